From an optimization exercise on the open Yosys and OpenROAD flow, aimed at a short achievable clock period and few clock cycles per item; shortcuts taken in it are not production practice. Where RTL was checked, it was by simulation tests only, not by an equivalence proof against the original. Runs are listed by start time; runs that overlapped did not see each other's results, and the first one shown may already differ from the original design. Not every run is shown, and edits may drop behaviour that the tests do not exercise. The RTL of runs 2 to 7, 10 to 16, 18 to 22, 24, 25 and 27 was laid out without a check of its function.

`flow/config.mk`:
```
export PLATFORM = sky130hd
export DESIGN_NAME = lc4_superscalar
export DESIGN_NICKNAME = lc4_superscalar
export VERILOG_FILES = /design/flow/design.v
export SDC_FILE = /design/flow/constraint.sdc
export NUM_CORES = 4
export LEC_CHECK = 0
export CAP_MARGIN = 20
export CORE_MARGIN = 2
export CORE_UTILIZATION = 40
export SLEW_MARGIN = 20
```
`flow/constraint.sdc`:
```
create_clock -name core_clock -period 5.0 [get_ports {gwe}]
set_input_delay 1.0000 -clock core_clock [delete_from_list [all_inputs] [get_ports {gwe}]]
set_output_delay 1.0000 -clock core_clock [all_outputs]
set_load 0.01 [all_outputs]
```
`flow/design.v`:
```
package lc4_pkg;
   typedef logic [15:0] word_t;      
   typedef logic [2:0]  reg_sel_t;   
   localparam int NUM_REGS = 8;
   typedef enum logic [3:0] {
      OP_NOP   = 4'b0000,
      OP_ARITH = 4'b0001,   
      OP_LOGIC = 4'b0101,   
      OP_CONST = 4'b1001
   } opcode_e;
   typedef enum logic [2:0] {
      ALU_ADD,
      ALU_SUB,
      ALU_AND,
      ALU_OR,
      ALU_PASS_IMM   
   } alu_op_e;
   localparam word_t NOP_INSN = 16'h0000;
endpackage
module lc4_decoder (
   input  lc4_pkg::word_t    i_insn,
   output lc4_pkg::reg_sel_t o_rs,
   output lc4_pkg::reg_sel_t o_rt,
   output lc4_pkg::reg_sel_t o_rd,
   output logic              o_rs_re,
   output logic              o_rt_re,
   output logic              o_rd_we,
   output lc4_pkg::alu_op_e  o_alu_op,
   output lc4_pkg::word_t    o_imm
);
   lc4_pkg::opcode_e opcode;
   logic [2:0]       sub_op;
   assign opcode = lc4_pkg::opcode_e'(i_insn[15:12]);
   assign sub_op = i_insn[5:3];
   assign o_rd = i_insn[11:9];
   assign o_rs = i_insn[8:6];
   assign o_rt = i_insn[2:0];
   always_comb begin
      o_rs_re  = 1'b0;
      o_rt_re  = 1'b0;
      o_rd_we  = 1'b0;
      o_alu_op = lc4_pkg::ALU_ADD;
      o_imm    = {{11{i_insn[4]}}, i_insn[4:0]};   
      case (opcode)
         lc4_pkg::OP_ARITH: begin
            if (i_insn[5]) begin   
               o_rs_re = 1'b1;
               o_rd_we = 1'b1;
            end else if (sub_op == 3'b000 || sub_op == 3'b010) begin
               o_rs_re  = 1'b1;
               o_rt_re  = 1'b1;
               o_rd_we  = 1'b1;
               o_alu_op = (sub_op == 3'b010) ? lc4_pkg::ALU_SUB : lc4_pkg::ALU_ADD;
            end
         end
         lc4_pkg::OP_LOGIC: begin
            o_alu_op = lc4_pkg::ALU_AND;
            if (i_insn[5]) begin   
               o_rs_re = 1'b1;
               o_rd_we = 1'b1;
            end else if (sub_op == 3'b000 || sub_op == 3'b010) begin
               o_rs_re  = 1'b1;
               o_rt_re  = 1'b1;
               o_rd_we  = 1'b1;
               o_alu_op = (sub_op == 3'b010) ? lc4_pkg::ALU_OR : lc4_pkg::ALU_AND;
            end
         end
         lc4_pkg::OP_CONST: begin
            o_rd_we  = 1'b1;
            o_alu_op = lc4_pkg::ALU_PASS_IMM;
            o_imm    = {{7{i_insn[8]}}, i_insn[8:0]};   
         end
         default: ;   
      endcase
   end
endmodule
module lc4_alu (
   input  lc4_pkg::alu_op_e i_op,
   input  lc4_pkg::word_t   i_a,
   input  lc4_pkg::word_t   i_b,
   input  lc4_pkg::word_t   i_imm,
   input  logic             i_use_imm,
   output lc4_pkg::word_t   o_result
);
   lc4_pkg::word_t opnd_b;
   assign opnd_b = i_use_imm ? i_imm : i_b;
   always_comb begin
      case (i_op)
         lc4_pkg::ALU_ADD:      o_result = i_a + opnd_b;
         lc4_pkg::ALU_SUB:      o_result = i_a - opnd_b;
         lc4_pkg::ALU_AND:      o_result = i_a & opnd_b;
         lc4_pkg::ALU_OR:       o_result = i_a | opnd_b;
         lc4_pkg::ALU_PASS_IMM: o_result = i_imm;   
         default:               o_result = '0;
      endcase
   end
endmodule
module lc4_regfile_dual (
   input  logic              gwe,
   input  logic              i_rst,
   input  lc4_pkg::reg_sel_t i_rs_a,
   input  lc4_pkg::reg_sel_t i_rt_a,
   input  lc4_pkg::reg_sel_t i_rs_b,
   input  lc4_pkg::reg_sel_t i_rt_b,
   output lc4_pkg::word_t    o_rs_data_a,
   output lc4_pkg::word_t    o_rt_data_a,
   output lc4_pkg::word_t    o_rs_data_b,
   output lc4_pkg::word_t    o_rt_data_b,
   input  lc4_pkg::reg_sel_t i_rd_a,
   input  lc4_pkg::word_t    i_wdata_a,
   input  logic              i_we_a,
   input  lc4_pkg::reg_sel_t i_rd_b,
   input  lc4_pkg::word_t    i_wdata_b,
   input  logic              i_we_b
);
   lc4_pkg::word_t regs [0:lc4_pkg::NUM_REGS-1];
   function automatic logic [15:0] rd_fwd(input logic [2:0] sel);
      if (i_we_b && i_rd_b == sel)      rd_fwd = i_wdata_b;
      else if (i_we_a && i_rd_a == sel) rd_fwd = i_wdata_a;
      else                              rd_fwd = regs[sel];
   endfunction
   always_comb begin
      o_rs_data_a = rd_fwd(i_rs_a);
      o_rt_data_a = rd_fwd(i_rt_a);
      o_rs_data_b = rd_fwd(i_rs_b);
      o_rt_data_b = rd_fwd(i_rt_b);
   end
   always_ff @(posedge gwe) begin
      if (i_rst) begin
         for (int i = 0; i < lc4_pkg::NUM_REGS; i++) begin
            regs[i] <= '0;
         end
      end else begin
         if (i_we_a) regs[i_rd_a] <= i_wdata_a;
         if (i_we_b) regs[i_rd_b] <= i_wdata_b;   
      end
   end
endmodule
module lc4_bypass (
   input  lc4_pkg::reg_sel_t i_rs_a,
   input  lc4_pkg::reg_sel_t i_rt_a,
   input  logic              i_rs_re_a,
   input  logic              i_rt_re_a,
   input  lc4_pkg::reg_sel_t i_rs_b,
   input  lc4_pkg::reg_sel_t i_rt_b,
   input  logic              i_rs_re_b,
   input  logic              i_rt_re_b,
   input  lc4_pkg::reg_sel_t i_m_rd_a,
   input  lc4_pkg::reg_sel_t i_m_rd_b,
   input  logic              i_m_we_a,
   input  logic              i_m_we_b,
   input  lc4_pkg::word_t    i_m_data_a,
   input  lc4_pkg::word_t    i_m_data_b,
   input  lc4_pkg::reg_sel_t i_w_rd_a,
   input  lc4_pkg::reg_sel_t i_w_rd_b,
   input  logic              i_w_we_a,
   input  logic              i_w_we_b,
   input  lc4_pkg::word_t    i_w_data_a,
   input  lc4_pkg::word_t    i_w_data_b,
   input  lc4_pkg::word_t    i_rs_data_a,
   input  lc4_pkg::word_t    i_rt_data_a,
   input  lc4_pkg::word_t    i_rs_data_b,
   input  lc4_pkg::word_t    i_rt_data_b,
   output lc4_pkg::word_t    o_op1_a,
   output lc4_pkg::word_t    o_op2_a,
   output lc4_pkg::word_t    o_op1_b,
   output lc4_pkg::word_t    o_op2_b
);
   function automatic logic [15:0] pick(input logic [2:0]  sel,
                                        input logic        re,
                                        input logic [15:0] rf_val);
      if (!re)                              pick = rf_val;
      else if (i_m_we_b && i_m_rd_b == sel) pick = i_m_data_b;   
      else if (i_m_we_a && i_m_rd_a == sel) pick = i_m_data_a;
      else if (i_w_we_b && i_w_rd_b == sel) pick = i_w_data_b;   
      else if (i_w_we_a && i_w_rd_a == sel) pick = i_w_data_a;
      else                                  pick = rf_val;
   endfunction
   always_comb begin
      o_op1_a = pick(i_rs_a, i_rs_re_a, i_rs_data_a);
      o_op2_a = pick(i_rt_a, i_rt_re_a, i_rt_data_a);
      o_op1_b = pick(i_rs_b, i_rs_re_b, i_rs_data_b);
      o_op2_b = pick(i_rt_b, i_rt_re_b, i_rt_data_b);
   end
endmodule
module lc4_issue_ctrl #(
   parameter lc4_pkg::word_t RESET_PC = 16'h8200
) (
   input  logic              gwe,
   input  logic              i_rst,
   input  lc4_pkg::word_t    i_insn_a,
   input  lc4_pkg::word_t    i_insn_b,
   output lc4_pkg::word_t    o_cur_pc,
   output logic              o_issue_a,
   output lc4_pkg::word_t    o_pc_a,
   output lc4_pkg::reg_sel_t o_rs_a,
   output lc4_pkg::reg_sel_t o_rt_a,
   output logic              o_rs_re_a,
   output logic              o_rt_re_a,
   output lc4_pkg::reg_sel_t o_rd_a,
   output logic              o_rd_we_a,
   output lc4_pkg::alu_op_e  o_alu_op_a,
   output lc4_pkg::word_t    o_imm_a,
   output logic              o_issue_b,
   output lc4_pkg::word_t    o_pc_b,
   output lc4_pkg::reg_sel_t o_rs_b,
   output lc4_pkg::reg_sel_t o_rt_b,
   output logic              o_rs_re_b,
   output logic              o_rt_re_b,
   output lc4_pkg::reg_sel_t o_rd_b,
   output logic              o_rd_we_b,
   output lc4_pkg::alu_op_e  o_alu_op_b,
   output lc4_pkg::word_t    o_imm_b
);
   lc4_pkg::word_t pc;
   lc4_pkg::word_t pc_plus_one;
   lc4_pkg::word_t d_insn_a;
   lc4_pkg::word_t d_insn_b;
   lc4_pkg::word_t d_pc_a;
   lc4_pkg::word_t d_pc_b;
   logic           d_valid;   
   logic           split;
   lc4_decoder dec_a_i (
      .i_insn   (d_insn_a),
      .o_rs     (o_rs_a),
      .o_rt     (o_rt_a),
      .o_rd     (o_rd_a),
      .o_rs_re  (o_rs_re_a),
      .o_rt_re  (o_rt_re_a),
      .o_rd_we  (o_rd_we_a),
      .o_alu_op (o_alu_op_a),
      .o_imm    (o_imm_a)
   );
   lc4_decoder dec_b_i (
      .i_insn   (d_insn_b),
      .o_rs     (o_rs_b),
      .o_rt     (o_rt_b),
      .o_rd     (o_rd_b),
      .o_rs_re  (o_rs_re_b),
      .o_rt_re  (o_rt_re_b),
      .o_rd_we  (o_rd_we_b),
      .o_alu_op (o_alu_op_b),
      .o_imm    (o_imm_b)
   );
   assign split = o_rd_we_a && ((o_rs_re_b && o_rs_b == o_rd_a) ||
                                (o_rt_re_b && o_rt_b == o_rd_a));
   assign pc_plus_one = pc + 16'd1;
   always_ff @(posedge gwe) begin
      if (i_rst) begin
         pc       <= RESET_PC;
         d_insn_a <= lc4_pkg::NOP_INSN;
         d_insn_b <= lc4_pkg::NOP_INSN;
         d_valid  <= 1'b0;
      end else if (split) begin
         pc       <= pc_plus_one;
         d_insn_a <= d_insn_b;   
         d_insn_b <= i_insn_a;
         d_valid  <= 1'b1;
      end else begin
         pc       <= pc + 16'd2;
         d_insn_a <= i_insn_a;
         d_insn_b <= i_insn_b;
         d_valid  <= 1'b1;
      end
   end
   always_ff @(posedge gwe) begin
      if (split) begin
         d_pc_a <= d_pc_b;
         d_pc_b <= pc;
      end else begin
         d_pc_a <= pc;
         d_pc_b <= pc_plus_one;
      end
   end
   assign o_cur_pc  = pc;
   assign o_pc_a    = d_pc_a;
   assign o_pc_b    = d_pc_b;
   assign o_issue_a = d_valid;
   assign o_issue_b = d_valid && !split;   
endmodule
module lc4_exec_pipe (
   input  logic              gwe,
   input  logic              i_rst,
   input  logic              i_issue_a,
   input  lc4_pkg::word_t    i_pc_a,
   input  lc4_pkg::reg_sel_t i_rs_a,
   input  lc4_pkg::reg_sel_t i_rt_a,
   input  logic              i_rs_re_a,
   input  logic              i_rt_re_a,
   input  lc4_pkg::reg_sel_t i_rd_a,
   input  logic              i_rd_we_a,
   input  lc4_pkg::alu_op_e  i_alu_op_a,
   input  lc4_pkg::word_t    i_imm_a,
   input  logic              i_issue_b,
   input  lc4_pkg::word_t    i_pc_b,
   input  lc4_pkg::reg_sel_t i_rs_b,
   input  lc4_pkg::reg_sel_t i_rt_b,
   input  logic              i_rs_re_b,
   input  logic              i_rt_re_b,
   input  lc4_pkg::reg_sel_t i_rd_b,
   input  logic              i_rd_we_b,
   input  lc4_pkg::alu_op_e  i_alu_op_b,
   input  lc4_pkg::word_t    i_imm_b,
   input  lc4_pkg::word_t    i_rs_data_a,
   input  lc4_pkg::word_t    i_rt_data_a,
   input  lc4_pkg::word_t    i_rs_data_b,
   input  lc4_pkg::word_t    i_rt_data_b,
   output logic              o_wb_we_a,
   output lc4_pkg::reg_sel_t o_wb_rd_a,
   output lc4_pkg::word_t    o_wb_data_a,
   output lc4_pkg::word_t    o_wb_pc_a,
   output logic              o_wb_we_b,
   output lc4_pkg::reg_sel_t o_wb_rd_b,
   output lc4_pkg::word_t    o_wb_data_b,
   output lc4_pkg::word_t    o_wb_pc_b
);
   logic              x_we_a, x_we_b;
   logic              x_rs_re_a, x_rt_re_a, x_rs_re_b, x_rt_re_b;
   lc4_pkg::reg_sel_t x_rs_a, x_rt_a, x_rd_a, x_rs_b, x_rt_b, x_rd_b;
   lc4_pkg::alu_op_e  x_op_a, x_op_b;
   lc4_pkg::word_t    x_pc_a, x_imm_a, x_rs_data_a, x_rt_data_a;
   lc4_pkg::word_t    x_pc_b, x_imm_b, x_rs_data_b, x_rt_data_b;
   lc4_pkg::word_t    op1_a, op2_a, op1_b, op2_b;
   lc4_pkg::word_t    alu_res_a, alu_res_b;
   logic              m_we_a, m_we_b;
   lc4_pkg::reg_sel_t m_rd_a, m_rd_b;
   lc4_pkg::word_t    m_data_a, m_data_b, m_pc_a, m_pc_b;
   always_ff @(posedge gwe) begin
      if (i_rst) begin
         x_we_a    <= 1'b0;
         x_we_b    <= 1'b0;
         m_we_a    <= 1'b0;
         m_we_b    <= 1'b0;
         o_wb_we_a <= 1'b0;
         o_wb_we_b <= 1'b0;
      end else begin
         x_we_a    <= i_issue_a && i_rd_we_a;   
         x_we_b    <= i_issue_b && i_rd_we_b;
         m_we_a    <= x_we_a;
         m_we_b    <= x_we_b;
         o_wb_we_a <= m_we_a;
         o_wb_we_b <= m_we_b;
      end
   end
   always_ff @(posedge gwe) begin
      x_pc_a      <= i_pc_a;
      x_rs_a      <= i_rs_a;
      x_rt_a      <= i_rt_a;
      x_rs_re_a   <= i_rs_re_a;
      x_rt_re_a   <= i_rt_re_a;
      x_rd_a      <= i_rd_a;
      x_op_a      <= i_alu_op_a;
      x_imm_a     <= i_imm_a;
      x_rs_data_a <= i_rs_data_a;
      x_rt_data_a <= i_rt_data_a;
      x_pc_b      <= i_pc_b;
      x_rs_b      <= i_rs_b;
      x_rt_b      <= i_rt_b;
      x_rs_re_b   <= i_rs_re_b;
      x_rt_re_b   <= i_rt_re_b;
      x_rd_b      <= i_rd_b;
      x_op_b      <= i_alu_op_b;
      x_imm_b     <= i_imm_b;
      x_rs_data_b <= i_rs_data_b;
      x_rt_data_b <= i_rt_data_b;
      m_rd_a      <= x_rd_a;
      m_rd_b      <= x_rd_b;
      m_data_a    <= alu_res_a;
      m_data_b    <= alu_res_b;
      m_pc_a      <= x_pc_a;
      m_pc_b      <= x_pc_b;
      o_wb_rd_a   <= m_rd_a;
      o_wb_rd_b   <= m_rd_b;
      o_wb_data_a <= m_data_a;
      o_wb_data_b <= m_data_b;
      o_wb_pc_a   <= m_pc_a;
      o_wb_pc_b   <= m_pc_b;
   end
   lc4_bypass bypass_i (
      .i_rs_a      (x_rs_a),      .i_rt_a      (x_rt_a),
      .i_rs_re_a   (x_rs_re_a),   .i_rt_re_a   (x_rt_re_a),
      .i_rs_b      (x_rs_b),      .i_rt_b      (x_rt_b),
      .i_rs_re_b   (x_rs_re_b),   .i_rt_re_b   (x_rt_re_b),
      .i_m_rd_a    (m_rd_a),      .i_m_rd_b    (m_rd_b),
      .i_m_we_a    (m_we_a),      .i_m_we_b    (m_we_b),
      .i_m_data_a  (m_data_a),    .i_m_data_b  (m_data_b),
      .i_w_rd_a    (o_wb_rd_a),   .i_w_rd_b    (o_wb_rd_b),
      .i_w_we_a    (o_wb_we_a),   .i_w_we_b    (o_wb_we_b),
      .i_w_data_a  (o_wb_data_a), .i_w_data_b  (o_wb_data_b),
      .i_rs_data_a (x_rs_data_a), .i_rt_data_a (x_rt_data_a),
      .i_rs_data_b (x_rs_data_b), .i_rt_data_b (x_rt_data_b),
      .o_op1_a     (op1_a),       .o_op2_a     (op2_a),
      .o_op1_b     (op1_b),       .o_op2_b     (op2_b)
   );
   lc4_alu alu_a_i (
      .i_op      (x_op_a),
      .i_a       (op1_a),
      .i_b       (op2_a),
      .i_imm     (x_imm_a),
      .i_use_imm (!x_rt_re_a),   
      .o_result  (alu_res_a)
   );
   lc4_alu alu_b_i (
      .i_op      (x_op_b),
      .i_a       (op1_b),
      .i_b       (op2_b),
      .i_imm     (x_imm_b),
      .i_use_imm (!x_rt_re_b),
      .o_result  (alu_res_b)
   );
endmodule
module lc4_superscalar #(
   parameter lc4_pkg::word_t RESET_PC = 16'h8200
) (
   input  logic              gwe,
   input  logic              i_rst,
   output lc4_pkg::word_t    o_cur_pc,
   input  lc4_pkg::word_t    i_insn_a,
   input  lc4_pkg::word_t    i_insn_b,
   output logic              o_wb_we_a,
   output lc4_pkg::reg_sel_t o_wb_rd_a,
   output lc4_pkg::word_t    o_wb_data_a,
   output lc4_pkg::word_t    o_wb_pc_a,
   output logic              o_wb_we_b,
   output lc4_pkg::reg_sel_t o_wb_rd_b,
   output lc4_pkg::word_t    o_wb_data_b,
   output lc4_pkg::word_t    o_wb_pc_b
);
   logic              issue_a, issue_b;
   logic              rs_re_a, rt_re_a, rd_we_a, rs_re_b, rt_re_b, rd_we_b;
   lc4_pkg::reg_sel_t rs_a, rt_a, rd_a, rs_b, rt_b, rd_b;
   lc4_pkg::alu_op_e  alu_op_a, alu_op_b;
   lc4_pkg::word_t    pc_a, imm_a, pc_b, imm_b;
   lc4_pkg::word_t    rs_data_a, rt_data_a, rs_data_b, rt_data_b;
   lc4_issue_ctrl #(.RESET_PC(RESET_PC)) issue_i (
      .gwe        (gwe),      .i_rst      (i_rst),
      .i_insn_a   (i_insn_a), .i_insn_b   (i_insn_b),
      .o_cur_pc   (o_cur_pc),
      .o_issue_a  (issue_a),  .o_pc_a     (pc_a),
      .o_rs_a     (rs_a),     .o_rt_a     (rt_a),
      .o_rs_re_a  (rs_re_a),  .o_rt_re_a  (rt_re_a),
      .o_rd_a     (rd_a),     .o_rd_we_a  (rd_we_a),
      .o_alu_op_a (alu_op_a), .o_imm_a    (imm_a),
      .o_issue_b  (issue_b),  .o_pc_b     (pc_b),
      .o_rs_b     (rs_b),     .o_rt_b     (rt_b),
      .o_rs_re_b  (rs_re_b),  .o_rt_re_b  (rt_re_b),
      .o_rd_b     (rd_b),     .o_rd_we_b  (rd_we_b),
      .o_alu_op_b (alu_op_b), .o_imm_b    (imm_b)
   );
   lc4_regfile_dual regfile_i (
      .gwe         (gwe),       .i_rst       (i_rst),
      .i_rs_a      (rs_a),      .i_rt_a      (rt_a),
      .i_rs_b      (rs_b),      .i_rt_b      (rt_b),
      .o_rs_data_a (rs_data_a), .o_rt_data_a (rt_data_a),
      .o_rs_data_b (rs_data_b), .o_rt_data_b (rt_data_b),
      .i_rd_a      (o_wb_rd_a), .i_wdata_a   (o_wb_data_a), .i_we_a (o_wb_we_a),
      .i_rd_b      (o_wb_rd_b), .i_wdata_b   (o_wb_data_b), .i_we_b (o_wb_we_b)
   );
   lc4_exec_pipe exec_i (
      .gwe         (gwe),         .i_rst       (i_rst),
      .i_issue_a   (issue_a),     .i_pc_a      (pc_a),
      .i_rs_a      (rs_a),        .i_rt_a      (rt_a),
      .i_rs_re_a   (rs_re_a),     .i_rt_re_a   (rt_re_a),
      .i_rd_a      (rd_a),        .i_rd_we_a   (rd_we_a),
      .i_alu_op_a  (alu_op_a),    .i_imm_a     (imm_a),
      .i_issue_b   (issue_b),     .i_pc_b      (pc_b),
      .i_rs_b      (rs_b),        .i_rt_b      (rt_b),
      .i_rs_re_b   (rs_re_b),     .i_rt_re_b   (rt_re_b),
      .i_rd_b      (rd_b),        .i_rd_we_b   (rd_we_b),
      .i_alu_op_b  (alu_op_b),    .i_imm_b     (imm_b),
      .i_rs_data_a (rs_data_a),   .i_rt_data_a (rt_data_a),
      .i_rs_data_b (rs_data_b),   .i_rt_data_b (rt_data_b),
      .o_wb_we_a   (o_wb_we_a),   .o_wb_rd_a   (o_wb_rd_a),
      .o_wb_data_a (o_wb_data_a), .o_wb_pc_a   (o_wb_pc_a),
      .o_wb_we_b   (o_wb_we_b),   .o_wb_rd_b   (o_wb_rd_b),
      .o_wb_data_b (o_wb_data_b), .o_wb_pc_b   (o_wb_pc_b)
   );
endmodule
```
`flow/run.sh`:
```
#!/bin/bash
# synth_recipe.tcl (not shown) runs the flow's synth.tcl, then flattens the netlist and writes it again
# the make line also repeats each setting of config.mk as NAME=value (left out here)
make -C /OpenROAD-flow-scripts/flow DESIGN_CONFIG=/design/flow/config.mk WORK_HOME=/design/flow/orfs CLKGATE_MAP_FILE= SYNTH_SCRIPT=/design/flow/synth_recipe.tcl finish
```
==> results.toml, run 1 <==
[status]
status = "finished clean"

[timing]
fin_tns_setup_ns = 0
drv_slew = 0
fin_skew_ns = 0.0476
min_period_ns = 4.86
fin_crit_sh_pct = 97.2
tightestPinTransition_ns = 1.23
relSlewSlack_pct = 18.0
rsz0062_at_grt = "false"
setup_viol = 0
hold_viol = 0
timing.fmax_mhz = 206

[worst_setup_path]
cp-end-kind = "register"
cp.arrival_ns = 5.35
worstSetupStartpointType = "register"
critical_path_required_ns = 5.49
crit_type = "register to register"
reg2regPathDepth = 20
path_max_fanout = 6

[synth]
ys_ff_latch = 491
synth_nets = 2677
synth_area_leaders = "dfxtp_1, edfxtp_1, mux4_2, mux2i_1, a22o_1"
synth.cell_area_um2 = 26600
synth_edf_count = 128
ys_types = 89
yosys_most_used_dff = "dfxtp_1"
synthCells = 2596
yosysTopAreaCell = "dfxtp_1"
synth-seq-area-share_pct = 41.8
ys_warn_count = 6
synth_top_area_share_pct = 27.4
synthArstFlopShare_pct = 0
syn_area_per_cell_um2 = 10.2
synthTopCellsByCount = "dfxtp_1, nand2_1, nor2_1"
synth.most_common_cell = "dfxtp_1"

[cts]
clk_latency_ns = 0.64
clk_pin_slew_ns = 0.06
cts_made_buffers = 55
cts_hold_buf = 0
clock_path_buffers = 3
root_buffer = "clkbuf_16"
h-tree-depth = 2
cts_tree = "done"
cts_sinks = 491

[global_routing]
grt_remaining_overflow = 0
grt_util_met1_pct = 38.7
grt_usage_pct = 28.8
grt_busiest_layer = "met2"
grt_pass1_wl_um = 146000
grt_max_degree = 61
grt_use_met2_pct = 46.2
first_global_vias = 21700
antenna_found_initial = 1
grt_use_met3_pct = 4.28

[floorplan]
die_area_um2 = 68500
core_area_um2 = 65700
num_rows = 94
initial_core_util_pct = 40.4
die_h_um = 262
die_w_um = 262
io_pins = 122

[drt]
vias = 22400
wire_per_inst_um = 27.8
routed_wl_um = 101000
detail-route-antenna-nets = 0
drt_iter0_drc = 2595
via_per_inst = 6.17
drc = 0
first_pass_iters = 6

[finish]
n_antenna_cell = 0
layout.nets = 2803
top_register = "regfile_i.regs"
layout-drive-gt1-share_pct = 19.1
largest_reg_flops = 128
area_growth_pct = 18.4
fillCellCount = 5915
regArea_um2 = 11100
multi_input_area_um2 = 14600

[worst_hold_path]
hold_depth = 0
hp-class = "register to register"

[flow_run]
maxCapViolCount = 0

[placed_design]
routabilityCongestion = 0.988
dpl.hpwl_um = 71200
portBuffers = 121
-- metrics by stage --
step,setup WS [ns],utilization (%),instance area [um^2],hold WS (ns),instances
after CTS,0.0688,47.6,31300,0.326,3629
final,0.142,47.8,31400,0.322,3632
after floorplan,0.214,-,26600,0.310,2596
after detailed placement,0.0206,44.6,29300,0.312,3524
after global routing,0.00161,47.8,31400,0.331,3632
after global placement,0.0553,44.6,29300,0.310,3524
-- placed cells by master (no fill, tap or decap), types with 49 or more instances in the layout --
master	n
dfxtp_1	351
nand2_1	285
nor2_1	187
o21ai_0	182
buf_4	166
mux2i_1	130
a21oi_1	129
a22o_1	129
mux4_2	128
edfxtp_1	128
clkdlybuf4s50_1	120
xnor2_1	105
clkbuf_16	55
xor2_1	49
-- path summary, 6_finish.rpt --
check / to / start / slack (ns)
max reg2reg: exec_i.m_data_b[15] / exec_i.x_rt_b[1] / 0.14
min: exec_i.m_pc_a[4] / exec_i.x_pc_a[4] / 0.32
max: exec_i.m_data_b[15] / exec_i.x_rt_b[1] / 0.14
min reg2reg: exec_i.m_pc_a[4] / exec_i.x_pc_a[4] / 0.32
-- per-layer routing --
| layer | vias to the layer above | wire [um] |
|---|---|---|
| met2 | 1323 | 46500 |
| met4 | 0 | 4550 |
| li1 | 9843 | - |
| met5 | - | 0 |
| met1 | 10900 | 41500 |
| met3 | 294 | 8260 |
-- area by class of cell --
type                            count  share of cell area [%]
Clock buffer                       76                    5.04
Clock inverter                     27                    1.15
Inverter                           42                   0.501
Multi-Input combinational cell   1842                    46.5
Sequential cell                   491                    35.4
Tap cell                          864                    3.44
Timing Repair Buffer              290                    7.93
-- critical path: stages (launching register included) --
cell	delay (ns)
dfxtp_1	0.42
buf_4	0.25
xnor2_1	0.12
buf_4	0.17
and4_1	0.27
o311ai_1	0.59
a21oi_2	0.19
nor2_1	0.17
and4_1	0.29
a21oi_1	0.11
xnor2_1	0.17
ha_1	0.40
nand3_1	0.12
nand2_1	0.05
a41o_1	0.23
o41ai_1	0.28
buf_4	0.17
o21a_1	0.14
o21ai_0	0.13
xnor2_1	0.15
a221o_1	0.29
-- cells by family (layout without fill, tap and decap cells) --
group           count (synthesis)  in the layout  share of synthesized area [%]
compound gates                643            643                           16.3
flops                         491            491                           41.8
mux                           304            304                           17.7
fa+ha+maj                      67             67                           3.02
xor+xnor                      164            164                           5.78
buf+inv                       263            435                           4.11
simple gates                  664            664                           11.3
-- what timing repair did --
item,in CTS,in global routing
resized for setup,1,33
setup buffers,2,3
pin swaps,1,2
endpoints found under the setup margin,1,9
Testbench counts, summed over its fixed seeds: cycles 7,272, insns 12,800.
Power of run 1 is not shown: the default activity estimate is doubtful for this run.
==> run 2: changes to the inputs <==
==> flow/design.v (replaced) <==
package lc4_pkg;
   typedef logic [15:0] word_t;      
   typedef logic [2:0]  reg_sel_t;   
   localparam int NUM_REGS = 8;
   typedef enum logic [3:0] {
      OP_NOP   = 4'b0000,
      OP_ARITH = 4'b0001,   
      OP_LOGIC = 4'b0101,   
      OP_CONST = 4'b1001
   } opcode_e;
   typedef enum logic [2:0] {
      ALU_ADD,
      ALU_SUB,
      ALU_AND,
      ALU_OR,
      ALU_PASS_IMM   
   } alu_op_e;
   localparam word_t NOP_INSN = 16'h0000;
endpackage
module lc4_decoder (
   input  lc4_pkg::word_t    i_insn,
   output lc4_pkg::reg_sel_t o_rs,
   output lc4_pkg::reg_sel_t o_rt,
   output lc4_pkg::reg_sel_t o_rd,
   output logic              o_rs_re,    
   output logic              o_rt_re,    
   output logic              o_rd_we,
   output logic              o_const,    
   output logic              o_sub,      
   output logic              o_logic,    
   output logic              o_or,
   output lc4_pkg::word_t    o_imm
);
   logic arith, logic_op, rr_ok, imm_form;
   assign arith    = (i_insn[15:12] == 4'b0001);
   assign logic_op = (i_insn[15:12] == 4'b0101);
   assign o_const  = (i_insn[15:12] == 4'b1001);
   assign imm_form = i_insn[5];
   assign rr_ok    = (i_insn[5:3] == 3'b000) || (i_insn[5:3] == 3'b010);
   assign o_rd = i_insn[11:9];
   assign o_rs = i_insn[8:6];
   assign o_rt = i_insn[2:0];
   assign o_rs_re = (arith || logic_op) && (imm_form || rr_ok);
   assign o_rt_re = (arith || logic_op) && !imm_form && rr_ok;
   assign o_rd_we = o_rs_re || o_const;
   assign o_sub   = arith && !imm_form && i_insn[4];
   assign o_logic = logic_op;
   assign o_or    = logic_op && !imm_form && i_insn[4];
   assign o_imm   = o_const ? {{7{i_insn[8]}}, i_insn[8:0]} : {{11{i_insn[4]}}, i_insn[4:0]};
endmodule
module lc4_alu (
   input  logic           i_s1_ra, i_s1_rb,    
   input  logic           i_s2_ra, i_s2_rb,    
   input  lc4_pkg::word_t i_c1, i_c2,          
   input  lc4_pkg::word_t i_ra, i_rb,          
   input  logic           i_sub,
   input  logic           i_logic,
   input  logic           i_or,
   output lc4_pkg::word_t o_result
);
   lc4_pkg::word_t a, b, sum;
   logic [15:0] g0, p0;
   logic [15:0] g1, p1, g2, p2, g3, p3, g4, p4, g5;
   logic [15:0] c;
   assign a = ({16{i_s1_ra}} & i_ra) | ({16{i_s1_rb}} & i_rb) | i_c1;
   assign b = ({16{i_s2_ra}} & (i_ra ^ {16{i_sub}})) |
              ({16{i_s2_rb}} & (i_rb ^ {16{i_sub}})) | i_c2;
   assign g0 = a & b;
   assign p0 = a ^ b;
   always_comb begin
      g1 = g0;
      p1 = p0;
      g1[0] = g0[0] | (p0[0] & i_sub);
      p1[0] = 1'b0;
      g2 = g1; p2 = p1;
      for (int i = 1; i < 16; i++) begin
         g2[i] = g1[i] | (p1[i] & g1[i-1]);
         p2[i] = p1[i] & p1[i-1];
      end
      g3 = g2; p3 = p2;
      for (int i = 2; i < 16; i++) begin
         g3[i] = g2[i] | (p2[i] & g2[i-2]);
         p3[i] = p2[i] & p2[i-2];
      end
      g4 = g3; p4 = p3;
      for (int i = 4; i < 16; i++) begin
         g4[i] = g3[i] | (p3[i] & g3[i-4]);
         p4[i] = p3[i] & p3[i-4];
      end
      g5 = g4;
      for (int i = 8; i < 16; i++) begin
         g5[i] = g4[i] | (p4[i] & g4[i-8]);
      end
   end
   assign c   = {g5[14:0], i_sub};
   assign sum = p0 ^ c;
   always_comb begin
      if (!i_logic)  o_result = sum;
      else if (i_or) o_result = a | b;
      else           o_result = a & b;
   end
endmodule
module lc4_regfile_dual (
   input  logic              gwe,
   input  logic              i_rst,
   input  lc4_pkg::reg_sel_t i_rs_a,
   input  lc4_pkg::reg_sel_t i_rt_a,
   input  lc4_pkg::reg_sel_t i_rs_b,
   input  lc4_pkg::reg_sel_t i_rt_b,
   output lc4_pkg::word_t    o_rs_data_a,
   output lc4_pkg::word_t    o_rt_data_a,
   output lc4_pkg::word_t    o_rs_data_b,
   output lc4_pkg::word_t    o_rt_data_b,
   input  lc4_pkg::reg_sel_t i_rd_a,
   input  lc4_pkg::word_t    i_wdata_a,
   input  logic              i_we_a,
   input  lc4_pkg::reg_sel_t i_rd_b,
   input  lc4_pkg::word_t    i_wdata_b,
   input  logic              i_we_b
);
   lc4_pkg::word_t regs [0:lc4_pkg::NUM_REGS-1];
   function automatic logic [15:0] rd_fwd(input logic [2:0] sel);
      if (i_we_b && i_rd_b == sel)      rd_fwd = i_wdata_b;
      else if (i_we_a && i_rd_a == sel) rd_fwd = i_wdata_a;
      else                              rd_fwd = regs[sel];
   endfunction
   always_comb begin
      o_rs_data_a = rd_fwd(i_rs_a);
      o_rt_data_a = rd_fwd(i_rt_a);
      o_rs_data_b = rd_fwd(i_rs_b);
      o_rt_data_b = rd_fwd(i_rt_b);
   end
   always_ff @(posedge gwe) begin
      if (i_rst) begin
         for (int i = 0; i < lc4_pkg::NUM_REGS; i++) begin
            regs[i] <= '0;
         end
      end else begin
         if (i_we_a) regs[i_rd_a] <= i_wdata_a;
         if (i_we_b) regs[i_rd_b] <= i_wdata_b;   
      end
   end
endmodule
module lc4_superscalar #(
   parameter lc4_pkg::word_t RESET_PC = 16'h8200
) (
   input  logic              gwe,
   input  logic              i_rst,
   output lc4_pkg::word_t    o_cur_pc,
   input  lc4_pkg::word_t    i_insn_a,
   input  lc4_pkg::word_t    i_insn_b,
   output logic              o_wb_we_a,
   output lc4_pkg::reg_sel_t o_wb_rd_a,
   output lc4_pkg::word_t    o_wb_data_a,
   output lc4_pkg::word_t    o_wb_pc_a,
   output logic              o_wb_we_b,
   output lc4_pkg::reg_sel_t o_wb_rd_b,
   output lc4_pkg::word_t    o_wb_data_b,
   output lc4_pkg::word_t    o_wb_pc_b
);
   lc4_pkg::word_t    pc;
   lc4_pkg::reg_sel_t rs_a, rt_a, rd_a, rs_b, rt_b, rd_b;
   logic              rs_re_a, rt_re_a, we_a, const_a, sub_a, logic_a, or_a;
   logic              rs_re_b, rt_re_b, we_b, const_b, sub_b, logic_b, or_b;
   lc4_pkg::word_t    imm_a, imm_b;
   logic              split;
   lc4_decoder dec_a_i (
      .i_insn (i_insn_a), .o_rs (rs_a), .o_rt (rt_a), .o_rd (rd_a),
      .o_rs_re (rs_re_a), .o_rt_re (rt_re_a), .o_rd_we (we_a), .o_const (const_a),
      .o_sub (sub_a), .o_logic (logic_a), .o_or (or_a), .o_imm (imm_a)
   );
   lc4_decoder dec_b_i (
      .i_insn (i_insn_b), .o_rs (rs_b), .o_rt (rt_b), .o_rd (rd_b),
      .o_rs_re (rs_re_b), .o_rt_re (rt_re_b), .o_rd_we (we_b), .o_const (const_b),
      .o_sub (sub_b), .o_logic (logic_b), .o_or (or_b), .o_imm (imm_b)
   );
   logic b_rs_from_a, b_rt_from_a;
   assign b_rs_from_a = we_a && rs_re_b && (rs_b == rd_a);
   assign b_rt_from_a = we_a && rt_re_b && (rt_b == rd_a);
   assign split = !const_a && (b_rs_from_a || b_rt_from_a);
   logic              x_we_a, x_we_b;
   lc4_pkg::reg_sel_t x_rd_a, x_rd_b;
   lc4_pkg::word_t    x_pc_a, x_pc_b;
   logic              x_s1ra_a, x_s1rb_a, x_s2ra_a, x_s2rb_a;
   logic              x_s1ra_b, x_s1rb_b, x_s2ra_b, x_s2rb_b;
   lc4_pkg::word_t    x_c1_a, x_c2_a, x_c1_b, x_c2_b;
   logic              x_sub_a, x_logic_a, x_or_a, x_sub_b, x_logic_b, x_or_b;
   lc4_pkg::word_t    res_a, res_b;
   lc4_pkg::word_t rf_rs_a, rf_rt_a, rf_rs_b, rf_rt_b;
   lc4_regfile_dual regfile_i (
      .gwe         (gwe),       .i_rst       (i_rst),
      .i_rs_a      (rs_a),      .i_rt_a      (rt_a),
      .i_rs_b      (rs_b),      .i_rt_b      (rt_b),
      .o_rs_data_a (rf_rs_a),   .o_rt_data_a (rf_rt_a),
      .o_rs_data_b (rf_rs_b),   .o_rt_data_b (rf_rt_b),
      .i_rd_a      (o_wb_rd_a), .i_wdata_a   (o_wb_data_a), .i_we_a (o_wb_we_a),
      .i_rd_b      (o_wb_rd_b), .i_wdata_b   (o_wb_data_b), .i_we_b (o_wb_we_b)
   );
   logic hit_rs_xb_a, hit_rs_xa_a, hit_rt_xb_a, hit_rt_xa_a;
   logic hit_rs_xb_b, hit_rs_xa_b, hit_rt_xb_b, hit_rt_xa_b;
   assign hit_rs_xb_a = x_we_b && (x_rd_b == rs_a);
   assign hit_rs_xa_a = x_we_a && (x_rd_a == rs_a);
   assign hit_rt_xb_a = x_we_b && (x_rd_b == rt_a);
   assign hit_rt_xa_a = x_we_a && (x_rd_a == rt_a);
   assign hit_rs_xb_b = x_we_b && (x_rd_b == rs_b);
   assign hit_rs_xa_b = x_we_a && (x_rd_a == rs_b);
   assign hit_rt_xb_b = x_we_b && (x_rd_b == rt_b);
   assign hit_rt_xa_b = x_we_a && (x_rd_a == rt_b);
   logic s1ra_a, s1rb_a, s2ra_a, s2rb_a, s1ra_b, s1rb_b, s2ra_b, s2rb_b;
   lc4_pkg::word_t c1_a, c2_a, c1_b, c2_b;
   always_comb begin
      s1rb_a = rs_re_a && hit_rs_xb_a;
      s1ra_a = rs_re_a && !hit_rs_xb_a && hit_rs_xa_a;
      s2rb_a = rt_re_a && hit_rt_xb_a;
      s2ra_a = rt_re_a && !hit_rt_xb_a && hit_rt_xa_a;
      c1_a   = (!rs_re_a || s1rb_a || s1ra_a) ? 16'h0000 : rf_rs_a;
      if (!rt_re_a)              c2_a = imm_a ^ {16{sub_a}};
      else if (s2rb_a || s2ra_a) c2_a = 16'h0000;
      else                       c2_a = rf_rt_a ^ {16{sub_a}};
      s1rb_b = rs_re_b && !b_rs_from_a && hit_rs_xb_b;
      s1ra_b = rs_re_b && !b_rs_from_a && !hit_rs_xb_b && hit_rs_xa_b;
      s2rb_b = rt_re_b && !b_rt_from_a && hit_rt_xb_b;
      s2ra_b = rt_re_b && !b_rt_from_a && !hit_rt_xb_b && hit_rt_xa_b;
      if (!rs_re_b || s1rb_b || s1ra_b) c1_b = 16'h0000;
      else if (b_rs_from_a)             c1_b = imm_a;
      else                              c1_b = rf_rs_b;
      if (!rt_re_b)                c2_b = imm_b ^ {16{sub_b}};
      else if (s2rb_b || s2ra_b)   c2_b = 16'h0000;
      else if (b_rt_from_a)        c2_b = imm_a ^ {16{sub_b}};
      else                         c2_b = rf_rt_b ^ {16{sub_b}};
   end
   always_ff @(posedge gwe) begin
      if (i_rst) begin
         pc     <= RESET_PC;
         x_we_a <= 1'b0;
         x_we_b <= 1'b0;
      end else begin
         pc     <= split ? pc + 16'd1 : pc + 16'd2;
         x_we_a <= we_a;
         x_we_b <= we_b && !split;
      end
   end
   always_ff @(posedge gwe) begin
      x_rd_a    <= rd_a;
      x_rd_b    <= rd_b;
      x_pc_a    <= pc;
      x_pc_b    <= pc + 16'd1;
      x_s1ra_a  <= s1ra_a;  x_s1rb_a <= s1rb_a;
      x_s2ra_a  <= s2ra_a;  x_s2rb_a <= s2rb_a;
      x_s1ra_b  <= s1ra_b;  x_s1rb_b <= s1rb_b;
      x_s2ra_b  <= s2ra_b;  x_s2rb_b <= s2rb_b;
      x_c1_a    <= c1_a;    x_c2_a   <= c2_a;
      x_c1_b    <= c1_b;    x_c2_b   <= c2_b;
      x_sub_a   <= sub_a;   x_logic_a <= logic_a; x_or_a <= or_a;
      x_sub_b   <= sub_b;   x_logic_b <= logic_b; x_or_b <= or_b;
   end
   assign o_cur_pc = pc;
   lc4_alu alu_a_i (
      .i_s1_ra (x_s1ra_a), .i_s1_rb (x_s1rb_a), .i_s2_ra (x_s2ra_a), .i_s2_rb (x_s2rb_a),
      .i_c1 (x_c1_a), .i_c2 (x_c2_a), .i_ra (o_wb_data_a), .i_rb (o_wb_data_b),
      .i_sub (x_sub_a), .i_logic (x_logic_a), .i_or (x_or_a), .o_result (res_a)
   );
   lc4_alu alu_b_i (
      .i_s1_ra (x_s1ra_b), .i_s1_rb (x_s1rb_b), .i_s2_ra (x_s2ra_b), .i_s2_rb (x_s2rb_b),
      .i_c1 (x_c1_b), .i_c2 (x_c2_b), .i_ra (o_wb_data_a), .i_rb (o_wb_data_b),
      .i_sub (x_sub_b), .i_logic (x_logic_b), .i_or (x_or_b), .o_result (res_b)
   );
   always_ff @(posedge gwe) begin
      if (i_rst) begin
         o_wb_we_a <= 1'b0;
         o_wb_we_b <= 1'b0;
      end else begin
         o_wb_we_a <= x_we_a;
         o_wb_we_b <= x_we_b;
      end
   end
   always_ff @(posedge gwe) begin
      o_wb_rd_a   <= x_rd_a;
      o_wb_rd_b   <= x_rd_b;
      o_wb_data_a <= res_a;
      o_wb_data_b <= res_b;
      o_wb_pc_a   <= x_pc_a;
      o_wb_pc_b   <= x_pc_b;
   end
endmodule
--- a/flow/config.mk
+++ b/flow/config.mk
@@ -6,6 +6,8 @@
 export NUM_CORES = 4
 export LEC_CHECK = 0
+export ABC_CLOCK_PERIOD_IN_PS = 2000
 export CAP_MARGIN = 20
 export CORE_MARGIN = 2
 export CORE_UTILIZATION = 40
+export SETUP_SLACK_MARGIN = 3.0
 export SLEW_MARGIN = 20
==> run 2 against run 1 <==
  * Still clean on timing, DRC and antenna
  * Sequential cell count down 157
  * Clock skew fell by 0.012 ns
  * First-iteration DRC count rose by 0.23%
  * Setup slack improved by 2.0 ns
  * Final cell count down 14%
  * Cell area shrank 0.71%
  * Critical path depth down 5
==> results.toml, run 2 <==
[cts]
cts_sinks = 334
cts_tree = "done"
root_buffer = "clkbuf_16"
clock_path_buffers = 3
clk_latency_ns = 0.59
h-tree-depth = 2
clk_pin_slew_ns = 0.06
cts_made_buffers = 38

[drt]
via_per_inst = 6.48
first_pass_iters = 8
detail-route-antenna-nets = 0
routed_wl_um = 88000
vias = 20200
drt_iter0_drc = 2601
wire_per_inst_um = 28.2
drc = 0

[synth]
synthTopCellsByCount = "dfxtp_1, clkbuf_1, a22o_1"
ys_types = 87
synthCells = 2070
synthArstFlopShare_pct = 0
syn_area_per_cell_um2 = 10.4
synth_nets = 2174
ys_warn_count = 3
synth.most_common_cell = "dfxtp_1"
synth_area_leaders = "dfxtp_1, edfxtp_1, mux4_2, a22o_1, mux2i_1"
yosys_most_used_dff = "dfxtp_1"
synth-seq-area-share_pct = 36.8
synth_edf_count = 128
synth.cell_area_um2 = 21600
synth_top_area_share_pct = 19.1
ys_ff_latch = 334
yosysTopAreaCell = "dfxtp_1"

[finish]
layout.nets = 2499
layout-drive-gt1-share_pct = 45.7
stdcell_area_um2 = 31200
area_growth_pct = 44.4
top_register = "regfile_i.regs"
mostFrequentLayoutCells = "buf_4, a22o_1, buf_6, edfxtp_1"
largest_reg_flops = 128
n_antenna_cell = 0
final_common_cell = "buf_4"

[worst_setup_path]
worstSetupStartpointType = "register"
cp.arrival_ns = 3.38
reg2reg_slack_ns = 2.11
crit_chain = "buf_8 > inv_8 > o221ai_2 > a21o_1 > fa_2 > inv_2 > fa_2 > nor2b_4 > o211ai_1 > buf_4 > a211oi_2 > buf_4 > o21ai_2 > a2111o_1 > nand3_1"
cp_slowest_cell = "fa_2"
critPathBufInv = 5
reg2regPathDepth = 15
crit_family = "compound AO/OA/AOI/OAI gates"
crit_path_max_incr_delay_ns = 0.41
cp-end-kind = "register"
critical_path_required_ns = 5.49
path_max_fanout = 16
crit_type = "register to register"
r2r-end = "o_wb_data_b[14]"
crit_start = "x_s2ra_b"
r2r_start = "x_s2ra_b"

[global_routing]
grt_use_met2_pct = 48.9
grt_max_degree = 37
grt_util_met1_pct = 37.2
grt_usage_pct = 29.8
grt_remaining_overflow = 0
grt_busiest_layer = "met2"
antenna_found_initial = 0
first_global_vias = 19300
grt_use_met3_pct = 5.34
grt_pass1_wl_um = 126000

[timing]
min_period_ns = 2.89
fin_skew_ns = 0.0351
rsz0062_at_grt = "true"
setup_viol = 0
relSlewSlack_pct = 58.7
timing.fmax_mhz = 346
fin_tns_setup_ns = 0
tightestPinTransition_ns = 0.620
fin_crit_sh_pct = 57.8
drv_slew = 0
hold_viol = 0

[floorplan]
core_area_um2 = 53600
die_h_um = 236
die_area_um2 = 55900
io_pins = 122
initial_core_util_pct = 40.3
die_w_um = 236
num_rows = 85

[placed_design]
placed_area_um2 = 23600
dpl.hpwl_um = 50800
routabilityCongestion = 0.936
portBuffers = 121

[worst_hold_path]
hold_depth = 0
holdPathEnd = "o_wb_pc_a[6]"
hp-class = "register to register"
worstHoldStart = "x_pc_a[6]"

[flow_run]
maxCapViolCount = 0

[status]
status = "finished clean"
-- run 2: layout make-up --
type	count	area (um^2)
tap	696	871
fill	4136	22400
timing repair buffer	504	5660
sequential	334	8210
clock buffer	51	1040
clock inverter	19	171
timing repair inverter	3	33.8
inverter	107	458
multi-input combinational	1407	14800
-- run 2: per-layer routing --
metal  wire length [um]  part of all wire [%]
met1              32300                    37
met2              41000                    47
met3               8740                   9.9
met4               5920                   6.7
met5                  0                     0
-- run 2: what timing repair did --
| action | 4_1_cts | 5_1_grt |
|---|---|---|
| hold buffers | 0 | 0 |
| endpoints found under the hold margin | 0 | 0 |
| pin swaps | 146 | 118 |
| cloned | 22 | 9 |
| gates resized for setup | 1005 | 208 |
| setup buffers | 257 | 57 |
| endpoints found under the setup margin | 473 | 316 |
-- run 2: worst reg2reg max path, stage by stage, from the launching register on --
cell	delay (ns)
dfxtp_2	0.34
buf_8	0.13
inv_8	0.07
o221ai_2	0.16
a21o_1	0.19
fa_2	0.24
inv_2	0.05
fa_2	0.41
nor2b_4	0.12
o211ai_1	0.09
buf_4	0.16
a211oi_2	0.16
buf_4	0.18
o21ai_2	0.08
a2111o_1	0.36
nand3_1	0.06
-- run 2: worst max path at each step --
stage / end / slack [ns] / depth (start not counted)
3_3_place_gp: x_c2_b[14] / 1.10 / 8
6_report: o_wb_data_b[14] / 2.11 / 15
2_1_floorplan: o_wb_data_a[14] / 2.28 / 14
4_1_cts: o_wb_data_a[14] / 2.13 / 12
3_5_place_dp: x_c2_b[10] / 0.98 / 6
5_1_grt: o_wb_data_a[14] / 1.99 / 13
-- run 2: kinds of logic (layout without fill, tap and decap cells) --
| kind of cell | count (synthesis) | in the layout | synth area share (%) |
|---|---|---|---|
| DFF | 334 | 334 | 36.8 |
| AOI/OAI and AO/OA | 584 | 584 | 20.6 |
| muxes | 245 | 245 | 18.8 |
| adders and majority gates | 70 | 70 | 4.19 |
| buffers and inverters | 331 | 684 | 6.32 |
| and+or+nand+nor | 407 | 409 | 9.24 |
| xor gates and xnor gates | 99 | 99 | 4.01 |
-- run 2: per-stage QoR --
stage               cells  utilization [%]  hold slack, ns  setup WS, ns
finish               3121             58.2           0.325          2.11
global route         3121             58.2           0.326          1.99
CTS                  3055             55.1           0.326          2.13
detailed placement   2706             44.1           0.312         0.977
global placement     2706             44.1           0.310          1.10
floorplan            2070                -           0.310          2.28
Power of run 2 is not shown: the default activity estimate is doubtful for this run.
==> run 3: changes to the inputs <==
--- a/flow/config.mk
+++ b/flow/config.mk
@@ -10,4 +10,3 @@
 export CORE_MARGIN = 2
 export CORE_UTILIZATION = 40
-export SETUP_SLACK_MARGIN = 3.0
 export SLEW_MARGIN = 20
==> run 3 against run 2 <==
  * First-iteration DRC count is 32% lower
  * Cell area is 22% lower
  * Synthesized area stayed put
  * Worst hold slack hardly changed
  * Via count is 12% lower
  * Final cell count is 11% lower
  * Sequential share of layout area is 6.3 points higher
  * Synthesized cell count stayed put
  * Setup slack worse by 1.1 ns
  * Routed wire length is 16% lower
==> results.toml, run 3 <==
[status]
status = "finished clean"

[synth]
synth_area_leaders = "dfxtp_1, edfxtp_1, mux4_2, a22o_1, mux2i_1"
yosys.area_share.adder_pct = 4.19
synth.cell_area_um2 = 21600
synth.area.mux_share_pct = 18.8
syn_area_per_cell_um2 = 10.4
ys_warn_count = 3
ys_ff_latch = 334
yosys_most_used_dff = "dfxtp_1"
synthTopCellsByCount = "dfxtp_1, clkbuf_1, a22o_1"
synth_top_area_share_pct = 19.1
synth_comb_area_leader = "compound AO/OA/AOI/OAI gates"
synthCells = 2070
synth-seq-area-share_pct = 36.8
synth_nets = 2174
synth.most_common_cell = "dfxtp_1"
synth-xor-area-share_pct = 4.01
synth_compound_area_share_pct = 20.6
synthArstFlopShare_pct = 0
yosysTopAreaCell = "dfxtp_1"
synth_edf_count = 128
synth-simple-area-share_pct = 9.24
ys_types = 87

[drt]
routed_wl_um = 73900
detail-route-antenna-nets = 0
wire_per_inst_um = 26.5
drt_iter0_drc = 1761
via_per_inst = 6.39
vias = 17800
drc = 0
first_pass_iters = 7

[worst_setup_path]
path_max_fanout = 17
critical_path_required_ns = 5.50
cp-end-kind = "register"
crit_path_max_incr_delay_ns = 0.73
crit_type = "register to register"
cp.arrival_ns = 4.45
cp_slowest_cell = "dfxtp_1"
worstSetupStartpointType = "register"
crit_chain = "inv_1 > o221ai_1 > a21o_1 > fa_1 > inv_1 > fa_1 > nor2b_1 > o2111ai_1 > a21boi_0 > buf_4 > a41oi_1 > a2111o_1 > nand3_1"

[timing]
fin_skew_ns = 0.0135
tightestPinTransition_ns = 1.24
rsz0062_at_grt = "false"
drv_slew = 0
fin_tns_setup_ns = 0
timing.fmax_mhz = 253
timing.hold.ws_ns = 0.326
relSlewSlack_pct = 17.4
hold_viol = 0
setup_viol = 0
min_period_ns = 3.95
fin_crit_sh_pct = 78.9

[cts]
cts_sinks = 334
cts_made_buffers = 38
clk_latency_ns = 0.57
ctsResizeCount = 0
clk_pin_slew_ns = 0.06
post_cts_buffers = 0
h-tree-depth = 2
cts_hold_buf = 0
clock_path_buffers = 3
cts_tree = "done"
root_buffer = "clkbuf_16"

[finish]
regArea_um2 = 7970
mostFrequentLayoutCells = "dfxtp_1, a22o_1, nor2_1, edfxtp_1, mux4_2"
top_register = "regfile_i.regs"
layoutNonFillerInstCount = 2787
n_antenna_cell = 0
final_common_cell = "dfxtp_1"
largest_reg_flops = 128
area_growth_pct = 13.1
multi_input_area_um2 = 12400
layout-drive-gt1-share_pct = 15.5
fillCellCount = 4953
layout.nets = 2165

[floorplan]
die_w_um = 236
die_h_um = 236
die_area_um2 = 55900
initial_core_util_pct = 40.3
num_rows = 85
core_area_um2 = 53600
io_pins = 122

[placed_design]
portBuffers = 121
dpl.cell_count = 2717
routabilityCongestion = 0.918
dpl.hpwl_um = 51600

[global_routing]
grt_pass1_wl_um = 111000
grt_max_degree = 40
grt_usage_pct = 26.1
grt_remaining_overflow = 0
first_global_vias = 17100
antenna_found_initial = 2

[worst_hold_path]
hp-class = "register to register"

[flow_run]
maxCapViolCount = 0
[run 3: kinds of logic after synthesis]
| group | after synthesis |
|---|---|
| xor gates and xnor gates | 99 |
| and+or+nand+nor | 407 |
| buffers and inverters | 331 |
| DFF | 334 |
| AOI/OAI and AO/OA | 584 |
| adders and majority gates | 70 |
| muxes | 245 |
[run 3: final timing paths]
kind	from	to	slack, ns	depth (start not counted)
max reg2reg	x_s2ra_a	o_wb_data_a[14]	1.05	13
min	x_pc_a[11]	o_wb_pc_a[11]	0.33	0
max	x_s2ra_a	o_wb_data_a[14]	1.05	13
min reg2reg	x_pc_a[11]	o_wb_pc_a[11]	0.33	0
[run 3: area by class of cell]
class | instances | share of cell area, %
Multi-Input combinational cell | 1405 | 50.6
Sequential cell | 334 | 32.6
Timing Repair Buffer | 175 | 6.50
Clock buffer | 49 | 4.31
Tap cell | 696 | 3.56
Inverter | 107 | 1.64
Clock inverter | 21 | 0.722
[run 3: metal layers]
metal	routed length [um]	GRT usage, %	part of all wire, %	vias to the layer above
li1	-	-	-	7850
met1	30000	34.8	41	8802
met2	34100	42.0	46	972
met5	12	0	0.016	-
met4	2860	10.4	3.9	2
met3	6930	4.84	9.4	190
[run 3: critical path, delay by kind of cell, from the launching register on]
family	cells	cell delay [ns]
fa+ha+maj	2	0.68
simple gates	2	0.24
buf+inv	3	0.69
flops	1	0.73
compound gates	6	1.53
[run 3: metrics by stage]
step,area (um^2),setup slack [ns],util [%]
6_report,24400,1.05,45.6
5_1_grt,24400,0.764,45.6
4_1_cts,24400,1.09,45.6
3_5_place_dp,23200,1.03,43.3
3_3_place_gp,23200,1.05,43.3
2_1_floorplan,21600,1.73,-
Power of run 3 is not shown: the default activity estimate is doubtful for this run.
==> run 4: changes to the inputs <==
--- a/flow/design.v
+++ b/flow/design.v
@@ -63,7 +63,7 @@
    logic [15:0] g1, p1, g2, p2, g3, p3, g4, p4, g5;
    logic [15:0] c;
-   assign a = ({16{i_s1_ra}} & i_ra) | ({16{i_s1_rb}} & i_rb) | i_c1;
-   assign b = ({16{i_s2_ra}} & (i_ra ^ {16{i_sub}})) |
-              ({16{i_s2_rb}} & (i_rb ^ {16{i_sub}})) | i_c2;
+   assign a = ({16{i_s1_ra}} & (i_ra ^ {16{i_sub}})) |
+              ({16{i_s1_rb}} & (i_rb ^ {16{i_sub}})) | i_c1;
+   assign b = ({16{i_s2_ra}} & i_ra) | ({16{i_s2_rb}} & i_rb) | i_c2;
    assign g0 = a & b;
    assign p0 = a ^ b;
@@ -71,5 +71,4 @@
       g1 = g0;
       p1 = p0;
-      g1[0] = g0[0] | (p0[0] & i_sub);
       p1[0] = 1'b0;
       g2 = g1; p2 = p1;
@@ -93,6 +92,6 @@
       end
    end
-   assign c   = {g5[14:0], i_sub};
-   assign sum = p0 ^ c;
+   assign c   = {g5[14:0], 1'b0};
+   assign sum = (p0 ^ {16{i_sub}}) ^ c;
    always_comb begin
       if (!i_logic)  o_result = sum;
@@ -112,16 +111,14 @@
    output lc4_pkg::word_t    o_rs_data_b,
    output lc4_pkg::word_t    o_rt_data_b,
-   input  lc4_pkg::reg_sel_t i_rd_a,
+   input  logic [7:0]        i_wmask_a,
    input  lc4_pkg::word_t    i_wdata_a,
-   input  logic              i_we_a,
-   input  lc4_pkg::reg_sel_t i_rd_b,
-   input  lc4_pkg::word_t    i_wdata_b,
-   input  logic              i_we_b
+   input  logic [7:0]        i_wmask_b,
+   input  lc4_pkg::word_t    i_wdata_b
 );
    lc4_pkg::word_t regs [0:lc4_pkg::NUM_REGS-1];
    function automatic logic [15:0] rd_fwd(input logic [2:0] sel);
-      if (i_we_b && i_rd_b == sel)      rd_fwd = i_wdata_b;
-      else if (i_we_a && i_rd_a == sel) rd_fwd = i_wdata_a;
-      else                              rd_fwd = regs[sel];
+      if (i_wmask_b[sel])      rd_fwd = i_wdata_b;
+      else if (i_wmask_a[sel]) rd_fwd = i_wdata_a;
+      else                     rd_fwd = regs[sel];
    endfunction
    always_comb begin
@@ -132,11 +129,8 @@
    end
    always_ff @(posedge gwe) begin
-      if (i_rst) begin
-         for (int i = 0; i < lc4_pkg::NUM_REGS; i++) begin
-            regs[i] <= '0;
-         end
-      end else begin
-         if (i_we_a) regs[i_rd_a] <= i_wdata_a;
-         if (i_we_b) regs[i_rd_b] <= i_wdata_b;   
+      for (int i = 0; i < lc4_pkg::NUM_REGS; i++) begin
+         if (i_rst)             regs[i] <= '0;
+         else if (i_wmask_b[i]) regs[i] <= i_wdata_b;   
+         else if (i_wmask_a[i]) regs[i] <= i_wdata_a;
       end
    end
@@ -159,24 +153,64 @@
    output lc4_pkg::word_t    o_wb_pc_b
 );
-   lc4_pkg::word_t    pc;
+   lc4_pkg::word_t pc, pc_p1, pc_p2;       
+   lc4_pkg::word_t pc_p3, pc_p4;
+   lc4_pkg::word_t d_insn_a, d_insn_b, d_pc_a, d_pc_b;
+   logic           d_valid;
+   logic           split;
+   assign pc_p3 = pc_p2 + 16'd1;
+   assign pc_p4 = pc_p2 + 16'd2;
+   always_ff @(posedge gwe) begin
+      if (i_rst) begin
+         pc      <= RESET_PC;
+         pc_p1   <= RESET_PC + 16'd1;
+         pc_p2   <= RESET_PC + 16'd2;
+         d_valid <= 1'b0;
+      end else if (split) begin
+         pc      <= pc_p1;
+         pc_p1   <= pc_p2;
+         pc_p2   <= pc_p3;
+         d_valid <= 1'b1;
+      end else begin
+         pc      <= pc_p2;
+         pc_p1   <= pc_p3;
+         pc_p2   <= pc_p4;
+         d_valid <= 1'b1;
+      end
+   end
+   always_ff @(posedge gwe) begin
+      if (split) begin
+         d_insn_a <= d_insn_b;    
+         d_insn_b <= i_insn_a;
+         d_pc_a   <= d_pc_b;
+         d_pc_b   <= pc;
+      end else begin
+         d_insn_a <= i_insn_a;
+         d_insn_b <= i_insn_b;
+         d_pc_a   <= pc;
+         d_pc_b   <= pc_p1;
+      end
+   end
+   assign o_cur_pc = pc;
    lc4_pkg::reg_sel_t rs_a, rt_a, rd_a, rs_b, rt_b, rd_b;
-   logic              rs_re_a, rt_re_a, we_a, const_a, sub_a, logic_a, or_a;
-   logic              rs_re_b, rt_re_b, we_b, const_b, sub_b, logic_b, or_b;
+   logic              rs_re_a, rt_re_a, dwe_a, const_a, sub_a, logic_a, or_a;
+   logic              rs_re_b, rt_re_b, dwe_b, const_b, sub_b, logic_b, or_b;
+   logic              we_a, we_b;
    lc4_pkg::word_t    imm_a, imm_b;
-   logic              split;
    lc4_decoder dec_a_i (
-      .i_insn (i_insn_a), .o_rs (rs_a), .o_rt (rt_a), .o_rd (rd_a),
-      .o_rs_re (rs_re_a), .o_rt_re (rt_re_a), .o_rd_we (we_a), .o_const (const_a),
+      .i_insn (d_insn_a), .o_rs (rs_a), .o_rt (rt_a), .o_rd (rd_a),
+      .o_rs_re (rs_re_a), .o_rt_re (rt_re_a), .o_rd_we (dwe_a), .o_const (const_a),
       .o_sub (sub_a), .o_logic (logic_a), .o_or (or_a), .o_imm (imm_a)
    );
    lc4_decoder dec_b_i (
-      .i_insn (i_insn_b), .o_rs (rs_b), .o_rt (rt_b), .o_rd (rd_b),
-      .o_rs_re (rs_re_b), .o_rt_re (rt_re_b), .o_rd_we (we_b), .o_const (const_b),
+      .i_insn (d_insn_b), .o_rs (rs_b), .o_rt (rt_b), .o_rd (rd_b),
+      .o_rs_re (rs_re_b), .o_rt_re (rt_re_b), .o_rd_we (dwe_b), .o_const (const_b),
       .o_sub (sub_b), .o_logic (logic_b), .o_or (or_b), .o_imm (imm_b)
    );
+   assign we_a = d_valid && dwe_a;
+   assign we_b = d_valid && dwe_b;
    logic b_rs_from_a, b_rt_from_a;
-   assign b_rs_from_a = we_a && rs_re_b && (rs_b == rd_a);
-   assign b_rt_from_a = we_a && rt_re_b && (rt_b == rd_a);
-   assign split = !const_a && (b_rs_from_a || b_rt_from_a);
+   assign b_rs_from_a = dwe_a && rs_re_b && (rs_b == rd_a);
+   assign b_rt_from_a = dwe_a && rt_re_b && (rt_b == rd_a);
+   assign split = d_valid && !const_a && (b_rs_from_a || b_rt_from_a);
    logic              x_we_a, x_we_b;
    lc4_pkg::reg_sel_t x_rd_a, x_rd_b;
@@ -187,4 +221,6 @@
    logic              x_sub_a, x_logic_a, x_or_a, x_sub_b, x_logic_b, x_or_b;
    lc4_pkg::word_t    res_a, res_b;
+   logic [7:0]        r_wmask_a, r_wmask_b;
+   lc4_pkg::word_t    r_data_a, r_data_b;
    lc4_pkg::word_t rf_rs_a, rf_rt_a, rf_rs_b, rf_rt_b;
    lc4_regfile_dual regfile_i (
@@ -194,6 +230,6 @@
       .o_rs_data_a (rf_rs_a),   .o_rt_data_a (rf_rt_a),
       .o_rs_data_b (rf_rs_b),   .o_rt_data_b (rf_rt_b),
-      .i_rd_a      (o_wb_rd_a), .i_wdata_a   (o_wb_data_a), .i_we_a (o_wb_we_a),
-      .i_rd_b      (o_wb_rd_b), .i_wdata_b   (o_wb_data_b), .i_we_b (o_wb_we_b)
+      .i_wmask_a   (r_wmask_a), .i_wdata_a   (r_data_a),
+      .i_wmask_b   (r_wmask_b), .i_wdata_b   (r_data_b)
    );
    logic hit_rs_xb_a, hit_rs_xa_a, hit_rt_xb_a, hit_rt_xa_a;
@@ -214,8 +250,8 @@
       s2rb_a = rt_re_a && hit_rt_xb_a;
       s2ra_a = rt_re_a && !hit_rt_xb_a && hit_rt_xa_a;
-      c1_a   = (!rs_re_a || s1rb_a || s1ra_a) ? 16'h0000 : rf_rs_a;
-      if (!rt_re_a)              c2_a = imm_a ^ {16{sub_a}};
+      c1_a   = (!rs_re_a || s1rb_a || s1ra_a) ? 16'h0000 : rf_rs_a ^ {16{sub_a}};
+      if (!rt_re_a)              c2_a = imm_a;
       else if (s2rb_a || s2ra_a) c2_a = 16'h0000;
-      else                       c2_a = rf_rt_a ^ {16{sub_a}};
+      else                       c2_a = rf_rt_a;
       s1rb_b = rs_re_b && !b_rs_from_a && hit_rs_xb_b;
       s1ra_b = rs_re_b && !b_rs_from_a && !hit_rs_xb_b && hit_rs_xa_b;
@@ -223,18 +259,16 @@
       s2ra_b = rt_re_b && !b_rt_from_a && !hit_rt_xb_b && hit_rt_xa_b;
       if (!rs_re_b || s1rb_b || s1ra_b) c1_b = 16'h0000;
-      else if (b_rs_from_a)             c1_b = imm_a;
-      else                              c1_b = rf_rs_b;
-      if (!rt_re_b)                c2_b = imm_b ^ {16{sub_b}};
+      else if (b_rs_from_a)             c1_b = imm_a ^ {16{sub_b}};
+      else                              c1_b = rf_rs_b ^ {16{sub_b}};
+      if (!rt_re_b)                c2_b = imm_b;
       else if (s2rb_b || s2ra_b)   c2_b = 16'h0000;
-      else if (b_rt_from_a)        c2_b = imm_a ^ {16{sub_b}};
-      else                         c2_b = rf_rt_b ^ {16{sub_b}};
+      else if (b_rt_from_a)        c2_b = imm_a;
+      else                         c2_b = rf_rt_b;
    end
    always_ff @(posedge gwe) begin
       if (i_rst) begin
-         pc     <= RESET_PC;
          x_we_a <= 1'b0;
          x_we_b <= 1'b0;
       end else begin
-         pc     <= split ? pc + 16'd1 : pc + 16'd2;
          x_we_a <= we_a;
          x_we_b <= we_b && !split;
@@ -244,6 +278,6 @@
       x_rd_a    <= rd_a;
       x_rd_b    <= rd_b;
-      x_pc_a    <= pc;
-      x_pc_b    <= pc + 16'd1;
+      x_pc_a    <= d_pc_a;
+      x_pc_b    <= d_pc_b;
       x_s1ra_a  <= s1ra_a;  x_s1rb_a <= s1rb_a;
       x_s2ra_a  <= s2ra_a;  x_s2rb_a <= s2rb_a;
@@ -255,16 +289,23 @@
       x_sub_b   <= sub_b;   x_logic_b <= logic_b; x_or_b <= or_b;
    end
-   assign o_cur_pc = pc;
    lc4_alu alu_a_i (
       .i_s1_ra (x_s1ra_a), .i_s1_rb (x_s1rb_a), .i_s2_ra (x_s2ra_a), .i_s2_rb (x_s2rb_a),
-      .i_c1 (x_c1_a), .i_c2 (x_c2_a), .i_ra (o_wb_data_a), .i_rb (o_wb_data_b),
+      .i_c1 (x_c1_a), .i_c2 (x_c2_a), .i_ra (r_data_a), .i_rb (r_data_b),
       .i_sub (x_sub_a), .i_logic (x_logic_a), .i_or (x_or_a), .o_result (res_a)
    );
    lc4_alu alu_b_i (
       .i_s1_ra (x_s1ra_b), .i_s1_rb (x_s1rb_b), .i_s2_ra (x_s2ra_b), .i_s2_rb (x_s2rb_b),
-      .i_c1 (x_c1_b), .i_c2 (x_c2_b), .i_ra (o_wb_data_a), .i_rb (o_wb_data_b),
+      .i_c1 (x_c1_b), .i_c2 (x_c2_b), .i_ra (r_data_a), .i_rb (r_data_b),
       .i_sub (x_sub_b), .i_logic (x_logic_b), .i_or (x_or_b), .o_result (res_b)
    );
    always_ff @(posedge gwe) begin
+      for (int i = 0; i < 8; i++) begin
+         r_wmask_a[i] <= !i_rst && x_we_a && (x_rd_a == 3'(i));
+         r_wmask_b[i] <= !i_rst && x_we_b && (x_rd_b == 3'(i));
+      end
+      if (x_we_a) r_data_a <= res_a;
+      if (x_we_b) r_data_b <= res_b;
+   end
+   always_ff @(posedge gwe) begin
       if (i_rst) begin
          o_wb_we_a <= 1'b0;
--- a/flow/config.mk
+++ b/flow/config.mk
@@ -6,7 +6,8 @@
 export NUM_CORES = 4
 export LEC_CHECK = 0
-export ABC_CLOCK_PERIOD_IN_PS = 2000
+export ABC_CLOCK_PERIOD_IN_PS = 1800
 export CAP_MARGIN = 20
 export CORE_MARGIN = 2
 export CORE_UTILIZATION = 40
+export SETUP_SLACK_MARGIN = 3.2
 export SLEW_MARGIN = 20
==> run 4 against run 3 <==
  * Routed wire length is 69% higher
  * Register-to-register slack better by 1.1 ns
  * Sequential share of layout area decreased by 7.2 points
  * Setup slack better by 1.1 ns
  * Synthesized area is 25% higher
  * Global-route usage rose by 7.2 points
  * First-iteration DRC count grew 120%
  * Synthesized cell count up 54%
  * Worst hold slack worse by 0.0043 ns
  * Highest routed layer is now met4
==> results.toml, run 4 <==
[floorplan]
num_rows = 95
io_pins = 122
die_h_um = 264
die_w_um = 264
core_area_um2 = 67000
initial_core_util_pct = 40.3
die_area_um2 = 69600

[global_routing]
grt_util_met1_pct = 42.1
antenna_found_initial = 3
grt_use_met3_pct = 9.15
grt_use_met2_pct = 50.3
grt_max_degree = 129
grt_busiest_layer = "met2"
grt_remaining_overflow = 0
grt_pass1_wl_um = 176000
grt_usage_pct = 33.3
first_global_vias = 26800

[worst_setup_path]
path_max_fanout = 4
cp.arrival_ns = 3.20
r2r_start = "r_data_a[6]"
worstSetupStartpointType = "register"
crit_family = "buffers and inverters"
crit_chain = "buf_6 > a221o_1 > a21oi_2 > inv_2 > ha_4 > nand4_1 > buf_4 > nor2_4 > nor3_2 > buf_4 > buf_6 > xnor2_2 > nor2_1 > a21oi_2"
critPathBufInv = 5
r2r-end = "r_data_a[9]"
reg2reg_slack_ns = 2.16
crit_path_max_incr_delay_ns = 0.45
reg2regPathDepth = 14
cp_slowest_cell = "edfxtp_1"
crit_type = "register to register"
cp-end-kind = "register"
critical_path_required_ns = 5.35
cp.depth = 14

[placed_design]
placed_area_um2 = 29500
dpl.hpwl_um = 68200
routabilityCongestion = 0.974
portBuffers = 121

[drt]
drc = 0
via_per_inst = 6.33
routed_wl_um = 125000
drt_iter0_drc = 3881
vias = 28400
detail-route-antenna-nets = 0
first_pass_iters = 7
wire_per_inst_um = 27.9

[finish]
multi_input_area_um2 = 19600
stdcell_area_um2 = 39900
layout-drive-gt1-share_pct = 41.1
regArea_um2 = 10100
top_register = "regfile_i.regs"
area_growth_pct = 47.6
largest_reg_flops = 128
fillCellCount = 5300
mostFrequentLayoutCells = "nor2_1, dfxtp_1, buf_4, mux2i_1, a21oi_1"
layout.nets = 3666
final_common_cell = "nor2_1"

[synth]
synth_nets = 3292
syn_area_per_cell_um2 = 8.47
yosysTopAreaCell = "dfxtp_1"
synthArstFlopShare_pct = 0
synth.most_common_cell = "dfxtp_1"
synthCells = 3189
synth_edf_count = 32
synthTopCellsByCount = "dfxtp_1, nor2_1, nand2_1"
ys_types = 80
synth.cell_area_um2 = 27000
ys_ff_latch = 479
synth-seq-area-share_pct = 36.7
yosys_most_used_dff = "dfxtp_1"
synth_top_area_share_pct = 33.1
ys_warn_count = 4
synth_area_leaders = "dfxtp_1, mux2i_1, a21oi_1, nor2_1, nand2_1"

[timing]
setup_viol = 0
fin_skew_ns = 0.0364
rsz0062_at_grt = "true"
relSlewSlack_pct = 33.3
hold_viol = 0
fin_tns_setup_ns = 0
min_period_ns = 2.84
fin_crit_sh_pct = 56.9
drv_slew = 0
timing.fmax_mhz = 352
tightestPinTransition_ns = 0.999

[cts]
cts_made_buffers = 54
clock_path_buffers = 3
cts_tree = "done"
h-tree-depth = 2
cts_sinks = 479
root_buffer = "clkbuf_16"
clk_latency_ns = 0.65
clk_pin_slew_ns = 0.07

[flow_run]
maxCapViolCount = 0

[worst_hold_path]
worstHoldStart = "d_pc_a[2]"
holdPathEnd = "x_pc_a[2]"
hold_depth = 0
hp-class = "register to register"

[status]
status = "finished clean"
==> run 4: cell families (layout without fill, tap and decap cells) <==
group	count (synthesis)	count (layout)	share of synthesized area, %
other cells	0	3	0
mux	347	356	15.1
flops	479	479	36.7
fa+ha+maj	69	69	3.20
xor+xnor	116	116	3.76
compound gates	797	797	19.6
simple gates	963	976	15.4
buf+inv	418	814	6.22
==> run 4: stage by stage <==
stage	util (%)	std cells	setup slack (ns)	hold WS (ns)
after floorplan	-	3189	2.47	0.310
after global placement	44.0	3937	1.60	0.311
after detailed placement	44.0	3937	1.61	0.312
after CTS	55.8	4399	2.17	0.322
after global routing	59.5	4480	2.04	0.326
final	59.5	4483	2.16	0.321
==> run 4: worst max path at each step <==
stage / startpoint / to / slack [ns]
5_1_grt: r_data_a[5] / r_data_b[11] / 2.04
4_1_cts: r_data_b[1] / r_data_b[12] / 2.17
3_3_place_gp: d_insn_a[7] / x_c1_a[2] / 1.60
2_1_floorplan: x_s1ra_a / r_data_a[13] / 2.47
6_report: r_data_a[6] / r_data_a[9] / 2.16
3_5_place_dp: d_insn_a[7] / x_c1_a[2] / 1.61
==> run 4: routing by layer <==
| metal | vias up | share of wire (%) |
|---|---|---|
| met5 | - | 0 |
| met1 | 13600 | 38 |
| met2 | 2102 | 43 |
| met4 | 0 | 7.5 |
| met3 | 648 | 12 |
| li1 | 12100 | - |
==> run 4: area by class of cell <==
type,instances,area share (%)
clock inverters,31,1.28
inverters,110,1.16
well taps,873,2.74
repair inverters,14,0.693
flip-flops and latches,479,25.4
repair buffers,590,15.7
diodes,3,0.0188
multi-input cells,2314,49.2
clock buffers,69,3.79
==> run 4: worst reg2reg max path, cell delays in order, from the launching register on <==
cell and delay, ns:
edfxtp_1 0.45, buf_6 0.15, a221o_1 0.34, a21oi_2 0.18, inv_2 0.06, ha_4 0.28
nand4_1 0.17, buf_4 0.20, nor2_4 0.08, nor3_2 0.04, buf_4 0.17, buf_6 0.12
xnor2_2 0.11, nor2_1 0.15, a21oi_2 0.06
==> run 4: timing repair <==
item / CTS / global route
resized for setup: 1088 / 419
gates cloned: 42 / 7
setup endpoints to repair: 337 / 388
hold buffers: 0 / 0
setup buffers: 320 / 74
pin swaps: 212 / 259
Power of run 4 is not shown: the default activity estimate is doubtful for this run.
==> run 5: changes to the inputs <==
--- a/flow/design.v
+++ b/flow/design.v
@@ -50,30 +50,39 @@
 endmodule
 module lc4_alu (
-   input  logic           i_s1_ra, i_s1_rb,    
-   input  logic           i_s2_ra, i_s2_rb,    
-   input  lc4_pkg::word_t i_c1, i_c2,          
-   input  lc4_pkg::word_t i_ra, i_rb,          
+   input  lc4_pkg::word_t i_src0, i_src1, i_src2, i_src3,
+   input  logic [3:0]     i_s1,         
+   input  logic           i_c1_en,      
+   input  lc4_pkg::word_t i_c1,
+   input  logic [3:0]     i_s2,
+   input  logic           i_c2_en,
+   input  lc4_pkg::word_t i_c2,
    input  logic           i_sub,
    input  logic           i_logic,
    input  logic           i_or,
-   output lc4_pkg::word_t o_result
+   input  logic           i_pass_sel,
+   input  lc4_pkg::word_t i_pass,
+   input  logic           i_we,
+   input  lc4_pkg::word_t i_hold,       
+   output lc4_pkg::word_t o_result,
+   output lc4_pkg::word_t o_result_out,
+   output lc4_pkg::word_t o_result_hold
 );
-   lc4_pkg::word_t a, b, sum;
-   logic [15:0] g0, p0;
-   logic [15:0] g1, p1, g2, p2, g3, p3, g4, p4, g5;
+   lc4_pkg::word_t op1, a, b, sum, lres;
+   logic [15:0] g0, p0, g2, p2, g3, p3, g4, p4, g5;
    logic [15:0] c;
-   assign a = ({16{i_s1_ra}} & (i_ra ^ {16{i_sub}})) |
-              ({16{i_s1_rb}} & (i_rb ^ {16{i_sub}})) | i_c1;
-   assign b = ({16{i_s2_ra}} & i_ra) | ({16{i_s2_rb}} & i_rb) | i_c2;
+   assign op1 = ({16{i_s1[0]}} & i_src0) | ({16{i_s1[1]}} & i_src1) |
+                ({16{i_s1[2]}} & i_src2) | ({16{i_s1[3]}} & i_src3) |
+                ({16{i_c1_en}} & i_c1);
+   assign b   = ({16{i_s2[0]}} & i_src0) | ({16{i_s2[1]}} & i_src1) |
+                ({16{i_s2[2]}} & i_src2) | ({16{i_s2[3]}} & i_src3) |
+                ({16{i_c2_en}} & i_c2);
+   assign a   = op1 ^ {16{i_sub}};
    assign g0 = a & b;
    assign p0 = a ^ b;
    always_comb begin
-      g1 = g0;
-      p1 = p0;
-      p1[0] = 1'b0;
-      g2 = g1; p2 = p1;
+      g2 = g0; p2 = p0;
       for (int i = 1; i < 16; i++) begin
-         g2[i] = g1[i] | (p1[i] & g1[i-1]);
-         p2[i] = p1[i] & p1[i-1];
+         g2[i] = g0[i] | (p0[i] & g0[i-1]);
+         p2[i] = p0[i] & p0[i-1];
       end
       g3 = g2; p3 = p2;
@@ -92,11 +101,17 @@
       end
    end
-   assign c   = {g5[14:0], 1'b0};
-   assign sum = (p0 ^ {16{i_sub}}) ^ c;
-   always_comb begin
-      if (!i_logic)  o_result = sum;
-      else if (i_or) o_result = a | b;
-      else           o_result = a & b;
-   end
+   assign c    = {g5[14:0], 1'b0};
+   assign sum  = (p0 ^ {16{i_sub}}) ^ c;
+   assign lres = i_or ? (op1 | b) : (op1 & b);
+   logic sel_sum, sel_log, sel_pass, out_sum, out_log, out_pass;
+   assign sel_sum  = !i_pass_sel && !i_logic;
+   assign sel_log  = !i_pass_sel && i_logic;
+   assign sel_pass = i_pass_sel;
+   assign out_sum  = i_we && sel_sum;
+   assign out_log  = i_we && sel_log;
+   assign out_pass = i_we && sel_pass;
+   assign o_result     = ({16{sel_sum}} & sum) | ({16{sel_log}} & lres) | ({16{sel_pass}} & i_pass);
+   assign o_result_out = ({16{out_sum}} & sum) | ({16{out_log}} & lres) | ({16{out_pass}} & i_pass);
+   assign o_result_hold = o_result_out | ({16{!i_we}} & i_hold);
 endmodule
 module lc4_regfile_dual (
@@ -209,18 +224,54 @@
    assign we_a = d_valid && dwe_a;
    assign we_b = d_valid && dwe_b;
-   logic b_rs_from_a, b_rt_from_a;
-   assign b_rs_from_a = dwe_a && rs_re_b && (rs_b == rd_a);
-   assign b_rt_from_a = dwe_a && rt_re_b && (rt_b == rd_a);
-   assign split = d_valid && !const_a && (b_rs_from_a || b_rt_from_a);
-   logic              x_we_a, x_we_b;
-   lc4_pkg::reg_sel_t x_rd_a, x_rd_b;
-   lc4_pkg::word_t    x_pc_a, x_pc_b;
-   logic              x_s1ra_a, x_s1rb_a, x_s2ra_a, x_s2rb_a;
-   logic              x_s1ra_b, x_s1rb_b, x_s2ra_b, x_s2rb_b;
-   lc4_pkg::word_t    x_c1_a, x_c2_a, x_c1_b, x_c2_b;
-   logic              x_sub_a, x_logic_a, x_or_a, x_sub_b, x_logic_b, x_or_b;
-   lc4_pkg::word_t    res_a, res_b;
-   logic [7:0]        r_wmask_a, r_wmask_b;
-   lc4_pkg::word_t    r_data_a, r_data_b;
+   logic              x1_we_a, x1_we_b, x1_late_a, x1_late_b;
+   lc4_pkg::reg_sel_t x1_rd_a, x1_rd_b;
+   logic              x2_we_a, x2_we_b, x2_late_a, x2_late_b;
+   lc4_pkg::reg_sel_t x2_rd_a, x2_rd_b;
+   localparam int OWN = 5, X1B = 4, X1A = 3, X2B = 2, X2A = 1, LATE = 0;
+   function automatic logic [5:0] find_src(input logic [2:0] s, input logic re, input logic in_b,
+                                     input logic a_we, input logic [2:0] a_rd, input logic a_const,
+                                     input logic x1we_a, input logic [2:0] x1rd_a, input logic x1lt_a,
+                                     input logic x1we_b, input logic [2:0] x1rd_b, input logic x1lt_b,
+                                     input logic x2we_a, input logic [2:0] x2rd_a,
+                                     input logic x2we_b, input logic [2:0] x2rd_b);
+      logic h_own, h1b, h1a, h2b, h2a;
+      logic f_own, f1b, f1a, f2b, f2a, f_late;
+      h_own  = in_b && a_we && (a_rd == s);
+      h1b    = x1we_b && (x1rd_b == s);
+      h1a    = x1we_a && (x1rd_a == s);
+      h2b    = x2we_b && (x2rd_b == s);
+      h2a    = x2we_a && (x2rd_a == s);
+      f_own  = re && h_own && !a_const;
+      f1b    = re && !h_own && h1b;
+      f1a    = re && !h_own && !h1b && h1a;
+      f2b    = re && !h_own && !h1b && !h1a && h2b;
+      f2a    = re && !h_own && !h1b && !h1a && !h2b && h2a;
+      f_late = f_own || (f1b && x1lt_b) || (f1a && x1lt_a);
+      find_src = {f_own, f1b, f1a, f2b, f2a, f_late};
+   endfunction
+   function automatic logic [3:0] e_sel(input logic [5:0] s);
+      e_sel = {s[X2B], s[X2A], s[X1B], s[X1A]};    
+   endfunction
+   logic [5:0] s1_a, s2_a, s1_b, s2_b;
+   always_comb begin
+      s1_a = find_src(rs_a, rs_re_a, 1'b0, dwe_a, rd_a, const_a,
+                      x1_we_a, x1_rd_a, x1_late_a, x1_we_b, x1_rd_b, x1_late_b,
+                      x2_we_a, x2_rd_a, x2_we_b, x2_rd_b);
+      s2_a = find_src(rt_a, rt_re_a, 1'b0, dwe_a, rd_a, const_a,
+                      x1_we_a, x1_rd_a, x1_late_a, x1_we_b, x1_rd_b, x1_late_b,
+                      x2_we_a, x2_rd_a, x2_we_b, x2_rd_b);
+      s1_b = find_src(rs_b, rs_re_b, 1'b1, dwe_a, rd_a, const_a,
+                      x1_we_a, x1_rd_a, x1_late_a, x1_we_b, x1_rd_b, x1_late_b,
+                      x2_we_a, x2_rd_a, x2_we_b, x2_rd_b);
+      s2_b = find_src(rt_b, rt_re_b, 1'b1, dwe_a, rd_a, const_a,
+                      x1_we_a, x1_rd_a, x1_late_a, x1_we_b, x1_rd_b, x1_late_b,
+                      x2_we_a, x2_rd_a, x2_we_b, x2_rd_b);
+   end
+   logic late_a, late_b;
+   assign late_a = s1_a[LATE] || s2_a[LATE];
+   assign late_b = s1_b[LATE] || s2_b[LATE];
+   assign split  = d_valid && late_a && (s1_b[OWN] || s2_b[OWN]);
+   logic [7:0]     r_wmask_a, r_wmask_b;
+   lc4_pkg::word_t r_data_a, r_data_b, w_data_a, w_data_b;
    lc4_pkg::word_t rf_rs_a, rf_rt_a, rf_rs_b, rf_rt_b;
    lc4_regfile_dual regfile_i (
@@ -230,80 +281,136 @@
       .o_rs_data_a (rf_rs_a),   .o_rt_data_a (rf_rt_a),
       .o_rs_data_b (rf_rs_b),   .o_rt_data_b (rf_rt_b),
-      .i_wmask_a   (r_wmask_a), .i_wdata_a   (r_data_a),
-      .i_wmask_b   (r_wmask_b), .i_wdata_b   (r_data_b)
+      .i_wmask_a   (r_wmask_a), .i_wdata_a   (w_data_a),
+      .i_wmask_b   (r_wmask_b), .i_wdata_b   (w_data_b)
    );
-   logic hit_rs_xb_a, hit_rs_xa_a, hit_rt_xb_a, hit_rt_xa_a;
-   logic hit_rs_xb_b, hit_rs_xa_b, hit_rt_xb_b, hit_rt_xa_b;
-   assign hit_rs_xb_a = x_we_b && (x_rd_b == rs_a);
-   assign hit_rs_xa_a = x_we_a && (x_rd_a == rs_a);
-   assign hit_rt_xb_a = x_we_b && (x_rd_b == rt_a);
-   assign hit_rt_xa_a = x_we_a && (x_rd_a == rt_a);
-   assign hit_rs_xb_b = x_we_b && (x_rd_b == rs_b);
-   assign hit_rs_xa_b = x_we_a && (x_rd_a == rs_b);
-   assign hit_rt_xb_b = x_we_b && (x_rd_b == rt_b);
-   assign hit_rt_xa_b = x_we_a && (x_rd_a == rt_b);
-   logic s1ra_a, s1rb_a, s2ra_a, s2rb_a, s1ra_b, s1rb_b, s2ra_b, s2rb_b;
+   logic b_rs_const, b_rt_const;
+   assign b_rs_const = const_a && dwe_a && rs_re_b && (rs_b == rd_a);
+   assign b_rt_const = const_a && dwe_a && rt_re_b && (rt_b == rd_a);
    lc4_pkg::word_t c1_a, c2_a, c1_b, c2_b;
    always_comb begin
-      s1rb_a = rs_re_a && hit_rs_xb_a;
-      s1ra_a = rs_re_a && !hit_rs_xb_a && hit_rs_xa_a;
-      s2rb_a = rt_re_a && hit_rt_xb_a;
-      s2ra_a = rt_re_a && !hit_rt_xb_a && hit_rt_xa_a;
-      c1_a   = (!rs_re_a || s1rb_a || s1ra_a) ? 16'h0000 : rf_rs_a ^ {16{sub_a}};
-      if (!rt_re_a)              c2_a = imm_a;
-      else if (s2rb_a || s2ra_a) c2_a = 16'h0000;
-      else                       c2_a = rf_rt_a;
-      s1rb_b = rs_re_b && !b_rs_from_a && hit_rs_xb_b;
-      s1ra_b = rs_re_b && !b_rs_from_a && !hit_rs_xb_b && hit_rs_xa_b;
-      s2rb_b = rt_re_b && !b_rt_from_a && hit_rt_xb_b;
-      s2ra_b = rt_re_b && !b_rt_from_a && !hit_rt_xb_b && hit_rt_xa_b;
-      if (!rs_re_b || s1rb_b || s1ra_b) c1_b = 16'h0000;
-      else if (b_rs_from_a)             c1_b = imm_a ^ {16{sub_b}};
-      else                              c1_b = rf_rs_b ^ {16{sub_b}};
-      if (!rt_re_b)                c2_b = imm_b;
-      else if (s2rb_b || s2ra_b)   c2_b = 16'h0000;
-      else if (b_rt_from_a)        c2_b = imm_a;
-      else                         c2_b = rf_rt_b;
+      c1_a = const_a ? 16'h0000 : rf_rs_a;
+      c2_a = rt_re_a ? rf_rt_a : imm_a;
+      if (const_b)         c1_b = 16'h0000;
+      else if (b_rs_const) c1_b = imm_a;
+      else                 c1_b = rf_rs_b;
+      if (!rt_re_b)        c2_b = imm_b;
+      else if (b_rt_const) c2_b = imm_a;
+      else                 c2_b = rf_rt_b;
+   end
+   lc4_pkg::word_t x1_pc_a, x1_pc_b;
+   logic           x1_sub_a, x1_logic_a, x1_or_a, x1_sub_b, x1_logic_b, x1_or_b;
+   lc4_pkg::word_t x1_c1_a, x1_c2_a, x1_c1_b, x1_c2_b;
+   logic [5:0]     x1_s1_a, x1_s2_a, x1_s1_b, x1_s2_b;
+   logic           x1_ce1_a, x1_ce2_a, x1_ce1_b, x1_ce2_b;    
+   always_ff @(posedge gwe) begin
+      if (i_rst) begin
+         x1_we_a <= 1'b0;
+         x1_we_b <= 1'b0;
+      end else begin
+         x1_we_a <= we_a;
+         x1_we_b <= we_b && !split;
+      end
    end
    always_ff @(posedge gwe) begin
+      x1_rd_a    <= rd_a;      x1_rd_b    <= rd_b;
+      x1_late_a  <= late_a;    x1_late_b  <= late_b;
+      x1_pc_a    <= d_pc_a;    x1_pc_b    <= d_pc_b;
+      x1_sub_a   <= sub_a;     x1_sub_b   <= sub_b;
+      x1_logic_a <= logic_a;   x1_logic_b <= logic_b;
+      x1_or_a    <= or_a;      x1_or_b    <= or_b;
+      x1_c1_a    <= c1_a;      x1_c2_a    <= c2_a;
+      x1_c1_b    <= c1_b;      x1_c2_b    <= c2_b;
+      x1_s1_a    <= s1_a;      x1_s2_a    <= s2_a;
+      x1_s1_b    <= s1_b;      x1_s2_b    <= s2_b;
+      x1_ce1_a   <= e_sel(s1_a) == 4'b0;
+      x1_ce2_a   <= e_sel(s2_a) == 4'b0;
+      x1_ce1_b   <= e_sel(s1_b) == 4'b0;
+      x1_ce2_b   <= e_sel(s2_b) == 4'b0;
+   end
+   lc4_pkg::word_t e_res_a, e_res_b;       
+   lc4_pkg::word_t e_out_a, e_out_b, e_unused_a, e_unused_b;
+   lc4_alu e_alu_a_i (
+      .i_src0 (e_res_a), .i_src1 (e_res_b), .i_src2 (r_data_a), .i_src3 (r_data_b),
+      .i_s1 (e_sel(x1_s1_a)), .i_c1_en (x1_ce1_a), .i_c1 (x1_c1_a),
+      .i_s2 (e_sel(x1_s2_a)), .i_c2_en (x1_ce2_a), .i_c2 (x1_c2_a),
+      .i_sub (x1_sub_a), .i_logic (x1_logic_a), .i_or (x1_or_a),
+      .i_pass_sel (1'b0), .i_pass (16'h0000), .i_we (1'b0), .i_hold (16'h0000),
+      .o_result (e_out_a), .o_result_out (e_unused_a), .o_result_hold ()
+   );
+   lc4_alu e_alu_b_i (
+      .i_src0 (e_res_a), .i_src1 (e_res_b), .i_src2 (r_data_a), .i_src3 (r_data_b),
+      .i_s1 (e_sel(x1_s1_b)), .i_c1_en (x1_ce1_b), .i_c1 (x1_c1_b),
+      .i_s2 (e_sel(x1_s2_b)), .i_c2_en (x1_ce2_b), .i_c2 (x1_c2_b),
+      .i_sub (x1_sub_b), .i_logic (x1_logic_b), .i_or (x1_or_b),
+      .i_pass_sel (1'b0), .i_pass (16'h0000), .i_we (1'b0), .i_hold (16'h0000),
+      .o_result (e_out_b), .o_result_out (e_unused_b), .o_result_hold ()
+   );
+   function automatic logic [15:0] recap(input logic [5:0] s, input logic [15:0] c,
+                                         input logic [15:0] ra, input logic [15:0] rb);
+      if (s[X2B])      recap = rb;
+      else if (s[X2A]) recap = ra;
+      else             recap = c;
+   endfunction
+   lc4_pkg::word_t x2_pc_a, x2_pc_b;
+   logic           x2_sub_a, x2_logic_a, x2_or_a, x2_sub_b, x2_logic_b, x2_or_b;
+   lc4_pkg::word_t x2_c1_a, x2_c2_a, x2_c1_b, x2_c2_b;
+   logic [2:0]     x2_l1_a, x2_l2_a, x2_l1_b, x2_l2_b;   
+   logic           x2_ce1_a, x2_ce2_a, x2_ce1_b, x2_ce2_b;
+   always_ff @(posedge gwe) begin
       if (i_rst) begin
-         x_we_a <= 1'b0;
-         x_we_b <= 1'b0;
+         x2_we_a <= 1'b0;
+         x2_we_b <= 1'b0;
       end else begin
-         x_we_a <= we_a;
-         x_we_b <= we_b && !split;
+         x2_we_a <= x1_we_a;
+         x2_we_b <= x1_we_b;
       end
    end
    always_ff @(posedge gwe) begin
-      x_rd_a    <= rd_a;
-      x_rd_b    <= rd_b;
-      x_pc_a    <= d_pc_a;
-      x_pc_b    <= d_pc_b;
-      x_s1ra_a  <= s1ra_a;  x_s1rb_a <= s1rb_a;
-      x_s2ra_a  <= s2ra_a;  x_s2rb_a <= s2rb_a;
-      x_s1ra_b  <= s1ra_b;  x_s1rb_b <= s1rb_b;
-      x_s2ra_b  <= s2ra_b;  x_s2rb_b <= s2rb_b;
-      x_c1_a    <= c1_a;    x_c2_a   <= c2_a;
-      x_c1_b    <= c1_b;    x_c2_b   <= c2_b;
-      x_sub_a   <= sub_a;   x_logic_a <= logic_a; x_or_a <= or_a;
-      x_sub_b   <= sub_b;   x_logic_b <= logic_b; x_or_b <= or_b;
-   end
-   lc4_alu alu_a_i (
-      .i_s1_ra (x_s1ra_a), .i_s1_rb (x_s1rb_a), .i_s2_ra (x_s2ra_a), .i_s2_rb (x_s2rb_a),
-      .i_c1 (x_c1_a), .i_c2 (x_c2_a), .i_ra (r_data_a), .i_rb (r_data_b),
-      .i_sub (x_sub_a), .i_logic (x_logic_a), .i_or (x_or_a), .o_result (res_a)
+      x2_rd_a    <= x1_rd_a;     x2_rd_b    <= x1_rd_b;
+      x2_late_a  <= x1_late_a;   x2_late_b  <= x1_late_b;
+      x2_pc_a    <= x1_pc_a;     x2_pc_b    <= x1_pc_b;
+      x2_sub_a   <= x1_sub_a;    x2_sub_b   <= x1_sub_b;
+      x2_logic_a <= x1_logic_a;  x2_logic_b <= x1_logic_b;
+      x2_or_a    <= x1_or_a;     x2_or_b    <= x1_or_b;
+      e_res_a    <= e_out_a;     e_res_b    <= e_out_b;
+      x2_c1_a    <= recap(x1_s1_a, x1_c1_a, r_data_a, r_data_b);
+      x2_c2_a    <= recap(x1_s2_a, x1_c2_a, r_data_a, r_data_b);
+      x2_c1_b    <= recap(x1_s1_b, x1_c1_b, r_data_a, r_data_b);
+      x2_c2_b    <= recap(x1_s2_b, x1_c2_b, r_data_a, r_data_b);
+      x2_l1_a    <= {x1_s1_a[OWN], x1_s1_a[X1B], x1_s1_a[X1A]};
+      x2_l2_a    <= {x1_s2_a[OWN], x1_s2_a[X1B], x1_s2_a[X1A]};
+      x2_l1_b    <= {x1_s1_b[OWN], x1_s1_b[X1B], x1_s1_b[X1A]};
+      x2_l2_b    <= {x1_s2_b[OWN], x1_s2_b[X1B], x1_s2_b[X1A]};
+      x2_ce1_a   <= !(x1_s1_a[OWN] || x1_s1_a[X1B] || x1_s1_a[X1A]);
+      x2_ce2_a   <= !(x1_s2_a[OWN] || x1_s2_a[X1B] || x1_s2_a[X1A]);
+      x2_ce1_b   <= !(x1_s1_b[OWN] || x1_s1_b[X1B] || x1_s1_b[X1A]);
+      x2_ce2_b   <= !(x1_s2_b[OWN] || x1_s2_b[X1B] || x1_s2_b[X1A]);
+   end
+   lc4_pkg::word_t res_a, res_b, out_a, out_b, wres_a, wres_b;
+   lc4_alu l_alu_a_i (
+      .i_src0 (e_res_a), .i_src1 (r_data_a), .i_src2 (r_data_b), .i_src3 (16'h0000),
+      .i_s1 ({1'b0, x2_l1_a[1], x2_l1_a[0], x2_l1_a[2]}), .i_c1_en (x2_ce1_a), .i_c1 (x2_c1_a),
+      .i_s2 ({1'b0, x2_l2_a[1], x2_l2_a[0], x2_l2_a[2]}), .i_c2_en (x2_ce2_a), .i_c2 (x2_c2_a),
+      .i_sub (x2_sub_a), .i_logic (x2_logic_a), .i_or (x2_or_a),
+      .i_pass_sel (!x2_late_a), .i_pass (e_res_a), .i_we (x2_we_a), .i_hold (w_data_a),
+      .o_result (res_a), .o_result_out (out_a), .o_result_hold (wres_a)
    );
-   lc4_alu alu_b_i (
-      .i_s1_ra (x_s1ra_b), .i_s1_rb (x_s1rb_b), .i_s2_ra (x_s2ra_b), .i_s2_rb (x_s2rb_b),
-      .i_c1 (x_c1_b), .i_c2 (x_c2_b), .i_ra (r_data_a), .i_rb (r_data_b),
-      .i_sub (x_sub_b), .i_logic (x_logic_b), .i_or (x_or_b), .o_result (res_b)
+   lc4_alu l_alu_b_i (
+      .i_src0 (e_res_a), .i_src1 (r_data_a), .i_src2 (r_data_b), .i_src3 (16'h0000),
+      .i_s1 ({1'b0, x2_l1_b[1], x2_l1_b[0], x2_l1_b[2]}), .i_c1_en (x2_ce1_b), .i_c1 (x2_c1_b),
+      .i_s2 ({1'b0, x2_l2_b[1], x2_l2_b[0], x2_l2_b[2]}), .i_c2_en (x2_ce2_b), .i_c2 (x2_c2_b),
+      .i_sub (x2_sub_b), .i_logic (x2_logic_b), .i_or (x2_or_b),
+      .i_pass_sel (!x2_late_b), .i_pass (e_res_b), .i_we (x2_we_b), .i_hold (w_data_b),
+      .o_result (res_b), .o_result_out (out_b), .o_result_hold (wres_b)
    );
    always_ff @(posedge gwe) begin
       for (int i = 0; i < 8; i++) begin
-         r_wmask_a[i] <= !i_rst && x_we_a && (x_rd_a == 3'(i));
-         r_wmask_b[i] <= !i_rst && x_we_b && (x_rd_b == 3'(i));
+         r_wmask_a[i] <= !i_rst && x2_we_a && (x2_rd_a == 3'(i));
+         r_wmask_b[i] <= !i_rst && x2_we_b && (x2_rd_b == 3'(i));
       end
-      if (x_we_a) r_data_a <= res_a;
-      if (x_we_b) r_data_b <= res_b;
+      r_data_a <= res_a;
+      r_data_b <= res_b;
+      w_data_a <= wres_a;
+      w_data_b <= wres_b;
    end
    always_ff @(posedge gwe) begin
@@ -312,15 +419,15 @@
          o_wb_we_b <= 1'b0;
       end else begin
-         o_wb_we_a <= x_we_a;
-         o_wb_we_b <= x_we_b;
+         o_wb_we_a <= x2_we_a;
+         o_wb_we_b <= x2_we_b;
       end
    end
    always_ff @(posedge gwe) begin
-      o_wb_rd_a   <= x_rd_a;
-      o_wb_rd_b   <= x_rd_b;
-      o_wb_data_a <= res_a;
-      o_wb_data_b <= res_b;
-      o_wb_pc_a   <= x_pc_a;
-      o_wb_pc_b   <= x_pc_b;
+      o_wb_rd_a   <= x2_rd_a;
+      o_wb_rd_b   <= x2_rd_b;
+      o_wb_data_a <= out_a;
+      o_wb_data_b <= out_b;
+      o_wb_pc_a   <= x2_pc_a;
+      o_wb_pc_b   <= x2_pc_b;
    end
 endmodule
==> run 5 against run 4 <==
  * Sequential cell count up 206
  * Synthesized cell count up 35%
  * Global-route usage down 0.79 points
  * Highest routed layer is now met5
  * Still clean on timing, DRC and antenna
  * Register-to-register slack worse by 0.17 ns
  * Clock skew down 0.0066 ns
  * Maximum frequency down 5.6%
  * Final cell count up 31%
  * Core utilization down 3.4 points
==> results.toml, run 5 <==
[floorplan]
die_h_um = 306
num_rows = 110
io_pins = 122
initial_core_util_pct = 40.4
die_w_um = 306
die_area_um2 = 93700
core_area_um2 = 90300

[synth]
ys_warn_count = 4
synth-seq-area-share_pct = 37.6
ys_ff_latch = 685
synth.cell_area_um2 = 36500
synth.most_common_cell = "dfxtp_1"
synthTopCellsByCount = "dfxtp_1, nand2_1, nor2_1"
ys_types = 81
yosys_most_used_dff = "dfxtp_1"
synth_edf_count = 0
synth_area_leaders = "dfxtp_1, mux2i_1, nand2_1, nor2_1, a21oi_1"
synthCells = 4300
syn_area_per_cell_um2 = 8.49
synth_top_area_share_pct = 37.6
synth_nets = 4397
synthArstFlopShare_pct = 0
yosysTopAreaCell = "dfxtp_1"

[cts]
clk_pin_slew_ns = 0.06
cts_made_buffers = 75
cts_sinks = 685
h-tree-depth = 3
clk_latency_ns = 0.67
cts_tree = "done"
cts_hold_buf = 0
root_buffer = "clkbuf_16"
clock_path_buffers = 3

[drt]
detail-route-antenna-nets = 0
routed_wl_um = 161000
first_pass_iters = 12
wire_per_inst_um = 27.3
drt_iter0_drc = 5559
drc = 0
vias = 37200
via_per_inst = 6.33

[worst_setup_path]
r2r_start = "r_data_a[4]"
cp.arrival_ns = 3.56
reg2regPathDepth = 11
worstSetupStartpointType = "register"
cp-end-kind = "register"
crit_type = "register to register"
reg2reg_slack_ns = 1.99
path_max_fanout = 5
r2r-end = "w_data_a[7]"
critical_path_required_ns = 5.54

[timing]
tightestPinTransition_ns = 1.28
fin_skew_ns = 0.0298
relSlewSlack_pct = 15.0
rsz0062_at_grt = "true"
drv_slew = 0
fin_crit_sh_pct = 60.3
setup_viol = 0
fin_tns_setup_ns = 0
timing.fmax_mhz = 332
hold_viol = 0
min_period_ns = 3.01

[global_routing]
grt_remaining_overflow = 0
antenna_found_initial = 8
grt_pass1_wl_um = 231000
first_global_vias = 35000
grt_usage_pct = 32.5
grt_max_degree = 171

[finish]
stdcell_area_um2 = 50700
layout.nets = 4735
layout-drive-gt1-share_pct = 36.1
final_common_cell = "dfxtp_1"
fillCellCount = 7620
top_register = "regfile_i.regs"
area_growth_pct = 38.8
largest_reg_flops = 128
mostFrequentLayoutCells = "dfxtp_1, nor2_1, nand2_1, buf_4, mux2i_1"

[worst_hold_path]
hp-class = "register to register"
holdPathEnd = "x1_pc_a[12]"
worstHoldStart = "d_pc_a[12]"
hold_depth = 0

[placed_design]
portBuffers = 121
placed_area_um2 = 38600
routabilityCongestion = 0.977
dpl.hpwl_um = 97000

[status]
status = "finished clean"

[flow_run]
maxCapViolCount = 0
run 5: what timing repair did:
item                       4_1_cts  5_1_grt
pin swaps                      317      264
gates resized for setup       1226      461
gates cloned                    52        5
setup endpoints to repair      427      412
setup buffers                  328      104
run 5: layout make-up:
cell class,count,area (um^2),area share [%]
well taps,1176,1470,2.90
repair inverters,15,298,0.588
inverters,66,290,0.573
multi-input cells,3159,25100,49.6
clock inverters,40,520,1.03
flip-flops and latches,685,14100,27.8
clock buffers,100,2130,4.21
repair buffers,636,6730,13.3
diodes,1,2.50,0.00494
run 5: metal layers:
layer | up-vias | track usage (%) | routed length, um
met1 | 17700 | 40.3 | 59700
met4 | 8 | 21.0 | 12900
met2 | 2552 | 49.3 | 69200
met5 | - | 0 | 78
met3 | 790 | 9.31 | 18800
li1 | 16100 | - | -
run 5: critical path, stage by stage, from the launching register on:
cell      delay [ns]
dfxtp_4         0.37
a222oi_1        0.33
buf_4           0.18
xnor2_1         0.06
ha_1            0.38
buf_4           0.17
and4_4          0.18
o211ai_1        0.30
a21oi_2         0.10
o311ai_2        0.35
o21ai_4         0.17
mux2_4          0.30
run 5: worst max-delay path by stage:
stage           startpoint      endpoint  slack [ns]
4_1_cts         e_res_a[8]   e_res_a[15]        2.05
6_report       r_data_a[4]   w_data_a[7]        1.99
2_1_floorplan   x2_l1_a[0]  r_data_a[15]        2.06
3_5_place_dp   d_insn_b[1]      pc_p1[0]        1.07
3_3_place_gp   d_insn_b[1]      pc_p1[0]        1.09
5_1_grt         x2_l2_a[0]  w_data_a[14]        1.88
run 5: metrics by stage:
stage	util, %	setup slack, ns	hold slack [ns]	cells
after floorplan	-	2.06	0.310	4300
after global placement	42.7	1.09	0.310	5248
after detailed placement	42.7	1.07	0.312	5248
after CTS	53.0	2.05	0.325	5768
after global routing	56.1	1.88	0.329	5877
final	56.1	1.99	0.322	5878
run 5: cell families after synthesis:
group | count (synthesis) | share of synthesized area (%)
simple gates | 1370 | 16.8
fa+ha+maj | 113 | 3.53
flops | 685 | 37.6
buf+inv | 475 | 5.19
xor+xnor | 221 | 5.30
mux | 382 | 12.5
compound gates | 1054 | 19.1
Power of run 5 is not shown: the default activity estimate is doubtful for this run.
==> run 6: changes to the inputs <==
==> flow/design.v (replaced) <==
package lc4_pkg;
   typedef logic [15:0] word_t;      
   typedef logic [2:0]  reg_sel_t;   
   localparam int NUM_REGS = 8;
   typedef enum logic [3:0] {
      OP_NOP   = 4'b0000,
      OP_ARITH = 4'b0001,   
      OP_LOGIC = 4'b0101,   
      OP_CONST = 4'b1001
   } opcode_e;
   typedef enum logic [2:0] {
      ALU_ADD,
      ALU_SUB,
      ALU_AND,
      ALU_OR,
      ALU_PASS_IMM   
   } alu_op_e;
   localparam word_t NOP_INSN = 16'h0000;
endpackage
module lc4_decoder (
   input  lc4_pkg::word_t    i_insn,
   output lc4_pkg::reg_sel_t o_rs,
   output lc4_pkg::reg_sel_t o_rt,
   output lc4_pkg::reg_sel_t o_rd,
   output logic              o_rs_re,    
   output logic              o_rt_re,    
   output logic              o_rd_we,
   output logic              o_const,    
   output logic              o_sub,      
   output logic              o_logic,    
   output logic              o_or,
   output lc4_pkg::word_t    o_imm
);
   logic arith, logic_op, rr_ok, imm_form;
   assign arith    = (i_insn[15:12] == 4'b0001);
   assign logic_op = (i_insn[15:12] == 4'b0101);
   assign o_const  = (i_insn[15:12] == 4'b1001);
   assign imm_form = i_insn[5];
   assign rr_ok    = (i_insn[5:3] == 3'b000) || (i_insn[5:3] == 3'b010);
   assign o_rd = i_insn[11:9];
   assign o_rs = i_insn[8:6];
   assign o_rt = i_insn[2:0];
   assign o_rs_re = (arith || logic_op) && (imm_form || rr_ok);
   assign o_rt_re = (arith || logic_op) && !imm_form && rr_ok;
   assign o_rd_we = o_rs_re || o_const;
   assign o_sub   = arith && !imm_form && i_insn[4];
   assign o_logic = logic_op;
   assign o_or    = logic_op && !imm_form && i_insn[4];
   assign o_imm   = o_const ? {{7{i_insn[8]}}, i_insn[8:0]} : {{11{i_insn[4]}}, i_insn[4:0]};
endmodule
module lc4_alu (
   input  lc4_pkg::word_t i_src0, i_src1, i_src2, i_src3,
   input  logic [3:0]     i_s1,         
   input  logic           i_c1_en,      
   input  lc4_pkg::word_t i_c1,
   input  logic [3:0]     i_s2,
   input  logic           i_c2_en,
   input  lc4_pkg::word_t i_c2,
   input  logic           i_sub,
   input  logic           i_logic,
   input  logic           i_or,
   input  logic           i_pass_sel,
   input  lc4_pkg::word_t i_pass,
   input  logic           i_we,
   input  lc4_pkg::word_t i_hold,       
   output lc4_pkg::word_t o_result,
   output lc4_pkg::word_t o_result_out,
   output lc4_pkg::word_t o_result_hold
);
   lc4_pkg::word_t op1, a, b, sum, lres;
   logic [15:0] g0, p0, g2, p2, g3, p3, g4, p4, g5;
   logic [15:0] c;
   assign op1 = ({16{i_s1[0]}} & i_src0) | ({16{i_s1[1]}} & i_src1) |
                ({16{i_s1[2]}} & i_src2) | ({16{i_s1[3]}} & i_src3) |
                ({16{i_c1_en}} & i_c1);
   assign b   = ({16{i_s2[0]}} & i_src0) | ({16{i_s2[1]}} & i_src1) |
                ({16{i_s2[2]}} & i_src2) | ({16{i_s2[3]}} & i_src3) |
                ({16{i_c2_en}} & i_c2);
   assign a   = op1 ^ {16{i_sub}};
   assign g0 = a & b;
   assign p0 = a ^ b;
   always_comb begin
      g2 = g0; p2 = p0;
      for (int i = 1; i < 16; i++) begin
         g2[i] = g0[i] | (p0[i] & g0[i-1]);
         p2[i] = p0[i] & p0[i-1];
      end
      g3 = g2; p3 = p2;
      for (int i = 2; i < 16; i++) begin
         g3[i] = g2[i] | (p2[i] & g2[i-2]);
         p3[i] = p2[i] & p2[i-2];
      end
      g4 = g3; p4 = p3;
      for (int i = 4; i < 16; i++) begin
         g4[i] = g3[i] | (p3[i] & g3[i-4]);
         p4[i] = p3[i] & p3[i-4];
      end
      g5 = g4;
      for (int i = 8; i < 16; i++) begin
         g5[i] = g4[i] | (p4[i] & g4[i-8]);
      end
   end
   assign c    = {g5[14:0], 1'b0};
   assign sum  = (p0 ^ {16{i_sub}}) ^ c;
   assign lres = i_or ? (op1 | b) : (op1 & b);
   logic sel_sum, sel_log, sel_pass, out_sum, out_log, out_pass;
   assign sel_sum  = !i_pass_sel && !i_logic;
   assign sel_log  = !i_pass_sel && i_logic;
   assign sel_pass = i_pass_sel;
   assign out_sum  = i_we && sel_sum;
   assign out_log  = i_we && sel_log;
   assign out_pass = i_we && sel_pass;
   assign o_result     = ({16{sel_sum}} & sum) | ({16{sel_log}} & lres) | ({16{sel_pass}} & i_pass);
   assign o_result_out = ({16{out_sum}} & sum) | ({16{out_log}} & lres) | ({16{out_pass}} & i_pass);
   assign o_result_hold = o_result_out | ({16{!i_we}} & i_hold);
endmodule
module lc4_regfile_dual (
   input  logic              gwe,
   input  logic              i_rst,
   input  lc4_pkg::reg_sel_t i_rs_a,
   input  lc4_pkg::reg_sel_t i_rt_a,
   input  lc4_pkg::reg_sel_t i_rs_b,
   input  lc4_pkg::reg_sel_t i_rt_b,
   output lc4_pkg::word_t    o_rs_data_a,
   output lc4_pkg::word_t    o_rt_data_a,
   output lc4_pkg::word_t    o_rs_data_b,
   output lc4_pkg::word_t    o_rt_data_b,
   input  logic [7:0]        i_wmask_a,
   input  lc4_pkg::word_t    i_wdata_a,
   input  logic [7:0]        i_wmask_b,
   input  lc4_pkg::word_t    i_wdata_b
);
   lc4_pkg::word_t regs [0:lc4_pkg::NUM_REGS-1];
   function automatic logic [15:0] rd_fwd(input logic [2:0] sel);
      if (i_wmask_b[sel])      rd_fwd = i_wdata_b;
      else if (i_wmask_a[sel]) rd_fwd = i_wdata_a;
      else                     rd_fwd = regs[sel];
   endfunction
   always_comb begin
      o_rs_data_a = rd_fwd(i_rs_a);
      o_rt_data_a = rd_fwd(i_rt_a);
      o_rs_data_b = rd_fwd(i_rs_b);
      o_rt_data_b = rd_fwd(i_rt_b);
   end
   always_ff @(posedge gwe) begin
      for (int i = 0; i < lc4_pkg::NUM_REGS; i++) begin
         if (i_rst)             regs[i] <= '0;
         else if (i_wmask_b[i]) regs[i] <= i_wdata_b;   
         else if (i_wmask_a[i]) regs[i] <= i_wdata_a;
      end
   end
endmodule
module lc4_superscalar #(
   parameter lc4_pkg::word_t RESET_PC = 16'h8200
) (
   input  logic              gwe,
   input  logic              i_rst,
   output lc4_pkg::word_t    o_cur_pc,
   input  lc4_pkg::word_t    i_insn_a,
   input  lc4_pkg::word_t    i_insn_b,
   output logic              o_wb_we_a,
   output lc4_pkg::reg_sel_t o_wb_rd_a,
   output lc4_pkg::word_t    o_wb_data_a,
   output lc4_pkg::word_t    o_wb_pc_a,
   output logic              o_wb_we_b,
   output lc4_pkg::reg_sel_t o_wb_rd_b,
   output lc4_pkg::word_t    o_wb_data_b,
   output lc4_pkg::word_t    o_wb_pc_b
);
   lc4_pkg::word_t pc, pc_p1, pc_p2;       
   lc4_pkg::word_t pc_p3, pc_p4;
   lc4_pkg::word_t d_insn_a, d_insn_b, d_pc_a, d_pc_b;
   logic           d_valid;
   logic           split;
   assign pc_p3 = pc_p2 + 16'd1;
   assign pc_p4 = pc_p2 + 16'd2;
   always_ff @(posedge gwe) begin
      if (i_rst) begin
         pc      <= RESET_PC;
         pc_p1   <= RESET_PC + 16'd1;
         pc_p2   <= RESET_PC + 16'd2;
         d_valid <= 1'b0;
      end else if (split) begin
         pc      <= pc_p1;
         pc_p1   <= pc_p2;
         pc_p2   <= pc_p3;
         d_valid <= 1'b1;
      end else begin
         pc      <= pc_p2;
         pc_p1   <= pc_p3;
         pc_p2   <= pc_p4;
         d_valid <= 1'b1;
      end
   end
   always_ff @(posedge gwe) begin
      if (split) begin
         d_insn_a <= d_insn_b;    
         d_insn_b <= i_insn_a;
         d_pc_a   <= d_pc_b;
         d_pc_b   <= pc;
      end else begin
         d_insn_a <= i_insn_a;
         d_insn_b <= i_insn_b;
         d_pc_a   <= pc;
         d_pc_b   <= pc_p1;
      end
   end
   assign o_cur_pc = pc;
   lc4_pkg::reg_sel_t rs_a, rt_a, rd_a, rs_b, rt_b, rd_b;
   logic              rs_re_a, rt_re_a, dwe_a, const_a, sub_a, logic_a, or_a;
   logic              rs_re_b, rt_re_b, dwe_b, const_b, sub_b, logic_b, or_b;
   logic              we_a, we_b;
   lc4_pkg::word_t    imm_a, imm_b;
   lc4_decoder dec_a_i (
      .i_insn (d_insn_a), .o_rs (rs_a), .o_rt (rt_a), .o_rd (rd_a),
      .o_rs_re (rs_re_a), .o_rt_re (rt_re_a), .o_rd_we (dwe_a), .o_const (const_a),
      .o_sub (sub_a), .o_logic (logic_a), .o_or (or_a), .o_imm (imm_a)
   );
   lc4_decoder dec_b_i (
      .i_insn (d_insn_b), .o_rs (rs_b), .o_rt (rt_b), .o_rd (rd_b),
      .o_rs_re (rs_re_b), .o_rt_re (rt_re_b), .o_rd_we (dwe_b), .o_const (const_b),
      .o_sub (sub_b), .o_logic (logic_b), .o_or (or_b), .o_imm (imm_b)
   );
   assign we_a = d_valid && dwe_a;
   assign we_b = d_valid && dwe_b;
   logic b_rs_from_a, b_rt_from_a;
   assign b_rs_from_a = dwe_a && rs_re_b && (rs_b == rd_a);
   assign b_rt_from_a = dwe_a && rt_re_b && (rt_b == rd_a);
   assign split = d_valid && !const_a && (b_rs_from_a || b_rt_from_a);
   logic              x_we_a, x_we_b;
   lc4_pkg::reg_sel_t x_rd_a, x_rd_b;
   lc4_pkg::word_t    x_pc_a, x_pc_b;
   logic              x_s1ra_a, x_s1rb_a, x_s2ra_a, x_s2rb_a;
   logic              x_s1ra_b, x_s1rb_b, x_s2ra_b, x_s2rb_b;
   lc4_pkg::word_t    x_c1_a, x_c2_a, x_c1_b, x_c2_b;
   logic              x_sub_a, x_logic_a, x_or_a, x_sub_b, x_logic_b, x_or_b;
   logic              x_ce1_a, x_ce2_a, x_ce1_b, x_ce2_b;
   lc4_pkg::word_t    res_a, res_b;
   logic [7:0]        r_wmask_a, r_wmask_b;
   lc4_pkg::word_t    r_data_a, r_data_b, w_data_a, w_data_b;
   lc4_pkg::word_t rf_rs_a, rf_rt_a, rf_rs_b, rf_rt_b;
   lc4_regfile_dual regfile_i (
      .gwe         (gwe),       .i_rst       (i_rst),
      .i_rs_a      (rs_a),      .i_rt_a      (rt_a),
      .i_rs_b      (rs_b),      .i_rt_b      (rt_b),
      .o_rs_data_a (rf_rs_a),   .o_rt_data_a (rf_rt_a),
      .o_rs_data_b (rf_rs_b),   .o_rt_data_b (rf_rt_b),
      .i_wmask_a   (r_wmask_a), .i_wdata_a   (w_data_a),
      .i_wmask_b   (r_wmask_b), .i_wdata_b   (w_data_b)
   );
   logic hit_rs_xb_a, hit_rs_xa_a, hit_rt_xb_a, hit_rt_xa_a;
   logic hit_rs_xb_b, hit_rs_xa_b, hit_rt_xb_b, hit_rt_xa_b;
   assign hit_rs_xb_a = x_we_b && (x_rd_b == rs_a);
   assign hit_rs_xa_a = x_we_a && (x_rd_a == rs_a);
   assign hit_rt_xb_a = x_we_b && (x_rd_b == rt_a);
   assign hit_rt_xa_a = x_we_a && (x_rd_a == rt_a);
   assign hit_rs_xb_b = x_we_b && (x_rd_b == rs_b);
   assign hit_rs_xa_b = x_we_a && (x_rd_a == rs_b);
   assign hit_rt_xb_b = x_we_b && (x_rd_b == rt_b);
   assign hit_rt_xa_b = x_we_a && (x_rd_a == rt_b);
   logic s1ra_a, s1rb_a, s2ra_a, s2rb_a, s1ra_b, s1rb_b, s2ra_b, s2rb_b;
   lc4_pkg::word_t c1_a, c2_a, c1_b, c2_b;
   always_comb begin
      s1rb_a = rs_re_a && hit_rs_xb_a;
      s1ra_a = rs_re_a && !hit_rs_xb_a && hit_rs_xa_a;
      s2rb_a = rt_re_a && hit_rt_xb_a;
      s2ra_a = rt_re_a && !hit_rt_xb_a && hit_rt_xa_a;
      c1_a   = (!rs_re_a || s1rb_a || s1ra_a) ? 16'h0000 : rf_rs_a;
      if (!rt_re_a)              c2_a = imm_a;
      else if (s2rb_a || s2ra_a) c2_a = 16'h0000;
      else                       c2_a = rf_rt_a;
      s1rb_b = rs_re_b && !b_rs_from_a && hit_rs_xb_b;
      s1ra_b = rs_re_b && !b_rs_from_a && !hit_rs_xb_b && hit_rs_xa_b;
      s2rb_b = rt_re_b && !b_rt_from_a && hit_rt_xb_b;
      s2ra_b = rt_re_b && !b_rt_from_a && !hit_rt_xb_b && hit_rt_xa_b;
      if (!rs_re_b || s1rb_b || s1ra_b) c1_b = 16'h0000;
      else if (b_rs_from_a)             c1_b = imm_a;
      else                              c1_b = rf_rs_b;
      if (!rt_re_b)                c2_b = imm_b;
      else if (s2rb_b || s2ra_b)   c2_b = 16'h0000;
      else if (b_rt_from_a)        c2_b = imm_a;
      else                         c2_b = rf_rt_b;
   end
   always_ff @(posedge gwe) begin
      if (i_rst) begin
         x_we_a <= 1'b0;
         x_we_b <= 1'b0;
      end else begin
         x_we_a <= we_a;
         x_we_b <= we_b && !split;
      end
   end
   always_ff @(posedge gwe) begin
      x_rd_a    <= rd_a;
      x_rd_b    <= rd_b;
      x_pc_a    <= d_pc_a;
      x_pc_b    <= d_pc_b;
      x_s1ra_a  <= s1ra_a;  x_s1rb_a <= s1rb_a;
      x_s2ra_a  <= s2ra_a;  x_s2rb_a <= s2rb_a;
      x_s1ra_b  <= s1ra_b;  x_s1rb_b <= s1rb_b;
      x_s2ra_b  <= s2ra_b;  x_s2rb_b <= s2rb_b;
      x_c1_a    <= c1_a;    x_c2_a   <= c2_a;
      x_c1_b    <= c1_b;    x_c2_b   <= c2_b;
      x_sub_a   <= sub_a;   x_logic_a <= logic_a; x_or_a <= or_a;
      x_sub_b   <= sub_b;   x_logic_b <= logic_b; x_or_b <= or_b;
      x_ce1_a   <= !(s1ra_a || s1rb_a);  x_ce2_a <= !(s2ra_a || s2rb_a);
      x_ce1_b   <= !(s1ra_b || s1rb_b);  x_ce2_b <= !(s2ra_b || s2rb_b);
   end
   lc4_pkg::word_t out_a, out_b, wres_a, wres_b;
   lc4_alu alu_a_i (
      .i_src0 (r_data_a), .i_src1 (r_data_b), .i_src2 (16'h0000), .i_src3 (16'h0000),
      .i_s1 ({2'b00, x_s1rb_a, x_s1ra_a}), .i_c1_en (x_ce1_a), .i_c1 (x_c1_a),
      .i_s2 ({2'b00, x_s2rb_a, x_s2ra_a}), .i_c2_en (x_ce2_a), .i_c2 (x_c2_a),
      .i_sub (x_sub_a), .i_logic (x_logic_a), .i_or (x_or_a),
      .i_pass_sel (1'b0), .i_pass (16'h0000), .i_we (x_we_a), .i_hold (w_data_a),
      .o_result (res_a), .o_result_out (out_a), .o_result_hold (wres_a)
   );
   lc4_alu alu_b_i (
      .i_src0 (r_data_a), .i_src1 (r_data_b), .i_src2 (16'h0000), .i_src3 (16'h0000),
      .i_s1 ({2'b00, x_s1rb_b, x_s1ra_b}), .i_c1_en (x_ce1_b), .i_c1 (x_c1_b),
      .i_s2 ({2'b00, x_s2rb_b, x_s2ra_b}), .i_c2_en (x_ce2_b), .i_c2 (x_c2_b),
      .i_sub (x_sub_b), .i_logic (x_logic_b), .i_or (x_or_b),
      .i_pass_sel (1'b0), .i_pass (16'h0000), .i_we (x_we_b), .i_hold (w_data_b),
      .o_result (res_b), .o_result_out (out_b), .o_result_hold (wres_b)
   );
   always_ff @(posedge gwe) begin
      for (int i = 0; i < 8; i++) begin
         r_wmask_a[i] <= !i_rst && x_we_a && (x_rd_a == 3'(i));
         r_wmask_b[i] <= !i_rst && x_we_b && (x_rd_b == 3'(i));
      end
      r_data_a <= res_a;
      r_data_b <= res_b;
      w_data_a <= wres_a;
      w_data_b <= wres_b;
   end
   always_ff @(posedge gwe) begin
      if (i_rst) begin
         o_wb_we_a <= 1'b0;
         o_wb_we_b <= 1'b0;
      end else begin
         o_wb_we_a <= x_we_a;
         o_wb_we_b <= x_we_b;
      end
   end
   always_ff @(posedge gwe) begin
      o_wb_rd_a   <= x_rd_a;
      o_wb_rd_b   <= x_rd_b;
      o_wb_data_a <= out_a;
      o_wb_data_b <= out_b;
      o_wb_pc_a   <= x_pc_a;
      o_wb_pc_b   <= x_pc_b;
   end
endmodule
--- a/flow/config.mk
+++ b/flow/config.mk
@@ -9,5 +9,5 @@
 export CAP_MARGIN = 20
 export CORE_MARGIN = 2
-export CORE_UTILIZATION = 40
+export CORE_UTILIZATION = 60
 export SETUP_SLACK_MARGIN = 3.2
 export SLEW_MARGIN = 20
==> run 6 against run 5 <==
  * Synthesized cell count fell by 28%
  * The flow now stops in global routing
  * Synthesized area is 29% lower
==> results.toml, run 6 <==
[floorplan]
die_w_um = 212
initial_core_util_pct = 60.6
io_pins = 122
die_h_um = 212
num_rows = 76

[cts]
clock_path_buffers = 3
cts_hold_buf = 0
cts_made_buffers = 50
root_buffer = "clkbuf_16"
h-tree-depth = 2
cts_sinks = 515

[placed_design]
portBuffers = 121
placed_area_um2 = 27700
dpl.hpwl_um = 64100
routabilityCongestion = 1.02

[synth]
synth-seq-area-share_pct = 39.6
synth_top_area_share_pct = 39.6
ys_types = 72
synthCells = 3101
synth_edf_count = 0
synth_area_leaders = "dfxtp_1, mux2i_1, nand2_1, nor2_1, a21oi_1"
ys_warn_count = 4
synthTopCellsByCount = "dfxtp_1, nand2_1, nor2_1"
yosysTopAreaCell = "dfxtp_1"
synth.most_common_cell = "dfxtp_1"
yosys_most_used_dff = "dfxtp_1"
synth_nets = 3168
ys_ff_latch = 515
syn_area_per_cell_um2 = 8.39
synthArstFlopShare_pct = 0
synth.cell_area_um2 = 26000

[global_routing]
grt_max_degree = 83
grt_usage_pct = 79.8
grt_remaining_overflow = 402

[status]
error_line = "[ERROR GRT-0232] Routing congestion too high. Check the congestion heatmap in the GUI."
stop_stage = "global routing"
status = "aborted with a tool error"

[timing]
endpoint_type = "sequential cell input"
worstEndpointGrtRepair = "w_data_a[15]$_DFF_P_/D"
run 6: cell types whose count changed after synthesis, sizes merged, moves of 92 or more:
cell    change
a22oi     -114
dfxtp     -170
nand3      -92
nand2     -109
mux2i     -100
clkbuf    -121
run 6: repair_timing:
action	in CTS
endpoints found under the hold margin	0
cloned	42
resized for setup	1061
setup endpoints to repair	443
setup buffers	248
pin swaps	200
run 6: worst max-delay path by stage:
stage / start / to / slack (ns) / depth (start not counted)
2_1_floorplan: x_s1ra_a / w_data_a[15] / 2.21 / 12
3_3_place_gp: x_sub_b / w_data_b[15] / 1.72 / 11
3_5_place_dp: x_sub_b / w_data_b[15] / 1.61 / 11
4_1_cts: x_s1ra_a / w_data_a[15] / 2.10 / 12
run 6: stage by stage:
stage / cells / hold WS, ns / worst slack (ns) / utilization, %
4_1_cts: 3967 / 0.326 / 2.10 / 80.8
3_5_place_dp: 3589 / 0.312 / 1.61 / 64.5
3_3_place_gp: 3589 / 0.311 / 1.72 / 64.5
2_1_floorplan: 3101 / 0.310 / 2.21 / -
run 6: logic make-up after synthesis:
| family | share of synthesized area (%) |
|---|---|
| muxes | 13.1 |
| adders and majority gates | 2.66 |
| buffers and inverters | 5.01 |
| xor gates and xnor gates | 4.64 |
| and+or+nand+nor | 16.1 |
| DFF | 39.6 |
| AOI/OAI and AO/OA | 18.9 |
run 6: layer usage:
metal  track usage, %  GRT overflow
met1             79.8            23
met2             93.7           197
met3             66.1            24
met4             78.6           154
met5             49.9             4
==> run 7: changes to the inputs <==
--- a/flow/config.mk
+++ b/flow/config.mk
@@ -9,5 +9,5 @@
 export CAP_MARGIN = 20
 export CORE_MARGIN = 2
-export CORE_UTILIZATION = 60
+export CORE_UTILIZATION = 45
 export SETUP_SLACK_MARGIN = 3.2
 export SLEW_MARGIN = 20
==> run 7 against run 6 <==
  * The run now finishes clean
  * Synthesized area stayed put
  * Synthesized cell count stayed put
==> results.toml, run 7 <==
[status]
status = "finished clean"

[floorplan]
die_area_um2 = 59800
initial_core_util_pct = 45.3
num_rows = 88
die_w_um = 244
die_h_um = 244
core_area_um2 = 57500
io_pins = 122

[global_routing]
grt_remaining_overflow = 0
antenna_found_initial = 4
first_global_vias = 26000
grt_max_degree = 106
grt_pass1_wl_um = 174000
grt_usage_pct = 39.0

[flow_run]
maxCapViolCount = 0

[worst_setup_path]
cp-end-kind = "register"
cp.arrival_ns = 3.63
crit_chain = "clkbuf_4 > a222oi_1 > inv_1 > ha_2 > or3_4 > or3_4 > o21ai_4 > a31oi_4 > buf_4 > a41oi_2 > o21ai_2 > mux2_2"
path_max_fanout = 9
cp_slowest_cell = "a222oi_1"
crit_path_max_incr_delay_ns = 0.48
worstSetupStartpointType = "register"
critical_path_required_ns = 5.52
cp.depth = 12
crit_type = "register to register"
critPathBufInv = 3
path_common_cell = "or3_4"
crit_family = "compound AO/OA/AOI/OAI gates"
reg2regPathDepth = 12

[synth]
ys_warn_count = 4
synthCells = 3101
synth.most_common_cell = "dfxtp_1"
synth_nets = 3168
synth-seq-area-share_pct = 39.6
synthTopCellsByCount = "dfxtp_1, nand2_1, nor2_1"
synth.cell_area_um2 = 26000
ys_types = 72
synthArstFlopShare_pct = 0
syn_area_per_cell_um2 = 8.39
synth_edf_count = 0
ys_ff_latch = 515
yosysTopAreaCell = "dfxtp_1"
yosys_most_used_dff = "dfxtp_1"
synth_top_area_share_pct = 39.6
synth_area_leaders = "dfxtp_1, mux2i_1, nand2_1, nor2_1, a21oi_1"

[timing]
timing.hold.ws_ns = 0.324
setup_viol = 0
hold_viol = 0
min_period_ns = 3.11
tightestPinTransition_ns = 1.02
fin_crit_sh_pct = 62.2
fin_skew_ns = 0.0382
timing.fmax_mhz = 322
relSlewSlack_pct = 31.7
fin_tns_setup_ns = 0
rsz0062_at_grt = "true"
drv_slew = 0

[cts]
cts_made_buffers = 56
cts_sinks = 515
clk_pin_slew_ns = 0.07
h-tree-depth = 2
root_buffer = "clkbuf_16"
clock_path_buffers = 3
cts_tree = "done"
cts_hold_buf = 0
clk_latency_ns = 0.65

[finish]
largest_reg_flops = 128
top_register = "regfile_i.regs"
layout-drive-gt1-share_pct = 39.2
final_common_cell = "dfxtp_1"
mostFrequentLayoutCells = "dfxtp_1, nor2_1, buf_4, nand2_1, a21oi_1"
area_growth_pct = 47.7
layout.nets = 3575
layoutNonFillerInstCount = 4320

[placed_design]
routabilityCongestion = 0.974
dpl.cell_count = 3768
portBuffers = 121
dpl.hpwl_um = 69300

[drt]
via_per_inst = 6.45
wire_per_inst_um = 28.9
drt_iter0_drc = 4144
first_pass_iters = 8
detail-route-antenna-nets = 0
routed_wl_um = 125000
drc = 0
vias = 27900

[worst_hold_path]
hold_depth = 0
hp-class = "register to register"
## run 7: final timing paths
path / startpoint / endpoint / slack [ns]
max: x_s2ra_a / w_data_a[15] / 1.89
min: x_pc_b[4] / o_wb_pc_b[4] / 0.32
max reg2reg: x_s2ra_a / w_data_a[15] / 1.89
min reg2reg: x_pc_b[4] / o_wb_pc_b[4] / 0.32
## run 7: cells by family after synthesis
kind of cell               count (synthesis)  share of synthesized area, %
muxes                                    272                          13.1
xor gates and xnor gates                 138                          4.64
AOI/OAI and AO/OA                        780                          18.9
adders and majority gates                 61                          2.66
DFF                                      515                          39.6
buffers and inverters                    338                          5.01
and+or+nand+nor                          997                          16.1
## run 7: stage by stage
step / worst slack [ns] / cell area, um^2 / utilization, %
5_1_grt: 1.84 / 38400 / 66.9
6_report: 1.89 / 38400 / 66.9
2_1_floorplan: 2.21 / 26900 / -
3_3_place_gp: 1.67 / 28000 / 48.7
3_5_place_dp: 1.59 / 28000 / 48.7
4_1_cts: 2.07 / 35800 / 62.2
## run 7: what timing repair did
item	in CTS	in global routing
pin swaps	221	248
setup endpoints to repair	389	381
cloned	53	3
resized for setup	1064	405
setup buffers	279	112
## run 7: worst reg2reg max path, cell delays in order (launching register included)
cell	delay, ns
dfxtp_4	0.40
clkbuf_4	0.22
a222oi_1	0.49
inv_1	0.10
ha_2	0.21
or3_4	0.36
or3_4	0.39
o21ai_4	0.08
a31oi_4	0.07
buf_4	0.16
a41oi_2	0.14
o21ai_2	0.09
mux2_2	0.27
## run 7: per-layer routing
layer	global-route usage (%)	wire, um	part of all wire [%]
met1	48.3	44900	36
met2	59.5	54100	43
met3	11.6	15600	13
met4	24.4	10100	8.1
met5	0.163	48	0.038
## run 7: area by class of cell
type / instances / area [um^2]
multi-input combinational: 2264 / 17700
sequential: 515 / 10600
timing repair buffer: 599 / 6900
clock buffer: 72 / 1580
clock inverter: 30 / 443
tap: 765 / 957
fill: 4317 / 19000
inverter: 72 / 297
antenna: 3 / 7.51
Power of run 7 is not shown: the default activity estimate is doubtful for this run.
==> run 8: changes to the inputs <==
==> flow/design.v (replaced) <==
package lc4_pkg;
   typedef logic [15:0] word_t;      
   typedef logic [2:0]  reg_sel_t;   
   localparam int NUM_REGS = 8;
   typedef enum logic [3:0] {
      OP_NOP   = 4'b0000,
      OP_ARITH = 4'b0001,   
      OP_LOGIC = 4'b0101,   
      OP_CONST = 4'b1001
   } opcode_e;
   typedef enum logic [2:0] {
      ALU_ADD,
      ALU_SUB,
      ALU_AND,
      ALU_OR,
      ALU_PASS_IMM   
   } alu_op_e;
   localparam word_t NOP_INSN = 16'h0000;
endpackage
module lc4_decoder (
   input  lc4_pkg::word_t    i_insn,
   output lc4_pkg::reg_sel_t o_rs,
   output lc4_pkg::reg_sel_t o_rt,
   output lc4_pkg::reg_sel_t o_rd,
   output logic              o_rs_re,    
   output logic              o_rt_re,    
   output logic              o_rd_we,
   output logic              o_const,    
   output logic              o_sub,      
   output logic              o_logic,    
   output logic              o_or,
   output lc4_pkg::word_t    o_imm
);
   logic arith, logic_op, rr_ok, imm_form;
   assign arith    = (i_insn[15:12] == 4'b0001);
   assign logic_op = (i_insn[15:12] == 4'b0101);
   assign o_const  = (i_insn[15:12] == 4'b1001);
   assign imm_form = i_insn[5];
   assign rr_ok    = (i_insn[5:3] == 3'b000) || (i_insn[5:3] == 3'b010);
   assign o_rd = i_insn[11:9];
   assign o_rs = i_insn[8:6];
   assign o_rt = i_insn[2:0];
   assign o_rs_re = (arith || logic_op) && (imm_form || rr_ok);
   assign o_rt_re = (arith || logic_op) && !imm_form && rr_ok;
   assign o_rd_we = o_rs_re || o_const;
   assign o_sub   = arith && !imm_form && i_insn[4];
   assign o_logic = logic_op;
   assign o_or    = logic_op && !imm_form && i_insn[4];
   assign o_imm   = o_const ? {{7{i_insn[8]}}, i_insn[8:0]} : {{11{i_insn[4]}}, i_insn[4:0]};
endmodule
module lc4_alu (
   input  logic [7:0] i_src0, i_src1, i_src2, i_src3,
   input  logic [3:0] i_s1,         
   input  logic       i_c1_en,      
   input  logic [7:0] i_c1,
   input  logic [3:0] i_s2,
   input  logic       i_c2_en,
   input  logic [7:0] i_c2,
   input  logic       i_cin,
   input  logic       i_sub,
   input  logic       i_logic,
   input  logic       i_or,
   input  logic       i_we,
   input  logic [7:0] i_hold,
   output logic [7:0] o_res,
   output logic [7:0] o_res_out,
   output logic [7:0] o_res_hold,
   output logic       o_cout
);
   logic [7:0] op1, a, b, sum, lres;
   logic [7:0] g0, p0, g1, p1, g2, p2, g3, p3;
   logic [8:0] c;
   assign op1 = ({8{i_s1[0]}} & i_src0) | ({8{i_s1[1]}} & i_src1) |
                ({8{i_s1[2]}} & i_src2) | ({8{i_s1[3]}} & i_src3) |
                ({8{i_c1_en}} & i_c1);
   assign b   = ({8{i_s2[0]}} & i_src0) | ({8{i_s2[1]}} & i_src1) |
                ({8{i_s2[2]}} & i_src2) | ({8{i_s2[3]}} & i_src3) |
                ({8{i_c2_en}} & i_c2);
   assign a   = op1 ^ {8{i_sub}};
   assign g0 = a & b;
   assign p0 = a ^ b;
   always_comb begin
      g1 = g0; p1 = p0;
      for (int i = 1; i < 8; i++) begin
         g1[i] = g0[i] | (p0[i] & g0[i-1]);
         p1[i] = p0[i] & p0[i-1];
      end
      g2 = g1; p2 = p1;
      for (int i = 2; i < 8; i++) begin
         g2[i] = g1[i] | (p1[i] & g1[i-2]);
         p2[i] = p1[i] & p1[i-2];
      end
      g3 = g2; p3 = p2;
      for (int i = 4; i < 8; i++) begin
         g3[i] = g2[i] | (p2[i] & g2[i-4]);
         p3[i] = p2[i] & p2[i-4];
      end
   end
   assign c[0] = i_cin;
   assign c[8:1] = g3 | (p3 & {8{i_cin}});
   assign sum    = (p0 ^ {8{i_sub}}) ^ c[7:0];
   assign o_cout = c[8];
   assign lres   = i_or ? (op1 | b) : (op1 & b);
   logic sel_sum, sel_log, out_sum, out_log;
   assign sel_sum = !i_logic;
   assign sel_log = i_logic;
   assign out_sum = i_we && !i_logic;
   assign out_log = i_we && i_logic;
   assign o_res      = ({8{sel_sum}} & sum) | ({8{sel_log}} & lres);
   assign o_res_out  = ({8{out_sum}} & sum) | ({8{out_log}} & lres);
   assign o_res_hold = o_res_out | ({8{!i_we}} & i_hold);
endmodule
module lc4_regfile_dual (
   input  logic              gwe,
   input  logic              i_rst,
   input  lc4_pkg::reg_sel_t i_rs_a,
   input  lc4_pkg::reg_sel_t i_rt_a,
   input  lc4_pkg::reg_sel_t i_rs_b,
   input  lc4_pkg::reg_sel_t i_rt_b,
   output lc4_pkg::word_t    o_rs_data_a,
   output lc4_pkg::word_t    o_rt_data_a,
   output lc4_pkg::word_t    o_rs_data_b,
   output lc4_pkg::word_t    o_rt_data_b,
   input  logic [7:0]        i_wmask_a,
   input  lc4_pkg::word_t    i_wdata_a,
   input  logic [7:0]        i_wmask_b,
   input  lc4_pkg::word_t    i_wdata_b
);
   lc4_pkg::word_t regs [0:lc4_pkg::NUM_REGS-1];
   function automatic logic [15:0] rd_fwd(input logic [2:0] sel);
      if (i_wmask_b[sel])      rd_fwd = i_wdata_b;
      else if (i_wmask_a[sel]) rd_fwd = i_wdata_a;
      else                     rd_fwd = regs[sel];
   endfunction
   always_comb begin
      o_rs_data_a = rd_fwd(i_rs_a);
      o_rt_data_a = rd_fwd(i_rt_a);
      o_rs_data_b = rd_fwd(i_rs_b);
      o_rt_data_b = rd_fwd(i_rt_b);
   end
   always_ff @(posedge gwe) begin
      for (int i = 0; i < lc4_pkg::NUM_REGS; i++) begin
         if (i_rst)             regs[i] <= '0;
         else if (i_wmask_b[i]) regs[i] <= i_wdata_b;   
         else if (i_wmask_a[i]) regs[i] <= i_wdata_a;
      end
   end
endmodule
module lc4_superscalar #(
   parameter lc4_pkg::word_t RESET_PC = 16'h8200
) (
   input  logic              gwe,
   input  logic              i_rst,
   output lc4_pkg::word_t    o_cur_pc,
   input  lc4_pkg::word_t    i_insn_a,
   input  lc4_pkg::word_t    i_insn_b,
   output logic              o_wb_we_a,
   output lc4_pkg::reg_sel_t o_wb_rd_a,
   output lc4_pkg::word_t    o_wb_data_a,
   output lc4_pkg::word_t    o_wb_pc_a,
   output logic              o_wb_we_b,
   output lc4_pkg::reg_sel_t o_wb_rd_b,
   output lc4_pkg::word_t    o_wb_data_b,
   output lc4_pkg::word_t    o_wb_pc_b
);
   lc4_pkg::word_t pc, pc_p1, pc_p2;       
   lc4_pkg::word_t pc_p3, pc_p4;
   lc4_pkg::word_t d_insn_a, d_insn_b, d_pc_a, d_pc_b;
   logic           d_valid;
   logic           split;
   assign pc_p3 = pc_p2 + 16'd1;
   assign pc_p4 = pc_p2 + 16'd2;
   always_ff @(posedge gwe) begin
      if (i_rst) begin
         pc      <= RESET_PC;
         pc_p1   <= RESET_PC + 16'd1;
         pc_p2   <= RESET_PC + 16'd2;
         d_valid <= 1'b0;
      end else if (split) begin
         pc      <= pc_p1;
         pc_p1   <= pc_p2;
         pc_p2   <= pc_p3;
         d_valid <= 1'b1;
      end else begin
         pc      <= pc_p2;
         pc_p1   <= pc_p3;
         pc_p2   <= pc_p4;
         d_valid <= 1'b1;
      end
   end
   always_ff @(posedge gwe) begin
      if (split) begin
         d_insn_a <= d_insn_b;    
         d_insn_b <= i_insn_a;
         d_pc_a   <= d_pc_b;
         d_pc_b   <= pc;
      end else begin
         d_insn_a <= i_insn_a;
         d_insn_b <= i_insn_b;
         d_pc_a   <= pc;
         d_pc_b   <= pc_p1;
      end
   end
   assign o_cur_pc = pc;
   lc4_pkg::reg_sel_t rs_a, rt_a, rd_a, rs_b, rt_b, rd_b;
   logic              rs_re_a, rt_re_a, dwe_a, const_a, sub_a, logic_a, or_a;
   logic              rs_re_b, rt_re_b, dwe_b, const_b, sub_b, logic_b, or_b;
   logic              we_a, we_b;
   lc4_pkg::word_t    imm_a, imm_b;
   lc4_decoder dec_a_i (
      .i_insn (d_insn_a), .o_rs (rs_a), .o_rt (rt_a), .o_rd (rd_a),
      .o_rs_re (rs_re_a), .o_rt_re (rt_re_a), .o_rd_we (dwe_a), .o_const (const_a),
      .o_sub (sub_a), .o_logic (logic_a), .o_or (or_a), .o_imm (imm_a)
   );
   lc4_decoder dec_b_i (
      .i_insn (d_insn_b), .o_rs (rs_b), .o_rt (rt_b), .o_rd (rd_b),
      .o_rs_re (rs_re_b), .o_rt_re (rt_re_b), .o_rd_we (dwe_b), .o_const (const_b),
      .o_sub (sub_b), .o_logic (logic_b), .o_or (or_b), .o_imm (imm_b)
   );
   assign we_a = d_valid && dwe_a;
   assign we_b = d_valid && dwe_b;
   logic b_rs_from_a, b_rt_from_a;
   assign b_rs_from_a = dwe_a && rs_re_b && (rs_b == rd_a);
   assign b_rt_from_a = dwe_a && rt_re_b && (rt_b == rd_a);
   assign split = d_valid && !const_a && (b_rs_from_a || b_rt_from_a);
   logic              x_we_a, x_we_b, m_we_a, m_we_b;
   lc4_pkg::reg_sel_t x_rd_a, x_rd_b, m_rd_a, m_rd_b;
   function automatic logic [3:0] find_src(input logic [2:0] s, input logic re,
                                           input logic xwe_a, input logic [2:0] xrd_a,
                                           input logic xwe_b, input logic [2:0] xrd_b,
                                           input logic mwe_a, input logic [2:0] mrd_a,
                                           input logic mwe_b, input logic [2:0] mrd_b);
      logic h1b, h1a, h2b, h2a;
      h1b = xwe_b && (xrd_b == s);
      h1a = xwe_a && (xrd_a == s);
      h2b = mwe_b && (mrd_b == s);
      h2a = mwe_a && (mrd_a == s);
      find_src = {re && !h1b && !h1a && h2b,
                  re && !h1b && !h1a && !h2b && h2a,
                  re && h1b,
                  re && !h1b && h1a};
   endfunction
   logic [3:0] s1_a, s2_a, s1_b, s2_b;
   always_comb begin
      s1_a = find_src(rs_a, rs_re_a, x_we_a, x_rd_a, x_we_b, x_rd_b, m_we_a, m_rd_a, m_we_b, m_rd_b);
      s2_a = find_src(rt_a, rt_re_a, x_we_a, x_rd_a, x_we_b, x_rd_b, m_we_a, m_rd_a, m_we_b, m_rd_b);
      s1_b = find_src(rs_b, rs_re_b && !b_rs_from_a, x_we_a, x_rd_a, x_we_b, x_rd_b, m_we_a, m_rd_a, m_we_b, m_rd_b);
      s2_b = find_src(rt_b, rt_re_b && !b_rt_from_a, x_we_a, x_rd_a, x_we_b, x_rd_b, m_we_a, m_rd_a, m_we_b, m_rd_b);
   end
   logic [7:0]     r_wmask_a, r_wmask_b;
   lc4_pkg::word_t w_data_a, w_data_b;
   lc4_pkg::word_t rf_rs_a, rf_rt_a, rf_rs_b, rf_rt_b;
   lc4_regfile_dual regfile_i (
      .gwe         (gwe),       .i_rst       (i_rst),
      .i_rs_a      (rs_a),      .i_rt_a      (rt_a),
      .i_rs_b      (rs_b),      .i_rt_b      (rt_b),
      .o_rs_data_a (rf_rs_a),   .o_rt_data_a (rf_rt_a),
      .o_rs_data_b (rf_rs_b),   .o_rt_data_b (rf_rt_b),
      .i_wmask_a   (r_wmask_a), .i_wdata_a   (w_data_a),
      .i_wmask_b   (r_wmask_b), .i_wdata_b   (w_data_b)
   );
   lc4_pkg::word_t c1_a, c2_a, c1_b, c2_b;
   always_comb begin
      c1_a = const_a ? 16'h0000 : rf_rs_a;
      c2_a = rt_re_a ? rf_rt_a : imm_a;
      if (const_b)          c1_b = 16'h0000;
      else if (b_rs_from_a) c1_b = imm_a;
      else                  c1_b = rf_rs_b;
      if (!rt_re_b)         c2_b = imm_b;
      else if (b_rt_from_a) c2_b = imm_a;
      else                  c2_b = rf_rt_b;
   end
   lc4_pkg::word_t x_pc_a, x_pc_b;
   logic           x_sub_a, x_logic_a, x_or_a, x_sub_b, x_logic_b, x_or_b;
   lc4_pkg::word_t x_c1_a, x_c2_a, x_c1_b, x_c2_b;
   logic [3:0]     x_s1_a, x_s2_a, x_s1_b, x_s2_b;
   logic           x_ce1_a, x_ce2_a, x_ce1_b, x_ce2_b;
   always_ff @(posedge gwe) begin
      if (i_rst) begin
         x_we_a <= 1'b0;
         x_we_b <= 1'b0;
      end else begin
         x_we_a <= we_a;
         x_we_b <= we_b && !split;
      end
   end
   always_ff @(posedge gwe) begin
      x_rd_a    <= rd_a;      x_rd_b    <= rd_b;
      x_pc_a    <= d_pc_a;    x_pc_b    <= d_pc_b;
      x_sub_a   <= sub_a;     x_sub_b   <= sub_b;
      x_logic_a <= logic_a;   x_logic_b <= logic_b;
      x_or_a    <= or_a;      x_or_b    <= or_b;
      x_c1_a    <= c1_a;      x_c2_a    <= c2_a;
      x_c1_b    <= c1_b;      x_c2_b    <= c2_b;
      x_s1_a    <= s1_a;      x_s2_a    <= s2_a;
      x_s1_b    <= s1_b;      x_s2_b    <= s2_b;
      x_ce1_a   <= s1_a == 4'b0;
      x_ce2_a   <= s2_a == 4'b0;
      x_ce1_b   <= s1_b == 4'b0;
      x_ce2_b   <= s2_b == 4'b0;
   end
   logic [7:0] m_lo_a, m_lo_b, r_lo_a, r_lo_b, r_hi_a, r_hi_b;
   logic [7:0] lo_a, lo_b;
   logic       co_a, co_b;
   lc4_alu lo_alu_a_i (
      .i_src0 (m_lo_a), .i_src1 (m_lo_b), .i_src2 (r_lo_a), .i_src3 (r_lo_b),
      .i_s1 (x_s1_a), .i_c1_en (x_ce1_a), .i_c1 (x_c1_a[7:0]),
      .i_s2 (x_s2_a), .i_c2_en (x_ce2_a), .i_c2 (x_c2_a[7:0]),
      .i_cin (1'b0), .i_sub (x_sub_a), .i_logic (x_logic_a), .i_or (x_or_a),
      .i_we (1'b0), .i_hold (8'h00),
      .o_res (lo_a), .o_res_out (), .o_res_hold (), .o_cout (co_a)
   );
   lc4_alu lo_alu_b_i (
      .i_src0 (m_lo_a), .i_src1 (m_lo_b), .i_src2 (r_lo_a), .i_src3 (r_lo_b),
      .i_s1 (x_s1_b), .i_c1_en (x_ce1_b), .i_c1 (x_c1_b[7:0]),
      .i_s2 (x_s2_b), .i_c2_en (x_ce2_b), .i_c2 (x_c2_b[7:0]),
      .i_cin (1'b0), .i_sub (x_sub_b), .i_logic (x_logic_b), .i_or (x_or_b),
      .i_we (1'b0), .i_hold (8'h00),
      .o_res (lo_b), .o_res_out (), .o_res_hold (), .o_cout (co_b)
   );
   function automatic logic [7:0] recap(input logic [3:0] s, input logic [7:0] c,
                                        input logic [7:0] ra, input logic [7:0] rb);
      if (s[3])      recap = rb;
      else if (s[2]) recap = ra;
      else           recap = c;
   endfunction
   lc4_pkg::word_t m_pc_a, m_pc_b;
   logic           m_sub_a, m_logic_a, m_or_a, m_sub_b, m_logic_b, m_or_b;
   logic           m_co_a, m_co_b;
   logic [7:0]     m_c1_a, m_c2_a, m_c1_b, m_c2_b;
   logic [1:0]     m_s1_a, m_s2_a, m_s1_b, m_s2_b;    
   logic           m_ce1_a, m_ce2_a, m_ce1_b, m_ce2_b;
   always_ff @(posedge gwe) begin
      if (i_rst) begin
         m_we_a <= 1'b0;
         m_we_b <= 1'b0;
      end else begin
         m_we_a <= x_we_a;
         m_we_b <= x_we_b;
      end
   end
   always_ff @(posedge gwe) begin
      m_rd_a    <= x_rd_a;     m_rd_b    <= x_rd_b;
      m_pc_a    <= x_pc_a;     m_pc_b    <= x_pc_b;
      m_sub_a   <= x_sub_a;    m_sub_b   <= x_sub_b;
      m_logic_a <= x_logic_a;  m_logic_b <= x_logic_b;
      m_or_a    <= x_or_a;     m_or_b    <= x_or_b;
      m_lo_a    <= lo_a;       m_lo_b    <= lo_b;
      m_co_a    <= co_a;       m_co_b    <= co_b;
      m_c1_a    <= recap(x_s1_a, x_c1_a[15:8], r_hi_a, r_hi_b);
      m_c2_a    <= recap(x_s2_a, x_c2_a[15:8], r_hi_a, r_hi_b);
      m_c1_b    <= recap(x_s1_b, x_c1_b[15:8], r_hi_a, r_hi_b);
      m_c2_b    <= recap(x_s2_b, x_c2_b[15:8], r_hi_a, r_hi_b);
      m_s1_a    <= x_s1_a[1:0];  m_s2_a <= x_s2_a[1:0];
      m_s1_b    <= x_s1_b[1:0];  m_s2_b <= x_s2_b[1:0];
      m_ce1_a   <= x_s1_a[1:0] == 2'b0;
      m_ce2_a   <= x_s2_a[1:0] == 2'b0;
      m_ce1_b   <= x_s1_b[1:0] == 2'b0;
      m_ce2_b   <= x_s2_b[1:0] == 2'b0;
   end
   logic [7:0] hi_a, hi_b, hi_out_a, hi_out_b, hi_w_a, hi_w_b;
   lc4_alu hi_alu_a_i (
      .i_src0 (r_hi_a), .i_src1 (r_hi_b), .i_src2 (8'h00), .i_src3 (8'h00),
      .i_s1 ({2'b00, m_s1_a}), .i_c1_en (m_ce1_a), .i_c1 (m_c1_a),
      .i_s2 ({2'b00, m_s2_a}), .i_c2_en (m_ce2_a), .i_c2 (m_c2_a),
      .i_cin (m_co_a), .i_sub (m_sub_a), .i_logic (m_logic_a), .i_or (m_or_a),
      .i_we (m_we_a), .i_hold (w_data_a[15:8]),
      .o_res (hi_a), .o_res_out (hi_out_a), .o_res_hold (hi_w_a), .o_cout ()
   );
   lc4_alu hi_alu_b_i (
      .i_src0 (r_hi_a), .i_src1 (r_hi_b), .i_src2 (8'h00), .i_src3 (8'h00),
      .i_s1 ({2'b00, m_s1_b}), .i_c1_en (m_ce1_b), .i_c1 (m_c1_b),
      .i_s2 ({2'b00, m_s2_b}), .i_c2_en (m_ce2_b), .i_c2 (m_c2_b),
      .i_cin (m_co_b), .i_sub (m_sub_b), .i_logic (m_logic_b), .i_or (m_or_b),
      .i_we (m_we_b), .i_hold (w_data_b[15:8]),
      .o_res (hi_b), .o_res_out (hi_out_b), .o_res_hold (hi_w_b), .o_cout ()
   );
   always_ff @(posedge gwe) begin
      for (int i = 0; i < 8; i++) begin
         r_wmask_a[i] <= !i_rst && m_we_a && (m_rd_a == 3'(i));
         r_wmask_b[i] <= !i_rst && m_we_b && (m_rd_b == 3'(i));
      end
      r_hi_a   <= hi_a;
      r_hi_b   <= hi_b;
      r_lo_a   <= m_lo_a;
      r_lo_b   <= m_lo_b;
      w_data_a <= {hi_w_a, m_we_a ? m_lo_a : w_data_a[7:0]};
      w_data_b <= {hi_w_b, m_we_b ? m_lo_b : w_data_b[7:0]};
   end
   always_ff @(posedge gwe) begin
      if (i_rst) begin
         o_wb_we_a <= 1'b0;
         o_wb_we_b <= 1'b0;
      end else begin
         o_wb_we_a <= m_we_a;
         o_wb_we_b <= m_we_b;
      end
   end
   always_ff @(posedge gwe) begin
      o_wb_rd_a   <= m_rd_a;
      o_wb_rd_b   <= m_rd_b;
      o_wb_data_a <= {hi_out_a, m_lo_a & {8{m_we_a}}};
      o_wb_data_b <= {hi_out_b, m_lo_b & {8{m_we_b}}};
      o_wb_pc_a   <= m_pc_a;
      o_wb_pc_b   <= m_pc_b;
   end
endmodule
--- a/flow/config.mk
+++ b/flow/config.mk
@@ -9,5 +9,5 @@
 export CAP_MARGIN = 20
 export CORE_MARGIN = 2
-export CORE_UTILIZATION = 45
+export CORE_UTILIZATION = 40
 export SETUP_SLACK_MARGIN = 3.2
 export SLEW_MARGIN = 20
==> run 8 against run 7 <==
  * Still clean
  * Worst hold slack is essentially flat
  * Clock skew shrank 0.013 ns
  * Synthesized area grew 15%
  * Critical path type unchanged
==> results.toml, run 8 <==
[placed_design]
placed_area_um2 = 32000
routabilityCongestion = 0.948
portBuffers = 121
dpl.hpwl_um = 71000
pre_cts_ws_ns = 1.92

[timing]
relSlewSlack_pct = 42.5
fin_tns_setup_ns = 0
timing.hold.ws_ns = 0.324
rsz0062_at_grt = "true"
min_period_ns = 2.84
tightestPinTransition_ns = 0.862
fin_crit_sh_pct = 56.9
drv_slew = 0
hold_viol = 0
setup_ws_ns = 2.16
timing.fmax_mhz = 352
setup_viol = 0
fin_skew_ns = 0.0255

[finish]
regArea_um2 = 13000
multi_input_area_um2 = 18500
n_antenna_cell = 0
area_growth_pct = 37.9
mostFrequentLayoutCells = "dfxtp_1, nor2_1, nand2_1, mux2i_1, buf_4"
layout.nets = 3715
layout-drive-gt1-share_pct = 34.1
final_common_cell = "dfxtp_1"
stdcell_area_um2 = 41200
fillCellCount = 6166
top_register = "regfile_i.regs"
largest_reg_flops = 128

[worst_setup_path]
critical_path_required_ns = 5.52
cp.arrival_ns = 3.36
path_max_fanout = 5
worstSetupStartpointType = "register"
crit_type = "register to register"
r2r_start = "x_s1_a[0]"
cp-end-kind = "register"
crit_start = "x_s1_a[0]"

[floorplan]
io_pins = 122
die_h_um = 277
initial_core_util_pct = 40.2
core_area_um2 = 74200
num_rows = 100
die_area_um2 = 76800
die_w_um = 277

[drt]
drc = 0
wire_per_inst_um = 24.8
first_pass_iters = 11
drt_iter0_drc = 3590
detail-route-antenna-nets = 0
via_per_inst = 6.03
vias = 28100
routed_wl_um = 116000

[worst_hold_path]
hp-class = "register to register"
worstHoldStart = "x_pc_a[14]"

[synth]
synth_top_area_share_pct = 41.2
syn_area_per_cell_um2 = 8.85
ys_warn_count = 4
synth_edf_count = 16
synthCells = 3372
ys_ff_latch = 631
synth.cell_area_um2 = 29900
yosys_most_used_dff = "dfxtp_1"
synth-seq-area-share_pct = 42.8
synth_nets = 3439
synthArstFlopShare_pct = 0
synthTopCellsByCount = "dfxtp_1, nor2_1, nand2_1"
yosysTopAreaCell = "dfxtp_1"
ys_types = 82
synth.most_common_cell = "dfxtp_1"
synth_area_leaders = "dfxtp_1, mux2i_1, nor2_1, nand2_1, a21oi_1"

[cts]
cts_made_buffers = 67
clock_path_buffers = 3
clk_pin_slew_ns = 0.06
cts_hold_buf = 0
cts_tree = "done"
root_buffer = "clkbuf_16"
cts_sinks = 631
h-tree-depth = 3
clk_latency_ns = 0.64

[global_routing]
antenna_found_initial = 1
first_global_vias = 26100
grt_max_degree = 117
grt_remaining_overflow = 0
grt_usage_pct = 28.3
grt_pass1_wl_um = 167000

[flow_run]
maxCapViolCount = 0

[status]
status = "finished clean"
[run 8: cell count changes after synthesis, moves of 24 or more]
| cell | change |
|---|---|
| dfxtp_1 | +100 |
| clkbuf_1 | +61 |
| a221oi_1 | +57 |
| o21ai_0 | -42 |
| o211ai_1 | -39 |
| mux2i_1 | +35 |
| a21oi_1 | -34 |
| nor2b_1 | +25 |
| nand2_1 | -24 |
[run 8: cell families after synthesis]
kind of cell | Yosys count | synth area share (%)
compound gates | 769 | 17.2
fa+ha+maj | 56 | 2.15
flops | 631 | 42.8
buf+inv | 373 | 4.83
mux | 321 | 12.9
simple gates | 1071 | 15.6
xor+xnor | 151 | 4.43
[run 8: layer usage]
layer  GRT usage, %  share of wire, %  vias up
met3           6.29                10      443
li1               -                 -    12500
met4           13.4               5.3        0
met5              0                 0        -
met1           38.1                41    13500
met2           43.2                44     1738
[run 8: critical path: stages (launching register included)]
cell and delay (ns):
dfxtp_4 0.36, a222oi_1 0.41, nand2_1 0.15, xor2_1 0.18
ha_1 0.33, a21o_1 0.19, a21o_1 0.19, a2111o_1 0.41
a31oi_2 0.18, xnor2_1 0.08, mux2_2 0.25
[run 8: path summary, 6_finish.rpt]
check | end | slack, ns | cells after the start
setup reg to reg | m_lo_a[7] | 2.16 | 10
hold reg to reg | m_pc_a[14] | 0.32 | 0
hold / removal | m_pc_a[14] | 0.32 | 0
setup / recovery | m_lo_a[7] | 2.16 | 10
[run 8: through the flow]
stage,utilization (%),instances
floorplan,-,3372
detailed placement,43.2,4208
finish,55.5,4665
CTS,52.3,4579
global placement,43.2,4208
global route,55.5,4665
[run 8: area by class of cell]
class / count / share of cell area [%]
multi-input combinational: 2377 / 45.1
sequential: 631 / 31.7
timing repair buffer: 516 / 14.3
clock buffer: 91 / 4.61
tap: 969 / 2.95
clock inverter: 26 / 0.803
inverter: 55 / 0.550
[run 8: repair_timing]
action	in CTS	in global routing
endpoints found under the setup margin	361	347
gates cloned	32	8
gates resized for setup	1003	349
setup buffers	222	78
hold endpoints to repair	0	0
pin swaps	151	177
Testbench counts for the RTL of run 8, summed over its fixed seeds: cycles 7,144, insns 12,800.
Power of run 8 is not shown: the default activity estimate is doubtful for this run.
==> run 9: changes to the inputs <==
--- a/flow/config.mk
+++ b/flow/config.mk
@@ -6,4 +6,5 @@
 export NUM_CORES = 4
 export LEC_CHECK = 0
+export ABC_AREA = 1
 export ABC_CLOCK_PERIOD_IN_PS = 1800
 export CAP_MARGIN = 20
==> run 9 against run 8 <==
  * Still clean
  * Synthesized cell count up 25%
  * Critical path depth is 4 higher
  * Clock skew increased by 0.025 ns
  * Core utilization is 4.0 points higher
  * Setup slack improved by 0.39 ns
  * Largest cell class unchanged
==> results.toml, run 9 <==
[status]
status = "finished clean"

[timing]
tightestPinTransition_ns = 0.895
fin_crit_sh_pct = 49.0
fin_skew_ns = 0.0506
fin_tns_setup_ns = 0
hold_viol = 0
setup_viol = 0
rsz0062_at_grt = "true"
relSlewSlack_pct = 40.3
drv_slew = 0
min_period_ns = 2.45
setup_ws_ns = 2.55
timing.fmax_mhz = 408

[worst_setup_path]
r2r-end = "m_lo_b[5]"
cp-end-kind = "register"
cp.depth = 14
path_common_cell = "nand2_2"
reg2reg_slack_ns = 2.55
crit_start = "x_s1_b[2]"
critical_path_required_ns = 5.56
critPathBufInv = 0
cp.arrival_ns = 3.01
path_max_fanout = 5
crit_type = "register to register"
r2r_start = "x_s1_b[2]"
crit_family = "compound AO/OA/AOI/OAI gates"
reg2regPathDepth = 14
crit_chain = "a22o_1 > a211oi_4 > xor2_2 > ha_4 > nand2_2 > nand2_2 > a21o_1 > nand2_2 > nand2_2 > nand2_4 > nand2_2 > xor2_1 > nand2_1 > nand2_1"
cp_slowest_cell = "dfxtp_4"
worstSetupStartpointType = "register"
setup.worst_path.end = "m_lo_b[5]"
crit_path_max_incr_delay_ns = 0.38

[synth]
synth_top_area_share_pct = 40.4
yosys_most_used_dff = "dfxtp_1"
synth.cell_area_um2 = 30500
synth.most_common_cell = "nand2_1"
synth_edf_count = 16
yosysTopAreaCell = "dfxtp_1"
synth_area_leaders = "dfxtp_1, nand2_1, inv_1, o21ai_0, o221ai_1"
synth-seq-area-share_pct = 42.0
synthTopCellsByCount = "nand2_1, dfxtp_1, inv_1"
synth_nets = 4279
ys_types = 60
synthCells = 4212
ys_warn_count = 4
ys_ff_latch = 631
syn_area_per_cell_um2 = 7.23
synthArstFlopShare_pct = 0

[cts]
cts_made_buffers = 72
root_buffer = "clkbuf_16"
cts_hold_buf = 0
clock_path_buffers = 3
h-tree-depth = 3
clk_latency_ns = 0.68
clk_pin_slew_ns = 0.06
cts_sinks = 631
cts_tree = "done"

[placed_design]
portBuffers = 121
dpl.hpwl_um = 85500
routabilityCongestion = 1.04
pre_cts_ws_ns = 1.89

[finish]
layout.nets = 4688
layout-drive-gt1-share_pct = 34.5
regArea_um2 = 13100
largest_reg_flops = 128
area_growth_pct = 47.7
mostFrequentLayoutCells = "nand2_1, dfxtp_1, inv_1, nor2_1, buf_4"
final_common_cell = "nand2_1"
post-route-util_pct = 59.5
top_register = "regfile_i.regs"
multi_input_area_um2 = 19300
fillCellCount = 6218

[drt]
via_per_inst = 6.22
vias = 35200
detail-route-antenna-nets = 0
wire_per_inst_um = 26.7
routed_wl_um = 151000
drt_iter0_drc = 4959
drc = 0
first_pass_iters = 9

[floorplan]
die_h_um = 280
io_pins = 122
die_w_um = 280
num_rows = 101
core_area_um2 = 75700
initial_core_util_pct = 40.2
die_area_um2 = 78400

[global_routing]
grt_pass1_wl_um = 205000
grt_usage_pct = 34.9
grt_max_degree = 86
antenna_found_initial = 5
grt_remaining_overflow = 0
first_global_vias = 32000

[worst_hold_path]
hp-class = "register to register"

[flow_run]
maxCapViolCount = 0
run 9: cell types whose count changed in the layout (fill, tap and decap cells not counted), moves of 117 or more:
cell      delta
nor2_1     -180
mux2i_1    -219
a31oi_1    +117
o221ai_1   +126
inv_1      +377
nand2_1    +517
run 9: repair_timing:
action,CTS,global route
pin swaps,202,328
gates cloned,57,17
endpoints found under the setup margin,478,403
resized for setup,1282,766
setup buffers,248,92
run 9: how the worst min path moves through the flow:
stage                     from            end  slack, ns  cells past startpoint
detailed placement   m_pc_a[8]   o_wb_pc_a[8]       0.31                      0
finish              m_pc_a[14]  o_wb_pc_a[14]       0.32                      0
global placement     x_pc_a[8]      m_pc_a[8]       0.31                      0
CTS                 d_pc_a[11]     x_pc_a[11]       0.32                      0
floorplan            x_pc_a[0]      m_pc_a[0]       0.31                      0
global route        x_pc_b[13]     m_pc_b[13]       0.33                      0
run 9: logic make-up (layout without fill, tap and decap cells):
family	Yosys count	after routing	share of synthesized area (%)
AO/OA/AOI/OAI	979	980	19.7
XOR/XNOR	126	126	3.68
adder cells (fa/ha/maj)	47	47	1.82
buffers and inverters	753	1192	9.90
flip-flops	631	631	42.0
other	0	2	0
AND/OR/NAND/NOR	1676	1702	22.9
run 9: layout make-up:
cell class              count  area share [%]
multi-input cells        2855            42.9
flip-flops and latches    631            29.0
repair buffers            542            14.4
inverters                 507            4.81
clock buffers              94            4.34
well taps                 978            2.72
clock inverters            37            1.33
repair inverters           12           0.517
diodes                      2          0.0111
run 9: metrics by stage:
step / hold WS (ns) / std cells / cell area (um^2)
floorplan: 0.310 / 4212 / 30800
global placement: 0.310 / 5111 / 32300
detailed placement: 0.312 / 5111 / 32300
CTS: 0.325 / 5547 / 40900
global route: 0.328 / 5657 / 45000
finish: 0.323 / 5658 / 45000
run 9: routing by layer:
metal  global-route usage, %  wire (um)
met5                       0         67
met4                    18.7      10700
met3                    9.82      20200
met2                    51.0      62700
met1                    46.6      57300
Power of run 9 is not shown: the default activity estimate is doubtful for this run.
==> run 10: changes to the inputs <==
--- a/flow/design.v
+++ b/flow/design.v
@@ -50,9 +50,10 @@
 endmodule
 module lc4_alu (
-   input  logic [7:0] i_src0, i_src1, i_src2, i_src3,
-   input  logic [3:0] i_s1,         
+   input  logic [7:0] i_src0, i_src1,
+   input  logic [1:0] i_s1p,        
+   input  logic [1:0] i_s1n,        
    input  logic       i_c1_en,      
    input  logic [7:0] i_c1,
-   input  logic [3:0] i_s2,
+   input  logic [1:0] i_s2,
    input  logic       i_c2_en,
    input  logic [7:0] i_c2,
@@ -68,14 +69,12 @@
    output logic       o_cout
 );
-   logic [7:0] op1, a, b, sum, lres;
+   logic [7:0] a, b, sum, lres;
    logic [7:0] g0, p0, g1, p1, g2, p2, g3, p3;
    logic [8:0] c;
-   assign op1 = ({8{i_s1[0]}} & i_src0) | ({8{i_s1[1]}} & i_src1) |
-                ({8{i_s1[2]}} & i_src2) | ({8{i_s1[3]}} & i_src3) |
-                ({8{i_c1_en}} & i_c1);
-   assign b   = ({8{i_s2[0]}} & i_src0) | ({8{i_s2[1]}} & i_src1) |
-                ({8{i_s2[2]}} & i_src2) | ({8{i_s2[3]}} & i_src3) |
-                ({8{i_c2_en}} & i_c2);
-   assign a   = op1 ^ {8{i_sub}};
+   assign a = ({8{i_s1p[0]}} & i_src0) | ({8{i_s1p[1]}} & i_src1) |
+              ({8{i_s1n[0]}} & ~i_src0) | ({8{i_s1n[1]}} & ~i_src1) |
+              ({8{i_c1_en}} & i_c1);
+   assign b = ({8{i_s2[0]}} & i_src0) | ({8{i_s2[1]}} & i_src1) |
+              ({8{i_c2_en}} & i_c2);
    assign g0 = a & b;
    assign p0 = a ^ b;
@@ -101,5 +100,5 @@
    assign sum    = (p0 ^ {8{i_sub}}) ^ c[7:0];
    assign o_cout = c[8];
-   assign lres   = i_or ? (op1 | b) : (op1 & b);
+   assign lres   = i_or ? (a | b) : (a & b);    
    logic sel_sum, sel_log, out_sum, out_log;
    assign sel_sum = !i_logic;
@@ -260,5 +259,17 @@
       .i_wmask_b   (r_wmask_b), .i_wdata_b   (w_data_b)
    );
+   logic [7:0] m_lo_a, m_lo_b;
+   function automatic logic [15:0] cap_lo(input logic [3:0] s, input logic [15:0] v,
+                                          input logic [7:0] la, input logic [7:0] lb);
+      if (s[3])      cap_lo = {v[15:8], lb};
+      else if (s[2]) cap_lo = {v[15:8], la};
+      else           cap_lo = v;
+   endfunction
    lc4_pkg::word_t c1_a, c2_a, c1_b, c2_b;
+   lc4_pkg::word_t v1_a, v2_a, v1_b, v2_b;
+   assign v1_a = cap_lo(s1_a, c1_a, m_lo_a, m_lo_b);
+   assign v2_a = cap_lo(s2_a, c2_a, m_lo_a, m_lo_b);
+   assign v1_b = cap_lo(s1_b, c1_b, m_lo_a, m_lo_b);
+   assign v2_b = cap_lo(s2_b, c2_b, m_lo_a, m_lo_b);
    always_comb begin
       c1_a = const_a ? 16'h0000 : rf_rs_a;
@@ -276,4 +287,5 @@
    logic [3:0]     x_s1_a, x_s2_a, x_s1_b, x_s2_b;
    logic           x_ce1_a, x_ce2_a, x_ce1_b, x_ce2_b;
+   logic [1:0]     x_s1p_a, x_s1n_a, x_s1p_b, x_s1n_b;
    always_ff @(posedge gwe) begin
       if (i_rst) begin
@@ -291,20 +303,24 @@
       x_logic_a <= logic_a;   x_logic_b <= logic_b;
       x_or_a    <= or_a;      x_or_b    <= or_b;
-      x_c1_a    <= c1_a;      x_c2_a    <= c2_a;
-      x_c1_b    <= c1_b;      x_c2_b    <= c2_b;
+      x_c1_a    <= v1_a ^ {16{sub_a}};  x_c2_a <= v2_a;
+      x_c1_b    <= v1_b ^ {16{sub_b}};  x_c2_b <= v2_b;
       x_s1_a    <= s1_a;      x_s2_a    <= s2_a;
       x_s1_b    <= s1_b;      x_s2_b    <= s2_b;
-      x_ce1_a   <= s1_a == 4'b0;
-      x_ce2_a   <= s2_a == 4'b0;
-      x_ce1_b   <= s1_b == 4'b0;
-      x_ce2_b   <= s2_b == 4'b0;
+      x_s1n_a   <= s1_a[1:0] & {2{sub_a}};
+      x_s1n_b   <= s1_b[1:0] & {2{sub_b}};
+      x_s1p_a   <= s1_a[1:0] & {2{!sub_a}};
+      x_s1p_b   <= s1_b[1:0] & {2{!sub_b}};
+      x_ce1_a   <= s1_a[1:0] == 2'b0;
+      x_ce2_a   <= s2_a[1:0] == 2'b0;
+      x_ce1_b   <= s1_b[1:0] == 2'b0;
+      x_ce2_b   <= s2_b[1:0] == 2'b0;
    end
-   logic [7:0] m_lo_a, m_lo_b, r_lo_a, r_lo_b, r_hi_a, r_hi_b;
+   logic [7:0] r_hi_a, r_hi_b;
    logic [7:0] lo_a, lo_b;
    logic       co_a, co_b;
    lc4_alu lo_alu_a_i (
-      .i_src0 (m_lo_a), .i_src1 (m_lo_b), .i_src2 (r_lo_a), .i_src3 (r_lo_b),
-      .i_s1 (x_s1_a), .i_c1_en (x_ce1_a), .i_c1 (x_c1_a[7:0]),
-      .i_s2 (x_s2_a), .i_c2_en (x_ce2_a), .i_c2 (x_c2_a[7:0]),
+      .i_src0 (m_lo_a), .i_src1 (m_lo_b),
+      .i_s1p (x_s1p_a), .i_s1n (x_s1n_a), .i_c1_en (x_ce1_a), .i_c1 (x_c1_a[7:0]),
+      .i_s2 (x_s2_a[1:0]), .i_c2_en (x_ce2_a), .i_c2 (x_c2_a[7:0]),
       .i_cin (1'b0), .i_sub (x_sub_a), .i_logic (x_logic_a), .i_or (x_or_a),
       .i_we (1'b0), .i_hold (8'h00),
@@ -312,7 +328,7 @@
    );
    lc4_alu lo_alu_b_i (
-      .i_src0 (m_lo_a), .i_src1 (m_lo_b), .i_src2 (r_lo_a), .i_src3 (r_lo_b),
-      .i_s1 (x_s1_b), .i_c1_en (x_ce1_b), .i_c1 (x_c1_b[7:0]),
-      .i_s2 (x_s2_b), .i_c2_en (x_ce2_b), .i_c2 (x_c2_b[7:0]),
+      .i_src0 (m_lo_a), .i_src1 (m_lo_b),
+      .i_s1p (x_s1p_b), .i_s1n (x_s1n_b), .i_c1_en (x_ce1_b), .i_c1 (x_c1_b[7:0]),
+      .i_s2 (x_s2_b[1:0]), .i_c2_en (x_ce2_b), .i_c2 (x_c2_b[7:0]),
       .i_cin (1'b0), .i_sub (x_sub_b), .i_logic (x_logic_b), .i_or (x_or_b),
       .i_we (1'b0), .i_hold (8'h00),
@@ -348,7 +364,7 @@
       m_lo_a    <= lo_a;       m_lo_b    <= lo_b;
       m_co_a    <= co_a;       m_co_b    <= co_b;
-      m_c1_a    <= recap(x_s1_a, x_c1_a[15:8], r_hi_a, r_hi_b);
+      m_c1_a    <= recap(x_s1_a, x_c1_a[15:8], r_hi_a ^ {8{x_sub_a}}, r_hi_b ^ {8{x_sub_a}});
       m_c2_a    <= recap(x_s2_a, x_c2_a[15:8], r_hi_a, r_hi_b);
-      m_c1_b    <= recap(x_s1_b, x_c1_b[15:8], r_hi_a, r_hi_b);
+      m_c1_b    <= recap(x_s1_b, x_c1_b[15:8], r_hi_a ^ {8{x_sub_b}}, r_hi_b ^ {8{x_sub_b}});
       m_c2_b    <= recap(x_s2_b, x_c2_b[15:8], r_hi_a, r_hi_b);
       m_s1_a    <= x_s1_a[1:0];  m_s2_a <= x_s2_a[1:0];
@@ -361,7 +377,7 @@
    logic [7:0] hi_a, hi_b, hi_out_a, hi_out_b, hi_w_a, hi_w_b;
    lc4_alu hi_alu_a_i (
-      .i_src0 (r_hi_a), .i_src1 (r_hi_b), .i_src2 (8'h00), .i_src3 (8'h00),
-      .i_s1 ({2'b00, m_s1_a}), .i_c1_en (m_ce1_a), .i_c1 (m_c1_a),
-      .i_s2 ({2'b00, m_s2_a}), .i_c2_en (m_ce2_a), .i_c2 (m_c2_a),
+      .i_src0 (r_hi_a), .i_src1 (r_hi_b),
+      .i_s1p (m_s1_a & {2{!m_sub_a}}), .i_s1n (m_s1_a & {2{m_sub_a}}), .i_c1_en (m_ce1_a), .i_c1 (m_c1_a),
+      .i_s2 (m_s2_a), .i_c2_en (m_ce2_a), .i_c2 (m_c2_a),
       .i_cin (m_co_a), .i_sub (m_sub_a), .i_logic (m_logic_a), .i_or (m_or_a),
       .i_we (m_we_a), .i_hold (w_data_a[15:8]),
@@ -369,7 +385,7 @@
    );
    lc4_alu hi_alu_b_i (
-      .i_src0 (r_hi_a), .i_src1 (r_hi_b), .i_src2 (8'h00), .i_src3 (8'h00),
-      .i_s1 ({2'b00, m_s1_b}), .i_c1_en (m_ce1_b), .i_c1 (m_c1_b),
-      .i_s2 ({2'b00, m_s2_b}), .i_c2_en (m_ce2_b), .i_c2 (m_c2_b),
+      .i_src0 (r_hi_a), .i_src1 (r_hi_b),
+      .i_s1p (m_s1_b & {2{!m_sub_b}}), .i_s1n (m_s1_b & {2{m_sub_b}}), .i_c1_en (m_ce1_b), .i_c1 (m_c1_b),
+      .i_s2 (m_s2_b), .i_c2_en (m_ce2_b), .i_c2 (m_c2_b),
       .i_cin (m_co_b), .i_sub (m_sub_b), .i_logic (m_logic_b), .i_or (m_or_b),
       .i_we (m_we_b), .i_hold (w_data_b[15:8]),
@@ -383,6 +399,4 @@
       r_hi_a   <= hi_a;
       r_hi_b   <= hi_b;
-      r_lo_a   <= m_lo_a;
-      r_lo_b   <= m_lo_b;
       w_data_a <= {hi_w_a, m_we_a ? m_lo_a : w_data_a[7:0]};
       w_data_b <= {hi_w_b, m_we_b ? m_lo_b : w_data_b[7:0]};
==> run 10 against run 9 <==
  * Critical path depth grew 2
  * Sequential share of layout area is 2.7 points lower
  * Register-to-register slack got worse by 0.20 ns
==> results.toml, run 10 <==
[status]
status = "finished clean"

[floorplan]
die_w_um = 287
num_rows = 103
core_area_um2 = 79000
initial_core_util_pct = 40.4
io_pins = 122
die_area_um2 = 82100
die_h_um = 287

[finish]
top_register = "regfile_i.regs"
area_growth_pct = 53.4
mostFrequentLayoutCells = "nand2_1, dfxtp_1, inv_1, buf_4, nor2_1"
layout-drive-gt1-share_pct = 38.3
post-route-util_pct = 62.0
multi_input_area_um2 = 21400
n_antenna_cell = 0
largest_reg_flops = 128
regArea_um2 = 12900
final_common_cell = "nand2_1"
layout.nets = 5160
fillCellCount = 6310

[cts]
clk_latency_ns = 0.72
cts_tree = "done"
clk_pin_slew_ns = 0.06
h-tree-depth = 3
root_buffer = "clkbuf_16"
cts_made_buffers = 72
clock_path_buffers = 3
cts_hold_buf = 0
cts_sinks = 623

[synth]
ys_warn_count = 4
synth_edf_count = 16
yosys_most_used_dff = "dfxtp_1"
synth-seq-area-share_pct = 39.6
synth.most_common_cell = "nand2_1"
synth_nets = 4625
synthArstFlopShare_pct = 0
synthCells = 4524
ys_ff_latch = 623
synth_area_leaders = "dfxtp_1, nand2_1, inv_1, o21ai_0, o221ai_1"
syn_area_per_cell_um2 = 7.06
ys_types = 58
synth.cell_area_um2 = 31900
yosysTopAreaCell = "dfxtp_1"
synth_top_area_share_pct = 38.1
synthTopCellsByCount = "nand2_1, dfxtp_1, inv_1"

[worst_setup_path]
path_max_fanout = 4
path_common_cell = "buf_6"
cp-end-kind = "register"
r2r-end = "x_c2_a[7]"
reg2regPathDepth = 16
r2r_start = "d_insn_a[2]"
crit_path_max_incr_delay_ns = 0.47
cp.arrival_ns = 3.20
reg2reg_slack_ns = 2.35
critical_path_required_ns = 5.55
cp_slowest_cell = "o211ai_1"
worstSetupStartpointType = "register"
crit_type = "register to register"
crit_chain = "buf_12 > clkinvlp_4 > buf_6 > buf_6 > buf_6 > buf_6 > nand2_8 > buf_4 > clkbuf_16 > buf_4 > o211ai_1 > nand2_1 > nand2_2 > nand2_2 > nand3_2 > nand2_2"

[drt]
routed_wl_um = 160000
via_per_inst = 6.17
drc = 0
drt_iter0_drc = 5629
first_pass_iters = 9
wire_per_inst_um = 26.0
vias = 38100
detail-route-antenna-nets = 0

[worst_hold_path]
holdPathEnd = "x_pc_a[10]"
hp-class = "register to register"
hold_depth = 0
worstHoldStart = "d_pc_a[10]"

[timing]
fin_tns_setup_ns = 0
rsz0062_at_grt = "true"
timing.fmax_mhz = 377
fin_skew_ns = 0.0893
min_period_ns = 2.65
tightestPinTransition_ns = 0.888
hold_viol = 0
drv_slew = 0
relSlewSlack_pct = 40.7
fin_crit_sh_pct = 53.0
setup_ws_ns = 2.35
setup_viol = 0

[global_routing]
grt_remaining_overflow = 0
grt_pass1_wl_um = 218000
antenna_found_initial = 3
grt_usage_pct = 35.1
first_global_vias = 34800
grt_max_degree = 38

[flow_run]
maxCapViolCount = 0

[placed_design]
routabilityCongestion = 1.00
portBuffers = 121
dpl.hpwl_um = 88400
pre_cts_ws_ns = 1.74
-- run 10: cell types whose count changed in the layout (fill, tap and decap cells not counted), moves of 18 or more --
cell      change
a21oi_1      +22
buf_4        +95
buf_6        +31
ha_1         +28
inv_1        +25
inv_2        +18
nand2_1     +103
nand2_2      +46
o211ai_1     -35
o21ai_2      +23
o22ai_1      -32
xor2_1       -38
-- run 10: worst max-delay path by stage --
stage                start            to  slack, ns  depth (start not counted)
5_1_grt        d_insn_a[2]     x_c2_a[5]       2.38                         17
2_1_floorplan      m_sub_b  w_data_b[13]       2.72                         16
3_5_place_dp   d_insn_b[7]      pc_p1[0]       1.74                         12
6_report       d_insn_a[2]     x_c2_a[7]       2.35                         16
4_1_cts            m_sub_a  w_data_a[14]       2.51                         13
3_3_place_gp   d_insn_b[7]      pc_p1[0]       1.79                         12
-- run 10: final cells by class --
class	count	share of cell area [%]
Multi-Input combinational cell	3091	43.7
Sequential cell	623	26.3
Timing Repair Buffer	682	15.9
Inverter	567	5.01
Clock buffer	94	4.18
Tap cell	1050	2.68
Clock inverter	39	1.46
Timing Repair inverter	22	0.720
-- run 10: timing repair --
item | 4_1_cts | 5_1_grt
endpoints found under the setup margin | 488 | 357
pin swaps | 321 | 380
gates cloned | 63 | 9
setup buffers | 346 | 141
resized for setup | 1537 | 687
hold endpoints to repair | 0 | 0
-- run 10: through the flow --
stage,hold slack (ns),std cells,instance area [um^2]
after floorplan,0.310,4524,32600
after global placement,0.311,5475,34100
after detailed placement,0.312,5476,34100
after CTS,0.326,6018,45000
after global routing,0.327,6168,49000
final,0.323,6168,49000
-- run 10: worst max-delay path, delay by kind of cell, from the launching register on --
family / cells / cell delay, ns
buffers and inverters: 9 / 1.16
and+or+nand+nor: 6 / 0.57
DFF: 1 / 0.33
AOI/OAI and AO/OA: 1 / 0.47
-- run 10: cells by family after synthesis --
family / after synthesis / synth area share (%)
AO/OA/AOI/OAI: 1040 / 20.2
AND/OR/NAND/NOR: 1877 / 24.7
XOR/XNOR: 87 / 2.39
buffers and inverters: 830 / 10.5
flip-flops: 623 / 39.6
adder cells (fa/ha/maj): 67 / 2.63
-- run 10: metal layers --
| layer | part of all wire [%] | global-route usage (%) |
|---|---|---|
| met1 | 37 | 45.1 |
| met2 | 42 | 52.2 |
| met3 | 14 | 10.6 |
| met4 | 7.4 | 20.1 |
| met5 | 0.019 | 0.0581 |
Power of run 10 is not shown: the default activity estimate is doubtful for this run.
--- run 11: outline of the changes from run 10 ---
flow/design.v: 421 -> 497 lines; modules unchanged: 2
  lc4_alu: edited, 61 -> 64 lines
  lc4_superscalar: edited, 274 -> 347 lines, shown in part
==> module lc4_alu as of run 11 <==
module lc4_alu (
   input  logic [7:0] i_src0, i_src1, i_src2,
   input  logic [2:0] i_s1p,        
   input  logic [2:0] i_s1n,        
   input  logic       i_c1_en,      
   input  logic [7:0] i_c1,
   input  logic [2:0] i_s2,
   input  logic       i_c2_en,
   input  logic [7:0] i_c2,
   input  logic       i_cin,
   input  logic       i_sub,
   input  logic       i_logic,
   input  logic       i_or,
   input  logic       i_pass_sel,
   input  logic [7:0] i_pass,
   input  logic       i_we,
   input  logic [7:0] i_hold,
   output logic [7:0] o_res,
   output logic [7:0] o_res_out,
   output logic [7:0] o_res_hold,
   output logic       o_cout
);
   logic [7:0] a, b, sum, lres;
   logic [7:0] g0, p0, g1, p1, g2, p2, g3, p3;
   logic [8:0] c;
   assign a = ({8{i_s1p[0]}} & i_src0) | ({8{i_s1p[1]}} & i_src1) | ({8{i_s1p[2]}} & i_src2) |
              ({8{i_s1n[0]}} & ~i_src0) | ({8{i_s1n[1]}} & ~i_src1) | ({8{i_s1n[2]}} & ~i_src2) |
              ({8{i_c1_en}} & i_c1);
   assign b = ({8{i_s2[0]}} & i_src0) | ({8{i_s2[1]}} & i_src1) | ({8{i_s2[2]}} & i_src2) |
              ({8{i_c2_en}} & i_c2);
   assign g0 = a & b;
   assign p0 = a ^ b;
   always_comb begin
      g1 = g0; p1 = p0;
      for (int i = 1; i < 8; i++) begin
         g1[i] = g0[i] | (p0[i] & g0[i-1]);
         p1[i] = p0[i] & p0[i-1];
      end
      g2 = g1; p2 = p1;
      for (int i = 2; i < 8; i++) begin
         g2[i] = g1[i] | (p1[i] & g1[i-2]);
         p2[i] = p1[i] & p1[i-2];
      end
      g3 = g2; p3 = p2;
      for (int i = 4; i < 8; i++) begin
         g3[i] = g2[i] | (p2[i] & g2[i-4]);
         p3[i] = p2[i] & p2[i-4];
      end
   end
   assign c[0] = i_cin;
   assign c[8:1] = g3 | (p3 & {8{i_cin}});
   assign sum    = (p0 ^ {8{i_sub}}) ^ c[7:0];
   assign o_cout = c[8];
   assign lres   = i_or ? (a | b) : (a & b);    
   logic sel_sum, sel_log, out_sum, out_log, out_pass;
   assign sel_sum  = !i_pass_sel && !i_logic;
   assign sel_log  = !i_pass_sel && i_logic;
   assign out_sum  = i_we && sel_sum;
   assign out_log  = i_we && sel_log;
   assign out_pass = i_we && i_pass_sel;
   assign o_res      = ({8{sel_sum}} & sum) | ({8{sel_log}} & lres) | ({8{i_pass_sel}} & i_pass);
   assign o_res_out  = ({8{out_sum}} & sum) | ({8{out_log}} & lres) | ({8{out_pass}} & i_pass);
   assign o_res_hold = o_res_out | ({8{!i_we}} & i_hold);
endmodule
==> module lc4_superscalar, changes in run 11, first 34 of 472 lines <==
@@ -55,56 +55,79 @@
    end
    assign o_cur_pc = pc;
-   lc4_pkg::reg_sel_t rs_a, rt_a, rd_a, rs_b, rt_b, rd_b;
-   logic              rs_re_a, rt_re_a, dwe_a, const_a, sub_a, logic_a, or_a;
-   logic              rs_re_b, rt_re_b, dwe_b, const_b, sub_b, logic_b, or_b;
-   logic              we_a, we_b;
-   lc4_pkg::word_t    imm_a, imm_b;
+   logic [1:0][2:0]  rs, rt, rd;
+   logic [1:0]       rs_re, rt_re, dwe, cnst, sub, lg, orr;
+   logic [1:0][15:0] imm;
+   logic [1:0][15:0] d_pc;
    lc4_decoder dec_a_i (
-      .i_insn (d_insn_a), .o_rs (rs_a), .o_rt (rt_a), .o_rd (rd_a),
-      .o_rs_re (rs_re_a), .o_rt_re (rt_re_a), .o_rd_we (dwe_a), .o_const (const_a),
-      .o_sub (sub_a), .o_logic (logic_a), .o_or (or_a), .o_imm (imm_a)
+      .i_insn (d_insn_a), .o_rs (rs[0]), .o_rt (rt[0]), .o_rd (rd[0]),
+      .o_rs_re (rs_re[0]), .o_rt_re (rt_re[0]), .o_rd_we (dwe[0]), .o_const (cnst[0]),
+      .o_sub (sub[0]), .o_logic (lg[0]), .o_or (orr[0]), .o_imm (imm[0])
    );
    lc4_decoder dec_b_i (
-      .i_insn (d_insn_b), .o_rs (rs_b), .o_rt (rt_b), .o_rd (rd_b),
-      .o_rs_re (rs_re_b), .o_rt_re (rt_re_b), .o_rd_we (dwe_b), .o_const (const_b),
-      .o_sub (sub_b), .o_logic (logic_b), .o_or (or_b), .o_imm (imm_b)
+      .i_insn (d_insn_b), .o_rs (rs[1]), .o_rt (rt[1]), .o_rd (rd[1]),
+      .o_rs_re (rs_re[1]), .o_rt_re (rt_re[1]), .o_rd_we (dwe[1]), .o_const (cnst[1]),
+      .o_sub (sub[1]), .o_logic (lg[1]), .o_or (orr[1]), .o_imm (imm[1])
    );
-   assign we_a = d_valid && dwe_a;
-   assign we_b = d_valid && dwe_b;
-   logic b_rs_from_a, b_rt_from_a;
-   assign b_rs_from_a = dwe_a && rs_re_b && (rs_b == rd_a);
-   assign b_rt_from_a = dwe_a && rt_re_b && (rt_b == rd_a);
-   assign split = d_valid && !const_a && (b_rs_from_a || b_rt_from_a);
==> run 11 against run 10 <==
  * Still clean
  * Synthesized cell count rose by 48%
  * First-iteration DRC count increased by 67%
  * Non-clock buffer count is 374 higher
  * Setup slack got worse by 0.19 ns
  * Critical path depth up 2
  * Sequential share of layout area down 0.88 points
  * Critical path type unchanged
  * Critical endpoint is now pc_p1[3]
  * Largest cell class unchanged
==> results.toml, run 11 <==
[drt]
detail-route-antenna-nets = 0
wire_per_inst_um = 28.6
drt_iter0_drc = 9408
vias = 57100
drc = 0
first_pass_iters = 10
via_per_inst = 6.31
routed_wl_um = 259000

[worst_setup_path]
cp-end-kind = "register"
worstSetupStartpointType = "register"
crit_type = "register to register"
crit_start = "d_insn_a[1]"
r2r_start = "d_insn_a[1]"
reg2reg_slack_ns = 2.15
crit_path_max_incr_delay_ns = 0.41
critical_path_required_ns = 5.68
reg2regPathDepth = 18
path_common_cell = "buf_6"
setup.worst_path.end = "pc_p1[3]"
crit_chain = "clkinvlp_4 > buf_6 > o211ai_1 > nor2_1 > nand2_2 > buf_6 > nor2_4 > nand2_2 > nand4_1 > nor2_4 > buf_6 > nand2_8 > buf_6 > buf_6 > buf_8 > nand3_4 > nand2_1 > a21oi_1"
r2r-end = "pc_p1[3]"
cp.arrival_ns = 3.52
cp_slowest_cell = "dfxtp_4"
path_max_fanout = 6

[synth]
synth_comb_area_leader = "compound AO/OA/AOI/OAI gates"
synth.area.mux_share_pct = 0.0482
ys_warn_count = 4
yosysTopAreaCell = "dfxtp_1"
ys_ff_latch = 861
synthArstFlopShare_pct = 0
synth_area_leaders = "dfxtp_1, nand2_1, inv_1, o21ai_0, nor2_1"
yosys.area_share.adder_pct = 3.51
synthCells = 6688
synth_compound_area_share_pct = 22.8
synth.most_common_cell = "nand2_1"
synth.cell_area_um2 = 46700
syn_area_per_cell_um2 = 6.98
synth_nets = 6853
synth-seq-area-share_pct = 37.2
ys_types = 57
yosys_most_used_dff = "dfxtp_1"
synth-simple-area-share_pct = 22.0
synth-xor-area-share_pct = 3.71
synthTopCellsByCount = "nand2_1, dfxtp_1, inv_1"
synth_top_area_share_pct = 36.2
synth_edf_count = 16

[cts]
clk_latency_ns = 0.77
clock_path_buffers = 3
cts_hold_buf = 0
cts_sinks = 861
h-tree-depth = 3
cts_tree = "done"
root_buffer = "clkbuf_16"
clk_pin_slew_ns = 0.07
cts_made_buffers = 95

[placed_design]
placed_area_um2 = 49700
dpl.hpwl_um = 152000
portBuffers = 121
routabilityCongestion = 1.05

[timing]
hold_viol = 0
fin_crit_sh_pct = 56.9
relSlewSlack_pct = 37.9
setup_viol = 0
fin_skew_ns = 0.0776
tightestPinTransition_ns = 0.930
fin_tns_setup_ns = 0
timing.fmax_mhz = 351
drv_slew = 0
min_period_ns = 2.85
rsz0062_at_grt = "true"

[finish]
area_growth_pct = 49.6
layout-drive-gt1-share_pct = 35.0
top_register = "regfile_i.regs"
stdcell_area_um2 = 69900
mostFrequentLayoutCells = "nand2_1, dfxtp_1, inv_1, buf_4, o21ai_0"
layout.nets = 7592
final_common_cell = "nand2_1"
post-route-util_pct = 60.2
largest_reg_flops = 128

[global_routing]
grt_max_degree = 48
grt_usage_pct = 39.3
grt_remaining_overflow = 0
grt_pass1_wl_um = 349000
antenna_found_initial = 10
first_global_vias = 51400

[floorplan]
die_area_um2 = 120000
io_pins = 122
core_area_um2 = 116000
die_h_um = 346
num_rows = 125
initial_core_util_pct = 40.3
die_w_um = 346

[worst_hold_path]
hold_depth = 0
worstHoldStart = "d_pc_a[2]"
hp-class = "register to register"

[status]
status = "finished clean"

[flow_run]
maxCapViolCount = 0
## run 11: metrics by stage
step / setup slack [ns] / cells / hold slack, ns
after floorplan: 2.47 / 6688 / 0.310
after global placement: 1.31 / 8000 / 0.310
after detailed placement: 1.51 / 8001 / 0.312
after CTS: 2.39 / 8830 / 0.323
after global routing: 2.14 / 9032 / 0.326
final: 2.15 / 9046 / 0.322
## run 11: what timing repair did
item	4_1_cts	5_1_grt
endpoints found under the setup margin	621	521
pin swaps	396	399
setup buffers	583	191
gates resized for setup	1975	829
cloned	68	11
## run 11: metal layers
metal / vias up / track usage, % / share of wire [%]
li1: 24000 / - / -
met1: 26800 / 50.6 / 36
met2: 4898 / 57.5 / 41
met3: 1468 / 11.5 / 14
met4: 10 / 24.4 / 8.5
met5: - / 0 / 0.052
## run 11: worst max-delay path, delay by kind of cell, from the launching register on
kind / cells / cell delay [ns]
AOI/OAI and AO/OA: 2 / 0.39
DFF: 1 / 0.41
and+or+nand+nor: 9 / 1.01
buffers and inverters: 7 / 0.93
## run 11: cell families after synthesis
| family | count (synthesis) |
|---|---|
| flops | 861 |
| fa+ha+maj | 131 |
| xor+xnor | 198 |
| mux | 2 |
| buf+inv | 1292 |
| simple gates | 2497 |
| compound gates | 1707 |
## run 11: worst min path at each step
stage               slack (ns)           end
floorplan                 0.31  o_wb_pc_a[0]
global placement          0.31     x2_pc[17]
detailed placement        0.31      x3_pc[0]
CTS                       0.32      x1_pc[2]
global route              0.33     x3_pc[10]
finish                    0.32      x1_pc[2]
## run 11: final cells by class
class                      instances  area (um^2)
antenna                           14         35.0
fill                            9640        46200
inverter                         842         3850
clock inverter                    55          813
clock buffer                     123         2660
sequential                       861        17800
tap                             1524         1910
multi-input combinational       4563        31200
timing repair buffer            1056        11500
timing repair inverter             8         60.1
Power of run 11 is not shown: the default activity estimate is doubtful for this run.
==> run 12: changes to the inputs <==
--- a/flow/design.v
+++ b/flow/design.v
@@ -114,36 +114,44 @@
 endmodule
 module lc4_regfile_dual (
-   input  logic              gwe,
-   input  logic              i_rst,
-   input  lc4_pkg::reg_sel_t i_rs_a,
-   input  lc4_pkg::reg_sel_t i_rt_a,
-   input  lc4_pkg::reg_sel_t i_rs_b,
-   input  lc4_pkg::reg_sel_t i_rt_b,
-   output lc4_pkg::word_t    o_rs_data_a,
-   output lc4_pkg::word_t    o_rt_data_a,
-   output lc4_pkg::word_t    o_rs_data_b,
-   output lc4_pkg::word_t    o_rt_data_b,
-   input  logic [7:0]        i_wmask_a,
-   input  lc4_pkg::word_t    i_wdata_a,
-   input  logic [7:0]        i_wmask_b,
-   input  lc4_pkg::word_t    i_wdata_b
+   input  logic           gwe,
+   input  logic           i_rst,
+   input  logic [7:0]     i_rs_a,       
+   input  logic [7:0]     i_rt_a,
+   input  logic [7:0]     i_rs_b,
+   input  logic [7:0]     i_rt_b,
+   output lc4_pkg::word_t o_rs_data_a,
+   output lc4_pkg::word_t o_rt_data_a,
+   output lc4_pkg::word_t o_rs_data_b,
+   output lc4_pkg::word_t o_rt_data_b,
+   input  logic [7:0]     i_wmask_a,
+   input  lc4_pkg::word_t i_wdata_a,
+   input  logic [7:0]     i_wmask_b,
+   input  lc4_pkg::word_t i_wdata_b
 );
    lc4_pkg::word_t regs [0:lc4_pkg::NUM_REGS-1];
-   function automatic logic [15:0] rd_fwd(input logic [2:0] sel);
-      if (i_wmask_b[sel])      rd_fwd = i_wdata_b;
-      else if (i_wmask_a[sel]) rd_fwd = i_wdata_a;
-      else                     rd_fwd = regs[sel];
+   lc4_pkg::word_t view [0:lc4_pkg::NUM_REGS-1];    
+   always_comb begin
+      for (int i = 0; i < lc4_pkg::NUM_REGS; i++) begin
+         if (i_wmask_b[i])      view[i] = i_wdata_b;
+         else if (i_wmask_a[i]) view[i] = i_wdata_a;
+         else                   view[i] = regs[i];
+      end
+   end
+   function automatic logic [15:0] rd_oh(input logic [7:0] sel);
+      rd_oh = '0;
+      for (int i = 0; i < lc4_pkg::NUM_REGS; i++) begin
+         rd_oh = rd_oh | ({16{sel[i]}} & view[i]);
+      end
    endfunction
    always_comb begin
-      o_rs_data_a = rd_fwd(i_rs_a);
-      o_rt_data_a = rd_fwd(i_rt_a);
-      o_rs_data_b = rd_fwd(i_rs_b);
-      o_rt_data_b = rd_fwd(i_rt_b);
+      o_rs_data_a = rd_oh(i_rs_a);
+      o_rt_data_a = rd_oh(i_rt_a);
+      o_rs_data_b = rd_oh(i_rs_b);
+      o_rt_data_b = rd_oh(i_rt_b);
    end
    always_ff @(posedge gwe) begin
       for (int i = 0; i < lc4_pkg::NUM_REGS; i++) begin
-         if (i_rst)             regs[i] <= '0;
-         else if (i_wmask_b[i]) regs[i] <= i_wdata_b;   
-         else if (i_wmask_a[i]) regs[i] <= i_wdata_a;
+         if (i_rst) regs[i] <= '0;
+         else       regs[i] <= view[i];
       end
    end
@@ -191,15 +199,27 @@
       end
    end
+   logic [7:0] d_rs_oh_a, d_rt_oh_a, d_rs_oh_b, d_rt_oh_b;
+   function automatic logic [7:0] onehot(input logic [2:0] r);
+      onehot = 8'b1 << r;
+   endfunction
    always_ff @(posedge gwe) begin
       if (split) begin
-         d_insn_a <= d_insn_b;    
-         d_insn_b <= i_insn_a;
-         d_pc_a   <= d_pc_b;
-         d_pc_b   <= pc;
+         d_insn_a  <= d_insn_b;    
+         d_insn_b  <= i_insn_a;
+         d_rs_oh_a <= d_rs_oh_b;
+         d_rt_oh_a <= d_rt_oh_b;
+         d_rs_oh_b <= onehot(i_insn_a[8:6]);
+         d_rt_oh_b <= onehot(i_insn_a[2:0]);
+         d_pc_a    <= d_pc_b;
+         d_pc_b    <= pc;
       end else begin
-         d_insn_a <= i_insn_a;
-         d_insn_b <= i_insn_b;
-         d_pc_a   <= pc;
-         d_pc_b   <= pc_p1;
+         d_insn_a  <= i_insn_a;
+         d_insn_b  <= i_insn_b;
+         d_rs_oh_a <= onehot(i_insn_a[8:6]);
+         d_rt_oh_a <= onehot(i_insn_a[2:0]);
+         d_rs_oh_b <= onehot(i_insn_b[8:6]);
+         d_rt_oh_b <= onehot(i_insn_b[2:0]);
+         d_pc_a    <= pc;
+         d_pc_b    <= pc_p1;
       end
    end
@@ -278,6 +298,6 @@
    lc4_regfile_dual regfile_i (
       .gwe         (gwe),       .i_rst       (i_rst),
-      .i_rs_a      (rs[0]),     .i_rt_a      (rt[0]),
-      .i_rs_b      (rs[1]),     .i_rt_b      (rt[1]),
+      .i_rs_a      (d_rs_oh_a), .i_rt_a      (d_rt_oh_a),
+      .i_rs_b      (d_rs_oh_b), .i_rt_b      (d_rt_oh_b),
       .o_rs_data_a (rf_rs_a),   .o_rt_data_a (rf_rt_a),
       .o_rs_data_b (rf_rs_b),   .o_rt_data_b (rf_rt_b),
==> run 12 against run 11 <==
  * Critical path type unchanged
  * Largest cell class unchanged
  * Sequential share of layout area is 1.2 points higher
  * Core utilization is 0.46 points lower
  * Highest routed layer unchanged
  * Worst hold slack got worse by 0.012 ns
  * Sequential cell count rose by 32
  * Die area barely moved
  * Routed wire length shrank 5.6%
  * Global-route usage down 1.1 points
  * Count of clock-buffer cells in the layout grew 9
  * First-iteration DRC count down 24%
  * Synthesized cell count rose by 1.8%
  * Still clean on timing, DRC and antenna
==> results.toml, run 12 <==
[status]
status = "finished clean"

[timing]
rsz0062_at_grt = "true"
drv_slew = 0
hold_viol = 0
fin_skew_ns = 0.0758
min_period_ns = 2.73
fin_crit_sh_pct = 54.6
fin_tns_setup_ns = 0
setup_viol = 0
relSlewSlack_pct = 36.6
tightestPinTransition_ns = 0.950
timing.fmax_mhz = 366

[worst_setup_path]
crit_type = "register to register"
worstSetupStartpointType = "register"
critical_path_required_ns = 5.61
path_max_fanout = 4
r2r_start = "x3_ehi[1]"
crit_start = "x3_ehi[1]"
cp-end-kind = "register"
cp.arrival_ns = 3.34

[global_routing]
grt_use_met2_pct = 57.1
antenna_found_initial = 10
grt_util_met1_pct = 48.7
grt_busiest_layer = "met2"
grt_use_met3_pct = 10.4
grt_remaining_overflow = 0
grt_pass1_wl_um = 340000
grt_max_degree = 76
grt_usage_pct = 38.2
first_global_vias = 50000

[synth]
ys_ff_latch = 893
synthCells = 6806
synth.most_common_cell = "nand2_1"
synth_edf_count = 16
yosysTopAreaCell = "dfxtp_1"
synthTopCellsByCount = "nand2_1, dfxtp_1, inv_1"
synth-seq-area-share_pct = 38.6
ys_warn_count = 5
ys_types = 60
synth_nets = 6971
syn_area_per_cell_um2 = 6.87
synth_area_leaders = "dfxtp_1, nand2_1, o21ai_0, inv_1, nor2_1"
yosys_most_used_dff = "dfxtp_1"
synthArstFlopShare_pct = 0
synth.cell_area_um2 = 46700
synth_top_area_share_pct = 37.6

[finish]
final_common_cell = "nand2_1"
area_growth_pct = 48.4
top_register = "regfile_i.regs"
layoutNonFillerInstCount = 9115
layout-drive-gt1-share_pct = 36.4
largest_reg_flops = 128
mostFrequentLayoutCells = "nand2_1, dfxtp_1, inv_1, buf_4, nor2_1"
post-route-util_pct = 59.8
layout.nets = 7669

[drt]
detail-route-antenna-nets = 0
wire_per_inst_um = 26.8
first_pass_iters = 9
drc = 0
vias = 54500
routed_wl_um = 245000
via_per_inst = 5.98
drt_iter0_drc = 7110

[cts]
cts_hold_buf = 0
cts_sinks = 893
clk_latency_ns = 0.74
root_buffer = "clkbuf_16"
clock_path_buffers = 3
h-tree-depth = 3
clk_pin_slew_ns = 0.07
cts_tree = "done"
cts_made_buffers = 97

[placed_design]
routabilityCongestion = 1.06
dpl.hpwl_um = 150000
dpl.cell_count = 8145
portBuffers = 121

[flow_run]
maxCapViolCount = 0

[floorplan]
die_w_um = 346
io_pins = 122
initial_core_util_pct = 40.3
die_h_um = 346
die_area_um2 = 120000
num_rows = 125
core_area_um2 = 116000

[worst_hold_path]
hp-class = "register to register"
worstHoldStart = "x2_pc[17]"
[run 12: logic make-up (layout without fill, tap and decap cells)]
| logic type | Yosys count | count (layout) | share of synthesized area, % |
|---|---|---|---|
| other | 0 | 7 | 0 |
| and+or+nand+nor | 3029 | 3051 | 27.0 |
| DFF | 893 | 893 | 38.6 |
| adders and majority gates | 131 | 131 | 3.51 |
| buffers and inverters | 1164 | 1920 | 9.67 |
| AOI/OAI and AO/OA | 1391 | 1391 | 17.5 |
| xor gates and xnor gates | 198 | 198 | 3.71 |
[run 12: final timing paths]
path / endpoint / slack [ns] / cells after the start
worst max-delay path: w_data_b[12] / 2.27 / 18
worst max register to register: w_data_b[12] / 2.27 / 18
worst min-delay path: x3_pc[17] / 0.31 / 0
worst min register to register: x3_pc[17] / 0.31 / 0
[run 12: per-layer routing]
layer | part of all wire [%] | routed length (um) | up-vias
met3 | 13 | 31900 | 1153
met2 | 42 | 102000 | 4012
met1 | 37 | 91200 | 25500
met5 | 0.011 | 27 | -
li1 | - | - | 23800
met4 | 8.0 | 19500 | 4
[run 12: repair_timing]
| item | in CTS | in global routing |
|---|---|---|
| endpoints found under the setup margin | 600 | 516 |
| resized for setup | 2145 | 821 |
| gates cloned | 50 | 4 |
| setup buffers | 555 | 175 |
| pin swaps | 466 | 420 |
[run 12: critical path, stage by stage, from the launching register on]
cell and delay, ns:
dfxtp_2 0.33, buf_12 0.13, buf_8 0.14, nand2_2 0.06, o211ai_1 0.12, nor3_2 0.36, inv_1 0.13, ha_4 0.32
inv_2 0.04, o21ai_2 0.15, nand2_1 0.09, nand2_2 0.09, nand2_2 0.05, nand2_2 0.08, xor2_1 0.07, nand2_1 0.07
nand3_2 0.10, and2_4 0.16, a21o_1 0.15
[run 12: final cells by class]
| class | count | area [um^2] |
|---|---|---|
| antenna | 7 | 17.5 |
| clock buffer | 132 | 2780 |
| clock inverter | 47 | 742 |
| fill | 9984 | 46700 |
| inverter | 755 | 3510 |
| multi-input combinational | 4771 | 31800 |
| sequential | 893 | 18400 |
| tap | 1524 | 1910 |
| timing repair buffer | 968 | 9900 |
| timing repair inverter | 18 | 307 |
[run 12: per-stage QoR]
stage          hold WS [ns]  setup slack [ns]  instance area (um^2)
3_3_place_gp          0.311              1.38                 49800
4_1_cts               0.309              2.36                 64600
2_1_floorplan         0.310              2.36                 48100
5_1_grt               0.312              2.21                 69300
6_report              0.311              2.27                 69400
3_5_place_dp          0.312              1.38                 49800
Power of run 12 is not shown: the default activity estimate is doubtful for this run.
==> run 13: changes to the inputs <==
==> flow/design.v (replaced) <==
package lc4_pkg;
   typedef logic [15:0] word_t;      
   typedef logic [2:0]  reg_sel_t;   
   localparam int NUM_REGS = 8;
   typedef enum logic [3:0] {
      OP_NOP   = 4'b0000,
      OP_ARITH = 4'b0001,   
      OP_LOGIC = 4'b0101,   
      OP_CONST = 4'b1001
   } opcode_e;
   typedef enum logic [2:0] {
      ALU_ADD,
      ALU_SUB,
      ALU_AND,
      ALU_OR,
      ALU_PASS_IMM   
   } alu_op_e;
   localparam word_t NOP_INSN = 16'h0000;
endpackage
module lc4_decoder (
   input  lc4_pkg::word_t    i_insn,
   output lc4_pkg::reg_sel_t o_rs,
   output lc4_pkg::reg_sel_t o_rt,
   output lc4_pkg::reg_sel_t o_rd,
   output logic              o_rs_re,    
   output logic              o_rt_re,    
   output logic              o_rd_we,
   output logic              o_const,    
   output logic              o_sub,      
   output logic              o_logic,    
   output logic              o_or,
   output lc4_pkg::word_t    o_imm
);
   logic arith, logic_op, rr_ok, imm_form;
   assign arith    = (i_insn[15:12] == 4'b0001);
   assign logic_op = (i_insn[15:12] == 4'b0101);
   assign o_const  = (i_insn[15:12] == 4'b1001);
   assign imm_form = i_insn[5];
   assign rr_ok    = (i_insn[5:3] == 3'b000) || (i_insn[5:3] == 3'b010);
   assign o_rd = i_insn[11:9];
   assign o_rs = i_insn[8:6];
   assign o_rt = i_insn[2:0];
   assign o_rs_re = (arith || logic_op) && (imm_form || rr_ok);
   assign o_rt_re = (arith || logic_op) && !imm_form && rr_ok;
   assign o_rd_we = o_rs_re || o_const;
   assign o_sub   = arith && !imm_form && i_insn[4];
   assign o_logic = logic_op;
   assign o_or    = logic_op && !imm_form && i_insn[4];
   assign o_imm   = o_const ? {{7{i_insn[8]}}, i_insn[8:0]} : {{11{i_insn[4]}}, i_insn[4:0]};
endmodule
module lc4_alu (
   input  logic [7:0] i_src0, i_src1,
   input  logic [1:0] i_s1p,        
   input  logic [1:0] i_s1n,        
   input  logic       i_c1_en,      
   input  logic [7:0] i_c1,
   input  logic [1:0] i_s2,
   input  logic       i_c2_en,
   input  logic [7:0] i_c2,
   input  logic       i_cin,
   input  logic       i_sub,
   input  logic       i_logic,
   input  logic       i_or,
   input  logic       i_we,
   input  logic [7:0] i_hold,
   output logic [7:0] o_res,
   output logic [7:0] o_res_out,
   output logic [7:0] o_res_hold,
   output logic       o_cout
);
   logic [7:0] a, b, sum, lres;
   logic [7:0] g0, p0, g1, p1, g2, p2, g3, p3;
   logic [8:0] c;
   assign a = ({8{i_s1p[0]}} & i_src0) | ({8{i_s1p[1]}} & i_src1) |
              ({8{i_s1n[0]}} & ~i_src0) | ({8{i_s1n[1]}} & ~i_src1) |
              ({8{i_c1_en}} & i_c1);
   assign b = ({8{i_s2[0]}} & i_src0) | ({8{i_s2[1]}} & i_src1) |
              ({8{i_c2_en}} & i_c2);
   assign g0 = a & b;
   assign p0 = a ^ b;
   always_comb begin
      g1 = g0; p1 = p0;
      for (int i = 1; i < 8; i++) begin
         g1[i] = g0[i] | (p0[i] & g0[i-1]);
         p1[i] = p0[i] & p0[i-1];
      end
      g2 = g1; p2 = p1;
      for (int i = 2; i < 8; i++) begin
         g2[i] = g1[i] | (p1[i] & g1[i-2]);
         p2[i] = p1[i] & p1[i-2];
      end
      g3 = g2; p3 = p2;
      for (int i = 4; i < 8; i++) begin
         g3[i] = g2[i] | (p2[i] & g2[i-4]);
         p3[i] = p2[i] & p2[i-4];
      end
   end
   assign c[0] = i_cin;
   assign c[8:1] = g3 | (p3 & {8{i_cin}});
   assign sum    = (p0 ^ {8{i_sub}}) ^ c[7:0];
   assign o_cout = c[8];
   assign lres   = i_or ? (a | b) : (a & b);    
   logic sel_sum, sel_log, out_sum, out_log;
   assign sel_sum = !i_logic;
   assign sel_log = i_logic;
   assign out_sum = i_we && !i_logic;
   assign out_log = i_we && i_logic;
   assign o_res      = ({8{sel_sum}} & sum) | ({8{sel_log}} & lres);
   assign o_res_out  = ({8{out_sum}} & sum) | ({8{out_log}} & lres);
   assign o_res_hold = o_res_out | ({8{!i_we}} & i_hold);
endmodule
module lc4_regfile_dual (
   input  logic           gwe,
   input  logic           i_rst,
   input  logic [7:0]     i_rs_a,       
   input  logic [7:0]     i_rt_a,
   input  logic [7:0]     i_rs_b,
   input  logic [7:0]     i_rt_b,
   output lc4_pkg::word_t o_rs_data_a,
   output lc4_pkg::word_t o_rt_data_a,
   output lc4_pkg::word_t o_rs_data_b,
   output lc4_pkg::word_t o_rt_data_b,
   input  logic [7:0]     i_wmask_a,
   input  lc4_pkg::word_t i_wdata_a,
   input  logic [7:0]     i_wmask_b,
   input  lc4_pkg::word_t i_wdata_b
);
   lc4_pkg::word_t regs [0:lc4_pkg::NUM_REGS-1];
   lc4_pkg::word_t view [0:lc4_pkg::NUM_REGS-1];    
   always_comb begin
      for (int i = 0; i < lc4_pkg::NUM_REGS; i++) begin
         if (i_wmask_b[i])      view[i] = i_wdata_b;
         else if (i_wmask_a[i]) view[i] = i_wdata_a;
         else                   view[i] = regs[i];
      end
   end
   function automatic logic [15:0] rd_oh(input logic [7:0] sel);
      rd_oh = '0;
      for (int i = 0; i < lc4_pkg::NUM_REGS; i++) begin
         rd_oh = rd_oh | ({16{sel[i]}} & view[i]);
      end
   endfunction
   always_comb begin
      o_rs_data_a = rd_oh(i_rs_a);
      o_rt_data_a = rd_oh(i_rt_a);
      o_rs_data_b = rd_oh(i_rs_b);
      o_rt_data_b = rd_oh(i_rt_b);
   end
   always_ff @(posedge gwe) begin
      for (int i = 0; i < lc4_pkg::NUM_REGS; i++) begin
         if (i_rst) regs[i] <= '0;
         else       regs[i] <= view[i];
      end
   end
endmodule
module lc4_superscalar #(
   parameter lc4_pkg::word_t RESET_PC = 16'h8200
) (
   input  logic              gwe,
   input  logic              i_rst,
   output lc4_pkg::word_t    o_cur_pc,
   input  lc4_pkg::word_t    i_insn_a,
   input  lc4_pkg::word_t    i_insn_b,
   output logic              o_wb_we_a,
   output lc4_pkg::reg_sel_t o_wb_rd_a,
   output lc4_pkg::word_t    o_wb_data_a,
   output lc4_pkg::word_t    o_wb_pc_a,
   output logic              o_wb_we_b,
   output lc4_pkg::reg_sel_t o_wb_rd_b,
   output lc4_pkg::word_t    o_wb_data_b,
   output lc4_pkg::word_t    o_wb_pc_b
);
   lc4_pkg::word_t pc, pc_p1, pc_p2;       
   lc4_pkg::word_t pc_p3, pc_p4;
   lc4_pkg::word_t d_insn_a, d_insn_b, d_pc_a, d_pc_b;
   logic           d_valid;
   logic           split;
   assign pc_p3 = pc_p2 + 16'd1;
   assign pc_p4 = pc_p2 + 16'd2;
   always_ff @(posedge gwe) begin
      if (i_rst) begin
         pc      <= RESET_PC;
         pc_p1   <= RESET_PC + 16'd1;
         pc_p2   <= RESET_PC + 16'd2;
         d_valid <= 1'b0;
      end else if (split) begin
         pc      <= pc_p1;
         pc_p1   <= pc_p2;
         pc_p2   <= pc_p3;
         d_valid <= 1'b1;
      end else begin
         pc      <= pc_p2;
         pc_p1   <= pc_p3;
         pc_p2   <= pc_p4;
         d_valid <= 1'b1;
      end
   end
   logic [7:0] d_rs_oh_a, d_rt_oh_a, d_rs_oh_b, d_rt_oh_b;
   function automatic logic [7:0] onehot(input logic [2:0] r);
      onehot = 8'b1 << r;
   endfunction
   always_ff @(posedge gwe) begin
      if (split) begin
         d_insn_a  <= d_insn_b;    
         d_insn_b  <= i_insn_a;
         d_rs_oh_a <= d_rs_oh_b;
         d_rt_oh_a <= d_rt_oh_b;
         d_rs_oh_b <= onehot(i_insn_a[8:6]);
         d_rt_oh_b <= onehot(i_insn_a[2:0]);
         d_pc_a    <= d_pc_b;
         d_pc_b    <= pc;
      end else begin
         d_insn_a  <= i_insn_a;
         d_insn_b  <= i_insn_b;
         d_rs_oh_a <= onehot(i_insn_a[8:6]);
         d_rt_oh_a <= onehot(i_insn_a[2:0]);
         d_rs_oh_b <= onehot(i_insn_b[8:6]);
         d_rt_oh_b <= onehot(i_insn_b[2:0]);
         d_pc_a    <= pc;
         d_pc_b    <= pc_p1;
      end
   end
   assign o_cur_pc = pc;
   lc4_pkg::reg_sel_t rs_a, rt_a, rd_a, rs_b, rt_b, rd_b;
   logic              rs_re_a, rt_re_a, dwe_a, const_a, sub_a, logic_a, or_a;
   logic              rs_re_b, rt_re_b, dwe_b, const_b, sub_b, logic_b, or_b;
   logic              we_a, we_b;
   lc4_pkg::word_t    imm_a, imm_b;
   lc4_decoder dec_a_i (
      .i_insn (d_insn_a), .o_rs (rs_a), .o_rt (rt_a), .o_rd (rd_a),
      .o_rs_re (rs_re_a), .o_rt_re (rt_re_a), .o_rd_we (dwe_a), .o_const (const_a),
      .o_sub (sub_a), .o_logic (logic_a), .o_or (or_a), .o_imm (imm_a)
   );
   lc4_decoder dec_b_i (
      .i_insn (d_insn_b), .o_rs (rs_b), .o_rt (rt_b), .o_rd (rd_b),
      .o_rs_re (rs_re_b), .o_rt_re (rt_re_b), .o_rd_we (dwe_b), .o_const (const_b),
      .o_sub (sub_b), .o_logic (logic_b), .o_or (or_b), .o_imm (imm_b)
   );
   assign we_a = d_valid && dwe_a;
   assign we_b = d_valid && dwe_b;
   logic b_rs_from_a, b_rt_from_a;
   assign b_rs_from_a = dwe_a && rs_re_b && (rs_b == rd_a);
   assign b_rt_from_a = dwe_a && rt_re_b && (rt_b == rd_a);
   assign split = d_valid && !const_a && (b_rs_from_a || b_rt_from_a);
   logic              x_we_a, x_we_b, m_we_a, m_we_b;
   lc4_pkg::reg_sel_t x_rd_a, x_rd_b, m_rd_a, m_rd_b;
   function automatic logic [3:0] find_src(input logic [2:0] s, input logic re,
                                           input logic xwe_a, input logic [2:0] xrd_a,
                                           input logic xwe_b, input logic [2:0] xrd_b,
                                           input logic mwe_a, input logic [2:0] mrd_a,
                                           input logic mwe_b, input logic [2:0] mrd_b);
      logic h1b, h1a, h2b, h2a;
      h1b = xwe_b && (xrd_b == s);
      h1a = xwe_a && (xrd_a == s);
      h2b = mwe_b && (mrd_b == s);
      h2a = mwe_a && (mrd_a == s);
      find_src = {re && !h1b && !h1a && h2b,
                  re && !h1b && !h1a && !h2b && h2a,
                  re && h1b,
                  re && !h1b && h1a};
   endfunction
   logic [3:0] s1_a, s2_a, s1_b, s2_b;
   always_comb begin
      s1_a = find_src(rs_a, rs_re_a, x_we_a, x_rd_a, x_we_b, x_rd_b, m_we_a, m_rd_a, m_we_b, m_rd_b);
      s2_a = find_src(rt_a, rt_re_a, x_we_a, x_rd_a, x_we_b, x_rd_b, m_we_a, m_rd_a, m_we_b, m_rd_b);
      s1_b = find_src(rs_b, rs_re_b && !b_rs_from_a, x_we_a, x_rd_a, x_we_b, x_rd_b, m_we_a, m_rd_a, m_we_b, m_rd_b);
      s2_b = find_src(rt_b, rt_re_b && !b_rt_from_a, x_we_a, x_rd_a, x_we_b, x_rd_b, m_we_a, m_rd_a, m_we_b, m_rd_b);
   end
   logic [7:0]     r_wmask_a, r_wmask_b;
   lc4_pkg::word_t w_data_a, w_data_b;
   lc4_pkg::word_t rf_rs_a, rf_rt_a, rf_rs_b, rf_rt_b;
   lc4_regfile_dual regfile_i (
      .gwe         (gwe),       .i_rst       (i_rst),
      .i_rs_a      (d_rs_oh_a), .i_rt_a      (d_rt_oh_a),
      .i_rs_b      (d_rs_oh_b), .i_rt_b      (d_rt_oh_b),
      .o_rs_data_a (rf_rs_a),   .o_rt_data_a (rf_rt_a),
      .o_rs_data_b (rf_rs_b),   .o_rt_data_b (rf_rt_b),
      .i_wmask_a   (r_wmask_a), .i_wdata_a   (w_data_a),
      .i_wmask_b   (r_wmask_b), .i_wdata_b   (w_data_b)
   );
   logic [7:0] m_lo_a, m_lo_b;
   function automatic logic [15:0] cap_lo(input logic [3:0] s, input logic [15:0] v,
                                          input logic [7:0] la, input logic [7:0] lb);
      if (s[3])      cap_lo = {v[15:8], lb};
      else if (s[2]) cap_lo = {v[15:8], la};
      else           cap_lo = v;
   endfunction
   lc4_pkg::word_t c1_a, c2_a, c1_b, c2_b;
   lc4_pkg::word_t v1_a, v2_a, v1_b, v2_b;
   assign v1_a = cap_lo(s1_a, c1_a, m_lo_a, m_lo_b);
   assign v2_a = cap_lo(s2_a, c2_a, m_lo_a, m_lo_b);
   assign v1_b = cap_lo(s1_b, c1_b, m_lo_a, m_lo_b);
   assign v2_b = cap_lo(s2_b, c2_b, m_lo_a, m_lo_b);
   always_comb begin
      c1_a = const_a ? 16'h0000 : rf_rs_a;
      c2_a = rt_re_a ? rf_rt_a : imm_a;
      if (const_b)          c1_b = 16'h0000;
      else if (b_rs_from_a) c1_b = imm_a;
      else                  c1_b = rf_rs_b;
      if (!rt_re_b)         c2_b = imm_b;
      else if (b_rt_from_a) c2_b = imm_a;
      else                  c2_b = rf_rt_b;
   end
   lc4_pkg::word_t x_pc_a, x_pc_b;
   logic           x_sub_a, x_logic_a, x_or_a, x_sub_b, x_logic_b, x_or_b;
   lc4_pkg::word_t x_c1_a, x_c2_a, x_c1_b, x_c2_b;
   logic [3:0]     x_s1_a, x_s2_a, x_s1_b, x_s2_b;
   logic           x_ce1_a, x_ce2_a, x_ce1_b, x_ce2_b;
   logic [1:0]     x_s1p_a, x_s1n_a, x_s1p_b, x_s1n_b;
   always_ff @(posedge gwe) begin
      if (i_rst) begin
         x_we_a <= 1'b0;
         x_we_b <= 1'b0;
      end else begin
         x_we_a <= we_a;
         x_we_b <= we_b && !split;
      end
   end
   always_ff @(posedge gwe) begin
      x_rd_a    <= rd_a;      x_rd_b    <= rd_b;
      x_pc_a    <= d_pc_a;    x_pc_b    <= d_pc_b;
      x_sub_a   <= sub_a;     x_sub_b   <= sub_b;
      x_logic_a <= logic_a;   x_logic_b <= logic_b;
      x_or_a    <= or_a;      x_or_b    <= or_b;
      x_c1_a    <= v1_a ^ {16{sub_a}};  x_c2_a <= v2_a;
      x_c1_b    <= v1_b ^ {16{sub_b}};  x_c2_b <= v2_b;
      x_s1_a    <= s1_a;      x_s2_a    <= s2_a;
      x_s1_b    <= s1_b;      x_s2_b    <= s2_b;
      x_s1n_a   <= s1_a[1:0] & {2{sub_a}};
      x_s1n_b   <= s1_b[1:0] & {2{sub_b}};
      x_s1p_a   <= s1_a[1:0] & {2{!sub_a}};
      x_s1p_b   <= s1_b[1:0] & {2{!sub_b}};
      x_ce1_a   <= s1_a[1:0] == 2'b0;
      x_ce2_a   <= s2_a[1:0] == 2'b0;
      x_ce1_b   <= s1_b[1:0] == 2'b0;
      x_ce2_b   <= s2_b[1:0] == 2'b0;
   end
   logic [7:0] r_hi_a, r_hi_b;
   logic [7:0] lo_a, lo_b;
   logic       co_a, co_b;
   lc4_alu lo_alu_a_i (
      .i_src0 (m_lo_a), .i_src1 (m_lo_b),
      .i_s1p (x_s1p_a), .i_s1n (x_s1n_a), .i_c1_en (x_ce1_a), .i_c1 (x_c1_a[7:0]),
      .i_s2 (x_s2_a[1:0]), .i_c2_en (x_ce2_a), .i_c2 (x_c2_a[7:0]),
      .i_cin (1'b0), .i_sub (x_sub_a), .i_logic (x_logic_a), .i_or (x_or_a),
      .i_we (1'b0), .i_hold (8'h00),
      .o_res (lo_a), .o_res_out (), .o_res_hold (), .o_cout (co_a)
   );
   lc4_alu lo_alu_b_i (
      .i_src0 (m_lo_a), .i_src1 (m_lo_b),
      .i_s1p (x_s1p_b), .i_s1n (x_s1n_b), .i_c1_en (x_ce1_b), .i_c1 (x_c1_b[7:0]),
      .i_s2 (x_s2_b[1:0]), .i_c2_en (x_ce2_b), .i_c2 (x_c2_b[7:0]),
      .i_cin (1'b0), .i_sub (x_sub_b), .i_logic (x_logic_b), .i_or (x_or_b),
      .i_we (1'b0), .i_hold (8'h00),
      .o_res (lo_b), .o_res_out (), .o_res_hold (), .o_cout (co_b)
   );
   function automatic logic [7:0] recap(input logic [3:0] s, input logic [7:0] c,
                                        input logic [7:0] ra, input logic [7:0] rb);
      if (s[3])      recap = rb;
      else if (s[2]) recap = ra;
      else           recap = c;
   endfunction
   lc4_pkg::word_t m_pc_a, m_pc_b;
   logic           m_sub_a, m_logic_a, m_or_a, m_sub_b, m_logic_b, m_or_b;
   logic           m_co_a, m_co_b;
   logic [7:0]     m_c1_a, m_c2_a, m_c1_b, m_c2_b;
   logic [1:0]     m_s1_a, m_s2_a, m_s1_b, m_s2_b;    
   logic           m_ce1_a, m_ce2_a, m_ce1_b, m_ce2_b;
   always_ff @(posedge gwe) begin
      if (i_rst) begin
         m_we_a <= 1'b0;
         m_we_b <= 1'b0;
      end else begin
         m_we_a <= x_we_a;
         m_we_b <= x_we_b;
      end
   end
   always_ff @(posedge gwe) begin
      m_rd_a    <= x_rd_a;     m_rd_b    <= x_rd_b;
      m_pc_a    <= x_pc_a;     m_pc_b    <= x_pc_b;
      m_sub_a   <= x_sub_a;    m_sub_b   <= x_sub_b;
      m_logic_a <= x_logic_a;  m_logic_b <= x_logic_b;
      m_or_a    <= x_or_a;     m_or_b    <= x_or_b;
      m_lo_a    <= lo_a;       m_lo_b    <= lo_b;
      m_co_a    <= co_a;       m_co_b    <= co_b;
      m_c1_a    <= recap(x_s1_a, x_c1_a[15:8], r_hi_a ^ {8{x_sub_a}}, r_hi_b ^ {8{x_sub_a}});
      m_c2_a    <= recap(x_s2_a, x_c2_a[15:8], r_hi_a, r_hi_b);
      m_c1_b    <= recap(x_s1_b, x_c1_b[15:8], r_hi_a ^ {8{x_sub_b}}, r_hi_b ^ {8{x_sub_b}});
      m_c2_b    <= recap(x_s2_b, x_c2_b[15:8], r_hi_a, r_hi_b);
      m_s1_a    <= x_s1_a[1:0];  m_s2_a <= x_s2_a[1:0];
      m_s1_b    <= x_s1_b[1:0];  m_s2_b <= x_s2_b[1:0];
      m_ce1_a   <= x_s1_a[1:0] == 2'b0;
      m_ce2_a   <= x_s2_a[1:0] == 2'b0;
      m_ce1_b   <= x_s1_b[1:0] == 2'b0;
      m_ce2_b   <= x_s2_b[1:0] == 2'b0;
   end
   logic [7:0] hi_a, hi_b, hi_out_a, hi_out_b, hi_w_a, hi_w_b;
   lc4_alu hi_alu_a_i (
      .i_src0 (r_hi_a), .i_src1 (r_hi_b),
      .i_s1p (m_s1_a & {2{!m_sub_a}}), .i_s1n (m_s1_a & {2{m_sub_a}}), .i_c1_en (m_ce1_a), .i_c1 (m_c1_a),
      .i_s2 (m_s2_a), .i_c2_en (m_ce2_a), .i_c2 (m_c2_a),
      .i_cin (m_co_a), .i_sub (m_sub_a), .i_logic (m_logic_a), .i_or (m_or_a),
      .i_we (m_we_a), .i_hold (w_data_a[15:8]),
      .o_res (hi_a), .o_res_out (hi_out_a), .o_res_hold (hi_w_a), .o_cout ()
   );
   lc4_alu hi_alu_b_i (
      .i_src0 (r_hi_a), .i_src1 (r_hi_b),
      .i_s1p (m_s1_b & {2{!m_sub_b}}), .i_s1n (m_s1_b & {2{m_sub_b}}), .i_c1_en (m_ce1_b), .i_c1 (m_c1_b),
      .i_s2 (m_s2_b), .i_c2_en (m_ce2_b), .i_c2 (m_c2_b),
      .i_cin (m_co_b), .i_sub (m_sub_b), .i_logic (m_logic_b), .i_or (m_or_b),
      .i_we (m_we_b), .i_hold (w_data_b[15:8]),
      .o_res (hi_b), .o_res_out (hi_out_b), .o_res_hold (hi_w_b), .o_cout ()
   );
   always_ff @(posedge gwe) begin
      for (int i = 0; i < 8; i++) begin
         r_wmask_a[i] <= !i_rst && m_we_a && (m_rd_a == 3'(i));
         r_wmask_b[i] <= !i_rst && m_we_b && (m_rd_b == 3'(i));
      end
      r_hi_a   <= hi_a;
      r_hi_b   <= hi_b;
      w_data_a <= {hi_w_a, m_we_a ? m_lo_a : w_data_a[7:0]};
      w_data_b <= {hi_w_b, m_we_b ? m_lo_b : w_data_b[7:0]};
   end
   always_ff @(posedge gwe) begin
      if (i_rst) begin
         o_wb_we_a <= 1'b0;
         o_wb_we_b <= 1'b0;
      end else begin
         o_wb_we_a <= m_we_a;
         o_wb_we_b <= m_we_b;
      end
   end
   always_ff @(posedge gwe) begin
      o_wb_rd_a   <= m_rd_a;
      o_wb_rd_b   <= m_rd_b;
      o_wb_data_a <= {hi_out_a, m_lo_a & {8{m_we_a}}};
      o_wb_data_b <= {hi_out_b, m_lo_b & {8{m_we_b}}};
      o_wb_pc_a   <= m_pc_a;
      o_wb_pc_b   <= m_pc_b;
   end
endmodule
==> run 13 against run 12 <==
  * Final cell count is 34% lower
  * Sequential share of layout area is 2.5 points higher
  * Worst hold slack better by 0.0047 ns
  * First-iteration DRC count is 33% lower
  * Via count is 35% lower
  * Setup slack better by 0.27 ns
  * Core utilization is 0.91 points higher
  * Count of clock-buffer cells in the layout is 35 lower
  * Critical endpoint is now o_wb_data_b[13]
  * Die area is 33% lower
  * Critical path depth is 3 lower
==> results.toml, run 13 <==
[worst_setup_path]
cp.arrival_ns = 3.04
crit_type = "register to register"
cp_slowest_cell = "dfxtp_4"
crit_family = "simple AND/OR/NAND/NOR gates"
r2r-end = "o_wb_data_b[13]"
r2r_start = "r_hi_a[0]"
crit_chain = "clkinvlp_4 > nand2_2 > o21ai_2 > nor4_2 > inv_1 > ha_4 > a21oi_4 > o21ai_2 > nand2_1 > nand2_2 > inv_2 > o21bai_1 > xor2_1 > nand2_1 > nand2_1"
path_max_fanout = 4
reg2reg_slack_ns = 2.54
crit_path_max_incr_delay_ns = 0.38
critPathBufInv = 3
cp-end-kind = "register"
worstSetupStartpointType = "register"
critical_path_required_ns = 5.58
path_common_cell = "nand2_1"
reg2regPathDepth = 15

[floorplan]
io_pins = 122
initial_core_util_pct = 40.4
die_area_um2 = 80500
die_w_um = 284
core_area_um2 = 77500
num_rows = 102
die_h_um = 284

[worst_hold_path]
hp-class = "register to register"
holdPathEnd = "x_pc_a[13]"
hold_depth = 0
worstHoldStart = "d_pc_a[13]"

[finish]
fillCellCount = 6481
layout-drive-gt1-share_pct = 38.9
largest_reg_flops = 128
top_register = "regfile_i.regs"
layout.nets = 5023
mostFrequentLayoutCells = "nand2_1, dfxtp_1, nor2_1, inv_1, buf_4"
final_common_cell = "nand2_1"
area_growth_pct = 50.2

[synth]
synth_nets = 4546
ys_ff_latch = 655
synthArstFlopShare_pct = 0
synth-seq-area-share_pct = 42.4
synth_top_area_share_pct = 40.9
synth_edf_count = 16
synth.cell_area_um2 = 31300
yosysTopAreaCell = "dfxtp_1"
synthTopCellsByCount = "nand2_1, dfxtp_1, inv_1"
syn_area_per_cell_um2 = 7.04
yosys_most_used_dff = "dfxtp_1"
synth.most_common_cell = "nand2_1"
synth_area_leaders = "dfxtp_1, nand2_1, nand3_1, o21ai_0, inv_1"
synthCells = 4445
ys_types = 54
ys_warn_count = 5

[drt]
routed_wl_um = 148000
wire_per_inst_um = 24.6
drt_iter0_drc = 4782
drc = 0
via_per_inst = 5.89
vias = 35400
detail-route-antenna-nets = 0
first_pass_iters = 7

[timing]
relSlewSlack_pct = 45.4
tightestPinTransition_ns = 0.819
min_period_ns = 2.46
setup_viol = 0
fin_skew_ns = 0.0504
drv_slew = 0
fin_tns_setup_ns = 0
timing.hold.ws_ns = 0.315
fin_crit_sh_pct = 49.2
timing.fmax_mhz = 407
hold_viol = 0
rsz0062_at_grt = "true"

[cts]
root_buffer = "clkbuf_16"
cts_tree = "done"
clk_latency_ns = 0.66
cts_sinks = 655
cts_hold_buf = 0
clk_pin_slew_ns = 0.06
h-tree-depth = 3
clock_path_buffers = 3
cts_made_buffers = 71

[status]
status = "finished clean"

[placed_design]
dpl.hpwl_um = 83800
routabilityCongestion = 1.02
portBuffers = 121

[global_routing]
grt_usage_pct = 33.5
grt_pass1_wl_um = 204000
grt_max_degree = 66
grt_remaining_overflow = 0
antenna_found_initial = 2
first_global_vias = 31900

[flow_run]
maxCapViolCount = 0
==> run 13: cell count changes in the layout (fill, tap and decap cells not counted), moves of 50 or more <==
cell	previous run	this run
nand2_1	1395	974
dfxtp_1	683	456
buf_4	500	282
inv_1	517	299
o21ai_0	326	118
nor2_1	486	337
buf_6	265	153
a21oi_1	180	81
xor2_1	142	63
nand2_2	241	173
o22ai_1	200	137
a22oi_1	51	0
ha_1	89	39
==> run 13: cell type report <==
cell class	instances	area, um^2	area share [%]
multi-input cells	3119	20500	43.6
flip-flops and latches	655	13700	29.0
repair buffers	612	6790	14.4
inverters	449	2070	4.40
clock buffers	97	2030	4.33
well taps	1040	1300	2.77
clock inverters	32	445	0.948
repair inverters	14	211	0.450
diodes	1	2.50	0.00532
==> run 13: metal layers <==
layer	GRT usage, %	vias up	part of all wire, %
met5	0	-	0.042
met4	19.4	2	7.9
met3	7.59	790	12
met2	50.6	2660	43
met1	43.9	16500	37
li1	-	15400	-
==> run 13: worst max-delay path by stage <==
stage	from	end	slack, ns	depth (start not counted)
finish	r_hi_a[0]	o_wb_data_b[13]	2.54	15
global placement	d_insn_a[12]	pc_p1[1]	1.45	11
floorplan	m_sub_a	w_data_a[13]	2.72	16
global route	r_hi_a[0]	o_wb_data_b[13]	2.39	15
detailed placement	d_insn_a[15]	pc_p1[1]	1.28	11
CTS	m_sub_b	o_wb_data_b[13]	2.59	15
==> run 13: logic make-up (layout without fill, tap and decap cells) <==
group / after synthesis / after routing / share of synthesized area, %
simple gates: 2165 / 2178 / 28.8
compound gates: 759 / 759 / 14.1
buf+inv: 684 / 1204 / 8.74
flops: 655 / 655 / 42.4
xor+xnor: 115 / 115 / 3.22
fa+ha+maj: 67 / 67 / 2.68
other cells: 0 / 1 / 0
==> run 13: worst reg2reg max path, cell delays in order (launching register included) <==
cell	delay, ns
dfxtp_4	0.38
clkinvlp_4	0.19
nand2_2	0.12
o21ai_2	0.06
nor4_2	0.20
inv_1	0.12
ha_4	0.30
a21oi_4	0.05
o21ai_2	0.13
nand2_1	0.08
nand2_2	0.13
inv_2	0.04
o21bai_1	0.15
xor2_1	0.24
nand2_1	0.11
nand2_1	0.09
==> run 13: metrics by stage <==
stage | std cells | cell area, um^2 | setup slack [ns] | util [%]
4_1_cts | 5890 | 42900 | 2.59 | 55.4
3_3_place_gp | 5403 | 33200 | 1.45 | 42.9
2_1_floorplan | 4445 | 31600 | 2.72 | -
3_5_place_dp | 5403 | 33200 | 1.28 | 42.9
6_report | 6019 | 47000 | 2.54 | 60.7
5_1_grt | 6018 | 47000 | 2.39 | 60.7
==> run 13: repair_timing <==
item                                    4_1_cts  5_1_grt
cloned                                       52       10
endpoints found under the setup margin      459      398
pin swaps                                   240      271
resized for setup                          1620      767
setup buffers                               306      118
Power of run 13 is not shown: the default activity estimate is doubtful for this run.
--- run 14: outline of the changes from run 13 ---
flow/design.v: 441 -> 516 lines; modules unchanged: 2
  lc4_alu: edited, 61 -> 64 lines
  lc4_superscalar: edited, 286 -> 358 lines, shown in part
==> module lc4_alu as of run 14 <==
module lc4_alu (
   input  logic [7:0] i_src0, i_src1, i_src2,
   input  logic [2:0] i_s1p,        
   input  logic [2:0] i_s1n,        
   input  logic       i_c1_en,      
   input  logic [7:0] i_c1,
   input  logic [2:0] i_s2,
   input  logic       i_c2_en,
   input  logic [7:0] i_c2,
   input  logic       i_cin,
   input  logic       i_sub,
   input  logic       i_logic,
   input  logic       i_or,
   input  logic       i_pass_sel,
   input  logic [7:0] i_pass,
   input  logic       i_we,
   input  logic [7:0] i_hold,
   output logic [7:0] o_res,
   output logic [7:0] o_res_out,
   output logic [7:0] o_res_hold,
   output logic       o_cout
);
   logic [7:0] a, b, sum, lres;
   logic [7:0] g0, p0, g1, p1, g2, p2, g3, p3;
   logic [8:0] c;
   assign a = ({8{i_s1p[0]}} & i_src0) | ({8{i_s1p[1]}} & i_src1) | ({8{i_s1p[2]}} & i_src2) |
              ({8{i_s1n[0]}} & ~i_src0) | ({8{i_s1n[1]}} & ~i_src1) | ({8{i_s1n[2]}} & ~i_src2) |
              ({8{i_c1_en}} & i_c1);
   assign b = ({8{i_s2[0]}} & i_src0) | ({8{i_s2[1]}} & i_src1) | ({8{i_s2[2]}} & i_src2) |
              ({8{i_c2_en}} & i_c2);
   assign g0 = a & b;
   assign p0 = a ^ b;
   always_comb begin
      g1 = g0; p1 = p0;
      for (int i = 1; i < 8; i++) begin
         g1[i] = g0[i] | (p0[i] & g0[i-1]);
         p1[i] = p0[i] & p0[i-1];
      end
      g2 = g1; p2 = p1;
      for (int i = 2; i < 8; i++) begin
         g2[i] = g1[i] | (p1[i] & g1[i-2]);
         p2[i] = p1[i] & p1[i-2];
      end
      g3 = g2; p3 = p2;
      for (int i = 4; i < 8; i++) begin
         g3[i] = g2[i] | (p2[i] & g2[i-4]);
         p3[i] = p2[i] & p2[i-4];
      end
   end
   assign c[0] = i_cin;
   assign c[8:1] = g3 | (p3 & {8{i_cin}});
   assign sum    = (p0 ^ {8{i_sub}}) ^ c[7:0];
   assign o_cout = c[8];
   assign lres   = i_or ? (a | b) : (a & b);    
   logic sel_sum, sel_log, out_sum, out_log, out_pass;
   assign sel_sum  = !i_pass_sel && !i_logic;
   assign sel_log  = !i_pass_sel && i_logic;
   assign out_sum  = i_we && sel_sum;
   assign out_log  = i_we && sel_log;
   assign out_pass = i_we && i_pass_sel;
   assign o_res      = ({8{sel_sum}} & sum) | ({8{sel_log}} & lres) | ({8{i_pass_sel}} & i_pass);
   assign o_res_out  = ({8{out_sum}} & sum) | ({8{out_log}} & lres) | ({8{out_pass}} & i_pass);
   assign o_res_hold = o_res_out | ({8{!i_we}} & i_hold);
endmodule
==> module lc4_superscalar, changes in run 14, first 47 of 560 lines <==
@@ -16,107 +16,129 @@
    output lc4_pkg::word_t    o_wb_pc_b
 );
-   lc4_pkg::word_t pc, pc_p1, pc_p2;       
-   lc4_pkg::word_t pc_p3, pc_p4;
-   lc4_pkg::word_t d_insn_a, d_insn_b, d_pc_a, d_pc_b;
+   lc4_pkg::word_t pc;
    logic           d_valid;
    logic           split;
-   assign pc_p3 = pc_p2 + 16'd1;
-   assign pc_p4 = pc_p2 + 16'd2;
    always_ff @(posedge gwe) begin
       if (i_rst) begin
          pc      <= RESET_PC;
-         pc_p1   <= RESET_PC + 16'd1;
-         pc_p2   <= RESET_PC + 16'd2;
          d_valid <= 1'b0;
-      end else if (split) begin
-         pc      <= pc_p1;
-         pc_p1   <= pc_p2;
-         pc_p2   <= pc_p3;
-         d_valid <= 1'b1;
       end else begin
-         pc      <= pc_p2;
-         pc_p1   <= pc_p3;
-         pc_p2   <= pc_p4;
+         pc      <= split ? pc + 16'd1 : pc + 16'd2;
          d_valid <= 1'b1;
       end
    end
-   logic [7:0] d_rs_oh_a, d_rt_oh_a, d_rs_oh_b, d_rt_oh_b;
+   assign o_cur_pc = pc;
+   logic [1:0][2:0]  f_rs, f_rt, f_rd;
+   logic [1:0]       f_rs_re, f_rt_re, f_dwe, f_cnst, f_sub, f_lg, f_or;
+   logic [1:0][15:0] f_imm;
+   lc4_decoder fdec_a_i (
+      .i_insn (i_insn_a), .o_rs (f_rs[0]), .o_rt (f_rt[0]), .o_rd (f_rd[0]),
+      .o_rs_re (f_rs_re[0]), .o_rt_re (f_rt_re[0]), .o_rd_we (f_dwe[0]), .o_const (f_cnst[0]),
+      .o_sub (f_sub[0]), .o_logic (f_lg[0]), .o_or (f_or[0]), .o_imm (f_imm[0])
+   );
+   lc4_decoder fdec_b_i (
+      .i_insn (i_insn_b), .o_rs (f_rs[1]), .o_rt (f_rt[1]), .o_rd (f_rd[1]),
+      .o_rs_re (f_rs_re[1]), .o_rt_re (f_rt_re[1]), .o_rd_we (f_dwe[1]), .o_const (f_cnst[1]),
+      .o_sub (f_sub[1]), .o_logic (f_lg[1]), .o_or (f_or[1]), .o_imm (f_imm[1])
+   );
+   logic [1:0][2:0]  rs, rt, rd;
+   logic [1:0]       rs_re, rt_re, dwe, cnst, sub, lg, orr;
==> run 14 against run 13 <==
  * Still clean on timing, DRC and antenna
  * Sequential share of layout area fell by 2.9 points
  * Worst hold slack improved by 0.0052 ns
  * Critical path depth rose by 2
  * Register-to-register slack got worse by 0.18 ns
  * Sequential cell count rose by 188
  * Core utilization increased by 0.11 points
==> results.toml, run 14 <==
[placed_design]
portBuffers = 121
routabilityCongestion = 1.03
dpl.hpwl_um = 140000

[timing]
hold_viol = 0
tightestPinTransition_ns = 1.16
fin_crit_sh_pct = 52.7
timing.fmax_mhz = 379
fin_tns_setup_ns = 0
rsz0062_at_grt = "true"
relSlewSlack_pct = 22.3
setup_viol = 0
min_period_ns = 2.64
fin_skew_ns = 0.0399
drv_slew = 0

[synth]
synth_area_leaders = "dfxtp_1, nand2_1, o21ai_0, inv_1, nor2_1"
ys_ff_latch = 843
synth.most_common_cell = "nand2_1"
synth_edf_count = 16
synth-seq-area-share_pct = 38.4
yosysTopAreaCell = "dfxtp_1"
synth.cell_area_um2 = 44400
syn_area_per_cell_um2 = 6.94
synthCells = 6400
yosys_most_used_dff = "dfxtp_1"
synth_nets = 6567
synthTopCellsByCount = "nand2_1, dfxtp_1, inv_1"
synth_top_area_share_pct = 37.3
ys_warn_count = 5
synthArstFlopShare_pct = 0
ys_types = 58

[cts]
h-tree-depth = 3
cts_made_buffers = 92
cts_tree = "done"
root_buffer = "clkbuf_16"
clk_latency_ns = 0.73
clock_path_buffers = 3
cts_sinks = 843
clk_pin_slew_ns = 0.07

[drt]
routed_wl_um = 231000
wire_per_inst_um = 26.5
detail-route-antenna-nets = 0
first_pass_iters = 10
via_per_inst = 6.05
drc = 0
vias = 52700
drt_iter0_drc = 8014

[floorplan]
initial_core_util_pct = 40.2
die_w_um = 337
core_area_um2 = 110000
num_rows = 122
die_h_um = 337
io_pins = 122
die_area_um2 = 114000

[global_routing]
first_global_vias = 47900
grt_usage_pct = 37.7
grt_max_degree = 68
antenna_found_initial = 7
grt_remaining_overflow = 0
grt_pass1_wl_um = 317000

[worst_setup_path]
cp-end-kind = "register"
cp.arrival_ns = 3.24
path_max_fanout = 5
crit_chain = "inv_8 > a221oi_4 > and2_4 > inv_2 > ha_4 > nand2_2 > nand2_2 > a21o_1 > a21o_1 > nand2_1 > nand2_2 > nand2_2 > nand2_4 > xor2_2 > nand2_1 > nand3_2 > a21o_1"
critical_path_required_ns = 5.60
worstSetupStartpointType = "register"
cp_slowest_cell = "dfxtp_4"
crit_path_max_incr_delay_ns = 0.44
crit_type = "register to register"
path_common_cell = "nand2_2"

[finish]
layout-drive-gt1-share_pct = 37.8
largest_reg_flops = 128
area_growth_pct = 51.1
layout.nets = 7305
top_register = "regfile_i.regs"
mostFrequentLayoutCells = "nand2_1, dfxtp_1, buf_4, nor2_1, inv_1"
final_common_cell = "nand2_1"

[worst_hold_path]
hp-class = "register to register"

[flow_run]
maxCapViolCount = 0

[status]
status = "finished clean"
-- run 14: cell types whose count changed after synthesis, sizes merged, moves of 89 or more --
cell	delta
o21ai	+253
clkbuf	+168
dfxtp	+188
inv	+225
nor2	+139
xor2	+89
a21oi	+110
nand2	+308
o22ai	+142
-- run 14: final cells by class --
cell class / count / area [um^2]
repair inverters: 8 / 85.1
well taps: 1488 / 1860
clock inverters: 56 / 741
clock buffers: 117 / 2530
flip-flops and latches: 843 / 17600
diodes: 5 / 12.5
multi-input cells: 4477 / 30800
fillers: 9162 / 43300
inverters: 703 / 3410
repair buffers: 1013 / 10100
-- run 14: kinds of logic after synthesis --
family / after synthesis / share of synthesized area, %
DFF: 843 / 38.4
xor gates and xnor gates: 218 / 4.30
muxes: 2 / 0.0451
buffers and inverters: 1098 / 9.63
adders and majority gates: 133 / 3.75
AOI/OAI and AO/OA: 1434 / 19.2
and+or+nand+nor: 2672 / 24.7
-- run 14: stage by stage --
step | utilization, % | cells | area [um^2] | hold slack, ns | setup WS, ns
floorplan | - | 6400 | 45800 | 0.310 | 2.53
finish | 60.8 | 8710 | 67100 | 0.321 | 2.36
global placement | 42.9 | 7686 | 47300 | 0.310 | 1.63
CTS | 55.8 | 8470 | 61600 | 0.321 | 2.43
global route | 60.8 | 8706 | 67100 | 0.324 | 2.24
detailed placement | 42.9 | 7686 | 47300 | 0.312 | 1.58
-- run 14: path summary, 6_finish.rpt --
check	startpoint	endpoint	slack (ns)	cells after the start
worst max-delay path	x3_ehi[0]	w_data_b[13]	2.36	17
worst max register to register	x3_ehi[0]	w_data_b[13]	2.36	17
worst min-delay path	x1_pc[6]	x2_pc[6]	0.32	0
worst min register to register	x1_pc[6]	x2_pc[6]	0.32	0
-- run 14: critical path: cells and delay by family, from the launching register on --
family,cells,cell delay (ns)
DFF,1,0.44
and+or+nand+nor,9,0.83
xor gates and xnor gates,1,0.15
buffers and inverters,2,0.11
adders and majority gates,1,0.21
AOI/OAI and AO/OA,4,0.79
-- run 14: timing repair --
action | in CTS | in global routing
cloned | 32 | 9
setup endpoints to repair | 462 | 490
gates resized for setup | 2136 | 840
pin swaps | 402 | 420
setup buffers | 579 | 226
hold buffers | 0 | 0
-- run 14: metal layers --
layer	part of all wire (%)	global-route usage, %
met1	37	48.5
met2	41	56.0
met3	14	10.0
met4	8.1	23.2
met5	0.022	0
Power of run 14 is not shown: the default activity estimate is doubtful for this run.
==> run 15: changes to the inputs <==
==> flow/design.v: back to that of run 13 <==
--- a/flow/config.mk
+++ b/flow/config.mk
@@ -11,4 +11,7 @@
 export CORE_MARGIN = 2
 export CORE_UTILIZATION = 40
+export CTS_BUF_LIST = sky130_fd_sc_hd__clkbuf_16
+export CTS_CLUSTER_DIAMETER = 60
+export CTS_CLUSTER_SIZE = 30
 export SETUP_SLACK_MARGIN = 3.2
 export SLEW_MARGIN = 20
==> run 15 against run 14 <==
  * Setup slack gained 0.076 ns
  * Core utilization is 0.18 points lower
  * Cell area shrank 30%
  * Critical endpoint is now w_data_b[8]
  * Sequential share of layout area rose by 2.9 points
  * Sequential cell count decreased by 188
  * Worst hold slack worse by 0.0028 ns
  * Maximum frequency up 3.0%
  * Synthesized area shrank 29%
  * Clock skew grew 0.046 ns
==> results.toml, run 15 <==
[synth]
synthTopCellsByCount = "nand2_1, dfxtp_1, inv_1"
syn_area_per_cell_um2 = 7.04
yosys.area_share.adder_pct = 2.68
ys_ff_latch = 655
synth_top_area_share_pct = 40.9
ys_types = 54
synth.cell_area_um2 = 31300
ys_warn_count = 5
synth_comb_area_leader = "simple AND/OR/NAND/NOR gates"
synthCells = 4445
synth-xor-area-share_pct = 3.22
synth-simple-area-share_pct = 28.8
synthArstFlopShare_pct = 0
synth-seq-area-share_pct = 42.4
synth.area.mux_share_pct = 0
synth_edf_count = 16
synth_compound_area_share_pct = 14.1
synth.most_common_cell = "nand2_1"
synth_nets = 4546
yosysTopAreaCell = "dfxtp_1"
yosys_most_used_dff = "dfxtp_1"
synth_area_leaders = "dfxtp_1, nand2_1, nand3_1, o21ai_0, inv_1"

[cts]
cts_made_buffers = 54
root_buffer = "clkbuf_16"
clk_pin_slew_ns = 0.10
cts_tree = "done"
clk_latency_ns = 0.70
clock_path_buffers = 3
cts_sinks = 655
cts_hold_buf = 0
h-tree-depth = 2

[drt]
wire_per_inst_um = 24.0
routed_wl_um = 145000
via_per_inst = 5.80
detail-route-antenna-nets = 0
drc = 0
first_pass_iters = 9
vias = 35000
drt_iter0_drc = 4516

[finish]
final_common_cell = "nand2_1"
layout-drive-gt1-share_pct = 39.0
mostFrequentLayoutCells = "nand2_1, dfxtp_1, nor2_1, inv_1, buf_4"
regArea_um2 = 13700
area_growth_pct = 50.0
stdcell_area_um2 = 46900
fillCellCount = 6545
multi_input_area_um2 = 20600
layoutNonFillerInstCount = 6030
largest_reg_flops = 128
layout.nets = 5046
top_register = "regfile_i.regs"

[floorplan]
die_h_um = 284
die_w_um = 284
core_area_um2 = 77500
initial_core_util_pct = 40.4
io_pins = 122
num_rows = 102
die_area_um2 = 80500

[placed_design]
routabilityCongestion = 1.02
placed_area_um2 = 33200
dpl.hpwl_um = 83800
dpl.cell_count = 5403
portBuffers = 121

[worst_setup_path]
path_max_fanout = 7
worstSetupStartpointType = "register"
crit_path_max_incr_delay_ns = 0.38
critical_path_required_ns = 5.57
path_common_cell = "buf_6"
crit_family = "simple AND/OR/NAND/NOR gates"
crit_type = "register to register"
crit_chain = "buf_6 > nand2_8 > nor2_4 > nor4_4 > inv_1 > ha_4 > buf_6 > buf_6 > buf_6 > xnor2_4 > xnor2_1 > nand2_1 > o21ai_4 > and2_4 > a21o_1"
cp-end-kind = "register"
cp_slowest_cell = "dfxtp_4"
cp.arrival_ns = 3.13
critPathBufInv = 5

[timing]
relSlewSlack_pct = 36.7
fin_skew_ns = 0.0856
tightestPinTransition_ns = 0.949
fin_crit_sh_pct = 51.2
drv_slew = 0
hold_viol = 0
setup_viol = 0
min_period_ns = 2.56
rsz0062_at_grt = "true"
timing.fmax_mhz = 391
fin_tns_setup_ns = 0

[global_routing]
grt_pass1_wl_um = 202000
first_global_vias = 31700
grt_remaining_overflow = 0
grt_max_degree = 66
grt_usage_pct = 33.0
antenna_found_initial = 2

[worst_hold_path]
hp-class = "register to register"

[flow_run]
maxCapViolCount = 0

[status]
status = "finished clean"
run 15: path summary, 6_finish.rpt:
kind                       end      start  slack [ns]  cells after the start
setup / recovery   w_data_b[8]    m_sub_b        2.44                     15
hold / removal    o_wb_pc_a[4]  m_pc_a[4]        0.32                      0
setup reg to reg   w_data_b[8]    m_sub_b        2.44                     15
hold reg to reg   o_wb_pc_a[4]  m_pc_a[4]        0.32                      0
run 15: cell families after synthesis:
group	count (synthesis)
simple gates	2165
flops	655
compound gates	759
fa+ha+maj	67
buf+inv	684
xor+xnor	115
run 15: area by class of cell:
cell class | instances | area share (%)
Multi-Input combinational cell | 3118 | 43.8
Sequential cell | 655 | 29.1
Timing Repair Buffer | 652 | 15.2
Inverter | 449 | 4.38
Clock buffer | 54 | 2.88
Tap cell | 1040 | 2.77
Clock inverter | 46 | 1.44
Timing Repair inverter | 15 | 0.461
Antenna cell | 1 | 0.00533
run 15: timing repair:
| action | CTS | global route |
|---|---|---|
| gates cloned | 49 | 13 |
| endpoints found under the setup margin | 481 | 411 |
| pin swaps | 289 | 335 |
| resized for setup | 1640 | 772 |
| setup buffers | 316 | 148 |
run 15: through the flow:
stage / hold slack (ns) / util, % / setup WS (ns)
5_1_grt: 0.325 / 60.6 / 2.31
6_report: 0.318 / 60.6 / 2.44
3_3_place_gp: 0.311 / 42.9 / 1.45
3_5_place_dp: 0.312 / 42.9 / 1.28
2_1_floorplan: 0.310 / - / 2.72
4_1_cts: 0.320 / 55.0 / 2.57
run 15: layer usage:
metal  track usage [%]  routed length, um  vias to the layer above
li1                  -                  -                    15500
met1              42.9              54600                    16400
met2              50.2              62500                     2418
met3              7.61              17000                      655
met4              18.9              10800                        0
met5                 0                  0                        -
Power of run 15 is not shown: the default activity estimate is doubtful for this run.
--- run 16: outline of the changes from run 15 ---
flow/design.v: 441 -> 491 lines; modules unchanged: 2
  lc4_alu: edited, 61 -> 55 lines
  lc4_superscalar: edited, 286 -> 342 lines, shown in part
==> module lc4_alu as of run 16 <==
module lc4_alu (
   input  logic [7:0] i_a,
   input  logic [7:0] i_b,
   input  logic       i_cin,
   input  logic       i_sub,
   input  logic       i_logic,
   input  logic       i_or,
   input  logic       i_pass_sel,
   input  logic [7:0] i_pass,
   input  logic       i_we,
   input  logic [7:0] i_hold,
   output logic [7:0] o_raw,
   output logic [7:0] o_res,
   output logic [7:0] o_res_out,
   output logic [7:0] o_res_hold,
   output logic       o_cout
);
   logic [7:0] sum, lres;
   logic [7:0] g0, p0, g1, p1, g2, p2, g3, p3;
   logic [8:0] c;
   assign g0 = i_a & i_b;
   assign p0 = i_a ^ i_b;
   always_comb begin
      g1 = g0; p1 = p0;
      for (int i = 1; i < 8; i++) begin
         g1[i] = g0[i] | (p0[i] & g0[i-1]);
         p1[i] = p0[i] & p0[i-1];
      end
      g2 = g1; p2 = p1;
      for (int i = 2; i < 8; i++) begin
         g2[i] = g1[i] | (p1[i] & g1[i-2]);
         p2[i] = p1[i] & p1[i-2];
      end
      g3 = g2; p3 = p2;
      for (int i = 4; i < 8; i++) begin
         g3[i] = g2[i] | (p2[i] & g2[i-4]);
         p3[i] = p2[i] & p2[i-4];
      end
   end
   assign c[0] = i_cin;
   assign c[8:1] = g3 | (p3 & {8{i_cin}});
   assign sum    = (p0 ^ {8{i_sub}}) ^ c[7:0];
   assign o_cout = c[8];
   assign lres   = i_or ? (i_a | i_b) : (i_a & i_b);    
   logic sel_sum, sel_log, out_sum, out_log, out_pass;
   assign sel_sum  = !i_pass_sel && !i_logic;
   assign sel_log  = !i_pass_sel && i_logic;
   assign out_sum  = i_we && sel_sum;
   assign out_log  = i_we && sel_log;
   assign out_pass = i_we && i_pass_sel;
   assign o_raw      = ({8{!i_logic}} & sum) | ({8{i_logic}} & lres);
   assign o_res      = ({8{sel_sum}} & sum) | ({8{sel_log}} & lres) | ({8{i_pass_sel}} & i_pass);
   assign o_res_out  = ({8{out_sum}} & sum) | ({8{out_log}} & lres) | ({8{out_pass}} & i_pass);
   assign o_res_hold = o_res_out | ({8{!i_we}} & i_hold);
endmodule
==> module lc4_superscalar, changes in run 16, first 47 of 547 lines <==
@@ -16,107 +16,151 @@
    output lc4_pkg::word_t    o_wb_pc_b
 );
-   lc4_pkg::word_t pc, pc_p1, pc_p2;       
-   lc4_pkg::word_t pc_p3, pc_p4;
-   lc4_pkg::word_t d_insn_a, d_insn_b, d_pc_a, d_pc_b;
+   lc4_pkg::word_t pc;
    logic           d_valid;
    logic           split;
-   assign pc_p3 = pc_p2 + 16'd1;
-   assign pc_p4 = pc_p2 + 16'd2;
    always_ff @(posedge gwe) begin
       if (i_rst) begin
          pc      <= RESET_PC;
-         pc_p1   <= RESET_PC + 16'd1;
-         pc_p2   <= RESET_PC + 16'd2;
          d_valid <= 1'b0;
-      end else if (split) begin
-         pc      <= pc_p1;
-         pc_p1   <= pc_p2;
-         pc_p2   <= pc_p3;
-         d_valid <= 1'b1;
       end else begin
-         pc      <= pc_p2;
-         pc_p1   <= pc_p3;
-         pc_p2   <= pc_p4;
+         pc      <= split ? pc + 16'd1 : pc + 16'd2;
          d_valid <= 1'b1;
       end
    end
-   logic [7:0] d_rs_oh_a, d_rt_oh_a, d_rs_oh_b, d_rt_oh_b;
+   assign o_cur_pc = pc;
+   logic [1:0][2:0]  f_rs, f_rt, f_rd;
+   logic [1:0]       f_rs_re, f_rt_re, f_dwe, f_cnst, f_sub, f_lg, f_or;
+   logic [1:0][15:0] f_imm;
+   lc4_decoder fdec_a_i (
+      .i_insn (i_insn_a), .o_rs (f_rs[0]), .o_rt (f_rt[0]), .o_rd (f_rd[0]),
+      .o_rs_re (f_rs_re[0]), .o_rt_re (f_rt_re[0]), .o_rd_we (f_dwe[0]), .o_const (f_cnst[0]),
+      .o_sub (f_sub[0]), .o_logic (f_lg[0]), .o_or (f_or[0]), .o_imm (f_imm[0])
+   );
+   lc4_decoder fdec_b_i (
+      .i_insn (i_insn_b), .o_rs (f_rs[1]), .o_rt (f_rt[1]), .o_rd (f_rd[1]),
+      .o_rs_re (f_rs_re[1]), .o_rt_re (f_rt_re[1]), .o_rd_we (f_dwe[1]), .o_const (f_cnst[1]),
+      .o_sub (f_sub[1]), .o_logic (f_lg[1]), .o_or (f_or[1]), .o_imm (f_imm[1])
+   );
+   logic [1:0][2:0]  rs, rt, rd;
+   logic [1:0]       rs_re, rt_re, dwe, cnst, sub, lg, orr;
--- a/flow/config.mk
+++ b/flow/config.mk
@@ -11,7 +11,4 @@
 export CORE_MARGIN = 2
 export CORE_UTILIZATION = 40
-export CTS_BUF_LIST = sky130_fd_sc_hd__clkbuf_16
-export CTS_CLUSTER_DIAMETER = 60
-export CTS_CLUSTER_SIZE = 30
 export SETUP_SLACK_MARGIN = 3.2
 export SLEW_MARGIN = 20
==> run 16 against run 15 <==
  * Worst hold slack about the same
  * Clock skew shrank 0.0067 ns
  * Sequential share of layout area fell by 4.0 points
  * Register-to-register slack improved by 0.02 ns
  * Non-clock buffer count up 191
  * First-iteration DRC count rose by 53%
  * Routed wire length is 58% higher
  * Via count up 49%
  * Count of clock-buffer cells in the layout increased by 65
  * Largest cell class unchanged
  * Global-route usage rose by 5.3 points
  * Critical path depth stayed put
  * Critical path type unchanged
==> results.toml, run 16 <==
[finish]
fillCellCount = 9646
final_common_cell = "nand2_1"
area_growth_pct = 47.4
largest_reg_flops = 128
mostFrequentLayoutCells = "nand2_1, dfxtp_1, nor2_1, o21ai_0, buf_4"
stdcell_area_um2 = 65000
layout-drive-gt1-share_pct = 37.9
top_register = "regfile_i.regs"
layout.nets = 7339

[cts]
clock_path_buffers = 3
h-tree-depth = 3
cts_hold_buf = 0
clk_latency_ns = 0.73
root_buffer = "clkbuf_16"
cts_tree = "done"
cts_made_buffers = 88
clk_pin_slew_ns = 0.07
cts_sinks = 783

[synth]
ys_warn_count = 5
synthTopCellsByCount = "nand2_1, o21ai_0, dfxtp_1"
synthCells = 6579
synth-seq-area-share_pct = 35.9
synthArstFlopShare_pct = 0
synth.cell_area_um2 = 44100
synth_area_leaders = "dfxtp_1, nand2_1, o21ai_0, inv_1, a21oi_1"
synth_edf_count = 16
ys_types = 59
ys_ff_latch = 783
synth_top_area_share_pct = 34.8
syn_area_per_cell_um2 = 6.71
synth_nets = 6746
synth.most_common_cell = "nand2_1"
yosys_most_used_dff = "dfxtp_1"
yosysTopAreaCell = "dfxtp_1"

[timing]
rsz0062_at_grt = "true"
fin_crit_sh_pct = 50.8
setup_viol = 0
relSlewSlack_pct = 28.7
timing.fmax_mhz = 393
hold_viol = 0
drv_slew = 0
tightestPinTransition_ns = 1.07
min_period_ns = 2.54
fin_skew_ns = 0.0789
fin_tns_setup_ns = 0

[worst_setup_path]
cp.arrival_ns = 3.08
path_max_fanout = 5
critical_path_required_ns = 5.54
crit_type = "register to register"
worstSetupStartpointType = "register"
cp-end-kind = "register"

[global_routing]
first_global_vias = 48100
antenna_found_initial = 6
grt_pass1_wl_um = 320000
grt_usage_pct = 38.2
grt_max_degree = 75
grt_remaining_overflow = 0

[placed_design]
routabilityCongestion = 1.05
portBuffers = 121
dpl.hpwl_um = 150000
placed_area_um2 = 47000

[drt]
wire_per_inst_um = 26.2
via_per_inst = 5.97
routed_wl_um = 229000
drc = 0
drt_iter0_drc = 6920
first_pass_iters = 8
detail-route-antenna-nets = 0
vias = 52100

[status]
status = "finished clean"

[floorplan]
num_rows = 121
core_area_um2 = 109000
io_pins = 122
die_h_um = 336
die_w_um = 336
die_area_um2 = 113000
initial_core_util_pct = 40.4

[flow_run]
maxCapViolCount = 0

[worst_hold_path]
hp-class = "register to register"
run 16: cell count changes in the layout (fill, tap and decap cells not counted), sizes merged, moves of 39 or more:
| cell | delta |
|---|---|
| o21ai | +447 |
| a21oi | +330 |
| nand2 | +320 |
| buf | +191 |
| inv | +163 |
| nor2 | +159 |
| dfxtp | +128 |
| xor2 | +108 |
| ha | +66 |
| clkbuf | +65 |
| o211ai | +59 |
| nand3 | +50 |
| o22ai | +48 |
| clkinvlp | +39 |
run 16: area by class of cell:
class / instances / area (um^2) / area share [%]
tap: 1476 / 1850 / 2.84
clock inverter: 45 / 822 / 1.26
clock buffer: 119 / 2550 / 3.92
timing repair buffer: 843 / 8480 / 13.0
sequential: 783 / 16300 / 25.1
inverter: 672 / 3020 / 4.65
multi-input combinational: 4775 / 31900 / 49.0
timing repair inverter: 9 / 111 / 0.171
antenna: 2 / 5.00 / 0.00770
run 16: final timing paths:
kind                      from      endpoint  slack, ns  cells after the start
setup / recovery  r_wmask_b[6]      x1_c2[1]       2.46                     15
hold / removal        x3_pc[7]  o_wb_pc_a[7]       0.32                      0
setup reg to reg  r_wmask_b[6]      x1_c2[1]       2.46                     15
hold reg to reg       x3_pc[7]  o_wb_pc_a[7]       0.32                      0
run 16: cells by family after synthesis:
group	synth area share [%]
DFF	35.9
xor gates and xnor gates	4.90
and+or+nand+nor	25.2
adders and majority gates	3.77
buffers and inverters	9.22
AOI/OAI and AO/OA	21.1
run 16: what timing repair did:
action | 4_1_cts | 5_1_grt
cloned | 30 | 9
endpoints found under the setup margin | 477 | 442
gates resized for setup | 2186 | 886
setup buffers | 474 | 168
pin swaps | 397 | 451
run 16: critical path: stages (launching register included):
cell and delay (ns):
dfxtp_4 0.36, clkinvlp_4 0.23, buf_8 0.23, buf_6 0.12, o21ai_4 0.22, o22ai_2 0.09, nor2_1 0.13, nand3b_1 0.24
o21ai_2 0.17, nand2_1 0.09, nand2_1 0.08, nand2_1 0.06, nand2_1 0.07, nand2_2 0.08, nand2_4 0.10, nand2_4 0.06
run 16: metal layers:
metal / part of all wire, % / track usage [%] / wire (um) / vias to the layer above
li1: - / - / - / 23000
met1: 37 / 48.0 / 85300 / 24500
met2: 43 / 58.3 / 98300 / 3502
met3: 12 / 9.44 / 26600 / 1010
met4: 8.1 / 24.7 / 18500 / 4
met5: 0.0087 / 0 / 20 / -
run 16: metrics by stage:
step           utilization, %  hold slack (ns)  instances  setup slack, ns
4_1_cts                  55.1            0.326       8544             2.67
2_1_floorplan               -            0.310       6579             3.11
3_5_place_dp             43.1            0.312       7876             1.58
6_report                 59.6            0.318       8724             2.46
3_3_place_gp             43.1            0.310       7876             1.57
5_1_grt                  59.6            0.326       8722             2.39
Power of run 16 is not shown: the default activity estimate is doubtful for this run.
==> run 17: changes to the inputs <==
==> flow/design.v (replaced) <==
package lc4_pkg;
   typedef logic [15:0] word_t;      
   typedef logic [2:0]  reg_sel_t;   
   localparam int NUM_REGS = 8;
   typedef enum logic [3:0] {
      OP_NOP   = 4'b0000,
      OP_ARITH = 4'b0001,   
      OP_LOGIC = 4'b0101,   
      OP_CONST = 4'b1001
   } opcode_e;
   typedef enum logic [2:0] {
      ALU_ADD,
      ALU_SUB,
      ALU_AND,
      ALU_OR,
      ALU_PASS_IMM   
   } alu_op_e;
   localparam word_t NOP_INSN = 16'h0000;
endpackage
module lc4_decoder (
   input  lc4_pkg::word_t    i_insn,
   output lc4_pkg::reg_sel_t o_rs,
   output lc4_pkg::reg_sel_t o_rt,
   output lc4_pkg::reg_sel_t o_rd,
   output logic              o_rs_re,    
   output logic              o_rt_re,    
   output logic              o_rd_we,
   output logic              o_const,    
   output logic              o_sub,      
   output logic              o_logic,    
   output logic              o_or,
   output lc4_pkg::word_t    o_imm
);
   logic arith, logic_op, rr_ok, imm_form;
   assign arith    = (i_insn[15:12] == 4'b0001);
   assign logic_op = (i_insn[15:12] == 4'b0101);
   assign o_const  = (i_insn[15:12] == 4'b1001);
   assign imm_form = i_insn[5];
   assign rr_ok    = (i_insn[5:3] == 3'b000) || (i_insn[5:3] == 3'b010);
   assign o_rd = i_insn[11:9];
   assign o_rs = i_insn[8:6];
   assign o_rt = i_insn[2:0];
   assign o_rs_re = (arith || logic_op) && (imm_form || rr_ok);
   assign o_rt_re = (arith || logic_op) && !imm_form && rr_ok;
   assign o_rd_we = o_rs_re || o_const;
   assign o_sub   = arith && !imm_form && i_insn[4];
   assign o_logic = logic_op;
   assign o_or    = logic_op && !imm_form && i_insn[4];
   assign o_imm   = o_const ? {{7{i_insn[8]}}, i_insn[8:0]} : {{11{i_insn[4]}}, i_insn[4:0]};
endmodule
module lc4_alu (
   input  logic [7:0] i_a,
   input  logic [7:0] i_b,
   input  logic       i_cin,
   input  logic       i_sub,
   input  logic       i_logic,
   input  logic       i_or,
   input  logic       i_we,
   input  logic [7:0] i_hold,
   output logic [7:0] o_res,
   output logic [7:0] o_res_out,
   output logic [7:0] o_res_hold,
   output logic       o_cout
);
   logic [7:0] sum, lres;
   logic [7:0] g0, p0, g1, p1, g2, p2, g3, p3;
   logic [8:0] c;
   assign g0 = i_a & i_b;
   assign p0 = i_a ^ i_b;
   always_comb begin
      g1 = g0; p1 = p0;
      for (int i = 1; i < 8; i++) begin
         g1[i] = g0[i] | (p0[i] & g0[i-1]);
         p1[i] = p0[i] & p0[i-1];
      end
      g2 = g1; p2 = p1;
      for (int i = 2; i < 8; i++) begin
         g2[i] = g1[i] | (p1[i] & g1[i-2]);
         p2[i] = p1[i] & p1[i-2];
      end
      g3 = g2; p3 = p2;
      for (int i = 4; i < 8; i++) begin
         g3[i] = g2[i] | (p2[i] & g2[i-4]);
         p3[i] = p2[i] & p2[i-4];
      end
   end
   assign c[0] = i_cin;
   assign c[8:1] = g3 | (p3 & {8{i_cin}});
   assign sum    = (p0 ^ {8{i_sub}}) ^ c[7:0];
   assign o_cout = c[8];
   assign lres   = i_or ? (i_a | i_b) : (i_a & i_b);    
   logic out_sum, out_log;
   assign out_sum = i_we && !i_logic;
   assign out_log = i_we && i_logic;
   assign o_res      = ({8{!i_logic}} & sum) | ({8{i_logic}} & lres);
   assign o_res_out  = ({8{out_sum}} & sum) | ({8{out_log}} & lres);
   assign o_res_hold = o_res_out | ({8{!i_we}} & i_hold);
endmodule
module lc4_regfile_dual (
   input  logic           gwe,
   input  logic           i_rst,
   input  logic [7:0]     i_rs_a,       
   input  logic [7:0]     i_rt_a,
   input  logic [7:0]     i_rs_b,
   input  logic [7:0]     i_rt_b,
   output lc4_pkg::word_t o_rs_data_a,
   output lc4_pkg::word_t o_rt_data_a,
   output lc4_pkg::word_t o_rs_data_b,
   output lc4_pkg::word_t o_rt_data_b,
   input  logic [7:0]     i_wmask_a,
   input  lc4_pkg::word_t i_wdata_a,
   input  logic [7:0]     i_wmask_b,
   input  lc4_pkg::word_t i_wdata_b
);
   lc4_pkg::word_t regs [0:lc4_pkg::NUM_REGS-1];
   lc4_pkg::word_t view [0:lc4_pkg::NUM_REGS-1];    
   always_comb begin
      for (int i = 0; i < lc4_pkg::NUM_REGS; i++) begin
         if (i_wmask_b[i])      view[i] = i_wdata_b;
         else if (i_wmask_a[i]) view[i] = i_wdata_a;
         else                   view[i] = regs[i];
      end
   end
   function automatic logic [15:0] rd_oh(input logic [7:0] sel);
      rd_oh = '0;
      for (int i = 0; i < lc4_pkg::NUM_REGS; i++) begin
         rd_oh = rd_oh | ({16{sel[i]}} & view[i]);
      end
   endfunction
   always_comb begin
      o_rs_data_a = rd_oh(i_rs_a);
      o_rt_data_a = rd_oh(i_rt_a);
      o_rs_data_b = rd_oh(i_rs_b);
      o_rt_data_b = rd_oh(i_rt_b);
   end
   always_ff @(posedge gwe) begin
      for (int i = 0; i < lc4_pkg::NUM_REGS; i++) begin
         if (i_rst) regs[i] <= '0;
         else       regs[i] <= view[i];
      end
   end
endmodule
module lc4_superscalar #(
   parameter lc4_pkg::word_t RESET_PC = 16'h8200
) (
   input  logic              gwe,
   input  logic              i_rst,
   output lc4_pkg::word_t    o_cur_pc,
   input  lc4_pkg::word_t    i_insn_a,
   input  lc4_pkg::word_t    i_insn_b,
   output logic              o_wb_we_a,
   output lc4_pkg::reg_sel_t o_wb_rd_a,
   output lc4_pkg::word_t    o_wb_data_a,
   output lc4_pkg::word_t    o_wb_pc_a,
   output logic              o_wb_we_b,
   output lc4_pkg::reg_sel_t o_wb_rd_b,
   output lc4_pkg::word_t    o_wb_data_b,
   output lc4_pkg::word_t    o_wb_pc_b
);
   lc4_pkg::word_t pc;
   logic           d_valid;
   logic           split;
   always_ff @(posedge gwe) begin
      if (i_rst) begin
         pc      <= RESET_PC;
         d_valid <= 1'b0;
      end else begin
         pc      <= split ? pc + 16'd1 : pc + 16'd2;
         d_valid <= 1'b1;
      end
   end
   assign o_cur_pc = pc;
   logic [1:0][2:0]  f_rs, f_rt, f_rd;
   logic [1:0]       f_rs_re, f_rt_re, f_dwe, f_cnst, f_sub, f_lg, f_or;
   logic [1:0][15:0] f_imm;
   lc4_decoder fdec_a_i (
      .i_insn (i_insn_a), .o_rs (f_rs[0]), .o_rt (f_rt[0]), .o_rd (f_rd[0]),
      .o_rs_re (f_rs_re[0]), .o_rt_re (f_rt_re[0]), .o_rd_we (f_dwe[0]), .o_const (f_cnst[0]),
      .o_sub (f_sub[0]), .o_logic (f_lg[0]), .o_or (f_or[0]), .o_imm (f_imm[0])
   );
   lc4_decoder fdec_b_i (
      .i_insn (i_insn_b), .o_rs (f_rs[1]), .o_rt (f_rt[1]), .o_rd (f_rd[1]),
      .o_rs_re (f_rs_re[1]), .o_rt_re (f_rt_re[1]), .o_rd_we (f_dwe[1]), .o_const (f_cnst[1]),
      .o_sub (f_sub[1]), .o_logic (f_lg[1]), .o_or (f_or[1]), .o_imm (f_imm[1])
   );
   logic [1:0][2:0]  rs, rt, rd;
   logic [1:0]       rs_re, rt_re, dwe, cnst, sub, lg, orr;
   logic [1:0][15:0] imm;
   logic [1:0][7:0]  rs_oh, rt_oh;        
   logic             own_rs, own_rt;      
   function automatic logic [7:0] onehot(input logic [2:0] r);
      onehot = 8'b1 << r;
   endfunction
   logic [1:0][2:0]  n_rs, n_rt, n_rd;
   logic [1:0]       n_rs_re, n_rt_re, n_dwe, n_cnst, n_sub, n_lg, n_or;
   logic [1:0][15:0] n_imm;
   always_comb begin
      if (split) begin
         n_rs = {f_rs[0], rs[1]};           n_rt = {f_rt[0], rt[1]};
         n_rd = {f_rd[0], rd[1]};           n_rs_re = {f_rs_re[0], rs_re[1]};
         n_rt_re = {f_rt_re[0], rt_re[1]};  n_dwe = {f_dwe[0], dwe[1]};
         n_cnst = {f_cnst[0], cnst[1]};     n_sub = {f_sub[0], sub[1]};
         n_lg = {f_lg[0], lg[1]};           n_or = {f_or[0], orr[1]};
         n_imm = {f_imm[0], imm[1]};
      end else begin
         n_rs = f_rs;       n_rt = f_rt;       n_rd = f_rd;
         n_rs_re = f_rs_re; n_rt_re = f_rt_re; n_dwe = f_dwe;
         n_cnst = f_cnst;   n_sub = f_sub;     n_lg = f_lg;
         n_or = f_or;       n_imm = f_imm;
      end
   end
   always_ff @(posedge gwe) begin
      rs <= n_rs;  rt <= n_rt;  rd <= n_rd;
      rs_re <= n_rs_re;  rt_re <= n_rt_re;  dwe <= n_dwe;
      cnst <= n_cnst;  sub <= n_sub;  lg <= n_lg;  orr <= n_or;
      imm <= n_imm;
      for (int L = 0; L < 2; L++) begin
         rs_oh[L] <= onehot(n_rs[L]);
         rt_oh[L] <= onehot(n_rt[L]);
      end
      own_rs <= n_dwe[0] && n_rs_re[1] && (n_rs[1] == n_rd[0]);
      own_rt <= n_dwe[0] && n_rt_re[1] && (n_rt[1] == n_rd[0]);
   end
   logic [1:0][15:0] d_pc;
   assign d_pc = {pc - 16'd1, pc - 16'd2};
   logic [1:0]      x_we, m_we;
   logic [1:0][2:0] x_rd, m_rd;
   localparam int G2B = 3, G2A = 2, G1B = 1, G1A = 0;
   function automatic logic [3:0] find_src(input logic [2:0] s, input logic re,
                                           input logic [1:0] w1, input logic [1:0][2:0] r1,
                                           input logic [1:0] w2, input logic [1:0][2:0] r2);
      logic h1b, h1a, h2b, h2a;
      h1b = w1[1] && (r1[1] == s);
      h1a = w1[0] && (r1[0] == s);
      h2b = w2[1] && (r2[1] == s);
      h2a = w2[0] && (r2[0] == s);
      find_src = {re && !h1b && !h1a && h2b,
                  re && !h1b && !h1a && !h2b && h2a,
                  re && h1b,
                  re && !h1b && h1a};
   endfunction
   logic b_rs_const, b_rt_const;
   assign b_rs_const = cnst[0] && own_rs;
   assign b_rt_const = cnst[0] && own_rt;
   assign split = d_valid && !cnst[0] && (own_rs || own_rt);
   logic [1:0][3:0] src1, src2;
   always_comb begin
      for (int L = 0; L < 2; L++) begin
         src1[L] = find_src(rs[L], rs_re[L] && !(L == 1 && b_rs_const), x_we, x_rd, m_we, m_rd);
         src2[L] = find_src(rt[L], rt_re[L] && !(L == 1 && b_rt_const), x_we, x_rd, m_we, m_rd);
      end
   end
   logic [1:0] issue;
   assign issue = {d_valid && dwe[1] && !split, d_valid && dwe[0]};
   logic [7:0]       r_wmask_a, r_wmask_b;
   lc4_pkg::word_t   w_data_a, w_data_b;
   lc4_pkg::word_t   rf_rs_a, rf_rt_a, rf_rs_b, rf_rt_b;
   lc4_regfile_dual regfile_i (
      .gwe         (gwe),       .i_rst       (i_rst),
      .i_rs_a      (rs_oh[0]),  .i_rt_a      (rt_oh[0]),
      .i_rs_b      (rs_oh[1]),  .i_rt_b      (rt_oh[1]),
      .o_rs_data_a (rf_rs_a),   .o_rt_data_a (rf_rt_a),
      .o_rs_data_b (rf_rs_b),   .o_rt_data_b (rf_rt_b),
      .i_wmask_a   (r_wmask_a), .i_wdata_a   (w_data_a),
      .i_wmask_b   (r_wmask_b), .i_wdata_b   (w_data_b)
   );
   logic [1:0][7:0] lo_res, hi_res;    
   logic [1:0][7:0] m_lo;              
   logic [1:0][7:0] r_hi;              
   function automatic logic [7:0] pick(input logic [3:0] s, input logic [7:0] v,
                                       input logic [1:0][7:0] now, input logic [1:0][7:0] old,
                                       input logic inv);
      if (s[G1B])      pick = now[1] ^ {8{inv}};
      else if (s[G1A]) pick = now[0] ^ {8{inv}};
      else if (s[G2B]) pick = old[1] ^ {8{inv}};
      else if (s[G2A]) pick = old[0] ^ {8{inv}};
      else             pick = v;
   endfunction
   logic [1:0][15:0] rf1, rf2, v1, v2;
   assign rf1 = {rf_rs_b, rf_rs_a};
   assign rf2 = {rf_rt_b, rf_rt_a};
   always_comb begin
      for (int L = 0; L < 2; L++) begin
         if (cnst[L])                      v1[L] = 16'h0000;
         else if (L == 1 && b_rs_const)    v1[L] = imm[0];
         else                              v1[L] = rf1[L];
         if (!rt_re[L])                    v2[L] = imm[L];
         else if (L == 1 && b_rt_const)    v2[L] = imm[0];
         else                              v2[L] = rf2[L];
         v1[L] = v1[L] ^ {16{sub[L]}};      
      end
   end
   logic [1:0][15:0] x_pc, x_c1, x_c2;
   logic [1:0]       x_sub, x_lg, x_or;
   logic [1:0][3:0]  x_s1, x_s2;
   always_ff @(posedge gwe) begin
      x_we <= i_rst ? 2'b00 : issue;
      for (int L = 0; L < 2; L++) begin
         x_rd[L]  <= rd[L];
         x_pc[L]  <= d_pc[L];
         x_sub[L] <= sub[L];
         x_lg[L]  <= lg[L];
         x_or[L]  <= orr[L];
         x_s1[L]  <= src1[L];
         x_s2[L]  <= src2[L];
         x_c1[L]  <= {v1[L][15:8], pick(src1[L], v1[L][7:0], lo_res, m_lo, sub[L])};
         x_c2[L]  <= {v2[L][15:8], pick(src2[L], v2[L][7:0], lo_res, m_lo, 1'b0)};
      end
   end
   logic [1:0] co;
   for (genvar L = 0; L < 2; L++) begin : g_lo
      lc4_alu alu_i (
         .i_a (x_c1[L][7:0]), .i_b (x_c2[L][7:0]), .i_cin (1'b0),
         .i_sub (x_sub[L]), .i_logic (x_lg[L]), .i_or (x_or[L]),
         .i_we (1'b0), .i_hold (8'h00),
         .o_res (lo_res[L]), .o_res_out (), .o_res_hold (), .o_cout (co[L])
      );
   end
   logic [1:0][15:0] m_pc;
   logic [1:0]       m_sub, m_lg, m_or, m_co;
   logic [1:0][7:0]  m_c1, m_c2;
   always_ff @(posedge gwe) begin
      m_we <= i_rst ? 2'b00 : x_we;
      for (int L = 0; L < 2; L++) begin
         m_rd[L]  <= x_rd[L];
         m_pc[L]  <= x_pc[L];
         m_sub[L] <= x_sub[L];
         m_lg[L]  <= x_lg[L];
         m_or[L]  <= x_or[L];
         m_lo[L]  <= lo_res[L];
         m_co[L]  <= co[L];
         m_c1[L]  <= pick(x_s1[L], x_c1[L][15:8], hi_res, r_hi, x_sub[L]);
         m_c2[L]  <= pick(x_s2[L], x_c2[L][15:8], hi_res, r_hi, 1'b0);
      end
   end
   logic [1:0][7:0] hi_out, hi_w;
   for (genvar L = 0; L < 2; L++) begin : g_hi
      lc4_alu alu_i (
         .i_a (m_c1[L]), .i_b (m_c2[L]), .i_cin (m_co[L]),
         .i_sub (m_sub[L]), .i_logic (m_lg[L]), .i_or (m_or[L]),
         .i_we (m_we[L]), .i_hold (L == 0 ? w_data_a[15:8] : w_data_b[15:8]),
         .o_res (hi_res[L]), .o_res_out (hi_out[L]), .o_res_hold (hi_w[L]), .o_cout ()
      );
   end
   always_ff @(posedge gwe) begin
      for (int i = 0; i < 8; i++) begin
         r_wmask_a[i] <= !i_rst && m_we[0] && (m_rd[0] == 3'(i));
         r_wmask_b[i] <= !i_rst && m_we[1] && (m_rd[1] == 3'(i));
      end
      r_hi     <= hi_res;
      w_data_a <= {hi_w[0], m_we[0] ? m_lo[0] : w_data_a[7:0]};
      w_data_b <= {hi_w[1], m_we[1] ? m_lo[1] : w_data_b[7:0]};
   end
   always_ff @(posedge gwe) begin
      if (i_rst) begin
         o_wb_we_a <= 1'b0;
         o_wb_we_b <= 1'b0;
      end else begin
         o_wb_we_a <= m_we[0];
         o_wb_we_b <= m_we[1];
      end
   end
   always_ff @(posedge gwe) begin
      o_wb_rd_a   <= m_rd[0];
      o_wb_rd_b   <= m_rd[1];
      o_wb_data_a <= {hi_out[0], m_lo[0] & {8{m_we[0]}}};
      o_wb_data_b <= {hi_out[1], m_lo[1] & {8{m_we[1]}}};
      o_wb_pc_a   <= m_pc[0];
      o_wb_pc_b   <= m_pc[1];
   end
endmodule
==> run 17 against run 16 <==
  * First-iteration DRC count shrank 39%
  * Final cell count shrank 39%
  * Cell area shrank 36%
  * Non-clock buffer count shrank 308
  * Sequential share of layout area grew 4.2 points
  * Synthesized cell count shrank 40%
  * Maximum frequency grew 14%
  * Worst hold slack gained 0.0032 ns
  * Register-to-register slack gained 0.31 ns
  * Setup slack gained 0.31 ns
  * Routed wire length shrank 46%
  * Critical path type unchanged
  * Largest cell class unchanged
==> results.toml, run 17 <==
[status]
status = "finished clean"

[flow_run]
maxCapViolCount = 0

[floorplan]
initial_core_util_pct = 40.4
die_area_um2 = 72900
die_h_um = 270
num_rows = 97
io_pins = 122
core_area_um2 = 70000
die_w_um = 270

[timing]
relSlewSlack_pct = 37.8
fin_skew_ns = 0.0428
tightestPinTransition_ns = 0.932
hold_viol = 0
fin_tns_setup_ns = 0
min_period_ns = 2.24
drv_slew = 0
timing.fmax_mhz = 447
fin_crit_sh_pct = 44.7
rsz0062_at_grt = "true"
setup_viol = 0

[synth]
synth-xor-area-share_pct = 3.84
synthTopCellsByCount = "nand2_1, dfxtp_1, nor2_1"
synth.most_common_cell = "nand2_1"
synth_nets = 4054
yosysTopAreaCell = "dfxtp_1"
synth_top_area_share_pct = 40.0
synth.area.mux_share_pct = 0.0354
synth_compound_area_share_pct = 17.5
synth_comb_area_leader = "simple AND/OR/NAND/NOR gates"
syn_area_per_cell_um2 = 7.16
synth_edf_count = 16
synth_area_leaders = "dfxtp_1, nand2_1, nor2_1, inv_1, o21ai_0"
synthArstFlopShare_pct = 0
synth-seq-area-share_pct = 41.7
ys_ff_latch = 581
synth-simple-area-share_pct = 24.9
ys_warn_count = 5
synthCells = 3951
yosys_most_used_dff = "dfxtp_1"
ys_types = 62
yosys.area_share.adder_pct = 3.05
synth.cell_area_um2 = 28300

[drt]
vias = 31400
routed_wl_um = 123000
first_pass_iters = 13
via_per_inst = 5.85
detail-route-antenna-nets = 0
drc = 0
drt_iter0_drc = 4200
wire_per_inst_um = 23.0

[cts]
clock_path_buffers = 3
h-tree-depth = 2
root_buffer = "clkbuf_16"
clk_latency_ns = 0.68
cts_sinks = 581
clk_pin_slew_ns = 0.06
cts_tree = "done"
cts_made_buffers = 61

[global_routing]
grt_pass1_wl_um = 176000
grt_usage_pct = 30.9
first_global_vias = 28900
grt_max_degree = 77
antenna_found_initial = 3
grt_remaining_overflow = 0

[worst_setup_path]
critical_path_required_ns = 5.55
worstSetupStartpointType = "register"
cp.arrival_ns = 2.79
crit_type = "register to register"
reg2regPathDepth = 16
cp-end-kind = "register"
path_max_fanout = 6
reg2reg_slack_ns = 2.76

[finish]
largest_reg_flops = 128
area_growth_pct = 45.9
mostFrequentLayoutCells = "nand2_1, dfxtp_1, nor2_1, buf_4, inv_1"
layout-drive-gt1-share_pct = 37.7
final_common_cell = "nand2_1"
layout.nets = 4473
top_register = "regfile_i.regs"

[worst_hold_path]
hold_depth = 0
hp-class = "register to register"

[placed_design]
dpl.hpwl_um = 75100
routabilityCongestion = 1.02
portBuffers = 121
-- run 17: cell types whose count changed after synthesis, moves of 26 or more --
cell	previous run	this run
dfxtp_1	767	565
o21ai_1	11	99
nand3_1	401	257
nand2_1	1555	928
o21ai_0	778	272
inv_1	627	374
xor2_1	185	78
clkbuf_1	256	105
nand4_1	45	19
ha_1	133	69
nor2_1	556	401
a21oi_1	459	166
o211ai_1	98	31
-- run 17: path summary, 6_finish.rpt --
path / start / end
min: rd[2] / x_rd[2]
min reg2reg: rd[2] / x_rd[2]
max: r_wmask_a[5] / x_c1[19]
max reg2reg: r_wmask_a[5] / x_c1[19]
-- run 17: layer usage --
metal	global-route usage (%)	wire (um)
met1	39.6	46900
met2	48.0	53100
met3	7.91	14600
met4	16.1	8730
met5	0	18
-- run 17: final cells by class --
type,count,area [um^2]
diodes,2,5.00
clock buffers,86,1840
clock inverters,27,355
fillers,6026,28700
inverters,425,2120
multi-input cells,2751,18400
flip-flops and latches,581,12100
well taps,940,1180
repair buffers,535,5110
repair inverters,15,163
-- run 17: per-stage QoR --
stage	setup WS (ns)	cells	hold WS, ns	utilization [%]	cell area (um^2)
after floorplan	3.03	3951	0.310	-	28600
after global placement	2.16	4835	0.310	43.1	30200
after detailed placement	2.12	4835	0.312	43.1	30200
after CTS	2.83	5216	0.321	54.0	37800
after global routing	2.60	5361	0.322	59.0	41300
final	2.76	5362	0.321	59.0	41300
-- run 17: repair_timing --
action | 4_1_cts | 5_1_grt
endpoints found under the setup margin | 372 | 262
setup buffers | 246 | 139
gates resized for setup | 1397 | 584
hold buffers | 0 | 0
pin swaps | 307 | 329
cloned | 22 | 5
-- run 17: logic make-up (layout without fill, tap and decap cells) --
group,count (synthesis),count (layout)
simple gates,1698,1703
compound gates,854,854
buf+inv,624,1088
flops,581,581
xor+xnor,124,124
fa+ha+maj,69,69
mux,1,1
other cells,0,2
-- run 17: worst max-delay path, cell delays in order, from the launching register on --
cell      delay, ns
dfxtp_2        0.33
buf_12         0.15
buf_12         0.15
nand2_1        0.07
nand3_1        0.13
o21ai_4        0.14
nor2_1         0.07
nor2_1         0.11
nand3b_1       0.28
nand3_2        0.18
nand2_1        0.07
nand2_1        0.07
nand2_1        0.05
nand2_1        0.06
nand2_1        0.07
nand3_1        0.08
nand2_1        0.08
Testbench counts for the RTL of run 17, summed over its fixed seeds: cycles 7,144, insns 12,800.
Power of run 17 is not shown: the default activity estimate is doubtful for this run.
==> run 18: changes to the inputs <==
--- a/flow/design.v
+++ b/flow/design.v
@@ -114,16 +114,8 @@
 );
    lc4_pkg::word_t regs [0:lc4_pkg::NUM_REGS-1];
-   lc4_pkg::word_t view [0:lc4_pkg::NUM_REGS-1];    
-   always_comb begin
-      for (int i = 0; i < lc4_pkg::NUM_REGS; i++) begin
-         if (i_wmask_b[i])      view[i] = i_wdata_b;
-         else if (i_wmask_a[i]) view[i] = i_wdata_a;
-         else                   view[i] = regs[i];
-      end
-   end
    function automatic logic [15:0] rd_oh(input logic [7:0] sel);
       rd_oh = '0;
       for (int i = 0; i < lc4_pkg::NUM_REGS; i++) begin
-         rd_oh = rd_oh | ({16{sel[i]}} & view[i]);
+         rd_oh = rd_oh | ({16{sel[i]}} & regs[i]);
       end
    endfunction
@@ -136,6 +128,7 @@
    always_ff @(posedge gwe) begin
       for (int i = 0; i < lc4_pkg::NUM_REGS; i++) begin
-         if (i_rst) regs[i] <= '0;
-         else       regs[i] <= view[i];
+         if (i_rst)             regs[i] <= '0;
+         else if (i_wmask_b[i]) regs[i] <= i_wdata_b;
+         else if (i_wmask_a[i]) regs[i] <= i_wdata_a;
       end
    end
@@ -271,21 +264,31 @@
                                        input logic [1:0][7:0] now, input logic [1:0][7:0] old,
                                        input logic inv);
-      if (s[G1B])      pick = now[1] ^ {8{inv}};
-      else if (s[G1A]) pick = now[0] ^ {8{inv}};
-      else if (s[G2B]) pick = old[1] ^ {8{inv}};
-      else if (s[G2A]) pick = old[0] ^ {8{inv}};
-      else             pick = v;
+      logic [3:0] sp, sn;
+      sp = s & {4{!inv}};
+      sn = s & {4{inv}};
+      pick = ({8{sp[G1B]}} & now[1]) | ({8{sn[G1B]}} & ~now[1]) |
+             ({8{sp[G1A]}} & now[0]) | ({8{sn[G1A]}} & ~now[0]) |
+             ({8{sp[G2B]}} & old[1]) | ({8{sn[G2B]}} & ~old[1]) |
+             ({8{sp[G2A]}} & old[0]) | ({8{sn[G2A]}} & ~old[0]) |
+             ({8{s == 4'b0}} & v);
    endfunction
    logic [1:0][15:0] rf1, rf2, v1, v2;
    assign rf1 = {rf_rs_b, rf_rs_a};
    assign rf2 = {rf_rt_b, rf_rt_a};
+   function automatic logic [15:0] rfwd(input logic [7:0] oh, input logic [15:0] v,
+                                        input logic [7:0] ma, input logic [15:0] da,
+                                        input logic [7:0] mb, input logic [15:0] db);
+      if (|(oh & mb))      rfwd = db;
+      else if (|(oh & ma)) rfwd = da;
+      else                 rfwd = v;
+   endfunction
    always_comb begin
       for (int L = 0; L < 2; L++) begin
          if (cnst[L])                      v1[L] = 16'h0000;
          else if (L == 1 && b_rs_const)    v1[L] = imm[0];
-         else                              v1[L] = rf1[L];
+         else                              v1[L] = rfwd(rs_oh[L], rf1[L], r_wmask_a, w_data_a, r_wmask_b, w_data_b);
          if (!rt_re[L])                    v2[L] = imm[L];
          else if (L == 1 && b_rt_const)    v2[L] = imm[0];
-         else                              v2[L] = rf2[L];
+         else                              v2[L] = rfwd(rt_oh[L], rf2[L], r_wmask_a, w_data_a, r_wmask_b, w_data_b);
          v1[L] = v1[L] ^ {16{sub[L]}};      
       end
==> run 18 against run 17 <==
  * Still clean on timing, DRC and antenna
  * Count of clock-buffer cells in the layout down 7
  * Sequential cell count unchanged
  * First-iteration DRC count up 39%
  * Worst hold slack worse by 0.013 ns
  * Setup slack worse by 0.077 ns
  * Synthesized cell count up 8.5%
  * Register-to-register slack worse by 0.08 ns
  * Non-clock buffer count up 9
  * Critical path type unchanged
==> results.toml, run 18 <==
[timing]
fin_crit_sh_pct = 46.3
tightestPinTransition_ns = 1.04
hold_viol = 0
drv_slew = 0
relSlewSlack_pct = 30.6
timing.hold.ws_ns = 0.309
timing.fmax_mhz = 432
setup_viol = 0
rsz0062_at_grt = "true"
fin_skew_ns = 0.0619
min_period_ns = 2.31
fin_tns_setup_ns = 0

[synth]
ys_ff_latch = 581
synth_edf_count = 16
synth_area_leaders = "dfxtp_1, nand2_1, inv_1, o21ai_0, o221ai_1"
synthTopCellsByCount = "nand2_1, dfxtp_1, inv_1"
synth-seq-area-share_pct = 39.2
synth.cell_area_um2 = 30100
ys_warn_count = 4
synth.most_common_cell = "nand2_1"
yosys_most_used_dff = "dfxtp_1"
yosysTopAreaCell = "dfxtp_1"
synthArstFlopShare_pct = 0
synthCells = 4285
ys_types = 63
syn_area_per_cell_um2 = 7.02
synth_nets = 4388
synth_top_area_share_pct = 37.6

[finish]
final_common_cell = "nand2_1"
layoutNonFillerInstCount = 5727
layout.nets = 4803
largest_reg_flops = 128
layout-drive-gt1-share_pct = 34.3
top_register = "regfile_i.regs"
area_growth_pct = 42.6
mostFrequentLayoutCells = "nand2_1, dfxtp_1, inv_1, buf_4, nor2_1"

[worst_setup_path]
crit_chain = "buf_4 > nand2_1 > nand4_1 > o21ai_2 > nand3_2 > o21ai_2 > nand2_2 > nand2_1 > nand2_1 > nand3_2 > nand2_1"
path_common_cell = "nand2_1"
crit_type = "register to register"
worstSetupStartpointType = "register"
reg2regPathDepth = 11
critical_path_required_ns = 5.52
r2r-end = "x_c1[18]"
reg2reg_slack_ns = 2.69
crit_path_max_incr_delay_ns = 0.58
cp-end-kind = "register"
cp_slowest_cell = "nand4_1"
cp.arrival_ns = 2.83
r2r_start = "rs_oh[9]"
path_max_fanout = 6

[global_routing]
antenna_found_initial = 8
first_global_vias = 32000
grt_pass1_wl_um = 212000
grt_remaining_overflow = 0
grt_usage_pct = 36.8
grt_max_degree = 38

[placed_design]
portBuffers = 121
routabilityCongestion = 1.06
dpl.cell_count = 5219
dpl.hpwl_um = 92900

[cts]
cts_made_buffers = 67
cts_hold_buf = 0
h-tree-depth = 3
cts_sinks = 581
clk_pin_slew_ns = 0.07
cts_tree = "done"
clock_path_buffers = 3
clk_latency_ns = 0.66
root_buffer = "clkbuf_16"

[status]
status = "finished clean"

[drt]
wire_per_inst_um = 26.6
vias = 35600
via_per_inst = 6.21
first_pass_iters = 14
routed_wl_um = 153000
drc = 0
drt_iter0_drc = 5818
detail-route-antenna-nets = 0

[floorplan]
core_area_um2 = 74400
die_h_um = 278
initial_core_util_pct = 40.4
die_area_um2 = 77400
num_rows = 100
io_pins = 122
die_w_um = 278

[worst_hold_path]
holdPathEnd = "o_wb_pc_b[1]"
hold_depth = 0
worstHoldStart = "m_pc[17]"
hp-class = "register to register"

[flow_run]
maxCapViolCount = 0
[run 18: worst max-delay path, delay by kind of cell, from the launching register on]
kind / cells / cell delay [ns]
simple gates: 8 / 1.14
compound gates: 2 / 0.49
flops: 1 / 0.39
buf+inv: 1 / 0.18
[run 18: area by class of cell]
class	count	area, um^2
multi-input cells	3023	19100
fillers	6660	31500
inverters	477	2170
repair inverters	6	52.6
diodes	6	15.0
repair buffers	544	5760
clock buffers	79	1790
clock inverters	42	596
well taps	969	1210
flip-flops and latches	581	12200
[run 18: cells by family after synthesis]
group	Yosys count	synth area share (%)
flip-flops	581	39.2
XOR/XNOR	77	2.24
adder cells (fa/ha/maj)	69	2.87
multiplexers	1	0.0333
buffers and inverters	691	9.27
AND/OR/NAND/NOR	1951	27.5
AO/OA/AOI/OAI	915	18.9
[run 18: per-layer routing]
metal  track usage (%)  vias to the layer above  part of all wire (%)
li1                  -                    15200                     -
met1              47.0                    16600                    37
met2              52.8                     2897                    40
met3              13.6                      858                    14
met4              22.1                       10                   8.0
met5                 0                        -                  0.10
[run 18: through the flow]
step / worst slack [ns] / instance area (um^2) / util, %
final: 2.69 / 42900 / 57.6
after global routing: 2.69 / 42900 / 57.6
after CTS: 2.85 / 39300 / 52.8
after detailed placement: 2.05 / 32000 / 43.0
after global placement: 2.12 / 32000 / 43.0
after floorplan: 3.13 / 30200 / -
[run 18: worst max path at each step]
stage,startpoint,end
6_report,rs_oh[9],x_c1[18]
2_1_floorplan,i_insn_b[8],own_rs
4_1_cts,pc[10],o_cur_pc[10]
3_3_place_gp,cnst[0],pc[10]
3_5_place_dp,cnst[0],pc[10]
5_1_grt,rs_oh[12],x_c1[18]
[run 18: what timing repair did]
action                     4_1_cts  5_1_grt
setup buffers                  235      110
pin swaps                      211      297
setup endpoints to repair      471      322
gates resized for setup       1265      675
cloned                          25       11
Power of run 18 is not shown: the default activity estimate is doubtful for this run.
==> run 19: changes to the inputs <==
--- a/flow/design.v
+++ b/flow/design.v
@@ -56,6 +56,9 @@
    input  logic       i_logic,
    input  logic       i_or,
+   input  logic       i_pass_sel,
+   input  logic [7:0] i_pass,
    input  logic       i_we,
    input  logic [7:0] i_hold,
+   output logic [7:0] o_raw,
    output logic [7:0] o_res,
    output logic [7:0] o_res_out,
@@ -90,9 +93,13 @@
    assign o_cout = c[8];
    assign lres   = i_or ? (i_a | i_b) : (i_a & i_b);    
-   logic out_sum, out_log;
-   assign out_sum = i_we && !i_logic;
-   assign out_log = i_we && i_logic;
-   assign o_res      = ({8{!i_logic}} & sum) | ({8{i_logic}} & lres);
-   assign o_res_out  = ({8{out_sum}} & sum) | ({8{out_log}} & lres);
+   logic sel_sum, sel_log, out_sum, out_log, out_pass;
+   assign sel_sum  = !i_pass_sel && !i_logic;
+   assign sel_log  = !i_pass_sel && i_logic;
+   assign out_sum  = i_we && sel_sum;
+   assign out_log  = i_we && sel_log;
+   assign out_pass = i_we && i_pass_sel;
+   assign o_raw      = ({8{!i_logic}} & sum) | ({8{i_logic}} & lres);
+   assign o_res      = ({8{sel_sum}} & sum) | ({8{sel_log}} & lres) | ({8{i_pass_sel}} & i_pass);
+   assign o_res_out  = ({8{out_sum}} & sum) | ({8{out_log}} & lres) | ({8{out_pass}} & i_pass);
    assign o_res_hold = o_res_out | ({8{!i_we}} & i_hold);
 endmodule
@@ -217,33 +224,79 @@
    logic [1:0][15:0] d_pc;
    assign d_pc = {pc - 16'd1, pc - 16'd2};
-   logic [1:0]      x_we, m_we;
-   logic [1:0][2:0] x_rd, m_rd;
-   localparam int G2B = 3, G2A = 2, G1B = 1, G1A = 0;
-   function automatic logic [3:0] find_src(input logic [2:0] s, input logic re,
-                                           input logic [1:0] w1, input logic [1:0][2:0] r1,
-                                           input logic [1:0] w2, input logic [1:0][2:0] r2);
-      logic h1b, h1a, h2b, h2a;
+   logic [1:0]      x1_we, x2_we, x3_we, x1_late, x2_late, x3_late;
+   logic [1:0][2:0] x1_rd, x2_rd, x3_rd;
+   localparam int OWN = 7, G1B = 6, G1A = 5, G2B = 4, G2A = 3, G3B = 2, G3A = 1, LATE = 0;
+   function automatic logic [7:0] find_src(input logic [2:0] s, input logic re, input logic ho,
+                                           input logic a_const,
+                                           input logic [1:0] w1, input logic [1:0][2:0] r1, input logic [1:0] l1,
+                                           input logic [1:0] w2, input logic [1:0][2:0] r2, input logic [1:0] l2,
+                                           input logic [1:0] w3, input logic [1:0][2:0] r3);
+      logic h1b, h1a, h2b, h2a, h3b, h3a;
+      logic f_o, f1b, f1a, f2b, f2a, f3b, f3a;
       h1b = w1[1] && (r1[1] == s);
       h1a = w1[0] && (r1[0] == s);
       h2b = w2[1] && (r2[1] == s);
       h2a = w2[0] && (r2[0] == s);
-      find_src = {re && !h1b && !h1a && h2b,
-                  re && !h1b && !h1a && !h2b && h2a,
-                  re && h1b,
-                  re && !h1b && h1a};
+      h3b = w3[1] && (r3[1] == s);
+      h3a = w3[0] && (r3[0] == s);
+      f_o = re && ho && !a_const;
+      f1b = re && !ho && h1b;
+      f1a = re && !ho && !h1b && h1a;
+      f2b = re && !ho && !h1b && !h1a && h2b;
+      f2a = re && !ho && !h1b && !h1a && !h2b && h2a;
+      f3b = re && !ho && !h1b && !h1a && !h2b && !h2a && h3b;
+      f3a = re && !ho && !h1b && !h1a && !h2b && !h2a && !h3b && h3a;
+      find_src = {f_o, f1b, f1a, f2b, f2a, f3b, f3a,
+                  f_o || (f1b && l1[1]) || (f1a && l1[0]) || (f2b && l2[1]) || (f2a && l2[0])};
    endfunction
-   logic b_rs_const, b_rt_const;
-   assign b_rs_const = cnst[0] && own_rs;
-   assign b_rt_const = cnst[0] && own_rt;
-   assign split = d_valid && !cnst[0] && (own_rs || own_rt);
-   logic [1:0][3:0] src1, src2;
+   logic [1:0][7:0] src1, src2;
+   always_comb begin
+      for (int L = 0; L < 2; L++) begin
+         src1[L] = find_src(rs[L], rs_re[L], L == 1 && own_rs, cnst[0],
+                            x1_we, x1_rd, x1_late, x2_we, x2_rd, x2_late, x3_we, x3_rd);
+         src2[L] = find_src(rt[L], rt_re[L], L == 1 && own_rt, cnst[0],
+                            x1_we, x1_rd, x1_late, x2_we, x2_rd, x2_late, x3_we, x3_rd);
+      end
+   end
+   logic [1:0] late, issue;
+   assign late[0] = src1[0][LATE] || src2[0][LATE];
+   assign late[1] = src1[1][LATE] || src2[1][LATE];
+   assign split   = d_valid && late[0] && (src1[1][OWN] || src2[1][OWN]);
+   assign issue   = {d_valid && dwe[1] && !split, d_valid && dwe[0]};
+   localparam int E1A = 0, E1B = 1, L1A = 2, L1B = 3,    
+                  E2A = 4, E2B = 5, L2A = 6, L2B = 7,    
+                  P3A = 8, P3B = 9, POWN = 10;           
+   function automatic logic [10:0] cls(input logic [7:0] s, input logic [1:0] l1, input logic [1:0] l2);
+      cls = '0;
+      cls[E1A]  = s[G1A] && !l1[0];
+      cls[E1B]  = s[G1B] && !l1[1];
+      cls[L1A]  = s[G1A] && l1[0];
+      cls[L1B]  = s[G1B] && l1[1];
+      cls[E2A]  = s[G2A] && !l2[0];
+      cls[E2B]  = s[G2B] && !l2[1];
+      cls[L2A]  = s[G2A] && l2[0];
+      cls[L2B]  = s[G2B] && l2[1];
+      cls[P3A]  = s[G3A];
+      cls[P3B]  = s[G3B];
+      cls[POWN] = s[OWN];
+   endfunction
+   logic [1:0][10:0] k1, k2;
    always_comb begin
       for (int L = 0; L < 2; L++) begin
-         src1[L] = find_src(rs[L], rs_re[L] && !(L == 1 && b_rs_const), x_we, x_rd, m_we, m_rd);
-         src2[L] = find_src(rt[L], rt_re[L] && !(L == 1 && b_rt_const), x_we, x_rd, m_we, m_rd);
+         k1[L] = cls(src1[L], x1_late, x2_late);
+         k2[L] = cls(src2[L], x1_late, x2_late);
       end
    end
-   logic [1:0] issue;
-   assign issue = {d_valid && dwe[1] && !split, d_valid && dwe[0]};
+   function automatic logic [7:0] pick(input logic [3:0] s, input logic [7:0] v,
+                                       input logic [7:0] s0, input logic [7:0] s1,
+                                       input logic [7:0] s2, input logic [7:0] s3,
+                                       input logic inv);
+      logic [3:0] sp, sn;
+      sp = s & {4{!inv}};
+      sn = s & {4{inv}};
+      pick = ({8{sp[0]}} & s0) | ({8{sn[0]}} & ~s0) | ({8{sp[1]}} & s1) | ({8{sn[1]}} & ~s1) |
+             ({8{sp[2]}} & s2) | ({8{sn[2]}} & ~s2) | ({8{sp[3]}} & s3) | ({8{sn[3]}} & ~s3) |
+             ({8{s == 4'b0}} & v);
+   endfunction
    logic [7:0]       r_wmask_a, r_wmask_b;
    lc4_pkg::word_t   w_data_a, w_data_b;
@@ -258,20 +311,14 @@
       .i_wmask_b   (r_wmask_b), .i_wdata_b   (w_data_b)
    );
-   logic [1:0][7:0] lo_res, hi_res;    
-   logic [1:0][7:0] m_lo;              
-   logic [1:0][7:0] r_hi;              
-   function automatic logic [7:0] pick(input logic [3:0] s, input logic [7:0] v,
-                                       input logic [1:0][7:0] now, input logic [1:0][7:0] old,
-                                       input logic inv);
-      logic [3:0] sp, sn;
-      sp = s & {4{!inv}};
-      sn = s & {4{inv}};
-      pick = ({8{sp[G1B]}} & now[1]) | ({8{sn[G1B]}} & ~now[1]) |
-             ({8{sp[G1A]}} & now[0]) | ({8{sn[G1A]}} & ~now[0]) |
-             ({8{sp[G2B]}} & old[1]) | ({8{sn[G2B]}} & ~old[1]) |
-             ({8{sp[G2A]}} & old[0]) | ({8{sn[G2A]}} & ~old[0]) |
-             ({8{s == 4'b0}} & v);
-   endfunction
+   logic [1:0][7:0] elo, ehi, llo, lhi;       
+   logic [1:0][7:0] llo_res, lhi_res;         
+   logic [1:0][7:0] x2_elo;    
+   logic [1:0][7:0] x3_lo;     
+   logic [1:0][7:0] x3_ehi;    
+   logic [1:0][7:0] r_hi;      
    logic [1:0][15:0] rf1, rf2, v1, v2;
+   logic             b_rs_const, b_rt_const;
+   assign b_rs_const = cnst[0] && own_rs;
+   assign b_rt_const = cnst[0] && own_rt;
    assign rf1 = {rf_rs_b, rf_rs_a};
    assign rf2 = {rf_rt_b, rf_rt_a};
@@ -294,64 +341,137 @@
       end
    end
-   logic [1:0][15:0] x_pc, x_c1, x_c2;
-   logic [1:0]       x_sub, x_lg, x_or;
-   logic [1:0][3:0]  x_s1, x_s2;
+   logic [1:0][15:0] x1_pc, x1_c1, x1_c2;
+   logic [1:0]       x1_sub, x1_lg, x1_or;
+   logic [1:0][10:0] x1_k1, x1_k2;
    always_ff @(posedge gwe) begin
-      x_we <= i_rst ? 2'b00 : issue;
+      x1_we <= i_rst ? 2'b00 : issue;
       for (int L = 0; L < 2; L++) begin
-         x_rd[L]  <= rd[L];
-         x_pc[L]  <= d_pc[L];
-         x_sub[L] <= sub[L];
-         x_lg[L]  <= lg[L];
-         x_or[L]  <= orr[L];
-         x_s1[L]  <= src1[L];
-         x_s2[L]  <= src2[L];
-         x_c1[L]  <= {v1[L][15:8], pick(src1[L], v1[L][7:0], lo_res, m_lo, sub[L])};
-         x_c2[L]  <= {v2[L][15:8], pick(src2[L], v2[L][7:0], lo_res, m_lo, 1'b0)};
+         x1_rd[L]   <= rd[L];
+         x1_late[L] <= late[L];
+         x1_pc[L]   <= d_pc[L];
+         x1_sub[L]  <= sub[L];
+         x1_lg[L]   <= lg[L];
+         x1_or[L]   <= orr[L];
+         x1_k1[L]   <= k1[L];
+         x1_k2[L]   <= k2[L];
+         x1_c1[L]   <= {v1[L][15:8],
+                        pick({k1[L][E1B], k1[L][E1A], k1[L][E2B] || k1[L][P3B], k1[L][E2A] || k1[L][P3A]},
+                             v1[L][7:0],
+                             k1[L][E2A] ? x2_elo[0] : x3_lo[0], k1[L][E2B] ? x2_elo[1] : x3_lo[1],
+                             elo[0], elo[1], sub[L])};
+         x1_c2[L]   <= {v2[L][15:8],
+                        pick({k2[L][E1B], k2[L][E1A], k2[L][E2B] || k2[L][P3B], k2[L][E2A] || k2[L][P3A]},
+                             v2[L][7:0],
+                             k2[L][E2A] ? x2_elo[0] : x3_lo[0], k2[L][E2B] ? x2_elo[1] : x3_lo[1],
+                             elo[0], elo[1], 1'b0)};
       end
    end
-   logic [1:0] co;
-   for (genvar L = 0; L < 2; L++) begin : g_lo
+   logic [1:0] eco;
+   for (genvar L = 0; L < 2; L++) begin : g_elo
       lc4_alu alu_i (
-         .i_a (x_c1[L][7:0]), .i_b (x_c2[L][7:0]), .i_cin (1'b0),
-         .i_sub (x_sub[L]), .i_logic (x_lg[L]), .i_or (x_or[L]),
-         .i_we (1'b0), .i_hold (8'h00),
-         .o_res (lo_res[L]), .o_res_out (), .o_res_hold (), .o_cout (co[L])
+         .i_a (x1_c1[L][7:0]), .i_b (x1_c2[L][7:0]), .i_cin (1'b0),
+         .i_sub (x1_sub[L]), .i_logic (x1_lg[L]), .i_or (x1_or[L]),
+         .i_pass_sel (1'b0), .i_pass (8'h00), .i_we (1'b0), .i_hold (8'h00),
+         .o_raw (elo[L]), .o_res (), .o_res_out (), .o_res_hold (), .o_cout (eco[L])
+      );
+   end
+   logic [1:0][15:0] x2_pc;
+   logic [1:0]       x2_sub, x2_lg, x2_or, x2_eco;
+   logic [1:0][7:0]  x2_eh1, x2_eh2, x2_ll1, x2_ll2;
+   logic [1:0][10:0] x2_k1, x2_k2;
+   function automatic logic [7:0] cap_ll(input logic [10:0] k, input logic [7:0] v,
+                                         input logic [1:0][7:0] elo_now, input logic [1:0][7:0] llo_now,
+                                         input logic [1:0][7:0] elo2, input logic [1:0][7:0] lo3,
+                                         input logic inv);
+      logic [6:0] s, sp, sn;
+      logic [6:0][7:0] x;
+      s  = {k[POWN], k[L1B], k[L1A], k[E1B], k[E1A], k[L2B], k[L2A]};
+      x  = {elo_now[0], llo_now[1], llo_now[0], elo2[1], elo2[0], lo3[1], lo3[0]};
+      sp = s & {7{!inv}};
+      sn = s & {7{inv}};
+      cap_ll = {8{s == 7'b0}} & v;
+      for (int i = 0; i < 7; i++) begin
+         cap_ll = cap_ll | ({8{sp[i]}} & x[i]) | ({8{sn[i]}} & ~x[i]);
+      end
+   endfunction
+   always_ff @(posedge gwe) begin
+      x2_we <= i_rst ? 2'b00 : x1_we;
+      for (int L = 0; L < 2; L++) begin
+         x2_rd[L]   <= x1_rd[L];
+         x2_late[L] <= x1_late[L];
+         x2_pc[L]   <= x1_pc[L];
+         x2_sub[L]  <= x1_sub[L];
+         x2_lg[L]   <= x1_lg[L];
+         x2_or[L]   <= x1_or[L];
+         x2_elo[L]  <= elo[L];
+         x2_eco[L]  <= eco[L];
+         x2_k1[L]   <= x1_k1[L];
+         x2_k2[L]   <= x1_k2[L];
+         x2_eh1[L]  <= pick({x1_k1[L][E1B], x1_k1[L][E1A],
+                             x1_k1[L][E2B] || x1_k1[L][P3B], x1_k1[L][E2A] || x1_k1[L][P3A]},
+                            x1_c1[L][15:8],
+                            x1_k1[L][E2A] ? x3_ehi[0] : r_hi[0], x1_k1[L][E2B] ? x3_ehi[1] : r_hi[1],
+                            ehi[0], ehi[1], x1_sub[L]);
+         x2_eh2[L]  <= pick({x1_k2[L][E1B], x1_k2[L][E1A],
+                             x1_k2[L][E2B] || x1_k2[L][P3B], x1_k2[L][E2A] || x1_k2[L][P3A]},
+                            x1_c2[L][15:8],
+                            x1_k2[L][E2A] ? x3_ehi[0] : r_hi[0], x1_k2[L][E2B] ? x3_ehi[1] : r_hi[1],
+                            ehi[0], ehi[1], 1'b0);
+         x2_ll1[L]  <= cap_ll(x1_k1[L], x1_c1[L][7:0], elo, llo, x2_elo, x3_lo, x1_sub[L]);
+         x2_ll2[L]  <= cap_ll(x1_k2[L], x1_c2[L][7:0], elo, llo, x2_elo, x3_lo, 1'b0);
+      end
+   end
+   logic [1:0] lco;
+   for (genvar L = 0; L < 2; L++) begin : g_s2
+      lc4_alu ehi_i (
+         .i_a (x2_eh1[L]), .i_b (x2_eh2[L]), .i_cin (x2_eco[L]),
+         .i_sub (x2_sub[L]), .i_logic (x2_lg[L]), .i_or (x2_or[L]),
+         .i_pass_sel (1'b0), .i_pass (8'h00), .i_we (1'b0), .i_hold (8'h00),
+         .o_raw (ehi[L]), .o_res (), .o_res_out (), .o_res_hold (), .o_cout ()
+      );
+      lc4_alu llo_i (
+         .i_a (x2_ll1[L]), .i_b (x2_ll2[L]), .i_cin (1'b0),
+         .i_sub (x2_sub[L]), .i_logic (x2_lg[L]), .i_or (x2_or[L]),
+         .i_pass_sel (!x2_late[L]), .i_pass (x2_elo[L]), .i_we (1'b0), .i_hold (8'h00),
+         .o_raw (llo[L]), .o_res (llo_res[L]), .o_res_out (), .o_res_hold (), .o_cout (lco[L])
       );
    end
-   logic [1:0][15:0] m_pc;
-   logic [1:0]       m_sub, m_lg, m_or, m_co;
-   logic [1:0][7:0]  m_c1, m_c2;
+   logic [1:0][15:0] x3_pc;
+   logic [1:0]       x3_sub, x3_lg, x3_or, x3_lco;
+   logic [1:0][7:0]  x3_lh1, x3_lh2;
    always_ff @(posedge gwe) begin
-      m_we <= i_rst ? 2'b00 : x_we;
+      x3_we <= i_rst ? 2'b00 : x2_we;
       for (int L = 0; L < 2; L++) begin
-         m_rd[L]  <= x_rd[L];
-         m_pc[L]  <= x_pc[L];
-         m_sub[L] <= x_sub[L];
-         m_lg[L]  <= x_lg[L];
-         m_or[L]  <= x_or[L];
-         m_lo[L]  <= lo_res[L];
-         m_co[L]  <= co[L];
-         m_c1[L]  <= pick(x_s1[L], x_c1[L][15:8], hi_res, r_hi, x_sub[L]);
-         m_c2[L]  <= pick(x_s2[L], x_c2[L][15:8], hi_res, r_hi, 1'b0);
+         x3_rd[L]   <= x2_rd[L];
+         x3_late[L] <= x2_late[L];
+         x3_pc[L]   <= x2_pc[L];
+         x3_sub[L]  <= x2_sub[L];
+         x3_lg[L]   <= x2_lg[L];
+         x3_or[L]   <= x2_or[L];
+         x3_lo[L]   <= llo_res[L];
+         x3_lco[L]  <= lco[L];
+         x3_ehi[L]  <= ehi[L];
+         x3_lh1[L]  <= cap_ll(x2_k1[L], x2_eh1[L], ehi, lhi, x3_ehi, r_hi, x2_sub[L]);
+         x3_lh2[L]  <= cap_ll(x2_k2[L], x2_eh2[L], ehi, lhi, x3_ehi, r_hi, 1'b0);
       end
    end
    logic [1:0][7:0] hi_out, hi_w;
-   for (genvar L = 0; L < 2; L++) begin : g_hi
-      lc4_alu alu_i (
-         .i_a (m_c1[L]), .i_b (m_c2[L]), .i_cin (m_co[L]),
-         .i_sub (m_sub[L]), .i_logic (m_lg[L]), .i_or (m_or[L]),
-         .i_we (m_we[L]), .i_hold (L == 0 ? w_data_a[15:8] : w_data_b[15:8]),
-         .o_res (hi_res[L]), .o_res_out (hi_out[L]), .o_res_hold (hi_w[L]), .o_cout ()
+   for (genvar L = 0; L < 2; L++) begin : g_s3
+      lc4_alu lhi_i (
+         .i_a (x3_lh1[L]), .i_b (x3_lh2[L]), .i_cin (x3_lco[L]),
+         .i_sub (x3_sub[L]), .i_logic (x3_lg[L]), .i_or (x3_or[L]),
+         .i_pass_sel (!x3_late[L]), .i_pass (x3_ehi[L]), .i_we (x3_we[L]),
+         .i_hold (L == 0 ? w_data_a[15:8] : w_data_b[15:8]),
+         .o_raw (lhi[L]), .o_res (lhi_res[L]), .o_res_out (hi_out[L]), .o_res_hold (hi_w[L]), .o_cout ()
       );
    end
    always_ff @(posedge gwe) begin
       for (int i = 0; i < 8; i++) begin
-         r_wmask_a[i] <= !i_rst && m_we[0] && (m_rd[0] == 3'(i));
-         r_wmask_b[i] <= !i_rst && m_we[1] && (m_rd[1] == 3'(i));
+         r_wmask_a[i] <= !i_rst && x3_we[0] && (x3_rd[0] == 3'(i));
+         r_wmask_b[i] <= !i_rst && x3_we[1] && (x3_rd[1] == 3'(i));
       end
-      r_hi     <= hi_res;
-      w_data_a <= {hi_w[0], m_we[0] ? m_lo[0] : w_data_a[7:0]};
-      w_data_b <= {hi_w[1], m_we[1] ? m_lo[1] : w_data_b[7:0]};
+      r_hi     <= lhi_res;
+      w_data_a <= {hi_w[0], x3_we[0] ? x3_lo[0] : w_data_a[7:0]};
+      w_data_b <= {hi_w[1], x3_we[1] ? x3_lo[1] : w_data_b[7:0]};
    end
    always_ff @(posedge gwe) begin
@@ -360,15 +480,15 @@
          o_wb_we_b <= 1'b0;
       end else begin
-         o_wb_we_a <= m_we[0];
-         o_wb_we_b <= m_we[1];
+         o_wb_we_a <= x3_we[0];
+         o_wb_we_b <= x3_we[1];
       end
    end
    always_ff @(posedge gwe) begin
-      o_wb_rd_a   <= m_rd[0];
-      o_wb_rd_b   <= m_rd[1];
-      o_wb_data_a <= {hi_out[0], m_lo[0] & {8{m_we[0]}}};
-      o_wb_data_b <= {hi_out[1], m_lo[1] & {8{m_we[1]}}};
-      o_wb_pc_a   <= m_pc[0];
-      o_wb_pc_b   <= m_pc[1];
+      o_wb_rd_a   <= x3_rd[0];
+      o_wb_rd_b   <= x3_rd[1];
+      o_wb_data_a <= {hi_out[0], x3_lo[0] & {8{x3_we[0]}}};
+      o_wb_data_b <= {hi_out[1], x3_lo[1] & {8{x3_we[1]}}};
+      o_wb_pc_a   <= x3_pc[0];
+      o_wb_pc_b   <= x3_pc[1];
    end
 endmodule
==> run 19 against run 18 <==
  * Cell area rose by 49%
  * Clock skew fell by 0.022 ns
  * Count of clock-buffer cells in the layout increased by 23
  * Worst hold slack better by 0.014 ns
  * Maximum frequency down 7.5%
  * Sequential share of layout area fell by 2.8 points
  * Synthesized area rose by 43%
  * Final cell count rose by 46%
  * Global-route usage is 5.8 points higher
  * Via count up 49%
  * Routed wire length rose by 63%
  * Die area rose by 42%
  * Largest cell class unchanged
==> results.toml, run 19 <==
[status]
status = "finished clean"

[floorplan]
io_pins = 122
num_rows = 120
die_w_um = 332
initial_core_util_pct = 40.3
die_h_um = 332
die_area_um2 = 110000
core_area_um2 = 107000

[finish]
layout.nets = 7034
largest_reg_flops = 128
area_growth_pct = 49.0
stdcell_area_um2 = 64000
layout-drive-gt1-share_pct = 38.5
top_register = "regfile_i.regs"
mostFrequentLayoutCells = "nand2_1, buf_4, dfxtp_1, inv_1, o21ai_0"
final_common_cell = "nand2_1"

[synth]
ys_ff_latch = 783
synthCells = 6139
yosys_most_used_dff = "dfxtp_1"
synth_top_area_share_pct = 35.7
synthArstFlopShare_pct = 0
syn_area_per_cell_um2 = 7.00
synth.cell_area_um2 = 43000
synth-seq-area-share_pct = 36.8
ys_warn_count = 4
synth_nets = 6306
ys_types = 63
synthTopCellsByCount = "nand2_1, dfxtp_1, inv_1"
synth_edf_count = 16
yosysTopAreaCell = "dfxtp_1"
synth.most_common_cell = "nand2_1"
synth_area_leaders = "dfxtp_1, nand2_1, inv_1, o21ai_0, a21oi_1"

[cts]
h-tree-depth = 3
cts_made_buffers = 88
clk_pin_slew_ns = 0.07
cts_tree = "done"
cts_sinks = 783
clk_latency_ns = 0.73
root_buffer = "clkbuf_16"
clock_path_buffers = 3

[drt]
routed_wl_um = 249000
drc = 0
drt_iter0_drc = 8158
wire_per_inst_um = 29.9
via_per_inst = 6.34
first_pass_iters = 19
detail-route-antenna-nets = 0
vias = 52900

[worst_hold_path]
hp-class = "register to register"

[timing]
fin_crit_sh_pct = 50.0
fin_skew_ns = 0.0404
relSlewSlack_pct = 38.3
tightestPinTransition_ns = 0.924
fin_tns_setup_ns = 0
rsz0062_at_grt = "true"
hold_viol = 0
setup_ws_ns = 2.50
min_period_ns = 2.50
timing.fmax_mhz = 400
drv_slew = 0
setup_viol = 0

[worst_setup_path]
critPathBufInv = 2
critical_path_required_ns = 5.60
worstSetupStartpointType = "register"
crit_chain = "inv_1 > o22ai_2 > nor2_2 > nand2_2 > clkinv_4 > nand4_1 > o211ai_1 > nand2_1 > nand2_2 > nand2_1 > nand3_1 > nand3_1"
cp-end-kind = "register"
crit_family = "simple AND/OR/NAND/NOR gates"
cp_slowest_cell = "nand4_1"
cp.arrival_ns = 3.10
path_max_fanout = 4
crit_path_max_incr_delay_ns = 0.44
crit_type = "register to register"

[global_routing]
grt_remaining_overflow = 0
grt_max_degree = 44
antenna_found_initial = 11
grt_usage_pct = 42.6
first_global_vias = 48900
grt_pass1_wl_um = 345000

[flow_run]
maxCapViolCount = 0

[placed_design]
routabilityCongestion = 1.06
portBuffers = 121
pre_cts_ws_ns = 1.56
placed_area_um2 = 46000
dpl.hpwl_um = 167000
[run 19: kinds of logic after synthesis]
family / count (synthesis) / share of synthesized area, %
simple gates: 2307 / 21.9
compound gates: 1684 / 24.4
buf+inv: 1059 / 9.50
flops: 783 / 36.8
xor+xnor: 173 / 3.53
fa+ha+maj: 133 / 3.87
[run 19: area by class of cell]
cell class,count,area [um^2]
Timing Repair inverter,8,65.1
Inverter,742,3340
Multi-Input combinational cell,4312,29800
Clock inverter,62,1070
Sequential cell,783,16400
Antenna cell,4,10.0
Fill cell,9378,42700
Timing Repair Buffer,932,9260
Clock buffer,102,2340
Tap cell,1403,1760
[run 19: through the flow]
| stage | utilization [%] | hold WS (ns) | instances |
|---|---|---|---|
| final | 60.0 | 0.323 | 8348 |
| after global routing | 60.0 | 0.325 | 8346 |
| after CTS | 55.8 | 0.325 | 8155 |
| after detailed placement | 43.1 | 0.312 | 7442 |
| after global placement | 43.1 | 0.310 | 7442 |
| after floorplan | - | 0.310 | 6139 |
[run 19: repair_timing]
item                                    in CTS  in global routing
endpoints found under the setup margin     598                507
setup buffers                              515                182
hold buffers                                 0                  0
pin swaps                                  363                361
gates cloned                                34                  7
gates resized for setup                   2096                792
hold endpoints to repair                     0                  0
[run 19: worst paths after layout]
path	from	end	slack [ns]	depth (start not counted)
setup / recovery	rt_oh[10]	x1_c2[23]	2.50	12
hold / removal	orr[0]	x1_or[0]	0.32	0
setup reg to reg	rt_oh[10]	x1_c2[23]	2.50	12
hold reg to reg	orr[0]	x1_or[0]	0.32	0
[run 19: layer usage]
layer  track usage, %  vias up  part of all wire, %
met5                0        -                0.032
met4             27.7        6                  8.5
met3             14.9     1153                   14
met2             61.0     4308                   40
met1             54.1    25000                   37
li1                 -    22500                    -
Power of run 19 is not shown: the default activity estimate is doubtful for this run.
==> run 20: changes to the inputs <==
--- a/flow/design.v
+++ b/flow/design.v
@@ -111,4 +111,8 @@
    input  logic [7:0]     i_rs_b,
    input  logic [7:0]     i_rt_b,
+   input  logic [7:0]     i_rsh_a,      
+   input  logic [7:0]     i_rth_a,
+   input  logic [7:0]     i_rsh_b,
+   input  logic [7:0]     i_rth_b,
    output lc4_pkg::word_t o_rs_data_a,
    output lc4_pkg::word_t o_rt_data_a,
@@ -128,8 +132,8 @@
    endfunction
    always_comb begin
-      o_rs_data_a = rd_oh(i_rs_a);
-      o_rt_data_a = rd_oh(i_rt_a);
-      o_rs_data_b = rd_oh(i_rs_b);
-      o_rt_data_b = rd_oh(i_rt_b);
+      o_rs_data_a = (rd_oh(i_rsh_a) & 16'hff00) | (rd_oh(i_rs_a) & 16'h00ff);
+      o_rt_data_a = (rd_oh(i_rth_a) & 16'hff00) | (rd_oh(i_rt_a) & 16'h00ff);
+      o_rs_data_b = (rd_oh(i_rsh_b) & 16'hff00) | (rd_oh(i_rs_b) & 16'h00ff);
+      o_rt_data_b = (rd_oh(i_rth_b) & 16'hff00) | (rd_oh(i_rt_b) & 16'h00ff);
    end
    always_ff @(posedge gwe) begin
@@ -188,4 +192,5 @@
    logic [1:0][15:0] imm;
    logic [1:0][7:0]  rs_oh, rt_oh;        
+   logic [1:0][7:0]  rs_ohh, rt_ohh;      
    logic             own_rs, own_rt;      
    function automatic logic [7:0] onehot(input logic [2:0] r);
@@ -216,6 +221,8 @@
       imm <= n_imm;
       for (int L = 0; L < 2; L++) begin
-         rs_oh[L] <= onehot(n_rs[L]);
-         rt_oh[L] <= onehot(n_rt[L]);
+         rs_oh[L]  <= onehot(n_rs[L]);
+         rt_oh[L]  <= onehot(n_rt[L]);
+         rs_ohh[L] <= n_rs_re[L] ? onehot(n_rs[L]) : 8'h00;
+         rt_ohh[L] <= n_rt_re[L] ? onehot(n_rt[L]) : 8'h00;
       end
       own_rs <= n_dwe[0] && n_rs_re[1] && (n_rs[1] == n_rd[0]);
@@ -302,8 +309,11 @@
    lc4_pkg::word_t   w_data_a, w_data_b;
    lc4_pkg::word_t   rf_rs_a, rf_rt_a, rf_rs_b, rf_rt_b;
+   lc4_pkg::word_t rfh_rs_a, rfh_rt_a, rfh_rs_b, rfh_rt_b;
    lc4_regfile_dual regfile_i (
       .gwe         (gwe),       .i_rst       (i_rst),
       .i_rs_a      (rs_oh[0]),  .i_rt_a      (rt_oh[0]),
       .i_rs_b      (rs_oh[1]),  .i_rt_b      (rt_oh[1]),
+      .i_rsh_a     (rs_ohh[0]), .i_rth_a     (rt_ohh[0]),
+      .i_rsh_b     (rs_ohh[1]), .i_rth_b     (rt_ohh[1]),
       .o_rs_data_a (rf_rs_a),   .o_rt_data_a (rf_rt_a),
       .o_rs_data_b (rf_rs_b),   .o_rt_data_b (rf_rt_b),
==> run 20 against run 19 <==
  * Core utilization up 0.38 points
  * Cell area up 2.3%
  * Register-to-register slack worse by 0.06 ns
  * Clock skew up 0.013 ns
  * Worst hold slack better by 0.0017 ns
  * Via count up 1.1%
  * First-iteration DRC count down 3.7%
  * Maximum frequency down 2.3%
  * Synthesized cell count up 0.34%
  * Count of clock-buffer cells in the layout up 11
  * Critical endpoint is now rt_oh[3]
==> results.toml, run 20 <==
[status]
status = "finished clean"

[cts]
root_buffer = "clkbuf_16"
cts_sinks = 815
cts_made_buffers = 91
cts_tree = "done"
clk_pin_slew_ns = 0.07
h-tree-depth = 3
clock_path_buffers = 3
clk_latency_ns = 0.73
cts_hold_buf = 0

[finish]
mostFrequentLayoutCells = "nand2_1, dfxtp_1, inv_1, buf_4, buf_6"
layout.nets = 7087
fillCellCount = 9356
regArea_um2 = 17100
final_common_cell = "nand2_1"
top_register = "regfile_i.regs"
multi_input_area_um2 = 30500
area_growth_pct = 50.2
largest_reg_flops = 128
layout-drive-gt1-share_pct = 38.7

[synth]
syn_area_per_cell_um2 = 7.08
ys_warn_count = 4
synth_edf_count = 16
synth_top_area_share_pct = 36.7
synth.cell_area_um2 = 43600
yosys_most_used_dff = "dfxtp_1"
ys_types = 57
ys_ff_latch = 815
synth_area_leaders = "dfxtp_1, nand2_1, inv_1, o21ai_0, a21oi_1"
synth_nets = 6327
synthCells = 6160
synth.most_common_cell = "nand2_1"
synthArstFlopShare_pct = 0
yosysTopAreaCell = "dfxtp_1"
synthTopCellsByCount = "nand2_1, dfxtp_1, inv_1"
synth-seq-area-share_pct = 37.8

[timing]
fin_skew_ns = 0.0536
relSlewSlack_pct = 37.1
hold_viol = 0
fin_tns_setup_ns = 0
timing.fmax_mhz = 391
fin_crit_sh_pct = 51.2
min_period_ns = 2.56
drv_slew = 0
tightestPinTransition_ns = 0.944
setup_viol = 0
rsz0062_at_grt = "true"

[global_routing]
antenna_found_initial = 12
grt_usage_pct = 42.9
grt_remaining_overflow = 0
first_global_vias = 49300
grt_pass1_wl_um = 351000
grt_max_degree = 56

[worst_setup_path]
crit_family = "simple AND/OR/NAND/NOR gates"
cp.arrival_ns = 3.20
worstSetupStartpointType = "register"
cp-end-kind = "register"
cp_slowest_cell = "dfxtp_4"
path_max_fanout = 7
critPathBufInv = 6
crit_type = "register to register"
path_common_cell = "nand2_4"
critical_path_required_ns = 5.64
crit_chain = "buf_6 > nand2_4 > nand2_4 > nor2_4 > nand2_2 > nand2_4 > nor2_4 > nand4_1 > nand2_1 > inv_2 > nand2_8 > nand2_8 > buf_12 > buf_16 > o21ai_4 > buf_12 > clkinvlp_4 > nor2_1"
crit_path_max_incr_delay_ns = 0.41

[placed_design]
dpl.hpwl_um = 171000
portBuffers = 121
routabilityCongestion = 1.09

[worst_hold_path]
hp-class = "register to register"

[drt]
wire_per_inst_um = 30.2
drc = 0
drt_iter0_drc = 7858
first_pass_iters = 9
vias = 53500
detail-route-antenna-nets = 0
routed_wl_um = 254000
via_per_inst = 6.36

[floorplan]
die_area_um2 = 112000
initial_core_util_pct = 40.2
die_w_um = 334
num_rows = 121
io_pins = 122
die_h_um = 334
core_area_um2 = 109000

[flow_run]
maxCapViolCount = 0
==> run 20: final cells by class <==
class	count	share of cell area, %
antenna	4	0.0153
clock buffer	113	3.75
clock inverter	58	1.28
inverter	745	5.07
multi-input combinational	4317	46.6
sequential	815	26.1
tap	1414	2.70
timing repair buffer	938	14.4
timing repair inverter	12	0.160
==> run 20: kinds of logic after synthesis <==
group | count (synthesis) | share of synthesized area (%)
XOR/XNOR | 172 | 3.45
AO/OA/AOI/OAI | 1675 | 24.1
adder cells (fa/ha/maj) | 133 | 3.81
buffers and inverters | 1040 | 9.15
AND/OR/NAND/NOR | 2325 | 21.7
flip-flops | 815 | 37.8
==> run 20: timing repair <==
item | CTS | global route
setup buffers | 567 | 172
gates cloned | 39 | 3
endpoints found under the setup margin | 653 | 493
pin swaps | 379 | 380
gates resized for setup | 2177 | 822
==> run 20: final timing paths <==
kind	start	end	slack (ns)	depth (start not counted)
worst max-delay path	x1_rd[4]	rt_oh[3]	2.44	18
worst min-delay path	x1_pc[3]	x2_pc[3]	0.32	0
worst max register to register	x1_rd[4]	rt_oh[3]	2.44	18
worst min register to register	x1_pc[3]	x2_pc[3]	0.32	0
==> run 20: through the flow <==
step	instances	worst slack, ns	hold WS, ns	util, %	instance area [um^2]
2_1_floorplan	6160	2.93	0.310	-	44600
3_3_place_gp	7460	1.53	0.310	43.0	46700
3_5_place_dp	7460	1.36	0.312	43.0	46700
4_1_cts	8237	2.64	0.321	56.2	61000
5_1_grt	8412	2.41	0.325	60.4	65500
6_report	8416	2.44	0.325	60.4	65500
==> run 20: layer usage <==
layer	global-route usage, %	routed length, um	part of all wire [%]	up-vias
met3	12.4	33600	13	1099
met4	26.2	19800	7.8	14
met1	55.0	94900	37	25600
met5	0	87	0.034	-
met2	63.6	106000	42	4165
li1	-	-	-	22700
Power of run 20 is not shown: the default activity estimate is doubtful for this run.
==> run 21: changes to the inputs <==
--- a/flow/design.v
+++ b/flow/design.v
@@ -111,8 +111,4 @@
    input  logic [7:0]     i_rs_b,
    input  logic [7:0]     i_rt_b,
-   input  logic [7:0]     i_rsh_a,      
-   input  logic [7:0]     i_rth_a,
-   input  logic [7:0]     i_rsh_b,
-   input  logic [7:0]     i_rth_b,
    output lc4_pkg::word_t o_rs_data_a,
    output lc4_pkg::word_t o_rt_data_a,
@@ -132,8 +128,8 @@
    endfunction
    always_comb begin
-      o_rs_data_a = (rd_oh(i_rsh_a) & 16'hff00) | (rd_oh(i_rs_a) & 16'h00ff);
-      o_rt_data_a = (rd_oh(i_rth_a) & 16'hff00) | (rd_oh(i_rt_a) & 16'h00ff);
-      o_rs_data_b = (rd_oh(i_rsh_b) & 16'hff00) | (rd_oh(i_rs_b) & 16'h00ff);
-      o_rt_data_b = (rd_oh(i_rth_b) & 16'hff00) | (rd_oh(i_rt_b) & 16'h00ff);
+      o_rs_data_a = rd_oh(i_rs_a);
+      o_rt_data_a = rd_oh(i_rt_a);
+      o_rs_data_b = rd_oh(i_rs_b);
+      o_rt_data_b = rd_oh(i_rt_b);
    end
    always_ff @(posedge gwe) begin
@@ -163,13 +159,15 @@
 );
    lc4_pkg::word_t pc;
-   logic           d_valid;
+   logic           p_valid, d_valid;
    logic           split;
    always_ff @(posedge gwe) begin
       if (i_rst) begin
          pc      <= RESET_PC;
+         p_valid <= 1'b0;
          d_valid <= 1'b0;
       end else begin
          pc      <= split ? pc + 16'd1 : pc + 16'd2;
-         d_valid <= 1'b1;
+         p_valid <= 1'b1;
+         d_valid <= p_valid;
       end
    end
@@ -188,47 +186,91 @@
       .o_sub (f_sub[1]), .o_logic (f_lg[1]), .o_or (f_or[1]), .o_imm (f_imm[1])
    );
+   function automatic logic [7:0] onehot(input logic [2:0] r);
+      onehot = 8'b1 << r;
+   endfunction
+   logic [1:0][2:0]  p_rs, p_rt, p_rd;
+   logic [1:0]       p_rs_re, p_rt_re, p_dwe, p_cnst, p_sub, p_lg, p_or;
+   logic [1:0][15:0] p_imm;
+   logic [1:0][7:0]  p_rs_oh, p_rt_oh;
    logic [1:0][2:0]  rs, rt, rd;
    logic [1:0]       rs_re, rt_re, dwe, cnst, sub, lg, orr;
    logic [1:0][15:0] imm;
-   logic [1:0][7:0]  rs_oh, rt_oh;        
-   logic [1:0][7:0]  rs_ohh, rt_ohh;      
+   logic [1:0][7:0]  rs_oh, rt_oh;
+   logic [1:0][15:0] rv1, rv2;            
    logic             own_rs, own_rt;      
-   function automatic logic [7:0] onehot(input logic [2:0] r);
-      onehot = 8'b1 << r;
-   endfunction
-   logic [1:0][2:0]  n_rs, n_rt, n_rd;
-   logic [1:0]       n_rs_re, n_rt_re, n_dwe, n_cnst, n_sub, n_lg, n_or;
-   logic [1:0][15:0] n_imm;
-   always_comb begin
+   always_ff @(posedge gwe) begin
       if (split) begin
-         n_rs = {f_rs[0], rs[1]};           n_rt = {f_rt[0], rt[1]};
-         n_rd = {f_rd[0], rd[1]};           n_rs_re = {f_rs_re[0], rs_re[1]};
-         n_rt_re = {f_rt_re[0], rt_re[1]};  n_dwe = {f_dwe[0], dwe[1]};
-         n_cnst = {f_cnst[0], cnst[1]};     n_sub = {f_sub[0], sub[1]};
-         n_lg = {f_lg[0], lg[1]};           n_or = {f_or[0], orr[1]};
-         n_imm = {f_imm[0], imm[1]};
+         p_rs <= {f_rs[0], p_rs[1]};           p_rt <= {f_rt[0], p_rt[1]};
+         p_rd <= {f_rd[0], p_rd[1]};           p_rs_re <= {f_rs_re[0], p_rs_re[1]};
+         p_rt_re <= {f_rt_re[0], p_rt_re[1]};  p_dwe <= {f_dwe[0], p_dwe[1]};
+         p_cnst <= {f_cnst[0], p_cnst[1]};     p_sub <= {f_sub[0], p_sub[1]};
+         p_lg <= {f_lg[0], p_lg[1]};           p_or <= {f_or[0], p_or[1]};
+         p_imm <= {f_imm[0], p_imm[1]};
+         p_rs_oh <= {onehot(f_rs[0]), p_rs_oh[1]};
+         p_rt_oh <= {onehot(f_rt[0]), p_rt_oh[1]};
       end else begin
-         n_rs = f_rs;       n_rt = f_rt;       n_rd = f_rd;
-         n_rs_re = f_rs_re; n_rt_re = f_rt_re; n_dwe = f_dwe;
-         n_cnst = f_cnst;   n_sub = f_sub;     n_lg = f_lg;
-         n_or = f_or;       n_imm = f_imm;
+         p_rs <= f_rs;       p_rt <= f_rt;       p_rd <= f_rd;
+         p_rs_re <= f_rs_re; p_rt_re <= f_rt_re; p_dwe <= f_dwe;
+         p_cnst <= f_cnst;   p_sub <= f_sub;     p_lg <= f_lg;
+         p_or <= f_or;       p_imm <= f_imm;
+         p_rs_oh <= {onehot(f_rs[1]), onehot(f_rs[0])};
+         p_rt_oh <= {onehot(f_rt[1]), onehot(f_rt[0])};
       end
    end
+   logic [7:0]       r_wmask_a, r_wmask_b;
+   lc4_pkg::word_t   w_data_a, w_data_b;
+   lc4_pkg::word_t   rf_rs_a, rf_rt_a, rf_rs_b, rf_rt_b;
+   lc4_regfile_dual regfile_i (
+      .gwe         (gwe),        .i_rst       (i_rst),
+      .i_rs_a      (p_rs_oh[0]), .i_rt_a      (p_rt_oh[0]),
+      .i_rs_b      (p_rs_oh[1]), .i_rt_b      (p_rt_oh[1]),
+      .o_rs_data_a (rf_rs_a),    .o_rt_data_a (rf_rt_a),
+      .o_rs_data_b (rf_rs_b),    .o_rt_data_b (rf_rt_b),
+      .i_wmask_a   (r_wmask_a),  .i_wdata_a   (w_data_a),
+      .i_wmask_b   (r_wmask_b),  .i_wdata_b   (w_data_b)
+   );
+   function automatic logic [15:0] rfwd(input logic [7:0] oh, input logic [15:0] v,
+                                        input logic [7:0] ma, input logic [15:0] da,
+                                        input logic [7:0] mb, input logic [15:0] db);
+      if (|(oh & mb))      rfwd = db;
+      else if (|(oh & ma)) rfwd = da;
+      else                 rfwd = v;
+   endfunction
+   logic [1:0][15:0] p_rv1, p_rv2;
+   assign p_rv1 = {rfwd(p_rs_oh[1], rf_rs_b, r_wmask_a, w_data_a, r_wmask_b, w_data_b),
+                   rfwd(p_rs_oh[0], rf_rs_a, r_wmask_a, w_data_a, r_wmask_b, w_data_b)};
+   assign p_rv2 = {p_rt_re[1] ? rfwd(p_rt_oh[1], rf_rt_b, r_wmask_a, w_data_a, r_wmask_b, w_data_b) : p_imm[1],
+                   p_rt_re[0] ? rfwd(p_rt_oh[0], rf_rt_a, r_wmask_a, w_data_a, r_wmask_b, w_data_b) : p_imm[0]};
+   function automatic logic dep(input logic a_we, input logic [2:0] a_rd,
+                                input logic re, input logic [2:0] r);
+      dep = a_we && re && (r == a_rd);
+   endfunction
    always_ff @(posedge gwe) begin
-      rs <= n_rs;  rt <= n_rt;  rd <= n_rd;
-      rs_re <= n_rs_re;  rt_re <= n_rt_re;  dwe <= n_dwe;
-      cnst <= n_cnst;  sub <= n_sub;  lg <= n_lg;  orr <= n_or;
-      imm <= n_imm;
-      for (int L = 0; L < 2; L++) begin
-         rs_oh[L]  <= onehot(n_rs[L]);
-         rt_oh[L]  <= onehot(n_rt[L]);
-         rs_ohh[L] <= n_rs_re[L] ? onehot(n_rs[L]) : 8'h00;
-         rt_ohh[L] <= n_rt_re[L] ? onehot(n_rt[L]) : 8'h00;
+      if (split) begin
+         rs <= {p_rs[0], rs[1]};           rt <= {p_rt[0], rt[1]};
+         rd <= {p_rd[0], rd[1]};           rs_re <= {p_rs_re[0], rs_re[1]};
+         rt_re <= {p_rt_re[0], rt_re[1]};  dwe <= {p_dwe[0], dwe[1]};
+         cnst <= {p_cnst[0], cnst[1]};     sub <= {p_sub[0], sub[1]};
+         lg <= {p_lg[0], lg[1]};           orr <= {p_or[0], orr[1]};
+         imm <= {p_imm[0], imm[1]};
+         rs_oh <= {p_rs_oh[0], rs_oh[1]};  rt_oh <= {p_rt_oh[0], rt_oh[1]};
+         rv1 <= {p_rv1[0], rfwd(rs_oh[1], rv1[1], r_wmask_a, w_data_a, r_wmask_b, w_data_b)};
+         rv2 <= {p_rv2[0], rt_re[1] ? rfwd(rt_oh[1], rv2[1], r_wmask_a, w_data_a, r_wmask_b, w_data_b)
+                                    : rv2[1]};
+         own_rs <= dep(dwe[1], rd[1], p_rs_re[0], p_rs[0]);
+         own_rt <= dep(dwe[1], rd[1], p_rt_re[0], p_rt[0]);
+      end else begin
+         rs <= p_rs;  rt <= p_rt;  rd <= p_rd;
+         rs_re <= p_rs_re;  rt_re <= p_rt_re;  dwe <= p_dwe;
+         cnst <= p_cnst;  sub <= p_sub;  lg <= p_lg;  orr <= p_or;
+         imm <= p_imm;
+         rs_oh <= p_rs_oh;  rt_oh <= p_rt_oh;
+         rv1 <= p_rv1;  rv2 <= p_rv2;
+         own_rs <= dep(p_dwe[0], p_rd[0], p_rs_re[1], p_rs[1]);
+         own_rt <= dep(p_dwe[0], p_rd[0], p_rt_re[1], p_rt[1]);
       end
-      own_rs <= n_dwe[0] && n_rs_re[1] && (n_rs[1] == n_rd[0]);
-      own_rt <= n_dwe[0] && n_rt_re[1] && (n_rt[1] == n_rd[0]);
    end
    logic [1:0][15:0] d_pc;
-   assign d_pc = {pc - 16'd1, pc - 16'd2};
+   assign d_pc = {pc - 16'd3, pc - 16'd4};
    logic [1:0]      x1_we, x2_we, x3_we, x1_late, x2_late, x3_late;
    logic [1:0][2:0] x1_rd, x2_rd, x3_rd;
@@ -306,19 +348,4 @@
              ({8{s == 4'b0}} & v);
    endfunction
-   logic [7:0]       r_wmask_a, r_wmask_b;
-   lc4_pkg::word_t   w_data_a, w_data_b;
-   lc4_pkg::word_t   rf_rs_a, rf_rt_a, rf_rs_b, rf_rt_b;
-   lc4_pkg::word_t rfh_rs_a, rfh_rt_a, rfh_rs_b, rfh_rt_b;
-   lc4_regfile_dual regfile_i (
-      .gwe         (gwe),       .i_rst       (i_rst),
-      .i_rs_a      (rs_oh[0]),  .i_rt_a      (rt_oh[0]),
-      .i_rs_b      (rs_oh[1]),  .i_rt_b      (rt_oh[1]),
-      .i_rsh_a     (rs_ohh[0]), .i_rth_a     (rt_ohh[0]),
-      .i_rsh_b     (rs_ohh[1]), .i_rth_b     (rt_ohh[1]),
-      .o_rs_data_a (rf_rs_a),   .o_rt_data_a (rf_rt_a),
-      .o_rs_data_b (rf_rs_b),   .o_rt_data_b (rf_rt_b),
-      .i_wmask_a   (r_wmask_a), .i_wdata_a   (w_data_a),
-      .i_wmask_b   (r_wmask_b), .i_wdata_b   (w_data_b)
-   );
    logic [1:0][7:0] elo, ehi, llo, lhi;       
    logic [1:0][7:0] llo_res, lhi_res;         
@@ -327,25 +354,16 @@
    logic [1:0][7:0] x3_ehi;    
    logic [1:0][7:0] r_hi;      
-   logic [1:0][15:0] rf1, rf2, v1, v2;
+   logic [1:0][15:0] v1, v2;
    logic             b_rs_const, b_rt_const;
    assign b_rs_const = cnst[0] && own_rs;
    assign b_rt_const = cnst[0] && own_rt;
-   assign rf1 = {rf_rs_b, rf_rs_a};
-   assign rf2 = {rf_rt_b, rf_rt_a};
-   function automatic logic [15:0] rfwd(input logic [7:0] oh, input logic [15:0] v,
-                                        input logic [7:0] ma, input logic [15:0] da,
-                                        input logic [7:0] mb, input logic [15:0] db);
-      if (|(oh & mb))      rfwd = db;
-      else if (|(oh & ma)) rfwd = da;
-      else                 rfwd = v;
-   endfunction
    always_comb begin
       for (int L = 0; L < 2; L++) begin
          if (cnst[L])                      v1[L] = 16'h0000;
          else if (L == 1 && b_rs_const)    v1[L] = imm[0];
-         else                              v1[L] = rfwd(rs_oh[L], rf1[L], r_wmask_a, w_data_a, r_wmask_b, w_data_b);
+         else                              v1[L] = rfwd(rs_oh[L], rv1[L], r_wmask_a, w_data_a, r_wmask_b, w_data_b);
          if (!rt_re[L])                    v2[L] = imm[L];
          else if (L == 1 && b_rt_const)    v2[L] = imm[0];
-         else                              v2[L] = rfwd(rt_oh[L], rf2[L], r_wmask_a, w_data_a, r_wmask_b, w_data_b);
+         else                              v2[L] = rfwd(rt_oh[L], rv2[L], r_wmask_a, w_data_a, r_wmask_b, w_data_b);
          v1[L] = v1[L] ^ {16{sub[L]}};      
       end
==> run 21 against run 20 <==
  * Still clean on timing, DRC and antenna
  * Core utilization down 1.3 points
  * Non-clock buffer count rose by 82
  * Sequential share of layout area shrank 0.13 points
  * Via count increased by 16%
  * Register-to-register slack improved by 0.17 ns
  * Critical endpoint is now rv1[17]
  * Count of clock-buffer cells in the layout increased by 20
  * Global-route usage is 0.96 points higher
==> results.toml, run 21 <==
[drt]
detail-route-antenna-nets = 0
vias = 61900
drc = 0
wire_per_inst_um = 30.5
routed_wl_um = 302000
first_pass_iters = 13
via_per_inst = 6.25
drt_iter0_drc = 8608

[cts]
clk_latency_ns = 0.80
root_buffer = "clkbuf_16"
cts_made_buffers = 104
cts_tree = "done"
clk_pin_slew_ns = 0.06
clock_path_buffers = 3
cts_hold_buf = 0
cts_sinks = 924
h-tree-depth = 3

[floorplan]
initial_core_util_pct = 40.3
io_pins = 122
core_area_um2 = 125000
die_w_um = 359
die_h_um = 359
num_rows = 130
die_area_um2 = 129000

[synth]
synth.cell_area_um2 = 50500
synth.most_common_cell = "nand2_1"
synthTopCellsByCount = "nand2_1, dfxtp_1, inv_1"
synth-seq-area-share_pct = 37.0
synth_edf_count = 16
synth_area_leaders = "dfxtp_1, nand2_1, o21ai_0, inv_1, a21oi_1"
syn_area_per_cell_um2 = 6.84
ys_ff_latch = 924
yosysTopAreaCell = "dfxtp_1"
synth_top_area_share_pct = 36.0
ys_warn_count = 4
synthCells = 7384
synth_nets = 7551
ys_types = 59
yosys_most_used_dff = "dfxtp_1"
synthArstFlopShare_pct = 0

[timing]
drv_slew = 0
fin_crit_sh_pct = 47.8
timing.fmax_mhz = 419
setup_viol = 0
fin_tns_setup_ns = 0
hold_viol = 0
relSlewSlack_pct = 27.6
rsz0062_at_grt = "true"
fin_skew_ns = 0.0568
min_period_ns = 2.39
tightestPinTransition_ns = 1.09

[worst_setup_path]
crit_start = "p_rs_oh[6]"
cp.arrival_ns = 3.07
reg2regPathDepth = 11
r2r_start = "p_rs_oh[6]"
r2r-end = "rv1[17]"
crit_type = "register to register"
worstSetupStartpointType = "register"
cp-end-kind = "register"
reg2reg_slack_ns = 2.61
critical_path_required_ns = 5.69
path_max_fanout = 17

[placed_design]
dpl.hpwl_um = 191000
portBuffers = 121
routabilityCongestion = 1.07

[global_routing]
first_global_vias = 57800
grt_usage_pct = 43.9
grt_pass1_wl_um = 416000
antenna_found_initial = 25
grt_remaining_overflow = 0
grt_max_degree = 48

[flow_run]
maxCapViolCount = 0

[finish]
layout.nets = 8334
area_growth_pct = 46.8
final_common_cell = "nand2_1"
fillCellCount = 11200
multi_input_area_um2 = 34300
layout-drive-gt1-share_pct = 34.9
largest_reg_flops = 128
top_register = "regfile_i.regs"
mostFrequentLayoutCells = "nand2_1, dfxtp_1, inv_1, buf_4, nor2_1"
regArea_um2 = 19200

[worst_hold_path]
holdPathEnd = "o_wb_pc_a[8]"
hp-class = "register to register"
worstHoldStart = "x3_pc[8]"
hold_depth = 0

[status]
status = "finished clean"
## run 21: changes by cell type after synthesis, moves of 36 or more
cell,previous run,this run
a21oi_1,379,433
buf_2,16,65
dfxtp_1,799,908
inv_1,699,797
nand2_1,1524,2016
nand3_1,177,241
nor2_1,384,487
o21ai_0,508,628
o21ai_1,7,78
o22ai_1,122,158
## run 21: worst max path at each step
| stage | to |
|---|---|
| after detailed placement | rv1[24] |
| after CTS | o_cur_pc[0] |
| final | rv1[17] |
| after global routing | x1_c1[18] |
| after global placement | rv1[26] |
| after floorplan | rv2[31] |
## run 21: layer usage
layer  part of all wire, %  routed length [um]  track usage [%]
met3                    12               36100             13.0
met4                   9.5               28500             32.8
met1                    37              110000             53.1
met2                    42              127000             65.9
met5                 0.056                 170           0.0740
## run 21: layout make-up
type | instances | area share (%)
Antenna cell | 7 | 0.0236
Clock buffer | 133 | 3.94
Clock inverter | 51 | 0.934
Inverter | 843 | 5.12
Multi-Input combinational cell | 5254 | 46.3
Sequential cell | 924 | 25.9
Tap cell | 1650 | 2.79
Timing Repair Buffer | 1020 | 14.6
Timing Repair inverter | 20 | 0.326
## run 21: stage by stage
stage	utilization (%)	cells	hold WS, ns	instance area (um^2)	setup slack [ns]
2_1_floorplan	-	7384	0.310	51000	3.13
3_3_place_gp	42.6	8879	0.310	53400	1.46
3_5_place_dp	42.6	8880	0.312	53400	1.43
4_1_cts	55.0	9675	0.321	69000	2.71
5_1_grt	59.1	9895	0.328	74100	2.57
6_report	59.1	9902	0.321	74100	2.61
## run 21: cell families after synthesis
group	after synthesis	share of synthesized area [%]
compound gates	1909	22.8
flops	924	37.0
buf+inv	1226	9.48
simple gates	3007	24.2
fa+ha+maj	133	3.30
xor+xnor	185	3.21
## run 21: critical path, cell delays in order, from the launching register on
cell,delay [ns]
dfxtp_1,0.38
clkinv_1,0.12
buf_4,0.34
o22ai_1,0.11
a211oi_1,0.32
o211ai_1,0.32
nor2_1,0.21
nor2_1,0.06
nor2_1,0.21
nand2_1,0.07
o21ai_1,0.08
inv_1,0.05
## run 21: repair_timing
action | in CTS | in global routing
gates resized for setup | 2322 | 847
gates cloned | 83 | 12
pin swaps | 369 | 362
setup buffers | 528 | 208
setup endpoints to repair | 757 | 603
Power of run 21 is not shown: the default activity estimate is doubtful for this run.
==> run 22: changes to the inputs <==
--- a/flow/design.v
+++ b/flow/design.v
@@ -308,7 +308,25 @@
       end
    end
+   logic [7:0] late_reg, late_reg_n;
    logic [1:0] late, issue;
-   assign late[0] = src1[0][LATE] || src2[0][LATE];
-   assign late[1] = src1[1][LATE] || src2[1][LATE];
+   logic       own_c_rs, own_c_rt;
+   assign own_c_rs = cnst[0] && own_rs;
+   assign own_c_rt = cnst[0] && own_rt;
+   assign late[0] = (rs_re[0] && |(rs_oh[0] & late_reg)) || (rt_re[0] && |(rt_oh[0] & late_reg));
+   assign late[1] = src1[1][OWN] || src2[1][OWN] ||
+                    (rs_re[1] && !own_c_rs && |(rs_oh[1] & late_reg)) ||
+                    (rt_re[1] && !own_c_rt && |(rt_oh[1] & late_reg));
+   always_comb begin
+      for (int r = 0; r < 8; r++) begin
+         if (issue[1] && rd[1] == 3'(r))      late_reg_n[r] = late[1];
+         else if (issue[0] && rd[0] == 3'(r)) late_reg_n[r] = late[0];
+         else if (x1_we[1] && x1_rd[1] == 3'(r)) late_reg_n[r] = x1_late[1];
+         else if (x1_we[0] && x1_rd[0] == 3'(r)) late_reg_n[r] = x1_late[0];
+         else                                 late_reg_n[r] = 1'b0;
+      end
+   end
+   always_ff @(posedge gwe) begin
+      late_reg <= i_rst ? 8'h00 : late_reg_n;
+   end
    assign split   = d_valid && late[0] && (src1[1][OWN] || src2[1][OWN]);
    assign issue   = {d_valid && dwe[1] && !split, d_valid && dwe[0]};
==> run 22 against run 21 <==
  * Sequential share of layout area is 0.88 points lower
  * First-iteration DRC count is 33% higher
  * Synthesized area is 0.61% higher
  * Non-clock buffer count is 180 higher
  * Maximum frequency is 0.26% lower
  * Count of clock-buffer cells in the layout is 7 lower
  * Register-to-register slack hardly changed
  * Final cell count hardly changed
  * Core utilization is 3.0 points higher
  * Sequential cell count is 8 higher
  * Setup slack worse by 0.0062 ns
==> results.toml, run 22 <==
[synth]
synth_top_area_share_pct = 36.1
synthTopCellsByCount = "nand2_1, dfxtp_1, inv_1"
yosys_most_used_dff = "dfxtp_1"
ys_warn_count = 4
ys_types = 73
synth_edf_count = 16
synthCells = 7191
yosysTopAreaCell = "dfxtp_1"
synth_area_leaders = "dfxtp_1, nand2_1, o21ai_0, inv_1, a21oi_1"
synthArstFlopShare_pct = 0
synth.most_common_cell = "nand2_1"
synth_nets = 7358
syn_area_per_cell_um2 = 7.06
ys_ff_latch = 932
synth.cell_area_um2 = 50800
synth-seq-area-share_pct = 37.0

[timing]
setup_viol = 0
rsz0062_at_grt = "true"
fin_tns_setup_ns = 0
relSlewSlack_pct = 26.3
fin_crit_sh_pct = 47.9
tightestPinTransition_ns = 1.10
min_period_ns = 2.39
fin_skew_ns = 0.0656
drv_slew = 0
hold_viol = 0
timing.fmax_mhz = 418

[finish]
final_common_cell = "nand2_1"
mostFrequentLayoutCells = "nand2_1, buf_4, dfxtp_1, inv_1, buf_6"
layout-drive-gt1-share_pct = 41.0
post-route-util_pct = 62.1
top_register = "regfile_i.regs"
area_growth_pct = 54.0
largest_reg_flops = 128
layout.nets = 8326

[global_routing]
grt_pass1_wl_um = 427000
grt_remaining_overflow = 0
antenna_found_initial = 30
grt_usage_pct = 45.4
first_global_vias = 57700
grt_max_degree = 47

[worst_setup_path]
reg2reg_slack_ns = 2.61
cp-end-kind = "register"
crit_type = "register to register"
path_max_fanout = 13
crit_start = "w_data_a[4]"
r2r-end = "x1_c1[20]"
worstSetupStartpointType = "register"
r2r_start = "w_data_a[4]"
reg2regPathDepth = 9
setup.worst_path.end = "x1_c1[20]"
critical_path_required_ns = 5.66
cp.arrival_ns = 3.06

[cts]
cts_tree = "done"
clk_latency_ns = 0.79
cts_sinks = 932
clk_pin_slew_ns = 0.07
h-tree-depth = 3
clock_path_buffers = 3
cts_hold_buf = 0
root_buffer = "clkbuf_16"
cts_made_buffers = 105

[placed_design]
portBuffers = 121
dpl.hpwl_um = 208000
routabilityCongestion = 1.06

[drt]
vias = 65500
via_per_inst = 6.61
wire_per_inst_um = 33.0
detail-route-antenna-nets = 0
drc = 0
drt_iter0_drc = 11500
routed_wl_um = 327000
first_pass_iters = 13

[floorplan]
die_w_um = 360
die_area_um2 = 130000
die_h_um = 360
num_rows = 130
initial_core_util_pct = 40.3
io_pins = 122
core_area_um2 = 126000

[status]
status = "finished clean"

[worst_hold_path]
hp-class = "register to register"

[flow_run]
maxCapViolCount = 0
## run 22: changes by cell type after synthesis, moves of 22 or more
| cell | before | now |
|---|---|---|
| o21ai_1 | 78 | 37 |
| inv_1 | 797 | 739 |
| o211ai_1 | 118 | 142 |
| xor2_1 | 128 | 106 |
| nor2_1 | 487 | 424 |
| inv_2 | 19 | 44 |
| buf_2 | 65 | 94 |
| nand2_1 | 2016 | 1743 |
| o22ai_1 | 158 | 180 |
## run 22: how the worst min path moves through the flow
stage | start | endpoint | slack, ns | cells after the start
5_1_grt | x1_pc[20] | x2_pc[20] | 0.32 | 0
3_5_place_dp | x3_pc[24] | o_wb_pc_b[8] | 0.31 | 0
2_1_floorplan | x3_pc[0] | o_wb_pc_a[0] | 0.31 | 0
3_3_place_gp | x2_pc[1] | x3_pc[1] | 0.31 | 0
4_1_cts | x2_pc[7] | x3_pc[7] | 0.32 | 0
6_report | x3_pc[27] | o_wb_pc_b[11] | 0.32 | 0
## run 22: cell families after synthesis
group / Yosys count / synth area share (%)
buffers and inverters: 1193 / 9.28
muxes: 1 / 0.0197
xor gates and xnor gates: 179 / 3.09
adders and majority gates: 133 / 3.28
DFF: 932 / 37.0
AOI/OAI and AO/OA: 2061 / 25.1
and+or+nand+nor: 2692 / 22.2
## run 22: cell type report
cell class	count	area, um^2
diodes	6	15.0
clock buffers	126	2840
clock inverters	72	915
fillers	10800	47700
inverters	805	3780
multi-input cells	5088	35900
flip-flops and latches	932	19600
well taps	1650	2060
repair buffers	1200	12800
repair inverters	27	288
## run 22: repair_timing
action                                 in CTS  in global routing
pin swaps                                 421                478
setup buffers                             663                245
gates cloned                               57                 55
endpoints found under the hold margin       0                  0
setup endpoints to repair                 762                634
resized for setup                        2566               1250
## run 22: per-layer routing
layer	part of all wire, %	wire length, um	GRT usage (%)	up-vias
met3	16	51400	18.0	1584
met1	38	125000	60.3	31100
li1	-	-	-	26800
met5	0.18	586	0.222	-
met4	7.6	24900	25.4	36
met2	38	125000	61.9	5928
## run 22: per-stage QoR
| stage | worst slack, ns | instances | cell area [um^2] | hold WS (ns) |
|---|---|---|---|---|
| final | 2.61 | 9906 | 78200 | 0.320 |
| after CTS | 2.69 | 9600 | 70600 | 0.322 |
| after global routing | 2.67 | 9902 | 78200 | 0.322 |
| after global placement | 1.50 | 8682 | 53700 | 0.310 |
| after detailed placement | 1.46 | 8682 | 53700 | 0.312 |
| after floorplan | 3.12 | 7191 | 51300 | 0.310 |
## run 22: worst max-delay path: stages, from the launching register on
cell and delay, ns:
edfxtp_1 0.61, clkinvlp_4 0.57, nand2_1 0.23, nand3b_1 0.12, o211ai_1 0.26, nand2_1 0.18
nor2_1 0.11, nor2_1 0.06, nor2_1 0.08, nand2_1 0.06
Power of run 22 is not shown: the default activity estimate is doubtful for this run.
==> run 23: changes to the inputs <==
==> flow/design.v (replaced) <==
package lc4_pkg;
   typedef logic [15:0] word_t;      
   typedef logic [2:0]  reg_sel_t;   
   localparam int NUM_REGS = 8;
   typedef enum logic [3:0] {
      OP_NOP   = 4'b0000,
      OP_ARITH = 4'b0001,   
      OP_LOGIC = 4'b0101,   
      OP_CONST = 4'b1001
   } opcode_e;
   typedef enum logic [2:0] {
      ALU_ADD,
      ALU_SUB,
      ALU_AND,
      ALU_OR,
      ALU_PASS_IMM   
   } alu_op_e;
   localparam word_t NOP_INSN = 16'h0000;
endpackage
module lc4_decoder (
   input  lc4_pkg::word_t    i_insn,
   output lc4_pkg::reg_sel_t o_rs,
   output lc4_pkg::reg_sel_t o_rt,
   output lc4_pkg::reg_sel_t o_rd,
   output logic              o_rs_re,    
   output logic              o_rt_re,    
   output logic              o_rd_we,
   output logic              o_const,    
   output logic              o_sub,      
   output logic              o_logic,    
   output logic              o_or,
   output lc4_pkg::word_t    o_imm
);
   logic arith, logic_op, rr_ok, imm_form;
   assign arith    = (i_insn[15:12] == 4'b0001);
   assign logic_op = (i_insn[15:12] == 4'b0101);
   assign o_const  = (i_insn[15:12] == 4'b1001);
   assign imm_form = i_insn[5];
   assign rr_ok    = (i_insn[5:3] == 3'b000) || (i_insn[5:3] == 3'b010);
   assign o_rd = i_insn[11:9];
   assign o_rs = i_insn[8:6];
   assign o_rt = i_insn[2:0];
   assign o_rs_re = (arith || logic_op) && (imm_form || rr_ok);
   assign o_rt_re = (arith || logic_op) && !imm_form && rr_ok;
   assign o_rd_we = o_rs_re || o_const;
   assign o_sub   = arith && !imm_form && i_insn[4];
   assign o_logic = logic_op;
   assign o_or    = logic_op && !imm_form && i_insn[4];
   assign o_imm   = o_const ? {{7{i_insn[8]}}, i_insn[8:0]} : {{11{i_insn[4]}}, i_insn[4:0]};
endmodule
module lc4_alu (
   input  logic [7:0] i_a,
   input  logic [7:0] i_b,
   input  logic       i_cin,
   input  logic       i_sub,
   input  logic       i_logic,
   input  logic       i_or,
   input  logic       i_we,
   input  logic [7:0] i_hold,
   output logic [7:0] o_res,
   output logic [7:0] o_res_out,
   output logic [7:0] o_res_hold,
   output logic       o_cout
);
   logic [7:0] sum, lres;
   logic [7:0] g0, p0, g1, p1, g2, p2, g3, p3;
   logic [8:0] c;
   assign g0 = i_a & i_b;
   assign p0 = i_a ^ i_b;
   always_comb begin
      g1 = g0; p1 = p0;
      for (int i = 1; i < 8; i++) begin
         g1[i] = g0[i] | (p0[i] & g0[i-1]);
         p1[i] = p0[i] & p0[i-1];
      end
      g2 = g1; p2 = p1;
      for (int i = 2; i < 8; i++) begin
         g2[i] = g1[i] | (p1[i] & g1[i-2]);
         p2[i] = p1[i] & p1[i-2];
      end
      g3 = g2; p3 = p2;
      for (int i = 4; i < 8; i++) begin
         g3[i] = g2[i] | (p2[i] & g2[i-4]);
         p3[i] = p2[i] & p2[i-4];
      end
   end
   assign c[0] = i_cin;
   assign c[8:1] = g3 | (p3 & {8{i_cin}});
   assign sum    = (p0 ^ {8{i_sub}}) ^ c[7:0];
   assign o_cout = c[8];
   assign lres   = i_or ? (i_a | i_b) : (i_a & i_b);    
   logic out_sum, out_log;
   assign out_sum = i_we && !i_logic;
   assign out_log = i_we && i_logic;
   assign o_res      = ({8{!i_logic}} & sum) | ({8{i_logic}} & lres);
   assign o_res_out  = ({8{out_sum}} & sum) | ({8{out_log}} & lres);
   assign o_res_hold = o_res_out | ({8{!i_we}} & i_hold);
endmodule
module lc4_regfile_dual (
   input  logic           gwe,
   input  logic           i_rst,
   input  logic [7:0]     i_rs_a,       
   input  logic [7:0]     i_rt_a,
   input  logic [7:0]     i_rs_b,
   input  logic [7:0]     i_rt_b,
   output lc4_pkg::word_t o_rs_data_a,
   output lc4_pkg::word_t o_rt_data_a,
   output lc4_pkg::word_t o_rs_data_b,
   output lc4_pkg::word_t o_rt_data_b,
   input  logic [7:0]     i_wmask_a,
   input  lc4_pkg::word_t i_wdata_a,
   input  logic [7:0]     i_wmask_b,
   input  lc4_pkg::word_t i_wdata_b
);
   lc4_pkg::word_t regs [0:lc4_pkg::NUM_REGS-1];
   function automatic logic [15:0] rd_oh(input logic [7:0] sel);
      rd_oh = '0;
      for (int i = 0; i < lc4_pkg::NUM_REGS; i++) begin
         rd_oh = rd_oh | ({16{sel[i]}} & regs[i]);
      end
   endfunction
   always_comb begin
      o_rs_data_a = rd_oh(i_rs_a);
      o_rt_data_a = rd_oh(i_rt_a);
      o_rs_data_b = rd_oh(i_rs_b);
      o_rt_data_b = rd_oh(i_rt_b);
   end
   always_ff @(posedge gwe) begin
      for (int i = 0; i < lc4_pkg::NUM_REGS; i++) begin
         if (i_rst)             regs[i] <= '0;
         else if (i_wmask_b[i]) regs[i] <= i_wdata_b;
         else if (i_wmask_a[i]) regs[i] <= i_wdata_a;
      end
   end
endmodule
module lc4_superscalar #(
   parameter lc4_pkg::word_t RESET_PC = 16'h8200
) (
   input  logic              gwe,
   input  logic              i_rst,
   output lc4_pkg::word_t    o_cur_pc,
   input  lc4_pkg::word_t    i_insn_a,
   input  lc4_pkg::word_t    i_insn_b,
   output logic              o_wb_we_a,
   output lc4_pkg::reg_sel_t o_wb_rd_a,
   output lc4_pkg::word_t    o_wb_data_a,
   output lc4_pkg::word_t    o_wb_pc_a,
   output logic              o_wb_we_b,
   output lc4_pkg::reg_sel_t o_wb_rd_b,
   output lc4_pkg::word_t    o_wb_data_b,
   output lc4_pkg::word_t    o_wb_pc_b
);
   lc4_pkg::word_t pc;
   logic           p_valid, d_valid;
   logic           split;
   always_ff @(posedge gwe) begin
      if (i_rst) begin
         pc      <= RESET_PC;
         p_valid <= 1'b0;
         d_valid <= 1'b0;
      end else begin
         pc      <= split ? pc + 16'd1 : pc + 16'd2;
         p_valid <= 1'b1;
         d_valid <= p_valid;
      end
   end
   assign o_cur_pc = pc;
   logic [1:0][2:0]  f_rs, f_rt, f_rd;
   logic [1:0]       f_rs_re, f_rt_re, f_dwe, f_cnst, f_sub, f_lg, f_or;
   logic [1:0][15:0] f_imm;
   lc4_decoder fdec_a_i (
      .i_insn (i_insn_a), .o_rs (f_rs[0]), .o_rt (f_rt[0]), .o_rd (f_rd[0]),
      .o_rs_re (f_rs_re[0]), .o_rt_re (f_rt_re[0]), .o_rd_we (f_dwe[0]), .o_const (f_cnst[0]),
      .o_sub (f_sub[0]), .o_logic (f_lg[0]), .o_or (f_or[0]), .o_imm (f_imm[0])
   );
   lc4_decoder fdec_b_i (
      .i_insn (i_insn_b), .o_rs (f_rs[1]), .o_rt (f_rt[1]), .o_rd (f_rd[1]),
      .o_rs_re (f_rs_re[1]), .o_rt_re (f_rt_re[1]), .o_rd_we (f_dwe[1]), .o_const (f_cnst[1]),
      .o_sub (f_sub[1]), .o_logic (f_lg[1]), .o_or (f_or[1]), .o_imm (f_imm[1])
   );
   function automatic logic [7:0] onehot(input logic [2:0] r);
      onehot = 8'b1 << r;
   endfunction
   logic [1:0][2:0]  p_rs, p_rt, p_rd;
   logic [1:0]       p_rs_re, p_rt_re, p_dwe, p_cnst, p_sub, p_lg, p_or;
   logic [1:0][15:0] p_imm;
   logic [1:0][7:0]  p_rs_oh, p_rt_oh;
   logic [1:0][2:0]  rs, rt, rd;
   logic [1:0]       rs_re, rt_re, dwe, cnst, sub, lg, orr;
   logic [1:0][15:0] imm;
   logic [1:0][7:0]  rs_oh, rt_oh;
   logic [1:0][15:0] rv1, rv2;            
   logic             own_rs, own_rt;      
   always_ff @(posedge gwe) begin
      if (split) begin
         p_rs <= {f_rs[0], p_rs[1]};           p_rt <= {f_rt[0], p_rt[1]};
         p_rd <= {f_rd[0], p_rd[1]};           p_rs_re <= {f_rs_re[0], p_rs_re[1]};
         p_rt_re <= {f_rt_re[0], p_rt_re[1]};  p_dwe <= {f_dwe[0], p_dwe[1]};
         p_cnst <= {f_cnst[0], p_cnst[1]};     p_sub <= {f_sub[0], p_sub[1]};
         p_lg <= {f_lg[0], p_lg[1]};           p_or <= {f_or[0], p_or[1]};
         p_imm <= {f_imm[0], p_imm[1]};
         p_rs_oh <= {onehot(f_rs[0]), p_rs_oh[1]};
         p_rt_oh <= {onehot(f_rt[0]), p_rt_oh[1]};
      end else begin
         p_rs <= f_rs;       p_rt <= f_rt;       p_rd <= f_rd;
         p_rs_re <= f_rs_re; p_rt_re <= f_rt_re; p_dwe <= f_dwe;
         p_cnst <= f_cnst;   p_sub <= f_sub;     p_lg <= f_lg;
         p_or <= f_or;       p_imm <= f_imm;
         p_rs_oh <= {onehot(f_rs[1]), onehot(f_rs[0])};
         p_rt_oh <= {onehot(f_rt[1]), onehot(f_rt[0])};
      end
   end
   logic [7:0]       r_wmask_a, r_wmask_b;
   lc4_pkg::word_t   w_data_a, w_data_b;
   lc4_pkg::word_t   rf_rs_a, rf_rt_a, rf_rs_b, rf_rt_b;
   lc4_regfile_dual regfile_i (
      .gwe         (gwe),        .i_rst       (i_rst),
      .i_rs_a      (p_rs_oh[0]), .i_rt_a      (p_rt_oh[0]),
      .i_rs_b      (p_rs_oh[1]), .i_rt_b      (p_rt_oh[1]),
      .o_rs_data_a (rf_rs_a),    .o_rt_data_a (rf_rt_a),
      .o_rs_data_b (rf_rs_b),    .o_rt_data_b (rf_rt_b),
      .i_wmask_a   (r_wmask_a),  .i_wdata_a   (w_data_a),
      .i_wmask_b   (r_wmask_b),  .i_wdata_b   (w_data_b)
   );
   function automatic logic [15:0] rfwd(input logic [7:0] oh, input logic [15:0] v,
                                        input logic [7:0] ma, input logic [15:0] da,
                                        input logic [7:0] mb, input logic [15:0] db);
      if (|(oh & mb))      rfwd = db;
      else if (|(oh & ma)) rfwd = da;
      else                 rfwd = v;
   endfunction
   logic [1:0][15:0] p_rv1, p_rv2;
   assign p_rv1 = {rfwd(p_rs_oh[1], rf_rs_b, r_wmask_a, w_data_a, r_wmask_b, w_data_b),
                   rfwd(p_rs_oh[0], rf_rs_a, r_wmask_a, w_data_a, r_wmask_b, w_data_b)};
   assign p_rv2 = {p_rt_re[1] ? rfwd(p_rt_oh[1], rf_rt_b, r_wmask_a, w_data_a, r_wmask_b, w_data_b) : p_imm[1],
                   p_rt_re[0] ? rfwd(p_rt_oh[0], rf_rt_a, r_wmask_a, w_data_a, r_wmask_b, w_data_b) : p_imm[0]};
   function automatic logic dep(input logic a_we, input logic [2:0] a_rd,
                                input logic re, input logic [2:0] r);
      dep = a_we && re && (r == a_rd);
   endfunction
   always_ff @(posedge gwe) begin
      if (split) begin
         rs <= {p_rs[0], rs[1]};           rt <= {p_rt[0], rt[1]};
         rd <= {p_rd[0], rd[1]};           rs_re <= {p_rs_re[0], rs_re[1]};
         rt_re <= {p_rt_re[0], rt_re[1]};  dwe <= {p_dwe[0], dwe[1]};
         cnst <= {p_cnst[0], cnst[1]};     sub <= {p_sub[0], sub[1]};
         lg <= {p_lg[0], lg[1]};           orr <= {p_or[0], orr[1]};
         imm <= {p_imm[0], imm[1]};
         rs_oh <= {p_rs_oh[0], rs_oh[1]};  rt_oh <= {p_rt_oh[0], rt_oh[1]};
         rv1 <= {p_rv1[0], rfwd(rs_oh[1], rv1[1], r_wmask_a, w_data_a, r_wmask_b, w_data_b)};
         rv2 <= {p_rv2[0], rt_re[1] ? rfwd(rt_oh[1], rv2[1], r_wmask_a, w_data_a, r_wmask_b, w_data_b)
                                    : rv2[1]};
         own_rs <= dep(dwe[1], rd[1], p_rs_re[0], p_rs[0]);
         own_rt <= dep(dwe[1], rd[1], p_rt_re[0], p_rt[0]);
      end else begin
         rs <= p_rs;  rt <= p_rt;  rd <= p_rd;
         rs_re <= p_rs_re;  rt_re <= p_rt_re;  dwe <= p_dwe;
         cnst <= p_cnst;  sub <= p_sub;  lg <= p_lg;  orr <= p_or;
         imm <= p_imm;
         rs_oh <= p_rs_oh;  rt_oh <= p_rt_oh;
         rv1 <= p_rv1;  rv2 <= p_rv2;
         own_rs <= dep(p_dwe[0], p_rd[0], p_rs_re[1], p_rs[1]);
         own_rt <= dep(p_dwe[0], p_rd[0], p_rt_re[1], p_rt[1]);
      end
   end
   logic [1:0][15:0] d_pc;
   assign d_pc = {pc - 16'd3, pc - 16'd4};
   logic [1:0]      x_we, m_we;
   logic [1:0][2:0] x_rd, m_rd;
   localparam int G2B = 3, G2A = 2, G1B = 1, G1A = 0;
   function automatic logic [3:0] find_src(input logic [2:0] s, input logic re,
                                           input logic [1:0] w1, input logic [1:0][2:0] r1,
                                           input logic [1:0] w2, input logic [1:0][2:0] r2);
      logic h1b, h1a, h2b, h2a;
      h1b = w1[1] && (r1[1] == s);
      h1a = w1[0] && (r1[0] == s);
      h2b = w2[1] && (r2[1] == s);
      h2a = w2[0] && (r2[0] == s);
      find_src = {re && !h1b && !h1a && h2b,
                  re && !h1b && !h1a && !h2b && h2a,
                  re && h1b,
                  re && !h1b && h1a};
   endfunction
   logic b_rs_const, b_rt_const;
   assign b_rs_const = cnst[0] && own_rs;
   assign b_rt_const = cnst[0] && own_rt;
   assign split = d_valid && !cnst[0] && (own_rs || own_rt);
   logic [1:0][3:0] src1, src2;
   always_comb begin
      for (int L = 0; L < 2; L++) begin
         src1[L] = find_src(rs[L], rs_re[L] && !(L == 1 && b_rs_const), x_we, x_rd, m_we, m_rd);
         src2[L] = find_src(rt[L], rt_re[L] && !(L == 1 && b_rt_const), x_we, x_rd, m_we, m_rd);
      end
   end
   logic [1:0] issue;
   assign issue = {d_valid && dwe[1] && !split, d_valid && dwe[0]};
   logic [1:0][7:0] lo_res, hi_res;    
   logic [1:0][7:0] m_lo;              
   logic [1:0][7:0] r_hi;              
   function automatic logic [7:0] pick(input logic [3:0] s, input logic [7:0] v,
                                       input logic [1:0][7:0] now, input logic [1:0][7:0] old,
                                       input logic inv);
      logic [3:0] sp, sn;
      sp = s & {4{!inv}};
      sn = s & {4{inv}};
      pick = ({8{sp[G1B]}} & now[1]) | ({8{sn[G1B]}} & ~now[1]) |
             ({8{sp[G1A]}} & now[0]) | ({8{sn[G1A]}} & ~now[0]) |
             ({8{sp[G2B]}} & old[1]) | ({8{sn[G2B]}} & ~old[1]) |
             ({8{sp[G2A]}} & old[0]) | ({8{sn[G2A]}} & ~old[0]) |
             ({8{s == 4'b0}} & v);
   endfunction
   logic [1:0][15:0] v1, v2;
   always_comb begin
      for (int L = 0; L < 2; L++) begin
         if (cnst[L])                      v1[L] = 16'h0000;
         else if (L == 1 && b_rs_const)    v1[L] = imm[0];
         else                              v1[L] = rfwd(rs_oh[L], rv1[L], r_wmask_a, w_data_a, r_wmask_b, w_data_b);
         if (!rt_re[L])                    v2[L] = imm[L];
         else if (L == 1 && b_rt_const)    v2[L] = imm[0];
         else                              v2[L] = rfwd(rt_oh[L], rv2[L], r_wmask_a, w_data_a, r_wmask_b, w_data_b);
         v1[L] = v1[L] ^ {16{sub[L]}};      
      end
   end
   logic [1:0][15:0] x_pc, x_c1, x_c2;
   logic [1:0]       x_sub, x_lg, x_or;
   logic [1:0][3:0]  x_s1, x_s2;
   always_ff @(posedge gwe) begin
      x_we <= i_rst ? 2'b00 : issue;
      for (int L = 0; L < 2; L++) begin
         x_rd[L]  <= rd[L];
         x_pc[L]  <= d_pc[L];
         x_sub[L] <= sub[L];
         x_lg[L]  <= lg[L];
         x_or[L]  <= orr[L];
         x_s1[L]  <= src1[L];
         x_s2[L]  <= src2[L];
         x_c1[L]  <= {v1[L][15:8], pick(src1[L], v1[L][7:0], lo_res, m_lo, sub[L])};
         x_c2[L]  <= {v2[L][15:8], pick(src2[L], v2[L][7:0], lo_res, m_lo, 1'b0)};
      end
   end
   logic [1:0] co;
   for (genvar L = 0; L < 2; L++) begin : g_lo
      lc4_alu alu_i (
         .i_a (x_c1[L][7:0]), .i_b (x_c2[L][7:0]), .i_cin (1'b0),
         .i_sub (x_sub[L]), .i_logic (x_lg[L]), .i_or (x_or[L]),
         .i_we (1'b0), .i_hold (8'h00),
         .o_res (lo_res[L]), .o_res_out (), .o_res_hold (), .o_cout (co[L])
      );
   end
   logic [1:0][15:0] m_pc;
   logic [1:0]       m_sub, m_lg, m_or, m_co;
   logic [1:0][7:0]  m_c1, m_c2;
   always_ff @(posedge gwe) begin
      m_we <= i_rst ? 2'b00 : x_we;
      for (int L = 0; L < 2; L++) begin
         m_rd[L]  <= x_rd[L];
         m_pc[L]  <= x_pc[L];
         m_sub[L] <= x_sub[L];
         m_lg[L]  <= x_lg[L];
         m_or[L]  <= x_or[L];
         m_lo[L]  <= lo_res[L];
         m_co[L]  <= co[L];
         m_c1[L]  <= pick(x_s1[L], x_c1[L][15:8], hi_res, r_hi, x_sub[L]);
         m_c2[L]  <= pick(x_s2[L], x_c2[L][15:8], hi_res, r_hi, 1'b0);
      end
   end
   logic [1:0][7:0] hi_out, hi_w;
   for (genvar L = 0; L < 2; L++) begin : g_hi
      lc4_alu alu_i (
         .i_a (m_c1[L]), .i_b (m_c2[L]), .i_cin (m_co[L]),
         .i_sub (m_sub[L]), .i_logic (m_lg[L]), .i_or (m_or[L]),
         .i_we (m_we[L]), .i_hold (L == 0 ? w_data_a[15:8] : w_data_b[15:8]),
         .o_res (hi_res[L]), .o_res_out (hi_out[L]), .o_res_hold (hi_w[L]), .o_cout ()
      );
   end
   always_ff @(posedge gwe) begin
      for (int i = 0; i < 8; i++) begin
         r_wmask_a[i] <= !i_rst && m_we[0] && (m_rd[0] == 3'(i));
         r_wmask_b[i] <= !i_rst && m_we[1] && (m_rd[1] == 3'(i));
      end
      r_hi     <= hi_res;
      w_data_a <= {hi_w[0], m_we[0] ? m_lo[0] : w_data_a[7:0]};
      w_data_b <= {hi_w[1], m_we[1] ? m_lo[1] : w_data_b[7:0]};
   end
   always_ff @(posedge gwe) begin
      if (i_rst) begin
         o_wb_we_a <= 1'b0;
         o_wb_we_b <= 1'b0;
      end else begin
         o_wb_we_a <= m_we[0];
         o_wb_we_b <= m_we[1];
      end
   end
   always_ff @(posedge gwe) begin
      o_wb_rd_a   <= m_rd[0];
      o_wb_rd_b   <= m_rd[1];
      o_wb_data_a <= {hi_out[0], m_lo[0] & {8{m_we[0]}}};
      o_wb_data_b <= {hi_out[1], m_lo[1] & {8{m_we[1]}}};
      o_wb_pc_a   <= m_pc[0];
      o_wb_pc_b   <= m_pc[1];
   end
endmodule
==> run 23 against run 22 <==
  * Die area shrank 27%
  * Setup slack improved by 0.23 ns
  * Worst hold slack better by 0.00082 ns
==> results.toml, run 23 <==
[status]
status = "finished clean"

[worst_setup_path]
r2r_start = "r_wmask_a[7]"
path_max_fanout = 2
cp_slowest_cell = "dfxtp_4"
worstSetupStartpointType = "register"
reg2regPathDepth = 12
cp-end-kind = "output port"
reg2reg_slack_ns = 2.92
crit_chain = "buf_6"
critPathBufInv = 1
r2r-end = "rv2[28]"
cp.arrival_ns = 1.17
crit_family = "flip-flops"
crit_type = "register to output port"
critical_path_required_ns = 4.00
crit_path_max_incr_delay_ns = 0.36

[cts]
root_buffer = "clkbuf_16"
h-tree-depth = 3
clk_pin_slew_ns = 0.07
clk_latency_ns = 0.70
cts_sinks = 722
cts_made_buffers = 81
clock_path_buffers = 3
cts_hold_buf = 0
cts_tree = "done"

[placed_design]
placed_area_um2 = 38800
dpl.hpwl_um = 111000
routabilityCongestion = 1.04
portBuffers = 121
dpl.cell_count = 6341

[timing]
rsz0062_at_grt = "true"
fin_skew_ns = 0.0352
tightestPinTransition_ns = 0.965
drv_slew = 0
min_period_ns = 2.17
relSlewSlack_pct = 35.6
timing.fmax_mhz = 461
hold_viol = 0
timing.hold.ws_ns = 0.321
fin_crit_sh_pct = 43.4
setup_viol = 0
fin_tns_setup_ns = 0

[global_routing]
grt_remaining_overflow = 0
grt_usage_pct = 36.1
first_global_vias = 37900
grt_pass1_wl_um = 254000
grt_max_degree = 78
antenna_found_initial = 5

[worst_hold_path]
holdPathEnd = "o_wb_pc_a[6]"
worstHoldStart = "m_pc[6]"
hold_depth = 0
hp-class = "register to register"

[synth]
synth.cell_area_um2 = 36900
synth-seq-area-share_pct = 39.6
ys_types = 67
yosys_most_used_dff = "dfxtp_1"
synth_top_area_share_pct = 38.3
synthCells = 5252
synth_edf_count = 16
synthTopCellsByCount = "nand2_1, dfxtp_1, inv_1"
synth_area_leaders = "dfxtp_1, nand2_1, inv_1, o21ai_0, a21oi_1"
synth_nets = 5355
ys_ff_latch = 722
syn_area_per_cell_um2 = 7.03
ys_warn_count = 4
synth.most_common_cell = "nand2_1"
synthArstFlopShare_pct = 0
yosysTopAreaCell = "dfxtp_1"

[finish]
layout.nets = 5868
mostFrequentLayoutCells = "nand2_1, dfxtp_1, inv_1, buf_4, o21ai_0"
stdcell_area_um2 = 52700
layoutNonFillerInstCount = 7020
area_growth_pct = 42.9
regArea_um2 = 15000
largest_reg_flops = 128
multi_input_area_um2 = 23400
fillCellCount = 7940
top_register = "regfile_i.regs"
layout-drive-gt1-share_pct = 34.2
final_common_cell = "nand2_1"

[floorplan]
core_area_um2 = 91500
die_w_um = 308
num_rows = 111
io_pins = 122
initial_core_util_pct = 40.3
die_h_um = 308
die_area_um2 = 94700

[drt]
drt_iter0_drc = 6239
routed_wl_um = 186000
via_per_inst = 6.06
wire_per_inst_um = 26.5
first_pass_iters = 14
vias = 42600
drc = 0
detail-route-antenna-nets = 0

[flow_run]
maxCapViolCount = 0
## run 23: cell types whose count changed after synthesis, moves of 58 or more
| cell | change |
|---|---|
| clkbuf_1 | -97 |
| a21oi_1 | -191 |
| o22ai_1 | -63 |
| ha_1 | -64 |
| xor2_1 | -58 |
| o21ai_0 | -324 |
| o2111ai_1 | -59 |
| nor2_1 | -144 |
| dfxtp_1 | -210 |
| inv_1 | -258 |
| a221oi_1 | -59 |
| nand2_1 | -150 |
| o211ai_1 | -69 |
## run 23: layout make-up
| class | count | area share (%) |
|---|---|---|
| diodes | 2 | 0.00949 |
| clock buffers | 112 | 4.51 |
| clock inverters | 38 | 0.954 |
| inverters | 553 | 4.92 |
| multi-input cells | 3708 | 44.4 |
| flip-flops and latches | 722 | 28.4 |
| well taps | 1186 | 2.81 |
| repair buffers | 678 | 13.6 |
| repair inverters | 21 | 0.373 |
## run 23: cells by family (layout without fill, tap and decap cells)
kind of cell,Yosys count,count (layout),share of synthesized area [%]
compound gates,1208,1208,20.1
xor+xnor,84,84,1.99
fa+ha+maj,69,69,2.34
buf+inv,835,1402,9.36
flops,722,722,39.6
mux,2,2,0.0543
other cells,0,2,0
simple gates,2332,2345,26.5
## run 23: worst max path at each step
stage	startpoint	end	slack [ns]	cells after the start
after floorplan	i_insn_a[12]	p_dwe[1]	3.22	9
after global placement	r_wmask_a[1]	x_c1[18]	1.69	13
after detailed placement	r_wmask_a[1]	x_c1[18]	1.76	13
after CTS	pc[2]	o_cur_pc[2]	2.81	1
after global routing	pc[2]	o_cur_pc[2]	2.81	1
final	pc[2]	o_cur_pc[2]	2.83	1
## run 23: per-layer routing
metal  global-route usage, %  share of wire [%]  routed length, um
met2                    53.3                 42              78500
met5                   0.724              0.081                151
met3                    10.9                 12              23000
met4                    25.0                8.8              16500
met1                    44.9                 37              68200
## run 23: stage by stage
step	setup slack (ns)	utilization, %
3_5_place_dp	1.76	42.4
4_1_cts	2.81	52.1
2_1_floorplan	3.22	-
6_report	2.83	57.6
5_1_grt	2.81	57.6
3_3_place_gp	1.69	42.4
## run 23: what timing repair did
item | CTS | global route
pin swaps | 184 | 438
resized for setup | 1344 | 924
setup buffers | 289 | 189
cloned | 41 | 8
endpoints found under the setup margin | 605 | 400
Testbench counts for the RTL of run 23, summed over its fixed seeds: cycles 7,176, insns 12,800.
Power of run 23 is not shown: the default activity estimate is doubtful for this run.
==> run 24: changes to the inputs <==
--- a/flow/design.v
+++ b/flow/design.v
@@ -380,6 +380,6 @@
       end
       r_hi     <= hi_res;
-      w_data_a <= {hi_w[0], m_we[0] ? m_lo[0] : w_data_a[7:0]};
-      w_data_b <= {hi_w[1], m_we[1] ? m_lo[1] : w_data_b[7:0]};
+      w_data_a <= {hi_w[0], m_lo[0]};
+      w_data_b <= {hi_w[1], m_lo[1]};
    end
    always_ff @(posedge gwe) begin
@@ -398,5 +398,5 @@
       o_wb_data_b <= {hi_out[1], m_lo[1] & {8{m_we[1]}}};
       o_wb_pc_a   <= m_pc[0];
-      o_wb_pc_b   <= m_pc[1];
+      o_wb_pc_b   <= m_pc[0] + 16'd1;    
    end
 endmodule
--- a/flow/config.mk
+++ b/flow/config.mk
@@ -10,5 +10,5 @@
 export CAP_MARGIN = 20
 export CORE_MARGIN = 2
-export CORE_UTILIZATION = 40
+export CORE_UTILIZATION = 45
 export SETUP_SLACK_MARGIN = 3.2
 export SLEW_MARGIN = 20
==> run 24 against run 23 <==
  * Largest cell class unchanged
  * Sequential share of layout area grew 0.11 points
  * Core utilization grew 5.1 points
  * First-iteration DRC count increased by 4.1%
  * Critical endpoint is now rv2[28]
  * Sequential cell count decreased by 32
  * Clock skew fell by 0.0061 ns
==> results.toml, run 24 <==
[global_routing]
grt_max_degree = 83
grt_usage_pct = 42.1
grt_pass1_wl_um = 258000
grt_use_met3_pct = 15.3
grt_remaining_overflow = 0
first_global_vias = 39000
grt_busiest_layer = "met2"
grt_util_met1_pct = 53.9
grt_use_met2_pct = 60.4
antenna_found_initial = 8

[drt]
routed_wl_um = 184000
detail-route-antenna-nets = 0
via_per_inst = 6.30
wire_per_inst_um = 27.4
drt_iter0_drc = 6493
drc = 0
vias = 42200
first_pass_iters = 11

[cts]
cts_made_buffers = 77
root_buffer = "clkbuf_16"
cts_tree = "done"
cts_hold_buf = 0
h-tree-depth = 3
clk_latency_ns = 0.66
cts_sinks = 690
clk_pin_slew_ns = 0.07
clock_path_buffers = 3

[worst_setup_path]
worstSetupStartpointType = "register"
path_max_fanout = 8
cp_slowest_cell = "dfxtp_4"
crit_path_max_incr_delay_ns = 0.36
cp.arrival_ns = 2.78
crit_type = "register to register"
crit_chain = "buf_12 > clkinvlp_4 > buf_6 > o22ai_4 > nor2_4 > nand3_4 > buf_12 > clkinvlp_4 > buf_8 > nand2_2 > o211ai_1 > a21oi_1 > nand2_1"
cp-end-kind = "register"
critical_path_required_ns = 5.54

[status]
status = "finished clean"

[finish]
layout-drive-gt1-share_pct = 30.1
area_growth_pct = 37.7
largest_reg_flops = 128
final_common_cell = "nand2_1"
fillCellCount = 7025
top_register = "regfile_i.regs"
mostFrequentLayoutCells = "nand2_1, dfxtp_1, inv_1, buf_4, o21ai_0"
layout.nets = 5695
n_antenna_cell = 0

[floorplan]
die_h_um = 287
io_pins = 122
die_w_um = 287
die_area_um2 = 82300
num_rows = 103
initial_core_util_pct = 45.5
core_area_um2 = 79100

[timing]
timing.fmax_mhz = 446
hold_viol = 0
fin_tns_setup_ns = 0
relSlewSlack_pct = 29.7
setup_viol = 0
rsz0062_at_grt = "true"
drv_slew = 0
fin_crit_sh_pct = 44.8
tightestPinTransition_ns = 1.05
min_period_ns = 2.24
fin_skew_ns = 0.0291

[placed_design]
portBuffers = 121
routabilityCongestion = 1.03
dpl.hpwl_um = 110000

[synth]
synth-seq-area-share_pct = 38.4
synth_area_leaders = "dfxtp_1, nand2_1, inv_1, o21ai_0, a21oi_1"
synth.most_common_cell = "nand2_1"
synthCells = 5209
synth_top_area_share_pct = 38.4
ys_types = 60
yosysTopAreaCell = "dfxtp_1"
yosys_most_used_dff = "dfxtp_1"
syn_area_per_cell_um2 = 6.91
synth_nets = 5312
synthArstFlopShare_pct = 0
ys_ff_latch = 690
synthTopCellsByCount = "nand2_1, dfxtp_1, inv_1"
synth_edf_count = 0
synth.cell_area_um2 = 36000
ys_warn_count = 4

[flow_run]
maxCapViolCount = 0

[worst_hold_path]
hp-class = "register to register"
## run 24: cell types whose count changed in the layout (fill, tap and decap cells not counted), sizes merged, moves of 7 or more
cell	change
buf	-122
nor2	-27
o21ai	+23
dfxtp	-16
edfxtp	-16
clkinvlp	-12
inv	-10
a31oi	+8
xnor2	+8
nor3	+7
nor4	-7
o22ai	-7
## run 24: cell families (layout without fill, tap and decap cells)
group,Yosys count,count (layout),synth area share (%)
and+or+nand+nor,2311,2322,27.0
AOI/OAI and AO/OA,1227,1227,20.8
buffers and inverters,821,1253,9.24
DFF,690,690,38.4
xor gates and xnor gates,91,91,2.21
adders and majority gates,69,69,2.40
## run 24: cell type report
cell class	instances	area, um^2	area share, %
multi-input combinational	3709	22900	46.1
timing repair inverter	16	159	0.320
clock buffer	102	2170	4.38
inverter	539	2460	4.96
clock inverter	37	554	1.12
tap	1050	1310	2.65
sequential	690	14100	28.5
timing repair buffer	559	5910	11.9
## run 24: routing by layer
metal / part of all wire, % / wire [um] / vias to the layer above
met5: 0.064 / 117 / -
met2: 41 / 74500 / 3400
li1: - / - / 18300
met1: 37 / 67900 / 19600
met3: 15 / 27600 / 951
met4: 7.4 / 13500 / 12
## run 24: path summary, 6_finish.rpt
| check | startpoint | slack (ns) | cells after the start | end |
|---|---|---|---|---|
| hold / removal | x_pc[6] | 0.33 | 0 | m_pc[6] |
| hold reg to reg | x_pc[6] | 0.33 | 0 | m_pc[6] |
| setup reg to reg | r_wmask_a[0] | 2.76 | 13 | rv2[28] |
| setup / recovery | r_wmask_a[0] | 2.76 | 13 | rv2[28] |
## run 24: repair_timing
action	4_1_cts	5_1_grt
pin swaps	268	305
setup buffers	290	74
setup endpoints to repair	597	426
endpoints found under the hold margin	0	0
resized for setup	1411	536
gates cloned	40	12
## run 24: per-stage QoR
step           worst slack (ns)  utilization, %  cells  hold WS (ns)  area (um^2)
5_1_grt                    2.78            62.7   6702         0.330        49600
3_3_place_gp               1.78            47.6   6147         0.310        37700
3_5_place_dp               1.75            47.6   6147         0.312        37700
2_1_floorplan              3.20               -   5209         0.310        36000
4_1_cts                    2.86            59.1   6616         0.327        46800
6_report                   2.76            62.7   6702         0.325        49600
## run 24: critical path: cells and delay by family, from the launching register on
| family | cells | cell delay [ns] |
|---|---|---|
| AO/OA/AOI/OAI | 3 | 0.47 |
| buffers and inverters | 6 | 0.96 |
| AND/OR/NAND/NOR | 4 | 0.31 |
| flip-flops | 1 | 0.36 |
Power of run 24 is not shown: the default activity estimate is doubtful for this run.
==> run 25: changes to the inputs <==
--- a/flow/design.v
+++ b/flow/design.v
@@ -56,6 +56,9 @@
    input  logic       i_logic,
    input  logic       i_or,
+   input  logic       i_pass_sel,
+   input  logic [7:0] i_pass,
    input  logic       i_we,
    input  logic [7:0] i_hold,
+   output logic [7:0] o_raw,
    output logic [7:0] o_res,
    output logic [7:0] o_res_out,
@@ -90,9 +93,13 @@
    assign o_cout = c[8];
    assign lres   = i_or ? (i_a | i_b) : (i_a & i_b);    
-   logic out_sum, out_log;
-   assign out_sum = i_we && !i_logic;
-   assign out_log = i_we && i_logic;
-   assign o_res      = ({8{!i_logic}} & sum) | ({8{i_logic}} & lres);
-   assign o_res_out  = ({8{out_sum}} & sum) | ({8{out_log}} & lres);
+   logic sel_sum, sel_log, out_sum, out_log, out_pass;
+   assign sel_sum  = !i_pass_sel && !i_logic;
+   assign sel_log  = !i_pass_sel && i_logic;
+   assign out_sum  = i_we && sel_sum;
+   assign out_log  = i_we && sel_log;
+   assign out_pass = i_we && i_pass_sel;
+   assign o_raw      = ({8{!i_logic}} & sum) | ({8{i_logic}} & lres);
+   assign o_res      = ({8{sel_sum}} & sum) | ({8{sel_log}} & lres) | ({8{i_pass_sel}} & i_pass);
+   assign o_res_out  = ({8{out_sum}} & sum) | ({8{out_log}} & lres) | ({8{out_pass}} & i_pass);
    assign o_res_hold = o_res_out | ({8{!i_we}} & i_hold);
 endmodule
@@ -266,49 +273,107 @@
    logic [1:0][15:0] d_pc;
    assign d_pc = {pc - 16'd3, pc - 16'd4};
-   logic [1:0]      x_we, m_we;
-   logic [1:0][2:0] x_rd, m_rd;
-   localparam int G2B = 3, G2A = 2, G1B = 1, G1A = 0;
-   function automatic logic [3:0] find_src(input logic [2:0] s, input logic re,
-                                           input logic [1:0] w1, input logic [1:0][2:0] r1,
-                                           input logic [1:0] w2, input logic [1:0][2:0] r2);
-      logic h1b, h1a, h2b, h2a;
+   logic [1:0]      x1_we, x2_we, x3_we, x1_late, x2_late, x3_late;
+   logic [1:0][2:0] x1_rd, x2_rd, x3_rd;
+   localparam int OWN = 7, G1B = 6, G1A = 5, G2B = 4, G2A = 3, G3B = 2, G3A = 1, LATE = 0;
+   function automatic logic [7:0] find_src(input logic [2:0] s, input logic re, input logic ho,
+                                           input logic a_const,
+                                           input logic [1:0] w1, input logic [1:0][2:0] r1, input logic [1:0] l1,
+                                           input logic [1:0] w2, input logic [1:0][2:0] r2, input logic [1:0] l2,
+                                           input logic [1:0] w3, input logic [1:0][2:0] r3);
+      logic h1b, h1a, h2b, h2a, h3b, h3a;
+      logic f_o, f1b, f1a, f2b, f2a, f3b, f3a;
       h1b = w1[1] && (r1[1] == s);
       h1a = w1[0] && (r1[0] == s);
       h2b = w2[1] && (r2[1] == s);
       h2a = w2[0] && (r2[0] == s);
-      find_src = {re && !h1b && !h1a && h2b,
-                  re && !h1b && !h1a && !h2b && h2a,
-                  re && h1b,
-                  re && !h1b && h1a};
+      h3b = w3[1] && (r3[1] == s);
+      h3a = w3[0] && (r3[0] == s);
+      f_o = re && ho && !a_const;
+      f1b = re && !ho && h1b;
+      f1a = re && !ho && !h1b && h1a;
+      f2b = re && !ho && !h1b && !h1a && h2b;
+      f2a = re && !ho && !h1b && !h1a && !h2b && h2a;
+      f3b = re && !ho && !h1b && !h1a && !h2b && !h2a && h3b;
+      f3a = re && !ho && !h1b && !h1a && !h2b && !h2a && !h3b && h3a;
+      find_src = {f_o, f1b, f1a, f2b, f2a, f3b, f3a,
+                  f_o || (f1b && l1[1]) || (f1a && l1[0]) || (f2b && l2[1]) || (f2a && l2[0])};
    endfunction
-   logic b_rs_const, b_rt_const;
-   assign b_rs_const = cnst[0] && own_rs;
-   assign b_rt_const = cnst[0] && own_rt;
-   assign split = d_valid && !cnst[0] && (own_rs || own_rt);
-   logic [1:0][3:0] src1, src2;
+   logic [1:0][7:0] src1, src2;
+   always_comb begin
+      for (int L = 0; L < 2; L++) begin
+         src1[L] = find_src(rs[L], rs_re[L], L == 1 && own_rs, cnst[0],
+                            x1_we, x1_rd, x1_late, x2_we, x2_rd, x2_late, x3_we, x3_rd);
+         src2[L] = find_src(rt[L], rt_re[L], L == 1 && own_rt, cnst[0],
+                            x1_we, x1_rd, x1_late, x2_we, x2_rd, x2_late, x3_we, x3_rd);
+      end
+   end
+   logic [7:0] late_reg, late_reg_n;
+   logic [1:0] late, issue;
+   logic       own_c_rs, own_c_rt;
+   assign own_c_rs = cnst[0] && own_rs;
+   assign own_c_rt = cnst[0] && own_rt;
+   assign late[0] = (rs_re[0] && |(rs_oh[0] & late_reg)) || (rt_re[0] && |(rt_oh[0] & late_reg));
+   assign late[1] = src1[1][OWN] || src2[1][OWN] ||
+                    (rs_re[1] && !own_c_rs && |(rs_oh[1] & late_reg)) ||
+                    (rt_re[1] && !own_c_rt && |(rt_oh[1] & late_reg));
+   always_comb begin
+      for (int r = 0; r < 8; r++) begin
+         if (issue[1] && rd[1] == 3'(r))      late_reg_n[r] = late[1];
+         else if (issue[0] && rd[0] == 3'(r)) late_reg_n[r] = late[0];
+         else if (x1_we[1] && x1_rd[1] == 3'(r)) late_reg_n[r] = x1_late[1];
+         else if (x1_we[0] && x1_rd[0] == 3'(r)) late_reg_n[r] = x1_late[0];
+         else                                 late_reg_n[r] = 1'b0;
+      end
+   end
+   always_ff @(posedge gwe) begin
+      late_reg <= i_rst ? 8'h00 : late_reg_n;
+   end
+   assign split   = d_valid && late[0] && (src1[1][OWN] || src2[1][OWN]);
+   assign issue   = {d_valid && dwe[1] && !split, d_valid && dwe[0]};
+   localparam int E1A = 0, E1B = 1, L1A = 2, L1B = 3,    
+                  E2A = 4, E2B = 5, L2A = 6, L2B = 7,    
+                  P3A = 8, P3B = 9, POWN = 10;           
+   function automatic logic [10:0] cls(input logic [7:0] s, input logic [1:0] l1, input logic [1:0] l2);
+      cls = '0;
+      cls[E1A]  = s[G1A] && !l1[0];
+      cls[E1B]  = s[G1B] && !l1[1];
+      cls[L1A]  = s[G1A] && l1[0];
+      cls[L1B]  = s[G1B] && l1[1];
+      cls[E2A]  = s[G2A] && !l2[0];
+      cls[E2B]  = s[G2B] && !l2[1];
+      cls[L2A]  = s[G2A] && l2[0];
+      cls[L2B]  = s[G2B] && l2[1];
+      cls[P3A]  = s[G3A];
+      cls[P3B]  = s[G3B];
+      cls[POWN] = s[OWN];
+   endfunction
+   logic [1:0][10:0] k1, k2;
    always_comb begin
       for (int L = 0; L < 2; L++) begin
-         src1[L] = find_src(rs[L], rs_re[L] && !(L == 1 && b_rs_const), x_we, x_rd, m_we, m_rd);
-         src2[L] = find_src(rt[L], rt_re[L] && !(L == 1 && b_rt_const), x_we, x_rd, m_we, m_rd);
+         k1[L] = cls(src1[L], x1_late, x2_late);
+         k2[L] = cls(src2[L], x1_late, x2_late);
       end
    end
-   logic [1:0] issue;
-   assign issue = {d_valid && dwe[1] && !split, d_valid && dwe[0]};
-   logic [1:0][7:0] lo_res, hi_res;    
-   logic [1:0][7:0] m_lo;              
-   logic [1:0][7:0] r_hi;              
    function automatic logic [7:0] pick(input logic [3:0] s, input logic [7:0] v,
-                                       input logic [1:0][7:0] now, input logic [1:0][7:0] old,
+                                       input logic [7:0] s0, input logic [7:0] s1,
+                                       input logic [7:0] s2, input logic [7:0] s3,
                                        input logic inv);
       logic [3:0] sp, sn;
       sp = s & {4{!inv}};
       sn = s & {4{inv}};
-      pick = ({8{sp[G1B]}} & now[1]) | ({8{sn[G1B]}} & ~now[1]) |
-             ({8{sp[G1A]}} & now[0]) | ({8{sn[G1A]}} & ~now[0]) |
-             ({8{sp[G2B]}} & old[1]) | ({8{sn[G2B]}} & ~old[1]) |
-             ({8{sp[G2A]}} & old[0]) | ({8{sn[G2A]}} & ~old[0]) |
+      pick = ({8{sp[0]}} & s0) | ({8{sn[0]}} & ~s0) | ({8{sp[1]}} & s1) | ({8{sn[1]}} & ~s1) |
+             ({8{sp[2]}} & s2) | ({8{sn[2]}} & ~s2) | ({8{sp[3]}} & s3) | ({8{sn[3]}} & ~s3) |
              ({8{s == 4'b0}} & v);
    endfunction
+   logic [1:0][7:0] elo, ehi, llo, lhi;       
+   logic [1:0][7:0] llo_res, lhi_res;         
+   logic [1:0][7:0] x2_elo;    
+   logic [1:0][7:0] x3_lo;     
+   logic [1:0][7:0] x3_ehi;    
+   logic [1:0][7:0] r_hi;      
    logic [1:0][15:0] v1, v2;
+   logic             b_rs_const, b_rt_const;
+   assign b_rs_const = cnst[0] && own_rs;
+   assign b_rt_const = cnst[0] && own_rt;
    always_comb begin
       for (int L = 0; L < 2; L++) begin
@@ -322,64 +387,137 @@
       end
    end
-   logic [1:0][15:0] x_pc, x_c1, x_c2;
-   logic [1:0]       x_sub, x_lg, x_or;
-   logic [1:0][3:0]  x_s1, x_s2;
+   logic [1:0][15:0] x1_pc, x1_c1, x1_c2;
+   logic [1:0]       x1_sub, x1_lg, x1_or;
+   logic [1:0][10:0] x1_k1, x1_k2;
    always_ff @(posedge gwe) begin
-      x_we <= i_rst ? 2'b00 : issue;
+      x1_we <= i_rst ? 2'b00 : issue;
       for (int L = 0; L < 2; L++) begin
-         x_rd[L]  <= rd[L];
-         x_pc[L]  <= d_pc[L];
-         x_sub[L] <= sub[L];
-         x_lg[L]  <= lg[L];
-         x_or[L]  <= orr[L];
-         x_s1[L]  <= src1[L];
-         x_s2[L]  <= src2[L];
-         x_c1[L]  <= {v1[L][15:8], pick(src1[L], v1[L][7:0], lo_res, m_lo, sub[L])};
-         x_c2[L]  <= {v2[L][15:8], pick(src2[L], v2[L][7:0], lo_res, m_lo, 1'b0)};
+         x1_rd[L]   <= rd[L];
+         x1_late[L] <= late[L];
+         x1_pc[L]   <= d_pc[L];
+         x1_sub[L]  <= sub[L];
+         x1_lg[L]   <= lg[L];
+         x1_or[L]   <= orr[L];
+         x1_k1[L]   <= k1[L];
+         x1_k2[L]   <= k2[L];
+         x1_c1[L]   <= {v1[L][15:8],
+                        pick({k1[L][E1B], k1[L][E1A], k1[L][E2B] || k1[L][P3B], k1[L][E2A] || k1[L][P3A]},
+                             v1[L][7:0],
+                             k1[L][E2A] ? x2_elo[0] : x3_lo[0], k1[L][E2B] ? x2_elo[1] : x3_lo[1],
+                             elo[0], elo[1], sub[L])};
+         x1_c2[L]   <= {v2[L][15:8],
+                        pick({k2[L][E1B], k2[L][E1A], k2[L][E2B] || k2[L][P3B], k2[L][E2A] || k2[L][P3A]},
+                             v2[L][7:0],
+                             k2[L][E2A] ? x2_elo[0] : x3_lo[0], k2[L][E2B] ? x2_elo[1] : x3_lo[1],
+                             elo[0], elo[1], 1'b0)};
       end
    end
-   logic [1:0] co;
-   for (genvar L = 0; L < 2; L++) begin : g_lo
+   logic [1:0] eco;
+   for (genvar L = 0; L < 2; L++) begin : g_elo
       lc4_alu alu_i (
-         .i_a (x_c1[L][7:0]), .i_b (x_c2[L][7:0]), .i_cin (1'b0),
-         .i_sub (x_sub[L]), .i_logic (x_lg[L]), .i_or (x_or[L]),
-         .i_we (1'b0), .i_hold (8'h00),
-         .o_res (lo_res[L]), .o_res_out (), .o_res_hold (), .o_cout (co[L])
+         .i_a (x1_c1[L][7:0]), .i_b (x1_c2[L][7:0]), .i_cin (1'b0),
+         .i_sub (x1_sub[L]), .i_logic (x1_lg[L]), .i_or (x1_or[L]),
+         .i_pass_sel (1'b0), .i_pass (8'h00), .i_we (1'b0), .i_hold (8'h00),
+         .o_raw (elo[L]), .o_res (), .o_res_out (), .o_res_hold (), .o_cout (eco[L])
       );
    end
-   logic [1:0][15:0] m_pc;
-   logic [1:0]       m_sub, m_lg, m_or, m_co;
-   logic [1:0][7:0]  m_c1, m_c2;
+   logic [1:0][15:0] x2_pc;
+   logic [1:0]       x2_sub, x2_lg, x2_or, x2_eco;
+   logic [1:0][7:0]  x2_eh1, x2_eh2, x2_ll1, x2_ll2;
+   logic [1:0][10:0] x2_k1, x2_k2;
+   function automatic logic [7:0] cap_ll(input logic [10:0] k, input logic [7:0] v,
+                                         input logic [1:0][7:0] elo_now, input logic [1:0][7:0] llo_now,
+                                         input logic [1:0][7:0] elo2, input logic [1:0][7:0] lo3,
+                                         input logic inv);
+      logic [6:0] s, sp, sn;
+      logic [6:0][7:0] x;
+      s  = {k[POWN], k[L1B], k[L1A], k[E1B], k[E1A], k[L2B], k[L2A]};
+      x  = {elo_now[0], llo_now[1], llo_now[0], elo2[1], elo2[0], lo3[1], lo3[0]};
+      sp = s & {7{!inv}};
+      sn = s & {7{inv}};
+      cap_ll = {8{s == 7'b0}} & v;
+      for (int i = 0; i < 7; i++) begin
+         cap_ll = cap_ll | ({8{sp[i]}} & x[i]) | ({8{sn[i]}} & ~x[i]);
+      end
+   endfunction
    always_ff @(posedge gwe) begin
-      m_we <= i_rst ? 2'b00 : x_we;
+      x2_we <= i_rst ? 2'b00 : x1_we;
       for (int L = 0; L < 2; L++) begin
-         m_rd[L]  <= x_rd[L];
-         m_pc[L]  <= x_pc[L];
-         m_sub[L] <= x_sub[L];
-         m_lg[L]  <= x_lg[L];
-         m_or[L]  <= x_or[L];
-         m_lo[L]  <= lo_res[L];
-         m_co[L]  <= co[L];
-         m_c1[L]  <= pick(x_s1[L], x_c1[L][15:8], hi_res, r_hi, x_sub[L]);
-         m_c2[L]  <= pick(x_s2[L], x_c2[L][15:8], hi_res, r_hi, 1'b0);
+         x2_rd[L]   <= x1_rd[L];
+         x2_late[L] <= x1_late[L];
+         x2_pc[L]   <= x1_pc[L];
+         x2_sub[L]  <= x1_sub[L];
+         x2_lg[L]   <= x1_lg[L];
+         x2_or[L]   <= x1_or[L];
+         x2_elo[L]  <= elo[L];
+         x2_eco[L]  <= eco[L];
+         x2_k1[L]   <= x1_k1[L];
+         x2_k2[L]   <= x1_k2[L];
+         x2_eh1[L]  <= pick({x1_k1[L][E1B], x1_k1[L][E1A],
+                             x1_k1[L][E2B] || x1_k1[L][P3B], x1_k1[L][E2A] || x1_k1[L][P3A]},
+                            x1_c1[L][15:8],
+                            x1_k1[L][E2A] ? x3_ehi[0] : r_hi[0], x1_k1[L][E2B] ? x3_ehi[1] : r_hi[1],
+                            ehi[0], ehi[1], x1_sub[L]);
+         x2_eh2[L]  <= pick({x1_k2[L][E1B], x1_k2[L][E1A],
+                             x1_k2[L][E2B] || x1_k2[L][P3B], x1_k2[L][E2A] || x1_k2[L][P3A]},
+                            x1_c2[L][15:8],
+                            x1_k2[L][E2A] ? x3_ehi[0] : r_hi[0], x1_k2[L][E2B] ? x3_ehi[1] : r_hi[1],
+                            ehi[0], ehi[1], 1'b0);
+         x2_ll1[L]  <= cap_ll(x1_k1[L], x1_c1[L][7:0], elo, llo, x2_elo, x3_lo, x1_sub[L]);
+         x2_ll2[L]  <= cap_ll(x1_k2[L], x1_c2[L][7:0], elo, llo, x2_elo, x3_lo, 1'b0);
+      end
+   end
+   logic [1:0] lco;
+   for (genvar L = 0; L < 2; L++) begin : g_s2
+      lc4_alu ehi_i (
+         .i_a (x2_eh1[L]), .i_b (x2_eh2[L]), .i_cin (x2_eco[L]),
+         .i_sub (x2_sub[L]), .i_logic (x2_lg[L]), .i_or (x2_or[L]),
+         .i_pass_sel (1'b0), .i_pass (8'h00), .i_we (1'b0), .i_hold (8'h00),
+         .o_raw (ehi[L]), .o_res (), .o_res_out (), .o_res_hold (), .o_cout ()
+      );
+      lc4_alu llo_i (
+         .i_a (x2_ll1[L]), .i_b (x2_ll2[L]), .i_cin (1'b0),
+         .i_sub (x2_sub[L]), .i_logic (x2_lg[L]), .i_or (x2_or[L]),
+         .i_pass_sel (!x2_late[L]), .i_pass (x2_elo[L]), .i_we (1'b0), .i_hold (8'h00),
+         .o_raw (llo[L]), .o_res (llo_res[L]), .o_res_out (), .o_res_hold (), .o_cout (lco[L])
+      );
+   end
+   logic [1:0][15:0] x3_pc;
+   logic [1:0]       x3_sub, x3_lg, x3_or, x3_lco;
+   logic [1:0][7:0]  x3_lh1, x3_lh2;
+   always_ff @(posedge gwe) begin
+      x3_we <= i_rst ? 2'b00 : x2_we;
+      for (int L = 0; L < 2; L++) begin
+         x3_rd[L]   <= x2_rd[L];
+         x3_late[L] <= x2_late[L];
+         x3_pc[L]   <= x2_pc[L];
+         x3_sub[L]  <= x2_sub[L];
+         x3_lg[L]   <= x2_lg[L];
+         x3_or[L]   <= x2_or[L];
+         x3_lo[L]   <= llo_res[L];
+         x3_lco[L]  <= lco[L];
+         x3_ehi[L]  <= ehi[L];
+         x3_lh1[L]  <= cap_ll(x2_k1[L], x2_eh1[L], ehi, lhi, x3_ehi, r_hi, x2_sub[L]);
+         x3_lh2[L]  <= cap_ll(x2_k2[L], x2_eh2[L], ehi, lhi, x3_ehi, r_hi, 1'b0);
       end
    end
    logic [1:0][7:0] hi_out, hi_w;
-   for (genvar L = 0; L < 2; L++) begin : g_hi
-      lc4_alu alu_i (
-         .i_a (m_c1[L]), .i_b (m_c2[L]), .i_cin (m_co[L]),
-         .i_sub (m_sub[L]), .i_logic (m_lg[L]), .i_or (m_or[L]),
-         .i_we (m_we[L]), .i_hold (L == 0 ? w_data_a[15:8] : w_data_b[15:8]),
-         .o_res (hi_res[L]), .o_res_out (hi_out[L]), .o_res_hold (hi_w[L]), .o_cout ()
+   for (genvar L = 0; L < 2; L++) begin : g_s3
+      lc4_alu lhi_i (
+         .i_a (x3_lh1[L]), .i_b (x3_lh2[L]), .i_cin (x3_lco[L]),
+         .i_sub (x3_sub[L]), .i_logic (x3_lg[L]), .i_or (x3_or[L]),
+         .i_pass_sel (!x3_late[L]), .i_pass (x3_ehi[L]), .i_we (x3_we[L]),
+         .i_hold (L == 0 ? w_data_a[15:8] : w_data_b[15:8]),
+         .o_raw (lhi[L]), .o_res (lhi_res[L]), .o_res_out (hi_out[L]), .o_res_hold (hi_w[L]), .o_cout ()
       );
    end
    always_ff @(posedge gwe) begin
       for (int i = 0; i < 8; i++) begin
-         r_wmask_a[i] <= !i_rst && m_we[0] && (m_rd[0] == 3'(i));
-         r_wmask_b[i] <= !i_rst && m_we[1] && (m_rd[1] == 3'(i));
+         r_wmask_a[i] <= !i_rst && x3_we[0] && (x3_rd[0] == 3'(i));
+         r_wmask_b[i] <= !i_rst && x3_we[1] && (x3_rd[1] == 3'(i));
       end
-      r_hi     <= hi_res;
-      w_data_a <= {hi_w[0], m_lo[0]};
-      w_data_b <= {hi_w[1], m_lo[1]};
+      r_hi     <= lhi_res;
+      w_data_a <= {hi_w[0], x3_lo[0]};
+      w_data_b <= {hi_w[1], x3_lo[1]};
    end
    always_ff @(posedge gwe) begin
@@ -388,15 +526,15 @@
          o_wb_we_b <= 1'b0;
       end else begin
-         o_wb_we_a <= m_we[0];
-         o_wb_we_b <= m_we[1];
+         o_wb_we_a <= x3_we[0];
+         o_wb_we_b <= x3_we[1];
       end
    end
    always_ff @(posedge gwe) begin
-      o_wb_rd_a   <= m_rd[0];
-      o_wb_rd_b   <= m_rd[1];
-      o_wb_data_a <= {hi_out[0], m_lo[0] & {8{m_we[0]}}};
-      o_wb_data_b <= {hi_out[1], m_lo[1] & {8{m_we[1]}}};
-      o_wb_pc_a   <= m_pc[0];
-      o_wb_pc_b   <= m_pc[0] + 16'd1;    
+      o_wb_rd_a   <= x3_rd[0];
+      o_wb_rd_b   <= x3_rd[1];
+      o_wb_data_a <= {hi_out[0], x3_lo[0] & {8{x3_we[0]}}};
+      o_wb_data_b <= {hi_out[1], x3_lo[1] & {8{x3_we[1]}}};
+      o_wb_pc_a   <= x3_pc[0];
+      o_wb_pc_b   <= x3_pc[0] + 16'd1;    
    end
 endmodule
--- a/flow/config.mk
+++ b/flow/config.mk
@@ -10,5 +10,5 @@
 export CAP_MARGIN = 20
 export CORE_MARGIN = 2
-export CORE_UTILIZATION = 45
+export CORE_UTILIZATION = 50
 export SETUP_SLACK_MARGIN = 3.2
 export SLEW_MARGIN = 20
==> run 25 against run 24 <==
  * The run now fails in global routing
  * Synthesized area increased by 37%
  * Synthesized cell count up 36%
==> results.toml, run 25 <==
[status]
status = "aborted with a tool error"
stop_stage = "global routing"
error_line = "[ERROR GRT-0232] Routing congestion too high. Check the congestion heatmap in the GUI."

[synth]
ys_warn_count = 4
synth_nets = 7273
ys_ff_latch = 884
syn_area_per_cell_um2 = 6.95
synth.most_common_cell = "nand2_1"
synthCells = 7106
yosysTopAreaCell = "dfxtp_1"
synth_area_leaders = "dfxtp_1, nand2_1, o21ai_0, inv_1, a21oi_1"
synth-seq-area-share_pct = 35.8
synth_top_area_share_pct = 35.8
ys_types = 68
synthArstFlopShare_pct = 0
synthTopCellsByCount = "nand2_1, dfxtp_1, inv_1"
synth.cell_area_um2 = 49400
yosys_most_used_dff = "dfxtp_1"
synth_edf_count = 0

[placed_design]
dpl.hpwl_um = 185000
routabilityCongestion = 1.08
placed_area_um2 = 51800
portBuffers = 121
dpl.cell_count = 8257

[cts]
cts_hold_buf = 0
cts_sinks = 884
clock_path_buffers = 3
h-tree-depth = 3
root_buffer = "clkbuf_16"
cts_made_buffers = 96

[floorplan]
die_h_um = 318
die_w_um = 318
initial_core_util_pct = 50.3
num_rows = 115
io_pins = 122

[timing]
worstEndpointGrtRepair = "o_wb_we_a"
endpoint_type = "primary output"

[global_routing]
grt_max_degree = 51
grt_remaining_overflow = 1524
grt_usage_pct = 88.5
## run 25: changes by cell type after synthesis, sizes merged, moves of 84 or more
cell    before  now
o21ai      429  698
inv        531  824
nor2       282  440
o22ai      110  213
dfxtp      690  884
a21oi      260  463
clkbuf     153  237
## run 25: timing repair
action	in CTS
setup endpoints to repair	751
setup buffers	636
gates resized for setup	2547
hold endpoints to repair	0
pin swaps	437
cloned	106
## run 25: worst max path at each step
| stage | endpoint | slack [ns] |
|---|---|---|
| CTS | o_wb_we_a | 2.71 |
| detailed placement | x1_c2[5] | 1.82 |
| global placement | x1_c2[5] | 1.84 |
| floorplan | x3_lh1[4] | 3.11 |
## run 25: metrics by stage
stage / utilization [%] / setup slack [ns] / hold WS [ns]
floorplan: - / 3.11 / 0.310
global placement: 52.8 / 1.84 / 0.311
detailed placement: 52.8 / 1.82 / 0.312
CTS: 70.6 / 2.71 / 0.325
## run 25: metal layers
| layer | track usage (%) | overflow |
|---|---|---|
| met1 | 87.5 | 147 |
| met2 | 98.8 | 766 |
| met3 | 80.6 | 122 |
| met4 | 88.0 | 474 |
| met5 | 63.0 | 15 |
## run 25: logic make-up after synthesis
group           after synthesis  share of synthesized area, %
compound gates             2093                          26.0
xor+xnor                    194                          3.44
fa+ha+maj                   133                          3.37
buf+inv                    1205                          9.56
flops                       884                          35.8
simple gates               2597                          21.8
==> run 26: changes to the inputs <==
==> flow/design.v: back to that of run 23 <==
--- a/flow/config.mk
+++ b/flow/config.mk
@@ -10,5 +10,5 @@
 export CAP_MARGIN = 20
 export CORE_MARGIN = 2
-export CORE_UTILIZATION = 50
+export CORE_UTILIZATION = 45
 export SETUP_SLACK_MARGIN = 3.2
 export SLEW_MARGIN = 20
==> run 26 against run 25 <==
  * Synthesized cell count fell by 26%
  * Now clean on timing, DRC and antenna
  * Synthesized area fell by 25%
==> results.toml, run 26 <==
[finish]
fillCellCount = 7013
final_common_cell = "nand2_1"
area_growth_pct = 40.3
layout.nets = 5762
mostFrequentLayoutCells = "nand2_1, dfxtp_1, inv_1, buf_4, o21ai_0"
largest_reg_flops = 128
top_register = "regfile_i.regs"
layout-drive-gt1-share_pct = 32.9

[placed_design]
routabilityCongestion = 1.02
portBuffers = 121
dpl.hpwl_um = 109000
pre_cts_ws_ns = 1.93

[timing]
fin_crit_sh_pct = 43.0
min_period_ns = 2.15
timing.hold.ws_ns = 0.324
hold_viol = 0
fin_skew_ns = 0.0564
setup_ws_ns = 2.85
setup_viol = 0
tightestPinTransition_ns = 1.01
fin_tns_setup_ns = 0
relSlewSlack_pct = 33.0
timing.fmax_mhz = 465
drv_slew = 0
rsz0062_at_grt = "true"

[synth]
ys_types = 67
synth_area_leaders = "dfxtp_1, nand2_1, inv_1, o21ai_0, a21oi_1"
ys_ff_latch = 722
synth_edf_count = 16
synthCells = 5252
synthTopCellsByCount = "nand2_1, dfxtp_1, inv_1"
synthArstFlopShare_pct = 0
yosysTopAreaCell = "dfxtp_1"
synth-seq-area-share_pct = 39.6
yosys_most_used_dff = "dfxtp_1"
syn_area_per_cell_um2 = 7.03
synth_nets = 5355
ys_warn_count = 4
synth.cell_area_um2 = 36900
synth.most_common_cell = "nand2_1"
synth_top_area_share_pct = 38.3

[worst_setup_path]
cp-end-kind = "output port"
worstSetupStartpointType = "register"
critPathBufInv = 1
cp.arrival_ns = 1.15
critical_path_required_ns = 4.00
crit_chain = "buf_6"
crit_family = "flip-flops"
crit_path_max_incr_delay_ns = 0.36
crit_type = "register to output port"
cp_slowest_cell = "dfxtp_4"
path_max_fanout = 2

[drt]
via_per_inst = 6.21
drc = 0
routed_wl_um = 181000
drt_iter0_drc = 6107
wire_per_inst_um = 26.6
first_pass_iters = 14
detail-route-antenna-nets = 0
vias = 42200

[cts]
cts_tree = "done"
root_buffer = "clkbuf_16"
cts_hold_buf = 0
clk_latency_ns = 0.69
cts_made_buffers = 80
clock_path_buffers = 3
cts_sinks = 722
clk_pin_slew_ns = 0.06
h-tree-depth = 3

[global_routing]
grt_usage_pct = 40.1
grt_remaining_overflow = 0
grt_pass1_wl_um = 255000
antenna_found_initial = 3
first_global_vias = 38600
grt_max_degree = 83

[floorplan]
die_w_um = 290
die_area_um2 = 84300
num_rows = 105
die_h_um = 290
io_pins = 122
initial_core_util_pct = 45.2
core_area_um2 = 81600

[flow_run]
maxCapViolCount = 0

[status]
status = "finished clean"

[worst_hold_path]
hp-class = "register to register"
==> run 26: cells by family after synthesis <==
group                    share of synthesized area, %
AND/OR/NAND/NOR                                  26.5
AO/OA/AOI/OAI                                    20.1
buffers and inverters                            9.36
flip-flops                                       39.6
XOR/XNOR                                         1.99
adder cells (fa/ha/maj)                          2.34
multiplexers                                   0.0543
==> run 26: worst paths after layout <==
kind / from / to / slack [ns] / depth (start not counted)
setup reg to reg: r_wmask_a[0] / rv1[13] / 2.87 / 14
hold reg to reg: m_pc[22] / o_wb_pc_b[6] / 0.32 / 0
setup / recovery: pc[6] / o_cur_pc[6] / 2.85 / 1
hold / removal: m_pc[22] / o_wb_pc_b[6] / 0.32 / 0
==> run 26: what timing repair did <==
action	in CTS	in global routing
gates resized for setup	1543	670
setup buffers	283	105
pin swaps	293	363
cloned	40	5
endpoints found under the setup margin	621	382
==> run 26: area by class of cell <==
type | instances | area, um^2 | area share (%)
Sequential cell | 722 | 14900 | 28.9
Clock buffer | 102 | 2190 | 4.22
Timing Repair Buffer | 575 | 6080 | 11.7
Tap cell | 1070 | 1340 | 2.59
Clock inverter | 48 | 686 | 1.32
Multi-Input combinational cell | 3707 | 23700 | 45.7
Inverter | 553 | 2650 | 5.12
Timing Repair inverter | 20 | 238 | 0.459
Antenna cell | 1 | 2.50 | 0.00483
==> run 26: through the flow <==
stage	utilization, %	instances	instance area, um^2
2_1_floorplan	-	5252	36900
3_3_place_gp	47.2	6214	38500
3_5_place_dp	47.2	6214	38500
4_1_cts	59.3	6687	48400
5_1_grt	63.5	6797	51800
6_report	63.5	6798	51800
==> run 26: per-layer routing <==
metal	track usage (%)	up-vias	part of all wire, %
met4	27.7	8	9.4
met3	11.4	1114	12
met1	49.2	19500	37
li1	-	18400	-
met5	0.681	-	0.075
met2	60.8	3102	42
Testbench counts for the RTL of run 26, summed over its fixed seeds: cycles 7,176, insns 12,800.
Power of run 26 is not shown: the default activity estimate is doubtful for this run.
==> run 27: changes to the inputs <==
==> flow/design.v: back to that of run 25 <==
--- a/flow/config.mk
+++ b/flow/config.mk
@@ -10,5 +10,5 @@
 export CAP_MARGIN = 20
 export CORE_MARGIN = 2
-export CORE_UTILIZATION = 45
+export CORE_UTILIZATION = 44
 export SETUP_SLACK_MARGIN = 3.2
 export SLEW_MARGIN = 20
==> run 27 against run 26 <==
  * Worst hold slack barely moved
  * Routed wire length rose by 85%
  * Die area up 36%
  * Cell area is 50% higher
  * Sequential cell count up 162
  * Maximum frequency shrank 20%
  * Critical path depth grew 11
  * First-iteration DRC count up 93%
  * Final cell count grew 42%
  * Setup slack got worse by 0.54 ns
  * Synthesized area increased by 34%
  * Synthesized cell count is 35% higher
  * Critical path type is now register to register
==> results.toml, run 27 <==
[cts]
cts_tree = "done"
cts_made_buffers = 97
clk_pin_slew_ns = 0.06
clock_path_buffers = 3
clk_latency_ns = 0.81
root_buffer = "clkbuf_16"
cts_sinks = 884
h-tree-depth = 3

[synth]
ys_warn_count = 4
synthTopCellsByCount = "nand2_1, dfxtp_1, inv_1"
yosysTopAreaCell = "dfxtp_1"
synth.cell_area_um2 = 49400
ys_types = 68
syn_area_per_cell_um2 = 6.95
synth-seq-area-share_pct = 35.8
synth_edf_count = 0
synth_area_leaders = "dfxtp_1, nand2_1, o21ai_0, inv_1, a21oi_1"
synth_nets = 7273
yosys_most_used_dff = "dfxtp_1"
synthCells = 7106
synthArstFlopShare_pct = 0
synth_top_area_share_pct = 35.8
synth.most_common_cell = "nand2_1"
ys_ff_latch = 884

[timing]
fin_crit_sh_pct = 53.8
timing.hold.ws_ns = 0.324
drv_slew = 0
hold_viol = 0
rsz0062_at_grt = "true"
fin_skew_ns = 0.0826
tightestPinTransition_ns = 1.47
fin_tns_setup_ns = 0
relSlewSlack_pct = 1.91
setup_viol = 0
timing.fmax_mhz = 372
min_period_ns = 2.69

[flow_run]
maxCapViolCount = 0

[drt]
drt_iter0_drc = 11800
drc = 0
vias = 66200
wire_per_inst_um = 34.6
detail-route-antenna-nets = 0
first_pass_iters = 14
routed_wl_um = 335000
via_per_inst = 6.84

[finish]
fillCellCount = 8333
largest_reg_flops = 128
top_register = "regfile_i.regs"
final_common_cell = "nand2_1"
layout.nets = 8250
area_growth_pct = 57.5
layoutNonFillerInstCount = 9676
layout-drive-gt1-share_pct = 41.9
mostFrequentLayoutCells = "nand2_1, dfxtp_1, inv_1, buf_4, buf_6"
stdcell_area_um2 = 77800

[floorplan]
io_pins = 122
die_h_um = 339
die_w_um = 339
num_rows = 122
die_area_um2 = 115000
core_area_um2 = 111000
initial_core_util_pct = 44.5

[placed_design]
placed_area_um2 = 52000
dpl.cell_count = 8448
portBuffers = 121
routabilityCongestion = 1.12
dpl.hpwl_um = 196000

[global_routing]
grt_pass1_wl_um = 443000
antenna_found_initial = 27
first_global_vias = 59800
grt_remaining_overflow = 0
grt_max_degree = 60
grt_usage_pct = 53.2

[worst_setup_path]
critical_path_required_ns = 5.74
worstSetupStartpointType = "register"
crit_type = "register to register"
cp-end-kind = "register"
path_max_fanout = 4
cp.arrival_ns = 3.42

[worst_hold_path]
hp-class = "register to register"

[status]
status = "finished clean"
-- run 27: cell count changes after synthesis, sizes merged, moves of 58 or more --
cell and change:
o21ai +292, inv +282, a21oi +209, dfxtp +178, nor2 +131, o22ai +96, clkbuf +80, nand2 +69
xor2 +68, ha +64, a221oi +58
-- run 27: path summary, 6_finish.rpt --
path                    start        to  slack [ns]  cells past startpoint
setup / recovery  late_reg[1]   rv2[18]        2.31                     12
hold / removal       x2_pc[6]  x3_pc[6]        0.32                      0
setup reg to reg  late_reg[1]   rv2[18]        2.31                     12
hold reg to reg      x2_pc[6]  x3_pc[6]        0.32                      0
-- run 27: cell families (layout without fill, tap and decap cells) --
family | count (synthesis) | in the layout | share of synthesized area (%)
and+or+nand+nor | 2597 | 2629 | 21.8
AOI/OAI and AO/OA | 2093 | 2093 | 26.0
buffers and inverters | 1205 | 2232 | 9.56
DFF | 884 | 884 | 35.8
xor gates and xnor gates | 194 | 194 | 3.44
adders and majority gates | 133 | 133 | 3.37
other | 0 | 23 | 0
-- run 27: layout make-up --
type	count	area, um^2	area share (%)
tap	1488	1860	2.39
timing repair buffer	1183	13500	17.4
multi-input combinational	5049	36400	46.8
inverter	843	3880	4.99
clock buffer	130	2790	3.59
clock inverter	51	676	0.869
sequential	884	18400	23.7
timing repair inverter	25	199	0.256
antenna	23	57.6	0.0740
-- run 27: per-layer routing --
metal / GRT usage [%] / part of all wire, %
met1: 59.3 / 32
met2: 75.0 / 39
met3: 23.9 / 16
met4: 49.8 / 13
met5: 0.250 / 0.11
-- run 27: metrics by stage --
step	utilization, %	setup WS, ns
after floorplan	-	3.11
after global placement	46.9	1.18
after detailed placement	46.9	1.11
after CTS	64.3	2.74
after global routing	70.0	2.41
final	70.1	2.31
-- run 27: worst max-delay path, cell delays in order, from the launching register on --
cell and delay (ns):
dfxtp_1 0.31, inv_2 0.12, o21ai_2 0.08, a221oi_2 0.35, nand2_2 0.32, nand2_4 0.19
buf_12 0.11, a21boi_4 0.06, buf_8 0.13, buf_16 0.13, a21oi_4 0.56, o21ai_2 0.13
o21ai_1 0.10
-- run 27: what timing repair did --
action | in CTS | in global routing
setup endpoints to repair | 746 | 594
resized for setup | 2873 | 1133
pin swaps | 478 | 487
hold buffers | 0 | 0
setup buffers | 687 | 214
cloned | 107 | 16
Power of run 27 is not shown: the default activity estimate is doubtful for this run.
==> run 28: changes to the inputs <==
==> flow/design.v: back to that of run 23 <==
--- a/flow/config.mk
+++ b/flow/config.mk
@@ -10,5 +10,7 @@
 export CAP_MARGIN = 20
 export CORE_MARGIN = 2
-export CORE_UTILIZATION = 44
+export CORE_UTILIZATION = 40
+export CTS_CLUSTER_DIAMETER = 120
+export CTS_CLUSTER_SIZE = 24
 export SETUP_SLACK_MARGIN = 3.2
 export SLEW_MARGIN = 20
==> run 28 against run 27 <==
  * Final cell count down 28%
  * Cell area down 34%
  * Core utilization down 14 points
  * Via count down 36%
  * Largest cell class unchanged
  * Maximum frequency up 27%
  * Still clean
  * Sequential share of layout area up 5.3 points
  * Routed wire length down 44%
==> results.toml, run 28 <==
[drt]
detail-route-antenna-nets = 0
wire_per_inst_um = 27.0
drt_iter0_drc = 6275
drc = 0
routed_wl_um = 187000
vias = 42500
first_pass_iters = 16
via_per_inst = 6.12

[floorplan]
initial_core_util_pct = 40.3
core_area_um2 = 91500
num_rows = 111
die_w_um = 308
io_pins = 122
die_area_um2 = 94700
die_h_um = 308

[synth]
yosys_most_used_dff = "dfxtp_1"
ys_warn_count = 4
synth.most_common_cell = "nand2_1"
ys_types = 67
syn_area_per_cell_um2 = 7.03
yosysTopAreaCell = "dfxtp_1"
synth_edf_count = 16
synth_area_leaders = "dfxtp_1, nand2_1, inv_1, o21ai_0, a21oi_1"
ys_ff_latch = 722
synth_top_area_share_pct = 38.3
synthCells = 5252
synth_nets = 5355
synthArstFlopShare_pct = 0
synthTopCellsByCount = "nand2_1, dfxtp_1, inv_1"
synth-seq-area-share_pct = 39.6
synth.cell_area_um2 = 36900

[finish]
layout.nets = 5849
mostFrequentLayoutCells = "nand2_1, dfxtp_1, inv_1, buf_4, o21ai_0"
area_growth_pct = 40.1
largest_reg_flops = 128
regArea_um2 = 15000
fillCellCount = 8031
final_common_cell = "nand2_1"
top_register = "regfile_i.regs"
layoutNonFillerInstCount = 6943
multi_input_area_um2 = 23700
layout-drive-gt1-share_pct = 33.9

[placed_design]
dpl.hpwl_um = 111000
routabilityCongestion = 1.04
dpl.cell_count = 6341
portBuffers = 121
pre_cts_ws_ns = 1.76

[worst_setup_path]
cp.depth = 1
crit_type = "register to output port"
cp.arrival_ns = 1.12
crit_family = "flip-flops"
crit_chain = "buf_6"
worstSetupStartpointType = "register"
crit_start = "pc[2]"
cp_slowest_cell = "dfxtp_4"
reg2reg_slack_ns = 2.90
r2r_start = "p_rs_oh[13]"
reg2regPathDepth = 11
cp-end-kind = "output port"
path_max_fanout = 2
crit_path_max_incr_delay_ns = 0.37
critical_path_required_ns = 4.00
critPathBufInv = 1
r2r-end = "rv1[25]"

[timing]
min_period_ns = 2.12
rsz0062_at_grt = "true"
tightestPinTransition_ns = 1.06
drv_slew = 0
timing.fmax_mhz = 473
setup_ws_ns = 2.88
setup_viol = 0
fin_crit_sh_pct = 42.3
fin_skew_ns = 0.0431
hold_viol = 0
relSlewSlack_pct = 29.3
fin_tns_setup_ns = 0

[global_routing]
grt_max_degree = 78
grt_remaining_overflow = 0
antenna_found_initial = 1
first_global_vias = 37700
grt_pass1_wl_um = 254000
grt_usage_pct = 36.1

[status]
status = "finished clean"

[cts]
h-tree-depth = 2
cts_tree = "done"
clk_pin_slew_ns = 0.10
clock_path_buffers = 3
cts_sinks = 722
root_buffer = "clkbuf_16"
clk_latency_ns = 0.63
cts_made_buffers = 36
cts_hold_buf = 0

[worst_hold_path]
hp-class = "register to register"
holdPathEnd = "o_wb_pc_b[14]"
worstHoldStart = "m_pc[30]"
hold_depth = 0

[flow_run]
maxCapViolCount = 0
-- run 28: cell count changes after synthesis, sizes merged, moves of 69 or more --
cell	change
clkbuf	-80
nand2	-69
o22ai	-96
dfxtp	-178
a21oi	-209
o21ai	-292
inv	-282
nor2	-131
-- run 28: worst max-delay path by stage --
stage / endpoint / slack, ns
3_3_place_gp: x_c1[18] / 1.69
2_1_floorplan: p_dwe[1] / 3.22
4_1_cts: o_cur_pc[2] / 2.87
5_1_grt: rv2[29] / 2.86
3_5_place_dp: x_c1[18] / 1.76
6_report: o_cur_pc[2] / 2.88
-- run 28: logic make-up after synthesis --
kind of cell             count (synthesis)  share of synthesized area, %
AO/OA/AOI/OAI                         1208                          20.1
AND/OR/NAND/NOR                       2332                          26.5
buffers and inverters                  835                          9.36
flip-flops                             722                          39.6
XOR/XNOR                                84                          1.99
multiplexers                             2                        0.0543
adder cells (fa/ha/maj)                 69                          2.34
-- run 28: worst reg2reg max path, delay by kind of cell (launching register included) --
kind	cells	cell delay [ns]
buf+inv	3	0.57
simple gates	6	0.72
compound gates	2	0.39
flops	1	0.32
-- run 28: layer usage --
metal	share of wire (%)	vias to the layer above	routed length, um	global-route usage, %
met5	0.13	-	242	0.724
met4	8.9	8	16700	24.2
met3	12	1051	22600	10.0
met2	42	3185	78800	53.8
met1	37	19700	68900	45.2
li1	-	18600	-	-
-- run 28: through the flow --
step           utilization [%]  hold slack, ns  area, um^2
2_1_floorplan                -           0.310       36900
3_3_place_gp              42.4           0.310       38800
3_5_place_dp              42.4           0.312       38800
4_1_cts                   51.0           0.327       46700
5_1_grt                   56.5           0.332       51700
6_report                  56.5           0.324       51700
-- run 28: layout make-up --
type / count / area share (%)
Tap cell: 1186 / 2.87
Timing Repair Buffer: 699 / 14.8
Sequential cell: 722 / 29.0
Antenna cell: 1 / 0.00484
Multi-Input combinational cell: 3707 / 45.8
Clock inverter: 6 / 0.133
Timing Repair inverter: 27 / 0.552
Clock buffer: 42 / 1.83
Inverter: 553 / 5.03
-- run 28: repair_timing --
action	4_1_cts	5_1_grt
setup buffers	332	164
setup endpoints to repair	608	452
cloned	43	14
pin swaps	216	428
gates resized for setup	1452	913
Testbench counts for the RTL of run 28, summed over its fixed seeds: cycles 7,176, insns 12,800.
Power of run 28 is not shown: the default activity estimate is doubtful for this run.
==> run 29: changes to the inputs <==
--- a/flow/config.mk
+++ b/flow/config.mk
@@ -11,6 +11,6 @@
 export CORE_MARGIN = 2
 export CORE_UTILIZATION = 40
-export CTS_CLUSTER_DIAMETER = 120
-export CTS_CLUSTER_SIZE = 24
+export CTS_CLUSTER_DIAMETER = 160
+export CTS_CLUSTER_SIZE = 20
 export SETUP_SLACK_MARGIN = 3.2
 export SLEW_MARGIN = 20
==> run 29 against run 28 <==
  * Routed wire length is 2.2% lower
  * Setup slack worse by 0.038 ns
  * Largest cell class unchanged
  * Maximum frequency is 1.8% lower
  * Register-to-register slack better by 0.03 ns
  * Critical endpoint unchanged
  * Final cell count is 0.59% lower
  * Global-route usage is 0.60 points lower
  * Count of clock-buffer cells in the layout is 4 higher
  * Still clean
  * Synthesized cell count stayed put
  * Worst hold slack hardly changed
==> results.toml, run 29 <==
[status]
status = "finished clean"

[floorplan]
initial_core_util_pct = 40.3
num_rows = 111
die_area_um2 = 94700
io_pins = 122
die_h_um = 308
core_area_um2 = 91500
die_w_um = 308

[worst_setup_path]
cp-end-kind = "output port"
cp_slowest_cell = "dfxtp_4"
crit_path_max_incr_delay_ns = 0.37
r2r-end = "x_c1[21]"
crit_start = "pc[2]"
cp.arrival_ns = 1.15
setup.worst_path.end = "o_cur_pc[2]"
reg2reg_slack_ns = 2.93
cp.depth = 1
path_max_fanout = 2
critPathBufInv = 1
crit_chain = "buf_6"
crit_family = "flip-flops"
r2r_start = "w_data_a[5]"
worstSetupStartpointType = "register"
crit_type = "register to output port"
reg2regPathDepth = 8
critical_path_required_ns = 4.00

[timing]
tightestPinTransition_ns = 1.05
fin_crit_sh_pct = 43.1
min_period_ns = 2.15
fin_skew_ns = 0.0446
timing.fmax_mhz = 464
relSlewSlack_pct = 29.7
hold_viol = 0
drv_slew = 0
rsz0062_at_grt = "true"
setup_viol = 0
fin_tns_setup_ns = 0

[synth]
ys_warn_count = 4
synth.cell_area_um2 = 36900
synthCells = 5252
synth_nets = 5355
synth.most_common_cell = "nand2_1"
yosysTopAreaCell = "dfxtp_1"
synthTopCellsByCount = "nand2_1, dfxtp_1, inv_1"
yosys_most_used_dff = "dfxtp_1"
synth_area_leaders = "dfxtp_1, nand2_1, inv_1, o21ai_0, a21oi_1"
synth_edf_count = 16
synth-seq-area-share_pct = 39.6
ys_types = 67
ys_ff_latch = 722
syn_area_per_cell_um2 = 7.03
synth_top_area_share_pct = 38.3
synthArstFlopShare_pct = 0

[placed_design]
routabilityCongestion = 1.04
dpl.hpwl_um = 111000
portBuffers = 121

[finish]
fillCellCount = 8188
final_common_cell = "nand2_1"
mostFrequentLayoutCells = "nand2_1, dfxtp_1, inv_1, buf_4, o21ai_0"
area_growth_pct = 38.5
largest_reg_flops = 128
top_register = "regfile_i.regs"
multi_input_area_um2 = 23600
layout-drive-gt1-share_pct = 32.8
layout.nets = 5810
regArea_um2 = 15000

[global_routing]
grt_use_met3_pct = 9.90
grt_usage_pct = 35.5
grt_remaining_overflow = 0
grt_util_met1_pct = 44.7
grt_busiest_layer = "met2"
grt_pass1_wl_um = 251000
first_global_vias = 37300
grt_max_degree = 78
grt_use_met2_pct = 53.2
antenna_found_initial = 4

[drt]
vias = 42000
wire_per_inst_um = 26.5
routed_wl_um = 183000
via_per_inst = 6.08
drc = 0
drt_iter0_drc = 5956
detail-route-antenna-nets = 0
first_pass_iters = 12

[cts]
clock_path_buffers = 3
h-tree-depth = 2
cts_tree = "done"
cts_made_buffers = 42
cts_hold_buf = 0
root_buffer = "clkbuf_16"
cts_sinks = 722
clk_latency_ns = 0.67
clk_pin_slew_ns = 0.09

[flow_run]
maxCapViolCount = 0

[worst_hold_path]
hp-class = "register to register"
run 29: area by class of cell:
| type | instances | share of cell area, % |
|---|---|---|
| Clock inverter | 4 | 0.154 |
| Timing Repair inverter | 27 | 0.541 |
| Sequential cell | 722 | 29.3 |
| Clock buffer | 46 | 2.09 |
| Multi-Input combinational cell | 3710 | 46.2 |
| Inverter | 553 | 5.05 |
| Tap cell | 1186 | 2.90 |
| Antenna cell | 3 | 0.0147 |
| Timing Repair Buffer | 651 | 13.7 |
run 29: how the worst min path moves through the flow:
stage,from,to,slack [ns],cells after the start
floorplan,x_pc[0],m_pc[0],0.31,0
global placement,rd[2],x_rd[2],0.31,0
detailed placement,x_pc[0],m_pc[0],0.31,0
CTS,m_pc[19],o_wb_pc_b[3],0.33,0
global route,m_pc[19],o_wb_pc_b[3],0.33,0
finish,m_pc[31],o_wb_pc_b[15],0.32,0
run 29: cells by family after synthesis:
family / after synthesis / synth area share (%)
and+or+nand+nor: 2332 / 26.5
AOI/OAI and AO/OA: 1208 / 20.1
buffers and inverters: 835 / 9.36
DFF: 722 / 39.6
xor gates and xnor gates: 84 / 1.99
adders and majority gates: 69 / 2.34
muxes: 2 / 0.0543
run 29: worst register-to-register path, cell delays in order, from the launching register on:
cell	delay [ns]
edfxtp_1	0.63
inv_1	0.56
nand2_1	0.16
o211ai_2	0.11
nand3_2	0.15
nand2_1	0.10
nand2_1	0.05
nand3_1	0.11
nand3_1	0.08
run 29: what timing repair did:
| action | 4_1_cts | 5_1_grt |
|---|---|---|
| gates resized for setup | 1308 | 958 |
| pin swaps | 183 | 414 |
| setup buffers | 271 | 180 |
| gates cloned | 40 | 17 |
| endpoints found under the setup margin | 606 | 337 |
run 29: through the flow:
stage          utilization (%)  std cells  worst slack [ns]  hold slack [ns]  area (um^2)
2_1_floorplan                -       5252              3.22            0.310        36900
4_1_cts                   49.9       6702              2.85            0.325        45700
3_3_place_gp              42.4       6341              1.69            0.310        38800
3_5_place_dp              42.4       6341              1.76            0.312        38800
5_1_grt                   55.8       6900              2.83            0.326        51100
6_report                  55.8       6902              2.85            0.324        51100
run 29: routing by layer:
metal | wire, um | up-vias | share of wire [%]
met5 | 274 | - | 0.15
met4 | 15900 | 10 | 8.7
met3 | 21700 | 979 | 12
met2 | 77600 | 3027 | 42
met1 | 67700 | 19500 | 37
li1 | - | 18500 | -
Power of run 29 is not shown: the default activity estimate is doubtful for this run.

-- what the ideal ports hide --
No port has a modelled driver above. Below, the same layouts with a new extraction and two added sets of constraints. Step 1, drivers: a clkbuf_16 drives gwe and a buf_2 each remaining input, both assumed. Step 2 also shifts input and output timing later by t, the mid clock arrival at the registers, as if the neighbouring blocks saw the same clock. Slacks: ideal / step 1 / step 2; pairs: ideal / step 1.
| run | shift t [ns] | setup slack, ns | worst hold slack (ns) | latest minus earliest clock arrival (ns) | worst slew at a driven data input, ns |
|---|---|---|---|---|---|
| run 1 | 0.678 | 0.142 / 0.142 / 0.142 | 0.322 / 0.322 / 0.322 | 0.047 / 0.048 | 0.05 |
| run 2 | 0.626 | 2.108 / 2.108 / 1.870 | 0.325 / 0.325 / 0.325 | 0.038 / 0.038 | 0.24 |
| run 3 | 0.623 | 1.054 / 1.054 / 0.865 | 0.326 / 0.326 / 0.326 | 0.014 / 0.015 | 0.06 |
| run 4 | 0.706 | 2.155 / 2.155 / 2.155 | 0.321 / 0.321 / 0.321 | 0.040 / 0.040 | 0.06 |
| run 5 | 0.728 | 1.986 / 1.986 / 1.986 | 0.322 / 0.322 / 0.322 | 0.033 / 0.033 | 0.08 |
| run 7 | 0.698 | 1.892 / 1.892 / 1.892 | 0.324 / 0.324 / 0.324 | 0.041 / 0.041 | 0.06 |
| run 8 | 0.688 | 2.156 / 2.156 / 2.156 | 0.324 / 0.324 / 0.324 | 0.029 / 0.029 | 0.07 |
| run 9 | 0.726 | 2.550 / 2.550 / 2.538 | 0.323 / 0.323 / 0.323 | 0.051 / 0.052 | 0.05 |
| run 10 | 0.748 | 2.348 / 2.348 / 2.348 | 0.323 / 0.323 / 0.323 | 0.090 / 0.091 | 0.05 |
| run 11 | 0.803 | 2.154 / 2.154 / 2.154 | 0.322 / 0.322 / 0.322 | 0.084 / 0.084 | 0.07 |
| run 12 | 0.786 | 2.270 / 2.270 / 2.135 | 0.311 / 0.311 / 0.311 | 0.085 / 0.084 | 0.08 |
| run 13 | 0.705 | 2.541 / 2.541 / 2.110 | 0.315 / 0.315 / 0.315 | 0.051 / 0.050 | 0.09 |
| run 14 | 0.792 | 2.364 / 2.364 / 2.159 | 0.321 / 0.321 / 0.321 | 0.044 / 0.044 | 0.08 |
| run 15 | 0.729 | 2.440 / 2.440 / 2.192 | 0.318 / 0.318 / 0.318 | 0.087 / 0.087 | 0.09 |
| run 16 | 0.763 | 2.458 / 2.458 / 2.249 | 0.318 / 0.318 / 0.318 | 0.079 / 0.080 | 0.09 |
| run 17 | 0.725 | 2.763 / 2.763 / 2.524 | 0.321 / 0.321 / 0.321 | 0.044 / 0.044 | 0.04 |
| run 18 | 0.694 | 2.686 / 2.686 / 2.448 | 0.309 / 0.309 / 0.309 | 0.063 / 0.063 | 0.04 |
| run 19 | 0.777 | 2.499 / 2.499 / 1.957 | 0.323 / 0.323 / 0.323 | 0.052 / 0.052 | 0.08 |
| run 20 | 0.778 | 2.442 / 2.442 / 2.040 | 0.325 / 0.325 / 0.325 | 0.054 / 0.055 | 0.07 |
| run 21 | 0.857 | 2.612 / 2.612 / 1.903 | 0.321 / 0.321 / 0.321 | 0.057 / 0.057 | 0.11 |
| run 22 | 0.836 | 2.606 / 2.606 / 1.985 | 0.320 / 0.320 / 0.320 | 0.071 / 0.071 | 0.13 |
| run 23 | 0.752 | 2.831 / 2.756 / 2.453 | 0.321 / 0.321 / 0.321 | 0.039 / 0.038 | 0.09 |
| run 24 | 0.712 | 2.759 / 2.759 / 2.547 | 0.325 / 0.325 / 0.325 | 0.032 / 0.032 | 0.04 |
| run 26 | 0.733 | 2.850 / 2.777 / 2.539 | 0.324 / 0.324 / 0.324 | 0.057 / 0.056 | 0.09 |
| run 27 | 0.868 | 2.312 / 2.312 / 2.038 | 0.324 / 0.324 / 0.324 | 0.086 / 0.086 | 0.05 |
| run 28 | 0.691 | 2.884 / 2.806 / 2.578 | 0.324 / 0.324 / 0.324 | 0.046 / 0.046 | 0.09 |
| run 29 | 0.724 | 2.846 / 2.770 / 2.493 | 0.324 / 0.324 / 0.324 | 0.047 / 0.047 | 0.08 |
After both steps every run listed still meets setup and hold. The setup slack of run 21, which loses most, moves by 0.000 ns with the drivers and by -0.709 ns with both steps.
